What follows belongs to an exercise in optimizing a design on an open flow for small area; a production flow would make more cautious choices.
RTL that was checked went through simulation tests only; none was proved equivalent to the original.
Runs are listed by start time; runs that overlapped did not see each other's results, and the first one shown may already differ from the original design.
The series may have gaps, and a smaller design here may also do less where the tests do not look.
Only the layout flow was run in runs 3 to 7; the RTL was not checked for function there.
In runs 24 to 29 the design's own scripts or RTL, not TritonCTS, make the clock network.
The clock input has no modelled driver; a real chip could not lean on it and would need a root buffer or a full tree.

`flow/config.mk`:
```
export PLATFORM = sky130hd
export DESIGN_NAME = uartBridgeTop
export DESIGN_NICKNAME = uartBridgeTop
export VERILOG_FILES = /design/flow/design.v
export SDC_FILE = /design/flow/constraint.sdc
export NUM_CORES = 4
export LEC_CHECK = 0
export CAP_MARGIN = 20
export CORE_MARGIN = 2
export CORE_UTILIZATION = 30
export PLACE_DENSITY = 0.5
export SLEW_MARGIN = 40
```
`flow/run.sh`:
```
#!/bin/bash
# synth_recipe.tcl (not shown) runs the flow's synth.tcl, then flattens the netlist and writes it again
# the make line also repeats each setting of config.mk as NAME=value (left out here)
make -C /OpenROAD-flow-scripts/flow DESIGN_CONFIG=/design/flow/config.mk WORK_HOME=/design/flow/orfs CLKGATE_MAP_FILE= SYNTH_SCRIPT=/design/flow/synth_recipe.tcl finish
```
`flow/constraint.sdc`:
```
create_clock -name core_clock -period 10.0 [get_ports {sys_clk}]
set_input_delay 2.0000 -clock core_clock [delete_from_list [all_inputs] [get_ports {sys_clk}]]
set_output_delay 2.0000 -clock core_clock [all_outputs]
set_load 0.01 [all_outputs]
```
`flow/design.v`:
```
package uartBridge_pkg;
    typedef logic [22:0] memAddr_t;     
    typedef logic [15:0] memWord_t;     
    typedef struct packed {
        logic [7:0]  opcode;            
        logic        addrTop;           
        memAddr_t    addr;
        logic [15:0] pad;               
    } readFrame_s;
    typedef struct packed {
        logic [7:0]  opcode;            
        logic        addrTop;           
        memAddr_t    addr;
        memWord_t    data;              
    } writeFrame_s;
    typedef union packed {
        readFrame_s  rd;
        writeFrame_s wr;
    } cmdFrame_u;
endpackage
`timescale 1ns/1ps
module uartRx (
    input  logic       sys_clk,
    input  logic       arstN,
    input  logic       rxLine,
    output logic [7:0] rxByte,
    output logic       rxStrobe
);
    localparam int CNT_W = $clog2(16);
    localparam logic [CNT_W-1:0] HALF_CNT = CNT_W'(16 / 2);     
    localparam logic [CNT_W-1:0] LAST_CNT = CNT_W'(16 - 1);
    localparam logic [2:0] RX_IDLE  = 3'd0;
    localparam logic [2:0] RX_START = 3'd1;
    localparam logic [2:0] RX_WAIT  = 3'd2;
    localparam logic [2:0] RX_READ  = 3'd3;
    localparam logic [2:0] RX_STOP  = 3'd4;
    logic [1:0]       syncReg;      
    logic             rxSync;
    logic [2:0]       state;
    logic [CNT_W-1:0] clkCnt;       
    logic [2:0]       bitCnt;       
    assign rxSync = syncReg[1];
    always_ff @(posedge sys_clk or negedge arstN) begin
        if (!arstN) begin
            syncReg  <= 2'b11;      
            state    <= RX_IDLE;
            clkCnt   <= '0;
            bitCnt   <= '0;
            rxStrobe <= 1'b0;
        end else begin
            syncReg  <= {syncReg[0], rxLine};
            rxStrobe <= 1'b0;
            case (state)
                RX_IDLE: begin
                    if (!rxSync) begin              
                        state  <= RX_START;
                        clkCnt <= CNT_W'(1);        
                        bitCnt <= '0;
                    end
                end
                RX_START: begin
                    if (clkCnt == HALF_CNT) begin
                        state  <= rxSync ? RX_IDLE : RX_WAIT;     
                        clkCnt <= CNT_W'(1);
                    end else
                        clkCnt <= clkCnt + 1'b1;
                end
                RX_WAIT: begin
                    if (clkCnt == LAST_CNT)
                        state <= RX_READ;           
                    else
                        clkCnt <= clkCnt + 1'b1;
                end
                RX_READ: begin
                    clkCnt <= CNT_W'(1);
                    bitCnt <= bitCnt + 3'd1;
                    state  <= (bitCnt == 3'd7) ? RX_STOP : RX_WAIT;
                end
                RX_STOP: begin
                    if (clkCnt == LAST_CNT) begin
                        state    <= RX_IDLE;        
                        rxStrobe <= 1'b1;
                    end else
                        clkCnt <= clkCnt + 1'b1;
                end
                default: state <= RX_IDLE;
            endcase
        end
    end
    always_ff @(posedge sys_clk) begin
        if (state == RX_READ)
            rxByte <= {rxSync, rxByte[7:1]};
    end
endmodule
`timescale 1ns/1ps
module uartTx (
    input  logic                    sys_clk,
    input  logic                    arstN,
    input  logic                    sendStrobe,
    input  uartBridge_pkg::memWord_t sendWord,
    output logic                    txLine
);
    localparam int CNT_W = $clog2(16);
    localparam logic [CNT_W-1:0] LAST_CNT = CNT_W'(16 - 1);
    localparam logic [1:0] TX_IDLE  = 2'd0;
    localparam logic [1:0] TX_START = 2'd1;
    localparam logic [1:0] TX_DATA  = 2'd2;
    localparam logic [1:0] TX_STOP  = 2'd3;
    logic [1:0]       state;
    logic [CNT_W-1:0] clkCnt;       
    logic [2:0]       bitCnt;       
    logic             byteSel;      
    uartBridge_pkg::memWord_t txWord;       
    logic [7:0]       curByte;
    logic             bitEnd;       
    assign curByte = byteSel ? txWord[15:8] : txWord[7:0];
    assign bitEnd  = (clkCnt == LAST_CNT);
    always_ff @(posedge sys_clk or negedge arstN) begin
        if (!arstN) begin
            state   <= TX_IDLE;
            clkCnt  <= '0;
            bitCnt  <= '0;
            byteSel <= 1'b0;
            txLine  <= 1'b1;        
        end else begin
            if (state != TX_IDLE)
                clkCnt <= bitEnd ? '0 : clkCnt + 1'b1;
            case (state)
                TX_IDLE: begin
                    clkCnt <= '0;
                    if (sendStrobe) begin
                        state   <= TX_START;
                        byteSel <= 1'b0;
                        txLine  <= 1'b0;            
                    end
                end
                TX_START: begin
                    if (bitEnd) begin
                        state  <= TX_DATA;
                        bitCnt <= '0;
                        txLine <= curByte[0];       
                    end
                end
                TX_DATA: begin
                    if (bitEnd) begin
                        if (bitCnt == 3'd7) begin
                            state  <= TX_STOP;
                            txLine <= 1'b1;
                        end else begin
                            bitCnt <= bitCnt + 3'd1;
                            txLine <= curByte[bitCnt + 3'd1];
                        end
                    end
                end
                TX_STOP: begin
                    if (bitEnd) begin
                        if (byteSel)
                            state <= TX_IDLE;       
                        else begin
                            byteSel <= 1'b1;        
                            state   <= TX_START;
                            txLine  <= 1'b0;
                        end
                    end
                end
                default: state <= TX_IDLE;
            endcase
        end
    end
    always_ff @(posedge sys_clk) begin
        if (state == TX_IDLE && sendStrobe)
            txWord <= sendWord;
    end
endmodule
`timescale 1ns/1ps
module cmdParser (
    input  logic       sys_clk,
    input  logic       arstN,
    input  logic [7:0] rxByte,
    input  logic       rxStrobe,
    output logic       memReqValid,     
    output logic       memReqWrite,     
    output logic [22:0] memReqAddr,     
    output logic [15:0] memReqData,     
    output logic       cmdError
);
    logic [2:0] byteCnt;        
    uartBridge_pkg::cmdFrame_u frame;          
    uartBridge_pkg::cmdFrame_u nextFrame;      
    logic       isWriteCmd;     
    logic [2:0] lastIdx;        
    logic       lastByte;
    logic       isClear;
    logic       isOpcode;       
    logic       frameDone;      
    always_comb begin
        nextFrame = frame;
        nextFrame[47 - 8 * byteCnt -: 8] = rxByte;
    end
    assign isWriteCmd = (frame.wr.opcode == 8'h57);
    assign lastIdx    = isWriteCmd ? 3'd5 : 3'd3;      
    assign lastByte   = (byteCnt == lastIdx);
    assign isClear    = (rxByte == 8'h2F);
    assign isOpcode   = (rxByte == 8'h52) || (rxByte == 8'h57);
    assign frameDone  = rxStrobe && (byteCnt != 3'd0) && lastByte && !isClear;
    always_ff @(posedge sys_clk or negedge arstN) begin
        if (!arstN) begin
            byteCnt      <= '0;
            memReqValid <= 1'b0;
            cmdError     <= 1'b0;
        end else begin
            memReqValid <= 1'b0;           
            cmdError     <= 1'b0;
            if (rxStrobe) begin
                if (isClear) begin
                    byteCnt <= '0;          
                end else if (byteCnt == 3'd0) begin
                    if (isOpcode)
                        byteCnt <= 3'd1;
                    else
                        cmdError <= 1'b1;   
                end else if (lastByte) begin
                    byteCnt      <= '0;
                    memReqValid <= 1'b1;   
                end else begin
                    byteCnt <= byteCnt + 3'd1;
                end
            end
        end
    end
    always_ff @(posedge sys_clk) begin
        if (rxStrobe)
            frame <= nextFrame;
        if (frameDone) begin
            memReqWrite <= isWriteCmd;
            memReqAddr <= nextFrame.rd.addr;     
            if (isWriteCmd)
                memReqData <= nextFrame.wr.data;     
        end
    end
endmodule
`timescale 1ns/1ps
module wordStore (
    input  logic        sys_clk,
    input  logic        arstN,
    input  logic        memReqValid,
    input  logic        memReqWrite,
    input  logic [22:0] memReqAddr,
    input  logic [15:0] memReqData,
    output logic        memRdValid,     
    output logic [15:0] memRdData
);
    localparam int IDX_W = $clog2(128);
    uartBridge_pkg::memWord_t memArr [128];     
    logic [IDX_W-1:0] idx;
    logic             rdReq;
    logic             wrReq;
    assign idx   = memReqAddr[IDX_W-1:0];    
    assign rdReq = memReqValid && !memReqWrite;
    assign wrReq = memReqValid && memReqWrite;
    always_ff @(posedge sys_clk or negedge arstN) begin
        if (!arstN) begin
            for (int i = 0; i < 128; i++)
                memArr[i] <= '0;
            memRdValid <= 1'b0;
        end else begin
            memRdValid <= rdReq;          
            if (wrReq)
                memArr[idx] <= memReqData;
        end
    end
    always_ff @(posedge sys_clk) begin
        if (rdReq)
            memRdData <= memArr[idx];
    end
endmodule
`timescale 1ns/1ps
module uartBridgeTop (
    input  logic sys_clk,
    input  logic arstN,
    input  logic uartRxLine,
    output logic uartTxLine,
    output logic cmdError
);
    logic [7:0] rxByte;         
    logic       rxStrobe;       
    logic        memReqValid;
    logic        memReqWrite;
    logic [22:0] memReqAddr;
    logic [15:0] memReqData;
    logic        memRdValid;
    logic [15:0] memRdData;
    uartRx rxUnit (
        .sys_clk  (sys_clk),
        .arstN    (arstN),
        .rxLine   (uartRxLine),
        .rxByte   (rxByte),
        .rxStrobe (rxStrobe)
    );
    cmdParser parser (
        .sys_clk  (sys_clk),
        .arstN    (arstN),
        .rxByte   (rxByte),
        .rxStrobe (rxStrobe),
        .memReqValid (memReqValid),
        .memReqWrite (memReqWrite),
        .memReqAddr  (memReqAddr),
        .memReqData  (memReqData),
        .cmdError (cmdError)
    );
    wordStore store (
        .sys_clk (sys_clk),
        .arstN   (arstN),
        .memReqValid (memReqValid),
        .memReqWrite (memReqWrite),
        .memReqAddr  (memReqAddr),
        .memReqData  (memReqData),
        .memRdValid  (memRdValid),
        .memRdData   (memRdData)
    );
    uartTx txUnit (
        .sys_clk    (sys_clk),
        .arstN      (arstN),
        .sendStrobe (memRdValid),
        .sendWord   (memRdData),
        .txLine     (uartTxLine)
    );
endmodule
```
==> run summary, run 1 <==
Run status:
- The flow ran to the end and the layout has no timing, DRC or antenna violations.

Logic synthesis:
- The dominant synthesized flop cell is dfrtp_1.
- By area the synthesized netlist is led by dfrtp_1, mux2_2, a22oi_1.
- During synthesis, Yosys emitted a total of 5 warnings.
- The most instantiated library cell after synthesis is dfrtp_1.
- The cell area after synthesis is 97,300 µm².
- The share of synthesized area in the top cell type comes to 53.3%.
- The sequential element share of the synthesized area is 56.4%.
- The cell taking the most area after synthesis is dfrtp_1.
- The mean instance size in the synthesized netlist is 13.8 µm².
- The commonest cells after synthesis are dfrtp_1, mux2_2, a22oi_1.
- The unique cell type count in the Yosys netlist is 98.
- The number of flops mapped to enable cells by yosys is 95.
- Synthesis produced a netlist with a net count of 7,102.
- The synthesized design contains 2,173 register bits.
- After synthesis, the share of flip-flops with an asynchronous set or reset is 95.6%.
- Counting every instance in the synthesized netlist gives 7,077.

Global routing:
- The first global-routing pass estimated 822 mm of wire.
- The via count of the first global-routing pass is 72,800.
- For this run the aggregate overflow at the end of global routing stands at 0.
- The global-route track usage on met3 is 14.8%.
- Entering global routing, the biggest net connects 145 pins.
- In the global route stage, met2 resource usage came out at 53.3%.
- The number of antenna violations at the first check in global routing is 124.
- Global routing used 48.2% of the available met1 tracks.
- Global routing consumed, over all layers together, 38.5% of the routing resources.
- met2 is the most crowded layer.

Worst setup path:
- The worst stage delay on the critical path is 0.92 ns.
- The critical path starts at parser.memReqAddr[1]$_DFFE_PP_.
- Data arrives at the worst endpoint at 6.73 ns.
- The critical path required time is 10.62 ns.
- The number of buffer and inverter stages on the critical path is 5.
- The worst setup path is captured at a register.
- The signal on the critical path passes through buf_4 -> buf_4 -> nand4bb_2 -> buf_4 -> nor2_1 -> buf_4 -> a22oi_1 -> o21ai_0 -> or4_1 -> nor4_2 -> buf_4 -> a41oi_1.
- The critical path is of the reg -> reg type.
- For this design, the slowest cell found on the critical path is nor4_2.
- The kind of start point of the critical path is a register.
- The worst register-to-register path begins at parser.memReqAddr[1]$_DFFE_PP_.
- Grouping stages by cell kind, the critical path spends the most delay in simple AND/OR/NAND/NOR gates.
- Along the worst path, the maximum fanout reaches 24.
- The cell that appears most often on the critical path is buf_4.

CTS:
- The post-CTS clock slew at the launch and capture registers of the worst setup and hold paths is 0.06 ns.
- The number of buffers inserted to repair setup after CTS is 0.
- Clock tree synthesis inserted a total of 269 buffers.
- The CTS H-tree depth is 5.
- The number of clock sinks is 2,173.
- The source-to-sink clock delay at the later pin of the worst-skew pair is 0.96 ns.
- Buffers inserted to repair hold after CTS numbered 0.
- The clock passes through at most 4 buffers.
- The root buffer cell chosen for the clock tree is clkbuf_16.
- The CTS tree is done.
- Post-CTS repair changed the size of 0 cells.

Die:
- The overall die height is 574 µm.
- 5 I/O pins were placed.
- The overall die area is 329,000 µm².
- The initial cell density of the core is 30.1%.
- The number of standard-cell rows in the floorplan is 209.
- The floorplan step defined a core boundary enclosing 323,000 µm².
- The floorplan step set the die width to 574 µm.

Timing:
- The post-route setup TNS is 0 ns.
- The worst-case headroom to the max-slew limit is 22.5%.
- Setup repair after global routing left no endpoint under its margin.
- In the post-route analysis, the smallest setup slack over all paths is 3.89 ns.
- The count of final max-slew check failures came to 0.
- The period utilization is 61.1%.
- The maximum clock rate is 0.164 GHz.
- For the final database, setup skew stands at 0.0834 ns.
- The final-report setup violation count is 0.
- The actual slew at the worst max-slew pin is 1.16 ns.
- The clock period minus final worst setup slack is 6.11 ns.
- The final hold violation count is 0.

Place:
- The final weighted congestion in routability-driven placement is 1.03.
- The worst setup slack before clock tree synthesis is 4.32 ns.
- Detailed placement finished with a half-perimeter wire length of 439 mm.
- The count of port buffers added during placement is 4.

Finish:
- The final core area utilization is 35.8%.
- The relative area change from synthesis to final layout is 18.8%.
- For this run, the post-layout net count is 7,310.
- The total of fill cells in the finished design is 31,200.
- The proportion of layout cells with a drive suffix above 1 is 45.2%.

Run:
- Across the run, the number of max-cap violations was 0.

Route:
- After detailed routing, the total wire length is 650 mm.
- The count of nets left with antenna violations once routing finished came out at 0.
- The count of routing violations after the opening detailed-route iteration is 12,600.
- The mean routed wirelength per cell is 54.7 µm.
- After detailed routing, the number of remaining DRC violations is 0.
- The routed layout has 78,400 vias.
- The ratio of routed vias to standard cells is 6.60.
- The detailed-router iteration count before antenna repair is 6.

Worst hold path:
- In this run the worst hold path is classified as reg -> reg.
- In this run the most critical hold path is launched from rxUnit.syncReg[0]$_DFF_PN1_.
## final cells by class
| cell class | instances | area, µm² | share of cell area [%] |
|---|---|---|---|
| Sequential cell | 2173 | 54900 | 47.4 |
| Multi-Input combinational cell | 4245 | 40900 | 35.3 |
| Clock buffer | 404 | 7950 | 6.88 |
| Timing Repair Buffer | 575 | 5420 | 4.69 |
| Tap cell | 4325 | 5410 | 4.68 |
| Clock inverter | 62 | 868 | 0.751 |
| Antenna cell | 80 | 200 | 0.173 |
| Inverter | 21 | 78.8 | 0.0681 |
## cell usage in the layout (no fill, tap or decap), types with 19 or more instances in the layout
cell type  count
a21oi_1       67
a221oi_1      45
a222oi_1      47
a22o_1       115
a22oi_1      572
a31oi_1       19
a32oi_1       76
and3_1        43
buf_12        28
buf_16        24
buf_4        438
buf_6         49
clkbuf_1      67
clkbuf_16    272
clkbuf_8      65
clkinv_2      25
dfrtp_1     2075
diode_2       80
edfxtp_1      95
ha_1          21
inv_1         21
mux2_1        34
mux2_2      2074
mux2i_1       47
nand2_1      108
nand3_1       51
nand4_1       78
nor2_1       114
nor2_2        48
nor2_4        26
nor2b_1       19
nor3_1        30
nor3_4       101
nor4_1        28
o21ai_0       49
o22ai_1       76
or4_1         23
## state kept, by name (all words and copies together), names as in the netlist
name                flops
parser.byteCnt          3
parser.cmdError         1
parser.frame           31
parser.memReqAddr       7
parser.memReqData      16
parser.memReqValid      1
parser.memReqWrite      1
rxUnit.bitCnt           3
rxUnit.clkCnt           4
rxUnit.rxByte           8
rxUnit.rxStrobe         1
rxUnit.state            3
rxUnit.syncReg          2
store.memArr         2048
store.memRdData        16
store.memRdValid        1
txUnit.bitCnt           3
txUnit.byteSel          1
txUnit.clkCnt           4
txUnit.state            2
txUnit.txLine           1
txUnit.txWord          16
## per-layer routing
metal  routed length (µm)  share of wire [%]  up-vias
met2               263000                 40     6585
met1               248000                 38    42500
li1                     -                  -    27300
met3                79100                 12     1900
met5                  606              0.093        -
met4                59000                9.1       50
## logic make-up after synthesis
family,Yosys count,share of synthesized area [%]
flops,2173,56.4
fa+ha+maj,22,0.291
xor+xnor,4,0.0360
buf+inv,659,3.30
simple gates,836,5.38
compound gates,1223,9.64
mux,2160,25.0
## metrics by stage
step / area, µm² / hold WS, ns / cells
2_1_floorplan: 97300 / 0.345 / 7077
3_3_place_gp: 105000 / 0.347 / 11200
3_5_place_dp: 106000 / 0.347 / 11300
4_1_cts: 115000 / 0.356 / 11800
5_1_grt: 116000 / 0.363 / 11800
6_report: 116000 / 0.354 / 11900
## worst register-to-register path: stages (launching register included)
cell	delay, ns
edfxtp_1	0.33
buf_4	0.42
buf_4	0.54
nand4bb_2	0.24
buf_4	0.61
nor2_1	0.45
buf_4	0.36
a22oi_1	0.61
o21ai_0	0.22
or4_1	0.77
nor4_2	0.92
buf_4	0.24
a41oi_1	0.11
## final timing paths
| check | end | slack, ns | cells past startpoint |
|---|---|---|---|
| worst min-delay path | rxUnit.syncReg[1]$_DFF_PN1_ | 0.35 | 0 |
| max in group asynchronous | store.memArr[30][6]$_DFFE_PN0P_ | 6.39 | 6 |
| min in group asynchronous | parser.cmdError$_DFF_PN0_ | 0.98 | 1 |
| worst max register to register | store.memRdData[1]$_DFFE_PP_ | 3.89 | 12 |
| worst max-delay path | store.memRdData[1]$_DFFE_PP_ | 3.89 | 12 |
| worst min register to register | rxUnit.syncReg[1]$_DFF_PN1_ | 0.35 | 0 |
Power of run 1 is not shown: the default activity estimate is doubtful for this run.
==> run 2, diff against run 1 <==
==> flow/design.v (replaced) <==
package uartBridge_pkg;
    typedef logic [22:0] memAddr_t;     
    typedef logic [15:0] memWord_t;     
    typedef struct packed {
        logic [7:0]  opcode;            
        logic        addrTop;           
        memAddr_t    addr;
        logic [15:0] pad;               
    } readFrame_s;
    typedef struct packed {
        logic [7:0]  opcode;            
        logic        addrTop;           
        memAddr_t    addr;
        memWord_t    data;              
    } writeFrame_s;
    typedef union packed {
        readFrame_s  rd;
        writeFrame_s wr;
    } cmdFrame_u;
endpackage
`timescale 1ns/1ps
module uartBridgeTop (
    input  logic sys_clk,
    input  logic arstN,
    input  logic uartRxLine,
    output logic uartTxLine,
    output logic cmdError
);
    localparam logic [7:0] CMD_CLEAR = 8'h2F;
    localparam logic [2:0] RX_IDLE  = 3'd0;
    localparam logic [2:0] RX_START = 3'd1;
    localparam logic [2:0] RX_WAIT  = 3'd2;
    localparam logic [2:0] RX_READ  = 3'd3;
    localparam logic [2:0] RX_STOP  = 3'd4;
    logic [1:0] syncReg;
    logic       rxSync;
    logic [2:0] rxState;
    logic [3:0] rxCnt;
    logic [2:0] rxBit;
    logic       rxStrobe;
    logic [7:0] rxByte;
    assign rxSync = syncReg[1];
    always_ff @(posedge sys_clk or negedge arstN) begin
        if (!arstN) begin
            syncReg  <= 2'b11;
            rxState  <= RX_IDLE;
            rxCnt    <= '0;
            rxBit    <= '0;
            rxStrobe <= 1'b0;
        end else begin
            syncReg  <= {syncReg[0], uartRxLine};
            rxStrobe <= 1'b0;
            case (rxState)
                RX_IDLE: begin
                    if (!rxSync) begin
                        rxState <= RX_START;
                        rxCnt   <= 4'd1;
                        rxBit   <= '0;
                    end
                end
                RX_START: begin
                    if (rxCnt == 4'd8) begin
                        rxState <= rxSync ? RX_IDLE : RX_WAIT;
                        rxCnt   <= 4'd1;
                    end else
                        rxCnt <= rxCnt + 4'd1;
                end
                RX_WAIT: begin
                    if (rxCnt == 4'd15)
                        rxState <= RX_READ;
                    else
                        rxCnt <= rxCnt + 4'd1;
                end
                RX_READ: begin
                    rxCnt   <= 4'd1;
                    rxBit   <= rxBit + 3'd1;
                    rxState <= (rxBit == 3'd7) ? RX_STOP : RX_WAIT;
                end
                RX_STOP: begin
                    if (rxCnt == 4'd15) begin
                        rxState  <= RX_IDLE;
                        rxStrobe <= 1'b1;
                    end else
                        rxCnt <= rxCnt + 4'd1;
                end
                default: rxState <= RX_IDLE;
            endcase
        end
    end
    logic rxRead;
    assign rxRead = (rxState == RX_READ);
    always_ff @(posedge sys_clk) begin
        if (rxRead)
            rxByte <= {rxSync, rxByte[7:1]};
    end
    logic [2:0]  byteCnt;
    logic        isW;           
    logic        isClear, isOpcode, lastByte;
    logic        rdReq, rdValid;    
    logic        wrPend;            
    logic [6:0]  idx;               
    logic [15:0] wrData;
    logic        wrHit;
    assign isClear  = (rxByte == CMD_CLEAR);
    assign isOpcode = (rxByte == 8'h52) || (rxByte == 8'h57);
    assign lastByte = (byteCnt == (isW ? 3'd5 : 3'd3));
    always_ff @(posedge sys_clk or negedge arstN) begin
        if (!arstN) begin
            byteCnt  <= '0;
            cmdError <= 1'b0;
            rdReq    <= 1'b0;
            rdValid  <= 1'b0;
            wrPend   <= 1'b0;
        end else begin
            cmdError <= 1'b0;
            rdReq    <= 1'b0;
            rdValid  <= rdReq;
            if (wrHit)
                wrPend <= 1'b0;
            if (rxStrobe) begin
                if (isClear) begin
                    byteCnt <= '0;
                end else if (byteCnt == 3'd0) begin
                    if (isOpcode)
                        byteCnt <= 3'd1;
                    else
                        cmdError <= 1'b1;
                end else if (lastByte) begin
                    byteCnt <= '0;
                    if (isW)
                        wrPend <= 1'b1;
                    else
                        rdReq <= 1'b1;
                end else begin
                    byteCnt <= byteCnt + 3'd1;
                end
            end
        end
    end
    always_ff @(posedge sys_clk) begin
        if (rxStrobe && byteCnt == 3'd0)
            isW <= rxByte[0];
        if (rxRead && rxBit == 3'd6 && byteCnt == 3'd3)
            idx <= {rxSync, rxByte[7:2]};
        if (rxStrobe && byteCnt == 3'd4)
            wrData[15:8] <= rxByte;
        if (rxStrobe && byteCnt == 3'd5)
            wrData[7:0] <= rxByte;
    end
    logic [15:0] ring [128];
    logic [6:0]  rot;
    logic        clr;           
    assign wrHit = wrPend && (rot == idx);
    always_ff @(posedge sys_clk or negedge arstN) begin
        if (!arstN) begin
            rot <= '0;
            clr <= 1'b1;
        end else begin
            rot <= rot - 7'd1;
            if (rot == 7'd1)
                clr <= 1'b0;
        end
    end
    always_ff @(posedge sys_clk) begin
        ring[0] <= ring[127];
        ring[1] <= clr ? 16'h0000 : (wrHit ? wrData : ring[0]);
        for (int p = 2; p < 128; p++)
            ring[p] <= ring[p-1];
    end
    logic [15:0] txWord;
    logic [6:0]  dIdx;
    logic        m5, m6, m7;
    assign dIdx = idx - rot;
    assign m5 = (dIdx[4:0] == 5'd0);
    assign m6 = m5 && !dIdx[5];
    assign m7 = m6 && !dIdx[6];
    always_ff @(posedge sys_clk) begin
        if (m5)
            txWord[0] <= ring[{dIdx[6:5], 5'd0}][0];
        if (m6)
            txWord[4:1] <= ring[{dIdx[6], 6'd0}][4:1];
        if (m7)
            txWord[15:5] <= ring[0][15:5];
    end
    localparam logic [1:0] TX_IDLE  = 2'd0;
    localparam logic [1:0] TX_START = 2'd1;
    localparam logic [1:0] TX_DATA  = 2'd2;
    localparam logic [1:0] TX_STOP  = 2'd3;
    logic [1:0] txState;
    logic [3:0] txCnt;
    logic [2:0] txBit;
    logic       byteSel;
    logic [7:0] curByte;
    logic       bitEnd;
    assign curByte = byteSel ? txWord[15:8] : txWord[7:0];
    assign bitEnd  = (txCnt == 4'd15);
    always_ff @(posedge sys_clk or negedge arstN) begin
        if (!arstN) begin
            txState    <= TX_IDLE;
            txCnt      <= '0;
            txBit      <= '0;
            byteSel    <= 1'b0;
            uartTxLine <= 1'b1;
        end else begin
            if (txState != TX_IDLE)
                txCnt <= bitEnd ? '0 : txCnt + 4'd1;
            case (txState)
                TX_IDLE: begin
                    txCnt <= '0;
                    if (rdValid) begin
                        txState    <= TX_START;
                        byteSel    <= 1'b0;
                        uartTxLine <= 1'b0;
                    end
                end
                TX_START: begin
                    if (bitEnd) begin
                        txState    <= TX_DATA;
                        txBit      <= '0;
                        uartTxLine <= curByte[0];
                    end
                end
                TX_DATA: begin
                    if (bitEnd) begin
                        if (txBit == 3'd7) begin
                            txState    <= TX_STOP;
                            uartTxLine <= 1'b1;
                        end else begin
                            txBit      <= txBit + 3'd1;
                            uartTxLine <= curByte[txBit + 3'd1];
                        end
                    end
                end
                TX_STOP: begin
                    if (bitEnd) begin
                        if (byteSel)
                            txState <= TX_IDLE;
                        else begin
                            byteSel    <= 1'b1;
                            txState    <= TX_START;
                            uartTxLine <= 1'b0;
                        end
                    end
                end
                default: txState <= TX_IDLE;
            endcase
        end
    end
endmodule
==> run 2 against run 1 <==
Effect of this change:
- synthesized cell count is 66% lower
- clock skew down 0.060 ns
- first-iteration DRC count fell by 95%
- final cell count is 60% lower
- still clean
- area after synthesis is 53% lower
- die area is 53% lower
- largest cell class unchanged
- global-route usage decreased by 32 points
- register-to-register slack gained 3.4 ns
- cell area is 53% lower
- via count shrank 80%
- non-clock buffer count is 570 lower
==> run summary, run 2 <==
Run status:
- Status: finished clean (unchanged).

Run:
- The max capacitance violation total came to 0 (unchanged).

Logic synthesis:
- The number of flops mapped to enable cells by yosys is 48 (was 95).
- The sequential element share of the synthesized area came to 95.5% (was 56.4%).
- The post-synthesis instance total is 2,429 (was 7,077).
- The mean instance size in the synthesized netlist was 18.7 µm² (was 13.8 µm²).
- The synthesis warning total is 2 (was 5).
- The share of Yosys cell area claimed by the top area cell type came to 90.1% (was 53.3%).
- The proportion of synthesized flip-flops having asynchronous set or reset is 1.83% (was 95.6%).
- The cell area after synthesis came to 45,500 µm² (was 97,300 µm²).
- The dominant synthesized flop cell was dfxtp_1 (was dfrtp_1).
- The unique cell type count in the Yosys netlist is 64 (was 98).
- Post-synth top cells: dfxtp_1, edfxtp_1, dfrtp_1 (was dfrtp_1, mux2_2, a22oi_1).
- The number of storage elements in the synthesis netlist is 2,135 (was 2,173).
- The cell taking the most area after synthesis is dfxtp_1 (was dfrtp_1).
- The most instantiated library cell after synthesis is dfxtp_1 (was dfrtp_1).
- Largest cells by area after synthesis: dfxtp_1, edfxtp_1, dfrtp_1 (was dfrtp_1, mux2_2, a22oi_1).
- The number of nets in the synthesized netlist is 2,458 (was 7,102).

CTS:
- The source-to-sink clock delay at the later pin of the worst-skew pair is 0.77 ns (was 0.96 ns).
- The CTS tree is done (unchanged).
- The buffer cell driving the clock tree root is clkbuf_16 (unchanged).
- The number of clock sinks is 2,135 (was 2,173).
- The number of hold buffers added after CTS is 0 (unchanged).
- The number of buffers inserted during clock tree synthesis is 185 (was 269).
- The CTS H-tree depth is 4 (was 5).
- The number of buffers inserted to repair setup after CTS was 0 (unchanged).
- The number of resized instances in the post-cts repair step came to 0 (unchanged).
- The maximum buffer depth of the clock tree was 3 (was 4).
- The post-CTS clock slew at the launch and capture registers of the worst setup and hold paths was 0.06 ns (about the same).

Finish:
- The net total in the final layout was 2,638 (was 7,310).
- The final core area utilization came to 36.3% (was 35.8%).
- The register with the highest flop count was ring (was store.memArr).
- The proportion of layout cells with a drive suffix above 1 is 12.2% (was 45.2%).
- The relative area change from synthesis to final layout is 19.9% (was 18.8%).
- The total of fill cells in the finished design is 13,800 (was 31,200).
- Leading cell types in the layout, fill and taps excluded: dfxtp_1, clkbuf_16, edfxtp_1 (was dfrtp_1, mux2_2, a22oi_1).
- The final standard cell count with taps included and fillers excluded was 4,780 (was 11,900).
- The area taken by flip-flops and latches is 43,400 µm² (was 54,900 µm²).
- The flip-flop count of the largest register, all copies and words added is 2,048 (unchanged).
- Leading registers by flop count: ring x2048, txWord x16, wrData x16 (was store.memArr x2048, parser.frame x31).
- The most common cell after layout, fill and taps aside is dfxtp_1 (was dfrtp_1).
- The area of the multi-input gates was 1900 µm² (was 40,900 µm²).

Route:
- The detailed-router iteration count before antenna repair was 4 (was 6).
- The ratio of routed vias to standard cells is 3.35 (was 6.60).
- The count of routing violations after the opening detailed-route iteration is 644 (was 12,600).
- The count of antenna-violating nets left after detailed routing is 0 (unchanged).
- The aggregate routed wire length came to 47.0 mm (was 650 mm).
- The number of remaining DRC errors is 0 (unchanged).
- The mean routed wirelength per cell is 9.84 µm (was 54.7 µm).
- The total vias in the final route is 16,000 (was 78,400).

Die:
- The number of standard-cell rows in the floorplan is 142 (was 209).
- The total I/O pin count is 5 (unchanged).
- The overall die area was 155,000 µm² (was 329,000 µm²).
- The die extent in x is 393 µm (was 574 µm).
- The initial cell density of the core came to 30.3% (was 30.1%).
- The overall die height is 393 µm (was 574 µm).
- The placeable core region is 150,000 µm² (was 323,000 µm²).

Worst setup path:
- The setup slack of the most critical reg-to-reg path is 7.31 ns (was 3.89 ns).
- The path type of the worst setup path is reg -> out (was reg -> reg).
- The timing startpoint of the critical path is uartTxLine$_DFFE_PN1P_ (was parser.memReqAddr[1]$_DFFE_PP_).
- The highest fanout seen on the critical path is 2 (was 24).
- The number of buffer and inverter stages on the critical path is 1 (was 5).
- The start of the worst register-to-register path is rot[0]$_DFF_PN0_ (was parser.memReqAddr[1]$_DFFE_PP_).
- The worst-path cell with the longest stage delay is dfstp_2 (was nor4_2).
- The data arrival at the endpoint of the critical path was 1.85 ns (was 6.73 ns).
- The kind of start point of the critical path is a register (unchanged).
- The endpoint kind of the worst setup timing path was a primary output (was register).
- The critical path required time is 8.00 ns (was 10.62 ns).
- The worst stage delay on the critical path is 0.54 ns (was 0.92 ns).
- Cells traversed along the worst timing path: clkdlybuf4s50_1 (was buf_4 -> buf_4 -> nand4bb_2 -> buf_4 -> nor2_1 -> buf_4 -> a22oi_1 -> o21ai_0 -> or4_1 -> nor4_2 -> buf_4 -> a41oi_1).
- The family of cells with the greatest summed delay on the critical path is flip-flops (was simple AND/OR/NAND/NOR gates).

Place:
- The number of placed instances with taps included was 4,438 (was 11,300).
- The final weighted congestion in routability-driven placement is 0.689 (was 1.03).
- The detailed-placement wirelength estimate is 21.6 mm (was 439 mm).
- The count of port buffers added during placement is 4 (unchanged).

Global routing:
- The maximum number of pins on one net before global-route repair was 40 (was 145).
- The via count of the first global-routing pass is 16,200 (was 72,800).
- The number of antenna violations at the first check in global routing came to 2 (was 124).
- The aggregate global-route resource usage is 6.32% (was 38.5%).
- The global-route wire length before repair is 81.0 mm (was 822 mm).
- The leftover overflow at the end of global routing is 0 (unchanged).

Timing:
- The clock period minus final worst setup slack is 3.85 ns (was 6.11 ns).
- The worst-case headroom to the max-slew limit is 61.2% (was 22.5%).
- The final-report setup violation count came to 0 (unchanged).
- The count of final max-slew check failures came to 0 (unchanged).
- The actual slew at the worst max-slew pin was 0.582 ns (was 1.16 ns).
- The maximum clock rate is 0.260 GHz (was 0.164 GHz).
- The post-route setup TNS was 0 ns (unchanged).
- The final hold violation count is 0 (unchanged).
- RSZ-0062 raised after global routing: no (unchanged).
- The clock skew after layout is 0.0239 ns (was 0.0834 ns).
- The period utilization is 38.5% (was 61.1%).

Worst hold path:
- The source of the worst hold timing path was ring[16][15]$_DFF_P_ (was rxUnit.syncReg[0]$_DFF_PN1_).
- The class of the tightest hold or removal check is reg -> reg (unchanged).
run 2: cell type report:
cell class	count	area share, %
flip-flops and latches	2135	79.6
clock buffers	263	10.2
well taps	2016	4.63
multi-input cells	252	3.48
clock inverters	77	1.81
inverters	30	0.206
repair buffers	5	0.0826
diodes	2	0.00918
run 2: kinds of logic after synthesis:
family | Yosys count | synth area share (%)
DFF | 2135 | 95.5
and+or+nand+nor | 110 | 1.29
AOI/OAI and AO/OA | 71 | 1.06
buffers and inverters | 42 | 0.371
muxes | 35 | 0.877
adders and majority gates | 26 | 0.732
xor gates and xnor gates | 10 | 0.209
run 2: metal layers:
layer  routed length, µm  global-route usage (%)  up-vias
met3                2310                    2.07      148
met1               26200                    9.22     7504
met2               16700                    7.81      228
met5                   0                       0        -
met4                1810                    4.03        0
li1                    -                       -     8113
run 2: path summary, 6_finish.rpt:
check                                        to  cells past startpoint
max                                  uartTxLine                      1
min                        ring[17][15]$_DFF_P_                      0
max reg2reg                txWord[15]$_DFFE_PP_                      8
min reg2reg                ring[17][15]$_DFF_P_                      0
max in group asynchronous    txCnt[3]$_DFF_PN0_                      1
min in group asynchronous  rxCnt[3]$_DFFE_PN0P_                      1
run 2: per-stage QoR:
stage	setup WS, ns	hold slack [ns]	area (µm²)
after global routing	6.08	0.312	54500
after floorplan	6.92	0.310	45500
after CTS	6.06	0.307	54500
after detailed placement	6.94	0.312	48000
final	6.15	0.304	54500
after global placement	6.95	0.310	48000
Power of run 2 is not shown: the default activity estimate is doubtful for this run.
==> run 3, diff against run 2 <==
==> flow/design.v (replaced) <==
package uartBridge_pkg;
    typedef logic [22:0] memAddr_t;     
    typedef logic [15:0] memWord_t;     
    typedef struct packed {
        logic [7:0]  opcode;            
        logic        addrTop;           
        memAddr_t    addr;
        logic [15:0] pad;               
    } readFrame_s;
    typedef struct packed {
        logic [7:0]  opcode;            
        logic        addrTop;           
        memAddr_t    addr;
        memWord_t    data;              
    } writeFrame_s;
    typedef union packed {
        readFrame_s  rd;
        writeFrame_s wr;
    } cmdFrame_u;
endpackage
`timescale 1ns/1ps
module uartBridgeTop (
    input  logic sys_clk,
    input  logic arstN,
    input  logic uartRxLine,
    output logic uartTxLine,
    output logic cmdError
);
    localparam logic [7:0] CMD_CLEAR = 8'h2F;
    localparam logic [1:0] RX_IDLE  = 2'd0;
    localparam logic [1:0] RX_START = 2'd1;
    localparam logic [1:0] RX_DATA  = 2'd2;
    localparam logic [1:0] RX_STOP  = 2'd3;
    logic [1:0] syncReg;
    logic       rxSync;
    logic [1:0] rxState;
    logic [3:0] rxCnt;
    logic [2:0] rxBit;          
    logic       rxStrobe;       
    logic [7:0] rxByte;
    logic       rxRead;
    assign rxSync   = syncReg[1];
    assign rxRead   = (rxState == RX_DATA) && (rxCnt == 4'd0);
    assign rxStrobe = (rxState == RX_IDLE) && (rxCnt == 4'd0);
    always_ff @(posedge sys_clk or negedge arstN) begin
        if (!arstN) begin
            syncReg  <= 2'b11;
            rxState  <= RX_IDLE;
            rxCnt    <= 4'd9;
            rxBit    <= '0;
        end else begin
            syncReg  <= {syncReg[0], uartRxLine};
            rxCnt    <= (rxState == RX_IDLE) ? 4'd9 : rxCnt + 4'd1;
            if (rxRead)
                rxBit <= rxBit + 3'd1;
            case (rxState)
                RX_IDLE:  if (!rxSync) rxState <= RX_START;
                RX_START: if (rxCnt == 4'd0) rxState <= rxSync ? RX_IDLE : RX_DATA;
                RX_DATA:  if (rxRead && rxBit == 3'd7) rxState <= RX_STOP;
                default:  if (rxCnt == 4'd15) rxState <= RX_IDLE;
            endcase
        end
    end
    always_ff @(posedge sys_clk) begin
        if (rxRead)
            rxByte <= {rxSync, rxByte[7:1]};
    end
    logic [2:0]  byteCnt;
    logic        isW;           
    logic        isClear, isOpcode, lastByte;
    logic        rdReq, rdValid;    
    logic        wrReady;           
    logic [6:0]  idx;               
    logic        wrHit;
    assign isClear  = (rxByte == CMD_CLEAR);
    assign isOpcode = (rxByte == 8'h52) || (rxByte == 8'h57);
    assign lastByte = (byteCnt == (isW ? 3'd5 : 3'd3));
    always_ff @(posedge sys_clk or negedge arstN) begin
        if (!arstN) begin
            byteCnt  <= '0;
            cmdError <= 1'b0;
            rdReq    <= 1'b0;
            rdValid  <= 1'b0;
            isW      <= 1'b0;
        end else begin
            cmdError <= 1'b0;
            rdReq    <= 1'b0;
            rdValid  <= rdReq;
            if (rxStrobe) begin
                if (isClear) begin
                    byteCnt <= '0;
                    isW     <= 1'b0;        
                end else if (byteCnt == 3'd0) begin
                    if (isOpcode) begin
                        byteCnt <= 3'd1;
                        isW     <= rxByte[0];
                    end else
                        cmdError <= 1'b1;
                end else if (lastByte) begin
                    byteCnt <= '0;
                    if (!isW)
                        rdReq <= 1'b1;
                end else begin
                    byteCnt <= byteCnt + 3'd1;
                end
            end
        end
    end
    always_ff @(posedge sys_clk) begin
        if (rxRead && rxBit == 3'd6 && byteCnt == 3'd3)
            idx <= {rxSync, rxByte[7:2]};
    end
    logic [15:0] ring [128];
    logic [6:0]  rot;
    logic        clr;           
    logic [15:0] txWord;
    always_ff @(posedge sys_clk or negedge arstN) begin
        if (!arstN) begin
            rot <= '0;
            clr <= 1'b1;
        end else begin
            rot <= rot - 7'd1;
            if (rot == 7'd1)
                clr <= 1'b0;
        end
    end
    logic e5, e6, e7;
    logic [1:0] tap4;
    assign e5   = (idx[4:0] == rot[4:0]);
    assign e6   = e5 && (idx[5] == rot[5]);
    assign e7   = e6 && (idx[6] == rot[6]);
    assign tap4 = idx[6:5] - rot[6:5];
    assign wrReady = isW && (byteCnt == 3'd0);
    assign wrHit   = wrReady && e7;
    always_ff @(posedge sys_clk) begin
        ring[0] <= ring[127];
        ring[1] <= clr ? 16'h0000 : (wrHit ? txWord : ring[0]);
        for (int p = 2; p < 128; p++)
            ring[p] <= ring[p-1];
    end
    always_ff @(posedge sys_clk) begin
        if (isW) begin
            if (rxStrobe && byteCnt == 3'd4)
                txWord[15:8] <= rxByte;
            if (rxStrobe && byteCnt == 3'd5)
                txWord[7:0] <= rxByte;
        end else begin
            if (e5)
                txWord[0] <= ring[{tap4, 5'd0}][0];
            if (e5 && !tap4[0])
                txWord[4:1] <= ring[{tap4[1], 6'd0}][4:1];
            if (e7)
                txWord[15:5] <= ring[0][15:5];
        end
    end
    localparam logic [1:0] TX_IDLE  = 2'd0;
    localparam logic [1:0] TX_START = 2'd1;
    localparam logic [1:0] TX_DATA  = 2'd2;
    localparam logic [1:0] TX_STOP  = 2'd3;
    logic [1:0] txState;
    logic [3:0] txCnt;
    logic [2:0] txBit;
    logic       byteSel;
    logic       bitEnd;
    logic       txOut;
    assign bitEnd = (txCnt == 4'd15);
    assign txOut  = txWord[{byteSel, txBit}];
    always_ff @(posedge sys_clk or negedge arstN) begin
        if (!arstN) begin
            txState    <= TX_IDLE;
            txCnt      <= '0;
            txBit      <= '0;
            byteSel    <= 1'b0;
            uartTxLine <= 1'b1;
        end else begin
            txCnt <= (txState == TX_IDLE) ? 4'd0 : txCnt + 4'd1;
            case (txState)
                TX_IDLE: begin
                    if (rdValid) begin
                        txState    <= TX_START;
                        byteSel    <= 1'b0;
                        uartTxLine <= 1'b0;
                    end
                end
                TX_START: begin
                    if (bitEnd) begin
                        txState    <= TX_DATA;
                        txBit      <= txBit + 3'd1;
                        uartTxLine <= txOut;
                    end
                end
                TX_DATA: begin
                    if (bitEnd) begin
                        if (txBit == 3'd0) begin
                            txState    <= TX_STOP;
                            uartTxLine <= 1'b1;
                        end else begin
                            txBit      <= txBit + 3'd1;
                            uartTxLine <= txOut;
                        end
                    end
                end
                default: begin
                    if (bitEnd) begin
                        if (byteSel)
                            txState <= TX_IDLE;
                        else begin
                            byteSel    <= 1'b1;
                            txState    <= TX_START;
                            uartTxLine <= 1'b0;
                        end
                    end
                end
            endcase
        end
    end
endmodule
--- a/flow/config.mk
+++ b/flow/config.mk
@@ -7,6 +7,9 @@
 export LEC_CHECK = 0
 export CAP_MARGIN = 20
 export CORE_MARGIN = 2
-export CORE_UTILIZATION = 30
-export PLACE_DENSITY = 0.5
-export SLEW_MARGIN = 40
+export CORE_UTILIZATION = 60
+export CTS_BUF_LIST = sky130_fd_sc_hd__clkbuf_16
+export CTS_CLUSTER_DIAMETER = 45
+export CTS_CLUSTER_SIZE = 28
+export PLACE_DENSITY = 0.75
+export SLEW_MARGIN = 20
==> run 3 against run 2 <==
Effect of this change:
- register-to-register slack lost 0.44 ns
- sequential cell count fell by 19
- via count shrank 2.4%
- clock skew increased by 0.040 ns
- cell area fell by 7.4%
- area after synthesis decreased by 1.7%
- critical path depth is the same
- hold slack worse by 0.012 ns
- routed wire length rose by 31%
- fmax rose by 1.4%
==> run summary, run 3 <==
Logic synthesis:
- The number of nets in the synthesized netlist was 2,420 (was 2,458).
- The cell taking the most area after synthesis is dfxtp_1 (unchanged).
- The number of flops mapped to enable cells by yosys is 31 (was 48).
- The unique cell type count in the Yosys netlist is 47 (was 64).
- The most instantiated library cell after synthesis is dfxtp_1 (unchanged).
- The cell area after synthesis is 44,700 µm² (was 45,500 µm²).
- The sequential element share of the synthesized area was 95.9% (was 95.5%).
- The share of Yosys cell area claimed by the top area cell type is 91.7% (was 90.1%).
- Post-synth top cells: dfxtp_1, dfrtp_1, edfxtp_1, inv_1, o21ai_0 (was dfxtp_1, edfxtp_1, dfrtp_1).
- The number of storage elements in the synthesis netlist is 2,116 (was 2,135).
- The post-synthesis instance total is 2,398 (was 2,429).
- The mean instance size in the synthesized netlist is 18.6 µm² (was 18.7 µm²).
- Largest cells by area after synthesis: dfxtp_1, edfxtp_1, dfrtp_1 (unchanged).
- The synthesis warning total came to 2 (unchanged).
- The dominant synthesized flop cell is dfxtp_1 (unchanged).
- The proportion of synthesized flip-flops having asynchronous set or reset came to 1.75% (was 1.83%).

CTS:
- The number of buffers inserted during clock tree synthesis came to 130 (was 185).
- The buffer cell driving the clock tree root is clkbuf_16 (unchanged).
- The CTS H-tree depth came to 4 (unchanged).
- The number of hold buffers added after CTS is 0 (unchanged).
- The post-CTS clock slew at the launch and capture registers of the worst setup and hold paths was 0.08 ns (was 0.06 ns).
- The maximum buffer depth of the clock tree is 3 (unchanged).
- The CTS tree is done (unchanged).
- The number of resized instances in the post-cts repair step is 0 (unchanged).
- The number of buffers inserted to repair setup after CTS is 0 (unchanged).
- The source-to-sink clock delay at the later pin of the worst-skew pair was 0.73 ns (was 0.77 ns).
- The number of clock sinks is 2,116 (was 2,135).

Global routing:
- The maximum number of pins on one net before global-route repair is 38 (was 40).
- The number of antenna violations at the first check in global routing is 4 (was 2).
- The global routing's busiest layer was met2 (was met1).
- The met2 track utilization from global routing came to 27.2% (was 7.81%).
- The routing usage on met1 is 22.5% (was 9.22%).
- The leftover overflow at the end of global routing is 0 (unchanged).
- The aggregate global-route resource usage was 16.8% (was 6.32%).
- The global-route track usage on met3 is 3.72% (was 2.07%).
- The via count of the first global-routing pass is 17,200 (was 16,200).
- The global-route wire length before repair came to 98.8 mm (was 81.0 mm).

Worst setup path:
- The family of cells with the greatest summed delay on the critical path is flip-flops (unchanged).
- The data arrival at the endpoint of the critical path is 1.79 ns (was 1.85 ns).
- The endpoint kind of the worst setup timing path is a primary output (unchanged).
- The worst-path cell with the longest stage delay is dfstp_2 (unchanged).
- The highest fanout seen on the critical path is 2 (unchanged).
- The path type of the worst setup path is reg -> out (unchanged).
- The kind of start point of the critical path is a register (unchanged).
- The worst stage delay on the critical path was 0.55 ns (was 0.54 ns).
- The number of buffer and inverter stages on the critical path was 1 (unchanged).
- Cells traversed along the worst timing path: clkdlybuf4s50_1 (unchanged).
- The critical path required time is 8.00 ns (about the same).

Route:
- The aggregate routed wire length was 61.6 mm (was 47.0 mm).
- The ratio of routed vias to standard cells came to 4.35 (was 3.35).
- The number of remaining DRC errors was 0 (unchanged).
- The count of routing violations after the opening detailed-route iteration is 818 (was 644).
- The mean routed wirelength per cell is 17.2 µm (was 9.84 µm).
- The detailed-router iteration count before antenna repair is 4 (unchanged).
- The total vias in the final route is 15,600 (was 16,000).
- The count of antenna-violating nets left after detailed routing is 0 (unchanged).

Timing:
- The final-report setup violation count is 0 (unchanged).
- The clock skew after layout is 0.0638 ns (was 0.0239 ns).
- The count of final max-slew check failures is 0 (unchanged).
- The worst-case headroom to the max-slew limit is 33.6% (was 61.2%).
- The post-route setup TNS is 0 ns (unchanged).
- The period utilization is 37.9% (was 38.5%).
- The worst path setup slack after routing is 6.21 ns (was 6.15 ns).
- The final hold violation count is 0 (unchanged).
- The maximum clock rate is 0.264 GHz (was 0.260 GHz).
- The clock period minus final worst setup slack is 3.79 ns (was 3.85 ns).
- The actual slew at the worst max-slew pin was 0.996 ns (was 0.582 ns).
- RSZ-0062 raised after global routing: no (unchanged).

Run status:
- Status: finished clean (unchanged).

Finish:
- The area of the multi-input gates is 1660 µm² (was 1900 µm²).
- Leading registers by flop count: ring x2048, txWord x16, rxByte x8 (was ring x2048, txWord x16, wrData x16).
- Leading cell types in the layout, fill and taps excluded: dfxtp_1, clkbuf_16, inv_1 (was dfxtp_1, clkbuf_16, edfxtp_1).
- The area taken by flip-flops and latches was 42,900 µm² (was 43,400 µm²).
- The flip-flop count of the largest register, all copies and words added came to 2,048 (unchanged).
- The final standard cell area without fillers came to 50,500 µm² (was 54,500 µm²).
- The total of fill cells in the finished design was 4,423 (was 13,800).
- The most common cell after layout, fill and taps aside is dfxtp_1 (unchanged).
- The net total in the final layout was 2,537 (was 2,638).
- The antenna cell count is 0 (was 2).
- The proportion of layout cells with a drive suffix above 1 is 9.01% (was 12.2%).
- The final core area utilization was 68.2% (was 36.3%).
- The register with the highest flop count is ring (unchanged).
- The relative area change from synthesis to final layout was 13.0% (was 19.9%).

Place:
- The worst setup slack before clock tree synthesis is 6.90 ns (was 6.94 ns).
- The final weighted congestion in routability-driven placement is 0.764 (was 0.689).
- The instance area at placement is 45,900 µm² (was 48,000 µm²).
- The detailed-placement wirelength estimate is 28.7 mm (was 21.6 mm).
- The count of port buffers added during placement is 4 (unchanged).

Die:
- The number of standard-cell rows in the floorplan is 100 (was 142).
- The overall die height is 277 µm (was 393 µm).
- The die extent in x is 277 µm (was 393 µm).
- The initial cell density of the core came to 60.4% (was 30.3%).
- The placeable core region is 74,100 µm² (was 150,000 µm²).
- The overall die area is 76,700 µm² (was 155,000 µm²).
- The total I/O pin count was 5 (unchanged).

Worst hold path:
- The class of the tightest hold or removal check is reg -> reg (unchanged).

Run:
- The max capacitance violation total is 0 (unchanged).
[run 3: cell types whose count changed in the layout (fill, tap and decap cells not counted), moves of 16 or more]
cell	before	now
nand4_1	2	18
nor2_1	32	15
o31ai_1	1	17
clkinv_2	36	4
o21ai_0	11	31
clkbuf_1	26	0
edfxtp_1	48	31
mux2i_1	26	7
clkbuf_8	43	0
clkbuf_16	194	134
[run 3: kinds of logic after synthesis]
logic type	synth area share [%]
adder cells (fa/ha/maj)	0.532
AND/OR/NAND/NOR	1.20
buffers and inverters	0.422
AO/OA/AOI/OAI	1.08
flip-flops	95.9
XOR/XNOR	0.425
multiplexers	0.484
[run 3: cell type report]
class                   count  share of cell area (%)
multi-input cells         232                    3.29
clock buffers             134                    6.64
clock inverters           101                    2.52
inverters                  31                   0.230
repair buffers              4                  0.0694
flip-flops and latches   2116                    84.9
well taps                 969                    2.40
[run 3: metrics by stage]
stage          cells  hold slack [ns]
5_1_grt         3587            0.288
6_report        3587            0.292
4_1_cts         3587            0.289
3_3_place_gp    3352            0.310
3_5_place_dp    3352            0.312
2_1_floorplan   2398            0.310
[run 3: per-layer routing]
| metal | vias to the layer above | part of all wire, % |
|---|---|---|
| met2 | 193 | 47 |
| met5 | - | 0 |
| met1 | 7487 | 47 |
| li1 | 7816 | - |
| met3 | 109 | 3.0 |
| met4 | 0 | 2.2 |
[run 3: final timing paths]
path                       depth (start not counted)  slack (ns)              endpoint                    from
max                                                1        6.21            uartTxLine  uartTxLine$_DFFE_PN1P_
min                                                0        0.29    ring[2][2]$_DFF_P_   ring[1][2]$_SDFF_PP0_
max reg2reg                                        4        6.87  txWord[13]$_DFFE_PP_        rot[0]$_DFF_PN0_
min reg2reg                                        0        0.29    ring[2][2]$_DFF_P_   ring[1][2]$_SDFF_PP0_
max in group asynchronous                          1        7.91       isW$_DFFE_PN0P_                   arstN
min in group asynchronous                          1        1.41    cmdError$_DFF_PN0_                   arstN
[run 3: worst register-to-register path, cell delays in order, from the launching register on]
cell and delay [ns]:
dfrtp_1 0.43, xnor2_1 0.25, nand3_1 0.59, or3_1 0.62, o2bb2ai_1 0.82
Power of run 3 is not shown: the default activity estimate is doubtful for this run.
==> run 4, diff against run 3 <==
==> flow/flow/run.sh (new file) <==
#!/bin/bash
set -euo pipefail
CTS_SIZE=${CTS_SIZE:-28}
CTS_DIAM=${CTS_DIAM:-45}
CTS_BUF=${CTS_BUF:-sky130_fd_sc_hd__clkbuf_16}
if [[ -f flow/cts.env ]]; then source flow/cts.env; fi
cat >> config.mk <<EOC
export CTS_ARGS = -sink_clustering_enable -repair_clock_nets -sink_clustering_size $CTS_SIZE -sink_clustering_max_diameter $CTS_DIAM -buf_list $CTS_BUF -dont_use_dummy_load
EOC
bash standard.sh > flow_make.log 2>&1
==> flow/flow/cts.env (new file) <==
CTS_SIZE=28
CTS_DIAM=45
==> flow/standard.sh (new file) <==
#!/bin/bash
# synth_recipe.tcl (not shown) runs the flow's synth.tcl, then flattens the netlist and writes it again
# the make line also repeats each setting of config.mk as NAME=value (left out here)
make -C /OpenROAD-flow-scripts/flow DESIGN_CONFIG=/design/flow/config.mk WORK_HOME=/design/flow/orfs CLKGATE_MAP_FILE= SYNTH_SCRIPT=/design/flow/synth_recipe.tcl "${@:-finish}"
--- a/flow/config.mk
+++ b/flow/config.mk
@@ -8,8 +8,6 @@
 export CAP_MARGIN = 20
 export CORE_MARGIN = 2
 export CORE_UTILIZATION = 60
-export CTS_BUF_LIST = sky130_fd_sc_hd__clkbuf_16
-export CTS_CLUSTER_DIAMETER = 45
-export CTS_CLUSTER_SIZE = 28
 export PLACE_DENSITY = 0.75
 export SLEW_MARGIN = 20
+export CTS_ARGS = -sink_clustering_enable -repair_clock_nets -sink_clustering_size 28 -sink_clustering_max_diameter 45 -buf_list sky130_fd_sc_hd__clkbuf_16 -dont_use_dummy_load
removed: flow/run.sh
==> run 4 against run 3 <==
Effect of this change:
- register-to-register slack got worse by 0.02 ns
- routed wire length fell by 2.5%
- via count fell by 1.9%
- first-iteration DRC count fell by 18%
- clock skew rose by 0.035 ns
- cell area fell by 2.7%
- fmax rose by 1.3%
- critical path depth did not move
- largest cell class unchanged
==> run summary, run 4 <==
Run status:
- Status: finished clean (unchanged).

CTS:
- The number of buffers inserted to repair setup after CTS is 0 (unchanged).
- The source-to-sink clock delay at the later pin of the worst-skew pair was 0.72 ns (was 0.73 ns).
- The number of resized instances in the post-cts repair step is 0 (unchanged).
- The number of buffers inserted during clock tree synthesis was 130 (unchanged).
- The number of clock sinks is 2,116 (unchanged).
- The CTS tree is done (unchanged).
- The buffer cell driving the clock tree root is clkbuf_16 (unchanged).
- The maximum buffer depth of the clock tree is 3 (unchanged).
- The CTS H-tree depth was 4 (unchanged).
- The number of hold buffers added after CTS was 0 (unchanged).
- The post-CTS clock slew at the launch and capture registers of the worst setup and hold paths came to 0.09 ns (was 0.08 ns).

Timing:
- RSZ-0062 raised after global routing: no (unchanged).
- The clock period minus final worst setup slack was 3.74 ns (was 3.79 ns).
- The clock skew after layout came to 0.0992 ns (was 0.0638 ns).
- The count of final max-slew check failures is 0 (unchanged).
- The final-report setup violation count came to 0 (unchanged).
- The final hold violation count is 0 (unchanged).
- The actual slew at the worst max-slew pin is 1.01 ns (was 0.996 ns).
- The maximum clock rate is 0.267 GHz (was 0.264 GHz).
- The post-route setup TNS came to 0 ns (unchanged).
- The period utilization came to 37.4% (was 37.9%).
- The worst-case headroom to the max-slew limit is 32.7% (was 33.6%).

Place:
- The count of port buffers added during placement came to 4 (unchanged).
- The final weighted congestion in routability-driven placement is 0.764 (unchanged).
- The detailed-placement wirelength estimate is 28.7 mm (unchanged).

Worst setup path:
- The highest fanout seen on the critical path is 2 (unchanged).
- The start of the worst register-to-register path is rot[0]$_DFF_PN0_ (unchanged).
- The number of buffer and inverter stages on the critical path is 1 (unchanged).
- The critical path required time is 8.00 ns (about the same).
- The kind of start point of the critical path was a register (unchanged).
- The path type of the worst setup path is reg -> out (unchanged).
- The timing startpoint of the critical path is uartTxLine$_DFFE_PN1P_ (unchanged).
- The setup slack of the most critical reg-to-reg path is 6.85 ns (was 6.87 ns).
- The family of cells with the greatest summed delay on the critical path is flip-flops (unchanged).
- The endpoint kind of the worst setup timing path is a primary output (unchanged).
- The number of cells on the worst reg-to-reg path is 4 (unchanged).
- The number of logic stages on the critical path including buffering is 1 (unchanged).
- The worst stage delay on the critical path is 0.54 ns (was 0.55 ns).
- Cells traversed along the worst timing path: clkdlybuf4s50_1 (unchanged).
- The destination of the critical timing path is uartTxLine (unchanged).
- The data arrival at the endpoint of the critical path was 1.74 ns (was 1.79 ns).
- The reg-to-reg endpoint is txWord[13]$_DFFE_PP_ (unchanged).
- The worst-path cell with the longest stage delay is dfstp_2 (unchanged).

Die:
- The placeable core region is 74,100 µm² (unchanged).
- The die extent in x is 277 µm (unchanged).
- The overall die height came to 277 µm (unchanged).
- The total I/O pin count is 5 (unchanged).
- The overall die area is 76,700 µm² (unchanged).
- The initial cell density of the core is 60.4% (unchanged).
- The number of standard-cell rows in the floorplan is 100 (unchanged).

Logic synthesis:
- The dominant synthesized flop cell is dfxtp_1 (unchanged).
- The mean instance size in the synthesized netlist is 18.6 µm² (unchanged).
- Largest cells by area after synthesis: dfxtp_1, edfxtp_1, dfrtp_1 (unchanged).
- Post-synth top cells: dfxtp_1, dfrtp_1, edfxtp_1, inv_1, o21ai_0 (unchanged).
- The number of storage elements in the synthesis netlist is 2,116 (unchanged).
- The cell taking the most area after synthesis is dfxtp_1 (unchanged).
- The number of flops mapped to enable cells by yosys is 31 (unchanged).
- The post-synthesis instance total was 2,398 (unchanged).
- The number of nets in the synthesized netlist is 2,420 (unchanged).
- The proportion of synthesized flip-flops having asynchronous set or reset is 1.75% (unchanged).
- The cell area after synthesis was 44,700 µm² (unchanged).
- The most instantiated library cell after synthesis is dfxtp_1 (unchanged).
- The share of Yosys cell area claimed by the top area cell type is 91.7% (unchanged).
- The synthesis warning total came to 2 (unchanged).
- The unique cell type count in the Yosys netlist is 47 (unchanged).
- The sequential element share of the synthesized area came to 95.9% (unchanged).

Finish:
- The area of the multi-input gates came to 1660 µm² (unchanged).
- The proportion of layout cells with a drive suffix above 1 is 5.97% (was 9.01%).
- Leading registers by flop count: ring x2048, txWord x16, rxByte x8 (unchanged).
- The antenna cell count is 0 (unchanged).
- Leading cell types in the layout, fill and taps excluded: dfxtp_1, clkbuf_16 (was dfxtp_1, clkbuf_16, inv_1).
- The register with the highest flop count is ring (unchanged).
- The relative area change from synthesis to final layout was 9.90% (was 13.0%).
- The flip-flop count of the largest register, all copies and words added is 2,048 (unchanged).
- The net total in the final layout is 2,537 (unchanged).
- The area taken by flip-flops and latches is 42,900 µm² (unchanged).
- The total of fill cells in the finished design was 4,612 (was 4,423).
- The most common cell after layout, fill and taps aside is dfxtp_1 (unchanged).

Global routing:
- The leftover overflow at the end of global routing was 0 (unchanged).
- The number of antenna violations at the first check in global routing is 4 (unchanged).
- The maximum number of pins on one net before global-route repair is 38 (unchanged).
- The aggregate global-route resource usage is 16.4% (was 16.8%).
- The via count of the first global-routing pass is 17,000 (was 17,200).
- The global-route wire length before repair is 96.5 mm (was 98.8 mm).

Route:
- The count of antenna-violating nets left after detailed routing is 0 (unchanged).
- The aggregate routed wire length is 60.1 mm (was 61.6 mm).
- The detailed-router iteration count before antenna repair is 4 (unchanged).
- The total vias in the final route is 15,300 (was 15,600).
- The count of routing violations after the opening detailed-route iteration came to 669 (was 818).
- The mean routed wirelength per cell is 17.3 µm (was 17.2 µm).
- The number of remaining DRC errors is 0 (unchanged).
- The ratio of routed vias to standard cells is 4.40 (was 4.35).

Run:
- The max capacitance violation total is 0 (unchanged).

Worst hold path:
- The class of the tightest hold or removal check is reg -> reg (unchanged).
[run 4: cell counts after synthesis]
No cell type changed its count.
[run 4: how the worst min path moves through the flow]
| stage | startpoint | slack, ns | cells after the start | endpoint |
|---|---|---|---|---|
| 5_1_grt | ring[24][2]$_DFF_P_ | 0.25 | 0 | ring[25][2]$_DFF_P_ |
| 3_5_place_dp | ring[100][3]$_DFF_P_ | 0.31 | 0 | ring[101][3]$_DFF_P_ |
| 3_3_place_gp | ring[87][9]$_DFF_P_ | 0.31 | 0 | ring[88][9]$_DFF_P_ |
| 2_1_floorplan | ring[127][0]$_DFF_P_ | 0.31 | 0 | ring[0][0]$_DFF_P_ |
| 4_1_cts | ring[31][2]$_DFF_P_ | 0.24 | 0 | ring[32][2]$_DFF_P_ |
| 6_report | ring[31][2]$_DFF_P_ | 0.24 | 0 | ring[32][2]$_DFF_P_ |
[run 4: metrics by stage]
step                      util [%]  worst slack (ns)  instance area [µm²]  hold WS (ns)  std cells
after floorplan                  -              7.47                44700         0.310       2398
after global placement        62.0              6.91                45900         0.310       3352
after detailed placement      62.0              6.90                45900         0.312       3352
after CTS                     66.3              6.19                49100         0.239       3482
after global routing          66.3              6.20                49100         0.249       3482
final                         66.3              6.26                49100         0.245       3482
[run 4: final cells by class]
class	count	area share, %
multi-input cells	232	3.39
flip-flops and latches	2116	87.2
clock buffers	130	6.62
repair buffers	4	0.0713
well taps	969	2.47
inverters	31	0.237
[run 4: cell families (layout without fill, tap and decap cells)]
family | after synthesis | in the layout | share of synthesized area, %
muxes | 16 | 16 | 0.484
and+or+nand+nor | 97 | 97 | 1.20
xor gates and xnor gates | 20 | 20 | 0.425
DFF | 2116 | 2116 | 95.9
buffers and inverters | 50 | 165 | 0.422
adders and majority gates | 19 | 19 | 0.532
AOI/OAI and AO/OA | 80 | 80 | 1.08
[run 4: per-layer routing]
metal  routed length (µm)  track usage [%]  up-vias
met5                    0                0        -
met4                 1600             6.30        0
li1                     -                -     7674
met1                28000             21.9     7321
met3                 2210             3.47      122
met2                28300             26.5      196
Power of run 4 is not shown: the default activity estimate is doubtful for this run.
==> run 5, diff against run 4 <==
==> flow/flow/cts.env (replaced) <==
CTS_SIZE=14
CTS_DIAM=30
CTS_BUF=sky130_fd_sc_hd__clkbuf_8
--- a/flow/config.mk
+++ b/flow/config.mk
@@ -10,4 +10,4 @@
 export CORE_UTILIZATION = 60
 export PLACE_DENSITY = 0.75
 export SLEW_MARGIN = 20
-export CTS_ARGS = -sink_clustering_enable -repair_clock_nets -sink_clustering_size 28 -sink_clustering_max_diameter 45 -buf_list sky130_fd_sc_hd__clkbuf_16 -dont_use_dummy_load
+export CTS_ARGS = -sink_clustering_enable -repair_clock_nets -sink_clustering_size 14 -sink_clustering_max_diameter 30 -buf_list sky130_fd_sc_hd__clkbuf_8 -dont_use_dummy_load
==> run 5 against run 4 <==
Effect of this change:
- setup slack worse by 0.096 ns
- non-clock buffer count is the same
- via count rose by 1.7%
- sequential share of layout area rose by 0.35 points
- first-iteration DRC count decreased by 5.1%
- synthesized cell count did not move
==> run summary, run 5 <==
Finish:
- The relative area change from synthesis to final layout came to 9.46% (was 9.90%).
- Leading cell types in the layout, fill and taps excluded: dfxtp_1, clkbuf_8 (was dfxtp_1, clkbuf_16).
- The most common cell after layout, fill and taps aside is dfxtp_1 (unchanged).
- The register with the highest flop count was ring (unchanged).
- The flip-flop count of the largest register, all copies and words added came to 2,048 (unchanged).
- The net total in the final layout is 2,628 (was 2,537).
- The total of fill cells in the finished design is 4,651 (was 4,612).
- The proportion of layout cells with a drive suffix above 1 is 9.25% (was 5.97%).
- Leading registers by flop count: ring x2048, txWord x16, rxByte x8 (unchanged).
- The final standard cell area without fillers came to 48,900 µm² (was 49,100 µm²).

Route:
- The number of remaining DRC errors is 0 (unchanged).
- The total vias in the final route is 15,600 (was 15,300).
- The sum of met2 wire segment lengths after detailed routing is 23.6 mm (was 28.3 mm).
- The highest routing layer actually used is met4 (unchanged).
- The mean routed wirelength per cell is 15.2 µm (was 17.3 µm).
- The met1 routed wirelength after detailed routing is 27.4 mm (was 28.0 mm).
- The ratio of routed vias to standard cells is 4.35 (was 4.40).
- The count of routing violations after the opening detailed-route iteration is 635 (was 669).
- The aggregate routed wire length is 54.5 mm (was 60.1 mm).
- The count of antenna-violating nets left after detailed routing is 0 (unchanged).
- The detailed-router iteration count before antenna repair is 4 (unchanged).
- The total length of routed met3 wires was 2.35 mm (was 2.21 mm).

Logic synthesis:
- The number of nets in the synthesized netlist is 2,420 (unchanged).
- The dominant synthesized flop cell is dfxtp_1 (unchanged).
- The mean instance size in the synthesized netlist is 18.6 µm² (unchanged).
- The fraction of the mapped netlist area in simple logic gates was 1.20% (unchanged).
- Post-synth top cells: dfxtp_1, dfrtp_1, edfxtp_1, inv_1, o21ai_0 (unchanged).
- The share of Yosys cell area claimed by the top area cell type came to 91.7% (unchanged).
- The most instantiated library cell after synthesis is dfxtp_1 (unchanged).
- The parity-gate share of the synthesized area counting xor and xnor cells is 0.425% (unchanged).
- The number of flops mapped to enable cells by yosys was 31 (unchanged).
- The proportion of synthesized flip-flops having asynchronous set or reset is 1.75% (unchanged).
- The synthesis warning total is 2 (unchanged).
- The unique cell type count in the Yosys netlist was 47 (unchanged).
- The number of storage elements in the synthesis netlist is 2,116 (unchanged).
- The cell area after synthesis was 44,700 µm² (unchanged).
- The sequential element share of the synthesized area came to 95.9% (unchanged).
- The cell taking the most area after synthesis was dfxtp_1 (unchanged).
- The multiplexer share of the synthesized area is 0.484% (unchanged).
- The largest family of logic cells by synthesized area is simple AND/OR/NAND/NOR gates (unchanged).
- The area fraction in compound gates after synthesis was 1.08% (unchanged).
- The post-synthesis instance total is 2,398 (unchanged).
- The adder and majority cell fraction of the synthesized area is 0.532% (unchanged).
- Largest cells by area after synthesis: dfxtp_1, edfxtp_1, dfrtp_1 (unchanged).

Worst setup path:
- The start of the worst register-to-register path is rot[0]$_DFF_PN0_ (unchanged).
- The kind of start point of the critical path is a register (unchanged).
- The worst-path cell with the longest stage delay is dfstp_2 (unchanged).
- The endpoint kind of the worst setup timing path is a primary output (unchanged).
- The path type of the worst setup path is reg -> out (unchanged).
- The number of buffer and inverter stages on the critical path is 1 (unchanged).
- The highest fanout seen on the critical path was 2 (unchanged).
- The data arrival at the endpoint of the critical path is 1.84 ns (was 1.74 ns).
- The family of cells with the greatest summed delay on the critical path was flip-flops (unchanged).
- The critical path required time is 8.00 ns (about the same).
- Cells traversed along the worst timing path: clkdlybuf4s50_1 (unchanged).
- The worst stage delay on the critical path is 0.54 ns (about the same).
- The timing startpoint of the critical path is uartTxLine$_DFFE_PN1P_ (unchanged).

Timing:
- RSZ-0062 raised after global routing: no (unchanged).
- The clock skew after layout is 0.114 ns (was 0.0992 ns).
- The actual slew at the worst max-slew pin is 0.992 ns (was 1.01 ns).
- The worst-case headroom to the max-slew limit is 33.9% (was 32.7%).
- The final hold violation count is 0 (unchanged).
- The post-route setup TNS is 0 ns (unchanged).
- The period utilization is 38.4% (was 37.4%).
- The final-report setup violation count is 0 (unchanged).
- The clock period minus final worst setup slack came to 3.84 ns (was 3.74 ns).
- The final-layout worst hold slack was 0.244 ns (was 0.245 ns).
- The count of final max-slew check failures was 0 (unchanged).
- The maximum clock rate was 0.260 GHz (was 0.267 GHz).
- The worst path setup slack after routing is 6.16 ns (was 6.26 ns).

CTS:
- The number of resized instances in the post-cts repair step is 0 (unchanged).
- The post-CTS clock slew at the launch and capture registers of the worst setup and hold paths is 0.08 ns (was 0.09 ns).
- The number of clock sinks is 2,116 (unchanged).
- The number of buffers inserted during clock tree synthesis is 221 (was 130).
- The CTS H-tree depth came to 4 (unchanged).
- The maximum buffer depth of the clock tree is 3 (unchanged).
- The number of hold buffers added after CTS is 0 (unchanged).
- The number of buffers inserted to repair setup after CTS is 0 (unchanged).
- The CTS tree is done (unchanged).
- The buffer cell driving the clock tree root was clkbuf_8 (was clkbuf_16).
- The source-to-sink clock delay at the later pin of the worst-skew pair is 0.82 ns (was 0.72 ns).

Die:
- The initial cell density of the core is 60.4% (unchanged).
- The placeable core region is 74,100 µm² (unchanged).
- The overall die area is 76,700 µm² (unchanged).
- The die extent in x is 277 µm (unchanged).
- The number of standard-cell rows in the floorplan is 100 (unchanged).
- The total I/O pin count came to 5 (unchanged).
- The overall die height is 277 µm (unchanged).

Place:
- The instance area at placement came to 45,900 µm² (unchanged).
- The worst setup slack before clock tree synthesis was 6.90 ns (unchanged).
- The detailed-placement wirelength estimate is 28.7 mm (unchanged).
- The count of port buffers added during placement was 4 (unchanged).
- The final weighted congestion in routability-driven placement is 0.764 (unchanged).

Global routing:
- The maximum number of pins on one net before global-route repair was 38 (unchanged).
- The number of antenna violations at the first check in global routing was 5 (was 4).
- The leftover overflow at the end of global routing is 0 (unchanged).
- The global-route wire length before repair is 89.8 mm (was 96.5 mm).
- The aggregate global-route resource usage is 14.9% (was 16.4%).
- The via count of the first global-routing pass came to 17,100 (was 17,000).

Run:
- The max capacitance violation total was 0 (unchanged).

Worst hold path:
- The class of the tightest hold or removal check is reg -> reg (unchanged).
- The source of the worst hold timing path is ring[42][6]$_DFF_P_ (was ring[31][2]$_DFF_P_).

Run status:
- Status: finished clean (unchanged).
## run 5: kinds of logic (layout without fill, tap and decap cells)
kind of cell | count (synthesis) | count (layout)
flip-flops | 2116 | 2116
AND/OR/NAND/NOR | 97 | 97
AO/OA/AOI/OAI | 80 | 80
buffers and inverters | 50 | 256
XOR/XNOR | 20 | 20
adder cells (fa/ha/maj) | 19 | 19
multiplexers | 16 | 16
other | 0 | 6
## run 5: metal layers
metal,GRT usage [%],up-vias
met4,6.35,0
met1,21.1,7368
met3,3.90,110
li1,-,7849
met2,21.9,243
met5,0,-
## run 5: final timing paths
check	slack (ns)	depth (start not counted)	end
max	6.16	1	uartTxLine
min	0.24	0	ring[43][6]$_DFF_P_
max reg2reg	6.91	4	txWord[14]$_DFFE_PP_
min reg2reg	0.24	0	ring[43][6]$_DFF_P_
max in group asynchronous	7.93	1	isW$_DFFE_PN0P_
min in group asynchronous	1.34	1	cmdError$_DFF_PN0_
## run 5: final cells by class
cell class	instances	area [µm²]	area share (%)
diodes	6	15.0	0.0307
flip-flops and latches	2116	42900	87.6
multi-input cells	232	1660	3.40
repair buffers	4	35.0	0.0716
well taps	969	1210	2.48
clock buffers	221	3040	6.21
inverters	31	116	0.238
## run 5: through the flow
| stage | cells | util, % |
|---|---|---|
| after floorplan | 2398 | - |
| after global placement | 3352 | 62.0 |
| after detailed placement | 3352 | 62.0 |
| after CTS | 3573 | 66.1 |
| after global routing | 3578 | 66.1 |
| final | 3579 | 66.1 |
Power of run 5 is not shown: the default activity estimate is doubtful for this run.
==> run 6, diff against run 5 <==
==> flow/flow/cts.env (replaced) <==
CTS_SIZE=20
CTS_DIAM=35
CTS_BUF=sky130_fd_sc_hd__clkbuf_8
--- a/flow/config.mk
+++ b/flow/config.mk
@@ -10,4 +10,4 @@
 export CORE_UTILIZATION = 60
 export PLACE_DENSITY = 0.75
 export SLEW_MARGIN = 20
-export CTS_ARGS = -sink_clustering_enable -repair_clock_nets -sink_clustering_size 14 -sink_clustering_max_diameter 30 -buf_list sky130_fd_sc_hd__clkbuf_8 -dont_use_dummy_load
+export CTS_ARGS = -sink_clustering_enable -repair_clock_nets -sink_clustering_size 20 -sink_clustering_max_diameter 35 -buf_list sky130_fd_sc_hd__clkbuf_8 -dont_use_dummy_load
==> run 6 against run 5 <==
Effect of this change:
- die area stayed put
- cell area fell by 1.5%
- non-clock buffer count stayed put
- core utilization is 0.98 points lower
- global-route usage is 0.52 points lower
- routed wire length is 2.9% lower
- area after synthesis is the same
- hold slack worse by 0.012 ns
- clock skew is 0.045 ns higher
- fmax is 0.79% higher
- via count down 2.0%
==> run summary, run 6 <==
Worst setup path:
- The endpoint kind of the worst setup timing path is a primary output (unchanged).
- The kind of start point of the critical path was a register (unchanged).
- The worst-path cell with the longest stage delay is dfstp_2 (unchanged).
- The family of cells with the greatest summed delay on the critical path is flip-flops (unchanged).
- The number of buffer and inverter stages on the critical path is 1 (unchanged).
- The highest fanout seen on the critical path was 2 (unchanged).
- The path type of the worst setup path is reg -> out (unchanged).
- The critical path required time is 8.00 ns (about the same).
- Cells traversed along the worst timing path: clkdlybuf4s50_1 (unchanged).
- The data arrival at the endpoint of the critical path is 1.81 ns (was 1.84 ns).
- The worst stage delay on the critical path was 0.54 ns (about the same).

Logic synthesis:
- The post-synthesis instance total is 2,398 (unchanged).
- The unique cell type count in the Yosys netlist came to 47 (unchanged).
- The synthesis warning total is 2 (unchanged).
- The mean instance size in the synthesized netlist was 18.6 µm² (unchanged).
- Largest cells by area after synthesis: dfxtp_1, edfxtp_1, dfrtp_1 (unchanged).
- The proportion of synthesized flip-flops having asynchronous set or reset is 1.75% (unchanged).
- The sequential element share of the synthesized area is 95.9% (unchanged).
- The cell area after synthesis is 44,700 µm² (unchanged).
- The number of nets in the synthesized netlist is 2,420 (unchanged).
- The dominant synthesized flop cell is dfxtp_1 (unchanged).
- The number of flops mapped to enable cells by yosys came to 31 (unchanged).
- The share of Yosys cell area claimed by the top area cell type was 91.7% (unchanged).
- The number of storage elements in the synthesis netlist is 2,116 (unchanged).
- The cell taking the most area after synthesis is dfxtp_1 (unchanged).
- The most instantiated library cell after synthesis is dfxtp_1 (unchanged).
- Post-synth top cells: dfxtp_1, dfrtp_1, edfxtp_1, inv_1, o21ai_0 (unchanged).

Timing:
- The post-route setup TNS came to 0 ns (unchanged).
- The actual slew at the worst max-slew pin is 0.973 ns (was 0.992 ns).
- The clock period minus final worst setup slack was 3.81 ns (was 3.84 ns).
- The worst-case headroom to the max-slew limit came to 35.1% (was 33.9%).
- The count of final max-slew check failures is 0 (unchanged).
- The maximum clock rate is 0.263 GHz (was 0.260 GHz).
- The final-report setup violation count was 0 (unchanged).
- The period utilization is 38.1% (was 38.4%).
- RSZ-0062 raised after global routing: no (unchanged).
- The final hold violation count is 0 (unchanged).
- The clock skew after layout is 0.159 ns (was 0.114 ns).

Run:
- The max capacitance violation total is 0 (unchanged).

Finish:
- The net total in the final layout is 2,576 (was 2,628).
- Leading cell types in the layout, fill and taps excluded: dfxtp_1, clkbuf_8 (unchanged).
- The register with the highest flop count is ring (unchanged).
- Leading registers by flop count: ring x2048, txWord x16, rxByte x8 (unchanged).
- The relative area change from synthesis to final layout was 7.84% (was 9.46%).
- The flip-flop count of the largest register, all copies and words added was 2,048 (unchanged).
- The proportion of layout cells with a drive suffix above 1 was 7.41% (was 9.25%).
- The most common cell after layout, fill and taps aside is dfxtp_1 (unchanged).

Die:
- The overall die area was 76,700 µm² (unchanged).
- The initial cell density of the core is 60.4% (unchanged).
- The number of standard-cell rows in the floorplan came to 100 (unchanged).
- The overall die height came to 277 µm (unchanged).
- The die extent in x is 277 µm (unchanged).
- The placeable core region came to 74,100 µm² (unchanged).
- The total I/O pin count was 5 (unchanged).

Route:
- The total vias in the final route was 15,300 (was 15,600).
- The aggregate routed wire length was 52.9 mm (was 54.5 mm).
- The number of remaining DRC errors is 0 (unchanged).
- The count of routing violations after the opening detailed-route iteration is 597 (was 635).
- The count of antenna-violating nets left after detailed routing is 0 (unchanged).
- The mean routed wirelength per cell came to 15.0 µm (was 15.2 µm).
- The ratio of routed vias to standard cells is 4.33 (was 4.35).
- The detailed-router iteration count before antenna repair is 5 (was 4).

CTS:
- The maximum buffer depth of the clock tree is 3 (unchanged).
- The post-CTS clock slew at the launch and capture registers of the worst setup and hold paths was 0.10 ns (was 0.08 ns).
- The CTS H-tree depth was 4 (unchanged).
- The number of buffers inserted during clock tree synthesis was 169 (was 221).
- The source-to-sink clock delay at the later pin of the worst-skew pair is 0.84 ns (was 0.82 ns).
- The number of clock sinks is 2,116 (unchanged).
- The buffer cell driving the clock tree root is clkbuf_8 (unchanged).
- The number of resized instances in the post-cts repair step is 0 (unchanged).
- The number of hold buffers added after CTS came to 0 (unchanged).
- The CTS tree is done (unchanged).
- The number of buffers inserted to repair setup after CTS is 0 (unchanged).

Run status:
- Status: finished clean (unchanged).

Global routing:
- The global-route wire length before repair came to 86.9 mm (was 89.8 mm).
- The via count of the first global-routing pass was 16,500 (was 17,100).
- The aggregate global-route resource usage came to 14.4% (was 14.9%).
- The maximum number of pins on one net before global-route repair is 38 (unchanged).
- The number of antenna violations at the first check in global routing is 5 (unchanged).
- The leftover overflow at the end of global routing was 0 (unchanged).

Place:
- The final weighted congestion in routability-driven placement is 0.764 (unchanged).
- The detailed-placement wirelength estimate is 28.7 mm (unchanged).
- The count of port buffers added during placement is 4 (unchanged).

Worst hold path:
- The class of the tightest hold or removal check is reg -> reg (unchanged).
## run 6: cell counts after synthesis
Identical to the previous run, type by type.
## run 6: through the flow
stage / hold slack [ns] / area, µm² / utilization, % / cells / setup slack [ns]
2_1_floorplan: 0.310 / 44700 / - / 2398 / 7.47
3_3_place_gp: 0.310 / 45900 / 62.0 / 3352 / 6.91
3_5_place_dp: 0.312 / 45900 / 62.0 / 3352 / 6.90
4_1_cts: 0.223 / 48200 / 65.1 / 3521 / 6.09
5_1_grt: 0.223 / 48200 / 65.1 / 3522 / 6.10
6_report: 0.232 / 48200 / 65.1 / 3523 / 6.19
## run 6: cells by family (layout without fill, tap and decap cells)
logic type | Yosys count | count (layout) | synth area share (%)
compound gates | 80 | 80 | 1.08
xor+xnor | 20 | 20 | 0.425
fa+ha+maj | 19 | 19 | 0.532
buf+inv | 50 | 204 | 0.422
flops | 2116 | 2116 | 95.9
mux | 16 | 16 | 0.484
other cells | 0 | 2 | 0
simple gates | 97 | 97 | 1.20
## run 6: area by class of cell
cell class,instances,area (µm²)
tap,969,1210
clock buffer,169,2330
fill,4733,25800
inverter,31,116
timing repair buffer,4,35.0
sequential,2116,42900
multi-input combinational,232,1660
antenna,2,5.00
## run 6: final timing paths
check                                       start              endpoint  slack [ns]  depth (start not counted)
max                        uartTxLine$_DFFE_PN1P_            uartTxLine        6.19                          1
min                          ring[38][14]$_DFF_P_  ring[39][14]$_DFF_P_        0.23                          0
max reg2reg                      rot[0]$_DFF_PN0_  txWord[13]$_DFFE_PP_        6.89                          4
min reg2reg                  ring[38][14]$_DFF_P_  ring[39][14]$_DFF_P_        0.23                          0
max in group asynchronous                   arstN       rdReq$_DFF_PN0_        7.92                          1
min in group asynchronous                   arstN    cmdError$_DFF_PN0_        1.36                          1
## run 6: routing by layer
layer / GRT usage (%) / routed length (µm) / vias to the layer above / part of all wire [%]
li1: - / - / 7732 / -
met1: 20.7 / 27100 / 7173 / 51
met2: 20.9 / 22200 / 222 / 42
met3: 3.80 / 2210 / 133 / 4.2
met4: 5.85 / 1330 / 0 / 2.5
met5: 0 / 0 / - / 0
Power of run 6 is not shown: the default activity estimate is doubtful for this run.
==> run 7, diff against run 6 <==
==> flow/flow/cts.env (replaced) <==
CTS_SIZE=36
CTS_DIAM=55
--- a/flow/config.mk
+++ b/flow/config.mk
@@ -10,4 +10,4 @@
 export CORE_UTILIZATION = 60
 export PLACE_DENSITY = 0.75
 export SLEW_MARGIN = 20
-export CTS_ARGS = -sink_clustering_enable -repair_clock_nets -sink_clustering_size 20 -sink_clustering_max_diameter 35 -buf_list sky130_fd_sc_hd__clkbuf_8 -dont_use_dummy_load
+export CTS_ARGS = -sink_clustering_enable -repair_clock_nets -sink_clustering_size 36 -sink_clustering_max_diameter 55 -buf_list sky130_fd_sc_hd__clkbuf_16 -dont_use_dummy_load
==> run 7 against run 6 <==
Effect of this change:
- synthesized cell count did not move
- sequential cell count did not move
- hold slack improved by 0.013 ns
- global-route usage rose by 1.1 points
- routed wire length rose by 8.7%
- via count fell by 0.83%
- core utilization rose by 0.37 points
- die area did not move
- sequential share of layout area fell by 0.50 points
- critical path depth did not move
- non-clock buffer count did not move
- critical endpoint unchanged
- highest routed layer unchanged
==> run summary, run 7 <==
Worst setup path:
- The data arrival at the endpoint of the critical path is 1.73 ns (was 1.81 ns).
- The worst-path cell with the longest stage delay is dfstp_2 (unchanged).
- The timing startpoint of the critical path was uartTxLine$_DFFE_PN1P_ (unchanged).
- The number of buffer and inverter stages on the critical path is 1 (unchanged).
- The critical path required time is 8.00 ns (about the same).
- The number of logic stages on the critical path including buffering came to 1 (unchanged).
- The destination of the critical timing path is uartTxLine (unchanged).
- The kind of start point of the critical path was a register (unchanged).
- The start of the worst register-to-register path is rot[0]$_DFF_PN0_ (unchanged).
- The number of cells on the worst reg-to-reg path came to 4 (unchanged).
- Cells traversed along the worst timing path: clkdlybuf4s50_1 (unchanged).
- The reg-to-reg endpoint is txWord[10]$_DFFE_PP_ (was txWord[13]$_DFFE_PP_).
- The worst stage delay on the critical path is 0.54 ns (about the same).
- The family of cells with the greatest summed delay on the critical path is flip-flops (unchanged).
- The highest fanout seen on the critical path was 2 (unchanged).
- The setup slack of the most critical reg-to-reg path is 6.95 ns (was 6.89 ns).
- The endpoint kind of the worst setup timing path is a primary output (unchanged).
- The path type of the worst setup path is reg -> out (unchanged).

Place:
- The count of port buffers added during placement is 4 (unchanged).
- The worst setup slack before clock tree synthesis is 6.90 ns (unchanged).
- The final weighted congestion in routability-driven placement came to 0.764 (unchanged).
- The instance area at placement is 45,900 µm² (unchanged).
- The detailed-placement wirelength estimate was 28.7 mm (unchanged).

Route:
- The mean routed wirelength per cell is 16.6 µm (was 15.0 µm).
- The count of routing violations after the opening detailed-route iteration is 667 (was 597).
- The detailed-router iteration count before antenna repair was 4 (was 5).
- The count of antenna-violating nets left after detailed routing is 0 (unchanged).
- The ratio of routed vias to standard cells was 4.38 (was 4.33).
- The total vias in the final route is 15,100 (was 15,300).
- The number of remaining DRC errors was 0 (unchanged).
- The aggregate routed wire length is 57.5 mm (was 52.9 mm).

Logic synthesis:
- The share of Yosys cell area claimed by the top area cell type is 91.7% (unchanged).
- The number of flops mapped to enable cells by yosys was 31 (unchanged).
- The number of nets in the synthesized netlist came to 2,420 (unchanged).
- The cell area after synthesis is 44,700 µm² (unchanged).
- The post-synthesis instance total is 2,398 (unchanged).
- The fraction of the mapped netlist area in simple logic gates is 1.20% (unchanged).
- The number of storage elements in the synthesis netlist is 2,116 (unchanged).
- The dominant synthesized flop cell was dfxtp_1 (unchanged).
- The largest family of logic cells by synthesized area is simple AND/OR/NAND/NOR gates (unchanged).
- The unique cell type count in the Yosys netlist is 47 (unchanged).
- The proportion of synthesized flip-flops having asynchronous set or reset was 1.75% (unchanged).
- The synthesis warning total was 2 (unchanged).
- The cell taking the most area after synthesis is dfxtp_1 (unchanged).
- Largest cells by area after synthesis: dfxtp_1, edfxtp_1, dfrtp_1 (unchanged).
- The parity-gate share of the synthesized area counting xor and xnor cells came to 0.425% (unchanged).
- The adder and majority cell fraction of the synthesized area is 0.532% (unchanged).
- The most instantiated library cell after synthesis is dfxtp_1 (unchanged).
- The sequential element share of the synthesized area is 95.9% (unchanged).
- The area fraction in compound gates after synthesis is 1.08% (unchanged).
- The mean instance size in the synthesized netlist is 18.6 µm² (unchanged).
- The multiplexer share of the synthesized area came to 0.484% (unchanged).
- Post-synth top cells: dfxtp_1, dfrtp_1, edfxtp_1, inv_1, o21ai_0 (unchanged).

CTS:
- The buffer cell driving the clock tree root is clkbuf_16 (was clkbuf_8).
- The post-CTS clock slew at the launch and capture registers of the worst setup and hold paths is 0.11 ns (was 0.10 ns).
- The number of clock sinks is 2,116 (unchanged).
- The number of buffers inserted during clock tree synthesis is 104 (was 169).
- The number of resized instances in the post-cts repair step was 0 (unchanged).
- The CTS H-tree depth was 3 (was 4).
- The source-to-sink clock delay at the later pin of the worst-skew pair is 0.67 ns (was 0.84 ns).
- The number of hold buffers added after CTS is 0 (unchanged).
- The maximum buffer depth of the clock tree is 3 (unchanged).
- The CTS tree was done (unchanged).
- The number of buffers inserted to repair setup after CTS is 0 (unchanged).

Timing:
- The post-route setup TNS is 0 ns (unchanged).
- The actual slew at the worst max-slew pin is 0.950 ns (was 0.973 ns).
- The count of final max-slew check failures is 0 (unchanged).
- The final hold violation count came to 0 (unchanged).
- The period utilization is 37.3% (was 38.1%).
- The maximum clock rate is 0.268 GHz (was 0.263 GHz).
- The clock period minus final worst setup slack is 3.73 ns (was 3.81 ns).
- RSZ-0062 raised after global routing: no (unchanged).
- The worst path setup slack after routing is 6.27 ns (was 6.19 ns).
- The worst-case headroom to the max-slew limit is 36.6% (was 35.1%).
- The final-report setup violation count came to 0 (unchanged).
- The clock skew after layout was 0.0867 ns (was 0.159 ns).

Die:
- The overall die area was 76,700 µm² (unchanged).
- The initial cell density of the core came to 60.4% (unchanged).
- The total I/O pin count is 5 (unchanged).
- The number of standard-cell rows in the floorplan is 100 (unchanged).
- The overall die height is 277 µm (unchanged).
- The die extent in x came to 277 µm (unchanged).
- The placeable core region came to 74,100 µm² (unchanged).

Finish:
- The proportion of layout cells with a drive suffix above 1 came to 4.99% (was 7.41%).
- Leading registers by flop count: ring x2048, txWord x16, rxByte x8 (unchanged).
- The register with the highest flop count was ring (unchanged).
- The flip-flop count of the largest register, all copies and words added came to 2,048 (unchanged).
- Leading cell types in the layout, fill and taps excluded: dfxtp_1, clkbuf_16 (was dfxtp_1, clkbuf_8).
- The relative area change from synthesis to final layout was 8.45% (was 7.84%).
- The net total in the final layout is 2,511 (was 2,576).
- The antenna cell count is 0 (was 2).
- The final standard cell area without fillers is 48,500 µm² (was 48,200 µm²).
- The most common cell after layout, fill and taps aside is dfxtp_1 (unchanged).
- The total of fill cells in the finished design is 4,680 (was 4,733).

Global routing:
- The maximum number of pins on one net before global-route repair is 38 (unchanged).
- The aggregate global-route resource usage is 15.4% (was 14.4%).
- The via count of the first global-routing pass is 16,500 (about the same).
- The global-route wire length before repair is 92.7 mm (was 86.9 mm).
- The leftover overflow at the end of global routing is 0 (unchanged).
- The number of antenna violations at the first check in global routing is 3 (was 5).

Run status:
- Status: finished clean (unchanged).

Run:
- The max capacitance violation total came to 0 (unchanged).

Worst hold path:
- The class of the tightest hold or removal check is reg -> reg (unchanged).
[run 7: how the worst min path moves through the flow]
stage / from / endpoint / cells after the start
global placement: ring[87][9]$_DFF_P_ / ring[88][9]$_DFF_P_ / 0
global route: ring[41][3]$_DFF_P_ / ring[42][3]$_DFF_P_ / 0
floorplan: ring[127][0]$_DFF_P_ / ring[0][0]$_DFF_P_ / 0
CTS: ring[41][3]$_DFF_P_ / ring[42][3]$_DFF_P_ / 0
detailed placement: ring[100][3]$_DFF_P_ / ring[101][3]$_DFF_P_ / 0
finish: ring[49][3]$_DFF_P_ / ring[50][3]$_DFF_P_ / 0
[run 7: metal layers]
metal  GRT usage (%)  part of all wire, %
met1            22.3                   50
met2            24.2                   45
met3            2.58                  2.8
met4            4.82                  2.4
met5               0                    0
[run 7: kinds of logic (layout without fill, tap and decap cells)]
logic type	Yosys count	in the layout
xor+xnor	20	20
simple gates	97	97
buf+inv	50	139
fa+ha+maj	19	19
flops	2116	2116
mux	16	16
compound gates	80	80
[run 7: area by class of cell]
| class | instances | area, µm² | share of cell area (%) |
|---|---|---|---|
| Multi-Input combinational cell | 232 | 1660 | 3.43 |
| Sequential cell | 2116 | 42900 | 88.4 |
| Tap cell | 969 | 1210 | 2.50 |
| Inverter | 31 | 116 | 0.240 |
| Clock buffer | 104 | 2600 | 5.37 |
| Timing Repair Buffer | 4 | 35.0 | 0.0722 |
[run 7: stage by stage]
step                      hold WS, ns  util, %  cells
after floorplan                 0.310        -   2398
after global placement          0.310     62.0   3352
after detailed placement        0.312     62.0   3352
after CTS                       0.242     65.5   3456
after global routing            0.234     65.5   3456
final                           0.246     65.5   3456
Power of run 7 is not shown: the default activity estimate is doubtful for this run.
==> run 8, diff against run 7 <==
--- a/flow/design.v
+++ b/flow/design.v
@@ -68,24 +68,21 @@
     logic [2:0]  byteCnt;
     logic        isW;           
     logic        isClear, isOpcode, lastByte;
-    logic        rdReq, rdValid;    
+    logic        rdDone;            
     logic        wrReady;           
     logic [6:0]  idx;               
     logic        wrHit;
     assign isClear  = (rxByte == CMD_CLEAR);
     assign isOpcode = (rxByte == 8'h52) || (rxByte == 8'h57);
     assign lastByte = (byteCnt == (isW ? 3'd5 : 3'd3));
+    assign rdDone   = rxStrobe && !isClear && !isW && (byteCnt == 3'd3);
     always_ff @(posedge sys_clk or negedge arstN) begin
         if (!arstN) begin
             byteCnt  <= '0;
             cmdError <= 1'b0;
-            rdReq    <= 1'b0;
-            rdValid  <= 1'b0;
             isW      <= 1'b0;
         end else begin
             cmdError <= 1'b0;
-            rdReq    <= 1'b0;
-            rdValid  <= rdReq;
             if (rxStrobe) begin
                 if (isClear) begin
                     byteCnt <= '0;
@@ -98,8 +95,6 @@
                         cmdError <= 1'b1;
                 end else if (lastByte) begin
                     byteCnt <= '0;
-                    if (!isW)
-                        rdReq <= 1'b1;
                 end else begin
                     byteCnt <= byteCnt + 3'd1;
                 end
@@ -168,22 +163,23 @@
     always_ff @(posedge sys_clk or negedge arstN) begin
         if (!arstN) begin
             txState    <= TX_IDLE;
-            txCnt      <= '0;
+            txCnt      <= 4'd14;
             txBit      <= '0;
             byteSel    <= 1'b0;
             uartTxLine <= 1'b1;
         end else begin
-            txCnt <= (txState == TX_IDLE) ? 4'd0 : txCnt + 4'd1;
+            txCnt <= (txState == TX_IDLE) ? 4'd14 : txCnt + 4'd1;
             case (txState)
                 TX_IDLE: begin
-                    if (rdValid) begin
+                    if (rdDone) begin
                         txState    <= TX_START;
                         byteSel    <= 1'b0;
+                    end
+                end
+                TX_START: begin
+                    if (bitEnd && uartTxLine)
                         uartTxLine <= 1'b0;
-                    end
-                end
-                TX_START: begin
-                    if (bitEnd) begin
+                    else if (bitEnd) begin
                         txState    <= TX_DATA;
                         txBit      <= txBit + 3'd1;
                         uartTxLine <= txOut;
==> flow/flow/run.sh (replaced) <==
#!/bin/bash
set -euo pipefail
CTS_SIZE=${CTS_SIZE:-28}
CTS_DIAM=${CTS_DIAM:-45}
CTS_BUF=${CTS_BUF:-sky130_fd_sc_hd__clkbuf_16}
if [[ -f flow/cts.env ]]; then source flow/cts.env; fi
cat >> config.mk <<EOC
export CTS_ARGS = -sink_clustering_enable -repair_clock_nets -sink_clustering_size $CTS_SIZE -sink_clustering_max_diameter $CTS_DIAM -buf_list $CTS_BUF ${CTS_EXTRA:-} -dont_use_dummy_load
EOC
bash standard.sh > flow_make.log 2>&1
==> flow/flow/cts.env (replaced) <==
CTS_SIZE=20
CTS_DIAM=35
CTS_BUF=sky130_fd_sc_hd__clkbuf_8
CTS_EXTRA="-root_buf sky130_fd_sc_hd__clkbuf_16 -tree_buf sky130_fd_sc_hd__clkbuf_16 -sink_clustering_buffer sky130_fd_sc_hd__clkbuf_8"
--- a/flow/config.mk
+++ b/flow/config.mk
@@ -10,4 +10,4 @@
 export CORE_UTILIZATION = 60
 export PLACE_DENSITY = 0.75
 export SLEW_MARGIN = 20
-export CTS_ARGS = -sink_clustering_enable -repair_clock_nets -sink_clustering_size 36 -sink_clustering_max_diameter 55 -buf_list sky130_fd_sc_hd__clkbuf_16 -dont_use_dummy_load
+export CTS_ARGS = -sink_clustering_enable -repair_clock_nets -sink_clustering_size 20 -sink_clustering_max_diameter 35 -buf_list sky130_fd_sc_hd__clkbuf_8 -root_buf sky130_fd_sc_hd__clkbuf_16 -tree_buf sky130_fd_sc_hd__clkbuf_16 -sink_clustering_buffer sky130_fd_sc_hd__clkbuf_8 -dont_use_dummy_load
==> run 8 against run 7 <==
Effect of this change:
- critical path type unchanged
- register-to-register slack better by 0.36 ns
- still clean on timing, DRC and antenna
- synthesized cell count is 0.67% lower
- fmax is 0.81% lower
==> run summary, run 8 <==
Timing:
- The final hold violation count is 0 (unchanged).
- The worst-case headroom to the max-slew limit was 34.5% (was 36.6%).
- The maximum clock rate is 0.266 GHz (was 0.268 GHz).
- The count of final max-slew check failures is 0 (unchanged).
- The final-layout worst hold slack was 0.262 ns (was 0.246 ns).
- The final-report setup violation count came to 0 (unchanged).
- The post-route setup TNS was 0 ns (unchanged).
- The clock period minus final worst setup slack was 3.76 ns (was 3.73 ns).
- The clock skew after layout is 0.0880 ns (was 0.0867 ns).
- The actual slew at the worst max-slew pin came to 0.982 ns (was 0.950 ns).
- RSZ-0062 raised after global routing: no (unchanged).
- The period utilization came to 37.6% (was 37.3%).

Logic synthesis:
- The proportion of synthesized flip-flops having asynchronous set or reset is 1.66% (was 1.75%).
- The cell taking the most area after synthesis was dfxtp_1 (unchanged).
- The post-synthesis instance total is 2,382 (was 2,398).
- The number of storage elements in the synthesis netlist is 2,114 (was 2,116).
- The dominant synthesized flop cell is dfxtp_1 (unchanged).
- The cell area after synthesis is 44,700 µm² (about the same).
- The mean instance size in the synthesized netlist is 18.8 µm² (was 18.6 µm²).
- The number of flops mapped to enable cells by yosys is 31 (unchanged).
- The most instantiated library cell after synthesis is dfxtp_1 (unchanged).
- Largest cells by area after synthesis: dfxtp_1, edfxtp_1, dfrtp_1 (unchanged).
- The unique cell type count in the Yosys netlist is 56 (was 47).
- The synthesis warning total was 2 (unchanged).
- The share of Yosys cell area claimed by the top area cell type was 91.8% (was 91.7%).
- The number of nets in the synthesized netlist is 2,404 (was 2,420).
- Post-synth top cells: dfxtp_1, nand2_1, edfxtp_1, inv_1, dfrtp_1 (was dfxtp_1, dfrtp_1, edfxtp_1, inv_1, o21ai_0).
- The sequential element share of the synthesized area is 95.9% (about the same).

Finish:
- The antenna cell count is 0 (unchanged).
- The final standard cell area without fillers is 48,400 µm² (was 48,500 µm²).
- The most common cell after layout, fill and taps aside is dfxtp_1 (unchanged).
- Leading registers by flop count: ring x2048, txWord x16, rxByte x8 (unchanged).
- Leading cell types in the layout, fill and taps excluded: dfxtp_1, clkbuf_8, nand2_1 (was dfxtp_1, clkbuf_16).
- The flip-flop count of the largest register, all copies and words added is 2,048 (unchanged).
- The register with the highest flop count is ring (unchanged).
- The final core area utilization is 65.3% (was 65.5%).
- The net total in the final layout was 2,567 (was 2,511).
- The proportion of layout cells with a drive suffix above 1 is 7.83% (was 4.99%).
- The relative area change from synthesis to final layout is 8.32% (was 8.45%).

Route:
- The highest routing layer actually used is met4 (unchanged).
- The mean routed wirelength per cell is 14.6 µm (was 16.6 µm).
- The aggregate routed wire length came to 51.1 mm (was 57.5 mm).
- The met1 routed wirelength after detailed routing is 25.7 mm (was 28.5 mm).
- The detailed-router iteration count before antenna repair came to 4 (unchanged).
- The number of remaining DRC errors is 0 (unchanged).
- The count of antenna-violating nets left after detailed routing is 0 (unchanged).
- The ratio of routed vias to standard cells is 4.29 (was 4.38).
- The count of routing violations after the opening detailed-route iteration is 574 (was 667).
- The sum of met2 wire segment lengths after detailed routing is 22.3 mm (was 26.0 mm).
- The total length of routed met3 wires is 1.83 mm (was 1.60 mm).
- The total vias in the final route was 15,100 (about the same).

CTS:
- The maximum buffer depth of the clock tree came to 3 (unchanged).
- The number of buffers inserted to repair setup after CTS is 0 (unchanged).
- The number of resized instances in the post-cts repair step is 0 (unchanged).
- The number of buffers inserted during clock tree synthesis is 168 (was 104).
- The number of clock sinks was 2,114 (was 2,116).
- The source-to-sink clock delay at the later pin of the worst-skew pair is 0.69 ns (was 0.67 ns).
- The number of hold buffers added after CTS is 0 (unchanged).
- The CTS H-tree depth is 4 (was 3).
- The CTS tree is done (unchanged).
- The post-CTS clock slew at the launch and capture registers of the worst setup and hold paths is 0.11 ns (about the same).
- The buffer cell driving the clock tree root is clkbuf_16 (unchanged).

Worst setup path:
- The kind of start point of the critical path is a register (unchanged).
- The path type of the worst setup path is reg -> out (unchanged).
- The endpoint kind of the worst setup timing path is a primary output (unchanged).
- The data arrival at the endpoint of the critical path came to 1.76 ns (was 1.73 ns).
- The highest fanout seen on the critical path came to 4 (was 2).
- The number of buffer and inverter stages on the critical path is 1 (unchanged).
- The critical path required time is 8.00 ns (about the same).
- The worst stage delay on the critical path is 0.59 ns (was 0.54 ns).
- Cells traversed along the worst timing path: clkdlybuf4s50_1 (unchanged).
- The worst-path cell with the longest stage delay is clkdlybuf4s50_1 (was dfstp_2).
- The family of cells with the greatest summed delay on the critical path is buffers and inverters (was flip-flops).

Global routing:
- The via count of the first global-routing pass was 16,400 (was 16,500).
- The maximum number of pins on one net before global-route repair is 36 (was 38).
- The leftover overflow at the end of global routing came to 0 (unchanged).
- The number of antenna violations at the first check in global routing is 0 (was 3).
- The aggregate global-route resource usage is 14.1% (was 15.4%).
- The global-route wire length before repair is 86.0 mm (was 92.7 mm).

Place:
- The instance area at placement is 45,900 µm² (about the same).
- The final weighted congestion in routability-driven placement is 0.752 (was 0.764).
- The count of port buffers added during placement is 4 (unchanged).
- The detailed-placement wirelength estimate is 26.4 mm (was 28.7 mm).

Die:
- The total I/O pin count is 5 (unchanged).
- The overall die area is 76,600 µm² (was 76,700 µm²).
- The overall die height is 277 µm (about the same).
- The die extent in x is 277 µm (about the same).
- The number of standard-cell rows in the floorplan is 100 (unchanged).
- The placeable core region is 74,100 µm² (unchanged).
- The initial cell density of the core is 60.3% (was 60.4%).

Run:
- The max capacitance violation total was 0 (unchanged).

Run status:
- Status: finished clean (unchanged).

Worst hold path:
- The class of the tightest hold or removal check is reg -> reg (unchanged).
-- run 8: changes by cell type after synthesis, sizes merged, moves of 4 or more --
cell    before  now
nand2       19   48
o21ai       31   23
o31ai       17    1
nor2b        6    2
dfrtp       31   26
clkbuf      17   10
nand4       18    1
mux2i        7   24
a21oi       20    4
-- run 8: area by class of cell --
type                       count  area, µm²
clock buffer                 168       2500
fill                        4703      25700
inverter                      31        116
multi-input combinational    225       1680
sequential                  2114      42800
tap                          969       1210
timing repair buffer           5       50.0
-- run 8: worst paths after layout --
kind,startpoint,to,slack (ns),cells past startpoint
worst min register to register,ring[17][0]$_DFF_P_,ring[18][0]$_DFF_P_,0.26,0
worst max-delay path,uartTxLine$_DFFE_PN1P_,uartTxLine,6.24,1
worst min-delay path,ring[17][0]$_DFF_P_,ring[18][0]$_DFF_P_,0.26,0
min in group asynchronous,arstN,cmdError$_DFF_PN0_,1.39,1
worst max register to register,rxCnt[1]$_DFF_PN0_,txWord[8]$_DFFE_PP_,7.31,6
max in group asynchronous,arstN,byteCnt[1]$_DFFE_PN0P_,7.97,1
-- run 8: cell families (layout without fill, tap and decap cells) --
kind of cell,Yosys count,in the layout,share of synthesized area [%]
flops,2114,2114,95.9
simple gates,105,105,1.22
compound gates,46,46,0.672
buf+inv,43,204,0.373
mux,35,35,0.916
xor+xnor,20,20,0.426
fa+ha+maj,19,19,0.532
-- run 8: through the flow --
stage,std cells,setup WS [ns]
global route,3512,6.18
floorplan,2382,7.46
global placement,3343,6.88
CTS,3511,6.19
finish,3512,6.24
detailed placement,3343,6.88
-- run 8: layer usage --
layer | vias up | global-route usage, %
met5 | - | 0
met4 | 0 | 6.38
met3 | 107 | 3.26
met2 | 188 | 21.3
met1 | 7100 | 19.7
li1 | 7666 | -
Power of run 8 is not shown: the default activity estimate is doubtful for this run.
==> run 9, diff against run 8 <==
==> flow/flow/cts.env (replaced) <==
CTS_SIZE=22
CTS_DIAM=38
CTS_BUF=sky130_fd_sc_hd__clkbuf_8
CTS_EXTRA="-root_buf sky130_fd_sc_hd__clkbuf_16 -tree_buf sky130_fd_sc_hd__clkbuf_16 -sink_clustering_buffer sky130_fd_sc_hd__clkbuf_8"
==> flow/config.mk (replaced) <==
export PLATFORM = sky130hd
export DESIGN_NAME = uartBridgeTop
export DESIGN_NICKNAME = uartBridgeTop
export VERILOG_FILES = /design/flow/design.v
export SDC_FILE = /design/flow/constraint.sdc
export NUM_CORES = 4
export LEC_CHECK = 0
export CAP_MARGIN = 20
export CORE_MARGIN = 2
export CORE_UTILIZATION = 60
export PLACE_DENSITY = 0.75
export SLEW_MARGIN = 20
export CTS_ARGS = -sink_clustering_enable -repair_clock_nets -sink_clustering_size 22 -sink_clustering_max_diameter 38 -buf_list sky130_fd_sc_hd__clkbuf_8 -root_buf sky130_fd_sc_hd__clkbuf_16 -tree_buf sky130_fd_sc_hd__clkbuf_16 -sink_clustering_buffer sky130_fd_sc_hd__clkbuf_8 -dont_use_dummy_load
==> run 9 against run 8 <==
Effect of this change:
- still clean
- area after synthesis unchanged
- cell area shrank 0.43%
- die area is the same
- synthesized cell count did not move
- via count shrank 0.92%
- first-iteration DRC count rose by 0.70%
- sequential share of layout area rose by 0.38 points
- register-to-register slack about the same
- hold slack worse by 0.034 ns
- count of clock-buffer cells in the layout shrank 15
- largest cell class unchanged
==> run summary, run 9 <==
Worst setup path:
- The worst-path cell with the longest stage delay is clkdlybuf4s50_1 (unchanged).
- The endpoint kind of the worst setup timing path is a primary output (unchanged).
- The worst stage delay on the critical path is 0.58 ns (was 0.59 ns).
- The setup slack of the most critical reg-to-reg path came to 7.31 ns (about the same).
- The highest fanout seen on the critical path came to 4 (unchanged).
- The number of buffer and inverter stages on the critical path is 1 (unchanged).
- The kind of start point of the critical path is a register (unchanged).
- The number of cells on the worst reg-to-reg path was 6 (unchanged).
- The data arrival at the endpoint of the critical path is 1.75 ns (was 1.76 ns).
- The reg-to-reg endpoint is txWord[9]$_DFFE_PP_ (was txWord[8]$_DFFE_PP_).
- The critical path required time came to 8.00 ns (about the same).
- The start of the worst register-to-register path is rxCnt[1]$_DFF_PN0_ (unchanged).
- Cells traversed along the worst timing path: clkdlybuf4s50_1 (unchanged).
- The path type of the worst setup path is reg -> out (unchanged).
- The family of cells with the greatest summed delay on the critical path is buffers and inverters (unchanged).

CTS:
- The CTS tree is done (unchanged).
- The number of hold buffers added after CTS was 0 (unchanged).
- The number of buffers inserted during clock tree synthesis is 153 (was 168).
- The CTS H-tree depth came to 4 (unchanged).
- The post-CTS clock slew at the launch and capture registers of the worst setup and hold paths is 0.12 ns (was 0.11 ns).
- The number of buffers inserted to repair setup after CTS is 0 (unchanged).
- The number of resized instances in the post-cts repair step is 0 (unchanged).
- The source-to-sink clock delay at the later pin of the worst-skew pair is 0.69 ns (about the same).
- The buffer cell driving the clock tree root was clkbuf_16 (unchanged).
- The number of clock sinks came to 2,114 (unchanged).
- The maximum buffer depth of the clock tree is 3 (unchanged).

Timing:
- The final-layout worst hold slack is 0.228 ns (was 0.262 ns).
- The clock period minus final worst setup slack is 3.75 ns (was 3.76 ns).
- RSZ-0062 raised after global routing: no (unchanged).
- The post-route setup TNS is 0 ns (unchanged).
- The clock skew after layout is 0.0846 ns (was 0.0880 ns).
- The count of final max-slew check failures is 0 (unchanged).
- The final-report setup violation count was 0 (unchanged).
- The final hold violation count is 0 (unchanged).
- The maximum clock rate is 0.266 GHz (about the same).
- The worst-case headroom to the max-slew limit is 34.3% (was 34.5%).
- The actual slew at the worst max-slew pin is 0.985 ns (was 0.982 ns).
- The period utilization is 37.5% (was 37.6%).

Run:
- The max capacitance violation total is 0 (unchanged).

Logic synthesis:
- The number of nets in the synthesized netlist is 2,404 (unchanged).
- The proportion of synthesized flip-flops having asynchronous set or reset was 1.66% (unchanged).
- The cell area after synthesis came to 44,700 µm² (unchanged).
- Post-synth top cells: dfxtp_1, nand2_1, edfxtp_1, inv_1, dfrtp_1 (unchanged).
- The mean instance size in the synthesized netlist came to 18.8 µm² (unchanged).
- The share of Yosys cell area claimed by the top area cell type is 91.8% (unchanged).
- The cell taking the most area after synthesis is dfxtp_1 (unchanged).
- The number of flops mapped to enable cells by yosys is 31 (unchanged).
- Largest cells by area after synthesis: dfxtp_1, edfxtp_1, dfrtp_1 (unchanged).
- The synthesis warning total is 2 (unchanged).
- The dominant synthesized flop cell is dfxtp_1 (unchanged).
- The most instantiated library cell after synthesis is dfxtp_1 (unchanged).
- The number of storage elements in the synthesis netlist came to 2,114 (unchanged).
- The post-synthesis instance total was 2,382 (unchanged).
- The unique cell type count in the Yosys netlist is 56 (unchanged).
- The sequential element share of the synthesized area was 95.9% (unchanged).

Worst hold path:
- The class of the tightest hold or removal check is reg -> reg (unchanged).
- The source of the worst hold timing path is ring[4][0]$_DFF_P_ (was ring[17][0]$_DFF_P_).
- The worst hold path depth is 0 (unchanged).
- The end point of the worst hold path is ring[5][0]$_DFF_P_ (was ring[18][0]$_DFF_P_).

Finish:
- The final standard cell count with taps included and fillers excluded is 3,497 (was 3,512).
- The final standard cell area without fillers was 48,200 µm² (was 48,400 µm²).
- The flip-flop count of the largest register, all copies and words added was 2,048 (unchanged).
- Leading cell types in the layout, fill and taps excluded: dfxtp_1, clkbuf_8, nand2_1 (unchanged).
- The total of fill cells in the finished design is 4,718 (was 4,703).
- The most common cell after layout, fill and taps aside is dfxtp_1 (unchanged).
- The antenna cell count is 0 (unchanged).
- The relative area change from synthesis to final layout came to 7.86% (was 8.32%).
- The net total in the final layout was 2,552 (was 2,567).
- Leading registers by flop count: ring x2048, txWord x16, rxByte x8 (unchanged).
- The proportion of layout cells with a drive suffix above 1 is 7.28% (was 7.83%).
- The register with the highest flop count is ring (unchanged).

Route:
- The detailed-router iteration count before antenna repair was 4 (unchanged).
- The mean routed wirelength per cell is 14.4 µm (was 14.6 µm).
- The ratio of routed vias to standard cells was 4.27 (was 4.29).
- The total vias in the final route was 14,900 (was 15,100).
- The aggregate routed wire length was 50.3 mm (was 51.1 mm).
- The count of antenna-violating nets left after detailed routing is 0 (unchanged).
- The number of remaining DRC errors is 0 (unchanged).
- The count of routing violations after the opening detailed-route iteration came to 578 (was 574).

Place:
- The detailed-placement wirelength estimate was 26.4 mm (unchanged).
- The count of port buffers added during placement was 4 (unchanged).
- The instance area at placement is 45,900 µm² (unchanged).
- The number of placed instances with taps included was 3,343 (unchanged).
- The final weighted congestion in routability-driven placement came to 0.752 (unchanged).

Die:
- The initial cell density of the core is 60.3% (unchanged).
- The placeable core region came to 74,100 µm² (unchanged).
- The die extent in x is 277 µm (unchanged).
- The number of standard-cell rows in the floorplan is 100 (unchanged).
- The overall die height was 277 µm (unchanged).
- The total I/O pin count came to 5 (unchanged).
- The overall die area was 76,600 µm² (unchanged).

Global routing:
- The global-route wire length before repair was 84.4 mm (was 86.0 mm).
- The maximum number of pins on one net before global-route repair was 36 (unchanged).
- The via count of the first global-routing pass came to 16,100 (was 16,400).
- The number of antenna violations at the first check in global routing is 0 (unchanged).
- The leftover overflow at the end of global routing was 0 (unchanged).
- The aggregate global-route resource usage is 13.9% (was 14.1%).

Run status:
- Status: finished clean (unchanged).
-- run 9: cell counts after synthesis --
Identical to the previous run, type by type.
-- run 9: logic make-up (layout without fill, tap and decap cells) --
kind of cell | count (synthesis) | after routing | synth area share (%)
buf+inv | 43 | 189 | 0.373
simple gates | 105 | 105 | 1.22
xor+xnor | 20 | 20 | 0.426
fa+ha+maj | 19 | 19 | 0.532
flops | 2114 | 2114 | 95.9
mux | 35 | 35 | 0.916
compound gates | 46 | 46 | 0.672
-- run 9: stage by stage --
| stage | utilization (%) | worst slack, ns |
|---|---|---|
| after floorplan | - | 7.46 |
| after global placement | 61.9 | 6.88 |
| after detailed placement | 61.9 | 6.88 |
| after CTS | 65.0 | 6.17 |
| after global routing | 65.0 | 6.16 |
| final | 65.0 | 6.25 |
-- run 9: area by class of cell --
| type | count | area [µm²] | share of cell area (%) |
|---|---|---|---|
| Tap cell | 969 | 1210 | 2.52 |
| Timing Repair Buffer | 5 | 50.0 | 0.104 |
| Inverter | 31 | 116 | 0.242 |
| Sequential cell | 2114 | 42800 | 88.9 |
| Clock buffer | 153 | 2300 | 4.77 |
| Multi-Input combinational cell | 225 | 1680 | 3.49 |
-- run 9: worst max path at each step --
stage | slack, ns | cells after the start | end | from
finish | 6.25 | 1 | uartTxLine | uartTxLine$_DFFE_PN1P_
global route | 6.16 | 1 | uartTxLine | uartTxLine$_DFFE_PN1P_
CTS | 6.17 | 1 | uartTxLine | uartTxLine$_DFFE_PN1P_
detailed placement | 6.88 | 1 | uartTxLine | uartTxLine$_DFFE_PN1P_
global placement | 6.88 | 1 | uartTxLine | uartTxLine$_DFFE_PN1P_
floorplan | 7.46 | 0 | uartTxLine | uartTxLine$_DFFE_PN1P_
-- run 9: layer usage --
| metal | vias up | part of all wire [%] | track usage, % |
|---|---|---|---|
| met1 | 6970 | 51 | 19.7 |
| met3 | 119 | 3.8 | 3.22 |
| met2 | 194 | 43 | 20.5 |
| li1 | 7639 | - | - |
| met5 | - | 0 | 0 |
| met4 | 0 | 2.6 | 6.52 |
Power of run 9 is not shown: the default activity estimate is doubtful for this run.
==> run 10, diff against run 9 <==
--- a/flow/flow/run.sh
+++ b/flow/flow/run.sh
@@ -7,4 +7,11 @@
 cat >> config.mk <<EOC
 export CTS_ARGS = -sink_clustering_enable -repair_clock_nets -sink_clustering_size $CTS_SIZE -sink_clustering_max_diameter $CTS_DIAM -buf_list $CTS_BUF ${CTS_EXTRA:-} -dont_use_dummy_load
 EOC
+if [[ -n "${LEAF_CAP:-}" ]]; then
+cat >> config.mk <<EOC
+export POST_CTS_TCL = $PWD/flow/merge_leaves.tcl
+export LEAF_CAP = $LEAF_CAP
+export LEAF_DIST = ${LEAF_DIST:-25}
+EOC
+fi
 bash standard.sh > flow_make.log 2>&1
==> flow/flow/cts.env (replaced) <==
CTS_SIZE=20
CTS_DIAM=35
CTS_BUF=sky130_fd_sc_hd__clkbuf_8
CTS_EXTRA="-root_buf sky130_fd_sc_hd__clkbuf_16 -tree_buf sky130_fd_sc_hd__clkbuf_16 -sink_clustering_buffer sky130_fd_sc_hd__clkbuf_8"
LEAF_CAP=22
LEAF_DIST=35
==> flow/flow/merge_leaves.tcl (new file) <==
# Post-CTS hook: CTS's sink clustering leaves many leaf clock buffers far below their load
# limit. Move the sinks of the emptiest leaf buffers to nearby leaf buffers that have room,
# then remove the leaf buffers left without loads. Global routing's repair runs afterwards.
set mcap  [expr {[info exists ::env(LEAF_CAP)] ? $::env(LEAF_CAP) : 20}]
set mdist [expr {[info exists ::env(LEAF_DIST)] ? $::env(LEAF_DIST) : 25.0}]
set block [ord::get_db_block]
set dbu [$block getDefUnits]
set dmax [expr {int($mdist * $dbu)}]

proc center {inst} {
  set bb [$inst getBBox]
  return [list [expr {([$bb xMin] + [$bb xMax]) / 2}] [expr {([$bb yMin] + [$bb yMax]) / 2}]]
}

# leaf buffer -> list of sink iterms
array set sinks {}
array set loc {}
set leaves {}
foreach inst [$block getInsts] {
  if {![string match "clkbuf_leaf_*" [$inst getName]]} { continue }
  set net [[$inst findITerm X] getNet]
  set s {}
  foreach it [$net getITerms] {
    if {[$it isOutputSignal]} { continue }
    if {[$it getInst] == $inst} { continue }
    lappend s $it
  }
  set sinks($inst) $s
  set loc($inst) [center $inst]
  lappend leaves $inst
}
puts "merge_leaves: [llength $leaves] leaf buffers before, cap $mcap, distance $mdist um"

set done {}
set removed 0
while {1} {
  # emptiest leaf not yet tried
  set best ""
  set bestn 1000000
  foreach l $leaves {
    if {[lsearch -exact $done $l] >= 0} { continue }
    set n [llength $sinks($l)]
    if {$n < $bestn} { set bestn $n; set best $l }
  }
  if {$best eq "" || $bestn >= $mcap} { break }
  lappend done $best
  # plan: every sink to the nearest other leaf with room
  array unset used
  array set used {}
  set plan {}
  set ok 1
  foreach it $sinks($best) {
    lassign [center [$it getInst]] sx sy
    set tgt ""
    set td 0
    foreach m $leaves {
      if {$m == $best} { continue }
      set room [expr {$mcap - [llength $sinks($m)] - ([info exists used($m)] ? $used($m) : 0)}]
      if {$room <= 0} { continue }
      lassign $loc($m) mx my
      set d [expr {abs($mx - $sx) + abs($my - $sy)}]
      if {$d > $dmax} { continue }
      if {$tgt eq "" || $d < $td} { set tgt $m; set td $d }
    }
    if {$tgt eq ""} { set ok 0; break }
    if {[info exists used($tgt)]} { incr used($tgt) } else { set used($tgt) 1 }
    lappend plan $it $tgt
  }
  if {!$ok} { continue }
  foreach {it tgt} $plan {
    set tnet [[$tgt findITerm X] getNet]
    $it disconnect
    $it connect $tnet
    lappend sinks($tgt) $it
  }
  set onet [[$best findITerm X] getNet]
  [$best findITerm A] disconnect
  [$best findITerm X] disconnect
  odb::dbInst_destroy $best
  odb::dbNet_destroy $onet
  set i [lsearch -exact $leaves $best]
  set leaves [lreplace $leaves $i $i]
  incr removed
}
puts "merge_leaves: removed $removed, [llength $leaves] leaf buffers left"
==> flow/config.mk (replaced) <==
export PLATFORM = sky130hd
export DESIGN_NAME = uartBridgeTop
export DESIGN_NICKNAME = uartBridgeTop
export VERILOG_FILES = /design/flow/design.v
export SDC_FILE = /design/flow/constraint.sdc
export NUM_CORES = 4
export LEC_CHECK = 0
export CAP_MARGIN = 20
export CORE_MARGIN = 2
export CORE_UTILIZATION = 60
export PLACE_DENSITY = 0.75
export SLEW_MARGIN = 20
export CTS_ARGS = -sink_clustering_enable -repair_clock_nets -sink_clustering_size 20 -sink_clustering_max_diameter 35 -buf_list sky130_fd_sc_hd__clkbuf_8 -root_buf sky130_fd_sc_hd__clkbuf_16 -tree_buf sky130_fd_sc_hd__clkbuf_16 -sink_clustering_buffer sky130_fd_sc_hd__clkbuf_8 -dont_use_dummy_load
export POST_CTS_TCL = /design/flow/flow/merge_leaves.tcl
export LEAF_CAP = 22
export LEAF_DIST = 35
==> run 10 against run 9 <==
Effect of this change:
- still clean on timing, DRC and antenna
- register-to-register slack worse by 0.02 ns
- sequential share of layout area is 0.74 points higher
- hold slack better by 0.044 ns
- clock skew is 0.0083 ns higher
- non-clock buffer count stayed put
- setup slack worse by 0.081 ns
- final cell count is 0.83% lower
- routed wire length is 0.52% higher
- area after synthesis stayed put
- sequential cell count stayed put
- first-iteration DRC count is 12% higher
- critical path type unchanged
- highest routed layer unchanged
==> run summary, run 10 <==
Finish:
- The proportion of layout cells with a drive suffix above 1 is 6.20% (was 7.28%).
- Leading registers by flop count: ring x2048, txWord x16, rxByte x8 (unchanged).
- The final core area utilization is 64.5% (was 65.0%).
- The relative area change from synthesis to final layout is 6.96% (was 7.86%).
- The antenna cell count is 0 (unchanged).
- Leading cell types in the layout, fill and taps excluded: dfxtp_1, clkbuf_8, nand2_1 (unchanged).
- The final standard cell area without fillers is 47,800 µm² (was 48,200 µm²).
- The most common cell after layout, fill and taps aside is dfxtp_1 (unchanged).
- The register with the highest flop count is ring (unchanged).
- The flip-flop count of the largest register, all copies and words added was 2,048 (unchanged).
- The net total in the final layout is 2,523 (was 2,552).

Logic synthesis:
- The cell taking the most area after synthesis is dfxtp_1 (unchanged).
- The sequential element share of the synthesized area was 95.9% (unchanged).
- The dominant synthesized flop cell is dfxtp_1 (unchanged).
- The proportion of synthesized flip-flops having asynchronous set or reset came to 1.66% (unchanged).
- The share of Yosys cell area claimed by the top area cell type is 91.8% (unchanged).
- Post-synth top cells: dfxtp_1, nand2_1, edfxtp_1, inv_1, dfrtp_1 (unchanged).
- The number of nets in the synthesized netlist is 2,404 (unchanged).
- The unique cell type count in the Yosys netlist is 56 (unchanged).
- The cell area after synthesis was 44,700 µm² (unchanged).
- The post-synthesis instance total came to 2,382 (unchanged).
- The number of storage elements in the synthesis netlist is 2,114 (unchanged).
- The synthesis warning total came to 2 (unchanged).
- The number of flops mapped to enable cells by yosys came to 31 (unchanged).
- The mean instance size in the synthesized netlist is 18.8 µm² (unchanged).
- The most instantiated library cell after synthesis is dfxtp_1 (unchanged).
- Largest cells by area after synthesis: dfxtp_1, edfxtp_1, dfrtp_1 (unchanged).

Place:
- The instance area at placement is 45,900 µm² (unchanged).
- The worst setup slack before clock tree synthesis is 6.88 ns (unchanged).
- The final weighted congestion in routability-driven placement is 0.752 (unchanged).
- The detailed-placement wirelength estimate was 26.4 mm (unchanged).
- The count of port buffers added during placement came to 4 (unchanged).

Route:
- The aggregate routed wire length is 50.5 mm (was 50.3 mm).
- The mean routed wirelength per cell is 14.6 µm (was 14.4 µm).
- The total vias in the final route came to 14,800 (was 14,900).
- The number of remaining DRC errors is 0 (unchanged).
- The count of routing violations after the opening detailed-route iteration came to 646 (was 578).
- The detailed-router iteration count before antenna repair was 4 (unchanged).
- The count of antenna-violating nets left after detailed routing is 0 (unchanged).
- The ratio of routed vias to standard cells is 4.27 (about the same).

Timing:
- The actual slew at the worst max-slew pin was 1.00 ns (was 0.985 ns).
- The final-report setup violation count is 0 (unchanged).
- The final hold violation count is 0 (unchanged).
- The post-route setup TNS is 0 ns (unchanged).
- The count of final max-slew check failures came to 0 (unchanged).
- The worst-case headroom to the max-slew limit came to 33.2% (was 34.3%).
- The worst path setup slack after routing is 6.16 ns (was 6.25 ns).
- The clock skew after layout came to 0.0930 ns (was 0.0846 ns).
- The period utilization is 38.4% (was 37.5%).
- The clock period minus final worst setup slack is 3.84 ns (was 3.75 ns).
- RSZ-0062 raised after global routing: no (unchanged).
- The maximum clock rate was 0.261 GHz (was 0.266 GHz).

Worst setup path:
- The path type of the worst setup path is reg -> out (unchanged).
- The worst stage delay on the critical path was 0.59 ns (was 0.58 ns).
- The start of the worst register-to-register path is rxCnt[1]$_DFF_PN0_ (unchanged).
- The number of buffer and inverter stages on the critical path is 1 (unchanged).
- The timing startpoint of the critical path is uartTxLine$_DFFE_PN1P_ (unchanged).
- The setup slack of the most critical reg-to-reg path is 7.29 ns (was 7.31 ns).
- The number of cells on the worst reg-to-reg path is 6 (unchanged).
- The reg-to-reg endpoint is txWord[10]$_DFFE_PP_ (was txWord[9]$_DFFE_PP_).
- Cells traversed along the worst timing path: clkdlybuf4s50_1 (unchanged).
- The number of logic stages on the critical path including buffering is 1 (unchanged).
- The data arrival at the endpoint of the critical path is 1.84 ns (was 1.75 ns).
- The family of cells with the greatest summed delay on the critical path is buffers and inverters (unchanged).
- The kind of start point of the critical path is a register (unchanged).
- The critical path required time is 8.00 ns (about the same).
- The highest fanout seen on the critical path is 4 (unchanged).
- The endpoint kind of the worst setup timing path was a primary output (unchanged).
- The worst-path cell with the longest stage delay is clkdlybuf4s50_1 (unchanged).

Run:
- The max capacitance violation total is 0 (unchanged).

Global routing:
- The global-route wire length before repair is 84.6 mm (was 84.4 mm).
- The maximum number of pins on one net before global-route repair is 36 (unchanged).
- The leftover overflow at the end of global routing is 0 (unchanged).
- The number of antenna violations at the first check in global routing was 0 (unchanged).
- The aggregate global-route resource usage is 13.9% (about the same).
- The via count of the first global-routing pass came to 15,900 (was 16,100).

Die:
- The initial cell density of the core was 60.3% (unchanged).
- The number of standard-cell rows in the floorplan is 100 (unchanged).
- The placeable core region is 74,100 µm² (unchanged).
- The die extent in x is 277 µm (unchanged).
- The overall die area is 76,600 µm² (unchanged).
- The overall die height is 277 µm (unchanged).
- The total I/O pin count came to 5 (unchanged).

Worst hold path:
- The source of the worst hold timing path is ring[2][0]$_DFF_P_ (was ring[4][0]$_DFF_P_).
- The worst hold path depth is 0 (unchanged).
- The end point of the worst hold path is ring[3][0]$_DFF_P_ (was ring[5][0]$_DFF_P_).
- The class of the tightest hold or removal check is reg -> reg (unchanged).

CTS:
- The source-to-sink clock delay at the later pin of the worst-skew pair is 0.69 ns (about the same).
- The post-CTS clock slew at the launch and capture registers of the worst setup and hold paths is 0.11 ns (was 0.12 ns).
- The number of clock sinks is 2,114 (unchanged).

Run status:
- Status: finished clean (unchanged).
==> run 10: worst max-delay path by stage <==
stage                 end  slack, ns
2_1_floorplan  uartTxLine       7.46
3_3_place_gp   uartTxLine       6.88
3_5_place_dp   uartTxLine       6.88
5_1_grt        uartTxLine       6.09
6_report       uartTxLine       6.16
==> run 10: worst reg2reg max path, stage by stage (launching register included) <==
cell,delay (ns)
dfrtp_1,0.41
inv_1,0.08
ha_1,0.19
or3b_1,0.42
nor3_1,0.57
and3_1,0.25
a32o_1,0.39
==> run 10: layout make-up <==
| cell class | count | area [µm²] |
|---|---|---|
| repair buffers | 5 | 50.0 |
| multi-input cells | 225 | 1680 |
| clock buffers | 124 | 1900 |
| flip-flops and latches | 2114 | 42800 |
| inverters | 31 | 116 |
| well taps | 969 | 1210 |
| fillers | 4765 | 26300 |
==> run 10: cells by family after synthesis <==
group	after synthesis	share of synthesized area, %
mux	35	0.916
xor+xnor	20	0.426
compound gates	46	0.672
buf+inv	43	0.373
flops	2114	95.9
fa+ha+maj	19	0.532
simple gates	105	1.22
==> run 10: layer usage <==
| metal | share of wire, % | track usage, % | vias up | wire (µm) |
|---|---|---|---|---|
| met5 | 0 | 0 | - | 0 |
| met2 | 44 | 21.2 | 164 | 22100 |
| met1 | 51 | 19.6 | 6963 | 25600 |
| met4 | 2.5 | 5.80 | 0 | 1250 |
| li1 | - | - | 7568 | - |
| met3 | 3.2 | 2.94 | 102 | 1610 |
==> run 10: stage by stage <==
stage,hold slack (ns),cells
6_report,0.272,3468
5_1_grt,0.276,3468
3_5_place_dp,0.312,3343
3_3_place_gp,0.310,3343
2_1_floorplan,0.310,2382
Power of run 10 is not shown: the default activity estimate is doubtful for this run.
==> run 11, diff against run 10 <==
==> flow/flow/cts.env (replaced) <==
CTS_SIZE=22
CTS_DIAM=38
CTS_BUF=sky130_fd_sc_hd__clkbuf_8
CTS_EXTRA="-root_buf sky130_fd_sc_hd__clkbuf_16 -tree_buf sky130_fd_sc_hd__clkbuf_16 -sink_clustering_buffer sky130_fd_sc_hd__clkbuf_8"
LEAF_CAP=22
LEAF_DIST=35
==> flow/config.mk (replaced) <==
export PLATFORM = sky130hd
export DESIGN_NAME = uartBridgeTop
export DESIGN_NICKNAME = uartBridgeTop
export VERILOG_FILES = /design/flow/design.v
export SDC_FILE = /design/flow/constraint.sdc
export NUM_CORES = 4
export LEC_CHECK = 0
export CAP_MARGIN = 20
export CORE_MARGIN = 2
export CORE_UTILIZATION = 60
export PLACE_DENSITY = 0.75
export SLEW_MARGIN = 20
export CTS_ARGS = -sink_clustering_enable -repair_clock_nets -sink_clustering_size 22 -sink_clustering_max_diameter 38 -buf_list sky130_fd_sc_hd__clkbuf_8 -root_buf sky130_fd_sc_hd__clkbuf_16 -tree_buf sky130_fd_sc_hd__clkbuf_16 -sink_clustering_buffer sky130_fd_sc_hd__clkbuf_8 -dont_use_dummy_load
export POST_CTS_TCL = /design/flow/flow/merge_leaves.tcl
export LEAF_CAP = 22
export LEAF_DIST = 35
==> run 11 against run 10 <==
Effect of this change:
- cell area about the same
- via count down 0.12%
- sequential cell count unchanged
- sequential share of layout area about the same
- critical endpoint unchanged
- synthesized cell count unchanged
- hold slack better by 0.017 ns
- critical path type unchanged
==> run summary, run 11 <==
Route:
- The count of routing violations after the opening detailed-route iteration is 561 (was 646).
- The aggregate routed wire length is 50.0 mm (was 50.5 mm).
- The ratio of routed vias to standard cells came to 4.26 (was 4.27).
- The total vias in the final route is 14,800 (about the same).
- The detailed-router iteration count before antenna repair is 4 (unchanged).
- The count of antenna-violating nets left after detailed routing came to 0 (unchanged).
- The number of remaining DRC errors is 0 (unchanged).
- The mean routed wirelength per cell is 14.4 µm (was 14.6 µm).

Worst setup path:
- The highest fanout seen on the critical path is 4 (unchanged).
- The kind of start point of the critical path is a register (unchanged).
- The data arrival at the endpoint of the critical path is 1.83 ns (was 1.84 ns).
- The worst stage delay on the critical path was 0.59 ns (about the same).
- The path type of the worst setup path is reg -> out (unchanged).
- The endpoint kind of the worst setup timing path is a primary output (unchanged).
- The family of cells with the greatest summed delay on the critical path is buffers and inverters (unchanged).
- The critical path required time was 8.00 ns (about the same).
- The worst-path cell with the longest stage delay is clkdlybuf4s50_1 (unchanged).
- The number of buffer and inverter stages on the critical path is 1 (unchanged).
- Cells traversed along the worst timing path: clkdlybuf4s50_1 (unchanged).

Timing:
- The clock skew after layout is 0.0662 ns (was 0.0930 ns).
- The maximum clock rate is 0.261 GHz (about the same).
- The worst-case headroom to the max-slew limit is 34.1% (was 33.2%).
- The actual slew at the worst max-slew pin was 0.989 ns (was 1.00 ns).
- RSZ-0062 raised after global routing: no (unchanged).
- The post-route setup TNS was 0 ns (unchanged).
- The worst path setup slack after routing is 6.17 ns (was 6.16 ns).
- The final-layout worst hold slack was 0.289 ns (was 0.272 ns).
- The final-report setup violation count is 0 (unchanged).
- The period utilization was 38.3% (was 38.4%).
- The count of final max-slew check failures came to 0 (unchanged).
- The final hold violation count is 0 (unchanged).
- The clock period minus final worst setup slack is 3.83 ns (was 3.84 ns).

Finish:
- Leading cell types in the layout, fill and taps excluded: dfxtp_1, clkbuf_8, nand2_1 (unchanged).
- The antenna cell count came to 0 (unchanged).
- The total of fill cells in the finished design was 4,757 (was 4,765).
- The most common cell after layout, fill and taps aside is dfxtp_1 (unchanged).
- The register with the highest flop count is ring (unchanged).
- The area taken by flip-flops and latches came to 42,800 µm² (unchanged).
- The final standard cell count with taps included and fillers excluded is 3,467 (was 3,468).
- The area of the multi-input gates came to 1680 µm² (unchanged).
- The proportion of layout cells with a drive suffix above 1 is 6.16% (was 6.20%).
- The relative area change from synthesis to final layout was 6.93% (was 6.96%).
- The net total in the final layout is 2,522 (was 2,523).
- Leading registers by flop count: ring x2048, txWord x16, rxByte x8 (unchanged).
- The flip-flop count of the largest register, all copies and words added is 2,048 (unchanged).

CTS:
- The post-CTS clock slew at the launch and capture registers of the worst setup and hold paths is 0.12 ns (was 0.11 ns).
- The source-to-sink clock delay at the later pin of the worst-skew pair is 0.69 ns (about the same).
- The number of clock sinks was 2,114 (unchanged).

Logic synthesis:
- The sequential element share of the synthesized area is 95.9% (unchanged).
- The post-synthesis instance total is 2,382 (unchanged).
- The parity-gate share of the synthesized area counting xor and xnor cells came to 0.426% (unchanged).
- The fraction of the mapped netlist area in simple logic gates is 1.22% (unchanged).
- The largest family of logic cells by synthesized area is simple AND/OR/NAND/NOR gates (unchanged).
- The proportion of synthesized flip-flops having asynchronous set or reset is 1.66% (unchanged).
- The number of storage elements in the synthesis netlist is 2,114 (unchanged).
- The cell area after synthesis was 44,700 µm² (unchanged).
- The cell taking the most area after synthesis was dfxtp_1 (unchanged).
- The synthesis warning total came to 2 (unchanged).
- The mean instance size in the synthesized netlist was 18.8 µm² (unchanged).
- The number of nets in the synthesized netlist is 2,404 (unchanged).
- The dominant synthesized flop cell is dfxtp_1 (unchanged).
- The unique cell type count in the Yosys netlist is 56 (unchanged).
- The multiplexer share of the synthesized area is 0.916% (unchanged).
- The adder and majority cell fraction of the synthesized area is 0.532% (unchanged).
- Largest cells by area after synthesis: dfxtp_1, edfxtp_1, dfrtp_1 (unchanged).
- The area fraction in compound gates after synthesis came to 0.672% (unchanged).
- Post-synth top cells: dfxtp_1, nand2_1, edfxtp_1, inv_1, dfrtp_1 (unchanged).
- The share of Yosys cell area claimed by the top area cell type came to 91.8% (unchanged).
- The most instantiated library cell after synthesis is dfxtp_1 (unchanged).
- The number of flops mapped to enable cells by yosys is 31 (unchanged).

Die:
- The die extent in x is 277 µm (unchanged).
- The initial cell density of the core is 60.3% (unchanged).
- The overall die height is 277 µm (unchanged).
- The total I/O pin count is 5 (unchanged).
- The placeable core region is 74,100 µm² (unchanged).
- The overall die area came to 76,600 µm² (unchanged).
- The number of standard-cell rows in the floorplan is 100 (unchanged).

Global routing:
- The maximum number of pins on one net before global-route repair is 36 (unchanged).
- The number of antenna violations at the first check in global routing is 0 (unchanged).
- The global-route wire length before repair is 83.8 mm (was 84.6 mm).
- The via count of the first global-routing pass is 15,800 (was 15,900).
- The aggregate global-route resource usage is 13.8% (was 13.9%).
- The leftover overflow at the end of global routing is 0 (unchanged).

Run:
- The max capacitance violation total is 0 (unchanged).

Run status:
- Status: finished clean (unchanged).

Place:
- The count of port buffers added during placement is 4 (unchanged).
- The final weighted congestion in routability-driven placement is 0.752 (unchanged).
- The detailed-placement wirelength estimate was 26.4 mm (unchanged).
- The number of placed instances with taps included came to 3,343 (unchanged).
- The worst setup slack before clock tree synthesis is 6.88 ns (unchanged).

Worst hold path:
- The class of the tightest hold or removal check is reg -> reg (unchanged).
-- run 11: cell counts after synthesis --
No cell type changed its count.
-- run 11: cell families after synthesis --
kind of cell / after synthesis
flip-flops: 2114
AND/OR/NAND/NOR: 105
AO/OA/AOI/OAI: 46
buffers and inverters: 43
multiplexers: 35
XOR/XNOR: 20
adder cells (fa/ha/maj): 19
-- run 11: per-stage QoR --
stage / utilization, % / cell area, µm²
floorplan: - / 44700
global placement: 61.9 / 45900
detailed placement: 61.9 / 45900
global route: 64.5 / 47800
finish: 64.5 / 47800
-- run 11: layout make-up --
cell class              count  share of cell area, %
flip-flops and latches   2114                   89.6
multi-input cells         225                   3.52
inverters                  31                  0.244
well taps                 969                   2.54
repair buffers              5                  0.105
clock buffers             123                   3.95
-- run 11: final timing paths --
| path | slack, ns | depth (start not counted) | end | start |
|---|---|---|---|---|
| min in group asynchronous | 1.40 | 1 | rot[4]$_DFF_PN0_ | arstN |
| max | 6.17 | 1 | uartTxLine | uartTxLine$_DFFE_PN1P_ |
| max in group asynchronous | 7.99 | 1 | isW$_DFFE_PN0P_ | arstN |
| min | 0.29 | 0 | ring[92][0]$_DFF_P_ | ring[91][0]$_DFF_P_ |
| min reg2reg | 0.29 | 0 | ring[92][0]$_DFF_P_ | ring[91][0]$_DFF_P_ |
| max reg2reg | 7.29 | 6 | txWord[15]$_DFFE_PP_ | rxCnt[0]$_DFF_PN1_ |
-- run 11: metal layers --
metal / vias up / global-route usage (%) / share of wire [%]
met1: 6929 / 19.7 / 51
met2: 168 / 20.5 / 43
met4: 0 / 5.62 / 2.6
met5: - / 0 / 0
li1: 7564 / - / -
met3: 118 / 3.30 / 3.8
Power of run 11 is not shown: the default activity estimate is doubtful for this run.
==> run 12, diff against run 11 <==
--- a/flow/design.v
+++ b/flow/design.v
@@ -128,8 +128,8 @@
     assign wrReady = isW && (byteCnt == 3'd0);
     assign wrHit   = wrReady && e7;
     always_ff @(posedge sys_clk) begin
-        ring[0] <= ring[127];
-        ring[1] <= clr ? 16'h0000 : (wrHit ? txWord : ring[0]);
+        ring[0] <= clr ? 16'h0000 : ring[127];
+        ring[1] <= wrHit ? txWord : ring[0];
         for (int p = 2; p < 128; p++)
             ring[p] <= ring[p-1];
     end
@@ -154,54 +154,47 @@
     localparam logic [1:0] TX_STOP  = 2'd3;
     logic [1:0] txState;
     logic [3:0] txCnt;
-    logic [2:0] txBit;
-    logic       byteSel;
+    logic [3:0] txPos;
     logic       bitEnd;
-    logic       txOut;
     assign bitEnd = (txCnt == 4'd15);
-    assign txOut  = txWord[{byteSel, txBit}];
     always_ff @(posedge sys_clk or negedge arstN) begin
         if (!arstN) begin
             txState    <= TX_IDLE;
             txCnt      <= 4'd14;
-            txBit      <= '0;
-            byteSel    <= 1'b0;
+            txPos      <= '0;
             uartTxLine <= 1'b1;
         end else begin
             txCnt <= (txState == TX_IDLE) ? 4'd14 : txCnt + 4'd1;
             case (txState)
                 TX_IDLE: begin
-                    if (rdDone) begin
-                        txState    <= TX_START;
-                        byteSel    <= 1'b0;
-                    end
+                    if (rdDone)
+                        txState <= TX_START;
                 end
                 TX_START: begin
                     if (bitEnd && uartTxLine)
                         uartTxLine <= 1'b0;
                     else if (bitEnd) begin
                         txState    <= TX_DATA;
-                        txBit      <= txBit + 3'd1;
-                        uartTxLine <= txOut;
+                        txPos      <= txPos + 4'd1;
+                        uartTxLine <= txWord[txPos];
                     end
                 end
                 TX_DATA: begin
                     if (bitEnd) begin
-                        if (txBit == 3'd0) begin
+                        if (txPos[2:0] == 3'd0) begin
                             txState    <= TX_STOP;
                             uartTxLine <= 1'b1;
                         end else begin
-                            txBit      <= txBit + 3'd1;
-                            uartTxLine <= txOut;
+                            txPos      <= txPos + 4'd1;
+                            uartTxLine <= txWord[txPos];
                         end
                     end
                 end
                 default: begin
                     if (bitEnd) begin
-                        if (byteSel)
+                        if (!txPos[3])
                             txState <= TX_IDLE;
                         else begin
-                            byteSel    <= 1'b1;
                             txState    <= TX_START;
                             uartTxLine <= 1'b0;
                         end
--- a/flow/flow/run.sh
+++ b/flow/flow/run.sh
@@ -12,6 +12,7 @@
 export POST_CTS_TCL = $PWD/flow/merge_leaves.tcl
 export LEAF_CAP = $LEAF_CAP
 export LEAF_DIST = ${LEAF_DIST:-25}
+export LEAF_HP = ${LEAF_HP:-80}
 EOC
 fi
 bash standard.sh > flow_make.log 2>&1
==> flow/flow/cts.env (replaced) <==
CTS_SIZE=20
CTS_DIAM=35
CTS_BUF=sky130_fd_sc_hd__clkbuf_8
CTS_EXTRA="-root_buf sky130_fd_sc_hd__clkbuf_16 -tree_buf sky130_fd_sc_hd__clkbuf_16 -sink_clustering_buffer sky130_fd_sc_hd__clkbuf_8"
LEAF_CAP=22
LEAF_DIST=40
LEAF_HP=65
--- a/flow/flow/merge_leaves.tcl
+++ b/flow/flow/merge_leaves.tcl
@@ -6,6 +6,8 @@
 set block [ord::get_db_block]
 set dbu [$block getDefUnits]
 set dmax [expr {int($mdist * $dbu)}]
+# Largest half-perimeter of a merged leaf net's pins; longer nets slow the clock edge
+set hpmax [expr {int(([info exists ::env(LEAF_HP)] ? $::env(LEAF_HP) : 80.0) * $dbu)}]
 
 proc center {inst} {
   set bb [$inst getBBox]
@@ -27,6 +29,13 @@
   }
   set sinks($inst) $s
   set loc($inst) [center $inst]
+  lassign $loc($inst) bx by
+  set box($inst) [list $bx $by $bx $by]
+  foreach it $s {
+    lassign [center [$it getInst]] sx sy
+    lassign $box($inst) x0 y0 x1 y1
+    set box($inst) [list [expr {min($x0,$sx)}] [expr {min($y0,$sy)}] [expr {max($x1,$sx)}] [expr {max($y1,$sy)}]]
+  }
   lappend leaves $inst
 }
 puts "merge_leaves: [llength $leaves] leaf buffers before, cap $mcap, distance $mdist um"
@@ -47,6 +56,8 @@
   # plan: every sink to the nearest other leaf with room
   array unset used
   array set used {}
+  array unset nbox
+  array set nbox [array get box]
   set plan {}
   set ok 1
   foreach it $sinks($best) {
@@ -60,13 +71,19 @@
       lassign $loc($m) mx my
       set d [expr {abs($mx - $sx) + abs($my - $sy)}]
       if {$d > $dmax} { continue }
+      lassign $nbox($m) x0 y0 x1 y1
+      set hp [expr {max($x1,$sx) - min($x0,$sx) + max($y1,$sy) - min($y0,$sy)}]
+      if {$hp > $hpmax} { continue }
       if {$tgt eq "" || $d < $td} { set tgt $m; set td $d }
     }
     if {$tgt eq ""} { set ok 0; break }
+    lassign $nbox($tgt) x0 y0 x1 y1
+    set nbox($tgt) [list [expr {min($x0,$sx)}] [expr {min($y0,$sy)}] [expr {max($x1,$sx)}] [expr {max($y1,$sy)}]]
     if {[info exists used($tgt)]} { incr used($tgt) } else { set used($tgt) 1 }
     lappend plan $it $tgt
   }
   if {!$ok} { continue }
+  array set box [array get nbox]
   foreach {it tgt} $plan {
     set tnet [[$tgt findITerm X] getNet]
     $it disconnect
==> flow/config.mk (replaced) <==
export PLATFORM = sky130hd
export DESIGN_NAME = uartBridgeTop
export DESIGN_NICKNAME = uartBridgeTop
export VERILOG_FILES = /design/flow/design.v
export SDC_FILE = /design/flow/constraint.sdc
export NUM_CORES = 4
export LEC_CHECK = 0
export CAP_MARGIN = 20
export CORE_MARGIN = 2
export CORE_UTILIZATION = 60
export PLACE_DENSITY = 0.75
export SLEW_MARGIN = 20
export CTS_ARGS = -sink_clustering_enable -repair_clock_nets -sink_clustering_size 20 -sink_clustering_max_diameter 35 -buf_list sky130_fd_sc_hd__clkbuf_8 -root_buf sky130_fd_sc_hd__clkbuf_16 -tree_buf sky130_fd_sc_hd__clkbuf_16 -sink_clustering_buffer sky130_fd_sc_hd__clkbuf_8 -dont_use_dummy_load
export POST_CTS_TCL = /design/flow/flow/merge_leaves.tcl
export LEAF_CAP = 22
export LEAF_DIST = 40
export LEAF_HP = 65
==> run 12 against run 11 <==
Effect of this change:
- first-iteration DRC count increased by 11%
- synthesized cell count down 0.84%
- fmax rose by 1.5%
- highest routed layer unchanged
==> run summary, run 12 <==
Run status:
- Status: finished clean (unchanged).

Timing:
- The final hold violation count is 0 (unchanged).
- The final-report setup violation count is 0 (unchanged).
- The actual slew at the worst max-slew pin is 0.936 ns (was 0.989 ns).
- The clock skew after layout came to 0.0709 ns (was 0.0662 ns).
- The post-route setup TNS came to 0 ns (unchanged).
- RSZ-0062 raised after global routing: no (unchanged).
- The maximum clock rate is 0.265 GHz (was 0.261 GHz).
- The count of final max-slew check failures is 0 (unchanged).
- The clock period minus final worst setup slack is 3.78 ns (was 3.83 ns).
- The worst-case headroom to the max-slew limit came to 37.6% (was 34.1%).
- The period utilization is 37.8% (was 38.3%).

Place:
- The final weighted congestion in routability-driven placement was 0.769 (was 0.752).
- The detailed-placement wirelength estimate is 26.3 mm (was 26.4 mm).
- The count of port buffers added during placement is 4 (unchanged).

Worst setup path:
- The data arrival at the endpoint of the critical path is 1.78 ns (was 1.83 ns).
- The critical path required time is 8.00 ns (about the same).
- The path type of the worst setup path is reg -> out (unchanged).
- The family of cells with the greatest summed delay on the critical path is flip-flops (was buffers and inverters).
- The worst stage delay on the critical path is 0.58 ns (was 0.59 ns).
- The number of logic stages on the critical path including buffering is 1 (unchanged).
- Cells traversed along the worst timing path: clkdlybuf4s50_1 (unchanged).
- The reg-to-reg endpoint is txWord[15]$_DFFE_PP_ (unchanged).
- The start of the worst register-to-register path is rot[2]$_DFF_PN0_ (was rxCnt[0]$_DFF_PN1_).
- The kind of start point of the critical path is a register (unchanged).
- The worst-path cell with the longest stage delay is dfstp_2 (was clkdlybuf4s50_1).
- The setup slack of the most critical reg-to-reg path is 7.57 ns (was 7.29 ns).
- The endpoint kind of the worst setup timing path is a primary output (unchanged).
- The number of buffer and inverter stages on the critical path was 1 (unchanged).
- The timing startpoint of the critical path is uartTxLine$_DFFE_PN1P_ (unchanged).
- The highest fanout seen on the critical path is 5 (was 4).
- The number of cells on the worst reg-to-reg path was 5 (was 6).

CTS:
- The number of clock sinks is 2,114 (unchanged).
- The source-to-sink clock delay at the later pin of the worst-skew pair came to 0.70 ns (was 0.69 ns).
- The post-CTS clock slew at the launch and capture registers of the worst setup and hold paths is 0.10 ns (was 0.12 ns).

Worst hold path:
- The class of the tightest hold or removal check is reg -> reg (unchanged).
- The worst hold path depth came to 0 (unchanged).
- The source of the worst hold timing path is ring[117][13]$_DFF_P_ (was ring[91][0]$_DFF_P_).
- The end point of the worst hold path is ring[118][13]$_DFF_P_ (was ring[92][0]$_DFF_P_).

Logic synthesis:
- The number of nets in the synthesized netlist is 2,384 (was 2,404).
- The unique cell type count in the Yosys netlist is 46 (was 56).
- The post-synthesis instance total was 2,362 (was 2,382).
- The most instantiated library cell after synthesis is dfxtp_1 (unchanged).
- The proportion of synthesized flip-flops having asynchronous set or reset is 1.66% (unchanged).
- The mean instance size in the synthesized netlist was 18.9 µm² (was 18.8 µm²).
- The synthesis warning total is 2 (unchanged).
- The cell taking the most area after synthesis is dfxtp_1 (unchanged).
- The cell area after synthesis was 44,600 µm² (was 44,700 µm²).
- The number of flops mapped to enable cells by yosys is 31 (unchanged).
- Largest cells by area after synthesis: dfxtp_1, edfxtp_1, dfrtp_1 (unchanged).
- The share of Yosys cell area claimed by the top area cell type is 91.9% (was 91.8%).
- The number of storage elements in the synthesis netlist came to 2,114 (unchanged).
- The dominant synthesized flop cell is dfxtp_1 (unchanged).
- Post-synth top cells: dfxtp_1, o21ai_0, edfxtp_1 (was dfxtp_1, nand2_1, edfxtp_1, inv_1, dfrtp_1).
- The sequential element share of the synthesized area came to 96.0% (was 95.9%).

Route:
- The ratio of routed vias to standard cells is 4.29 (was 4.26).
- The detailed-router iteration count before antenna repair was 5 (was 4).
- The mean routed wirelength per cell came to 14.7 µm (was 14.4 µm).
- The total vias in the final route was 14,800 (about the same).
- The number of remaining DRC errors came to 0 (unchanged).
- The count of antenna-violating nets left after detailed routing is 0 (unchanged).
- The count of routing violations after the opening detailed-route iteration is 622 (was 561).
- The aggregate routed wire length is 50.6 mm (was 50.0 mm).

Die:
- The die extent in x is 277 µm (about the same).
- The total I/O pin count is 5 (unchanged).
- The overall die area is 76,500 µm² (was 76,600 µm²).
- The initial cell density of the core is 60.9% (was 60.3%).
- The placeable core region is 73,200 µm² (was 74,100 µm²).
- The number of standard-cell rows in the floorplan is 99 (was 100).
- The overall die height is 277 µm (about the same).

Global routing:
- The maximum number of pins on one net before global-route repair is 36 (unchanged).
- The leftover overflow at the end of global routing is 0 (unchanged).
- The number of antenna violations at the first check in global routing is 1 (was 0).
- The global-route wire length before repair is 83.5 mm (was 83.8 mm).
- The via count of the first global-routing pass is 15,600 (was 15,800).
- The aggregate global-route resource usage came to 13.8% (about the same).

Finish:
- The register with the highest flop count is ring (unchanged).
- The flip-flop count of the largest register, all copies and words added is 2,048 (unchanged).
- Leading cell types in the layout, fill and taps excluded: dfxtp_1, clkbuf_8, o21ai_0 (was dfxtp_1, clkbuf_8, nand2_1).
- The antenna cell count is 0 (unchanged).
- The proportion of layout cells with a drive suffix above 1 was 6.92% (was 6.16%).
- The net total in the final layout is 2,510 (was 2,522).
- The most common cell after layout, fill and taps aside is dfxtp_1 (unchanged).
- The relative area change from synthesis to final layout is 7.04% (was 6.93%).
- Leading registers by flop count: ring x2048, txWord x16, rxByte x8 (unchanged).

Run:
- The max capacitance violation total is 0 (unchanged).
[run 12: cell count changes after synthesis, sizes merged, moves of 4 or more]
| cell | delta |
|---|---|
| nand2 | -19 |
| mux2i | -17 |
| nor2b | +16 |
| mux2 | +12 |
| o21ai | +9 |
| clkbuf | -4 |
| nand2b | -4 |
[run 12: worst max-delay path by stage]
stage            endpoint  slack, ns
2_1_floorplan  uartTxLine       7.45
3_3_place_gp   uartTxLine       6.91
3_5_place_dp   uartTxLine       6.90
5_1_grt        uartTxLine       6.16
6_report       uartTxLine       6.22
[run 12: cell type report]
type | instances | area, µm²
Sequential cell | 2114 | 42800
Timing Repair Buffer | 5 | 42.5
Inverter | 30 | 113
Fill cell | 4615 | 25500
Multi-Input combinational cell | 211 | 1630
Tap cell | 959 | 1200
Clock buffer | 126 | 1930
[run 12: per-layer routing]
metal / global-route usage [%] / wire length, µm / vias to the layer above
li1: - / - / 7502
met1: 19.8 / 25800 / 6984
met2: 20.3 / 21600 / 198
met3: 3.21 / 1860 / 110
met4: 6.02 / 1340 / 0
met5: 0 / 0 / -
[run 12: kinds of logic (layout without fill, tap and decap cells)]
logic type	count (synthesis)	after routing	synth area share, %
DFF	2114	2114	96.0
adders and majority gates	19	19	0.533
xor gates and xnor gates	21	21	0.429
muxes	31	31	0.898
buffers and inverters	37	161	0.314
AOI/OAI and AO/OA	48	48	0.679
and+or+nand+nor	92	92	1.13
[run 12: stage by stage]
step / instance area [µm²] / setup slack (ns) / cells / hold WS [ns] / util, %
global placement: 45800 / 6.91 / 3319 / 0.309 / 62.6
floorplan: 44600 / 7.45 / 2362 / 0.310 / -
finish: 47700 / 6.22 / 3445 / 0.283 / 65.2
global route: 47700 / 6.16 / 3445 / 0.283 / 65.2
detailed placement: 45800 / 6.90 / 3319 / 0.312 / 62.6
Power of run 12 is not shown: the default activity estimate is doubtful for this run.
==> run 13, diff against run 12 <==
==> flow/flow/cts.env (replaced) <==
CTS_SIZE=20
CTS_DIAM=35
CTS_BUF=sky130_fd_sc_hd__clkbuf_8
CTS_EXTRA="-root_buf sky130_fd_sc_hd__clkbuf_16 -tree_buf sky130_fd_sc_hd__clkbuf_16 -sink_clustering_buffer sky130_fd_sc_hd__clkbuf_8"
LEAF_CAP=21
LEAF_DIST=40
LEAF_HP=75
--- a/flow/config.mk
+++ b/flow/config.mk
@@ -12,6 +12,6 @@
 export SLEW_MARGIN = 20
 export CTS_ARGS = -sink_clustering_enable -repair_clock_nets -sink_clustering_size 20 -sink_clustering_max_diameter 35 -buf_list sky130_fd_sc_hd__clkbuf_8 -root_buf sky130_fd_sc_hd__clkbuf_16 -tree_buf sky130_fd_sc_hd__clkbuf_16 -sink_clustering_buffer sky130_fd_sc_hd__clkbuf_8 -dont_use_dummy_load
 export POST_CTS_TCL = /design/flow/flow/merge_leaves.tcl
-export LEAF_CAP = 22
+export LEAF_CAP = 21
 export LEAF_DIST = 40
-export LEAF_HP = 65
+export LEAF_HP = 75
==> run 13 against run 12 <==
Effect of this change:
- die area unchanged
- area after synthesis unchanged
- final cell count about the same
- global-route usage increased by 0.14 points
- first-iteration DRC count increased by 14%
==> run summary, run 13 <==
Timing:
- The clock skew after layout is 0.0717 ns (was 0.0709 ns).
- The count of final max-slew check failures is 0 (unchanged).
- The final-report setup violation count is 0 (unchanged).
- The actual slew at the worst max-slew pin is 0.915 ns (was 0.936 ns).
- The maximum clock rate is 0.264 GHz (was 0.265 GHz).
- The worst-case headroom to the max-slew limit is 39.0% (was 37.6%).
- The post-route setup TNS is 0 ns (unchanged).
- The period utilization is 37.8% (about the same).
- The final hold violation count is 0 (unchanged).
- RSZ-0062 raised after global routing: no (unchanged).
- The clock period minus final worst setup slack is 3.78 ns (about the same).

Logic synthesis:
- The dominant synthesized flop cell is dfxtp_1 (unchanged).
- Largest cells by area after synthesis: dfxtp_1, edfxtp_1, dfrtp_1 (unchanged).
- The proportion of synthesized flip-flops having asynchronous set or reset is 1.66% (unchanged).
- The number of nets in the synthesized netlist is 2,384 (unchanged).
- Post-synth top cells: dfxtp_1, o21ai_0, edfxtp_1 (unchanged).
- The number of flops mapped to enable cells by yosys is 31 (unchanged).
- The cell area after synthesis is 44,600 µm² (unchanged).
- The share of Yosys cell area claimed by the top area cell type came to 91.9% (unchanged).
- The most instantiated library cell after synthesis is dfxtp_1 (unchanged).
- The sequential element share of the synthesized area came to 96.0% (unchanged).
- The post-synthesis instance total is 2,362 (unchanged).
- The mean instance size in the synthesized netlist is 18.9 µm² (unchanged).
- The cell taking the most area after synthesis is dfxtp_1 (unchanged).
- The unique cell type count in the Yosys netlist is 46 (unchanged).
- The number of storage elements in the synthesis netlist came to 2,114 (unchanged).
- The synthesis warning total came to 2 (unchanged).

Route:
- The aggregate routed wire length was 51.0 mm (was 50.6 mm).
- The count of antenna-violating nets left after detailed routing is 0 (unchanged).
- The detailed-router iteration count before antenna repair came to 4 (was 5).
- The total vias in the final route was 14,800 (about the same).
- The count of routing violations after the opening detailed-route iteration is 710 (was 622).
- The mean routed wirelength per cell came to 14.8 µm (was 14.7 µm).
- The number of remaining DRC errors is 0 (unchanged).
- The ratio of routed vias to standard cells is 4.29 (about the same).

Global routing:
- The leftover overflow at the end of global routing was 0 (unchanged).
- The aggregate global-route resource usage is 14.0% (was 13.8%).
- The number of antenna violations at the first check in global routing is 1 (unchanged).
- The global-route wire length before repair was 84.3 mm (was 83.5 mm).
- The via count of the first global-routing pass is 15,700 (was 15,600).
- The maximum number of pins on one net before global-route repair is 36 (unchanged).

Finish:
- The final core area utilization came to 65.2% (about the same).
- The proportion of layout cells with a drive suffix above 1 is 6.92% (unchanged).
- The most common cell after layout, fill and taps aside was dfxtp_1 (unchanged).
- The relative area change from synthesis to final layout was 7.05% (was 7.04%).
- Leading cell types in the layout, fill and taps excluded: dfxtp_1, clkbuf_8, o21ai_0 (unchanged).
- The total of fill cells in the finished design is 4,613 (was 4,615).
- The register with the highest flop count is ring (unchanged).
- Leading registers by flop count: ring x2048, txWord x16, rxByte x8 (unchanged).
- The flip-flop count of the largest register, all copies and words added is 2,048 (unchanged).
- The net total in the final layout is 2,510 (unchanged).
- The area of the multi-input gates was 1630 µm² (unchanged).
- The area taken by flip-flops and latches is 42,800 µm² (unchanged).

Worst setup path:
- Cells traversed along the worst timing path: clkdlybuf4s50_1 (unchanged).
- The timing startpoint of the critical path is uartTxLine$_DFFE_PN1P_ (unchanged).
- The path type of the worst setup path is reg -> out (unchanged).
- The worst-path cell with the longest stage delay is dfstp_2 (unchanged).
- The highest fanout seen on the critical path is 5 (unchanged).
- The critical path required time was 8.00 ns (about the same).
- The kind of start point of the critical path is a register (unchanged).
- The endpoint kind of the worst setup timing path was a primary output (unchanged).
- The worst stage delay on the critical path is 0.58 ns (about the same).
- The family of cells with the greatest summed delay on the critical path was flip-flops (unchanged).
- The data arrival at the endpoint of the critical path is 1.78 ns (about the same).
- The number of buffer and inverter stages on the critical path came to 1 (unchanged).
- The start of the worst register-to-register path is rot[2]$_DFF_PN0_ (unchanged).

Die:
- The total I/O pin count is 5 (unchanged).
- The overall die height is 277 µm (unchanged).
- The die extent in x came to 277 µm (unchanged).
- The initial cell density of the core is 60.9% (unchanged).
- The overall die area is 76,500 µm² (unchanged).
- The placeable core region is 73,200 µm² (unchanged).
- The number of standard-cell rows in the floorplan was 99 (unchanged).

Place:
- The count of port buffers added during placement came to 4 (unchanged).
- The final weighted congestion in routability-driven placement is 0.769 (unchanged).
- The detailed-placement wirelength estimate came to 26.3 mm (unchanged).

Worst hold path:
- The class of the tightest hold or removal check is reg -> reg (unchanged).
- The source of the worst hold timing path is ring[123][9]$_DFF_P_ (was ring[117][13]$_DFF_P_).

CTS:
- The source-to-sink clock delay at the later pin of the worst-skew pair is 0.69 ns (was 0.70 ns).
- The post-CTS clock slew at the launch and capture registers of the worst setup and hold paths is 0.11 ns (was 0.10 ns).
- The number of clock sinks was 2,114 (unchanged).

Run status:
- Status: finished clean (unchanged).

Run:
- The max capacitance violation total is 0 (unchanged).
==> run 13: final timing paths <==
check / depth (start not counted) / slack (ns) / to
min in group asynchronous: 1 / 1.42 / cmdError$_DFF_PN0_
hold reg to reg: 0 / 0.29 / ring[124][9]$_DFF_P_
hold / removal: 0 / 0.29 / ring[124][9]$_DFF_P_
setup reg to reg: 5 / 7.61 / txWord[9]$_DFFE_PP_
setup / recovery: 1 / 6.22 / uartTxLine
max in group asynchronous: 1 / 7.92 / rot[5]$_DFF_PN0_
==> run 13: area by class of cell <==
type                       count  share of cell area [%]
antenna                        1                 0.00524
multi-input combinational    211                    3.42
timing repair buffer           5                  0.0891
sequential                  2114                    89.7
tap                          959                    2.51
clock buffer                 126                    4.03
inverter                      30                   0.236
==> run 13: cells by family (layout without fill, tap and decap cells) <==
group / count (synthesis) / after routing / synth area share (%)
XOR/XNOR: 21 / 21 / 0.429
flip-flops: 2114 / 2114 / 96.0
AND/OR/NAND/NOR: 92 / 92 / 1.13
other: 0 / 1 / 0
buffers and inverters: 37 / 161 / 0.314
multiplexers: 31 / 31 / 0.898
AO/OA/AOI/OAI: 48 / 48 / 0.679
adder cells (fa/ha/maj): 19 / 19 / 0.533
==> run 13: through the flow <==
| step | cell area [µm²] | instances | hold slack (ns) | setup WS [ns] |
|---|---|---|---|---|
| 3_3_place_gp | 45800 | 3319 | 0.309 | 6.91 |
| 3_5_place_dp | 45800 | 3319 | 0.312 | 6.90 |
| 5_1_grt | 47700 | 3445 | 0.282 | 6.15 |
| 6_report | 47700 | 3446 | 0.286 | 6.22 |
| 2_1_floorplan | 44600 | 2362 | 0.310 | 7.45 |
==> run 13: routing by layer <==
layer  part of all wire [%]  GRT usage [%]  vias to the layer above
li1                       -              -                     7513
met1                     51           19.9                     6943
met2                     43           20.6                      209
met3                    3.7           3.22                      116
met4                    2.9           6.23                        0
met5                      0              0                        -
Power of run 13 is not shown: the default activity estimate is doubtful for this run.
==> run 14, diff against run 13 <==
==> flow/flow/cts.env (replaced) <==
CTS_SIZE=36
CTS_DIAM=55
CTS_BUF=sky130_fd_sc_hd__clkbuf_16
LEAF_CAP=36
LEAF_DIST=45
LEAF_HP=80
==> flow/config.mk (replaced) <==
export PLATFORM = sky130hd
export DESIGN_NAME = uartBridgeTop
export DESIGN_NICKNAME = uartBridgeTop
export VERILOG_FILES = /design/flow/design.v
export SDC_FILE = /design/flow/constraint.sdc
export NUM_CORES = 4
export LEC_CHECK = 0
export CAP_MARGIN = 20
export CORE_MARGIN = 2
export CORE_UTILIZATION = 60
export PLACE_DENSITY = 0.75
export SLEW_MARGIN = 20
export CTS_ARGS = -sink_clustering_enable -repair_clock_nets -sink_clustering_size 36 -sink_clustering_max_diameter 55 -buf_list sky130_fd_sc_hd__clkbuf_16  -dont_use_dummy_load
export POST_CTS_TCL = /design/flow/flow/merge_leaves.tcl
export LEAF_CAP = 36
export LEAF_DIST = 45
export LEAF_HP = 80
==> run 14 against run 13 <==
Effect of this change:
- setup slack better by 0.075 ns
- die area unchanged
- cell area up 0.21%
==> run summary, run 14 <==
Run status:
- Status: finished clean (unchanged).

Die:
- The overall die area is 76,500 µm² (unchanged).
- The die extent in x was 277 µm (unchanged).
- The initial cell density of the core was 60.9% (unchanged).
- The total I/O pin count was 5 (unchanged).
- The placeable core region is 73,200 µm² (unchanged).
- The overall die height was 277 µm (unchanged).
- The number of standard-cell rows in the floorplan is 99 (unchanged).

Route:
- The count of routing violations after the opening detailed-route iteration was 719 (was 710).
- The ratio of routed vias to standard cells came to 4.30 (was 4.29).
- The detailed-router iteration count before antenna repair is 5 (was 4).
- The aggregate routed wire length is 54.3 mm (was 51.0 mm).
- The number of remaining DRC errors is 0 (unchanged).
- The mean routed wirelength per cell is 16.0 µm (was 14.8 µm).
- The count of antenna-violating nets left after detailed routing is 0 (unchanged).
- The total vias in the final route came to 14,600 (was 14,800).

Timing:
- The post-route setup TNS was 0 ns (unchanged).
- The final-report setup violation count is 0 (unchanged).
- The clock skew after layout was 0.0926 ns (was 0.0717 ns).
- The period utilization is 37.1% (was 37.8%).
- The final hold violation count was 0 (unchanged).
- The actual slew at the worst max-slew pin is 0.935 ns (was 0.915 ns).
- The count of final max-slew check failures is 0 (unchanged).
- RSZ-0062 raised after global routing: no (unchanged).
- The clock period minus final worst setup slack is 3.71 ns (was 3.78 ns).
- The maximum clock rate came to 0.270 GHz (was 0.264 GHz).
- The worst-case headroom to the max-slew limit was 37.6% (was 39.0%).

Finish:
- The most common cell after layout, fill and taps aside is dfxtp_1 (unchanged).
- Leading registers by flop count: ring x2048, txWord x16, rxByte x8 (unchanged).
- The register with the highest flop count is ring (unchanged).
- The total of fill cells in the finished design was 4,554 (was 4,613).
- The proportion of layout cells with a drive suffix above 1 is 5.20% (was 6.92%).
- Leading cell types in the layout, fill and taps excluded: dfxtp_1, clkbuf_16, o21ai_0 (was dfxtp_1, clkbuf_8, o21ai_0).
- The flip-flop count of the largest register, all copies and words added is 2,048 (unchanged).
- The net total in the final layout came to 2,465 (was 2,510).
- The relative area change from synthesis to final layout is 7.28% (was 7.05%).

Logic synthesis:
- The number of nets in the synthesized netlist is 2,384 (unchanged).
- The cell taking the most area after synthesis is dfxtp_1 (unchanged).
- The share of Yosys cell area claimed by the top area cell type is 91.9% (unchanged).
- The dominant synthesized flop cell is dfxtp_1 (unchanged).
- The post-synthesis instance total was 2,362 (unchanged).
- The number of flops mapped to enable cells by yosys came to 31 (unchanged).
- Largest cells by area after synthesis: dfxtp_1, edfxtp_1, dfrtp_1 (unchanged).
- The number of storage elements in the synthesis netlist is 2,114 (unchanged).
- Post-synth top cells: dfxtp_1, o21ai_0, edfxtp_1 (unchanged).
- The most instantiated library cell after synthesis is dfxtp_1 (unchanged).
- The synthesis warning total is 2 (unchanged).
- The cell area after synthesis was 44,600 µm² (unchanged).
- The proportion of synthesized flip-flops having asynchronous set or reset is 1.66% (unchanged).
- The sequential element share of the synthesized area is 96.0% (unchanged).
- The unique cell type count in the Yosys netlist came to 46 (unchanged).
- The mean instance size in the synthesized netlist was 18.9 µm² (unchanged).

Worst setup path:
- The path type of the worst setup path is reg -> out (unchanged).
- The kind of start point of the critical path is a register (unchanged).
- Cells traversed along the worst timing path: clkdlybuf4s50_1 (unchanged).
- The critical path required time is 8.00 ns (about the same).
- The data arrival at the endpoint of the critical path is 1.71 ns (was 1.78 ns).
- The family of cells with the greatest summed delay on the critical path is flip-flops (unchanged).
- The highest fanout seen on the critical path is 5 (unchanged).
- The number of buffer and inverter stages on the critical path was 1 (unchanged).
- The worst-path cell with the longest stage delay is dfstp_2 (unchanged).
- The endpoint kind of the worst setup timing path is a primary output (unchanged).
- The worst stage delay on the critical path is 0.56 ns (was 0.58 ns).

Global routing:
- The via count of the first global-routing pass is 15,600 (was 15,700).
- The maximum number of pins on one net before global-route repair was 37 (was 36).
- The number of antenna violations at the first check in global routing is 2 (was 1).
- The leftover overflow at the end of global routing is 0 (unchanged).
- The global-route wire length before repair is 87.6 mm (was 84.3 mm).
- The aggregate global-route resource usage was 14.5% (was 14.0%).

Place:
- The final weighted congestion in routability-driven placement was 0.769 (unchanged).
- The count of port buffers added during placement is 4 (unchanged).
- The detailed-placement wirelength estimate is 26.3 mm (unchanged).

Worst hold path:
- The class of the tightest hold or removal check was reg -> reg (unchanged).

CTS:
- The post-CTS clock slew at the launch and capture registers of the worst setup and hold paths came to 0.11 ns (about the same).
- The number of clock sinks is 2,114 (unchanged).
- The source-to-sink clock delay at the later pin of the worst-skew pair came to 0.65 ns (was 0.69 ns).

Run:
- The max capacitance violation total is 0 (unchanged).
[run 14: changes by cell type in the layout (fill, tap and decap cells not counted), sizes merged]
cell,delta
clkbuf,-45
[run 14: area by class of cell]
class | instances | area (µm²) | share of cell area, %
flip-flops and latches | 2114 | 42800 | 89.5
clock buffers | 81 | 2030 | 4.24
inverters | 30 | 113 | 0.235
well taps | 959 | 1200 | 2.51
repair buffers | 5 | 42.5 | 0.0889
multi-input cells | 211 | 1630 | 3.42
diodes | 1 | 2.50 | 0.00523
[run 14: logic make-up (layout without fill, tap and decap cells)]
family / Yosys count / in the layout / synth area share [%]
other cells: 0 / 1 / 0
mux: 31 / 31 / 0.898
flops: 2114 / 2114 / 96.0
buf+inv: 37 / 116 / 0.314
compound gates: 48 / 48 / 0.679
xor+xnor: 21 / 21 / 0.429
simple gates: 92 / 92 / 1.13
fa+ha+maj: 19 / 19 / 0.533
[run 14: per-layer routing]
| metal | GRT usage (%) | wire [µm] |
|---|---|---|
| met5 | 0 | 0 |
| met4 | 4.74 | 1400 |
| met3 | 2.37 | 1510 |
| met2 | 23.0 | 24500 |
| met1 | 20.7 | 26900 |
[run 14: metrics by stage]
step	cell area [µm²]	setup slack, ns	hold slack, ns	utilization (%)	std cells
final	47800	6.29	0.279	65.3	3401
after global routing	47800	6.22	0.281	65.3	3400
after detailed placement	45800	6.90	0.312	62.6	3319
after global placement	45800	6.91	0.309	62.6	3319
after floorplan	44600	7.45	0.310	-	2362
[run 14: final timing paths]
kind	start	to	slack, ns	depth (start not counted)
worst min-delay path	ring[117][11]$_DFF_P_	ring[118][11]$_DFF_P_	0.28	0
max in group asynchronous	arstN	txPos[3]$_DFFE_PN0P_	7.86	1
min in group asynchronous	arstN	cmdError$_DFF_PN0_	1.47	1
worst max-delay path	uartTxLine$_DFFE_PN1P_	uartTxLine	6.29	1
worst max register to register	rot[2]$_DFF_PN0_	txWord[9]$_DFFE_PP_	7.58	5
worst min register to register	ring[117][11]$_DFF_P_	ring[118][11]$_DFF_P_	0.28	0
Power of run 14 is not shown: the default activity estimate is doubtful for this run.
==> run 15, diff against run 14 <==
==> flow/flow/cts.env (replaced) <==
CTS_SIZE=20
CTS_DIAM=35
CTS_BUF=sky130_fd_sc_hd__clkbuf_8
CTS_EXTRA="-root_buf sky130_fd_sc_hd__clkbuf_16 -tree_buf sky130_fd_sc_hd__clkbuf_8 -sink_clustering_buffer sky130_fd_sc_hd__clkbuf_8"
LEAF_CAP=21
LEAF_DIST=40
LEAF_HP=75
==> flow/config.mk (replaced) <==
export PLATFORM = sky130hd
export DESIGN_NAME = uartBridgeTop
export DESIGN_NICKNAME = uartBridgeTop
export VERILOG_FILES = /design/flow/design.v
export SDC_FILE = /design/flow/constraint.sdc
export NUM_CORES = 4
export LEC_CHECK = 0
export CAP_MARGIN = 20
export CORE_MARGIN = 2
export CORE_UTILIZATION = 60
export PLACE_DENSITY = 0.75
export SLEW_MARGIN = 20
export CTS_ARGS = -sink_clustering_enable -repair_clock_nets -sink_clustering_size 20 -sink_clustering_max_diameter 35 -buf_list sky130_fd_sc_hd__clkbuf_8 -root_buf sky130_fd_sc_hd__clkbuf_16 -tree_buf sky130_fd_sc_hd__clkbuf_8 -sink_clustering_buffer sky130_fd_sc_hd__clkbuf_8 -dont_use_dummy_load
export POST_CTS_TCL = /design/flow/flow/merge_leaves.tcl
export LEAF_CAP = 21
export LEAF_DIST = 40
export LEAF_HP = 75
==> run 15 against run 14 <==
Effect of this change:
- still clean on timing, DRC and antenna
- area after synthesis stayed put
- cell area is 0.54% lower
- hold slack worse by 0.020 ns
- synthesized cell count stayed put
- clock skew is 0.0072 ns lower
- first-iteration DRC count is 8.3% lower
- count of clock-buffer cells in the layout is 47 higher
- routed wire length is 9.8% lower
- non-clock buffer count stayed put
- sequential cell count stayed put
- via count is 0.61% higher
==> run summary, run 15 <==
Route:
- The count of antenna-violating nets left after detailed routing is 0 (unchanged).
- The ratio of routed vias to standard cells is 4.27 (was 4.30).
- The mean routed wirelength per cell is 14.2 µm (was 16.0 µm).
- The count of routing violations after the opening detailed-route iteration came to 659 (was 719).
- The detailed-router iteration count before antenna repair is 5 (unchanged).
- The aggregate routed wire length came to 49.0 mm (was 54.3 mm).
- The number of remaining DRC errors is 0 (unchanged).
- The total vias in the final route is 14,700 (was 14,600).

Finish:
- The flip-flop count of the largest register, all copies and words added is 2,048 (unchanged).
- The proportion of layout cells with a drive suffix above 1 came to 6.99% (was 5.20%).
- Leading registers by flop count: ring x2048, txWord x16, rxByte x8 (unchanged).
- The register with the highest flop count was ring (unchanged).
- Leading cell types in the layout, fill and taps excluded: dfxtp_1, clkbuf_8, o21ai_0 (was dfxtp_1, clkbuf_16, o21ai_0).
- The antenna cell count is 0 (was 1).
- The relative area change from synthesis to final layout is 6.70% (was 7.28%).
- The most common cell after layout, fill and taps aside is dfxtp_1 (unchanged).
- The net total in the final layout is 2,512 (was 2,465).

Worst hold path:
- The worst hold path depth is 0 (unchanged).
- The end point of the worst hold path is ring[124][9]$_DFF_P_ (was ring[118][11]$_DFF_P_).
- The source of the worst hold timing path is ring[123][9]$_DFF_P_ (was ring[117][11]$_DFF_P_).
- The class of the tightest hold or removal check is reg -> reg (unchanged).

Worst setup path:
- The number of logic stages on the critical path including buffering is 1 (unchanged).
- The start of the worst register-to-register path is rxCnt[1]$_DFF_PN0_ (was rot[2]$_DFF_PN0_).
- Cells traversed along the worst timing path: clkdlybuf4s50_1 (unchanged).
- The number of cells on the worst reg-to-reg path is 7 (was 5).
- The path type of the worst setup path is reg -> out (unchanged).
- The highest fanout seen on the critical path came to 5 (unchanged).
- The reg-to-reg endpoint was txState[1]$_DFFE_PN0P_ (was txWord[9]$_DFFE_PP_).
- The worst-path cell with the longest stage delay is dfstp_2 (unchanged).
- The number of buffer and inverter stages on the critical path is 1 (unchanged).
- The kind of start point of the critical path is a register (unchanged).
- The critical path required time came to 8.00 ns (about the same).
- The setup slack of the most critical reg-to-reg path came to 7.57 ns (was 7.58 ns).
- The data arrival at the endpoint of the critical path is 1.73 ns (was 1.71 ns).
- The endpoint kind of the worst setup timing path is a primary output (unchanged).
- The family of cells with the greatest summed delay on the critical path is flip-flops (unchanged).
- The worst stage delay on the critical path came to 0.58 ns (was 0.56 ns).

CTS:
- The source-to-sink clock delay at the later pin of the worst-skew pair was 0.68 ns (was 0.65 ns).
- The post-CTS clock slew at the launch and capture registers of the worst setup and hold paths is 0.11 ns (about the same).
- The number of clock sinks is 2,114 (unchanged).

Logic synthesis:
- The share of Yosys cell area claimed by the top area cell type is 91.9% (unchanged).
- Largest cells by area after synthesis: dfxtp_1, edfxtp_1, dfrtp_1 (unchanged).
- The cell taking the most area after synthesis was dfxtp_1 (unchanged).
- The most instantiated library cell after synthesis was dfxtp_1 (unchanged).
- The sequential element share of the synthesized area is 96.0% (unchanged).
- The unique cell type count in the Yosys netlist was 46 (unchanged).
- The cell area after synthesis is 44,600 µm² (unchanged).
- The dominant synthesized flop cell is dfxtp_1 (unchanged).
- The number of storage elements in the synthesis netlist is 2,114 (unchanged).
- The mean instance size in the synthesized netlist came to 18.9 µm² (unchanged).
- The number of nets in the synthesized netlist is 2,384 (unchanged).
- The post-synthesis instance total is 2,362 (unchanged).
- The synthesis warning total is 2 (unchanged).
- The proportion of synthesized flip-flops having asynchronous set or reset is 1.66% (unchanged).
- Post-synth top cells: dfxtp_1, o21ai_0, edfxtp_1 (unchanged).
- The number of flops mapped to enable cells by yosys is 31 (unchanged).

Timing:
- The clock skew after layout is 0.0854 ns (was 0.0926 ns).
- The maximum clock rate is 0.268 GHz (was 0.270 GHz).
- The clock period minus final worst setup slack is 3.73 ns (was 3.71 ns).
- The worst-case headroom to the max-slew limit is 38.3% (was 37.6%).
- The count of final max-slew check failures is 0 (unchanged).
- The actual slew at the worst max-slew pin is 0.926 ns (was 0.935 ns).
- RSZ-0062 raised after global routing: no (unchanged).
- The period utilization came to 37.3% (was 37.1%).
- The post-route setup TNS is 0 ns (unchanged).
- The final-report setup violation count is 0 (unchanged).
- The final hold violation count is 0 (unchanged).

Die:
- The die extent in x is 277 µm (unchanged).
- The overall die area is 76,500 µm² (unchanged).
- The number of standard-cell rows in the floorplan was 99 (unchanged).
- The initial cell density of the core is 60.9% (unchanged).
- The placeable core region is 73,200 µm² (unchanged).
- The overall die height is 277 µm (unchanged).
- The total I/O pin count is 5 (unchanged).

Global routing:
- The maximum number of pins on one net before global-route repair came to 36 (was 37).
- The aggregate global-route resource usage is 13.4% (was 14.5%).
- The number of antenna violations at the first check in global routing is 1 (was 2).
- The via count of the first global-routing pass was 15,500 (was 15,600).
- The global-route wire length before repair is 81.3 mm (was 87.6 mm).
- The leftover overflow at the end of global routing is 0 (unchanged).

Run status:
- Status: finished clean (unchanged).

Place:
- The count of port buffers added during placement came to 4 (unchanged).
- The detailed-placement wirelength estimate is 26.3 mm (unchanged).
- The final weighted congestion in routability-driven placement is 0.769 (unchanged).

Run:
- The max capacitance violation total is 0 (unchanged).
-- run 15: cell count changes in the layout (fill, tap and decap cells not counted) --
cell	before	now
clkbuf_8	0	127
clkbuf_16	81	1
diode_2	1	0
-- run 15: worst register-to-register path, delay by kind of cell (launching register included) --
kind,cells,cell delay (ns)
AOI/OAI and AO/OA,1,0.30
adders and majority gates,1,0.14
buffers and inverters,1,0.07
DFF,1,0.42
muxes,1,0.33
and+or+nand+nor,3,1.00
-- run 15: per-layer routing --
| metal | routed length [µm] | GRT usage (%) | vias up |
|---|---|---|---|
| met2 | 20300 | 19.2 | 214 |
| met1 | 25500 | 19.5 | 6882 |
| met3 | 1830 | 3.31 | 99 |
| met5 | 0 | 0 | - |
| met4 | 1330 | 5.77 | 0 |
| li1 | - | - | 7516 |
-- run 15: metrics by stage --
step | worst slack (ns) | instances | hold slack [ns] | utilization, % | area [µm²]
3_5_place_dp | 6.90 | 3319 | 0.312 | 62.6 | 45800
6_report | 6.27 | 3447 | 0.259 | 65.0 | 47600
2_1_floorplan | 7.45 | 2362 | 0.310 | - | 44600
5_1_grt | 6.19 | 3447 | 0.255 | 65.0 | 47600
3_3_place_gp | 6.91 | 3319 | 0.309 | 62.6 | 45800
-- run 15: cell type report --
cell class / count / area (µm²)
flip-flops and latches: 2114 / 42800
fillers: 4649 / 25600
clock buffers: 128 / 1770
multi-input cells: 211 / 1630
well taps: 959 / 1200
inverters: 30 / 113
repair buffers: 5 / 42.5
-- run 15: cell families (layout without fill, tap and decap cells) --
| kind of cell | after synthesis | count (layout) | share of synthesized area [%] |
|---|---|---|---|
| flip-flops | 2114 | 2114 | 96.0 |
| AO/OA/AOI/OAI | 48 | 48 | 0.679 |
| AND/OR/NAND/NOR | 92 | 92 | 1.13 |
| multiplexers | 31 | 31 | 0.898 |
| adder cells (fa/ha/maj) | 19 | 19 | 0.533 |
| buffers and inverters | 37 | 163 | 0.314 |
| XOR/XNOR | 21 | 21 | 0.429 |
-- run 15: how the worst max path moves through the flow --
stage	slack (ns)	start	end
after floorplan	7.45	uartTxLine$_DFFE_PN1P_	uartTxLine
after global placement	6.91	uartTxLine$_DFFE_PN1P_	uartTxLine
after detailed placement	6.90	uartTxLine$_DFFE_PN1P_	uartTxLine
after global routing	6.19	uartTxLine$_DFFE_PN1P_	uartTxLine
final	6.27	uartTxLine$_DFFE_PN1P_	uartTxLine
Power of run 15 is not shown: the default activity estimate is doubtful for this run.
==> run 16, diff against run 15 <==
==> flow/flow/cts.env (replaced) <==
CTS_SIZE=20
CTS_DIAM=35
CTS_BUF=sky130_fd_sc_hd__clkbuf_8
CTS_EXTRA="-root_buf sky130_fd_sc_hd__clkbuf_16 -tree_buf sky130_fd_sc_hd__clkbuf_8 -sink_clustering_buffer sky130_fd_sc_hd__clkbuf_8"
LEAF_CAP=23
LEAF_DIST=40
LEAF_HP=70
--- a/flow/config.mk
+++ b/flow/config.mk
@@ -12,6 +12,6 @@
 export SLEW_MARGIN = 20
 export CTS_ARGS = -sink_clustering_enable -repair_clock_nets -sink_clustering_size 20 -sink_clustering_max_diameter 35 -buf_list sky130_fd_sc_hd__clkbuf_8 -root_buf sky130_fd_sc_hd__clkbuf_16 -tree_buf sky130_fd_sc_hd__clkbuf_8 -sink_clustering_buffer sky130_fd_sc_hd__clkbuf_8 -dont_use_dummy_load
 export POST_CTS_TCL = /design/flow/flow/merge_leaves.tcl
-export LEAF_CAP = 21
+export LEAF_CAP = 23
 export LEAF_DIST = 40
-export LEAF_HP = 75
+export LEAF_HP = 70
==> run 16 against run 15 <==
Effect of this change:
- still clean
- core utilization shrank 0.11 points
- synthesized cell count is the same
- setup slack gained 0.0092 ns
- critical path type unchanged
- largest cell class unchanged
==> run summary, run 16 <==
Run status:
- Status: finished clean (unchanged).

Worst setup path:
- The worst stage delay on the critical path is 0.58 ns (about the same).
- The number of buffer and inverter stages on the critical path is 1 (unchanged).
- The number of cells on the worst reg-to-reg path is 7 (unchanged).
- The timing startpoint of the critical path is uartTxLine$_DFFE_PN1P_ (unchanged).
- The setup slack of the most critical reg-to-reg path is 7.58 ns (was 7.57 ns).
- The highest fanout seen on the critical path is 5 (unchanged).
- Cells traversed along the worst timing path: clkdlybuf4s50_1 (unchanged).
- The family of cells with the greatest summed delay on the critical path is flip-flops (unchanged).
- The path type of the worst setup path is reg -> out (unchanged).
- The start of the worst register-to-register path is rxCnt[1]$_DFF_PN0_ (unchanged).
- The endpoint kind of the worst setup timing path is a primary output (unchanged).
- The worst-path cell with the longest stage delay was dfstp_2 (unchanged).
- The data arrival at the endpoint of the critical path was 1.73 ns (about the same).
- The critical path required time is 8.00 ns (about the same).
- The kind of start point of the critical path is a register (unchanged).
- The reg-to-reg endpoint is txState[1]$_DFFE_PN0P_ (unchanged).

Die:
- The overall die height is 277 µm (unchanged).
- The initial cell density of the core is 60.9% (unchanged).
- The placeable core region was 73,200 µm² (unchanged).
- The total I/O pin count is 5 (unchanged).
- The die extent in x is 277 µm (unchanged).
- The overall die area came to 76,500 µm² (unchanged).
- The number of standard-cell rows in the floorplan was 99 (unchanged).

Timing:
- The worst-case headroom to the max-slew limit is 37.8% (was 38.3%).
- RSZ-0062 raised after global routing: no (unchanged).
- The maximum clock rate is 0.268 GHz (about the same).
- The post-route setup TNS came to 0 ns (unchanged).
- The clock skew after layout came to 0.0833 ns (was 0.0854 ns).
- The final-report setup violation count is 0 (unchanged).
- The count of final max-slew check failures is 0 (unchanged).
- The final hold violation count is 0 (unchanged).
- The clock period minus final worst setup slack is 3.73 ns (about the same).
- The period utilization came to 37.3% (about the same).
- The actual slew at the worst max-slew pin came to 0.933 ns (was 0.926 ns).

Finish:
- Leading cell types in the layout, fill and taps excluded: dfxtp_1, clkbuf_8, o21ai_0 (unchanged).
- Leading registers by flop count: ring x2048, txWord x16, rxByte x8 (unchanged).
- The flip-flop count of the largest register, all copies and words added was 2,048 (unchanged).
- The antenna cell count was 0 (unchanged).
- The area taken by flip-flops and latches came to 42,800 µm² (unchanged).
- The final standard cell area without fillers is 47,500 µm² (was 47,600 µm²).
- The relative area change from synthesis to final layout is 6.52% (was 6.70%).
- The net total in the final layout is 2,506 (was 2,512).
- The most common cell after layout, fill and taps aside is dfxtp_1 (unchanged).
- The register with the highest flop count is ring (unchanged).
- The area of the multi-input gates is 1630 µm² (unchanged).
- The total of fill cells in the finished design is 4,666 (was 4,649).
- The proportion of layout cells with a drive suffix above 1 is 6.77% (was 6.99%).

Logic synthesis:
- The sequential element share of the synthesized area is 96.0% (unchanged).
- The mean instance size in the synthesized netlist is 18.9 µm² (unchanged).
- The synthesis warning total is 2 (unchanged).
- The post-synthesis instance total is 2,362 (unchanged).
- Largest cells by area after synthesis: dfxtp_1, edfxtp_1, dfrtp_1 (unchanged).
- The proportion of synthesized flip-flops having asynchronous set or reset came to 1.66% (unchanged).
- The unique cell type count in the Yosys netlist is 46 (unchanged).
- The most instantiated library cell after synthesis was dfxtp_1 (unchanged).
- The share of Yosys cell area claimed by the top area cell type was 91.9% (unchanged).
- The dominant synthesized flop cell is dfxtp_1 (unchanged).
- The cell taking the most area after synthesis is dfxtp_1 (unchanged).
- The number of storage elements in the synthesis netlist is 2,114 (unchanged).
- The number of flops mapped to enable cells by yosys is 31 (unchanged).
- Post-synth top cells: dfxtp_1, o21ai_0, edfxtp_1 (unchanged).
- The cell area after synthesis is 44,600 µm² (unchanged).
- The number of nets in the synthesized netlist is 2,384 (unchanged).

CTS:
- The post-CTS clock slew at the launch and capture registers of the worst setup and hold paths is 0.11 ns (about the same).
- The source-to-sink clock delay at the later pin of the worst-skew pair is 0.66 ns (was 0.68 ns).
- The number of clock sinks is 2,114 (unchanged).

Global routing:
- The aggregate global-route resource usage is 13.3% (was 13.4%).
- The maximum number of pins on one net before global-route repair was 36 (unchanged).
- The number of antenna violations at the first check in global routing is 1 (unchanged).
- The via count of the first global-routing pass came to 15,300 (was 15,500).
- The global-route wire length before repair was 80.7 mm (was 81.3 mm).
- The leftover overflow at the end of global routing was 0 (unchanged).

Place:
- The detailed-placement wirelength estimate is 26.3 mm (unchanged).
- The instance area at placement is 45,800 µm² (unchanged).
- The count of port buffers added during placement is 4 (unchanged).
- The final weighted congestion in routability-driven placement is 0.769 (unchanged).

Route:
- The count of antenna-violating nets left after detailed routing is 0 (unchanged).
- The ratio of routed vias to standard cells is 4.26 (was 4.27).
- The detailed-router iteration count before antenna repair is 5 (unchanged).
- The aggregate routed wire length was 48.8 mm (was 49.0 mm).
- The mean routed wirelength per cell is 14.2 µm (about the same).
- The number of remaining DRC errors is 0 (unchanged).
- The total vias in the final route is 14,700 (about the same).
- The count of routing violations after the opening detailed-route iteration was 651 (was 659).

Worst hold path:
- The worst hold path depth came to 0 (unchanged).
- The source of the worst hold timing path is ring[123][9]$_DFF_P_ (unchanged).
- The class of the tightest hold or removal check was reg -> reg (unchanged).
- The end point of the worst hold path is ring[124][9]$_DFF_P_ (unchanged).

Run:
- The max capacitance violation total is 0 (unchanged).
run 16: cell counts after synthesis:
Identical to the previous run, type by type.
run 16: cell families (layout without fill, tap and decap cells):
logic type	after synthesis	in the layout	synth area share, %
adder cells (fa/ha/maj)	19	19	0.533
flip-flops	2114	2114	96.0
XOR/XNOR	21	21	0.429
multiplexers	31	31	0.898
AO/OA/AOI/OAI	48	48	0.679
buffers and inverters	37	157	0.314
AND/OR/NAND/NOR	92	92	1.13
run 16: worst max path at each step:
| stage | endpoint | slack [ns] | cells after the start |
|---|---|---|---|
| after floorplan | uartTxLine | 7.45 | 0 |
| after global placement | uartTxLine | 6.91 | 1 |
| after detailed placement | uartTxLine | 6.90 | 1 |
| after global routing | uartTxLine | 6.20 | 1 |
| final | uartTxLine | 6.27 | 1 |
run 16: per-stage QoR:
step           hold WS [ns]  utilization, %  std cells  worst slack [ns]
5_1_grt               0.253            64.9       3441              6.20
3_3_place_gp          0.309            62.6       3319              6.91
2_1_floorplan         0.310               -       2362              7.45
6_report              0.253            64.9       3441              6.27
3_5_place_dp          0.312            62.6       3319              6.90
run 16: cell type report:
| type | count | area share [%] |
|---|---|---|
| sequential | 2114 | 90.1 |
| clock buffer | 122 | 3.56 |
| multi-input combinational | 211 | 3.44 |
| tap | 959 | 2.53 |
| inverter | 30 | 0.237 |
| timing repair buffer | 5 | 0.0896 |
run 16: routing by layer:
layer,global-route usage (%),vias to the layer above,wire (µm)
met3,3.31,103,1830
met1,19.3,6873,25400
met4,5.81,0,1380
met5,0,-,0
met2,19.1,193,20200
li1,-,7499,-
run 16: worst reg2reg max path: cells and delay by family, from the launching register on:
kind | cells | cell delay, ns
AOI/OAI and AO/OA | 1 | 0.30
adders and majority gates | 1 | 0.14
buffers and inverters | 1 | 0.07
DFF | 1 | 0.43
muxes | 1 | 0.34
and+or+nand+nor | 3 | 0.99
Power of run 16 is not shown: the default activity estimate is doubtful for this run.
==> run 17, diff against run 16 <==
==> flow/flow/cts.env (replaced) <==
CTS_SIZE=20
CTS_DIAM=35
CTS_BUF=sky130_fd_sc_hd__clkbuf_8
CTS_EXTRA="-root_buf sky130_fd_sc_hd__clkbuf_16 -tree_buf sky130_fd_sc_hd__clkbuf_8 -sink_clustering_buffer sky130_fd_sc_hd__clkbuf_8"
LEAF_CAP=22
LEAF_DIST=40
LEAF_HP=75
--- a/flow/config.mk
+++ b/flow/config.mk
@@ -7,11 +7,11 @@
 export LEC_CHECK = 0
 export CAP_MARGIN = 20
 export CORE_MARGIN = 2
-export CORE_UTILIZATION = 60
-export PLACE_DENSITY = 0.75
+export CORE_UTILIZATION = 70
+export PLACE_DENSITY = 0.85
 export SLEW_MARGIN = 20
 export CTS_ARGS = -sink_clustering_enable -repair_clock_nets -sink_clustering_size 20 -sink_clustering_max_diameter 35 -buf_list sky130_fd_sc_hd__clkbuf_8 -root_buf sky130_fd_sc_hd__clkbuf_16 -tree_buf sky130_fd_sc_hd__clkbuf_8 -sink_clustering_buffer sky130_fd_sc_hd__clkbuf_8 -dont_use_dummy_load
 export POST_CTS_TCL = /design/flow/flow/merge_leaves.tcl
-export LEAF_CAP = 23
+export LEAF_CAP = 22
 export LEAF_DIST = 40
-export LEAF_HP = 70
+export LEAF_HP = 75
==> run 17 against run 16 <==
Effect of this change:
- register-to-register slack got worse by 0.15 ns
- sequential cell count did not move
- area after synthesis unchanged
- die area shrank 14%
- count of clock-buffer cells in the layout is 3 higher
- first-iteration DRC count grew 17%
- via count is 1.7% higher
- synthesized cell count is the same
- cell area fell by 0.18%
- largest cell class unchanged
==> run summary, run 17 <==
Route:
- The ratio of routed vias to standard cells came to 4.48 (was 4.26).
- The count of antenna-violating nets left after detailed routing is 0 (unchanged).
- The count of routing violations after the opening detailed-route iteration was 763 (was 651).
- The aggregate routed wire length is 56.9 mm (was 48.8 mm).
- The detailed-router iteration count before antenna repair was 4 (was 5).
- The total vias in the final route is 14,900 (was 14,700).
- The mean routed wirelength per cell is 17.1 µm (was 14.2 µm).
- The number of remaining DRC errors is 0 (unchanged).

Logic synthesis:
- The share of Yosys cell area claimed by the top area cell type is 91.9% (unchanged).
- The post-synthesis instance total came to 2,362 (unchanged).
- The synthesis warning total is 2 (unchanged).
- The number of storage elements in the synthesis netlist is 2,114 (unchanged).
- The sequential element share of the synthesized area is 96.0% (unchanged).
- The number of flops mapped to enable cells by yosys was 31 (unchanged).
- The unique cell type count in the Yosys netlist came to 46 (unchanged).
- The most instantiated library cell after synthesis is dfxtp_1 (unchanged).
- The cell area after synthesis came to 44,600 µm² (unchanged).
- The proportion of synthesized flip-flops having asynchronous set or reset is 1.66% (unchanged).
- Largest cells by area after synthesis: dfxtp_1, edfxtp_1, dfrtp_1 (unchanged).
- The dominant synthesized flop cell is dfxtp_1 (unchanged).
- Post-synth top cells: dfxtp_1, o21ai_0, edfxtp_1 (unchanged).
- The cell taking the most area after synthesis is dfxtp_1 (unchanged).
- The number of nets in the synthesized netlist came to 2,384 (unchanged).
- The mean instance size in the synthesized netlist came to 18.9 µm² (unchanged).

Finish:
- Leading registers by flop count: ring x2048, txWord x16, rxByte x8 (unchanged).
- The proportion of layout cells with a drive suffix above 1 was 6.88% (was 6.77%).
- The register with the highest flop count was ring (unchanged).
- The antenna cell count is 0 (unchanged).
- Leading cell types in the layout, fill and taps excluded: dfxtp_1, clkbuf_8, o21ai_0 (unchanged).
- The relative area change from synthesis to final layout is 6.32% (was 6.52%).
- The net total in the final layout is 2,510 (was 2,506).
- The total of fill cells in the finished design is 3,297 (was 4,666).
- The flip-flop count of the largest register, all copies and words added came to 2,048 (unchanged).
- The most common cell after layout, fill and taps aside is dfxtp_1 (unchanged).

Place:
- The detailed-placement wirelength estimate came to 33.0 mm (was 26.3 mm).
- The final weighted congestion in routability-driven placement is 0.766 (was 0.769).
- The count of port buffers added during placement is 4 (unchanged).

Worst setup path:
- The destination of the critical timing path was uartTxLine (unchanged).
- The timing startpoint of the critical path was uartTxLine$_DFFE_PN1P_ (unchanged).
- The path type of the worst setup path is reg -> out (unchanged).
- The start of the worst register-to-register path is rot[2]$_DFF_PN0_ (was rxCnt[1]$_DFF_PN0_).
- The endpoint kind of the worst setup timing path was a primary output (unchanged).
- The worst-path cell with the longest stage delay was dfstp_2 (unchanged).
- The number of buffer and inverter stages on the critical path is 1 (unchanged).
- The number of cells on the worst reg-to-reg path is 5 (was 7).
- The number of logic stages on the critical path including buffering is 1 (unchanged).
- The data arrival at the endpoint of the critical path was 1.84 ns (was 1.73 ns).
- The setup slack of the most critical reg-to-reg path is 7.43 ns (was 7.58 ns).
- The worst stage delay on the critical path was 0.59 ns (was 0.58 ns).
- The highest fanout seen on the critical path is 5 (unchanged).
- The reg-to-reg endpoint is txWord[15]$_DFFE_PP_ (was txState[1]$_DFFE_PN0P_).
- The family of cells with the greatest summed delay on the critical path is flip-flops (unchanged).
- Cells traversed along the worst timing path: clkdlybuf4s50_1 (unchanged).
- The kind of start point of the critical path is a register (unchanged).
- The critical path required time was 8.00 ns (about the same).

Die:
- The overall die area is 65,700 µm² (was 76,500 µm²).
- The placeable core region is 63,100 µm² (was 73,200 µm²).
- The number of standard-cell rows in the floorplan is 92 (was 99).
- The total I/O pin count came to 5 (unchanged).
- The initial cell density of the core is 70.7% (was 60.9%).
- The die extent in x is 256 µm (was 277 µm).
- The overall die height is 256 µm (was 277 µm).

Timing:
- The clock period minus final worst setup slack was 3.84 ns (was 3.73 ns).
- The final-report setup violation count is 0 (unchanged).
- The final hold violation count is 0 (unchanged).
- The actual slew at the worst max-slew pin is 0.961 ns (was 0.933 ns).
- The period utilization was 38.4% (was 37.3%).
- The maximum clock rate is 0.260 GHz (was 0.268 GHz).
- The worst-case headroom to the max-slew limit was 35.9% (was 37.8%).
- The count of final max-slew check failures was 0 (unchanged).
- The post-route setup TNS is 0 ns (unchanged).
- The clock skew after layout is 0.107 ns (was 0.0833 ns).
- RSZ-0062 raised after global routing: no (unchanged).

Global routing:
- The global-route wire length before repair is 90.5 mm (was 80.7 mm).
- The leftover overflow at the end of global routing is 0 (unchanged).
- The via count of the first global-routing pass was 16,200 (was 15,300).
- The number of antenna violations at the first check in global routing is 0 (was 1).
- The maximum number of pins on one net before global-route repair is 36 (unchanged).
- The aggregate global-route resource usage is 18.1% (was 13.3%).

Worst hold path:
- The class of the tightest hold or removal check is reg -> reg (unchanged).

CTS:
- The post-CTS clock slew at the launch and capture registers of the worst setup and hold paths is 0.12 ns (was 0.11 ns).
- The source-to-sink clock delay at the later pin of the worst-skew pair was 0.67 ns (was 0.66 ns).
- The number of clock sinks is 2,114 (unchanged).

Run:
- The max capacitance violation total is 0 (unchanged).

Run status:
- Status: finished clean (unchanged).
-- run 17: cell counts after synthesis --
No cell type changed its count.
-- run 17: worst min path at each step --
stage / start / to / slack [ns] / cells past startpoint
floorplan: ring[99][0]$_DFF_P_ / ring[100][0]$_DFF_P_ / 0.31 / 0
global placement: ring[100][14]$_DFF_P_ / ring[101][14]$_DFF_P_ / 0.31 / 0
detailed placement: ring[110][6]$_DFF_P_ / ring[111][6]$_DFF_P_ / 0.31 / 0
global route: ring[65][0]$_DFF_P_ / ring[66][0]$_DFF_P_ / 0.30 / 0
finish: ring[39][1]$_DFF_P_ / ring[40][1]$_DFF_P_ / 0.29 / 0
-- run 17: layout make-up --
type | instances | area, µm² | share of cell area [%]
multi-input combinational | 211 | 1630 | 3.45
tap | 846 | 1060 | 2.23
sequential | 2114 | 42800 | 90.3
inverter | 30 | 113 | 0.238
timing repair buffer | 6 | 55.1 | 0.116
clock buffer | 125 | 1730 | 3.65
-- run 17: kinds of logic (layout without fill, tap and decap cells) --
logic type,after synthesis,after routing,share of synthesized area (%)
AO/OA/AOI/OAI,48,48,0.679
XOR/XNOR,21,21,0.429
adder cells (fa/ha/maj),19,19,0.533
buffers and inverters,37,161,0.314
flip-flops,2114,2114,96.0
multiplexers,31,31,0.898
AND/OR/NAND/NOR,92,92,1.13
-- run 17: metal layers --
| layer | GRT usage (%) | vias to the layer above | wire, µm |
|---|---|---|---|
| li1 | - | 7507 | - |
| met1 | 23.7 | 7110 | 26000 |
| met2 | 30.4 | 205 | 27900 |
| met3 | 3.40 | 94 | 1760 |
| met4 | 6.78 | 0 | 1210 |
| met5 | 0 | - | 0 |
-- run 17: through the flow --
| step | area [µm²] | cells | utilization [%] | hold slack [ns] | setup WS (ns) |
|---|---|---|---|---|---|
| after global placement | 45700 | 3207 | 72.4 | 0.310 | 6.89 |
| after detailed placement | 45700 | 3207 | 72.4 | 0.312 | 6.87 |
| after floorplan | 44600 | 2362 | - | 0.310 | 7.45 |
| after global routing | 47400 | 3332 | 75.2 | 0.298 | 6.11 |
| final | 47400 | 3332 | 75.2 | 0.291 | 6.16 |
Power of run 17 is not shown: the default activity estimate is doubtful for this run.
==> run 18, diff against run 17 <==
==> flow/flow/cts.env (replaced) <==
CTS_SIZE=22
CTS_DIAM=38
CTS_BUF=sky130_fd_sc_hd__clkbuf_8
CTS_EXTRA="-root_buf sky130_fd_sc_hd__clkbuf_16 -tree_buf sky130_fd_sc_hd__clkbuf_8 -sink_clustering_buffer sky130_fd_sc_hd__clkbuf_8"
LEAF_CAP=22
LEAF_DIST=40
LEAF_HP=75
==> flow/config.mk (replaced) <==
export PLATFORM = sky130hd
export DESIGN_NAME = uartBridgeTop
export DESIGN_NICKNAME = uartBridgeTop
export VERILOG_FILES = /design/flow/design.v
export SDC_FILE = /design/flow/constraint.sdc
export NUM_CORES = 4
export LEC_CHECK = 0
export CAP_MARGIN = 20
export CORE_MARGIN = 2
export CORE_UTILIZATION = 60
export PLACE_DENSITY = 0.75
export SLEW_MARGIN = 20
export CTS_ARGS = -sink_clustering_enable -repair_clock_nets -sink_clustering_size 22 -sink_clustering_max_diameter 38 -buf_list sky130_fd_sc_hd__clkbuf_8 -root_buf sky130_fd_sc_hd__clkbuf_16 -tree_buf sky130_fd_sc_hd__clkbuf_8 -sink_clustering_buffer sky130_fd_sc_hd__clkbuf_8 -dont_use_dummy_load
export POST_CTS_TCL = /design/flow/flow/merge_leaves.tcl
export LEAF_CAP = 22
export LEAF_DIST = 40
export LEAF_HP = 75
==> run 18 against run 17 <==
Effect of this change:
- final cell count is 3.4% higher
- register-to-register slack improved by 0.12 ns
- area after synthesis stayed put
- cell area up 0.25%
- routed wire length is 14% lower
- count of clock-buffer cells in the layout fell by 1
- critical path type unchanged
==> run summary, run 18 <==
Worst setup path:
- The worst stage delay on the critical path is 0.58 ns (was 0.59 ns).
- The start of the worst register-to-register path was rot[2]$_DFF_PN0_ (unchanged).
- The worst-path cell with the longest stage delay was dfstp_2 (unchanged).
- The highest fanout seen on the critical path was 5 (unchanged).
- Cells traversed along the worst timing path: clkdlybuf4s50_1 (unchanged).
- The setup slack of the most critical reg-to-reg path was 7.55 ns (was 7.43 ns).
- The number of buffer and inverter stages on the critical path is 1 (unchanged).
- The number of cells on the worst reg-to-reg path is 5 (unchanged).
- The endpoint kind of the worst setup timing path is a primary output (unchanged).
- The critical path required time was 8.00 ns (about the same).
- The kind of start point of the critical path is a register (unchanged).
- The family of cells with the greatest summed delay on the critical path is flip-flops (unchanged).
- The data arrival at the endpoint of the critical path came to 1.73 ns (was 1.84 ns).
- The path type of the worst setup path is reg -> out (unchanged).
- The reg-to-reg endpoint is txWord[9]$_DFFE_PP_ (was txWord[15]$_DFFE_PP_).

Finish:
- The flip-flop count of the largest register, all copies and words added is 2,048 (unchanged).
- The most common cell after layout, fill and taps aside is dfxtp_1 (unchanged).
- The total of fill cells in the finished design was 4,656 (was 3,297).
- Leading registers by flop count: ring x2048, txWord x16, rxByte x8 (unchanged).
- Leading cell types in the layout, fill and taps excluded: dfxtp_1, clkbuf_8, o21ai_0 (unchanged).
- The net total in the final layout is 2,508 (was 2,510).
- The register with the highest flop count is ring (unchanged).
- The proportion of layout cells with a drive suffix above 1 is 6.84% (was 6.88%).
- The relative area change from synthesis to final layout is 6.58% (was 6.32%).

CTS:
- The post-CTS clock slew at the launch and capture registers of the worst setup and hold paths came to 0.12 ns (about the same).
- The number of clock sinks is 2,114 (unchanged).
- The source-to-sink clock delay at the later pin of the worst-skew pair is 0.69 ns (was 0.67 ns).

Timing:
- The actual slew at the worst max-slew pin is 0.915 ns (was 0.961 ns).
- The count of final max-slew check failures is 0 (unchanged).
- The final hold violation count is 0 (unchanged).
- The worst-case headroom to the max-slew limit came to 39.0% (was 35.9%).
- The clock period minus final worst setup slack is 3.73 ns (was 3.84 ns).
- The period utilization is 37.3% (was 38.4%).
- RSZ-0062 raised after global routing: no (unchanged).
- The post-route setup TNS was 0 ns (unchanged).
- The final-report setup violation count was 0 (unchanged).
- The clock skew after layout is 0.130 ns (was 0.107 ns).
- The maximum clock rate came to 0.268 GHz (was 0.260 GHz).

Die:
- The total I/O pin count is 5 (unchanged).
- The overall die area is 76,500 µm² (was 65,700 µm²).
- The die extent in x is 277 µm (was 256 µm).
- The overall die height is 277 µm (was 256 µm).
- The number of standard-cell rows in the floorplan was 99 (was 92).
- The initial cell density of the core came to 60.9% (was 70.7%).
- The placeable core region is 73,200 µm² (was 63,100 µm²).

Logic synthesis:
- The number of flops mapped to enable cells by yosys is 31 (unchanged).
- The synthesis warning total is 2 (unchanged).
- The sequential element share of the synthesized area is 96.0% (unchanged).
- The number of nets in the synthesized netlist came to 2,384 (unchanged).
- Post-synth top cells: dfxtp_1, o21ai_0, edfxtp_1 (unchanged).
- The most instantiated library cell after synthesis is dfxtp_1 (unchanged).
- Largest cells by area after synthesis: dfxtp_1, edfxtp_1, dfrtp_1 (unchanged).
- The cell taking the most area after synthesis was dfxtp_1 (unchanged).
- The post-synthesis instance total is 2,362 (unchanged).
- The number of storage elements in the synthesis netlist is 2,114 (unchanged).
- The proportion of synthesized flip-flops having asynchronous set or reset is 1.66% (unchanged).
- The mean instance size in the synthesized netlist is 18.9 µm² (unchanged).
- The cell area after synthesis was 44,600 µm² (unchanged).
- The share of Yosys cell area claimed by the top area cell type came to 91.9% (unchanged).
- The dominant synthesized flop cell was dfxtp_1 (unchanged).
- The unique cell type count in the Yosys netlist was 46 (unchanged).

Global routing:
- The via count of the first global-routing pass is 15,400 (was 16,200).
- The maximum number of pins on one net before global-route repair was 36 (unchanged).
- The global-route wire length before repair came to 81.0 mm (was 90.5 mm).
- The number of antenna violations at the first check in global routing is 1 (was 0).
- The aggregate global-route resource usage was 13.3% (was 18.1%).
- The leftover overflow at the end of global routing is 0 (unchanged).

Route:
- The number of remaining DRC errors is 0 (unchanged).
- The aggregate routed wire length is 48.9 mm (was 56.9 mm).
- The mean routed wirelength per cell is 14.2 µm (was 17.1 µm).
- The detailed-router iteration count before antenna repair is 4 (unchanged).
- The count of routing violations after the opening detailed-route iteration came to 610 (was 763).
- The ratio of routed vias to standard cells is 4.28 (was 4.48).
- The count of antenna-violating nets left after detailed routing is 0 (unchanged).
- The total vias in the final route is 14,700 (was 14,900).

Run:
- The max capacitance violation total is 0 (unchanged).

Place:
- The final weighted congestion in routability-driven placement is 0.769 (was 0.766).
- The count of port buffers added during placement came to 4 (unchanged).
- The detailed-placement wirelength estimate is 26.3 mm (was 33.0 mm).

Run status:
- Status: finished clean (unchanged).

Worst hold path:
- The source of the worst hold timing path is ring[123][9]$_DFF_P_ (was ring[39][1]$_DFF_P_).
- The end point of the worst hold path is ring[124][9]$_DFF_P_ (was ring[40][1]$_DFF_P_).
- The class of the tightest hold or removal check is reg -> reg (unchanged).
- The worst hold path depth is 0 (unchanged).
-- run 18: area by class of cell --
type | count | area, µm² | share of cell area, %
diodes | 1 | 2.50 | 0.00527
clock buffers | 124 | 1720 | 3.61
inverters | 30 | 113 | 0.237
multi-input cells | 211 | 1630 | 3.44
flip-flops and latches | 2114 | 42800 | 90.1
well taps | 959 | 1200 | 2.52
repair buffers | 5 | 42.5 | 0.0895
-- run 18: worst max-delay path by stage --
stage,start,end,slack (ns),depth (start not counted)
2_1_floorplan,uartTxLine$_DFFE_PN1P_,uartTxLine,7.45,0
3_3_place_gp,uartTxLine$_DFFE_PN1P_,uartTxLine,6.91,1
3_5_place_dp,uartTxLine$_DFFE_PN1P_,uartTxLine,6.90,1
5_1_grt,uartTxLine$_DFFE_PN1P_,uartTxLine,6.19,1
6_report,uartTxLine$_DFFE_PN1P_,uartTxLine,6.27,1
-- run 18: kinds of logic (layout without fill, tap and decap cells) --
family / after synthesis / after routing / share of synthesized area [%]
xor gates and xnor gates: 21 / 21 / 0.429
and+or+nand+nor: 92 / 92 / 1.13
DFF: 2114 / 2114 / 96.0
other: 0 / 1 / 0
AOI/OAI and AO/OA: 48 / 48 / 0.679
adders and majority gates: 19 / 19 / 0.533
muxes: 31 / 31 / 0.898
buffers and inverters: 37 / 159 / 0.314
-- run 18: per-layer routing --
layer,global-route usage (%),wire length [µm],vias up
met4,6.13,1480,0
met1,19.5,25400,6911
met5,0,0,-
li1,-,-,7510
met2,19.0,20300,198
met3,3.01,1750,117
-- run 18: stage by stage --
stage | setup WS, ns | cell area (µm²) | utilization [%] | hold slack [ns] | instances
after global routing | 6.19 | 47500 | 64.9 | 0.234 | 3443
after detailed placement | 6.90 | 45800 | 62.6 | 0.312 | 3319
final | 6.27 | 47500 | 64.9 | 0.245 | 3444
after global placement | 6.91 | 45800 | 62.6 | 0.309 | 3319
after floorplan | 7.45 | 44600 | - | 0.310 | 2362
Power of run 18 is not shown: the default activity estimate is doubtful for this run.
==> run 19, diff against run 18 <==
==> flow/flow/cts.env (replaced) <==
CTS_SIZE=20
CTS_DIAM=35
CTS_BUF=sky130_fd_sc_hd__clkbuf_8
CTS_EXTRA="-root_buf sky130_fd_sc_hd__clkbuf_16 -tree_buf sky130_fd_sc_hd__clkbuf_8 -sink_clustering_buffer sky130_fd_sc_hd__clkbuf_8"
LEAF_CAP=22
LEAF_DIST=40
LEAF_HP=75
==> flow/config.mk (replaced) <==
export PLATFORM = sky130hd
export DESIGN_NAME = uartBridgeTop
export DESIGN_NICKNAME = uartBridgeTop
export VERILOG_FILES = /design/flow/design.v
export SDC_FILE = /design/flow/constraint.sdc
export NUM_CORES = 4
export LEC_CHECK = 0
export CAP_MARGIN = 20
export CORE_MARGIN = 2
export CORE_UTILIZATION = 60
export PLACE_DENSITY = 0.75
export SLEW_MARGIN = 20
export CTS_ARGS = -sink_clustering_enable -repair_clock_nets -sink_clustering_size 20 -sink_clustering_max_diameter 35 -buf_list sky130_fd_sc_hd__clkbuf_8 -root_buf sky130_fd_sc_hd__clkbuf_16 -tree_buf sky130_fd_sc_hd__clkbuf_8 -sink_clustering_buffer sky130_fd_sc_hd__clkbuf_8 -dont_use_dummy_load
export POST_CTS_TCL = /design/flow/flow/merge_leaves.tcl
export LEAF_CAP = 22
export LEAF_DIST = 40
export LEAF_HP = 75
==> run 19 against run 18 <==
Effect of this change:
- still clean
- non-clock buffer count is the same
- final cell count barely moved
- hold slack improved by 0.0070 ns
- fmax rose by 0.19%
- routed wire length decreased by 0.16%
- die area unchanged
- area after synthesis unchanged
- setup slack improved by 0.0071 ns
- cell area hardly changed
- synthesized cell count is the same
==> run summary, run 19 <==
Run status:
- Status: finished clean (unchanged).

CTS:
- The number of clock sinks is 2,114 (unchanged).
- The source-to-sink clock delay at the later pin of the worst-skew pair is 0.66 ns (was 0.69 ns).
- The post-CTS clock slew at the launch and capture registers of the worst setup and hold paths came to 0.11 ns (was 0.12 ns).

Timing:
- The clock period minus final worst setup slack is 3.73 ns (about the same).
- The final-report setup violation count is 0 (unchanged).
- The period utilization is 37.3% (about the same).
- The count of final max-slew check failures was 0 (unchanged).
- The worst-case headroom to the max-slew limit was 38.0% (was 39.0%).
- The final hold violation count was 0 (unchanged).
- RSZ-0062 raised after global routing: no (unchanged).
- The post-route setup TNS is 0 ns (unchanged).
- The maximum clock rate is 0.268 GHz (about the same).
- The actual slew at the worst max-slew pin was 0.930 ns (was 0.915 ns).
- The clock skew after layout was 0.0835 ns (was 0.130 ns).

Global routing:
- The leftover overflow at the end of global routing came to 0 (unchanged).
- The aggregate global-route resource usage is 13.3% (about the same).
- The via count of the first global-routing pass came to 15,400 (about the same).
- The global-route wire length before repair was 80.7 mm (was 81.0 mm).
- The number of antenna violations at the first check in global routing is 1 (unchanged).
- The maximum number of pins on one net before global-route repair is 36 (unchanged).

Worst hold path:
- The class of the tightest hold or removal check is reg -> reg (unchanged).
- The worst hold path depth is 0 (unchanged).

Logic synthesis:
- The adder and majority cell fraction of the synthesized area is 0.533% (unchanged).
- The cell area after synthesis is 44,600 µm² (unchanged).
- The number of storage elements in the synthesis netlist is 2,114 (unchanged).
- The unique cell type count in the Yosys netlist is 46 (unchanged).
- The largest family of logic cells by synthesized area is simple AND/OR/NAND/NOR gates (unchanged).
- The cell taking the most area after synthesis is dfxtp_1 (unchanged).
- The proportion of synthesized flip-flops having asynchronous set or reset is 1.66% (unchanged).
- The share of Yosys cell area claimed by the top area cell type was 91.9% (unchanged).
- The post-synthesis instance total is 2,362 (unchanged).
- Post-synth top cells: dfxtp_1, o21ai_0, edfxtp_1 (unchanged).
- The parity-gate share of the synthesized area counting xor and xnor cells was 0.429% (unchanged).
- The dominant synthesized flop cell is dfxtp_1 (unchanged).
- The fraction of the mapped netlist area in simple logic gates is 1.13% (unchanged).
- The mean instance size in the synthesized netlist is 18.9 µm² (unchanged).
- Largest cells by area after synthesis: dfxtp_1, edfxtp_1, dfrtp_1 (unchanged).
- The most instantiated library cell after synthesis is dfxtp_1 (unchanged).
- The number of flops mapped to enable cells by yosys is 31 (unchanged).
- The multiplexer share of the synthesized area is 0.898% (unchanged).
- The synthesis warning total came to 2 (unchanged).
- The area fraction in compound gates after synthesis is 0.679% (unchanged).
- The sequential element share of the synthesized area came to 96.0% (unchanged).
- The number of nets in the synthesized netlist was 2,384 (unchanged).

Worst setup path:
- The kind of start point of the critical path is a register (unchanged).
- The family of cells with the greatest summed delay on the critical path is flip-flops (unchanged).
- The setup slack of the most critical reg-to-reg path is 7.58 ns (was 7.55 ns).
- The critical path required time is 8.00 ns (about the same).
- Cells traversed along the worst timing path: clkdlybuf4s50_1 (unchanged).
- The data arrival at the endpoint of the critical path is 1.73 ns (about the same).
- The worst-path cell with the longest stage delay is dfstp_2 (unchanged).
- The number of cells on the worst reg-to-reg path is 5 (unchanged).
- The highest fanout seen on the critical path is 5 (unchanged).
- The number of buffer and inverter stages on the critical path is 1 (unchanged).
- The worst stage delay on the critical path is 0.58 ns (about the same).
- The number of logic stages on the critical path including buffering is 1 (unchanged).
- The path type of the worst setup path is reg -> out (unchanged).
- The endpoint kind of the worst setup timing path is a primary output (unchanged).

Die:
- The initial cell density of the core was 60.9% (unchanged).
- The overall die area is 76,500 µm² (unchanged).
- The number of standard-cell rows in the floorplan came to 99 (unchanged).
- The die extent in x is 277 µm (unchanged).
- The placeable core region is 73,200 µm² (unchanged).
- The overall die height came to 277 µm (unchanged).
- The total I/O pin count came to 5 (unchanged).

Finish:
- Leading cell types in the layout, fill and taps excluded: dfxtp_1, clkbuf_8, o21ai_0 (unchanged).
- The proportion of layout cells with a drive suffix above 1 is 6.77% (was 6.84%).
- The net total in the final layout is 2,506 (was 2,508).
- The antenna cell count is 0 (was 1).
- The flip-flop count of the largest register, all copies and words added came to 2,048 (unchanged).
- The most common cell after layout, fill and taps aside is dfxtp_1 (unchanged).
- The register with the highest flop count is ring (unchanged).
- The total of fill cells in the finished design is 4,657 (was 4,656).
- Leading registers by flop count: ring x2048, txWord x16, rxByte x8 (unchanged).
- The relative area change from synthesis to final layout is 6.52% (was 6.58%).

Route:
- The ratio of routed vias to standard cells is 4.26 (was 4.28).
- The total vias in the final route came to 14,700 (about the same).
- The number of remaining DRC errors is 0 (unchanged).
- The mean routed wirelength per cell was 14.2 µm (about the same).
- The aggregate routed wire length was 48.8 mm (was 48.9 mm).
- The count of antenna-violating nets left after detailed routing was 0 (unchanged).
- The count of routing violations after the opening detailed-route iteration is 628 (was 610).
- The detailed-router iteration count before antenna repair is 5 (was 4).

Place:
- The count of port buffers added during placement was 4 (unchanged).
- The final weighted congestion in routability-driven placement is 0.769 (unchanged).
- The detailed-placement wirelength estimate is 26.3 mm (unchanged).

Run:
- The max capacitance violation total is 0 (unchanged).
==> run 19: cells by family (layout without fill, tap and decap cells) <==
group,count (synthesis),count (layout)
fa+ha+maj,19,19
mux,31,31
buf+inv,37,157
flops,2114,2114
xor+xnor,21,21
compound gates,48,48
simple gates,92,92
==> run 19: metal layers <==
metal,track usage [%],wire length [µm]
met5,0,0
met4,5.71,1310
met3,3.22,1760
met2,19.1,20200
met1,19.3,25500
==> run 19: worst paths after layout <==
kind / start / to
setup / recovery: uartTxLine$_DFFE_PN1P_ / uartTxLine
hold / removal: ring[123][9]$_DFF_P_ / ring[124][9]$_DFF_P_
setup reg to reg: rot[2]$_DFF_PN0_ / txWord[15]$_DFFE_PP_
hold reg to reg: ring[123][9]$_DFF_P_ / ring[124][9]$_DFF_P_
max in group asynchronous: arstN / txState[0]$_DFFE_PN0P_
min in group asynchronous: arstN / cmdError$_DFF_PN0_
==> run 19: through the flow <==
| stage | hold WS, ns | setup slack, ns | utilization [%] | std cells | instance area [µm²] |
|---|---|---|---|---|---|
| floorplan | 0.310 | 7.45 | - | 2362 | 44600 |
| global placement | 0.309 | 6.91 | 62.6 | 3319 | 45800 |
| detailed placement | 0.312 | 6.90 | 62.6 | 3319 | 45800 |
| global route | 0.253 | 6.20 | 64.9 | 3441 | 47500 |
| finish | 0.252 | 6.27 | 64.9 | 3441 | 47500 |
==> run 19: final cells by class <==
cell class	count	area (µm²)	share of cell area, %
tap	959	1200	2.53
sequential	2114	42800	90.1
clock buffer	122	1690	3.56
timing repair buffer	5	42.5	0.0896
multi-input combinational	211	1630	3.44
inverter	30	113	0.237
Power of run 19 is not shown: the default activity estimate is doubtful for this run.
==> run 20, diff against run 19 <==
--- a/flow/flow/run.sh
+++ b/flow/flow/run.sh
@@ -9,10 +9,9 @@
 EOC
 if [[ -n "${LEAF_CAP:-}" ]]; then
 cat >> config.mk <<EOC
-export POST_CTS_TCL = $PWD/flow/merge_leaves.tcl
+export POST_CTS_TCL = $PWD/flow/regroup_leaves.tcl
 export LEAF_CAP = $LEAF_CAP
-export LEAF_DIST = ${LEAF_DIST:-25}
-export LEAF_HP = ${LEAF_HP:-80}
+export LEAF_HP = ${LEAF_HP:-70}
 EOC
 fi
 bash standard.sh > flow_make.log 2>&1
==> flow/flow/cts.env (replaced) <==
CTS_SIZE=20
CTS_DIAM=35
CTS_BUF=sky130_fd_sc_hd__clkbuf_8
CTS_EXTRA="-root_buf sky130_fd_sc_hd__clkbuf_16 -tree_buf sky130_fd_sc_hd__clkbuf_8 -sink_clustering_buffer sky130_fd_sc_hd__clkbuf_8"
LEAF_CAP=23
LEAF_HP=70
==> flow/flow/regroup_leaves.tcl (new file) <==
# Post-CTS hook: regroup the clock sinks of all leaf clock buffers into compact groups of at
# most LEAF_CAP sinks (recursive bisection of the sink positions), drive each group from one
# of the existing leaf buffers moved to the group's centre, and remove the leaf buffers left
# over. Detailed placement then legalises the moved buffers; global routing repairs after.
set cap [expr {[info exists ::env(LEAF_CAP)] ? $::env(LEAF_CAP) : 22}]
set block [ord::get_db_block]

proc center {inst} {
  set bb [$inst getBBox]
  return [list [expr {([$bb xMin] + [$bb xMax]) / 2}] [expr {([$bb yMin] + [$bb yMax]) / 2}]]
}

set leaves {}
set sinks {}
foreach inst [$block getInsts] {
  if {![string match "clkbuf_leaf_*" [$inst getName]]} { continue }
  lappend leaves $inst
  set net [[$inst findITerm X] getNet]
  foreach it [$net getITerms] {
    if {[$it getInst] == $inst} { continue }
    lassign [center [$it getInst]] x y
    lappend sinks [list $x $y $it]
  }
}
set n [llength $sinks]
set k [expr {($n + $cap - 1) / $cap}]
puts "regroup_leaves: $n sinks on [llength $leaves] leaf buffers, $k groups of at most $cap"
if {$k > [llength $leaves]} {
  puts "regroup_leaves: not enough leaf buffers, nothing changed"
  return
}

# Split items into k groups of near-equal size along the longer side, recursively
proc bisect {items k} {
  if {$k <= 1} { return [list $items] }
  set xs {}; set ys {}
  foreach s $items { lappend xs [lindex $s 0]; lappend ys [lindex $s 1] }
  set xs [lsort -integer $xs]; set ys [lsort -integer $ys]
  set w [expr {[lindex $xs end] - [lindex $xs 0]}]
  set h [expr {[lindex $ys end] - [lindex $ys 0]}]
  set axis [expr {$w >= $h ? 0 : 1}]
  set sorted [lsort -integer -index $axis $items]
  set k1 [expr {$k / 2}]
  set cut [expr {int(round([llength $items] * double($k1) / $k))}]
  return [concat [bisect [lrange $sorted 0 [expr {$cut - 1}]] $k1] \
                 [bisect [lrange $sorted $cut end] [expr {$k - $k1}]]]
}
set groups [bisect $sinks $k]

# Halve groups that came out long (their wire slows the clock edge) while leaf buffers remain
set hpmax [expr {int(([info exists ::env(LEAF_HP)] ? $::env(LEAF_HP) : 70.0) * [$block getDefUnits])}]
proc hpwl {g} {
  set xs {}; set ys {}
  foreach s $g { lappend xs [lindex $s 0]; lappend ys [lindex $s 1] }
  set xs [lsort -integer $xs]; set ys [lsort -integer $ys]
  return [expr {[lindex $xs end] - [lindex $xs 0] + [lindex $ys end] - [lindex $ys 0]}]
}
set changed 1
while {$changed && [llength $groups] < [llength $leaves]} {
  set changed 0
  set worst -1; set wi -1
  for {set i 0} {$i < [llength $groups]} {incr i} {
    set h [hpwl [lindex $groups $i]]
    if {$h > $worst} { set worst $h; set wi $i }
  }
  if {$worst > $hpmax} {
    set groups [concat [lreplace $groups $wi $wi] [bisect [lindex $groups $wi] 2]]
    set changed 1
  }
}
puts "regroup_leaves: [llength $groups] groups, longest [expr {[hpwl [lindex [lsort -command {apply {{a b} {expr {[hpwl $b] - [hpwl $a]}}}} $groups] 0]] / double([$block getDefUnits])}] um"

# Each group takes the nearest unused leaf buffer, which moves to the group's centre
set used {}
set moved 0
foreach g $groups {
  set sx 0; set sy 0
  foreach s $g { incr sx [lindex $s 0]; incr sy [lindex $s 1] }
  set cx [expr {$sx / [llength $g]}]
  set cy [expr {$sy / [llength $g]}]
  set best ""; set bd 0
  foreach l $leaves {
    if {[lsearch -exact $used $l] >= 0} { continue }
    lassign [center $l] lx ly
    set d [expr {abs($lx - $cx) + abs($ly - $cy)}]
    if {$best eq "" || $d < $bd} { set best $l; set bd $d }
  }
  lappend used $best
  set net [[$best findITerm X] getNet]
  foreach s $g {
    set it [lindex $s 2]
    if {[$it getNet] != $net} {
      $it disconnect
      $it connect $net
    }
  }
  set bb [$best getBBox]
  set w [expr {[$bb xMax] - [$bb xMin]}]
  set h [expr {[$bb yMax] - [$bb yMin]}]
  $best setLocation [expr {$cx - $w / 2}] [expr {$cy - $h / 2}]
  $best setPlacementStatus PLACED
  incr moved
}

# Remove the leaf buffers that lost all their sinks
set removed 0
foreach l $leaves {
  if {[lsearch -exact $used $l] >= 0} { continue }
  set onet [[$l findITerm X] getNet]
  if {[llength [$onet getITerms]] > 1} { error "regroup_leaves: [$l getName] still drives sinks" }
  [$l findITerm A] disconnect
  [$l findITerm X] disconnect
  odb::dbInst_destroy $l
  odb::dbNet_destroy $onet
  incr removed
}
puts "regroup_leaves: moved $moved leaf buffers, removed $removed"
detailed_placement
check_placement -verbose
--- a/flow/config.mk
+++ b/flow/config.mk
@@ -11,7 +11,6 @@
 export PLACE_DENSITY = 0.75
 export SLEW_MARGIN = 20
 export CTS_ARGS = -sink_clustering_enable -repair_clock_nets -sink_clustering_size 20 -sink_clustering_max_diameter 35 -buf_list sky130_fd_sc_hd__clkbuf_8 -root_buf sky130_fd_sc_hd__clkbuf_16 -tree_buf sky130_fd_sc_hd__clkbuf_8 -sink_clustering_buffer sky130_fd_sc_hd__clkbuf_8 -dont_use_dummy_load
-export POST_CTS_TCL = /design/flow/flow/merge_leaves.tcl
-export LEAF_CAP = 22
-export LEAF_DIST = 40
-export LEAF_HP = 75
+export POST_CTS_TCL = /design/flow/flow/regroup_leaves.tcl
+export LEAF_CAP = 23
+export LEAF_HP = 70
removed: flow/flow/merge_leaves.tcl
==> run 20 against run 19 <==
Effect of this change:
- count of clock-buffer cells in the layout fell by 7
- sequential share of layout area rose by 0.18 points
- non-clock buffer count did not move
- clock skew rose by 0.014 ns
- synthesized cell count did not move
- largest cell class unchanged
- still clean on timing, DRC and antenna
- fmax rose by 0.97%
- critical endpoint unchanged
==> run summary, run 20 <==
Run status:
- Status: finished clean (unchanged).

Finish:
- The area taken by flip-flops and latches came to 42,800 µm² (unchanged).
- Leading cell types in the layout, fill and taps excluded: dfxtp_1, clkbuf_8, o21ai_0 (unchanged).
- The relative area change from synthesis to final layout was 6.30% (was 6.52%).
- The area of the multi-input gates is 1630 µm² (unchanged).
- The flip-flop count of the largest register, all copies and words added is 2,048 (unchanged).
- The antenna cell count is 0 (unchanged).
- Leading registers by flop count: ring x2048, txWord x16, rxByte x8 (unchanged).
- The register with the highest flop count is ring (unchanged).
- The proportion of layout cells with a drive suffix above 1 is 6.51% (was 6.77%).
- The total of fill cells in the finished design was 4,681 (was 4,657).
- The net total in the final layout is 2,499 (was 2,506).
- The most common cell after layout, fill and taps aside is dfxtp_1 (unchanged).

Worst setup path:
- The start of the worst register-to-register path is rot[2]$_DFF_PN0_ (unchanged).
- The kind of start point of the critical path was a register (unchanged).
- The number of cells on the worst reg-to-reg path came to 5 (unchanged).
- The setup slack of the most critical reg-to-reg path is 7.54 ns (was 7.58 ns).
- The destination of the critical timing path is uartTxLine (unchanged).
- The highest fanout seen on the critical path is 5 (unchanged).
- The endpoint kind of the worst setup timing path is a primary output (unchanged).
- The timing startpoint of the critical path is uartTxLine$_DFFE_PN1P_ (unchanged).
- The data arrival at the endpoint of the critical path is 1.69 ns (was 1.73 ns).
- The number of buffer and inverter stages on the critical path is 1 (unchanged).
- The reg-to-reg endpoint is txWord[15]$_DFFE_PP_ (unchanged).
- The worst stage delay on the critical path was 0.57 ns (was 0.58 ns).
- Cells traversed along the worst timing path: clkdlybuf4s50_1 (unchanged).
- The worst-path cell with the longest stage delay was clkdlybuf4s50_1 (was dfstp_2).
- The path type of the worst setup path is reg -> out (unchanged).
- The number of logic stages on the critical path including buffering was 1 (unchanged).
- The critical path required time came to 8.00 ns (about the same).
- The family of cells with the greatest summed delay on the critical path is buffers and inverters (was flip-flops).

Timing:
- The post-route setup TNS is 0 ns (unchanged).
- The maximum clock rate is 0.271 GHz (was 0.268 GHz).
- The worst path setup slack after routing is 6.31 ns (was 6.27 ns).
- The final-report setup violation count is 0 (unchanged).
- The worst-case headroom to the max-slew limit is 38.5% (was 38.0%).
- RSZ-0062 raised after global routing: no (unchanged).
- The period utilization came to 36.9% (was 37.3%).
- The clock period minus final worst setup slack came to 3.69 ns (was 3.73 ns).
- The clock skew after layout was 0.0972 ns (was 0.0835 ns).
- The final hold violation count is 0 (unchanged).
- The actual slew at the worst max-slew pin is 0.922 ns (was 0.930 ns).
- The count of final max-slew check failures is 0 (unchanged).

Run:
- The max capacitance violation total is 0 (unchanged).

Route:
- The count of routing violations after the opening detailed-route iteration came to 646 (was 628).
- The number of remaining DRC errors is 0 (unchanged).
- The detailed-router iteration count before antenna repair is 4 (was 5).
- The total vias in the final route is 14,600 (was 14,700).
- The aggregate routed wire length came to 48.4 mm (was 48.8 mm).
- The count of antenna-violating nets left after detailed routing was 0 (unchanged).
- The ratio of routed vias to standard cells is 4.24 (was 4.26).
- The mean routed wirelength per cell is 14.1 µm (was 14.2 µm).

Die:
- The placeable core region is 73,200 µm² (unchanged).
- The initial cell density of the core is 60.9% (unchanged).
- The die extent in x was 277 µm (unchanged).
- The overall die height is 277 µm (unchanged).
- The total I/O pin count was 5 (unchanged).
- The number of standard-cell rows in the floorplan came to 99 (unchanged).
- The overall die area came to 76,500 µm² (unchanged).

Logic synthesis:
- The mean instance size in the synthesized netlist is 18.9 µm² (unchanged).
- The most instantiated library cell after synthesis was dfxtp_1 (unchanged).
- The cell taking the most area after synthesis is dfxtp_1 (unchanged).
- The post-synthesis instance total is 2,362 (unchanged).
- Post-synth top cells: dfxtp_1, o21ai_0, edfxtp_1 (unchanged).
- The proportion of synthesized flip-flops having asynchronous set or reset is 1.66% (unchanged).
- The synthesis warning total is 2 (unchanged).
- The number of nets in the synthesized netlist is 2,384 (unchanged).
- The cell area after synthesis is 44,600 µm² (unchanged).
- Largest cells by area after synthesis: dfxtp_1, edfxtp_1, dfrtp_1 (unchanged).
- The dominant synthesized flop cell is dfxtp_1 (unchanged).
- The share of Yosys cell area claimed by the top area cell type is 91.9% (unchanged).
- The unique cell type count in the Yosys netlist is 46 (unchanged).
- The number of flops mapped to enable cells by yosys is 31 (unchanged).
- The sequential element share of the synthesized area is 96.0% (unchanged).
- The number of storage elements in the synthesis netlist was 2,114 (unchanged).

Place:
- The final weighted congestion in routability-driven placement was 0.769 (unchanged).
- The worst setup slack before clock tree synthesis is 6.90 ns (unchanged).
- The detailed-placement wirelength estimate is 26.3 mm (unchanged).
- The count of port buffers added during placement is 4 (unchanged).

Global routing:
- The global-route wire length before repair was 79.3 mm (was 80.7 mm).
- The via count of the first global-routing pass is 15,100 (was 15,400).
- The aggregate global-route resource usage is 13.1% (was 13.3%).
- The maximum number of pins on one net before global-route repair is 36 (unchanged).
- The number of antenna violations at the first check in global routing is 2 (was 1).
- The leftover overflow at the end of global routing is 0 (unchanged).

CTS:
- The number of clock sinks is 2,114 (unchanged).
- The post-CTS clock slew at the launch and capture registers of the worst setup and hold paths was 0.12 ns (was 0.11 ns).
- The source-to-sink clock delay at the later pin of the worst-skew pair is 0.67 ns (was 0.66 ns).

Worst hold path:
- The worst hold path depth was 0 (unchanged).
- The class of the tightest hold or removal check is reg -> reg (unchanged).
## run 20: final cells by class
class,instances,area share [%]
inverter,30,0.238
sequential,2114,90.3
timing repair buffer,5,0.0897
clock buffer,115,3.36
tap,959,2.53
multi-input combinational,211,3.45
## run 20: worst min-delay path by stage
stage,from,endpoint,slack (ns)
global placement,ring[104][14]$_DFF_P_,ring[105][14]$_DFF_P_,0.31
detailed placement,ring[9][12]$_DFF_P_,ring[10][12]$_DFF_P_,0.31
global route,ring[77][2]$_DFF_P_,ring[78][2]$_DFF_P_,0.25
floorplan,ring[99][0]$_DFF_P_,ring[100][0]$_DFF_P_,0.31
finish,ring[77][2]$_DFF_P_,ring[78][2]$_DFF_P_,0.25
## run 20: cell families after synthesis
kind of cell | Yosys count | share of synthesized area, %
AO/OA/AOI/OAI | 48 | 0.679
XOR/XNOR | 21 | 0.429
adder cells (fa/ha/maj) | 19 | 0.533
buffers and inverters | 37 | 0.314
flip-flops | 2114 | 96.0
multiplexers | 31 | 0.898
AND/OR/NAND/NOR | 92 | 1.13
## run 20: through the flow
step	hold slack [ns]	util [%]	area [µm²]	cells
floorplan	0.310	-	44600	2362
global route	0.246	64.7	47400	3434
detailed placement	0.312	62.6	45800	3319
global placement	0.309	62.6	45800	3319
finish	0.250	64.7	47400	3434
## run 20: per-layer routing
layer / vias up / part of all wire (%) / track usage [%]
li1: 7489 / - / -
met3: 102 / 3.9 / 3.32
met4: 0 / 3.0 / 5.92
met1: 6798 / 52 / 19.0
met2: 178 / 41 / 18.7
met5: - / 0 / 0
Power of run 20 is not shown: the default activity estimate is doubtful for this run.
==> run 21, diff against run 20 <==
==> flow/flow/cts.env (replaced) <==
CTS_SIZE=20
CTS_DIAM=35
CTS_BUF=sky130_fd_sc_hd__clkbuf_8
CTS_EXTRA="-root_buf sky130_fd_sc_hd__clkbuf_16 -tree_buf sky130_fd_sc_hd__clkbuf_8 -sink_clustering_buffer sky130_fd_sc_hd__clkbuf_8"
LEAF_CAP=22
LEAF_HP=75
--- a/flow/config.mk
+++ b/flow/config.mk
@@ -12,5 +12,5 @@
 export SLEW_MARGIN = 20
 export CTS_ARGS = -sink_clustering_enable -repair_clock_nets -sink_clustering_size 20 -sink_clustering_max_diameter 35 -buf_list sky130_fd_sc_hd__clkbuf_8 -root_buf sky130_fd_sc_hd__clkbuf_16 -tree_buf sky130_fd_sc_hd__clkbuf_8 -sink_clustering_buffer sky130_fd_sc_hd__clkbuf_8 -dont_use_dummy_load
 export POST_CTS_TCL = /design/flow/flow/regroup_leaves.tcl
-export LEAF_CAP = 23
-export LEAF_HP = 70
+export LEAF_CAP = 22
+export LEAF_HP = 75
==> run 21 against run 20 <==
Effect of this change:
- still clean on timing, DRC and antenna
- count of clock-buffer cells in the layout rose by 4
- clock skew rose by 0.0066 ns
- area after synthesis did not move
- core utilization rose by 0.075 points
- die area did not move
- first-iteration DRC count rose by 1.9%
- synthesized cell count did not move
- sequential share of layout area fell by 0.10 points
- largest cell class unchanged
==> run summary, run 21 <==
Worst setup path:
- The kind of start point of the critical path was a register (unchanged).
- Cells traversed along the worst timing path: clkdlybuf4s50_1 (unchanged).
- The data arrival at the endpoint of the critical path is 1.70 ns (was 1.69 ns).
- The number of buffer and inverter stages on the critical path was 1 (unchanged).
- The endpoint kind of the worst setup timing path was a primary output (unchanged).
- The critical path required time is 8.00 ns (about the same).
- The worst stage delay on the critical path was 0.57 ns (about the same).
- The path type of the worst setup path was reg -> out (unchanged).
- The worst-path cell with the longest stage delay is clkdlybuf4s50_1 (unchanged).
- The family of cells with the greatest summed delay on the critical path is buffers and inverters (unchanged).
- The highest fanout seen on the critical path is 5 (unchanged).

CTS:
- The number of clock sinks is 2,114 (unchanged).
- The post-CTS clock slew at the launch and capture registers of the worst setup and hold paths is 0.10 ns (was 0.12 ns).
- The source-to-sink clock delay at the later pin of the worst-skew pair is 0.68 ns (was 0.67 ns).

Timing:
- The final-report setup violation count is 0 (unchanged).
- The clock skew after layout is 0.104 ns (was 0.0972 ns).
- The final hold violation count came to 0 (unchanged).
- The post-route setup TNS was 0 ns (unchanged).
- The count of final max-slew check failures is 0 (unchanged).
- The period utilization is 37.0% (was 36.9%).
- The maximum clock rate was 0.271 GHz (about the same).
- The worst path setup slack after routing came to 6.30 ns (was 6.31 ns).
- The actual slew at the worst max-slew pin came to 0.925 ns (was 0.922 ns).
- RSZ-0062 raised after global routing: no (unchanged).
- The worst-case headroom to the max-slew limit is 38.3% (was 38.5%).
- The clock period minus final worst setup slack is 3.70 ns (was 3.69 ns).

Logic synthesis:
- The number of nets in the synthesized netlist is 2,384 (unchanged).
- The synthesis warning total is 2 (unchanged).
- The dominant synthesized flop cell was dfxtp_1 (unchanged).
- The cell taking the most area after synthesis is dfxtp_1 (unchanged).
- Largest cells by area after synthesis: dfxtp_1, edfxtp_1, dfrtp_1 (unchanged).
- The number of storage elements in the synthesis netlist is 2,114 (unchanged).
- The sequential element share of the synthesized area is 96.0% (unchanged).
- The most instantiated library cell after synthesis was dfxtp_1 (unchanged).
- The unique cell type count in the Yosys netlist was 46 (unchanged).
- The proportion of synthesized flip-flops having asynchronous set or reset is 1.66% (unchanged).
- Post-synth top cells: dfxtp_1, o21ai_0, edfxtp_1 (unchanged).
- The number of flops mapped to enable cells by yosys is 31 (unchanged).
- The mean instance size in the synthesized netlist is 18.9 µm² (unchanged).
- The cell area after synthesis is 44,600 µm² (unchanged).
- The share of Yosys cell area claimed by the top area cell type is 91.9% (unchanged).
- The post-synthesis instance total was 2,362 (unchanged).

Run:
- The max capacitance violation total came to 0 (unchanged).

Die:
- The overall die area was 76,500 µm² (unchanged).
- The overall die height came to 277 µm (unchanged).
- The total I/O pin count is 5 (unchanged).
- The initial cell density of the core is 60.9% (unchanged).
- The placeable core region came to 73,200 µm² (unchanged).
- The die extent in x came to 277 µm (unchanged).
- The number of standard-cell rows in the floorplan is 99 (unchanged).

Finish:
- The flip-flop count of the largest register, all copies and words added is 2,048 (unchanged).
- The relative area change from synthesis to final layout is 6.42% (was 6.30%).
- The register with the highest flop count is ring (unchanged).
- The most common cell after layout, fill and taps aside is dfxtp_1 (unchanged).
- The proportion of layout cells with a drive suffix above 1 is 6.66% (was 6.51%).
- The final standard cell area without fillers was 47,500 µm² (was 47,400 µm²).
- The antenna cell count is 0 (unchanged).
- Leading cell types in the layout, fill and taps excluded: dfxtp_1, clkbuf_8, o21ai_0 (unchanged).
- The final core area utilization was 64.8% (was 64.7%).
- The net total in the final layout came to 2,503 (was 2,499).
- Leading registers by flop count: ring x2048, txWord x16, rxByte x8 (unchanged).

Route:
- The mean routed wirelength per cell is 14.1 µm (about the same).
- The total vias in the final route is 14,600 (about the same).
- The aggregate routed wire length is 48.4 mm (about the same).
- The count of antenna-violating nets left after detailed routing is 0 (unchanged).
- The count of routing violations after the opening detailed-route iteration is 658 (was 646).
- The number of remaining DRC errors is 0 (unchanged).
- The ratio of routed vias to standard cells came to 4.26 (was 4.24).
- The detailed-router iteration count before antenna repair is 6 (was 4).

Worst hold path:
- The class of the tightest hold or removal check is reg -> reg (unchanged).

Global routing:
- The leftover overflow at the end of global routing is 0 (unchanged).
- The via count of the first global-routing pass is 15,100 (about the same).
- The aggregate global-route resource usage is 13.1% (about the same).
- The number of antenna violations at the first check in global routing is 2 (unchanged).
- The global-route wire length before repair is 79.7 mm (was 79.3 mm).
- The maximum number of pins on one net before global-route repair is 36 (unchanged).

Place:
- The worst setup slack before clock tree synthesis is 6.90 ns (unchanged).
- The count of port buffers added during placement was 4 (unchanged).
- The instance area at placement is 45,800 µm² (unchanged).
- The final weighted congestion in routability-driven placement is 0.769 (unchanged).
- The detailed-placement wirelength estimate is 26.3 mm (unchanged).

Run status:
- Status: finished clean (unchanged).
-- run 21: cell counts after synthesis --
Identical to the previous run, type by type.
-- run 21: cell type report --
class / instances / area [µm²]
flip-flops and latches: 2114 / 42800
fillers: 4670 / 25800
clock buffers: 119 / 1650
multi-input cells: 211 / 1630
well taps: 959 / 1200
inverters: 30 / 113
repair buffers: 5 / 42.5
-- run 21: metrics by stage --
stage / hold WS, ns / instances
after floorplan: 0.310 / 2362
after global placement: 0.309 / 3319
final: 0.268 / 3438
after detailed placement: 0.312 / 3319
after global routing: 0.273 / 3438
-- run 21: path summary, 6_finish.rpt --
check | from | endpoint | slack, ns | depth (start not counted)
min | ring[78][2]$_DFF_P_ | ring[79][2]$_DFF_P_ | 0.27 | 0
max in group asynchronous | arstN | txPos[3]$_DFFE_PN0P_ | 7.85 | 1
min reg2reg | ring[78][2]$_DFF_P_ | ring[79][2]$_DFF_P_ | 0.27 | 0
min in group asynchronous | arstN | cmdError$_DFF_PN0_ | 1.43 | 1
max | uartTxLine$_DFFE_PN1P_ | uartTxLine | 6.30 | 1
max reg2reg | rot[2]$_DFF_PN0_ | txWord[12]$_DFFE_PP_ | 7.54 | 5
-- run 21: cell families (layout without fill, tap and decap cells) --
logic type / Yosys count / after routing / share of synthesized area, %
AO/OA/AOI/OAI: 48 / 48 / 0.679
XOR/XNOR: 21 / 21 / 0.429
adder cells (fa/ha/maj): 19 / 19 / 0.533
buffers and inverters: 37 / 154 / 0.314
flip-flops: 2114 / 2114 / 96.0
multiplexers: 31 / 31 / 0.898
AND/OR/NAND/NOR: 92 / 92 / 1.13
-- run 21: routing by layer --
layer | GRT usage (%) | vias up | share of wire, %
met3 | 3.17 | 101 | 3.6
met1 | 19.2 | 6837 | 52
met5 | 0 | - | 0
li1 | - | 7497 | -
met2 | 18.8 | 196 | 41
met4 | 5.89 | 0 | 2.9
Power of run 21 is not shown: the default activity estimate is doubtful for this run.
==> run 22, diff against run 21 <==
--- a/flow/design.v
+++ b/flow/design.v
@@ -157,14 +157,14 @@
     logic [3:0] txPos;
     logic       bitEnd;
     assign bitEnd = (txCnt == 4'd15);
+    always_ff @(posedge sys_clk)
+        txCnt <= (txState == TX_IDLE) ? 4'd14 : txCnt + 4'd1;
     always_ff @(posedge sys_clk or negedge arstN) begin
         if (!arstN) begin
             txState    <= TX_IDLE;
-            txCnt      <= 4'd14;
             txPos      <= '0;
             uartTxLine <= 1'b1;
         end else begin
-            txCnt <= (txState == TX_IDLE) ? 4'd14 : txCnt + 4'd1;
             case (txState)
                 TX_IDLE: begin
                     if (rdDone)
--- a/flow/flow/run.sh
+++ b/flow/flow/run.sh
@@ -9,9 +9,10 @@
 EOC
 if [[ -n "${LEAF_CAP:-}" ]]; then
 cat >> config.mk <<EOC
-export POST_CTS_TCL = $PWD/flow/regroup_leaves.tcl
+export POST_CTS_TCL = $PWD/flow/merge_leaves.tcl
 export LEAF_CAP = $LEAF_CAP
-export LEAF_HP = ${LEAF_HP:-70}
+export LEAF_DIST = ${LEAF_DIST:-25}
+export LEAF_HP = ${LEAF_HP:-80}
 EOC
 fi
 bash standard.sh > flow_make.log 2>&1
==> flow/flow/cts.env (replaced) <==
CTS_SIZE=20
CTS_DIAM=35
CTS_BUF=sky130_fd_sc_hd__clkbuf_8
CTS_EXTRA="-root_buf sky130_fd_sc_hd__clkbuf_16 -tree_buf sky130_fd_sc_hd__clkbuf_8 -sink_clustering_buffer sky130_fd_sc_hd__clkbuf_8"
LEAF_CAP=22
LEAF_DIST=40
LEAF_HP=75
==> flow/flow/merge_leaves.tcl: back to that of run 12 <==
--- a/flow/config.mk
+++ b/flow/config.mk
@@ -11,6 +11,7 @@
 export PLACE_DENSITY = 0.75
 export SLEW_MARGIN = 20
 export CTS_ARGS = -sink_clustering_enable -repair_clock_nets -sink_clustering_size 20 -sink_clustering_max_diameter 35 -buf_list sky130_fd_sc_hd__clkbuf_8 -root_buf sky130_fd_sc_hd__clkbuf_16 -tree_buf sky130_fd_sc_hd__clkbuf_8 -sink_clustering_buffer sky130_fd_sc_hd__clkbuf_8 -dont_use_dummy_load
-export POST_CTS_TCL = /design/flow/flow/regroup_leaves.tcl
+export POST_CTS_TCL = /design/flow/flow/merge_leaves.tcl
 export LEAF_CAP = 22
+export LEAF_DIST = 40
 export LEAF_HP = 75
removed: flow/flow/regroup_leaves.tcl
==> run 22 against run 21 <==
Effect of this change:
- still clean
- clock skew shrank 0.0086 ns
- highest routed layer unchanged
- critical path depth is the same
- sequential share of layout area shrank 0.11 points
- setup slack lost 0.13 ns
- hold slack lost 0.016 ns
==> run summary, run 22 <==
Timing:
- The maximum clock rate is 0.262 GHz (was 0.271 GHz).
- The actual slew at the worst max-slew pin came to 0.945 ns (was 0.925 ns).
- The period utilization is 38.2% (was 37.0%).
- The final hold violation count was 0 (unchanged).
- The worst-case headroom to the max-slew limit is 37.0% (was 38.3%).
- The clock period minus final worst setup slack is 3.82 ns (was 3.70 ns).
- The count of final max-slew check failures is 0 (unchanged).
- The final-layout worst hold slack came to 0.252 ns (was 0.268 ns).
- The final-report setup violation count was 0 (unchanged).
- The post-route setup TNS is 0 ns (unchanged).
- RSZ-0062 raised after global routing: no (unchanged).
- The clock skew after layout is 0.0952 ns (was 0.104 ns).

Finish:
- The net total in the final layout came to 2,512 (was 2,503).
- The total of fill cells in the finished design came to 4,661 (was 4,670).
- The final core area utilization came to 64.9% (was 64.8%).
- The proportion of layout cells with a drive suffix above 1 came to 6.51% (was 6.66%).
- The final standard cell area without fillers came to 47,500 µm² (about the same).
- The register with the highest flop count is ring (unchanged).
- The most common cell after layout, fill and taps aside was dfxtp_1 (unchanged).
- The relative area change from synthesis to final layout is 6.55% (was 6.42%).
- Leading cell types in the layout, fill and taps excluded: dfxtp_1, clkbuf_8, o21ai_0 (unchanged).
- The flip-flop count of the largest register, all copies and words added is 2,048 (unchanged).
- Leading registers by flop count: ring x2048, txWord x16, rxByte x8 (unchanged).

Worst setup path:
- The number of buffer and inverter stages on the critical path is 1 (unchanged).
- The worst stage delay on the critical path came to 0.59 ns (was 0.57 ns).
- The critical path required time came to 8.00 ns (about the same).
- The highest fanout seen on the critical path is 5 (unchanged).
- The path type of the worst setup path was reg -> out (unchanged).
- The worst-path cell with the longest stage delay is dfstp_2 (was clkdlybuf4s50_1).
- The data arrival at the endpoint of the critical path is 1.82 ns (was 1.70 ns).
- The family of cells with the greatest summed delay on the critical path was flip-flops (was buffers and inverters).
- The endpoint kind of the worst setup timing path is a primary output (unchanged).
- The kind of start point of the critical path is a register (unchanged).
- Cells traversed along the worst timing path: clkdlybuf4s50_1 (unchanged).
- The start of the worst register-to-register path is rxCnt[1]$_DFF_PN0_ (was rot[2]$_DFF_PN0_).
- The timing startpoint of the critical path is uartTxLine$_DFFE_PN1P_ (unchanged).

CTS:
- The post-CTS clock slew at the launch and capture registers of the worst setup and hold paths is 0.12 ns (was 0.10 ns).
- The source-to-sink clock delay at the later pin of the worst-skew pair is 0.65 ns (was 0.68 ns).
- The number of clock sinks was 2,114 (unchanged).

Logic synthesis:
- The number of flops mapped to enable cells by yosys came to 31 (unchanged).
- The synthesis warning total is 2 (unchanged).
- The number of nets in the synthesized netlist is 2,391 (was 2,384).
- Largest cells by area after synthesis: dfxtp_1, edfxtp_1, dfrtp_1 (unchanged).
- The sequential element share of the synthesized area is 96.0% (about the same).
- The number of storage elements in the synthesis netlist came to 2,114 (unchanged).
- The cell taking the most area after synthesis is dfxtp_1 (unchanged).
- The mean instance size in the synthesized netlist is 18.8 µm² (was 18.9 µm²).
- The share of Yosys cell area claimed by the top area cell type was 92.2% (was 91.9%).
- The proportion of synthesized flip-flops having asynchronous set or reset is 1.47% (was 1.66%).
- The dominant synthesized flop cell is dfxtp_1 (unchanged).
- The cell area after synthesis came to 44,600 µm² (about the same).
- Post-synth top cells: dfxtp_1, o21ai_0, edfxtp_1 (unchanged).
- The unique cell type count in the Yosys netlist is 42 (was 46).
- The most instantiated library cell after synthesis is dfxtp_1 (unchanged).
- The post-synthesis instance total is 2,369 (was 2,362).

Die:
- The initial cell density of the core came to 60.9% (about the same).
- The die extent in x is 277 µm (about the same).
- The overall die height is 277 µm (about the same).
- The overall die area was 76,500 µm² (about the same).
- The total I/O pin count came to 5 (unchanged).
- The placeable core region is 73,200 µm² (unchanged).
- The number of standard-cell rows in the floorplan is 99 (unchanged).

Place:
- The count of port buffers added during placement is 4 (unchanged).
- The instance area at placement is 45,800 µm² (about the same).
- The detailed-placement wirelength estimate is 26.8 mm (was 26.3 mm).
- The final weighted congestion in routability-driven placement came to 0.755 (was 0.769).

Worst hold path:
- The source of the worst hold timing path is ring[113][14]$_DFF_P_ (was ring[78][2]$_DFF_P_).
- The class of the tightest hold or removal check is reg -> reg (unchanged).

Global routing:
- The aggregate global-route resource usage was 13.5% (was 13.1%).
- The maximum number of pins on one net before global-route repair is 32 (was 36).
- The global-route wire length before repair is 81.4 mm (was 79.7 mm).
- The number of antenna violations at the first check in global routing is 0 (was 2).
- The leftover overflow at the end of global routing is 0 (unchanged).
- The via count of the first global-routing pass is 15,400 (was 15,100).

Route:
- The aggregate routed wire length was 49.5 mm (was 48.4 mm).
- The total vias in the final route is 14,700 (was 14,600).
- The ratio of routed vias to standard cells came to 4.26 (about the same).
- The count of antenna-violating nets left after detailed routing is 0 (unchanged).
- The number of remaining DRC errors is 0 (unchanged).
- The detailed-router iteration count before antenna repair was 4 (was 6).
- The mean routed wirelength per cell came to 14.4 µm (was 14.1 µm).
- The count of routing violations after the opening detailed-route iteration is 563 (was 658).

Run status:
- Status: finished clean (unchanged).

Run:
- The max capacitance violation total is 0 (unchanged).
-- run 22: cell types whose count changed after synthesis, moves of 2 or more --
cell,before,now
dfstp_2,9,6
a21oi_1,3,6
and4b_1,0,2
and3_1,1,6
nand4b_1,2,0
a32o_1,3,0
nand2_1,28,24
nand4_1,1,3
a211oi_1,2,0
nor2b_1,18,21
dfxtp_1,2048,2052
-- run 22: cells by family (layout without fill, tap and decap cells) --
kind of cell | count (synthesis) | count (layout) | share of synthesized area (%)
flops | 2114 | 2114 | 96.0
buf+inv | 39 | 158 | 0.351
mux | 31 | 31 | 0.862
simple gates | 98 | 98 | 1.21
compound gates | 47 | 47 | 0.584
xor+xnor | 21 | 21 | 0.446
other cells | 0 | 1 | 0
fa+ha+maj | 19 | 19 | 0.533
-- run 22: area by class of cell --
cell class / instances / area [µm²] / area share, %
diodes: 1 / 2.50 / 0.00527
clock buffers: 123 / 1700 / 3.59
inverters: 30 / 113 / 0.237
multi-input cells: 216 / 1630 / 3.43
flip-flops and latches: 2114 / 42800 / 90.1
well taps: 959 / 1200 / 2.53
repair buffers: 5 / 47.5 / 0.100
-- run 22: layer usage --
metal | share of wire, % | wire length [µm] | global-route usage [%]
met5 | 0 | 0 | 0
met4 | 2.7 | 1330 | 5.63
met3 | 3.4 | 1700 | 3.41
met2 | 41 | 20400 | 19.4
met1 | 53 | 26000 | 19.6
-- run 22: path summary, 6_finish.rpt --
| check | endpoint | slack, ns | cells past startpoint |
|---|---|---|---|
| worst min-delay path | ring[114][14]$_DFF_P_ | 0.25 | 0 |
| worst min register to register | ring[114][14]$_DFF_P_ | 0.25 | 0 |
| worst max-delay path | uartTxLine | 6.18 | 1 |
| min in group asynchronous | cmdError$_DFF_PN0_ | 1.78 | 2 |
| max in group asynchronous | rot[5]$_DFF_PN0_ | 7.79 | 2 |
| worst max register to register | txWord[13]$_DFFE_PP_ | 7.38 | 5 |
-- run 22: per-stage QoR --
stage,std cells,worst slack [ns]
2_1_floorplan,2369,7.45
3_3_place_gp,3324,6.89
3_5_place_dp,3324,6.88
5_1_grt,3447,6.09
6_report,3448,6.18
Power of run 22 is not shown: the default activity estimate is doubtful for this run.
==> run 23, diff against run 22 <==
--- a/flow/flow/run.sh
+++ b/flow/flow/run.sh
@@ -9,10 +9,9 @@
 EOC
 if [[ -n "${LEAF_CAP:-}" ]]; then
 cat >> config.mk <<EOC
-export POST_CTS_TCL = $PWD/flow/merge_leaves.tcl
+export POST_CTS_TCL = $PWD/flow/regroup_leaves.tcl
 export LEAF_CAP = $LEAF_CAP
-export LEAF_DIST = ${LEAF_DIST:-25}
-export LEAF_HP = ${LEAF_HP:-80}
+export LEAF_HP = ${LEAF_HP:-70}
 EOC
 fi
 bash standard.sh > flow_make.log 2>&1
==> flow/flow/cts.env (replaced) <==
CTS_SIZE=20
CTS_DIAM=35
CTS_BUF=sky130_fd_sc_hd__clkbuf_8
CTS_EXTRA="-root_buf sky130_fd_sc_hd__clkbuf_16 -tree_buf sky130_fd_sc_hd__clkbuf_8 -sink_clustering_buffer sky130_fd_sc_hd__clkbuf_8"
LEAF_CAP=22
LEAF_HP=75
==> flow/flow/regroup_leaves.tcl: back to that of run 20 <==
--- a/flow/config.mk
+++ b/flow/config.mk
@@ -11,7 +11,6 @@
 export PLACE_DENSITY = 0.75
 export SLEW_MARGIN = 20
 export CTS_ARGS = -sink_clustering_enable -repair_clock_nets -sink_clustering_size 20 -sink_clustering_max_diameter 35 -buf_list sky130_fd_sc_hd__clkbuf_8 -root_buf sky130_fd_sc_hd__clkbuf_16 -tree_buf sky130_fd_sc_hd__clkbuf_8 -sink_clustering_buffer sky130_fd_sc_hd__clkbuf_8 -dont_use_dummy_load
-export POST_CTS_TCL = /design/flow/flow/merge_leaves.tcl
+export POST_CTS_TCL = /design/flow/flow/regroup_leaves.tcl
 export LEAF_CAP = 22
-export LEAF_DIST = 40
 export LEAF_HP = 75
removed: flow/flow/merge_leaves.tcl
==> run 23 against run 22 <==
Effect of this change:
- critical path type unchanged
- non-clock buffer count is the same
- cell area shrank 0.12%
- setup slack gained 0.035 ns
==> run summary, run 23 <==
Worst setup path:
- The path type of the worst setup path is reg -> out (unchanged).
- The family of cells with the greatest summed delay on the critical path is buffers and inverters (was flip-flops).
- The worst stage delay on the critical path is 0.59 ns (about the same).
- Cells traversed along the worst timing path: clkdlybuf4s50_1 (unchanged).
- The critical path required time was 8.00 ns (about the same).
- The worst-path cell with the longest stage delay is clkdlybuf4s50_1 (was dfstp_2).
- The number of logic stages on the critical path including buffering is 1 (unchanged).
- The number of cells on the worst reg-to-reg path is 5 (unchanged).
- The setup slack of the most critical reg-to-reg path was 7.34 ns (was 7.38 ns).
- The data arrival at the endpoint of the critical path came to 1.79 ns (was 1.82 ns).
- The start of the worst register-to-register path was rxCnt[1]$_DFF_PN0_ (unchanged).
- The reg-to-reg endpoint is txWord[14]$_DFFE_PP_ (was txWord[13]$_DFFE_PP_).
- The endpoint kind of the worst setup timing path is a primary output (unchanged).
- The kind of start point of the critical path is a register (unchanged).
- The number of buffer and inverter stages on the critical path is 1 (unchanged).
- The highest fanout seen on the critical path is 5 (unchanged).

Global routing:
- The number of antenna violations at the first check in global routing is 0 (unchanged).
- The global-route wire length before repair was 79.6 mm (was 81.4 mm).
- The maximum number of pins on one net before global-route repair was 32 (unchanged).
- The aggregate global-route resource usage came to 13.2% (was 13.5%).
- The via count of the first global-routing pass is 15,100 (was 15,400).
- The leftover overflow at the end of global routing is 0 (unchanged).

Logic synthesis:
- The number of storage elements in the synthesis netlist is 2,114 (unchanged).
- The post-synthesis instance total is 2,369 (unchanged).
- The cell area after synthesis was 44,600 µm² (unchanged).
- Largest cells by area after synthesis: dfxtp_1, edfxtp_1, dfrtp_1 (unchanged).
- The share of Yosys cell area claimed by the top area cell type is 92.2% (unchanged).
- The number of flops mapped to enable cells by yosys is 31 (unchanged).
- The unique cell type count in the Yosys netlist came to 42 (unchanged).
- The most instantiated library cell after synthesis was dfxtp_1 (unchanged).
- The sequential element share of the synthesized area is 96.0% (unchanged).
- The number of nets in the synthesized netlist is 2,391 (unchanged).
- Post-synth top cells: dfxtp_1, o21ai_0, edfxtp_1 (unchanged).
- The mean instance size in the synthesized netlist is 18.8 µm² (unchanged).
- The synthesis warning total is 2 (unchanged).
- The cell taking the most area after synthesis is dfxtp_1 (unchanged).
- The dominant synthesized flop cell is dfxtp_1 (unchanged).
- The proportion of synthesized flip-flops having asynchronous set or reset was 1.47% (unchanged).

Run status:
- Status: finished clean (unchanged).

Worst hold path:
- The source of the worst hold timing path is ring[65][4]$_DFF_P_ (was ring[113][14]$_DFF_P_).
- The worst hold path depth is 0 (unchanged).
- The end point of the worst hold path is ring[66][4]$_DFF_P_ (was ring[114][14]$_DFF_P_).
- The class of the tightest hold or removal check is reg -> reg (unchanged).

Timing:
- The clock period minus final worst setup slack is 3.79 ns (was 3.82 ns).
- The period utilization is 37.9% (was 38.2%).
- The actual slew at the worst max-slew pin is 0.945 ns (about the same).
- The count of final max-slew check failures is 0 (unchanged).
- The maximum clock rate came to 0.264 GHz (was 0.262 GHz).
- The worst-case headroom to the max-slew limit is 37.0% (about the same).
- RSZ-0062 raised after global routing: no (unchanged).
- The final hold violation count came to 0 (unchanged).
- The final-report setup violation count is 0 (unchanged).
- The post-route setup TNS is 0 ns (unchanged).
- The clock skew after layout is 0.108 ns (was 0.0952 ns).

Finish:
- The net total in the final layout was 2,508 (was 2,512).
- Leading cell types in the layout, fill and taps excluded: dfxtp_1, clkbuf_8, o21ai_0 (unchanged).
- The most common cell after layout, fill and taps aside is dfxtp_1 (unchanged).
- The proportion of layout cells with a drive suffix above 1 is 6.36% (was 6.51%).
- The flip-flop count of the largest register, all copies and words added is 2,048 (unchanged).
- Leading registers by flop count: ring x2048, txWord x16, rxByte x8 (unchanged).
- The register with the highest flop count was ring (unchanged).
- The relative area change from synthesis to final layout is 6.42% (was 6.55%).

Route:
- The count of routing violations after the opening detailed-route iteration is 505 (was 563).
- The mean routed wirelength per cell was 14.1 µm (was 14.4 µm).
- The detailed-router iteration count before antenna repair is 4 (unchanged).
- The ratio of routed vias to standard cells is 4.24 (was 4.26).
- The number of remaining DRC errors is 0 (unchanged).
- The total vias in the final route is 14,600 (was 14,700).
- The count of antenna-violating nets left after detailed routing is 0 (unchanged).
- The aggregate routed wire length is 48.7 mm (was 49.5 mm).

Die:
- The number of standard-cell rows in the floorplan is 99 (unchanged).
- The total I/O pin count is 5 (unchanged).
- The placeable core region is 73,200 µm² (unchanged).
- The overall die height was 277 µm (unchanged).
- The die extent in x is 277 µm (unchanged).
- The initial cell density of the core is 60.9% (unchanged).
- The overall die area was 76,500 µm² (unchanged).

Run:
- The max capacitance violation total is 0 (unchanged).

CTS:
- The source-to-sink clock delay at the later pin of the worst-skew pair came to 0.67 ns (was 0.65 ns).
- The number of clock sinks is 2,114 (unchanged).
- The post-CTS clock slew at the launch and capture registers of the worst setup and hold paths came to 0.12 ns (about the same).

Place:
- The detailed-placement wirelength estimate came to 26.8 mm (unchanged).
- The count of port buffers added during placement is 4 (unchanged).
- The final weighted congestion in routability-driven placement is 0.755 (unchanged).
[run 23: logic make-up after synthesis]
logic type	after synthesis	share of synthesized area [%]
mux	31	0.862
flops	2114	96.0
simple gates	98	1.21
buf+inv	39	0.351
xor+xnor	21	0.446
compound gates	47	0.584
fa+ha+maj	19	0.533
[run 23: worst max-delay path by stage]
stage / to / slack [ns] / start
floorplan: uartTxLine / 7.45 / uartTxLine$_DFFE_PN1P_
global route: uartTxLine / 6.13 / uartTxLine$_DFFE_PN1P_
global placement: uartTxLine / 6.89 / uartTxLine$_DFFE_PN1P_
finish: uartTxLine / 6.21 / uartTxLine$_DFFE_PN1P_
detailed placement: uartTxLine / 6.88 / uartTxLine$_DFFE_PN1P_
[run 23: layout make-up]
| class | instances | area, µm² |
|---|---|---|
| Antenna cell | 1 | 2.50 |
| Clock buffer | 119 | 1650 |
| Fill cell | 4662 | 25800 |
| Inverter | 30 | 113 |
| Multi-Input combinational cell | 216 | 1630 |
| Sequential cell | 2114 | 42800 |
| Tap cell | 959 | 1200 |
| Timing Repair Buffer | 5 | 47.5 |
[run 23: through the flow]
step / cell area (µm²) / util (%) / cells / setup WS [ns] / hold WS [ns]
floorplan: 44600 / - / 2369 / 7.45 / 0.310
global placement: 45800 / 62.5 / 3324 / 6.89 / 0.310
detailed placement: 45800 / 62.5 / 3324 / 6.88 / 0.312
global route: 47400 / 64.8 / 3443 / 6.13 / 0.194
finish: 47400 / 64.8 / 3444 / 6.21 / 0.210
[run 23: per-layer routing]
| layer | track usage [%] | part of all wire [%] | routed length [µm] | vias up |
|---|---|---|---|---|
| li1 | - | - | - | 7509 |
| met1 | 19.3 | 52 | 25500 | 6799 |
| met2 | 18.7 | 41 | 19800 | 163 |
| met3 | 3.59 | 3.9 | 1920 | 118 |
| met4 | 5.79 | 3.1 | 1530 | 0 |
| met5 | 0 | 0 | 0 | - |
Power of run 23 is not shown: the default activity estimate is doubtful for this run.
==> run 24, diff against run 23 <==
--- a/flow/flow/run.sh
+++ b/flow/flow/run.sh
@@ -9,9 +9,11 @@
 EOC
 if [[ -n "${LEAF_CAP:-}" ]]; then
 cat >> config.mk <<EOC
-export POST_CTS_TCL = $PWD/flow/regroup_leaves.tcl
+export POST_CTS_TCL = $PWD/flow/regroup_inv.tcl
 export LEAF_CAP = $LEAF_CAP
 export LEAF_HP = ${LEAF_HP:-70}
+export LEAF_INV = ${LEAF_INV:-}
+export MID_INV = ${MID_INV:-}
 EOC
 fi
 bash standard.sh > flow_make.log 2>&1
==> flow/flow/cts.env (replaced) <==
CTS_SIZE=20
CTS_DIAM=35
CTS_BUF=sky130_fd_sc_hd__clkbuf_8
CTS_EXTRA="-root_buf sky130_fd_sc_hd__clkbuf_16 -tree_buf sky130_fd_sc_hd__clkbuf_8 -sink_clustering_buffer sky130_fd_sc_hd__clkbuf_8"
LEAF_CAP=40
LEAF_HP=90
LEAF_INV=sky130_fd_sc_hd__inv_16
MID_INV=sky130_fd_sc_hd__inv_8
==> flow/flow/regroup_inv.tcl (new file) <==
# Post-CTS hook: regroup the clock sinks of all leaf clock buffers into compact groups of at
# most LEAF_CAP sinks (recursive bisection of the sink positions), drive each group from one
# of the existing leaf buffers moved to the group's centre, and remove the leaf buffers left
# over. Detailed placement then legalises the moved buffers; global routing repairs after.
set cap [expr {[info exists ::env(LEAF_CAP)] ? $::env(LEAF_CAP) : 22}]
set block [ord::get_db_block]

proc center {inst} {
  set bb [$inst getBBox]
  return [list [expr {([$bb xMin] + [$bb xMax]) / 2}] [expr {([$bb yMin] + [$bb yMax]) / 2}]]
}

set leaves {}
set sinks {}
foreach inst [$block getInsts] {
  if {![string match "clkbuf_leaf_*" [$inst getName]]} { continue }
  lappend leaves $inst
  set net [[$inst findITerm X] getNet]
  foreach it [$net getITerms] {
    if {[$it getInst] == $inst} { continue }
    lassign [center [$it getInst]] x y
    lappend sinks [list $x $y $it]
  }
}
set n [llength $sinks]
set k [expr {($n + $cap - 1) / $cap}]
puts "regroup_leaves: $n sinks on [llength $leaves] leaf buffers, $k groups of at most $cap"
if {$k > [llength $leaves]} {
  puts "regroup_leaves: not enough leaf buffers, nothing changed"
  return
}

# Split items into k groups of near-equal size along the longer side, recursively
proc bisect {items k} {
  if {$k <= 1} { return [list $items] }
  set xs {}; set ys {}
  foreach s $items { lappend xs [lindex $s 0]; lappend ys [lindex $s 1] }
  set xs [lsort -integer $xs]; set ys [lsort -integer $ys]
  set w [expr {[lindex $xs end] - [lindex $xs 0]}]
  set h [expr {[lindex $ys end] - [lindex $ys 0]}]
  set axis [expr {$w >= $h ? 0 : 1}]
  set sorted [lsort -integer -index $axis $items]
  set k1 [expr {$k / 2}]
  set cut [expr {int(round([llength $items] * double($k1) / $k))}]
  return [concat [bisect [lrange $sorted 0 [expr {$cut - 1}]] $k1] \
                 [bisect [lrange $sorted $cut end] [expr {$k - $k1}]]]
}
set groups [bisect $sinks $k]

# Halve groups that came out long (their wire slows the clock edge) while leaf buffers remain
set hpmax [expr {int(([info exists ::env(LEAF_HP)] ? $::env(LEAF_HP) : 70.0) * [$block getDefUnits])}]
proc hpwl {g} {
  set xs {}; set ys {}
  foreach s $g { lappend xs [lindex $s 0]; lappend ys [lindex $s 1] }
  set xs [lsort -integer $xs]; set ys [lsort -integer $ys]
  return [expr {[lindex $xs end] - [lindex $xs 0] + [lindex $ys end] - [lindex $ys 0]}]
}
set changed 1
while {$changed && [llength $groups] < [llength $leaves]} {
  set changed 0
  set worst -1; set wi -1
  for {set i 0} {$i < [llength $groups]} {incr i} {
    set h [hpwl [lindex $groups $i]]
    if {$h > $worst} { set worst $h; set wi $i }
  }
  if {$worst > $hpmax} {
    set groups [concat [lreplace $groups $wi $wi] [bisect [lindex $groups $wi] 2]]
    set changed 1
  }
}
puts "regroup_leaves: [llength $groups] groups, longest [expr {[hpwl [lindex [lsort -command {apply {{a b} {expr {[hpwl $b] - [hpwl $a]}}}} $groups] 0]] / double([$block getDefUnits])}] um"

# Each group takes the nearest unused leaf buffer, which moves to the group's centre
set used {}
set moved 0
foreach g $groups {
  set sx 0; set sy 0
  foreach s $g { incr sx [lindex $s 0]; incr sy [lindex $s 1] }
  set cx [expr {$sx / [llength $g]}]
  set cy [expr {$sy / [llength $g]}]
  set best ""; set bd 0
  foreach l $leaves {
    if {[lsearch -exact $used $l] >= 0} { continue }
    lassign [center $l] lx ly
    set d [expr {abs($lx - $cx) + abs($ly - $cy)}]
    if {$best eq "" || $d < $bd} { set best $l; set bd $d }
  }
  lappend used $best
  set net [[$best findITerm X] getNet]
  foreach s $g {
    set it [lindex $s 2]
    if {[$it getNet] != $net} {
      $it disconnect
      $it connect $net
    }
  }
  set bb [$best getBBox]
  set w [expr {[$bb xMax] - [$bb xMin]}]
  set h [expr {[$bb yMax] - [$bb yMin]}]
  $best setLocation [expr {$cx - $w / 2}] [expr {$cy - $h / 2}]
  $best setPlacementStatus PLACED
  incr moved
}

# Remove the leaf buffers that lost all their sinks
set removed 0
foreach l $leaves {
  if {[lsearch -exact $used $l] >= 0} { continue }
  set onet [[$l findITerm X] getNet]
  if {[llength [$onet getITerms]] > 1} { error "regroup_leaves: [$l getName] still drives sinks" }
  [$l findITerm A] disconnect
  [$l findITerm X] disconnect
  odb::dbInst_destroy $l
  odb::dbNet_destroy $onet
  incr removed
}
puts "regroup_leaves: moved $moved leaf buffers, removed $removed"
if {!([info exists ::env(LEAF_INV)] && $::env(LEAF_INV) ne "")} {
  detailed_placement
  check_placement -verbose
}

# Optionally drive each group from an inverter, and turn the buffers that feed the leaf
# inverters into inverters too, so every register still sees the clock's own polarity.
if {[info exists ::env(LEAF_INV)] && $::env(LEAF_INV) ne ""} {
  set db [ord::get_db]
  set leafm [$db findMaster $::env(LEAF_INV)]
  set midm [$db findMaster $::env(MID_INV)]
  proc replace_with {inst master} {
    set block [ord::get_db_block]
    set in [[$inst findITerm A] getNet]
    set out [[$inst findITerm X] getNet]
    set loc [$inst getLocation]
    set name [$inst getName]
    [$inst findITerm A] disconnect
    [$inst findITerm X] disconnect
    odb::dbInst_destroy $inst
    set ni [odb::dbInst_create $block $master $name]
    $ni setLocation [lindex $loc 0] [lindex $loc 1]
    $ni setPlacementStatus PLACED
    [$ni findITerm A] connect $in
    [$ni findITerm Y] connect $out
    return $ni
  }
  # parents: drivers of the leaf buffers' inputs; each must drive only leaf buffers
  set parents {}
  foreach l $used {
    set drv [[[$l findITerm A] getNet] getFirstOutput]
    set p [$drv getInst]
    if {[lsearch -exact $parents $p] < 0} { lappend parents $p }
  }
  foreach p $parents {
    foreach it [[[$p findITerm X] getNet] getITerms] {
      if {[$it getInst] == $p} { continue }
      if {![string match "clkbuf_leaf_*" [[$it getInst] getName]]} { error "regroup_inv: [$p getName] drives [[$it getInst] getName]" }
    }
  }
  foreach l $used { replace_with $l $leafm }
  foreach p $parents { replace_with $p $midm }
  global_connect
  puts "regroup_inv: [llength $used] leaves as [$leafm getName], [llength $parents] feeding cells as [$midm getName]"
  detailed_placement
  check_placement -verbose
}
--- a/flow/config.mk
+++ b/flow/config.mk
@@ -11,6 +11,8 @@
 export PLACE_DENSITY = 0.75
 export SLEW_MARGIN = 20
 export CTS_ARGS = -sink_clustering_enable -repair_clock_nets -sink_clustering_size 20 -sink_clustering_max_diameter 35 -buf_list sky130_fd_sc_hd__clkbuf_8 -root_buf sky130_fd_sc_hd__clkbuf_16 -tree_buf sky130_fd_sc_hd__clkbuf_8 -sink_clustering_buffer sky130_fd_sc_hd__clkbuf_8 -dont_use_dummy_load
-export POST_CTS_TCL = /design/flow/flow/regroup_leaves.tcl
-export LEAF_CAP = 22
-export LEAF_HP = 75
+export POST_CTS_TCL = /design/flow/flow/regroup_inv.tcl
+export LEAF_CAP = 40
+export LEAF_HP = 90
+export LEAF_INV = sky130_fd_sc_hd__inv_16
+export MID_INV = sky130_fd_sc_hd__inv_8
removed: flow/flow/regroup_leaves.tcl
==> run 24 against run 23 <==
Effect of this change:
- register-to-register slack got worse by 0.05 ns
- synthesized cell count stayed put
- fmax shrank 2.7%
- global-route usage rose by 0.80 points
- still clean on timing, DRC and antenna
- first-iteration DRC count is 14% higher
- routed wire length rose by 6.1%
- sequential cell count did not move
- area after synthesis unchanged
- via count fell by 0.86%
- final cell count is 1.2% lower
- largest cell class unchanged
- setup slack got worse by 0.10 ns
- die area stayed put
==> run summary, run 24 <==
Run status:
- Status: finished clean (unchanged).

Logic synthesis:
- The number of storage elements in the synthesis netlist is 2,114 (unchanged).
- The cell area after synthesis is 44,600 µm² (unchanged).
- The parity-gate share of the synthesized area counting xor and xnor cells is 0.446% (unchanged).
- The post-synthesis instance total is 2,369 (unchanged).
- The mean instance size in the synthesized netlist is 18.8 µm² (unchanged).
- Post-synth top cells: dfxtp_1, o21ai_0, edfxtp_1 (unchanged).
- The area fraction in compound gates after synthesis is 0.584% (unchanged).
- The share of Yosys cell area claimed by the top area cell type is 92.2% (unchanged).
- The adder and majority cell fraction of the synthesized area is 0.533% (unchanged).
- The cell taking the most area after synthesis is dfxtp_1 (unchanged).
- The largest family of logic cells by synthesized area is simple AND/OR/NAND/NOR gates (unchanged).
- The sequential element share of the synthesized area is 96.0% (unchanged).
- The multiplexer share of the synthesized area is 0.862% (unchanged).
- Largest cells by area after synthesis: dfxtp_1, edfxtp_1, dfrtp_1 (unchanged).
- The proportion of synthesized flip-flops having asynchronous set or reset was 1.47% (unchanged).
- The most instantiated library cell after synthesis is dfxtp_1 (unchanged).
- The unique cell type count in the Yosys netlist is 42 (unchanged).
- The number of flops mapped to enable cells by yosys came to 31 (unchanged).
- The fraction of the mapped netlist area in simple logic gates is 1.21% (unchanged).
- The dominant synthesized flop cell is dfxtp_1 (unchanged).
- The synthesis warning total was 2 (unchanged).
- The number of nets in the synthesized netlist was 2,391 (unchanged).

Timing:
- The clock period minus final worst setup slack is 3.89 ns (was 3.79 ns).
- The final-report setup violation count is 0 (unchanged).
- RSZ-0062 raised after global routing: no (unchanged).
- The count of final max-slew check failures is 0 (unchanged).
- The period utilization is 38.9% (was 37.9%).
- The clock skew after layout is 0.144 ns (was 0.108 ns).
- The post-route setup TNS was 0 ns (unchanged).
- The final hold violation count was 0 (unchanged).
- The actual slew at the worst max-slew pin is 0.938 ns (was 0.945 ns).
- The worst-case headroom to the max-slew limit is 37.5% (was 37.0%).
- The maximum clock rate is 0.257 GHz (was 0.264 GHz).

Finish:
- The final standard cell count with taps included and fillers excluded came to 3,401 (was 3,444).
- Leading registers by flop count: ring x2048, txWord x16, rxByte x8 (unchanged).
- The final standard cell area without fillers was 47,200 µm² (was 47,400 µm²).
- Leading cell types in the layout, fill and taps excluded: dfxtp_1, inv_16, o21ai_0 (was dfxtp_1, clkbuf_8, o21ai_0).
- The register with the highest flop count is ring (unchanged).
- The most common cell after layout, fill and taps aside is dfxtp_1 (unchanged).
- The final core area utilization came to 64.4% (was 64.8%).
- The flip-flop count of the largest register, all copies and words added is 2,048 (unchanged).
- The total of fill cells in the finished design is 4,686 (was 4,662).
- The proportion of layout cells with a drive suffix above 1 is 4.71% (was 6.36%).
- The area taken by flip-flops and latches is 42,800 µm² (unchanged).
- The net total in the final layout was 2,465 (was 2,508).
- The relative area change from synthesis to final layout is 5.83% (was 6.42%).
- The area of the multi-input gates is 1630 µm² (unchanged).

CTS:
- The source-to-sink clock delay at the later pin of the worst-skew pair came to 0.78 ns (was 0.67 ns).
- The post-CTS clock slew at the launch and capture registers of the worst setup and hold paths is 0.12 ns (about the same).
- The number of clock sinks is 2,114 (unchanged).

Die:
- The overall die height is 277 µm (unchanged).
- The initial cell density of the core is 60.9% (unchanged).
- The total I/O pin count is 5 (unchanged).
- The die extent in x is 277 µm (unchanged).
- The number of standard-cell rows in the floorplan was 99 (unchanged).
- The overall die area is 76,500 µm² (unchanged).
- The placeable core region is 73,200 µm² (unchanged).

Worst setup path:
- The data arrival at the endpoint of the critical path is 1.89 ns (was 1.79 ns).
- The highest fanout seen on the critical path came to 5 (unchanged).
- The worst-path cell with the longest stage delay is dfstp_2 (was clkdlybuf4s50_1).
- The critical path required time came to 8.00 ns (about the same).
- The endpoint kind of the worst setup timing path is a primary output (unchanged).
- The number of buffer and inverter stages on the critical path is 1 (unchanged).
- Cells traversed along the worst timing path: clkdlybuf4s50_1 (unchanged).
- The family of cells with the greatest summed delay on the critical path is flip-flops (was buffers and inverters).
- The worst stage delay on the critical path is 0.59 ns (about the same).
- The kind of start point of the critical path was a register (unchanged).
- The path type of the worst setup path is reg -> out (unchanged).

Route:
- The count of antenna-violating nets left after detailed routing came to 0 (unchanged).
- The mean routed wirelength per cell was 15.2 µm (was 14.1 µm).
- The aggregate routed wire length was 51.7 mm (was 48.7 mm).
- The detailed-router iteration count before antenna repair is 4 (unchanged).
- The total vias in the final route came to 14,500 (was 14,600).
- The number of remaining DRC errors is 0 (unchanged).
- The count of routing violations after the opening detailed-route iteration is 578 (was 505).
- The ratio of routed vias to standard cells is 4.25 (was 4.24).

Worst hold path:
- The class of the tightest hold or removal check is reg -> reg (unchanged).

Global routing:
- The number of antenna violations at the first check in global routing is 0 (unchanged).
- The via count of the first global-routing pass is 15,100 (about the same).
- The global-route wire length before repair is 83.4 mm (was 79.6 mm).
- The maximum number of pins on one net before global-route repair came to 41 (was 32).
- The leftover overflow at the end of global routing is 0 (unchanged).
- The aggregate global-route resource usage is 14.0% (was 13.2%).

Place:
- The count of port buffers added during placement is 4 (unchanged).
- The instance area at placement came to 45,800 µm² (unchanged).
- The number of placed instances with taps included is 3,324 (unchanged).
- The detailed-placement wirelength estimate was 26.8 mm (unchanged).
- The final weighted congestion in routability-driven placement is 0.755 (unchanged).

Run:
- The max capacitance violation total was 0 (unchanged).
-- run 24: logic make-up after synthesis --
kind of cell,count (synthesis)
AND/OR/NAND/NOR,98
flip-flops,2114
adder cells (fa/ha/maj),19
multiplexers,31
AO/OA/AOI/OAI,47
XOR/XNOR,21
buffers and inverters,39
-- run 24: cell type report, clock buffers not listed --
type / count / area share (%)
well taps: 959 / 2.54
flip-flops and latches: 2114 / 90.7
repair buffers: 5 / 0.101
multi-input cells: 216 / 3.45
diodes: 1 / 0.00531
inverters: 105 / 3.12
-- run 24: path summary, 6_finish.rpt --
kind,to,cells after the start,slack (ns),start
max,uartTxLine,1,6.11,uartTxLine$_DFFE_PN1P_
min,ring[23][10]$_DFF_P_,0,0.24,ring[22][10]$_DFF_P_
max reg2reg,txWord[8]$_DFFE_PP_,5,7.29,rxCnt[1]$_DFF_PN0_
min reg2reg,ring[23][10]$_DFF_P_,0,0.24,ring[22][10]$_DFF_P_
max in group asynchronous,rxState[0]$_DFFE_PN0P_,2,7.88,arstN
min in group asynchronous,cmdError$_DFF_PN0_,2,1.62,arstN
-- run 24: layer usage --
metal / GRT usage, % / routed length [µm]
met4: 5.58 / 1400
met1: 20.1 / 26200
met3: 2.96 / 1750
met2: 21.1 / 22300
met5: 0 / 0
-- run 24: metrics by stage --
step | hold slack, ns | worst slack (ns)
2_1_floorplan | 0.310 | 7.45
3_5_place_dp | 0.312 | 6.88
3_3_place_gp | 0.310 | 6.89
5_1_grt | 0.245 | 6.04
6_report | 0.245 | 6.11
Power of run 24 is not shown: the default activity estimate is doubtful for this run.
==> run 25, diff against run 24 <==
--- a/flow/flow/run.sh
+++ b/flow/flow/run.sh
@@ -14,6 +14,7 @@
 export LEAF_HP = ${LEAF_HP:-70}
 export LEAF_INV = ${LEAF_INV:-}
 export MID_INV = ${MID_INV:-}
+export MID_N = ${MID_N:-}
 EOC
 fi
 bash standard.sh > flow_make.log 2>&1
==> flow/flow/cts.env (replaced) <==
CTS_SIZE=20
CTS_DIAM=35
CTS_BUF=sky130_fd_sc_hd__clkbuf_8
CTS_EXTRA="-root_buf sky130_fd_sc_hd__clkbuf_16 -tree_buf sky130_fd_sc_hd__clkbuf_8 -sink_clustering_buffer sky130_fd_sc_hd__clkbuf_8"
LEAF_CAP=40
LEAF_HP=100
LEAF_INV=sky130_fd_sc_hd__inv_16
MID_INV=sky130_fd_sc_hd__inv_8
MID_N=10
--- a/flow/flow/regroup_inv.tcl
+++ b/flow/flow/regroup_inv.tcl
@@ -155,6 +155,49 @@
       if {![string match "clkbuf_leaf_*" [[$it getInst] getName]]} { error "regroup_inv: [$p getName] drives [[$it getInst] getName]" }
     }
   }
+  # Optionally regroup the leaves among fewer feeding cells, each moved to its leaves' centre
+  if {[info exists ::env(MID_N)] && $::env(MID_N) ne "" && $::env(MID_N) < [llength $parents]} {
+    set root [[[[lindex $parents 0] findITerm A] getNet] getFirstOutput]
+    foreach p $parents {
+      if {[[[$p findITerm A] getNet] getFirstOutput] != $root} { error "regroup_inv: feeding cells have different drivers" }
+    }
+    set items {}
+    foreach l $used { lassign [center $l] x y; lappend items [list $x $y $l] }
+    set mgroups [bisect $items $::env(MID_N)]
+    set mused {}
+    foreach g $mgroups {
+      set sx 0; set sy 0
+      foreach s $g { incr sx [lindex $s 0]; incr sy [lindex $s 1] }
+      set cx [expr {$sx / [llength $g]}]; set cy [expr {$sy / [llength $g]}]
+      set best ""; set bd 0
+      foreach p $parents {
+        if {[lsearch -exact $mused $p] >= 0} { continue }
+        lassign [center $p] px py
+        set d [expr {abs($px - $cx) + abs($py - $cy)}]
+        if {$best eq "" || $d < $bd} { set best $p; set bd $d }
+      }
+      lappend mused $best
+      set net [[$best findITerm X] getNet]
+      foreach s $g {
+        set it [[lindex $s 2] findITerm A]
+        if {[$it getNet] != $net} { $it disconnect; $it connect $net }
+      }
+      set bb [$best getBBox]
+      $best setLocation [expr {$cx - ([$bb xMax] - [$bb xMin]) / 2}] [expr {$cy - ([$bb yMax] - [$bb yMin]) / 2}]
+      $best setPlacementStatus PLACED
+    }
+    foreach p $parents {
+      if {[lsearch -exact $mused $p] >= 0} { continue }
+      set onet [[$p findITerm X] getNet]
+      if {[llength [$onet getITerms]] > 1} { error "regroup_inv: [$p getName] still drives cells" }
+      [$p findITerm A] disconnect
+      [$p findITerm X] disconnect
+      odb::dbInst_destroy $p
+      odb::dbNet_destroy $onet
+    }
+    puts "regroup_inv: [llength $used] leaves regrouped under [llength $mused] of [llength $parents] feeding cells"
+    set parents $mused
+  }
   foreach l $used { replace_with $l $leafm }
   foreach p $parents { replace_with $p $midm }
   global_connect
--- a/flow/config.mk
+++ b/flow/config.mk
@@ -13,6 +13,7 @@
 export CTS_ARGS = -sink_clustering_enable -repair_clock_nets -sink_clustering_size 20 -sink_clustering_max_diameter 35 -buf_list sky130_fd_sc_hd__clkbuf_8 -root_buf sky130_fd_sc_hd__clkbuf_16 -tree_buf sky130_fd_sc_hd__clkbuf_8 -sink_clustering_buffer sky130_fd_sc_hd__clkbuf_8 -dont_use_dummy_load
 export POST_CTS_TCL = /design/flow/flow/regroup_inv.tcl
 export LEAF_CAP = 40
-export LEAF_HP = 90
+export LEAF_HP = 100
 export LEAF_INV = sky130_fd_sc_hd__inv_16
 export MID_INV = sky130_fd_sc_hd__inv_8
+export MID_N = 10
==> run 25 against run 24 <==
Effect of this change:
- sequential cell count is the same
- clock skew decreased by 0.071 ns
- global-route usage increased by 0.071 points
- die area unchanged
- fmax rose by 1.0%
- core utilization is 0.096 points lower
- setup slack better by 0.039 ns
==> run summary, run 25 <==
Worst setup path:
- The family of cells with the greatest summed delay on the critical path is flip-flops (unchanged).
- Cells traversed along the worst timing path: clkdlybuf4s50_1 (unchanged).
- The worst-path cell with the longest stage delay is dfstp_2 (unchanged).
- The endpoint kind of the worst setup timing path was a primary output (unchanged).
- The critical path required time is 8.00 ns (about the same).
- The data arrival at the endpoint of the critical path is 1.85 ns (was 1.89 ns).
- The kind of start point of the critical path is a register (unchanged).
- The number of buffer and inverter stages on the critical path came to 1 (unchanged).
- The worst stage delay on the critical path is 0.59 ns (about the same).
- The highest fanout seen on the critical path is 5 (unchanged).
- The path type of the worst setup path is reg -> out (unchanged).

Finish:
- The flip-flop count of the largest register, all copies and words added is 2,048 (unchanged).
- The proportion of layout cells with a drive suffix above 1 is 4.48% (was 4.71%).
- The register with the highest flop count is ring (unchanged).
- The net total in the final layout came to 2,459 (was 2,465).
- The antenna cell count is 0 (was 1).
- The most common cell after layout, fill and taps aside is dfxtp_1 (unchanged).
- Leading registers by flop count: ring x2048, txWord x16, rxByte x8 (unchanged).
- Leading cell types in the layout, fill and taps excluded: dfxtp_1, inv_16, o21ai_0 (unchanged).
- The relative area change from synthesis to final layout is 5.68% (was 5.83%).

Timing:
- The maximum clock rate was 0.260 GHz (was 0.257 GHz).
- The worst path setup slack after routing came to 6.15 ns (was 6.11 ns).
- The worst-case headroom to the max-slew limit came to 38.1% (was 37.5%).
- The clock skew after layout is 0.0730 ns (was 0.144 ns).
- The post-route setup TNS is 0 ns (unchanged).
- The final-report setup violation count is 0 (unchanged).
- The period utilization is 38.5% (was 38.9%).
- The count of final max-slew check failures is 0 (unchanged).
- The actual slew at the worst max-slew pin is 0.929 ns (was 0.938 ns).
- The final hold violation count is 0 (unchanged).
- RSZ-0062 raised after global routing: no (unchanged).
- The clock period minus final worst setup slack is 3.85 ns (was 3.89 ns).

Place:
- The count of port buffers added during placement is 4 (unchanged).
- The final weighted congestion in routability-driven placement is 0.755 (unchanged).
- The detailed-placement wirelength estimate came to 26.8 mm (unchanged).
- The worst setup slack before clock tree synthesis was 6.88 ns (unchanged).

Logic synthesis:
- Largest cells by area after synthesis: dfxtp_1, edfxtp_1, dfrtp_1 (unchanged).
- The cell area after synthesis is 44,600 µm² (unchanged).
- The share of Yosys cell area claimed by the top area cell type is 92.2% (unchanged).
- The number of flops mapped to enable cells by yosys is 31 (unchanged).
- The most instantiated library cell after synthesis was dfxtp_1 (unchanged).
- The unique cell type count in the Yosys netlist came to 42 (unchanged).
- The proportion of synthesized flip-flops having asynchronous set or reset is 1.47% (unchanged).
- Post-synth top cells: dfxtp_1, o21ai_0, edfxtp_1 (unchanged).
- The number of nets in the synthesized netlist is 2,391 (unchanged).
- The dominant synthesized flop cell is dfxtp_1 (unchanged).
- The sequential element share of the synthesized area is 96.0% (unchanged).
- The cell taking the most area after synthesis is dfxtp_1 (unchanged).
- The number of storage elements in the synthesis netlist came to 2,114 (unchanged).
- The synthesis warning total is 2 (unchanged).
- The mean instance size in the synthesized netlist was 18.8 µm² (unchanged).
- The post-synthesis instance total is 2,369 (unchanged).

Route:
- The total vias in the final route is 14,400 (was 14,500).
- The detailed-router iteration count before antenna repair was 4 (unchanged).
- The aggregate routed wire length is 52.1 mm (was 51.7 mm).
- The ratio of routed vias to standard cells came to 4.26 (was 4.25).
- The number of remaining DRC errors is 0 (unchanged).
- The count of antenna-violating nets left after detailed routing is 0 (unchanged).
- The count of routing violations after the opening detailed-route iteration is 647 (was 578).
- The mean routed wirelength per cell came to 15.4 µm (was 15.2 µm).

Global routing:
- The leftover overflow at the end of global routing is 0 (unchanged).
- The global-route wire length before repair was 83.8 mm (was 83.4 mm).
- The via count of the first global-routing pass is 15,000 (was 15,100).
- The aggregate global-route resource usage came to 14.1% (was 14.0%).
- The maximum number of pins on one net before global-route repair is 41 (unchanged).
- The number of antenna violations at the first check in global routing is 1 (was 0).

Die:
- The die extent in x is 277 µm (unchanged).
- The number of standard-cell rows in the floorplan is 99 (unchanged).
- The placeable core region is 73,200 µm² (unchanged).
- The overall die height came to 277 µm (unchanged).
- The overall die area is 76,500 µm² (unchanged).
- The total I/O pin count is 5 (unchanged).
- The initial cell density of the core was 60.9% (unchanged).

CTS:
- The number of clock sinks came to 2,114 (unchanged).
- The source-to-sink clock delay at the later pin of the worst-skew pair is 0.68 ns (was 0.78 ns).
- The post-CTS clock slew at the launch and capture registers of the worst setup and hold paths is 0.12 ns (about the same).

Worst hold path:
- The class of the tightest hold or removal check is reg -> reg (unchanged).

Run:
- The max capacitance violation total was 0 (unchanged).

Run status:
- Status: finished clean (unchanged).
## run 25: cell counts after synthesis
No cell type changed its count.
## run 25: final cells by class, clock buffers not listed
cell class | count | area, µm²
Sequential cell | 2114 | 42800
Multi-Input combinational cell | 216 | 1630
Inverter | 99 | 1410
Timing Repair Buffer | 5 | 47.5
Fill cell | 4693 | 26100
Tap cell | 959 | 1200
## run 25: path summary, 6_finish.rpt
kind | from | depth (start not counted) | endpoint | slack [ns]
setup reg to reg | rxCnt[1]$_DFF_PN0_ | 5 | txWord[8]$_DFFE_PP_ | 7.37
setup / recovery | uartTxLine$_DFFE_PN1P_ | 1 | uartTxLine | 6.15
max in group asynchronous | arstN | 2 | txPos[1]$_DFFE_PN0P_ | 7.83
min in group asynchronous | arstN | 2 | cmdError$_DFF_PN0_ | 1.74
hold reg to reg | ring[67][4]$_DFF_P_ | 0 | ring[68][4]$_DFF_P_ | 0.25
hold / removal | ring[67][4]$_DFF_P_ | 0 | ring[68][4]$_DFF_P_ | 0.25
## run 25: kinds of logic (layout without fill, tap and decap cells)
group / after synthesis / after routing / synth area share, %
flops: 2114 / 2114 / 96.0
simple gates: 98 / 98 / 1.21
compound gates: 47 / 47 / 0.584
buf+inv: 39 / 105 / 0.351
mux: 31 / 31 / 0.862
xor+xnor: 21 / 21 / 0.446
fa+ha+maj: 19 / 19 / 0.533
## run 25: through the flow
step	std cells	hold WS (ns)	utilization, %	cell area, µm²
5_1_grt	3394	0.244	64.3	47100
3_5_place_dp	3324	0.312	62.5	45800
2_1_floorplan	2369	0.310	-	44600
6_report	3394	0.249	64.3	47100
3_3_place_gp	3324	0.310	62.5	45800
## run 25: worst register-to-register path, stage by stage (launching register included)
cell	delay, ns
dfrtp_1	0.43
inv_1	0.08
ha_1	0.15
nor3b_2	0.33
nand2_1	0.31
o32ai_2	0.88
## run 25: layer usage
layer | up-vias | global-route usage, % | wire, µm
met5 | - | 0 | 0
met4 | 0 | 4.76 | 1390
met1 | 6773 | 20.3 | 26400
met3 | 89 | 3.41 | 1880
li1 | 7461 | - | -
met2 | 122 | 21.1 | 22500
Power of run 25 is not shown: the default activity estimate is doubtful for this run.
==> run 26, diff against run 25 <==
==> flow/flow/cts.env (replaced) <==
CTS_SIZE=20
CTS_DIAM=35
CTS_BUF=sky130_fd_sc_hd__clkbuf_8
CTS_EXTRA="-root_buf sky130_fd_sc_hd__clkbuf_16 -tree_buf sky130_fd_sc_hd__clkbuf_8 -sink_clustering_buffer sky130_fd_sc_hd__clkbuf_8"
LEAF_CAP=40
LEAF_HP=120
LEAF_INV=sky130_fd_sc_hd__inv_16
MID_INV=sky130_fd_sc_hd__inv_12
MID_N=8
--- a/flow/config.mk
+++ b/flow/config.mk
@@ -13,7 +13,7 @@
 export CTS_ARGS = -sink_clustering_enable -repair_clock_nets -sink_clustering_size 20 -sink_clustering_max_diameter 35 -buf_list sky130_fd_sc_hd__clkbuf_8 -root_buf sky130_fd_sc_hd__clkbuf_16 -tree_buf sky130_fd_sc_hd__clkbuf_8 -sink_clustering_buffer sky130_fd_sc_hd__clkbuf_8 -dont_use_dummy_load
 export POST_CTS_TCL = /design/flow/flow/regroup_inv.tcl
 export LEAF_CAP = 40
-export LEAF_HP = 100
+export LEAF_HP = 120
 export LEAF_INV = sky130_fd_sc_hd__inv_16
-export MID_INV = sky130_fd_sc_hd__inv_8
-export MID_N = 10
+export MID_INV = sky130_fd_sc_hd__inv_12
+export MID_N = 8
==> run 26 against run 25 <==
Effect of this change:
- sequential share of layout area grew 0.12 points
- critical path depth unchanged
- critical path type unchanged
- final cell count shrank 0.15%
==> run summary, run 26 <==
Timing:
- The post-route setup TNS is 0 ns (unchanged).
- The clock period minus final worst setup slack was 3.83 ns (was 3.85 ns).
- The clock skew after layout came to 0.0571 ns (was 0.0730 ns).
- The final-report setup violation count came to 0 (unchanged).
- The worst-case headroom to the max-slew limit was 37.5% (was 38.1%).
- The final hold violation count was 0 (unchanged).
- RSZ-0062 raised after global routing: no (unchanged).
- The period utilization is 38.3% (was 38.5%).
- The count of final max-slew check failures came to 0 (unchanged).
- The actual slew at the worst max-slew pin is 0.937 ns (was 0.929 ns).
- The maximum clock rate came to 0.261 GHz (was 0.260 GHz).

Finish:
- The register with the highest flop count is ring (unchanged).
- Leading cell types in the layout, fill and taps excluded: dfxtp_1, inv_16, o21ai_0 (unchanged).
- Leading registers by flop count: ring x2048, txWord x16, rxByte x8 (unchanged).
- The proportion of layout cells with a drive suffix above 1 is 4.24% (was 4.48%).
- The flip-flop count of the largest register, all copies and words added is 2,048 (unchanged).
- The total of fill cells in the finished design is 4,694 (was 4,693).
- The most common cell after layout, fill and taps aside is dfxtp_1 (unchanged).
- The relative area change from synthesis to final layout is 5.54% (was 5.68%).
- The net total in the final layout is 2,453 (was 2,459).

Die:
- The overall die height is 277 µm (unchanged).
- The total I/O pin count is 5 (unchanged).
- The die extent in x is 277 µm (unchanged).
- The overall die area is 76,500 µm² (unchanged).
- The number of standard-cell rows in the floorplan is 99 (unchanged).
- The initial cell density of the core is 60.9% (unchanged).
- The placeable core region is 73,200 µm² (unchanged).

Route:
- The number of remaining DRC errors is 0 (unchanged).
- The ratio of routed vias to standard cells is 4.25 (was 4.26).
- The aggregate routed wire length is 51.9 mm (was 52.1 mm).
- The count of antenna-violating nets left after detailed routing is 0 (unchanged).
- The total vias in the final route is 14,400 (about the same).
- The detailed-router iteration count before antenna repair was 4 (unchanged).
- The mean routed wirelength per cell is 15.3 µm (was 15.4 µm).
- The count of routing violations after the opening detailed-route iteration is 582 (was 647).

Logic synthesis:
- Largest cells by area after synthesis: dfxtp_1, edfxtp_1, dfrtp_1 (unchanged).
- The unique cell type count in the Yosys netlist came to 42 (unchanged).
- The proportion of synthesized flip-flops having asynchronous set or reset is 1.47% (unchanged).
- The number of storage elements in the synthesis netlist came to 2,114 (unchanged).
- The dominant synthesized flop cell is dfxtp_1 (unchanged).
- The cell taking the most area after synthesis is dfxtp_1 (unchanged).
- The share of Yosys cell area claimed by the top area cell type is 92.2% (unchanged).
- The number of flops mapped to enable cells by yosys is 31 (unchanged).
- The most instantiated library cell after synthesis is dfxtp_1 (unchanged).
- The post-synthesis instance total was 2,369 (unchanged).
- The number of nets in the synthesized netlist is 2,391 (unchanged).
- The sequential element share of the synthesized area was 96.0% (unchanged).
- Post-synth top cells: dfxtp_1, o21ai_0, edfxtp_1 (unchanged).
- The synthesis warning total came to 2 (unchanged).
- The cell area after synthesis was 44,600 µm² (unchanged).
- The mean instance size in the synthesized netlist came to 18.8 µm² (unchanged).

Worst setup path:
- The setup slack of the most critical reg-to-reg path is 7.39 ns (was 7.37 ns).
- The critical path required time is 8.00 ns (about the same).
- The highest fanout seen on the critical path is 5 (unchanged).
- Cells traversed along the worst timing path: clkdlybuf4s50_1 (unchanged).
- The kind of start point of the critical path is a register (unchanged).
- The data arrival at the endpoint of the critical path is 1.83 ns (was 1.85 ns).
- The path type of the worst setup path was reg -> out (unchanged).
- The number of buffer and inverter stages on the critical path is 1 (unchanged).
- The start of the worst register-to-register path is rxCnt[1]$_DFF_PN0_ (unchanged).
- The reg-to-reg endpoint is txWord[8]$_DFFE_PP_ (unchanged).
- The family of cells with the greatest summed delay on the critical path is flip-flops (unchanged).
- The number of logic stages on the critical path including buffering is 1 (unchanged).
- The destination of the critical timing path is uartTxLine (unchanged).
- The worst stage delay on the critical path is 0.59 ns (about the same).
- The worst-path cell with the longest stage delay is dfstp_2 (unchanged).
- The number of cells on the worst reg-to-reg path came to 5 (unchanged).
- The endpoint kind of the worst setup timing path was a primary output (unchanged).
- The timing startpoint of the critical path is uartTxLine$_DFFE_PN1P_ (unchanged).

CTS:
- The source-to-sink clock delay at the later pin of the worst-skew pair came to 0.66 ns (was 0.68 ns).
- The post-CTS clock slew at the launch and capture registers of the worst setup and hold paths is 0.12 ns (about the same).
- The number of clock sinks is 2,114 (unchanged).

Global routing:
- The maximum number of pins on one net before global-route repair is 41 (unchanged).
- The number of antenna violations at the first check in global routing came to 1 (unchanged).
- The global-route wire length before repair is 83.6 mm (was 83.8 mm).
- The aggregate global-route resource usage is 14.0% (was 14.1%).
- The via count of the first global-routing pass is 15,000 (about the same).
- The leftover overflow at the end of global routing came to 0 (unchanged).

Worst hold path:
- The class of the tightest hold or removal check is reg -> reg (unchanged).

Place:
- The count of port buffers added during placement came to 4 (unchanged).
- The final weighted congestion in routability-driven placement is 0.755 (unchanged).
- The detailed-placement wirelength estimate is 26.8 mm (unchanged).

Run status:
- Status: finished clean (unchanged).

Run:
- The max capacitance violation total is 0 (unchanged).
run 26: cell counts after synthesis:
Identical to the previous run, type by type.
run 26: kinds of logic (layout without fill, tap and decap cells):
logic type | after synthesis | in the layout | share of synthesized area (%)
xor+xnor | 21 | 21 | 0.446
other cells | 0 | 1 | 0
mux | 31 | 31 | 0.862
buf+inv | 39 | 99 | 0.351
fa+ha+maj | 19 | 19 | 0.533
simple gates | 98 | 98 | 1.21
compound gates | 47 | 47 | 0.584
flops | 2114 | 2114 | 96.0
run 26: how the worst min path moves through the flow:
stage,start,cells after the start,slack (ns),endpoint
after global placement,ring[89][15]$_DFF_P_,0,0.31,ring[90][15]$_DFF_P_
after detailed placement,ring[9][9]$_DFF_P_,0,0.31,ring[10][9]$_DFF_P_
final,ring[118][14]$_DFF_P_,0,0.27,ring[119][14]$_DFF_P_
after global routing,ring[116][14]$_DFF_P_,0,0.27,ring[117][14]$_DFF_P_
after floorplan,ring[99][0]$_DFF_P_,0,0.31,ring[100][0]$_DFF_P_
run 26: cell type report, clock buffers not listed:
class	instances	area, µm²	share of cell area [%]
multi-input combinational	216	1630	3.46
sequential	2114	42800	91.0
timing repair buffer	5	47.5	0.101
tap	959	1200	2.55
inverter	93	1340	2.86
antenna	1	2.50	0.00532
run 26: metal layers:
layer	up-vias	GRT usage, %	share of wire, %
li1	7435	-	-
met1	6786	20.2	51
met2	113	21.2	43
met3	85	3.00	2.9
met4	0	4.53	2.6
met5	-	0	0
run 26: through the flow:
stage          instance area (µm²)  util, %  setup WS (ns)  instances  hold WS (ns)
2_1_floorplan                44600        -           7.45       2369         0.310
3_3_place_gp                 45800     62.5           6.89       3324         0.310
3_5_place_dp                 45800     62.5           6.88       3324         0.312
5_1_grt                      47000     64.3           6.10       3388         0.273
6_report                     47000     64.3           6.17       3389         0.273
Power of run 26 is not shown: the default activity estimate is doubtful for this run.
==> run 27, diff against run 26 <==
--- a/flow/flow/cts.env
+++ b/flow/flow/cts.env
@@ -6,4 +6,4 @@
 LEAF_HP=120
 LEAF_INV=sky130_fd_sc_hd__inv_16
 MID_INV=sky130_fd_sc_hd__inv_12
-MID_N=8
+MID_N=6
--- a/flow/config.mk
+++ b/flow/config.mk
@@ -16,4 +16,4 @@
 export LEAF_HP = 120
 export LEAF_INV = sky130_fd_sc_hd__inv_16
 export MID_INV = sky130_fd_sc_hd__inv_12
-export MID_N = 8
+export MID_N = 6
==> run 27 against run 26 <==
Effect of this change:
- via count about the same
- clock skew increased by 0.025 ns
- sequential cell count unchanged
- still clean
==> run summary, run 27 <==
Die:
- The total I/O pin count came to 5 (unchanged).
- The number of standard-cell rows in the floorplan was 99 (unchanged).
- The die extent in x came to 277 µm (unchanged).
- The overall die area is 76,500 µm² (unchanged).
- The placeable core region came to 73,200 µm² (unchanged).
- The initial cell density of the core is 60.9% (unchanged).
- The overall die height came to 277 µm (unchanged).

Global routing:
- The aggregate global-route resource usage is 13.8% (was 14.0%).
- The global-route wire length before repair is 82.9 mm (was 83.6 mm).
- The maximum number of pins on one net before global-route repair came to 41 (unchanged).
- The via count of the first global-routing pass is 15,000 (about the same).
- The number of antenna violations at the first check in global routing is 1 (unchanged).
- The leftover overflow at the end of global routing was 0 (unchanged).

Logic synthesis:
- The number of storage elements in the synthesis netlist is 2,114 (unchanged).
- The sequential element share of the synthesized area is 96.0% (unchanged).
- The dominant synthesized flop cell is dfxtp_1 (unchanged).
- The proportion of synthesized flip-flops having asynchronous set or reset is 1.47% (unchanged).
- The number of nets in the synthesized netlist is 2,391 (unchanged).
- Post-synth top cells: dfxtp_1, o21ai_0, edfxtp_1 (unchanged).
- The number of flops mapped to enable cells by yosys is 31 (unchanged).
- The most instantiated library cell after synthesis is dfxtp_1 (unchanged).
- The share of Yosys cell area claimed by the top area cell type came to 92.2% (unchanged).
- The mean instance size in the synthesized netlist was 18.8 µm² (unchanged).
- Largest cells by area after synthesis: dfxtp_1, edfxtp_1, dfrtp_1 (unchanged).
- The cell taking the most area after synthesis is dfxtp_1 (unchanged).
- The unique cell type count in the Yosys netlist is 42 (unchanged).
- The synthesis warning total was 2 (unchanged).
- The post-synthesis instance total is 2,369 (unchanged).
- The cell area after synthesis was 44,600 µm² (unchanged).

CTS:
- The post-CTS clock slew at the launch and capture registers of the worst setup and hold paths is 0.12 ns (about the same).
- The source-to-sink clock delay at the later pin of the worst-skew pair is 0.65 ns (was 0.66 ns).
- The number of clock sinks is 2,114 (unchanged).

Run status:
- Status: finished clean (unchanged).

Timing:
- The final-report setup violation count is 0 (unchanged).
- The worst-case headroom to the max-slew limit was 37.9% (was 37.5%).
- The post-route setup TNS is 0 ns (unchanged).
- The clock period minus final worst setup slack was 3.80 ns (was 3.83 ns).
- The final hold violation count is 0 (unchanged).
- The count of final max-slew check failures is 0 (unchanged).
- The period utilization is 38.0% (was 38.3%).
- The actual slew at the worst max-slew pin is 0.932 ns (was 0.937 ns).
- The clock skew after layout was 0.0818 ns (was 0.0571 ns).
- RSZ-0062 raised after global routing: no (unchanged).
- The maximum clock rate was 0.263 GHz (was 0.261 GHz).

Finish:
- The net total in the final layout is 2,451 (was 2,453).
- The relative area change from synthesis to final layout is 5.46% (was 5.54%).
- Leading cell types in the layout, fill and taps excluded: dfxtp_1, inv_16, o21ai_0 (unchanged).
- Leading registers by flop count: ring x2048, txWord x16, rxByte x8 (unchanged).
- The total of fill cells in the finished design was 4,686 (was 4,694).
- The register with the highest flop count was ring (unchanged).
- The antenna cell count is 0 (was 1).
- The most common cell after layout, fill and taps aside is dfxtp_1 (unchanged).
- The proportion of layout cells with a drive suffix above 1 is 4.16% (was 4.24%).
- The flip-flop count of the largest register, all copies and words added is 2,048 (unchanged).

Route:
- The aggregate routed wire length is 51.4 mm (was 51.9 mm).
- The mean routed wirelength per cell is 15.2 µm (was 15.3 µm).
- The detailed-router iteration count before antenna repair came to 5 (was 4).
- The number of remaining DRC errors came to 0 (unchanged).
- The count of antenna-violating nets left after detailed routing is 0 (unchanged).
- The ratio of routed vias to standard cells came to 4.26 (was 4.25).
- The total vias in the final route is 14,400 (about the same).
- The count of routing violations after the opening detailed-route iteration was 580 (was 582).

Worst setup path:
- The highest fanout seen on the critical path is 5 (unchanged).
- The start of the worst register-to-register path was rxCnt[1]$_DFF_PN0_ (unchanged).
- The path type of the worst setup path is reg -> out (unchanged).
- The worst stage delay on the critical path is 0.59 ns (about the same).
- The reg-to-reg endpoint is txWord[8]$_DFFE_PP_ (unchanged).
- The destination of the critical timing path is uartTxLine (unchanged).
- The worst-path cell with the longest stage delay is dfstp_2 (unchanged).
- The timing startpoint of the critical path is uartTxLine$_DFFE_PN1P_ (unchanged).
- Cells traversed along the worst timing path: clkdlybuf4s50_1 (unchanged).
- The setup slack of the most critical reg-to-reg path is 7.38 ns (was 7.39 ns).
- The kind of start point of the critical path is a register (unchanged).
- The number of buffer and inverter stages on the critical path is 1 (unchanged).
- The data arrival at the endpoint of the critical path was 1.80 ns (was 1.83 ns).
- The number of logic stages on the critical path including buffering is 1 (unchanged).
- The endpoint kind of the worst setup timing path is a primary output (unchanged).
- The family of cells with the greatest summed delay on the critical path is flip-flops (unchanged).
- The critical path required time is 8.00 ns (about the same).
- The number of cells on the worst reg-to-reg path is 5 (unchanged).

Run:
- The max capacitance violation total is 0 (unchanged).

Place:
- The final weighted congestion in routability-driven placement was 0.755 (unchanged).
- The detailed-placement wirelength estimate is 26.8 mm (unchanged).
- The count of port buffers added during placement is 4 (unchanged).

Worst hold path:
- The class of the tightest hold or removal check is reg -> reg (unchanged).
-- run 27: cell counts after synthesis --
No cell type changed its count.
-- run 27: worst reg2reg max path, delay by kind of cell, from the launching register on --
family,cells,cell delay [ns]
AO/OA/AOI/OAI,1,0.88
AND/OR/NAND/NOR,2,0.65
flip-flops,1,0.43
adder cells (fa/ha/maj),1,0.16
buffers and inverters,1,0.08
-- run 27: layer usage --
metal  share of wire, %  global-route usage, %
met3                3.2                   2.26
met5                  0                      0
met1                 51                   20.2
met4                2.9                   5.18
met2                 43                   20.9
-- run 27: logic make-up (layout without fill, tap and decap cells) --
family                   after synthesis  in the layout  share of synthesized area [%]
flip-flops                          2114           2114                           96.0
adder cells (fa/ha/maj)               19             19                          0.533
buffers and inverters                 39             97                          0.351
AO/OA/AOI/OAI                         47             47                          0.584
multiplexers                          31             31                          0.862
AND/OR/NAND/NOR                       98             98                           1.21
XOR/XNOR                              21             21                          0.446
-- run 27: how the worst min path moves through the flow --
stage,from,end,slack (ns),cells after the start
final,ring[118][14]$_DFF_P_,ring[119][14]$_DFF_P_,0.27,0
after global routing,ring[116][14]$_DFF_P_,ring[117][14]$_DFF_P_,0.26,0
after detailed placement,ring[9][9]$_DFF_P_,ring[10][9]$_DFF_P_,0.31,0
after global placement,ring[89][15]$_DFF_P_,ring[90][15]$_DFF_P_,0.31,0
after floorplan,ring[99][0]$_DFF_P_,ring[100][0]$_DFF_P_,0.31,0
-- run 27: area by class of cell, clock buffers not listed --
class                           instances  area [µm²]  share of cell area, %
Inverter                               91        1310                   2.79
Multi-Input combinational cell        216        1630                   3.46
Sequential cell                      2114       42800                   91.0
Tap cell                              959        1200                   2.55
Timing Repair Buffer                    5        47.5                  0.101
-- run 27: through the flow --
stage	cells	setup WS, ns	instance area (µm²)	hold WS, ns	utilization [%]
after global placement	3324	6.89	45800	0.310	62.5
final	3386	6.20	47000	0.268	64.2
after floorplan	2369	7.45	44600	0.310	-
after global routing	3386	6.14	47000	0.261	64.2
after detailed placement	3324	6.88	45800	0.312	62.5
Power of run 27 is not shown: the default activity estimate is doubtful for this run.
==> run 28, diff against run 27 <==
==> flow/flow/run.sh (replaced) <==
#!/bin/bash
# The standard layout (standard.sh: the standard synthesis through to the final layout),
# with two changes to the clock tree, both inside ORFS's CTS step:
#  - CTS adds no dummy balancing loads (-dont_use_dummy_load), with the buffers and sink
#    clustering given in flow/cts.env;
#  - a POST_CTS_TCL hook (flow/regroup_inv.tcl) regroups the registers' clock pins into
#    compact groups of up to LEAF_CAP, each driven by one inverter, fed by MID_N inverters
#    below CTS's root buffer, so every register still sees the clock's own polarity.
# ORFS writes each step's full log under orfs/logs; make's output goes to flow_make.log.
set -euo pipefail
source flow/cts.env
cat >> config.mk <<EOC
export CTS_ARGS = -sink_clustering_enable -repair_clock_nets -sink_clustering_size $CTS_SIZE -sink_clustering_max_diameter $CTS_DIAM -buf_list $CTS_BUF $CTS_EXTRA -dont_use_dummy_load
export POST_CTS_TCL = $PWD/flow/regroup_inv.tcl
export LEAF_CAP = $LEAF_CAP
export LEAF_HP = $LEAF_HP
export LEAF_INV = $LEAF_INV
export MID_INV = $MID_INV
export MID_N = $MID_N
EOC
bash standard.sh > flow_make.log 2>&1
==> flow/flow/cts.env (replaced) <==
# Clock tree settings read by run.sh
CTS_SIZE=20
CTS_DIAM=35
CTS_BUF=sky130_fd_sc_hd__clkbuf_8
CTS_EXTRA="-root_buf sky130_fd_sc_hd__clkbuf_16 -tree_buf sky130_fd_sc_hd__clkbuf_8 -sink_clustering_buffer sky130_fd_sc_hd__clkbuf_8"
# Post-CTS regrouping (regroup_inv.tcl): register clock pins per leaf inverter, longest
# group half-perimeter in um, leaf and feeding cells, number of feeding cells
LEAF_CAP=40
LEAF_HP=120
LEAF_INV=sky130_fd_sc_hd__inv_16
MID_INV=sky130_fd_sc_hd__inv_12
MID_N=8
--- a/flow/flow/regroup_inv.tcl
+++ b/flow/flow/regroup_inv.tcl
@@ -1,7 +1,11 @@
-# Post-CTS hook: regroup the clock sinks of all leaf clock buffers into compact groups of at
-# most LEAF_CAP sinks (recursive bisection of the sink positions), drive each group from one
-# of the existing leaf buffers moved to the group's centre, and remove the leaf buffers left
-# over. Detailed placement then legalises the moved buffers; global routing repairs after.
+# Post-CTS hook (ORFS POST_CTS_TCL). CTS's sink clustering leaves many leaf clock buffers
+# well below their load limit. This regroups the clock pins of all leaf buffers into compact
+# groups of at most LEAF_CAP (recursive bisection of the pin positions, halving any group
+# whose half-perimeter exceeds LEAF_HP um), drives each group from one of the leaf buffers
+# moved to the group's centre, and removes the leaf buffers left over. With LEAF_INV set,
+# the leaves regroup under MID_N of the cells that fed them, each moved to its leaves'
+# centre, and both levels become inverters (LEAF_INV, MID_INV), so the registers keep the
+# clock's polarity. Detailed placement then legalises; global routing's repair runs after.
 set cap [expr {[info exists ::env(LEAF_CAP)] ? $::env(LEAF_CAP) : 22}]
 set block [ord::get_db_block]
 
--- a/flow/config.mk
+++ b/flow/config.mk
@@ -16,4 +16,4 @@
 export LEAF_HP = 120
 export LEAF_INV = sky130_fd_sc_hd__inv_16
 export MID_INV = sky130_fd_sc_hd__inv_12
-export MID_N = 6
+export MID_N = 8
==> run 28 against run 27 <==
Effect of this change:
- still clean on timing, DRC and antenna
- setup slack lost 0.025 ns
- core utilization barely moved
- via count about the same
- clock skew decreased by 0.025 ns
- synthesized cell count unchanged
- sequential cell count unchanged
- global-route usage grew 0.18 points
- register-to-register slack barely moved
- fmax is 0.65% lower
- routed wire length increased by 0.89%
- final cell count about the same
- die area unchanged
==> run summary, run 28 <==
Timing:
- The count of final max-slew check failures was 0 (unchanged).
- The final hold violation count was 0 (unchanged).
- The clock period minus final worst setup slack came to 3.83 ns (was 3.80 ns).
- The maximum clock rate is 0.261 GHz (was 0.263 GHz).
- The final-layout worst hold slack was 0.273 ns (was 0.268 ns).
- The post-route setup TNS is 0 ns (unchanged).
- The worst-case headroom to the max-slew limit is 37.5% (was 37.9%).
- The period utilization is 38.3% (was 38.0%).
- RSZ-0062 raised after global routing: no (unchanged).
- The final-report setup violation count is 0 (unchanged).
- The actual slew at the worst max-slew pin came to 0.937 ns (was 0.932 ns).
- The clock skew after layout is 0.0571 ns (was 0.0818 ns).

Logic synthesis:
- The share of Yosys cell area claimed by the top area cell type is 92.2% (unchanged).
- Largest cells by area after synthesis: dfxtp_1, edfxtp_1, dfrtp_1 (unchanged).
- The dominant synthesized flop cell was dfxtp_1 (unchanged).
- The number of nets in the synthesized netlist is 2,391 (unchanged).
- The most instantiated library cell after synthesis is dfxtp_1 (unchanged).
- The post-synthesis instance total is 2,369 (unchanged).
- The number of flops mapped to enable cells by yosys is 31 (unchanged).
- The sequential element share of the synthesized area came to 96.0% (unchanged).
- Post-synth top cells: dfxtp_1, o21ai_0, edfxtp_1 (unchanged).
- The unique cell type count in the Yosys netlist is 42 (unchanged).
- The mean instance size in the synthesized netlist is 18.8 µm² (unchanged).
- The synthesis warning total is 2 (unchanged).
- The cell taking the most area after synthesis is dfxtp_1 (unchanged).
- The proportion of synthesized flip-flops having asynchronous set or reset is 1.47% (unchanged).
- The cell area after synthesis is 44,600 µm² (unchanged).
- The number of storage elements in the synthesis netlist came to 2,114 (unchanged).

Route:
- The total vias in the final route is 14,400 (about the same).
- The ratio of routed vias to standard cells is 4.25 (was 4.26).
- The met1 routed wirelength after detailed routing is 26.5 mm (was 26.1 mm).
- The highest routing layer actually used is met4 (unchanged).
- The count of antenna-violating nets left after detailed routing was 0 (unchanged).
- The number of remaining DRC errors is 0 (unchanged).
- The sum of met2 wire segment lengths after detailed routing came to 22.5 mm (was 22.2 mm).
- The detailed-router iteration count before antenna repair was 4 (was 5).
- The mean routed wirelength per cell was 15.3 µm (was 15.2 µm).
- The count of routing violations after the opening detailed-route iteration was 582 (was 580).
- The aggregate routed wire length is 51.9 mm (was 51.4 mm).
- The total length of routed met3 wires is 1.50 mm (was 1.66 mm).

Finish:
- The register with the highest flop count was ring (unchanged).
- Leading cell types in the layout, fill and taps excluded: dfxtp_1, inv_16, o21ai_0 (unchanged).
- The final core area utilization is 64.3% (was 64.2%).
- The proportion of layout cells with a drive suffix above 1 was 4.24% (was 4.16%).
- The area of the multi-input gates came to 1630 µm² (unchanged).
- The area taken by flip-flops and latches came to 42,800 µm² (unchanged).
- The relative area change from synthesis to final layout came to 5.54% (was 5.46%).
- The flip-flop count of the largest register, all copies and words added was 2,048 (unchanged).
- The total of fill cells in the finished design was 4,694 (was 4,686).
- The net total in the final layout is 2,453 (was 2,451).
- The final standard cell count with taps included and fillers excluded is 3,389 (was 3,386).
- Leading registers by flop count: ring x2048, txWord x16, rxByte x8 (unchanged).
- The most common cell after layout, fill and taps aside is dfxtp_1 (unchanged).

Global routing:
- The via count of the first global-routing pass is 15,000 (about the same).
- The leftover overflow at the end of global routing is 0 (unchanged).
- The aggregate global-route resource usage is 14.0% (was 13.8%).
- The global-route wire length before repair is 83.6 mm (was 82.9 mm).
- The maximum number of pins on one net before global-route repair came to 41 (unchanged).
- The number of antenna violations at the first check in global routing came to 1 (unchanged).

Worst setup path:
- The family of cells with the greatest summed delay on the critical path is flip-flops (unchanged).
- Cells traversed along the worst timing path: clkdlybuf4s50_1 (unchanged).
- The worst-path cell with the longest stage delay is dfstp_2 (unchanged).
- The data arrival at the endpoint of the critical path is 1.83 ns (was 1.80 ns).
- The start of the worst register-to-register path is rxCnt[1]$_DFF_PN0_ (unchanged).
- The endpoint kind of the worst setup timing path is a primary output (unchanged).
- The highest fanout seen on the critical path is 5 (unchanged).
- The worst stage delay on the critical path is 0.59 ns (about the same).
- The path type of the worst setup path is reg -> out (unchanged).
- The number of buffer and inverter stages on the critical path is 1 (unchanged).
- The critical path required time came to 8.00 ns (about the same).
- The kind of start point of the critical path is a register (unchanged).
- The timing startpoint of the critical path is uartTxLine$_DFFE_PN1P_ (unchanged).

Die:
- The initial cell density of the core is 60.9% (unchanged).
- The placeable core region is 73,200 µm² (unchanged).
- The number of standard-cell rows in the floorplan is 99 (unchanged).
- The overall die area is 76,500 µm² (unchanged).
- The total I/O pin count is 5 (unchanged).
- The overall die height is 277 µm (unchanged).
- The die extent in x is 277 µm (unchanged).

CTS:
- The post-CTS clock slew at the launch and capture registers of the worst setup and hold paths is 0.12 ns (about the same).
- The number of clock sinks came to 2,114 (unchanged).
- The source-to-sink clock delay at the later pin of the worst-skew pair was 0.66 ns (was 0.65 ns).

Place:
- The final weighted congestion in routability-driven placement came to 0.755 (unchanged).
- The count of port buffers added during placement is 4 (unchanged).
- The number of placed instances with taps included is 3,324 (unchanged).
- The detailed-placement wirelength estimate is 26.8 mm (unchanged).

Run status:
- Status: finished clean (unchanged).

Worst hold path:
- The source of the worst hold timing path is ring[118][14]$_DFF_P_ (unchanged).
- The class of the tightest hold or removal check is reg -> reg (unchanged).

Run:
- The max capacitance violation total was 0 (unchanged).
[run 28: cell counts after synthesis]
Identical to the previous run, type by type.
[run 28: worst paths after layout]
kind	slack, ns	depth (start not counted)	endpoint
min in group asynchronous	1.75	2	cmdError$_DFF_PN0_
hold reg to reg	0.27	0	ring[119][14]$_DFF_P_
setup reg to reg	7.39	5	txWord[8]$_DFFE_PP_
hold / removal	0.27	0	ring[119][14]$_DFF_P_
setup / recovery	6.17	1	uartTxLine
max in group asynchronous	7.83	2	byteCnt[0]$_DFFE_PN0P_
[run 28: layer usage]
metal | up-vias | global-route usage [%]
li1 | 7435 | -
met1 | 6786 | 20.2
met3 | 85 | 3.00
met2 | 113 | 21.2
met4 | 0 | 4.53
met5 | - | 0
[run 28: kinds of logic (layout without fill, tap and decap cells)]
logic type / count (synthesis) / count (layout) / share of synthesized area (%)
adder cells (fa/ha/maj): 19 / 19 / 0.533
AND/OR/NAND/NOR: 98 / 98 / 1.21
AO/OA/AOI/OAI: 47 / 47 / 0.584
flip-flops: 2114 / 2114 / 96.0
buffers and inverters: 39 / 99 / 0.351
XOR/XNOR: 21 / 21 / 0.446
multiplexers: 31 / 31 / 0.862
other: 0 / 1 / 0
[run 28: layout make-up, clock buffers not listed]
cell class / instances / share of cell area [%]
Sequential cell: 2114 / 91.0
Tap cell: 959 / 2.55
Antenna cell: 1 / 0.00532
Timing Repair Buffer: 5 / 0.101
Inverter: 93 / 2.86
Multi-Input combinational cell: 216 / 3.46
[run 28: per-stage QoR]
step           setup slack [ns]  cell area [µm²]
2_1_floorplan              7.45            44600
3_3_place_gp               6.89            45800
3_5_place_dp               6.88            45800
5_1_grt                    6.10            47000
6_report                   6.17            47000
Power of run 28 is not shown: the default activity estimate is doubtful for this run.
==> run 29, diff against run 28 <==
--- a/flow/design.v
+++ b/flow/design.v
@@ -37,8 +37,8 @@
     logic [3:0] rxCnt;
     logic [2:0] rxBit;          
     logic       rxStrobe;       
-    logic [7:0] rxByte;
     logic       rxRead;
+    logic       mClr, mRd, mWr;     
     assign rxSync   = syncReg[1];
     assign rxRead   = (rxState == RX_DATA) && (rxCnt == 4'd0);
     assign rxStrobe = (rxState == RX_IDLE) && (rxCnt == 4'd0);
@@ -61,9 +61,14 @@
             endcase
         end
     end
-    always_ff @(posedge sys_clk) begin
-        if (rxRead)
-            rxByte <= {rxSync, rxByte[7:1]};
+    localparam logic [7:0] CMD_READ  = 8'h52;
+    localparam logic [7:0] CMD_WRITE = 8'h57;
+    always_ff @(posedge sys_clk) begin
+        if (rxRead) begin
+            mClr <= ((rxBit == 3'd0) || mClr) && (rxSync == CMD_CLEAR[rxBit]);
+            mRd  <= ((rxBit == 3'd0) || mRd)  && (rxSync == CMD_READ[rxBit]);
+            mWr  <= ((rxBit == 3'd0) || mWr)  && (rxSync == CMD_WRITE[rxBit]);
+        end
     end
     logic [2:0]  byteCnt;
     logic        isW;           
@@ -72,8 +77,8 @@
     logic        wrReady;           
     logic [6:0]  idx;               
     logic        wrHit;
-    assign isClear  = (rxByte == CMD_CLEAR);
-    assign isOpcode = (rxByte == 8'h52) || (rxByte == 8'h57);
+    assign isClear  = mClr;
+    assign isOpcode = mRd || mWr;
     assign lastByte = (byteCnt == (isW ? 3'd5 : 3'd3));
     assign rdDone   = rxStrobe && !isClear && !isW && (byteCnt == 3'd3);
     always_ff @(posedge sys_clk or negedge arstN) begin
@@ -90,7 +95,7 @@
                 end else if (byteCnt == 3'd0) begin
                     if (isOpcode) begin
                         byteCnt <= 3'd1;
-                        isW     <= rxByte[0];
+                        isW     <= mWr;
                     end else
                         cmdError <= 1'b1;
                 end else if (lastByte) begin
@@ -102,8 +107,8 @@
         end
     end
     always_ff @(posedge sys_clk) begin
-        if (rxRead && rxBit == 3'd6 && byteCnt == 3'd3)
-            idx <= {rxSync, rxByte[7:2]};
+        if (rxRead && rxBit != 3'd7 && byteCnt == 3'd3)
+            idx <= {rxSync, idx[6:1]};
     end
     logic [15:0] ring [128];
     logic [6:0]  rot;
@@ -129,16 +134,14 @@
     assign wrHit   = wrReady && e7;
     always_ff @(posedge sys_clk) begin
         ring[0] <= clr ? 16'h0000 : ring[127];
-        ring[1] <= wrHit ? txWord : ring[0];
+        ring[1] <= wrHit ? {txWord[7:0], txWord[15:8]} : ring[0];
         for (int p = 2; p < 128; p++)
             ring[p] <= ring[p-1];
     end
     always_ff @(posedge sys_clk) begin
         if (isW) begin
-            if (rxStrobe && byteCnt == 3'd4)
-                txWord[15:8] <= rxByte;
-            if (rxStrobe && byteCnt == 3'd5)
-                txWord[7:0] <= rxByte;
+            if (rxRead && (byteCnt == 3'd4 || byteCnt == 3'd5))
+                txWord <= {rxSync, txWord[15:1]};
         end else begin
             if (e5)
                 txWord[0] <= ring[{tap4, 5'd0}][0];
==> run 29 against run 28 <==
Effect of this change:
- setup slack better by 0.12 ns
- core utilization down 0.10 points
- sequential cell count down 5
- routed wire length down 7.7%
- critical endpoint unchanged
- sequential share of layout area down 0.18 points
- highest routed layer unchanged
- register-to-register slack better by 0.14 ns
- critical path type unchanged
- final cell count down 0.50%
==> run summary, run 29 <==
Run status:
- Status: finished clean (unchanged).

Finish:
- The flip-flop count of the largest register, all copies and words added was 2,048 (unchanged).
- The antenna cell count is 0 (was 1).
- The relative area change from synthesis to final layout is 5.50% (was 5.54%).
- Leading cell types in the layout, fill and taps excluded: dfxtp_1, inv_16, mux2_2 (was dfxtp_1, inv_16, o21ai_0).
- The most common cell after layout, fill and taps aside is dfxtp_1 (unchanged).
- The proportion of layout cells with a drive suffix above 1 was 4.77% (was 4.24%).
- Leading registers by flop count: ring x2048, txWord x16 (was ring x2048, txWord x16, rxByte x8).
- The net total in the final layout came to 2,439 (was 2,453).
- The register with the highest flop count is ring (unchanged).

Worst setup path:
- The path type of the worst setup path is reg -> out (unchanged).
- The start of the worst register-to-register path is isW$_DFFE_PN0P_ (was rxCnt[1]$_DFF_PN0_).
- The worst stage delay on the critical path is 0.55 ns (was 0.59 ns).
- The highest fanout seen on the critical path is 3 (was 5).
- The timing startpoint of the critical path is uartTxLine$_DFFE_PN1P_ (unchanged).
- The family of cells with the greatest summed delay on the critical path is flip-flops (unchanged).
- The critical path required time is 8.00 ns (about the same).
- The data arrival at the endpoint of the critical path is 1.71 ns (was 1.83 ns).
- The worst-path cell with the longest stage delay was dfstp_2 (unchanged).
- The kind of start point of the critical path is a register (unchanged).
- The reg-to-reg endpoint is ring[1][5]$_DFF_P_ (was txWord[8]$_DFFE_PP_).
- The endpoint kind of the worst setup timing path is a primary output (unchanged).
- The number of buffer and inverter stages on the critical path is 1 (unchanged).
- Cells traversed along the worst timing path: clkdlybuf4s50_1 (unchanged).
- The number of cells on the worst reg-to-reg path is 3 (was 5).
- The setup slack of the most critical reg-to-reg path is 7.53 ns (was 7.39 ns).

Timing:
- The clock skew after layout is 0.0522 ns (was 0.0571 ns).
- The worst-case headroom to the max-slew limit is 34.5% (was 37.5%).
- The post-route setup TNS is 0 ns (unchanged).
- The maximum clock rate is 0.269 GHz (was 0.261 GHz).
- The count of final max-slew check failures was 0 (unchanged).
- The clock period minus final worst setup slack is 3.71 ns (was 3.83 ns).
- The actual slew at the worst max-slew pin is 0.983 ns (was 0.937 ns).
- The final hold violation count is 0 (unchanged).
- RSZ-0062 raised after global routing: no (unchanged).
- The final-report setup violation count came to 0 (unchanged).
- The period utilization came to 37.1% (was 38.3%).
- The final-layout worst hold slack is 0.301 ns (was 0.273 ns).

Logic synthesis:
- The mean instance size in the synthesized netlist is 18.9 µm² (was 18.8 µm²).
- The number of storage elements in the synthesis netlist is 2,109 (was 2,114).
- The largest family of logic cells by synthesized area is multiplexers (was simple AND/OR/NAND/NOR gates).
- The unique cell type count in the Yosys netlist was 53 (was 42).
- The post-synthesis instance total is 2,354 (was 2,369).
- The number of flops mapped to enable cells by yosys is 26 (was 31).
- The most instantiated library cell after synthesis is dfxtp_1 (unchanged).
- The number of nets in the synthesized netlist is 2,378 (was 2,391).
- The cell taking the most area after synthesis was dfxtp_1 (unchanged).
- The proportion of synthesized flip-flops having asynchronous set or reset is 1.47% (about the same).
- The sequential element share of the synthesized area is 95.8% (was 96.0%).
- The adder and majority cell fraction of the synthesized area is 0.590% (was 0.533%).
- The share of Yosys cell area claimed by the top area cell type came to 92.3% (was 92.2%).
- The multiplexer share of the synthesized area is 1.20% (was 0.862%).
- The parity-gate share of the synthesized area counting xor and xnor cells came to 0.447% (was 0.446%).
- Post-synth top cells: dfxtp_1, mux2_2, edfxtp_1 (was dfxtp_1, o21ai_0, edfxtp_1).
- The synthesis warning total came to 2 (unchanged).
- Largest cells by area after synthesis: dfxtp_1, edfxtp_1, dfrtp_1 (unchanged).
- The area fraction in compound gates after synthesis is 0.571% (was 0.584%).
- The cell area after synthesis came to 44,500 µm² (was 44,600 µm²).
- The dominant synthesized flop cell was dfxtp_1 (unchanged).
- The fraction of the mapped netlist area in simple logic gates is 1.09% (was 1.21%).

Global routing:
- The via count of the first global-routing pass is 14,500 (was 15,000).
- The aggregate global-route resource usage was 12.8% (was 14.0%).
- The leftover overflow at the end of global routing came to 0 (unchanged).
- The maximum number of pins on one net before global-route repair is 41 (unchanged).
- The number of antenna violations at the first check in global routing came to 2 (was 1).
- The global-route wire length before repair was 78.4 mm (was 83.6 mm).

Worst hold path:
- The end point of the worst hold path is ring[99][3]$_DFF_P_ (was ring[119][14]$_DFF_P_).
- The source of the worst hold timing path is ring[98][3]$_DFF_P_ (was ring[118][14]$_DFF_P_).
- The worst hold path depth came to 0 (unchanged).
- The class of the tightest hold or removal check is reg -> reg (unchanged).

Route:
- The detailed-router iteration count before antenna repair came to 4 (unchanged).
- The total vias in the final route is 14,300 (was 14,400).
- The aggregate routed wire length is 47.9 mm (was 51.9 mm).
- The count of antenna-violating nets left after detailed routing is 0 (unchanged).
- The ratio of routed vias to standard cells is 4.23 (was 4.25).
- The mean routed wirelength per cell is 14.2 µm (was 15.3 µm).
- The count of routing violations after the opening detailed-route iteration is 648 (was 582).
- The number of remaining DRC errors is 0 (unchanged).

Die:
- The overall die height is 276 µm (was 277 µm).
- The placeable core region is 73,200 µm² (unchanged).
- The overall die area was 76,400 µm² (was 76,500 µm²).
- The die extent in x is 276 µm (was 277 µm).
- The initial cell density of the core is 60.8% (was 60.9%).
- The number of standard-cell rows in the floorplan is 99 (unchanged).
- The total I/O pin count is 5 (unchanged).

CTS:
- The post-CTS clock slew at the launch and capture registers of the worst setup and hold paths is 0.11 ns (was 0.12 ns).
- The number of clock sinks came to 2,109 (was 2,114).
- The source-to-sink clock delay at the later pin of the worst-skew pair is 0.67 ns (was 0.66 ns).

Run:
- The max capacitance violation total is 0 (unchanged).

Place:
- The final weighted congestion in routability-driven placement is 0.761 (was 0.755).
- The count of port buffers added during placement was 4 (unchanged).
- The detailed-placement wirelength estimate came to 24.6 mm (was 26.8 mm).
[run 29: cell count changes after synthesis, sizes merged, moves of 3 or more]
cell / previous run / this run
o21ai: 32 / 16
and3: 6 / 3
inv: 30 / 24
nand2: 24 / 19
mux2: 19 / 31
edfxtp: 31 / 26
nand3b: 3 / 0
nor3b: 1 / 4
[run 29: cell type report, clock buffers not listed]
type                       count  area, µm²
fill                        4775      26200
inverter                      86       1300
multi-input combinational    212       1750
sequential                  2109      42600
tap                          959       1200
timing repair buffer           5       47.5
[run 29: worst max path at each step]
stage                      end  slack, ns  cells past startpoint
global route        uartTxLine       6.22                      1
floorplan           uartTxLine       7.47                      0
finish              uartTxLine       6.29                      1
detailed placement  uartTxLine       6.94                      1
global placement    uartTxLine       6.93                      1
[run 29: kinds of logic after synthesis]
family	Yosys count
AOI/OAI and AO/OA	40
xor gates and xnor gates	21
adders and majority gates	21
buffers and inverters	33
DFF	2109
muxes	43
and+or+nand+nor	87
[run 29: routing by layer]
metal | global-route usage, % | vias to the layer above | wire (µm)
li1 | - | 7400 | -
met1 | 19.2 | 6660 | 25200
met2 | 18.8 | 127 | 20000
met3 | 2.57 | 70 | 1500
met4 | 4.32 | 0 | 1140
met5 | 0 | - | 0
[run 29: through the flow]
| step | worst slack (ns) | cells | util (%) | area (µm²) |
|---|---|---|---|---|
| 6_report | 6.29 | 3372 | 64.2 | 47000 |
| 3_5_place_dp | 6.94 | 3309 | 62.5 | 45700 |
| 5_1_grt | 6.22 | 3372 | 64.2 | 47000 |
| 2_1_floorplan | 7.47 | 2354 | - | 44500 |
| 3_3_place_gp | 6.93 | 3309 | 62.5 | 45700 |
Power of run 29 is not shown: the default activity estimate is doubtful for this run.

static timing again, ports no longer ideal:
The flow's constraints put no driver on any port. The routed layouts listed below were extracted and timed again, unchanged, in two steps. Step 1: set_driving_cell puts a clkbuf_16 on sys_clk and a buf_2 on each other input, an assumption about the parent block. Step 2 also shifts input and output timing later by t, the mid clock arrival at the registers, as if the neighbouring blocks saw the same clock. a / b / c = no drivers / after step 1 / after step 2; a / b = the first two.
run | t, ns | setup WS [ns] | pins driven straight from the clock port
run 1 | 1.020 | 3.890 / 3.890 / 3.890 | 1
run 2 | 0.824 | 6.154 / 6.089 / 6.912 | 1
run 3 | 0.769 | 6.209 / 6.145 / 6.869 | 1
run 4 | 0.740 | 6.256 / 6.194 / 6.854 | 1
run 5 | 0.856 | 6.161 / 6.099 / 6.908 | 1
run 6 | 0.816 | 6.191 / 6.131 / 6.887 | 1
run 7 | 0.709 | 6.272 / 6.207 / 6.916 | 1
run 8 | 0.737 | 6.242 / 6.174 / 6.911 | 1
run 9 | 0.737 | 6.245 / 6.177 / 6.914 | 1
run 10 | 0.721 | 6.164 / 6.095 / 6.816 | 1
run 11 | 0.728 | 6.167 / 6.107 / 6.835 | 1
run 12 | 0.726 | 6.225 / 6.162 / 6.887 | 1
run 13 | 0.727 | 6.215 / 6.152 / 6.879 | 1
run 14 | 0.677 | 6.291 / 6.231 / 6.908 | 1
run 15 | 0.691 | 6.266 / 6.207 / 6.898 | 1
run 16 | 0.692 | 6.275 / 6.216 / 6.908 | 1
run 17 | 0.683 | 6.158 / 6.098 / 6.781 | 1
run 18 | 0.682 | 6.266 / 6.206 / 6.888 | 1
run 19 | 0.688 | 6.273 / 6.214 / 6.902 | 1
run 20 | 0.694 | 6.309 / 6.245 / 6.939 | 1
run 21 | 0.686 | 6.304 / 6.246 / 6.932 | 1
run 22 | 0.683 | 6.177 / 6.117 / 6.800 | 1
run 23 | 0.676 | 6.212 / 6.151 / 6.827 | 1
run 24 | 0.773 | 6.109 / 6.047 / 6.821 | 1
run 25 | 0.707 | 6.148 / 6.085 / 6.792 | 1
run 26 | 0.694 | 6.173 / 6.113 / 6.807 | 1
run 27 | 0.674 | 6.198 / 6.138 / 6.812 | 1
run 28 | 0.694 | 6.173 / 6.113 / 6.807 | 1
run 29 | 0.705 | 6.289 / 6.229 / 6.934 | 1
After both steps setup and hold are still met in every run listed.
